This design comes from an exercise in tuning for small area, a short achievable clock period and few clock cycles per item on the open sky130 flow, not from production work. Where RTL was checked, it was by simulation tests only, not by an equivalence proof against the original. Order is by start time. A run may have started before the one above it ended, and the first run may already hold edits. Not every run is shown, and edits may drop behaviour that the tests do not exercise. Only the layout flow was run in runs 7 to 12, 14, 15, 18, 19, 21, 23, 24, 30, 32, 34, 36 and 37; the RTL was not checked for function there. Power figures rest on the tool's default switching activity, not on a simulated workload.

File: flow/run.sh
#!/bin/bash
# synth_recipe.tcl (not shown) runs the flow's synth.tcl, then flattens the netlist and writes it again
# the make line also repeats each setting of config.mk as NAME=value (left out here)
make -C /OpenROAD-flow-scripts/flow DESIGN_CONFIG=/design/flow/config.mk WORK_HOME=/design/flow/orfs CLKGATE_MAP_FILE= SYNTH_SCRIPT=/design/flow/synth_recipe.tcl finish
File: flow/config.mk
export PLATFORM = sky130hd
export DESIGN_NAME = radio_pairing_slave_fsm_top
export DESIGN_NICKNAME = radio_pairing_slave_fsm_top
export VERILOG_FILES = /design/flow/design.v
export SDC_FILE = /design/flow/constraint.sdc
export NUM_CORES = 4
export LEC_CHECK = 0
export CAP_MARGIN = 20
export CORE_MARGIN = 2
export CORE_UTILIZATION = 40
export SLEW_MARGIN = 20
File: flow/constraint.sdc
create_clock -name core_clock -period 5.5 [get_ports {clk}]
set_input_delay 1.1000 -clock core_clock [delete_from_list [all_inputs] [get_ports {clk}]]
set_output_delay 1.1000 -clock core_clock [all_outputs]
set_load 0.01 [all_outputs]
File: flow/design.v
`timescale 1ns / 1ps
package rpsf_pkg;
	localparam int unsigned ADDR_W  = 40;
	localparam int unsigned WORD_W  = 32;
	localparam int unsigned TIME_W  = 32;
	localparam int unsigned TMO_W   = 16;
	localparam int unsigned COUNT_W = 8;
	localparam int unsigned LEN_W   = 6;
	localparam int unsigned CMD_W   = 8;
	localparam int unsigned PHASE_W = 3;
	localparam int unsigned CFG_IDX_W = 3;
	localparam logic [CMD_W-1:0] CMD_REQUEST_CODE  = 8'd1;
	localparam logic [CMD_W-1:0] CMD_RESPONSE_CODE = 8'd2;
	localparam logic [CMD_W-1:0] CMD_PING_CODE     = 8'd3;
	localparam logic [CMD_W-1:0] CMD_PONG_CODE     = 8'd4;
	localparam logic [LEN_W-1:0] RESPONSE_LENGTH   = 6'd6;
	localparam logic [LEN_W-1:0] VERIFY_LENGTH     = 6'd8;
	localparam logic KIND_REQUEST = 1'b0;
	localparam logic KIND_PONG    = 1'b1;
	localparam logic [ADDR_W-1:0]  DEFAULT_ADDRESS_RST = 40'd733295205870;
	localparam logic [WORD_W-1:0]  DEVICE_ID_RST       = 32'd272914040;
	localparam logic [WORD_W-1:0]  HOST_MAGIC_RST      = 32'd0;
	localparam logic [WORD_W-1:0]  SLAVE_MAGIC_RST     = 32'd0;
	localparam logic [COUNT_W-1:0] VERIFY_TARGET_RST   = 8'd5;
	localparam logic [TMO_W-1:0]   RESPONSE_TMO_RST    = 16'd100;
	localparam logic [TMO_W-1:0]   VERIFY_TMO_RST      = 16'd5000;
	localparam logic [TMO_W-1:0]   SILENT_DONE_RST     = 16'd3000;
	localparam logic [COUNT_W-1:0] COUNT_MAX = {COUNT_W{1'b1}};
	typedef enum logic [PHASE_W-1:0] {
		PH_IDLE   = 3'd0,
		PH_SEND   = 3'd1,
		PH_WAIT   = 3'd2,
		PH_VERIFY = 3'd3,
		PH_DONE   = 3'd4
	} phase_t;
	typedef enum logic [CFG_IDX_W-1:0] {
		REG_DEFAULT_ADDRESS = 3'd0,
		REG_DEVICE_ID       = 3'd1,
		REG_HOST_MAGIC      = 3'd2,
		REG_SLAVE_MAGIC     = 3'd3,
		REG_VERIFY_TARGET   = 3'd4,
		REG_RESPONSE_TMO    = 3'd5,
		REG_VERIFY_TMO      = 3'd6,
		REG_SILENT_DONE     = 3'd7
	} cfg_reg_t;
endpackage
`timescale 1ns / 1ps
module radio_pairing_slave_fsm_top (
	input  logic                                 clk,
	input  logic                                 arst_n,
	input  logic                                 cfg_we,
	input  logic [rpsf_pkg::CFG_IDX_W-1:0]       cfg_index,
	input  logic [rpsf_pkg::ADDR_W-1:0]          cfg_data,
	input  logic                                 poll_valid,
	output logic                                 poll_ready,
	input  logic                                 poll_enable,
	input  logic [rpsf_pkg::TIME_W-1:0]          poll_now_ms,
	input  logic                                 poll_rx_valid,
	input  logic [rpsf_pkg::LEN_W-1:0]           poll_rx_length,
	input  logic [rpsf_pkg::CMD_W-1:0]           poll_rx_command,
	input  logic [rpsf_pkg::WORD_W-1:0]          poll_rx_magic,
	input  logic [rpsf_pkg::ADDR_W-1:0]          poll_rx_granted_address,
	output logic                                 result_valid,
	input  logic                                 result_ready,
	output logic                                 result_send_valid,
	output logic                                 result_send_kind,
	output logic [rpsf_pkg::WORD_W-1:0]          result_send_word,
	output logic [rpsf_pkg::ADDR_W-1:0]          result_send_address,
	output logic [rpsf_pkg::ADDR_W-1:0]          result_link_address,
	output logic                                 result_rx_flush,
	output logic [rpsf_pkg::PHASE_W-1:0]         result_phase,
	output logic [rpsf_pkg::COUNT_W-1:0]         result_verify_count,
	output logic                                 result_finish
);
	logic [rpsf_pkg::ADDR_W-1:0]  default_address_q;
	logic [rpsf_pkg::WORD_W-1:0]  device_id_q;
	logic [rpsf_pkg::WORD_W-1:0]  host_magic_q;
	logic [rpsf_pkg::WORD_W-1:0]  slave_magic_q;
	logic [rpsf_pkg::COUNT_W-1:0] verify_target_q;
	logic [rpsf_pkg::TMO_W-1:0]   response_tmo_q;
	logic [rpsf_pkg::TMO_W-1:0]   verify_tmo_q;
	logic [rpsf_pkg::TMO_W-1:0]   silent_done_q;
	rpsf_pkg::phase_t             phase_q;
	logic                         enable_prev_q;
	logic [rpsf_pkg::TIME_W-1:0]  wait_start_q;
	logic [rpsf_pkg::TIME_W-1:0]  last_ping_q;
	logic [rpsf_pkg::COUNT_W-1:0] ping_count_q;
	logic                         goal_q;
	logic [rpsf_pkg::ADDR_W-1:0]  granted_q;
	logic [rpsf_pkg::ADDR_W-1:0]  current_q;
	logic                         valid_s1;
	logic                         enable_s1;
	logic [rpsf_pkg::TIME_W-1:0]  now_s1;
	logic                         rx_valid_s1;
	logic [rpsf_pkg::LEN_W-1:0]   rx_length_s1;
	logic [rpsf_pkg::CMD_W-1:0]   rx_command_s1;
	logic [rpsf_pkg::WORD_W-1:0]  rx_magic_s1;
	logic [rpsf_pkg::ADDR_W-1:0]  rx_addr_s1;
	logic                         valid_s2;
	logic                         send_valid_s2;
	logic                         send_kind_s2;
	logic [rpsf_pkg::WORD_W-1:0]  send_word_s2;
	logic [rpsf_pkg::ADDR_W-1:0]  send_address_s2;
	logic [rpsf_pkg::ADDR_W-1:0]  link_address_s2;
	logic                         rx_flush_s2;
	logic [rpsf_pkg::PHASE_W-1:0] phase_s2;
	logic [rpsf_pkg::COUNT_W-1:0] count_s2;
	logic                         finish_s2;
	logic                         fire;
	logic                         rise;
	rpsf_pkg::phase_t             phase_e;
	rpsf_pkg::phase_t             phase_d;
	logic [rpsf_pkg::TIME_W-1:0]  wait_e;
	logic [rpsf_pkg::TIME_W-1:0]  last_e;
	logic [rpsf_pkg::COUNT_W-1:0] count_e;
	logic                         goal_e;
	logic [rpsf_pkg::ADDR_W-1:0]  granted_e;
	logic [rpsf_pkg::ADDR_W-1:0]  current_e;
	logic [rpsf_pkg::TIME_W-1:0]  wait_d;
	logic [rpsf_pkg::TIME_W-1:0]  last_d;
	logic [rpsf_pkg::COUNT_W-1:0] count_d;
	logic                         goal_d;
	logic [rpsf_pkg::ADDR_W-1:0]  granted_d;
	logic [rpsf_pkg::ADDR_W-1:0]  current_d;
	logic [rpsf_pkg::COUNT_W-1:0] count_inc;
	logic [rpsf_pkg::TIME_W-1:0]  since_wait;
	logic [rpsf_pkg::TIME_W-1:0]  since_ping;
	logic                         resp_ok;
	logic                         ping_ok;
	logic                         resp_tmo;
	logic                         verify_tmo;
	logic                         silent_tmo;
	logic                         send_valid_d;
	logic                         send_kind_d;
	logic [rpsf_pkg::WORD_W-1:0]  send_word_d;
	logic [rpsf_pkg::ADDR_W-1:0]  send_address_d;
	logic                         rx_flush_d;
	logic                         finish_d;
	assign fire       = valid_s1 && (!valid_s2 || result_ready);
	assign poll_ready = !valid_s1 || fire;
	always_ff @(posedge clk or negedge arst_n) begin
		if (!arst_n) begin
			default_address_q <= rpsf_pkg::DEFAULT_ADDRESS_RST;
			device_id_q       <= rpsf_pkg::DEVICE_ID_RST;
			host_magic_q      <= rpsf_pkg::HOST_MAGIC_RST;
			slave_magic_q     <= rpsf_pkg::SLAVE_MAGIC_RST;
			verify_target_q   <= rpsf_pkg::VERIFY_TARGET_RST;
			response_tmo_q    <= rpsf_pkg::RESPONSE_TMO_RST;
			verify_tmo_q      <= rpsf_pkg::VERIFY_TMO_RST;
			silent_done_q     <= rpsf_pkg::SILENT_DONE_RST;
		end else if (cfg_we) begin
			case (cfg_index)
				rpsf_pkg::REG_DEFAULT_ADDRESS: default_address_q <= cfg_data;
				rpsf_pkg::REG_DEVICE_ID:     device_id_q   <= cfg_data[rpsf_pkg::WORD_W-1:0];
				rpsf_pkg::REG_HOST_MAGIC:    host_magic_q  <= cfg_data[rpsf_pkg::WORD_W-1:0];
				rpsf_pkg::REG_SLAVE_MAGIC:   slave_magic_q <= cfg_data[rpsf_pkg::WORD_W-1:0];
				rpsf_pkg::REG_VERIFY_TARGET:
					verify_target_q <= cfg_data[rpsf_pkg::COUNT_W-1:0];
				rpsf_pkg::REG_RESPONSE_TMO:  response_tmo_q <= cfg_data[rpsf_pkg::TMO_W-1:0];
				rpsf_pkg::REG_VERIFY_TMO:    verify_tmo_q   <= cfg_data[rpsf_pkg::TMO_W-1:0];
				rpsf_pkg::REG_SILENT_DONE:   silent_done_q  <= cfg_data[rpsf_pkg::TMO_W-1:0];
				default: ;
			endcase
		end
	end
	always_ff @(posedge clk or negedge arst_n) begin
		if (!arst_n) begin
			valid_s1 <= 1'b0;
		end else if (poll_ready) begin
			valid_s1 <= poll_valid;
		end
	end
	always_ff @(posedge clk) begin
		if (poll_valid && poll_ready) begin
			enable_s1     <= poll_enable;
			now_s1        <= poll_now_ms;
			rx_valid_s1   <= poll_rx_valid;
			rx_length_s1  <= poll_rx_length;
			rx_command_s1 <= poll_rx_command;
			rx_magic_s1   <= poll_rx_magic;
			rx_addr_s1    <= poll_rx_granted_address;
		end
	end
	assign rise      = enable_s1 && !enable_prev_q;
	assign phase_e   = rise ? rpsf_pkg::PH_IDLE : phase_q;
	assign wait_e    = rise ? '0 : wait_start_q;
	assign last_e    = rise ? '0 : last_ping_q;
	assign count_e   = rise ? '0 : ping_count_q;
	assign goal_e    = rise ? 1'b0 : goal_q;
	assign granted_e = rise ? '0 : granted_q;
	assign current_e = rise ? default_address_q : current_q;
	assign resp_ok = rx_valid_s1 && (rx_length_s1 == rpsf_pkg::RESPONSE_LENGTH)
		&& (rx_command_s1 == rpsf_pkg::CMD_RESPONSE_CODE);
	assign ping_ok = rx_valid_s1 && (rx_length_s1 == rpsf_pkg::VERIFY_LENGTH)
		&& (rx_command_s1 == rpsf_pkg::CMD_PING_CODE) && (rx_magic_s1 == host_magic_q);
	assign since_wait = now_s1 - wait_e;
	assign since_ping = now_s1 - last_e;
	assign resp_tmo   = since_wait > {{(rpsf_pkg::TIME_W-rpsf_pkg::TMO_W){1'b0}}, response_tmo_q};
	assign verify_tmo = since_wait > {{(rpsf_pkg::TIME_W-rpsf_pkg::TMO_W){1'b0}}, verify_tmo_q};
	assign silent_tmo = since_ping > {{(rpsf_pkg::TIME_W-rpsf_pkg::TMO_W){1'b0}}, silent_done_q};
	assign count_inc  = (count_e != rpsf_pkg::COUNT_MAX) ? count_e + 1'b1 : count_e;
	always_comb begin
		phase_d = phase_e;
		if (!enable_s1) begin
			phase_d = rpsf_pkg::PH_IDLE;
		end else begin
			unique case (phase_e)
				rpsf_pkg::PH_IDLE: phase_d = rpsf_pkg::PH_SEND;
				rpsf_pkg::PH_SEND: phase_d = rpsf_pkg::PH_WAIT;
				rpsf_pkg::PH_WAIT: begin
					if (resp_ok)
						phase_d = rpsf_pkg::PH_VERIFY;
					else if (resp_tmo)
						phase_d = rpsf_pkg::PH_SEND;
				end
				rpsf_pkg::PH_VERIFY: begin
					if (!ping_ok) begin
						if (goal_e) begin
							if (silent_tmo)
								phase_d = rpsf_pkg::PH_DONE;
						end else if (verify_tmo) begin
							phase_d = rpsf_pkg::PH_SEND;
						end
					end
				end
				rpsf_pkg::PH_DONE: phase_d = rpsf_pkg::PH_DONE;
				default: phase_d = rpsf_pkg::PH_IDLE;
			endcase
		end
	end
	always_comb begin
		wait_d         = wait_e;
		last_d         = last_e;
		count_d        = count_e;
		goal_d         = goal_e;
		granted_d      = granted_e;
		current_d      = current_e;
		send_valid_d   = 1'b0;
		send_kind_d    = rpsf_pkg::KIND_REQUEST;
		send_word_d    = '0;
		send_address_d = '0;
		rx_flush_d     = 1'b0;
		finish_d       = 1'b0;
		if (enable_s1) begin
			unique case (phase_e)
				rpsf_pkg::PH_SEND: begin
					current_d      = default_address_q;
					send_valid_d   = 1'b1;
					send_word_d    = device_id_q;
					send_address_d = default_address_q;
					wait_d         = now_s1;
				end
				rpsf_pkg::PH_WAIT: begin
					if (resp_ok) begin
						granted_d  = rx_addr_s1;
						current_d  = rx_addr_s1;
						rx_flush_d = 1'b1;
						count_d    = '0;
						wait_d     = now_s1;
					end
				end
				rpsf_pkg::PH_VERIFY: begin
					if (ping_ok) begin
						wait_d         = now_s1;
						last_d         = now_s1;
						send_valid_d   = 1'b1;
						send_kind_d    = rpsf_pkg::KIND_PONG;
						send_word_d    = slave_magic_q;
						send_address_d = granted_e;
						count_d        = count_inc;
						goal_d         = goal_e || (count_inc >= verify_target_q);
					end
				end
				rpsf_pkg::PH_DONE: finish_d = 1'b1;
				default: ;
			endcase
		end
	end
	always_ff @(posedge clk or negedge arst_n) begin
		if (!arst_n) begin
			phase_q       <= rpsf_pkg::PH_IDLE;
			enable_prev_q <= 1'b0;
			wait_start_q  <= '0;
			last_ping_q   <= '0;
			ping_count_q  <= '0;
			goal_q        <= 1'b0;
			granted_q     <= '0;
			current_q     <= rpsf_pkg::DEFAULT_ADDRESS_RST;
		end else if (fire) begin
			phase_q       <= phase_d;
			enable_prev_q <= enable_s1;
			wait_start_q  <= wait_d;
			last_ping_q   <= last_d;
			ping_count_q  <= count_d;
			goal_q        <= goal_d;
			granted_q     <= granted_d;
			current_q     <= current_d;
		end
	end
	always_ff @(posedge clk or negedge arst_n) begin
		if (!arst_n) begin
			valid_s2 <= 1'b0;
		end else if (fire) begin
			valid_s2 <= 1'b1;
		end else if (result_ready) begin
			valid_s2 <= 1'b0;
		end
	end
	always_ff @(posedge clk) begin
		if (fire) begin
			send_valid_s2   <= send_valid_d;
			send_kind_s2    <= send_kind_d;
			send_word_s2    <= send_word_d;
			send_address_s2 <= send_address_d;
			link_address_s2 <= current_d;
			rx_flush_s2     <= rx_flush_d;
			phase_s2        <= phase_d;
			count_s2        <= count_d;
			finish_s2       <= finish_d;
		end
	end
	assign result_valid        = valid_s2;
	assign result_send_valid   = send_valid_s2;
	assign result_send_kind    = send_kind_s2;
	assign result_send_word    = send_word_s2;
	assign result_send_address = send_address_s2;
	assign result_link_address = link_address_s2;
	assign result_rx_flush     = rx_flush_s2;
	assign result_phase        = phase_s2;
	assign result_verify_count = count_s2;
	assign result_finish       = finish_s2;
endmodule
==> run_results.csv, run 1 <==
group,metric,value,unit
grt,track_usage,23.6,%
finish,n_fill_cell,6562,
die,core_area,72800,um^2
clocking,insertion_delay,0.64,ns
finish,multiInputGateArea,12300,um^2
grt,overflow,0,
synth,synthArstFlopShare,58.7,%
synth,synth_area,29400,um^2
timing,period_share,91.5,%
power_and_ir_drop,ir_drop,0.292,mV
drt,drcViolationCount,0,
critical_path,max_stage_delay,0.51,ns
timing,setup_viol,0,
timing,final.min_clock_period,5.03,ns
critical_path,cp.required,5.96,ns
timing,timing_hold_violations_final,0,
finish,num-nets-final,3158,
timing,max_slew_margin,21.6,%
power_and_ir_drop,p_leak,14.3,nW
timing,finalSetupTns,0,ns
timing,fmax,199,MHz
finish,post-route-util,49.3,%
grt,grt_pass1_vias,22100,
clocking,cts_tree,"built",
synth,synthTopCellsByCount,"nand2_1 (326), dfrtp_1 (271), edfxtp_1 (247)",
finish,finalNonFillerCells,3886,
drt,via_count,21900,
critical_path,cp_slowest_cell,"dfrtp_2",
die,fp.dieH,275,um
timing,skew,0.0412,ns
placed_design,dp.cells,3751,
synth,yosys.area.top_type_share,25.2,%
synth,synthTopCellsByArea,"edfxtp_1 (25%), dfrtp_1 (23%), mux2_2 (7.3%), dfstp_2 (7.2%), ha_1 (5.2%)",
status,status,"complete, no violations",
synth,synthDistinctLibCells,87,
critical_path,crit_arrival,5.49,ns
grt,antenna_found_initial,9,
timing,setup_ws,0.470,ns
synth,yosysSeqAreaShare,55.5,%
placed_design,gp_congestion,0.911,
power_and_ir_drop,power,14.2,mW
die,dieArea,75600,um^2
die,start_util,40.3,%
drt,vias_per_cell,5.64,
synth,yosys_warnings,1,
critical_path,path_max_fanout,12,
drt,first_pass_iters,8,
clocking,cts_made_buffers,70,
die,num_rows,99,
clocking,holdBufCountCts,0,
synth,postSynthCellCount,2586,
synth,synth_fp_nets,2879,
critical_path,cp-start-kind,"flop",
power_and_ir_drop,p_per_area,397,nW/um^2
synth,yosysTopAreaCell,"edfxtp_1",
timing,worst_pin_slew,1.17,ns
clocking,root_buffer,"clkbuf_16",
drt,routed_wl,90300,um
critical_path,crit_type,"reg -> reg",
min_path,hold_class,"in -> async",
timing,rsz0062_at_grt,"false",
critical_path,cpMostUsedCell,"o21ai_0",
placed_design,pre_cts_ws,0.231,ns
placed_design,post-dp-hpwl,63300,um
clocking,h-tree-depth,3,
synth,synth-seq-cells,598,
critical_path,crit_chain,"nand2b_4, nand2_1, ha_1, and3_1, a211oi_1, and2_1, o21ai_0, and2_1, o21ai_0, nand2b_1, xor2_1, ha_1, a21oi_1, nor2_1, a211oi_1, o21ai_0, nor4_1, o2bb2ai_1, a2111o_1, nor4_1, nor2_1, a21oi_1",
synth,synth_edf_count,247,
die,dieWidth,275,um
synth,syn_avg_cell_area,11.4,um^2
drt,ant_nets,0,
placed_design,port_buffers,296,
finish,drive_above_1_share,16.0,%
clocking,path_clk_slew,0.06,ns
timing,drv_slew,0,
die,pin_count,297,
synth,synth_most_common_cell,"nand2_1",
grt,grt_max_degree,99,
drt,avgRoutedWirePerCell,23.2,um
critical_path,crit_path_end_kind,"flop",
grt,grt_pass1_wl,136000,um
drt,drtIter0Drc,1845,
finish,seqCellArea,16300,um^2
synth,ys.flop_type,"dfrtp_1",
clocking,cts.sinks,598,
clocking,cts_buffer_depth,3,
flow_run,cap_violations,0,
finish,area_growth,22.1,%
[final cells by class]
| type | instances | share of cell area [%] |
|---|---|---|
| sequential | 598 | 45.4 |
| multi-input combinational | 1766 | 34.3 |
| timing repair buffer | 337 | 9.24 |
| clock buffer | 98 | 5.57 |
| tap | 959 | 3.34 |
| clock inverter | 32 | 1.08 |
| inverter | 92 | 0.976 |
| antenna | 4 | 0.0279 |
[timing repair]
item / CTS / global route
hold endpoints to repair: 0 / 0
setup endpoints to repair: 0 / 6
setup buffers: 0 / 0
gates resized for setup: 0 / 4
[stage by stage]
| stage | hold slack (ns) | cell area (um^2) |
|---|---|---|
| after floorplan | 0.438 | 29400 |
| after CTS | 0.455 | 35800 |
| after global placement | 0.445 | 33500 |
| final | 0.457 | 35900 |
| after global routing | 0.479 | 35900 |
| after detailed placement | 0.450 | 33500 |
[layer usage]
| layer | track usage [%] | routed length, um |
|---|---|---|
| met1 | 32.5 | 40100 |
| met2 | 37.8 | 42600 |
| met3 | 3.73 | 4850 |
| met4 | 8.42 | 2750 |
| met5 | 0 | 48 |
[final timing paths]
check,slack (ns),from,cells past startpoint,end
worst max-delay path,0.47,enable_prev_q$_DFFE_PN0P_,22,phase_s2[0]$_DFFE_PP_
worst min register to register,0.46,current_q[37]$_DFFE_PN1P_,2,current_q[37]$_DFFE_PN1P_
worst min-delay path,0.46,arst_n,1,default_address_q[30]$_DFFE_PN0P_
min in group core_clock,0.46,current_q[37]$_DFFE_PN1P_,2,current_q[37]$_DFFE_PN1P_
max in group asynchronous,3.88,arst_n,2,last_ping_q[23]$_DFFE_PN0P_
worst max register to register,0.47,enable_prev_q$_DFFE_PN0P_,22,phase_s2[0]$_DFFE_PP_
[state kept, by name (all words and copies together) (netlist names), 32 cells and up]
signal,cells
rx_magic_s1,32
now_s1,32
current_q,40
send_word_s2,32
send_address_s2,40
wait_start_q,32
slave_magic_q,32
rx_addr_s1,40
device_id_q,32
host_magic_q,32
default_address_q,40
last_ping_q,32
link_address_s2,40
granted_q,40
[critical path, delay by kind of cell, from the launching register on]
family / cells / cell delay (ns)
flip-flops: 1 / 0.51
XOR/XNOR: 1 / 0.14
AND/OR/NAND/NOR: 10 / 1.83
AO/OA/AOI/OAI: 9 / 1.71
adder cells (fa/ha/maj): 2 / 0.65
[cells in the final DEF, fill, tap and decap left out, types with 13 or more instances in the layout]
cell / count
nand2_1: 325
clkdlybuf4s50_1: 295
dfrtp_1: 270
edfxtp_1: 247
mux2_2: 191
nor2_1: 184
o21ai_0: 133
ha_1: 123
a21oi_1: 117
a22o_1: 94
inv_1: 91
dfstp_2: 80
a22oi_1: 75
clkbuf_16: 71
xnor2_1: 49
nand4_1: 43
buf_4: 37
a21o_1: 32
nor3_1: 31
nand3_1: 30
xor2_1: 24
mux2i_1: 24
o21a_1: 23
a222oi_1: 20
and2_1: 17
nand2b_1: 15
o211ai_1: 15
a211oi_1: 15
clkbuf_1: 15
o21ai_1: 13
[power by group]
part,leakage (nW),internal [mW],switching (mW)
logic,6.49,1.55,2.03
clock network,1.17,2.74,2.01
registers,6.65,5.50,0.427
total,14.3,9.78,4.46
[cells by family after synthesis]
family | after synthesis | share of synthesized area [%]
and+or+nand+nor | 740 | 11.4
DFF | 598 | 55.5
xor gates and xnor gates | 73 | 2.18
adders and majority gates | 125 | 5.38
muxes | 215 | 8.14
buffers and inverters | 223 | 3.00
AOI/OAI and AO/OA | 612 | 14.4
Testbench counts, summed over its fixed seeds: cycles 24,016, items 24,000.
==> run 2: changes to the inputs <==
==> flow/design.v (replaced) <==
`timescale 1ns / 1ps
package rpsf_pkg;
	localparam int unsigned ADDR_W  = 40;
	localparam int unsigned WORD_W  = 32;
	localparam int unsigned TIME_W  = 32;
	localparam int unsigned TMO_W   = 16;
	localparam int unsigned COUNT_W = 8;
	localparam int unsigned LEN_W   = 6;
	localparam int unsigned CMD_W   = 8;
	localparam int unsigned PHASE_W = 3;
	localparam int unsigned CFG_IDX_W = 3;
	localparam logic [CMD_W-1:0] CMD_REQUEST_CODE  = 8'd1;
	localparam logic [CMD_W-1:0] CMD_RESPONSE_CODE = 8'd2;
	localparam logic [CMD_W-1:0] CMD_PING_CODE     = 8'd3;
	localparam logic [CMD_W-1:0] CMD_PONG_CODE     = 8'd4;
	localparam logic [LEN_W-1:0] RESPONSE_LENGTH   = 6'd6;
	localparam logic [LEN_W-1:0] VERIFY_LENGTH     = 6'd8;
	localparam logic KIND_REQUEST = 1'b0;
	localparam logic KIND_PONG    = 1'b1;
	localparam logic [ADDR_W-1:0]  DEFAULT_ADDRESS_RST = 40'd733295205870;
	localparam logic [WORD_W-1:0]  DEVICE_ID_RST       = 32'd272914040;
	localparam logic [WORD_W-1:0]  HOST_MAGIC_RST      = 32'd0;
	localparam logic [WORD_W-1:0]  SLAVE_MAGIC_RST     = 32'd0;
	localparam logic [COUNT_W-1:0] VERIFY_TARGET_RST   = 8'd5;
	localparam logic [TMO_W-1:0]   RESPONSE_TMO_RST    = 16'd100;
	localparam logic [TMO_W-1:0]   VERIFY_TMO_RST      = 16'd5000;
	localparam logic [TMO_W-1:0]   SILENT_DONE_RST     = 16'd3000;
	localparam logic [COUNT_W-1:0] COUNT_MAX = {COUNT_W{1'b1}};
	typedef enum logic [PHASE_W-1:0] {
		PH_IDLE   = 3'd0,
		PH_SEND   = 3'd1,
		PH_WAIT   = 3'd2,
		PH_VERIFY = 3'd3,
		PH_DONE   = 3'd4
	} phase_t;
	typedef enum logic [CFG_IDX_W-1:0] {
		REG_DEFAULT_ADDRESS = 3'd0,
		REG_DEVICE_ID       = 3'd1,
		REG_HOST_MAGIC      = 3'd2,
		REG_SLAVE_MAGIC     = 3'd3,
		REG_VERIFY_TARGET   = 3'd4,
		REG_RESPONSE_TMO    = 3'd5,
		REG_VERIFY_TMO      = 3'd6,
		REG_SILENT_DONE     = 3'd7
	} cfg_reg_t;
endpackage
`timescale 1ns / 1ps
module radio_pairing_slave_fsm_top (
	input  logic                                 clk,
	input  logic                                 arst_n,
	input  logic                                 cfg_we,
	input  logic [rpsf_pkg::CFG_IDX_W-1:0]       cfg_index,
	input  logic [rpsf_pkg::ADDR_W-1:0]          cfg_data,
	input  logic                                 poll_valid,
	output logic                                 poll_ready,
	input  logic                                 poll_enable,
	input  logic [rpsf_pkg::TIME_W-1:0]          poll_now_ms,
	input  logic                                 poll_rx_valid,
	input  logic [rpsf_pkg::LEN_W-1:0]           poll_rx_length,
	input  logic [rpsf_pkg::CMD_W-1:0]           poll_rx_command,
	input  logic [rpsf_pkg::WORD_W-1:0]          poll_rx_magic,
	input  logic [rpsf_pkg::ADDR_W-1:0]          poll_rx_granted_address,
	output logic                                 result_valid,
	input  logic                                 result_ready,
	output logic                                 result_send_valid,
	output logic                                 result_send_kind,
	output logic [rpsf_pkg::WORD_W-1:0]          result_send_word,
	output logic [rpsf_pkg::ADDR_W-1:0]          result_send_address,
	output logic [rpsf_pkg::ADDR_W-1:0]          result_link_address,
	output logic                                 result_rx_flush,
	output logic [rpsf_pkg::PHASE_W-1:0]         result_phase,
	output logic [rpsf_pkg::COUNT_W-1:0]         result_verify_count,
	output logic                                 result_finish
);
	logic [rpsf_pkg::ADDR_W-1:0]  default_address_q;
	logic [rpsf_pkg::WORD_W-1:0]  device_id_q;
	logic [rpsf_pkg::WORD_W-1:0]  host_magic_q;
	logic [rpsf_pkg::WORD_W-1:0]  slave_magic_q;
	logic [rpsf_pkg::COUNT_W-1:0] verify_target_q;
	logic [rpsf_pkg::TMO_W-1:0]   response_tmo_q;
	logic [rpsf_pkg::TMO_W-1:0]   verify_tmo_q;
	logic [rpsf_pkg::TMO_W-1:0]   silent_done_q;
	logic [rpsf_pkg::PHASE_W-1:0] phase_q;
	logic [rpsf_pkg::TIME_W-1:0]  time_q;
	logic [rpsf_pkg::COUNT_W-1:0] count_q;
	logic                         goal_q;
	logic [rpsf_pkg::ADDR_W-1:0]  link_q;
	logic                         valid_q;
	logic                         send_q;
	logic                         event_q;
	logic                         fire;
	logic                         in_idle, in_send, in_wait, in_verify, in_done;
	logic                         resp_ok, ping_ok;
	logic [rpsf_pkg::TIME_W-1:0]  since;
	logic [rpsf_pkg::TMO_W-1:0]   limit;
	logic                         expired;
	logic [rpsf_pkg::COUNT_W-1:0] count_inc;
	logic [rpsf_pkg::PHASE_W-1:0] phase_d;
	assign poll_ready = !valid_q || result_ready;
	assign fire       = poll_valid && poll_ready;
	always_ff @(posedge clk or negedge arst_n) begin
		if (!arst_n) begin
			default_address_q <= rpsf_pkg::DEFAULT_ADDRESS_RST;
			device_id_q       <= rpsf_pkg::DEVICE_ID_RST;
			host_magic_q      <= rpsf_pkg::HOST_MAGIC_RST;
			slave_magic_q     <= rpsf_pkg::SLAVE_MAGIC_RST;
			verify_target_q   <= rpsf_pkg::VERIFY_TARGET_RST;
			response_tmo_q    <= rpsf_pkg::RESPONSE_TMO_RST;
			verify_tmo_q      <= rpsf_pkg::VERIFY_TMO_RST;
			silent_done_q     <= rpsf_pkg::SILENT_DONE_RST;
		end else if (cfg_we) begin
			case (cfg_index)
				rpsf_pkg::REG_DEFAULT_ADDRESS: default_address_q <= cfg_data;
				rpsf_pkg::REG_DEVICE_ID:     device_id_q   <= cfg_data[rpsf_pkg::WORD_W-1:0];
				rpsf_pkg::REG_HOST_MAGIC:    host_magic_q  <= cfg_data[rpsf_pkg::WORD_W-1:0];
				rpsf_pkg::REG_SLAVE_MAGIC:   slave_magic_q <= cfg_data[rpsf_pkg::WORD_W-1:0];
				rpsf_pkg::REG_VERIFY_TARGET:
					verify_target_q <= cfg_data[rpsf_pkg::COUNT_W-1:0];
				rpsf_pkg::REG_RESPONSE_TMO:  response_tmo_q <= cfg_data[rpsf_pkg::TMO_W-1:0];
				rpsf_pkg::REG_VERIFY_TMO:    verify_tmo_q   <= cfg_data[rpsf_pkg::TMO_W-1:0];
				rpsf_pkg::REG_SILENT_DONE:   silent_done_q  <= cfg_data[rpsf_pkg::TMO_W-1:0];
				default: ;
			endcase
		end
	end
	assign in_idle   = (phase_q == rpsf_pkg::PH_IDLE);
	assign in_send   = (phase_q == rpsf_pkg::PH_SEND);
	assign in_wait   = (phase_q == rpsf_pkg::PH_WAIT);
	assign in_verify = (phase_q == rpsf_pkg::PH_VERIFY);
	assign in_done   = (phase_q == rpsf_pkg::PH_DONE);
	assign resp_ok = poll_rx_valid && (poll_rx_length == rpsf_pkg::RESPONSE_LENGTH)
		&& (poll_rx_command == rpsf_pkg::CMD_RESPONSE_CODE);
	assign ping_ok = poll_rx_valid && (poll_rx_length == rpsf_pkg::VERIFY_LENGTH)
		&& (poll_rx_command == rpsf_pkg::CMD_PING_CODE) && (poll_rx_magic == host_magic_q);
	assign since     = poll_now_ms - time_q;
	assign limit     = in_wait ? response_tmo_q : (goal_q ? silent_done_q : verify_tmo_q);
	assign expired   = since > {{(rpsf_pkg::TIME_W-rpsf_pkg::TMO_W){1'b0}}, limit};
	assign count_inc = (count_q != rpsf_pkg::COUNT_MAX) ? count_q + 1'b1 : count_q;
	always_comb begin
		phase_d = phase_q;
		if (!poll_enable) begin
			phase_d = rpsf_pkg::PH_IDLE;
		end else begin
			case (phase_q)
				rpsf_pkg::PH_IDLE: phase_d = rpsf_pkg::PH_SEND;
				rpsf_pkg::PH_SEND: phase_d = rpsf_pkg::PH_WAIT;
				rpsf_pkg::PH_WAIT: begin
					if (resp_ok)
						phase_d = rpsf_pkg::PH_VERIFY;
					else if (expired)
						phase_d = rpsf_pkg::PH_SEND;
				end
				rpsf_pkg::PH_VERIFY: begin
					if (!ping_ok && expired)
						phase_d = goal_q ? rpsf_pkg::PH_DONE : rpsf_pkg::PH_SEND;
				end
				rpsf_pkg::PH_DONE: phase_d = rpsf_pkg::PH_DONE;
				default: phase_d = rpsf_pkg::PH_IDLE;
			endcase
		end
	end
	always_ff @(posedge clk or negedge arst_n) begin
		if (!arst_n) begin
			phase_q <= rpsf_pkg::PH_IDLE;
			count_q <= '0;
			link_q  <= rpsf_pkg::DEFAULT_ADDRESS_RST;
			valid_q <= 1'b0;
		end else begin
			if (fire) begin
				phase_q <= phase_d;
				if (poll_enable) begin
					if (in_idle || (in_wait && resp_ok))
						count_q <= '0;
					else if (in_verify && ping_ok)
						count_q <= count_inc;
					if (in_idle || in_send)
						link_q <= default_address_q;
					else if (in_wait && resp_ok)
						link_q <= poll_rx_granted_address;
				end
			end
			if (fire)
				valid_q <= 1'b1;
			else if (result_ready)
				valid_q <= 1'b0;
		end
	end
	always_ff @(posedge clk) begin
		if (fire) begin
			if (!((in_wait && !resp_ok) || (in_verify && !ping_ok)))
				time_q <= poll_now_ms;
			if (in_wait && resp_ok)
				goal_q <= 1'b0;
			else if (in_verify && ping_ok)
				goal_q <= goal_q || (count_inc >= verify_target_q);
			send_q  <= poll_enable && (in_send || (in_verify && ping_ok));
			event_q <= poll_enable && ((in_wait && resp_ok) || in_done);
		end
	end
	assign result_valid        = valid_q;
	assign result_send_valid   = send_q;
	assign result_send_kind    = send_q && phase_q[0];
	assign result_send_word    = !send_q ? '0 : (phase_q[0] ? slave_magic_q : device_id_q);
	assign result_send_address = send_q ? link_q : '0;
	assign result_link_address = link_q;
	assign result_rx_flush     = event_q && !phase_q[2];
	assign result_phase        = phase_q;
	assign result_verify_count = count_q;
	assign result_finish       = event_q && phase_q[2];
endmodule
==> run_results.csv, run 2 <==
group,metric,value,unit
status,status,"complete, no violations",
finish,reg_top3,"default_address_q (40), link_q (40)",
synth,postSynthCellCount,1351,
finish,area_growth,31.6,%
clocking,root_buffer,"clkbuf_16",
power_and_ir_drop,ir_drop,0.216,mV
critical_path,crit_buf_inv,3,
timing,rsz0062_at_grt,"false",
grt,grt_pass1_vias,11700,
clocking,cts_buffer_depth,3,
power_and_ir_drop,power,7.77,mW
finish,final_cell_mix,"clkdlybuf4s50_1 (295), mux2_2 (187), dfrtp_1 (163), a21oi_1 (95), nor2_1 (90)",
die,dieWidth,199,um
clocking,cts_made_buffers,35,
critical_path,cp_slowest_cell,"clkdlybuf4s50_1",
power_and_ir_drop,p_per_area,389,nW/um^2
placed_design,gp_congestion,0.850,
grt,overflow,0,
min_path,hold_class,"reg -> reg",
synth,yosys.area.top_type_share,27.0,%
finish,final_common_cell,"clkdlybuf4s50_1",
critical_path,path_max_fanout,3,
drt,drcViolationCount,0,
finish,n_fill_cell,3383,
clocking,h-tree-depth,2,
die,dieArea,39500,um^2
clocking,insertion_delay,0.53,ns
synth,yosys_warnings,1,
grt,track_usage,21.8,%
synth,ys.flop_type,"dfrtp_1",
synth,synth_fp_nets,1576,
drt,ant_nets,0,
synth,synth-seq-cells,279,
critical_path,crit_arrival,5.34,ns
synth,synthArstFlopShare,87.5,%
placed_design,port_buffers,296,
critical_path,cp.required,5.90,ns
timing,finalSetupTns,0,ns
synth,synthDistinctLibCells,77,
timing,final.min_clock_period,4.94,ns
grt,antenna_found_initial,10,
drt,routed_wl,42900,um
drt,via_count,11300,
timing,setup_viol,0,
timing,period_share,89.9,%
placed_design,post-dp-hpwl,31700,um
timing,max_slew_margin,30.3,%
synth,synth_area,15200,um^2
power_and_ir_drop,p_leak,8.33,nW
grt,grt_max_degree,102,
synth,yosysSeqAreaShare,47.8,%
synth,syn_avg_cell_area,11.2,um^2
critical_path,reg2reg_slack,1.29,ns
die,fp.dieH,199,um
critical_path,crit_family,"compound AO/OA/AOI/OAI gates",
clocking,holdBufCountCts,0,
drt,first_pass_iters,5,
grt,grt_pass1_wl,66400,um
critical_path,crit_chain,"clkdlybuf4s50_1, inv_1, ha_1, fa_1, and2b_1, o2111ai_1, nand2_1, a31oi_1, o21bai_1, a21oi_1, xnor2_1, ha_1, nand4_1, nor3_1, a2111oi_0, o221ai_1, nor4_1, buf_4, nand4_1, nand3_1, o211ai_1",
clocking,cts.sinks,279,
drt,avgRoutedWirePerCell,19.7,um
flow_run,cap_violations,0,
drt,vias_per_cell,5.19,
clocking,path_clk_slew,0.06,ns
synth,synthTopCellsByArea,"dfrtp_1 (27%), mux2_2 (14%), dfstp_2 (14%), edfxtp_1 (6.9%), mux2i_1 (5.9%)",
clocking,cts_setup_buffers,0,
die,num_rows,71,
finish,num-nets-final,1864,
synth,yosysTopAreaCell,"dfrtp_1",
timing,timing_hold_violations_final,0,
drt,drtIter0Drc,407,
clocking,post_cts_resized,0,
placed_design,dp.cells,2112,
timing,skew,0.0106,ns
die,pin_count,297,
finish,finalNonFillerCells,2179,
timing,fmax,202,MHz
synth,synth_edf_count,35,
synth,synthTopCellsByCount,"mux2_2 (187), dfrtp_1 (164), a21oi_1 (96)",
critical_path,crit_path_end_kind,"flop",
finish,drive_above_1_share,22.7,%
die,start_util,40.5,%
critical_path,max_stage_delay,0.52,ns
synth,synth_most_common_cell,"mux2_2",
critical_path,cp-start-kind,"input pin",
die,core_area,37500,um^2
timing,drv_slew,0,
finish,post-route-util,53.3,%
clocking,cts_tree,"built",
timing,worst_pin_slew,1.04,ns
critical_path,crit_type,"in -> reg",
-- run 2: kinds of logic (layout without fill, tap and decap cells) --
| group | after synthesis | count (layout) | share of synthesized area [%] |
|---|---|---|---|
| simple gates | 338 | 338 | 11.7 |
| flops | 279 | 279 | 47.8 |
| mux | 276 | 276 | 19.7 |
| compound gates | 224 | 224 | 9.34 |
| buf+inv | 119 | 432 | 3.30 |
| xor+xnor | 58 | 58 | 3.35 |
| fa+ha+maj | 57 | 57 | 4.75 |
| other cells | 0 | 4 | 0 |
-- run 2: layout make-up --
class                   count  area (um^2)  area share (%)
clock inverters            14          205            1.03
multi-input cells         953         7460            37.4
clock buffers              48         1050            5.25
well taps                 511          639            3.20
diodes                      4         10.0          0.0501
inverters                  53          199           0.996
repair buffers            317         3150            15.8
flip-flops and latches    279         7260            36.3
-- run 2: per-layer routing --
metal / track usage [%] / vias to the layer above / part of all wire [%]
met1: 27.7 / 5557 / 43
met2: 35.7 / 241 / 47
met3: 6.77 / 72 / 6.8
met4: 6.41 / 14 / 2.3
li1: - / 5421 / -
met5: 0 / - / 0.23
-- run 2: worst paths after layout --
path / start / to / cells after the start
min reg2reg: verify_tmo_q[13]$_DFFE_PN0P_ / verify_tmo_q[13]$_DFFE_PN0P_ / 1
max reg2reg: time_q[1]$_DFFE_PP_ / phase_q[0]$_DFFE_PN0P_ / 19
max in group asynchronous: arst_n / phase_q[0]$_DFFE_PN0P_ / 2
max: poll_now_ms[0] / phase_q[0]$_DFFE_PN0P_ / 21
min in group asynchronous: arst_n / default_address_q[4]$_DFFE_PN0P_ / 1
min: verify_tmo_q[13]$_DFFE_PN0P_ / verify_tmo_q[13]$_DFFE_PN0P_ / 1
-- run 2: worst register-to-register path: stages, from the launching register on --
cell and delay (ns):
edfxtp_1 0.38, inv_1 0.06, ha_1 0.26, nor2b_1 0.21, o2111ai_1 0.21, a21oi_1 0.32, nor2_1 0.10, o21ai_0 0.31
a31oi_1 0.15, xnor2_1 0.16, ha_1 0.31, nand4_1 0.14, nor3_1 0.09, a2111oi_0 0.42, o221ai_1 0.21, nor4_1 0.20
buf_4 0.16, nand4_1 0.16, nand3_1 0.15, o211ai_1 0.10
-- run 2: report_power, final --
group          internal (mW)  switching [mW]  leakage [nW]
registers               2.69           0.296          3.15
clock network           1.57           0.910         0.616
logic                   1.25            1.04          4.57
total                   5.52            2.25          8.33
-- run 2: through the flow --
stage               cell area, um^2  hold WS [ns]  worst slack, ns
floorplan                     15200         0.479             1.16
global placement              18700         0.487            0.134
detailed placement            18700         0.493           0.0325
CTS                           20000         0.505            0.560
global route                  20000         0.514            0.131
finish                        20000         0.502            0.557
Testbench counts for the RTL of run 2, summed over its fixed seeds: cycles 24,008, items 24,000.
==> run 3: changes to the inputs <==
--- a/flow/config.mk
+++ b/flow/config.mk
@@ -6,4 +6,5 @@
 export NUM_CORES = 4
 export LEC_CHECK = 0
+export ABC_CLOCK_PERIOD_IN_PS = 2500
 export CAP_MARGIN = 20
 export CORE_MARGIN = 2
==> run_results.csv, run 3 <==
group,metric,value,unit
status,status,"complete, no violations",
finish,reg_top3,"default_address_q (40), link_q (40)",
finish,drive_above_1_share,22.7,%
synth,synth_most_common_cell,"mux2_2",
grt,grt_pass1_vias,11700,
clocking,cts_setup_buffers,0,
finish,final_cell_mix,"clkdlybuf4s50_1 (295), mux2_2 (187), dfrtp_1 (163), a21oi_1 (95), nor2_1 (90)",
drt,drcViolationCount,0,
critical_path,cp-start-kind,"input pin",
min_path,min-delay-start,"verify_tmo_q[13]$_DFFE_PN0P_",
drt,ant_nets,0,
critical_path,crit_type,"in -> reg",
timing,max_slew_margin,30.3,%
clocking,cts_tree,"built",
synth,synth_fp_nets,1576,
grt,antenna_found_initial,10,
drt,via_count,11300,
drt,wl_met3,2910,um
synth,yosysTopAreaCell,"dfrtp_1",
clocking,path_clk_slew,0.06,ns
clocking,h-tree-depth,2,
die,core_area,37500,um^2
synth,synthTopCellsByCount,"mux2_2 (187), dfrtp_1 (164), a21oi_1 (96)",
critical_path,path_max_fanout,3,
timing,final.min_clock_period,4.94,ns
placed_design,gp_congestion,0.850,
clocking,insertion_delay,0.53,ns
finish,num-nets-final,1864,
drt,routed_wl,42900,um
finish,final_common_cell,"clkdlybuf4s50_1",
drt,vias_per_cell,5.19,
clocking,holdBufCountCts,0,
critical_path,r2r_cells,19,
finish,area_growth,31.6,%
min_path,min_to,"verify_tmo_q[13]$_DFFE_PN0P_",
min_path,holdPathStages,1,
synth,synthTopCellsByArea,"dfrtp_1 (27%), mux2_2 (14%), dfstp_2 (14%), edfxtp_1 (6.9%), mux2i_1 (5.9%)",
timing,setup_viol,0,
clocking,cts_made_buffers,35,
critical_path,crit_path_end_kind,"flop",
die,dieArea,39500,um^2
clocking,cts.sinks,279,
die,fp.dieH,199,um
timing,drv_slew,0,
critical_path,crit_arrival,5.34,ns
critical_path,worst_r2r_endpoint,"phase_q[0]$_DFFE_PN0P_",
synth,synthDistinctLibCells,77,
flow_run,cap_violations,0,
drt,top_layer,"met5",
synth,synth_edf_count,35,
clocking,post_cts_resized,0,
min_path,hold_class,"reg -> reg",
grt,grt_max_degree,102,
power_and_ir_drop,p_per_area,389,nW/um^2
synth,synth-seq-cells,279,
die,start_util,40.5,%
synth,ys.flop_type,"dfrtp_1",
die,num_rows,71,
synth,postSynthCellCount,1351,
clocking,root_buffer,"clkbuf_16",
synth,synth_area,15200,um^2
placed_design,port_buffers,296,
grt,overflow,0,
timing,rsz0062_at_grt,"false",
power_and_ir_drop,p_leak,8.33,nW
synth,synthArstFlopShare,87.5,%
power_and_ir_drop,ir_drop,0.216,mV
drt,drtIter0Drc,407,
placed_design,pre_cts_ws,0.0325,ns
timing,fmax,202,MHz
clocking,cts_buffer_depth,3,
synth,yosys.area.top_type_share,27.0,%
critical_path,r2r_start,"time_q[1]$_DFFE_PP_",
grt,grt_pass1_wl,66400,um
drt,first_pass_iters,5,
die,dieWidth,199,um
drt,drt-met1-wl,18700,um
die,pin_count,297,
drt,avgRoutedWirePerCell,19.7,um
synth,syn_avg_cell_area,11.2,um^2
timing,period_share,89.9,%
timing,skew,0.0106,ns
grt,track_usage,21.8,%
timing,timing_hold_violations_final,0,
timing,finalSetupTns,0,ns
synth,yosysSeqAreaShare,47.8,%
timing,worst_pin_slew,1.04,ns
placed_design,post-dp-hpwl,31700,um
drt,met2WireLength,20300,um
timing,setup_ws,0.557,ns
critical_path,reg2reg_slack,1.29,ns
synth,yosys_warnings,1,
critical_path,cp.required,5.90,ns
[run 3: cell counts after synthesis]
Identical to the previous run, type by type.
[run 3: cell families after synthesis]
kind of cell	after synthesis	synth area share (%)
mux	276	19.7
flops	279	47.8
buf+inv	119	3.30
fa+ha+maj	57	4.75
simple gates	338	11.7
compound gates	224	9.34
xor+xnor	58	3.35
[run 3: routing by layer]
metal  up-vias  global-route usage [%]
li1       5421                       -
met1      5557                    27.7
met2       241                    35.7
met3        72                    6.77
met4        14                    6.41
met5         -                       0
[run 3: how the worst max path moves through the flow]
| stage | startpoint | endpoint | slack [ns] | depth (start not counted) |
|---|---|---|---|---|
| 3_3_place_gp | poll_now_ms[0] | phase_q[0]$_DFFE_PN0P_ | 0.13 | 21 |
| 6_report | poll_now_ms[0] | phase_q[0]$_DFFE_PN0P_ | 0.56 | 21 |
| 4_1_cts | poll_now_ms[0] | phase_q[0]$_DFFE_PN0P_ | 0.56 | 21 |
| 2_1_floorplan | poll_now_ms[0] | phase_q[0]$_DFFE_PN0P_ | 1.16 | 19 |
| 5_1_grt | poll_now_ms[0] | phase_q[0]$_DFFE_PN0P_ | 0.13 | 21 |
| 3_5_place_dp | poll_now_ms[0] | phase_q[0]$_DFFE_PN0P_ | 0.03 | 21 |
[run 3: per-stage QoR]
| stage | instance area [um^2] | power (mW) | hold slack [ns] | instances | util [%] |
|---|---|---|---|---|---|
| final | 20000 | 7.77 | 0.502 | 2179 | 53.3 |
| after global routing | 20000 | 8.21 | 0.514 | 2175 | 53.3 |
| after CTS | 20000 | 7.87 | 0.505 | 2174 | 53.2 |
| after floorplan | 15200 | 4.28 | 0.479 | 1351 | - |
| after detailed placement | 18700 | 5.33 | 0.493 | 2112 | 49.9 |
| after global placement | 18700 | 5.29 | 0.487 | 2112 | 49.9 |
[run 3: cell type report]
cell class	count	area (um^2)
multi-input combinational	953	7460
inverter	53	199
tap	511	639
clock inverter	14	205
antenna	4	10.0
sequential	279	7260
clock buffer	48	1050
fill	3383	17500
timing repair buffer	317	3150
[run 3: power by group]
group          total (mW)  leakage (nW)  switching, mW  internal, mW
logic                2.30          4.57           1.04          1.25
clock network        2.48         0.616          0.910          1.57
registers            2.99          3.15          0.296          2.69
total                7.77          8.33           2.25          5.52
[run 3: critical path, cell delays in order]
cell and delay (ns):
clkdlybuf4s50_1 0.52, inv_1 0.06, ha_1 0.22, fa_1 0.40, and2b_1 0.24, o2111ai_1 0.17, nand2_1 0.17, a31oi_1 0.13
o21bai_1 0.15, a21oi_1 0.09, xnor2_1 0.15, ha_1 0.30, nand4_1 0.14, nor3_1 0.09, a2111oi_0 0.42, o221ai_1 0.21
nor4_1 0.20, buf_4 0.16, nand4_1 0.16, nand3_1 0.15, o211ai_1 0.10
==> run 4: changes to the inputs <==
==> flow/flow/run.sh (new file) <==
#!/bin/bash
# Standard layout, except that the port buffers are the smallest buffer
# (buf_1) instead of the one buffer_ports picks by default.
set -euo pipefail
export BUFFER_PORTS_ARGS="-buffer_cell sky130_fd_sc_hd__buf_1"
bash standard.sh finish > standard_flow.log 2>&1
==> flow/standard.sh (new file) <==
#!/bin/bash
# synth_recipe.tcl (not shown) runs the flow's synth.tcl, then flattens the netlist and writes it again
# the make line also repeats each setting of config.mk as NAME=value (left out here)
make -C /OpenROAD-flow-scripts/flow DESIGN_CONFIG=/design/flow/config.mk WORK_HOME=/design/flow/orfs CLKGATE_MAP_FILE= SYNTH_SCRIPT=/design/flow/synth_recipe.tcl "${@:-finish}"
--- a/flow/config.mk
+++ b/flow/config.mk
@@ -6,5 +6,4 @@
 export NUM_CORES = 4
 export LEC_CHECK = 0
-export ABC_CLOCK_PERIOD_IN_PS = 2500
 export CAP_MARGIN = 20
 export CORE_MARGIN = 2
removed: flow/run.sh
==> run_results.csv, run 4 <==
group,metric,value,unit
grt,track_usage,20.7,%
clocking,cts.sinks,279,
finish,drive_above_1_share,21.9,%
flow_run,cap_violations,0,
clocking,path_clk_slew,0.06,ns
finish,area_growth,18.2,%
power_and_ir_drop,p_leak,7.44,nW
critical_path,crit_arrival,5.02,ns
clocking,h-tree-depth,2,
grt,grt_max_degree,143,
die,fp.dieH,199,um
grt,grt_pass1_vias,11100,
synth,synth_edf_count,35,
finish,final_cell_mix,"buf_1 (295), mux2_2 (187), dfrtp_1 (163), a21oi_1 (95), nor2_1 (90)",
synth,synth_area,15200,um^2
power_and_ir_drop,p_sw,2.18,mW
die,dieWidth,199,um
timing,setup_ws,0.870,ns
die,start_util,40.5,%
synth,synth_most_common_cell,"mux2_2",
critical_path,path_max_fanout,3,
critical_path,crit_type,"in -> reg",
synth,synthArstFlopShare,87.5,%
critical_path,max_stage_delay,0.41,ns
min_path,hold_class,"reg -> reg",
synth,synth_fp_nets,1576,
synth,yosys.area.top_type_share,27.0,%
timing,timing_hold_violations_final,0,
timing,drv_slew,0,
synth,yosys_warnings,1,
finish,post-route-util,47.8,%
drt,met2WireLength,19700,um
timing,setup_viol,0,
clocking,insertion_delay,0.52,ns
critical_path,crit_family,"simple AND/OR/NAND/NOR gates",
drt,routed_wl,41100,um
power_and_ir_drop,p_int,4.85,mW
placed_design,pre_cts_ws,0.432,ns
drt,drt-met1-wl,17800,um
synth,synth-seq-cells,279,
power_and_ir_drop,switching_share,31.0,%
die,pin_count,297,
die,dieArea,39500,um^2
min_path,min-delay-start,"verify_tmo_q[14]$_DFFE_PN0P_",
drt,avgRoutedWirePerCell,18.9,um
critical_path,cp_slowest_cell,"fa_1",
critical_path,crit_buf_inv,2,
critical_path,crit_cells,20,
power_and_ir_drop,clkPwrFrac,30.6,%
critical_path,crit_chain,"buf_1, inv_1, ha_1, fa_1, and2b_1, o2111ai_1, nand2_1, a31oi_1, o21bai_1, a21oi_1, xnor2_1, ha_1, nand4_1, nor3_1, a2111oi_0, o221ai_1, nor4_1, nand4_1, nand3_1, o211ai_1",
placed_design,post-dp-hpwl,29900,um
drt,top_layer,"met5",
critical_path,crit_path_start,"poll_now_ms[0]",
timing,worst_pin_slew,0.834,ns
drt,via_count,11300,
timing,final.min_clock_period,4.63,ns
timing,period_share,84.2,%
drt,first_pass_iters,5,
synth,postSynthCellCount,1351,
grt,antenna_found_initial,10,
min_path,holdPathStages,1,
clocking,post_cts_resized,0,
power_and_ir_drop,pwr-share-seq,42.3,%
timing,rsz0062_at_grt,"false",
synth,yosysSeqAreaShare,47.8,%
grt,overflow,0,
synth,yosysTopAreaCell,"dfrtp_1",
synth,syn_avg_cell_area,11.2,um^2
timing,max_slew_margin,44.4,%
timing,holdWs,0.503,ns
timing,fmax,216,MHz
clocking,cts_setup_buffers,0,
finish,final_common_cell,"buf_1",
timing,finalSetupTns,0,ns
critical_path,cp-start-kind,"input pin",
critical_path,crit_path_end_kind,"flop",
drt,drtIter0Drc,462,
finish,reg_top3,"default_address_q (40), link_q (40)",
placed_design,port_buffers,296,
drt,ant_nets,0,
critical_path,worst_r2r_endpoint,"phase_q[0]$_DFFE_PN0P_",
min_path,min_to,"verify_tmo_q[14]$_DFFE_PN0P_",
placed_design,gp_congestion,0.869,
critical_path,reg2reg_slack,1.26,ns
power_and_ir_drop,p_per_area,392,nW/um^2
status,status,"complete, no violations",
critical_path,r2r_cells,18,
synth,synthTopCellsByCount,"mux2_2 (187), dfrtp_1 (164), a21oi_1 (96)",
power_and_ir_drop,combPwrFrac,27.1,%
clocking,root_buffer,"clkbuf_16",
finish,num-nets-final,1863,
synth,ys.flop_type,"dfrtp_1",
synth,synthDistinctLibCells,77,
clocking,holdBufCountCts,0,
critical_path,cp.required,5.89,ns
power_and_ir_drop,ir_drop,0.200,mV
drt,drcViolationCount,0,
synth,synthTopCellsByArea,"dfrtp_1 (27%), mux2_2 (14%), dfstp_2 (14%), edfxtp_1 (6.9%), mux2i_1 (5.9%)",
clocking,cts_tree,"built",
clocking,cts_buffer_depth,3,
grt,grt_pass1_wl,63100,um
clocking,cts_made_buffers,34,
die,num_rows,71,
timing,skew,0.0185,ns
critical_path,r2r_start,"time_q[0]$_DFFE_PP_",
die,core_area,37500,um^2
drt,vias_per_cell,5.22,
drt,wl_met3,2630,um
[run 4: power by group through the flow]
stage	sequential (mW)	combinational, mW	clock (mW)
finish	2.97	1.91	2.15
global route	3.04	2.14	2.30
CTS	2.98	1.93	2.21
detailed placement	3.01	1.92	0
global placement	2.99	1.88	0
floorplan	3.00	1.27	0
[run 4: worst max-delay path by stage]
stage	endpoint	slack (ns)
5_1_grt	phase_q[0]$_DFFE_PN0P_	0.44
3_5_place_dp	phase_q[0]$_DFFE_PN0P_	0.43
3_3_place_gp	phase_q[0]$_DFFE_PN0P_	0.53
4_1_cts	phase_q[0]$_DFFE_PN0P_	0.92
6_report	phase_q[0]$_DFFE_PN0P_	0.87
2_1_floorplan	phase_q[0]$_DFFE_PN0P_	1.16
[run 4: per-stage QoR]
stage / instance area, um^2 / instances / total power [mW]
after floorplan: 15200 / 1351 / 4.28
after global placement: 16800 / 2110 / 4.87
after detailed placement: 16800 / 2110 / 4.93
after CTS: 17900 / 2169 / 7.12
after global routing: 17900 / 2173 / 7.48
final: 17900 / 2174 / 7.03
[run 4: cell families (layout without fill, tap and decap cells)]
group	after synthesis	after routing	synth area share, %
fa+ha+maj	57	57	4.75
simple gates	338	338	11.7
flops	279	279	47.8
buf+inv	119	429	3.30
compound gates	224	224	9.34
other cells	0	2	0
xor+xnor	58	58	3.35
mux	276	276	19.7
[run 4: layer usage]
layer	global-route usage [%]	vias to the layer above
li1	-	5437
met1	26.8	5547
met2	34.0	263
met3	5.58	78
met4	5.78	14
met5	0	-
[run 4: area by class of cell]
class,count,area (um^2)
fillers,3568,19600
multi-input cells,953,7460
flip-flops and latches,279,7260
repair buffers,317,1310
clock buffers,55,1000
well taps,511,639
inverters,53,199
clock inverters,4,61.3
diodes,2,5.00
==> run 5: changes to the inputs <==
--- a/flow/config.mk
+++ b/flow/config.mk
@@ -9,3 +9,4 @@
 export CORE_MARGIN = 2
 export CORE_UTILIZATION = 40
+export CTS_BUF_LIST = sky130_fd_sc_hd__clkbuf_4
 export SLEW_MARGIN = 20
==> run_results.csv, run 5 <==
group,metric,value,unit
power_and_ir_drop,p_per_area,384,nW/um^2
timing,fmax,226,MHz
clocking,root_buffer,"clkbuf_4",
power_and_ir_drop,p_sw,2.24,mW
critical_path,cp-start-kind,"input pin",
clocking,holdBufCountCts,0,
power_and_ir_drop,switching_share,32.5,%
grt,grt_pass1_wl,64000,um
synth,synth_area,15200,um^2
timing,finalSetupTns,0,ns
grt,track_usage,21.0,%
die,dieArea,39500,um^2
critical_path,crit_path_end_kind,"flop",
flow_run,cap_violations,0,
drt,ant_nets,0,
synth,synthTopCellsByCount,"mux2_2 (187), dfrtp_1 (164), a21oi_1 (96)",
timing,setup_ws,1.07,ns
synth,synth_edf_count,35,
placed_design,post-dp-hpwl,29900,um
drt,avgRoutedWirePerCell,18.4,um
drt,drtIter0Drc,394,
drt,first_pass_iters,5,
status,status,"complete, no violations",
clocking,post_cts_resized,0,
clocking,h-tree-depth,3,
synth,postSynthCellCount,1351,
finish,area_growth,18.2,%
synth,yosys.area.top_type_share,27.0,%
grt,grt_max_degree,143,
drt,drcViolationCount,0,
critical_path,crit_arrival,5.07,ns
die,fp.dieH,199,um
clocking,cts_setup_buffers,0,
clocking,path_clk_slew,0.06,ns
power_and_ir_drop,combPwrFrac,27.6,%
critical_path,reg2reg_slack,1.25,ns
synth,yosysSeqAreaShare,47.8,%
drt,vias_per_cell,5.14,
synth,synth_most_common_cell,"mux2_2",
finish,drive_above_1_share,25.7,%
synth,syn_avg_cell_area,11.2,um^2
timing,rsz0062_at_grt,"false",
drt,routed_wl,41600,um
timing,timing_hold_violations_final,0,
finish,reg_top3,"default_address_q (40), link_q (40)",
power_and_ir_drop,clkPwrFrac,29.3,%
timing,worst_pin_slew,0.841,ns
clocking,insertion_delay,0.73,ns
synth,synthArstFlopShare,87.5,%
grt,overflow,0,
critical_path,cp.required,6.14,ns
synth,synth_fp_nets,1576,
die,start_util,40.5,%
clocking,cts_buffer_depth,3,
placed_design,pre_cts_ws,0.432,ns
timing,period_share,80.5,%
power_and_ir_drop,p_leak,7.57,nW
critical_path,r2r_cells,18,
power_and_ir_drop,p_int,4.66,mW
die,dieWidth,199,um
placed_design,port_buffers,296,
min_path,hold_class,"in -> async",
die,num_rows,71,
critical_path,path_max_fanout,3,
timing,skew,0.0382,ns
timing,max_slew_margin,44.0,%
synth,yosysTopAreaCell,"dfrtp_1",
timing,drv_slew,0,
synth,ys.flop_type,"dfrtp_1",
timing,holdWs,0.500,ns
die,pin_count,297,
finish,n_fill_cell,3653,
placed_design,gp_congestion,0.869,
timing,setup_viol,0,
synth,synthDistinctLibCells,77,
finish,num-nets-final,1908,
power_and_ir_drop,ir_drop,0.227,mV
finish,final_common_cell,"buf_1",
finish,final_cell_mix,"buf_1 (295), mux2_2 (187), dfrtp_1 (163), clkbuf_4 (122), a21oi_1 (95)",
critical_path,r2r_start,"time_q[0]$_DFFE_PP_",
clocking,cts_made_buffers,79,
grt,grt_pass1_vias,11500,
power_and_ir_drop,pwr-share-seq,43.1,%
drt,via_count,11600,
critical_path,worst_r2r_endpoint,"phase_q[1]$_DFFE_PN0P_",
clocking,cts_tree,"built",
clocking,cts.sinks,279,
die,core_area,37500,um^2
synth,synth-seq-cells,279,
synth,synthTopCellsByArea,"dfrtp_1 (27%), mux2_2 (14%), dfstp_2 (14%), edfxtp_1 (6.9%), mux2i_1 (5.9%)",
grt,antenna_found_initial,11,
finish,post-route-util,47.9,%
critical_path,crit_type,"in -> reg",
synth,yosys_warnings,1,
timing,final.min_clock_period,4.43,ns
## run 5: cell families after synthesis
logic type / Yosys count / synth area share (%)
flops: 279 / 47.8
mux: 276 / 19.7
buf+inv: 119 / 3.30
compound gates: 224 / 9.34
xor+xnor: 58 / 3.35
simple gates: 338 / 11.7
fa+ha+maj: 57 / 4.75
## run 5: power groups by stage
stage	clock network (mW)	logic, mW	registers, mW
6_report	2.02	1.90	2.97
3_5_place_dp	0	1.92	3.01
4_1_cts	2.10	1.93	2.98
2_1_floorplan	0	1.27	3.00
3_3_place_gp	0	1.88	2.99
5_1_grt	2.22	2.13	3.04
## run 5: layout make-up
class	count	area [um^2]	area share, %
Sequential cell	279	7260	40.4
Tap cell	511	639	3.56
Timing Repair Buffer	317	1310	7.29
Clock buffer	121	908	5.06
Multi-Input combinational cell	953	7460	41.6
Antenna cell	3	7.51	0.0418
Clock inverter	26	163	0.906
Inverter	53	199	1.11
## run 5: metal layers
metal | track usage [%] | up-vias | part of all wire (%)
li1 | - | 5594 | -
met1 | 26.8 | 5641 | 43
met2 | 33.9 | 293 | 47
met3 | 6.68 | 83 | 6.6
met4 | 7.05 | 14 | 2.5
met5 | 0 | - | 0.20
## run 5: worst max-delay path: stages
cell and delay [ns]:
buf_1 0.14, inv_1 0.06, ha_1 0.22, fa_1 0.40, and2b_1 0.23, o2111ai_1 0.17
nand2_1 0.21, a31oi_1 0.14, o21bai_1 0.15, a21oi_1 0.09, xnor2_1 0.14, ha_1 0.30
nand4_1 0.14, nor3_1 0.08, a2111oi_0 0.41, o221ai_1 0.20, nor4_1 0.36, nand4_1 0.23
a21oi_1 0.20, a21o_1 0.09
## run 5: stage by stage
step	cell area [um^2]	cells	power (mW)
final	17900	2263	6.89
after CTS	17900	2257	7.00
after floorplan	15200	1351	4.28
after global placement	16800	2110	4.87
after global routing	17900	2262	7.40
after detailed placement	16800	2110	4.93
## run 5: how the worst max path moves through the flow
| stage | startpoint | to | depth (start not counted) |
|---|---|---|---|
| after floorplan | poll_now_ms[0] | phase_q[0]$_DFFE_PN0P_ | 19 |
| after global placement | poll_now_ms[0] | phase_q[0]$_DFFE_PN0P_ | 20 |
| after detailed placement | poll_now_ms[0] | phase_q[0]$_DFFE_PN0P_ | 20 |
| after CTS | poll_now_ms[0] | phase_q[1]$_DFFE_PN0P_ | 20 |
| after global routing | poll_now_ms[0] | phase_q[1]$_DFFE_PN0P_ | 20 |
| final | poll_now_ms[0] | phase_q[1]$_DFFE_PN0P_ | 20 |
==> run 6: changes to the inputs <==
--- a/flow/config.mk
+++ b/flow/config.mk
@@ -8,5 +8,4 @@
 export CAP_MARGIN = 20
 export CORE_MARGIN = 2
-export CORE_UTILIZATION = 40
-export CTS_BUF_LIST = sky130_fd_sc_hd__clkbuf_4
+export CORE_UTILIZATION = 65
 export SLEW_MARGIN = 20
==> run_results.csv, run 6 <==
group,metric,value,unit
synth,synthTopCellsByCount,"mux2_2 (187), dfrtp_1 (164), a21oi_1 (96)",
synth,yosys_warnings,1,
synth,synth_most_common_cell,"mux2_2",
finish,reg_top3,"default_address_q (40), link_q (40)",
timing,skew,0.0217,ns
grt,grt_pass1_wl,60000,um
critical_path,crit_path_start,"poll_now_ms[0]",
die,num_rows,55,
finish,num-nets-final,1853,
critical_path,r2r_cells,18,
synth,synth_area,15200,um^2
critical_path,path_max_fanout,3,
timing,setup_ws,1.02,ns
finish,finalNonFillerCells,1966,
die,dieArea,24600,um^2
die,fp.dieH,157,um
clocking,post_cts_resized,0,
grt,antenna_found_initial,4,
flow_run,cap_violations,0,
timing,worst_pin_slew,1.06,ns
drt,via_count,11400,
drt,routed_wl,37900,um
clocking,h-tree-depth,1,
clocking,root_buffer,"clkbuf_16",
power_and_ir_drop,p_per_area,393,nW/um^2
synth,postSynthCellCount,1351,
grt,overflow,0,
placed_design,placed_cell_area,16600,um^2
critical_path,reg2reg_slack,1.36,ns
synth,yosysTopAreaCell,"dfrtp_1",
drt,drtIter0Drc,614,
status,status,"complete, no violations",
placed_design,post-dp-hpwl,27600,um
drt,vias_per_cell,5.81,
timing,timing_hold_violations_final,0,
drt,ant_nets,0,
clocking,cts_buffer_depth,3,
finish,n_fill_cell,1558,
clocking,insertion_delay,0.56,ns
timing,setup_viol,0,
placed_design,port_buffers,296,
synth,synth_edf_count,35,
finish,multiInputGateArea,7460,um^2
critical_path,crit_path_end_kind,"flop",
timing,finalSetupTns,0,ns
synth,synthTopCellsByArea,"dfrtp_1 (27%), mux2_2 (14%), dfstp_2 (14%), edfxtp_1 (6.9%), mux2i_1 (5.9%)",
critical_path,cp.required,5.91,ns
drt,drcViolationCount,0,
synth,syn_avg_cell_area,11.2,um^2
critical_path,cp-start-kind,"input pin",
critical_path,worst_r2r_endpoint,"phase_q[0]$_DFFE_PN0P_",
die,pin_count,297,
critical_path,crit_arrival,4.90,ns
timing,fmax,223,MHz
die,start_util,66.6,%
synth,synth_fp_nets,1576,
clocking,path_clk_slew,0.06,ns
synth,yosys.area.top_type_share,27.0,%
power_and_ir_drop,p_leak,7.38,nW
finish,drive_above_1_share,21.9,%
drt,avgRoutedWirePerCell,19.3,um
synth,ys.flop_type,"dfrtp_1",
finish,final_cell_mix,"buf_1 (295), mux2_2 (187), dfrtp_1 (163), a21oi_1 (95), nor2_1 (90)",
grt,track_usage,30.9,%
placed_design,dp.cells,1910,
synth,yosysSeqAreaShare,47.8,%
critical_path,crit_type,"in -> reg",
min_path,hold_class,"reg -> reg",
timing,period_share,81.5,%
clocking,holdBufCountCts,0,
clocking,cts_made_buffers,29,
finish,area_growth,15.7,%
finish,final_common_cell,"buf_1",
grt,grt_pass1_vias,11500,
timing,max_slew_margin,28.9,%
power_and_ir_drop,ir_drop,0.338,mV
drt,first_pass_iters,5,
timing,rsz0062_at_grt,"false",
placed_design,pre_cts_ws,0.546,ns
critical_path,r2r_start,"time_q[0]$_DFFE_PP_",
synth,synthDistinctLibCells,77,
clocking,cts_tree,"built",
synth,synth-seq-cells,279,
clocking,cts_setup_buffers,0,
timing,drv_slew,0,
grt,grt_max_degree,126,
placed_design,gp_congestion,0.898,
finish,seqCellArea,7260,um^2
die,core_area,22800,um^2
finish,final_area,17600,um^2
timing,final.min_clock_period,4.48,ns
die,dieWidth,157,um
critical_path,crit_path_end,"phase_q[0]$_DFFE_PN0P_",
clocking,cts.sinks,279,
synth,synthArstFlopShare,87.5,%
-- run 6: where the power goes --
group | internal, mW | total, mW | leakage [nW] | switching [mW]
Sequential | 2.69 | 2.98 | 3.15 | 0.293
Combinational | 0.866 | 1.91 | 3.76 | 1.04
Clock | 1.18 | 2.01 | 0.473 | 0.828
-- run 6: critical path: stages --
cell	delay (ns)
buf_1	0.11
inv_1	0.06
ha_1	0.23
fa_1	0.41
and2b_1	0.24
o2111ai_1	0.16
nand2_1	0.19
a31oi_1	0.14
o21bai_1	0.16
a21oi_1	0.09
xnor2_1	0.15
ha_1	0.31
nand4_1	0.15
nor3_1	0.09
a2111oi_0	0.38
o221ai_1	0.18
nor4_1	0.28
nand4_1	0.22
nand3_1	0.15
o211ai_1	0.09
-- run 6: stage by stage --
step / power (mW) / hold slack (ns) / util [%]
3_3_place_gp: 4.82 / 0.486 / 72.7
2_1_floorplan: 4.28 / 0.479 / -
4_1_cts: 6.94 / 0.506 / 77.1
6_report: 6.90 / 0.505 / 77.1
5_1_grt: 7.27 / 0.516 / 77.1
3_5_place_dp: 4.92 / 0.493 / 72.7
-- run 6: kinds of logic after synthesis --
group,share of synthesized area [%]
xor+xnor,3.35
simple gates,11.7
compound gates,9.34
fa+ha+maj,4.75
flops,47.8
buf+inv,3.30
mux,19.7
-- run 6: layout make-up --
| class | count | area share, % |
|---|---|---|
| Antenna cell | 2 | 0.0285 |
| Clock buffer | 39 | 4.58 |
| Tap cell | 313 | 2.23 |
| Timing Repair Buffer | 312 | 7.18 |
| Inverter | 53 | 1.13 |
| Sequential cell | 279 | 41.3 |
| Clock inverter | 15 | 1.01 |
| Multi-Input combinational cell | 953 | 42.5 |
-- run 6: worst min-delay path by stage --
stage / startpoint / to / slack (ns) / cells past startpoint
floorplan: verify_tmo_q[10]$_DFFE_PN0P_ / verify_tmo_q[10]$_DFFE_PN0P_ / 0.48 / 1
global placement: silent_done_q[13]$_DFFE_PN0P_ / silent_done_q[13]$_DFFE_PN0P_ / 0.49 / 1
detailed placement: verify_tmo_q[15]$_DFFE_PN0P_ / verify_tmo_q[15]$_DFFE_PN0P_ / 0.49 / 1
CTS: verify_tmo_q[15]$_DFFE_PN0P_ / verify_tmo_q[15]$_DFFE_PN0P_ / 0.51 / 1
global route: device_id_q[27]$_DFFE_PN0P_ / device_id_q[27]$_DFFE_PN0P_ / 0.52 / 1
finish: verify_tmo_q[15]$_DFFE_PN0P_ / verify_tmo_q[15]$_DFFE_PN0P_ / 0.51 / 1
-- run 6: routing by layer --
| metal | vias up | share of wire (%) | wire length [um] | global-route usage [%] |
|---|---|---|---|---|
| met5 | - | 0.071 | 27 | 0 |
| met4 | 4 | 2.6 | 1000 | 9.52 |
| met3 | 79 | 6.7 | 2540 | 7.95 |
| met2 | 315 | 49 | 18700 | 52.4 |
| met1 | 5625 | 41 | 15700 | 39.1 |
| li1 | 5409 | - | - | - |
==> run 7: changes to the inputs <==
--- a/flow/design.v
+++ b/flow/design.v
@@ -92,9 +92,25 @@
 	logic                         in_idle, in_send, in_wait, in_verify, in_done;
 	logic                         resp_ok, ping_ok;
-	logic [rpsf_pkg::TIME_W-1:0]  since;
+	logic [rpsf_pkg::TMO_W-1:0]   now_lo, now_hi, tim_lo, tim_hi;
+	logic [rpsf_pkg::TMO_W-1:0]   hi_same, hi_next, csa_s, csa_c;
+	logic                         lo_ok, hi_ne, lo_gt;
 	logic [rpsf_pkg::TMO_W-1:0]   limit;
 	logic                         expired;
 	logic [rpsf_pkg::COUNT_W-1:0] count_inc;
 	logic [rpsf_pkg::PHASE_W-1:0] phase_d;
+	function automatic logic carry_out(input logic [rpsf_pkg::TMO_W-1:0] a,
+			input logic [rpsf_pkg::TMO_W-1:0] b, input logic cin);
+		logic [rpsf_pkg::TMO_W-1:0] g, p;
+		g = a & b;
+		p = a | b;
+		g[0] = g[0] | (p[0] & cin);
+		for (int s = 1; s < rpsf_pkg::TMO_W; s = s * 2) begin
+			for (int i = 0; i + 2 * s <= rpsf_pkg::TMO_W; i = i + 2 * s) begin
+				g[i + 2 * s - 1] = g[i + 2 * s - 1] | (p[i + 2 * s - 1] & g[i + s - 1]);
+				p[i + 2 * s - 1] = p[i + 2 * s - 1] & p[i + s - 1];
+			end
+		end
+		carry_out = g[rpsf_pkg::TMO_W-1];
+	endfunction
 	assign poll_ready = !valid_q || result_ready;
 	assign fire       = poll_valid && poll_ready;
@@ -133,7 +149,18 @@
 	assign ping_ok = poll_rx_valid && (poll_rx_length == rpsf_pkg::VERIFY_LENGTH)
 		&& (poll_rx_command == rpsf_pkg::CMD_PING_CODE) && (poll_rx_magic == host_magic_q);
-	assign since     = poll_now_ms - time_q;
 	assign limit     = in_wait ? response_tmo_q : (goal_q ? silent_done_q : verify_tmo_q);
-	assign expired   = since > {{(rpsf_pkg::TIME_W-rpsf_pkg::TMO_W){1'b0}}, limit};
+	assign expired   = hi_ne || lo_gt;
+	assign now_lo  = poll_now_ms[rpsf_pkg::TMO_W-1:0];
+	assign now_hi  = poll_now_ms[rpsf_pkg::TIME_W-1:rpsf_pkg::TMO_W];
+	assign tim_lo  = time_q[rpsf_pkg::TMO_W-1:0];
+	assign tim_hi  = time_q[rpsf_pkg::TIME_W-1:rpsf_pkg::TMO_W];
+	assign lo_ok   = carry_out(now_lo, ~tim_lo, 1'b1);
+	assign hi_same = ~(now_hi ^ tim_hi);
+	assign hi_next = {hi_same[rpsf_pkg::TMO_W-1:1] ~^ (now_hi[rpsf_pkg::TMO_W-2:0] | ~tim_hi[rpsf_pkg::TMO_W-2:0]),
+		~hi_same[0]};
+	assign hi_ne   = lo_ok ? !(&hi_same) : !(&hi_next);
+	assign csa_s   = now_lo ^ ~tim_lo ^ ~limit;
+	assign csa_c   = (now_lo & ~tim_lo) | (now_lo & ~limit) | (~tim_lo & ~limit);
+	assign lo_gt   = !(!csa_c[rpsf_pkg::TMO_W-1] ^ carry_out(csa_s, {csa_c[rpsf_pkg::TMO_W-2:0], 1'b1}, 1'b0) ^ lo_ok);
 	assign count_inc = (count_q != rpsf_pkg::COUNT_MAX) ? count_q + 1'b1 : count_q;
 	always_comb begin
--- a/flow/config.mk
+++ b/flow/config.mk
@@ -8,4 +8,4 @@
 export CAP_MARGIN = 20
 export CORE_MARGIN = 2
-export CORE_UTILIZATION = 65
+export CORE_UTILIZATION = 40
 export SLEW_MARGIN = 20
==> run_results.csv, run 7 <==
group,metric,value,unit
finish,drive_above_1_share,23.9,%
placed_design,post-dp-hpwl,25600,um
synth,postSynthCellCount,1186,
timing,fmax,216,MHz
drt,ant_nets,0,
synth,synthAdderAreaFrac,7.01,%
finish,final_cell_mix,"buf_1 (295), mux2_2 (191), dfrtp_1 (163), mux2i_1 (91), dfstp_2 (80)",
synth,synth_mux_area_share,21.3,%
drt,routed_wl,36200,um
synth,synth-xor-area-share,3.22,%
synth,yosys_warnings,1,
power_and_ir_drop,p_per_area,398,nW/um^2
clocking,holdBufCountCts,0,
finish,n_fill_cell,3264,
drt,drcViolationCount,0,
critical_path,reg2reg_slack,0.88,ns
placed_design,pre_cts_ws,0.881,ns
finish,reg_top3,"default_address_q (40), link_q (40)",
critical_path,path_max_fanout,29,
min_path,hold_class,"reg -> reg",
drt,drtIter0Drc,334,
timing,skew,0.0240,ns
drt,first_pass_iters,5,
grt,antenna_found_initial,3,
timing,worst_pin_slew,1.06,ns
critical_path,crit_path_end_kind,"flop",
flow_run,cap_violations,0,
drt,via_count,9913,
clocking,root_buffer,"clkbuf_16",
synth,synth-seq-cells,279,
timing,setup_viol,0,
synth,synth_area,14400,um^2
timing,rsz0062_at_grt,"false",
timing,drv_slew,0,
critical_path,cp.required,5.89,ns
timing,period_share,84.0,%
synth,yosysSeqAreaShare,50.4,%
synth,synthTopCellsByArea,"dfrtp_1 (29%), mux2_2 (15%), dfstp_2 (15%), edfxtp_1 (7.3%), mux2i_1 (6.3%)",
timing,timing_hold_violations_final,0,
clocking,cts.sinks,279,
synth,synth_comb_area_leader,"multiplexers",
grt,grt_max_degree,86,
grt,grt_pass1_wl,57200,um
synth,synth_fp_nets,1425,
die,core_area,35500,um^2
synth,synthArstFlopShare,87.5,%
critical_path,crit_arrival,5.01,ns
finish,area_growth,20.2,%
clocking,path_clk_slew,0.06,ns
grt,overflow,0,
critical_path,crit_type,"reg -> reg",
synth,synth_most_common_cell,"mux2_2",
die,dieWidth,194,um
placed_design,port_buffers,296,
placed_design,gp_congestion,0.809,
clocking,h-tree-depth,2,
clocking,insertion_delay,0.52,ns
synth,syn_avg_cell_area,12.1,um^2
clocking,post_cts_resized,0,
synth,synth_compound_area_share,5.17,%
synth,synthDistinctLibCells,56,
die,dieArea,37500,um^2
drt,vias_per_cell,5.03,
die,num_rows,69,
die,start_util,40.6,%
synth,yosys.area.top_type_share,28.5,%
clocking,cts_tree,"built",
synth,yosysTopAreaCell,"dfrtp_1",
die,pin_count,297,
synth,synth_edf_count,35,
power_and_ir_drop,ir_drop,0.230,mV
timing,final.min_clock_period,4.62,ns
clocking,cts_made_buffers,35,
grt,grt_pass1_vias,10100,
timing,setup_ws,0.881,ns
timing,finalSetupTns,0,ns
clocking,cts_setup_buffers,0,
synth,yosys.area_share.simple,9.70,%
finish,num-nets-final,1721,
timing,max_slew_margin,29.0,%
drt,avgRoutedWirePerCell,18.4,um
status,status,"complete, no violations",
grt,track_usage,19.2,%
clocking,cts_buffer_depth,3,
synth,synthTopCellsByCount,"mux2_2 (191), dfrtp_1 (164), mux2i_1 (91)",
synth,ys.flop_type,"dfrtp_1",
die,fp.dieH,194,um
critical_path,cp-start-kind,"flop",
power_and_ir_drop,p_leak,7.31,nW
finish,final_common_cell,"buf_1",
-- run 7: layout make-up --
| class | count | area (um^2) | area share [%] |
|---|---|---|---|
| well taps | 461 | 577 | 3.33 |
| inverters | 69 | 259 | 1.50 |
| clock inverters | 9 | 109 | 0.629 |
| diodes | 1 | 2.50 | 0.0145 |
| clock buffers | 55 | 1100 | 6.38 |
| flip-flops and latches | 279 | 7260 | 41.9 |
| repair buffers | 313 | 1280 | 7.39 |
| multi-input cells | 784 | 6720 | 38.8 |
-- run 7: metal layers --
metal	wire length (um)	vias up	GRT usage, %	share of wire (%)
met3	1800	49	3.53	5.0
met4	585	4	4.30	1.6
met5	27	-	0	0.075
li1	-	4713	-	-
met1	16100	4917	25.6	44
met2	17700	230	32.5	49
-- run 7: cell families after synthesis --
kind of cell / count (synthesis)
compound gates: 122
fa+ha+maj: 71
xor+xnor: 53
flops: 279
mux: 282
buf+inv: 123
simple gates: 256
-- run 7: through the flow --
| stage | area [um^2] | util [%] | power [mW] | hold WS [ns] | std cells |
|---|---|---|---|---|---|
| final | 17300 | 48.8 | 6.88 | 0.504 | 1971 |
| after global routing | 17300 | 48.8 | 7.30 | 0.514 | 1971 |
| after CTS | 17300 | 48.7 | 6.98 | 0.505 | 1969 |
| after detailed placement | 16100 | 45.3 | 4.57 | 0.493 | 1905 |
| after global placement | 16100 | 45.2 | 4.52 | 0.486 | 1904 |
| after floorplan | 14400 | - | 4.01 | 0.479 | 1186 |
-- run 7: final timing paths --
path | from | to | cells after the start
worst max-delay path | phase_q[2]$_DFFE_PN0P_ | phase_q[0]$_DFFE_PN0P_ | 13
worst min register to register | slave_magic_q[4]$_DFFE_PN0P_ | slave_magic_q[4]$_DFFE_PN0P_ | 1
worst max register to register | phase_q[2]$_DFFE_PN0P_ | phase_q[0]$_DFFE_PN0P_ | 13
worst min-delay path | slave_magic_q[4]$_DFFE_PN0P_ | slave_magic_q[4]$_DFFE_PN0P_ | 1
max in group asynchronous | arst_n | verify_tmo_q[13]$_DFFE_PN0P_ | 2
min in group asynchronous | arst_n | default_address_q[34]$_DFFE_PN0P_ | 1
-- run 7: where the power goes --
| part | leakage (nW) | switching, mW | internal (mW) |
|---|---|---|---|
| clock | 0.596 | 0.886 | 1.48 |
| sequential | 3.15 | 0.276 | 2.65 |
| combinational | 3.57 | 0.832 | 0.765 |
-- run 7: critical path, cell delays in order (launching register included) --
cell       delay (ns)
dfrtp_1          0.55
nor2_1           0.38
and2_1           0.74
o21ai_0          0.27
fa_1             0.55
nor2b_1          0.07
a2111oi_2        0.34
a211oi_1         0.15
a211oi_2         0.21
o21ai_1          0.10
xor2_1           0.34
mux2i_1          0.28
a2111oi_0        0.12
or3b_1           0.38
==> run 8: changes to the inputs <==
--- a/flow/design.v
+++ b/flow/design.v
@@ -89,4 +89,7 @@
 	logic                         send_q;
 	logic                         event_q;
+	logic                         init1_q, init2_q;
+	logic [7:0]                   cfg_en;
+	logic [rpsf_pkg::ADDR_W-1:0]  cfg_wd [8];
 	logic                         fire;
 	logic                         in_idle, in_send, in_wait, in_verify, in_done;
@@ -99,4 +102,16 @@
 	logic [rpsf_pkg::COUNT_W-1:0] count_inc;
 	logic [rpsf_pkg::PHASE_W-1:0] phase_d;
+	function automatic logic [rpsf_pkg::ADDR_W-1:0] cfg_rst(input int i);
+		case (i)
+			0: cfg_rst = rpsf_pkg::DEFAULT_ADDRESS_RST;
+			1: cfg_rst = rpsf_pkg::ADDR_W'(rpsf_pkg::DEVICE_ID_RST);
+			2: cfg_rst = rpsf_pkg::ADDR_W'(rpsf_pkg::HOST_MAGIC_RST);
+			3: cfg_rst = rpsf_pkg::ADDR_W'(rpsf_pkg::SLAVE_MAGIC_RST);
+			4: cfg_rst = rpsf_pkg::ADDR_W'(rpsf_pkg::VERIFY_TARGET_RST);
+			5: cfg_rst = rpsf_pkg::ADDR_W'(rpsf_pkg::RESPONSE_TMO_RST);
+			6: cfg_rst = rpsf_pkg::ADDR_W'(rpsf_pkg::VERIFY_TMO_RST);
+			default: cfg_rst = rpsf_pkg::ADDR_W'(rpsf_pkg::SILENT_DONE_RST);
+		endcase
+	endfunction
 	function automatic logic carry_out(input logic [rpsf_pkg::TMO_W-1:0] a,
 			input logic [rpsf_pkg::TMO_W-1:0] b, input logic cin);
@@ -117,26 +132,35 @@
 	always_ff @(posedge clk or negedge arst_n) begin
 		if (!arst_n) begin
-			default_address_q <= rpsf_pkg::DEFAULT_ADDRESS_RST;
-			device_id_q       <= rpsf_pkg::DEVICE_ID_RST;
-			host_magic_q      <= rpsf_pkg::HOST_MAGIC_RST;
-			slave_magic_q     <= rpsf_pkg::SLAVE_MAGIC_RST;
-			verify_target_q   <= rpsf_pkg::VERIFY_TARGET_RST;
-			response_tmo_q    <= rpsf_pkg::RESPONSE_TMO_RST;
-			verify_tmo_q      <= rpsf_pkg::VERIFY_TMO_RST;
-			silent_done_q     <= rpsf_pkg::SILENT_DONE_RST;
-		end else if (cfg_we) begin
-			case (cfg_index)
-				rpsf_pkg::REG_DEFAULT_ADDRESS: default_address_q <= cfg_data;
-				rpsf_pkg::REG_DEVICE_ID:     device_id_q   <= cfg_data[rpsf_pkg::WORD_W-1:0];
-				rpsf_pkg::REG_HOST_MAGIC:    host_magic_q  <= cfg_data[rpsf_pkg::WORD_W-1:0];
-				rpsf_pkg::REG_SLAVE_MAGIC:   slave_magic_q <= cfg_data[rpsf_pkg::WORD_W-1:0];
-				rpsf_pkg::REG_VERIFY_TARGET:
-					verify_target_q <= cfg_data[rpsf_pkg::COUNT_W-1:0];
-				rpsf_pkg::REG_RESPONSE_TMO:  response_tmo_q <= cfg_data[rpsf_pkg::TMO_W-1:0];
-				rpsf_pkg::REG_VERIFY_TMO:    verify_tmo_q   <= cfg_data[rpsf_pkg::TMO_W-1:0];
-				rpsf_pkg::REG_SILENT_DONE:   silent_done_q  <= cfg_data[rpsf_pkg::TMO_W-1:0];
-				default: ;
-			endcase
-		end
+			init1_q <= 1'b0;
+			init2_q <= 1'b0;
+		end else begin
+			init1_q <= 1'b1;
+			init2_q <= init1_q;
+		end
+	end
+	always_comb begin
+		for (int i = 0; i < 8; i++) begin
+			cfg_en[i] = !init1_q || (cfg_we && (cfg_index == i));
+			cfg_wd[i] = (cfg_data & {rpsf_pkg::ADDR_W{init1_q}})
+				| (cfg_rst(i) & {rpsf_pkg::ADDR_W{!init1_q}});
+		end
+	end
+	always_ff @(posedge clk) begin
+		if (cfg_en[rpsf_pkg::REG_DEFAULT_ADDRESS])
+			default_address_q <= cfg_wd[rpsf_pkg::REG_DEFAULT_ADDRESS];
+		if (cfg_en[rpsf_pkg::REG_DEVICE_ID])
+			device_id_q <= cfg_wd[rpsf_pkg::REG_DEVICE_ID][rpsf_pkg::WORD_W-1:0];
+		if (cfg_en[rpsf_pkg::REG_HOST_MAGIC])
+			host_magic_q <= cfg_wd[rpsf_pkg::REG_HOST_MAGIC][rpsf_pkg::WORD_W-1:0];
+		if (cfg_en[rpsf_pkg::REG_SLAVE_MAGIC])
+			slave_magic_q <= cfg_wd[rpsf_pkg::REG_SLAVE_MAGIC][rpsf_pkg::WORD_W-1:0];
+		if (cfg_en[rpsf_pkg::REG_VERIFY_TARGET])
+			verify_target_q <= cfg_wd[rpsf_pkg::REG_VERIFY_TARGET][rpsf_pkg::COUNT_W-1:0];
+		if (cfg_en[rpsf_pkg::REG_RESPONSE_TMO])
+			response_tmo_q <= cfg_wd[rpsf_pkg::REG_RESPONSE_TMO][rpsf_pkg::TMO_W-1:0];
+		if (cfg_en[rpsf_pkg::REG_VERIFY_TMO])
+			verify_tmo_q <= cfg_wd[rpsf_pkg::REG_VERIFY_TMO][rpsf_pkg::TMO_W-1:0];
+		if (cfg_en[rpsf_pkg::REG_SILENT_DONE])
+			silent_done_q <= cfg_wd[rpsf_pkg::REG_SILENT_DONE][rpsf_pkg::TMO_W-1:0];
 	end
 	assign in_idle   = (phase_q == rpsf_pkg::PH_IDLE);
@@ -191,5 +215,4 @@
 			phase_q <= rpsf_pkg::PH_IDLE;
 			count_q <= '0;
-			link_q  <= rpsf_pkg::DEFAULT_ADDRESS_RST;
 			valid_q <= 1'b0;
 		end else begin
@@ -201,8 +224,4 @@
 					else if (in_verify && ping_ok)
 						count_q <= count_inc;
-					if (in_idle || in_send)
-						link_q <= default_address_q;
-					else if (in_wait && resp_ok)
-						link_q <= poll_rx_granted_address;
 				end
 			end
@@ -212,4 +231,10 @@
 				valid_q <= 1'b0;
 		end
+	end
+	always_ff @(posedge clk) begin
+		if (!init2_q || (fire && poll_enable && (in_idle || in_send)))
+			link_q <= default_address_q;
+		else if (fire && poll_enable && in_wait && resp_ok)
+			link_q <= poll_rx_granted_address;
 	end
 	always_ff @(posedge clk) begin
--- a/flow/config.mk
+++ b/flow/config.mk
@@ -9,3 +9,4 @@
 export CORE_MARGIN = 2
 export CORE_UTILIZATION = 40
+export SETUP_SLACK_MARGIN = 2
 export SLEW_MARGIN = 20
==> run_results.csv, run 8 <==
group,metric,value,unit
status,status,"complete, no violations",
synth,synth_area,13600,um^2
grt,use_met2,30.7,%
grt,grt_max_degree,47,
die,dieWidth,188,um
critical_path,r2r_start,"goal_q$_SDFFCE_PP0P_",
critical_path,worst_r2r_endpoint,"phase_q[1]$_DFFE_PN0P_",
min_path,hold_class,"reg -> reg",
drt,via_count,8919,
timing,rsz0062_at_grt,"true",
timing,timing_hold_violations_final,0,
power_and_ir_drop,clkPwrFrac,39.0,%
timing,period_share,65.7,%
finish,final_cell_mix,"buf_1 (296), edfxtp_1 (267), and2_1 (78), inv_1 (69), ha_1 (55)",
die,num_rows,67,
power_and_ir_drop,combPwrFrac,16.5,%
critical_path,crit_arrival,4.03,ns
grt,met3_usage,3.46,%
grt,antenna_found_initial,3,
clocking,root_buffer,"clkbuf_16",
power_and_ir_drop,p_per_area,353,nW/um^2
min_path,min-delay-start,"default_address_q[39]$_DFFE_PP_",
finish,n_fill_cell,3017,
synth,postSynthCellCount,991,
synth,synthDistinctLibCells,61,
min_path,min_to,"link_q[39]$_DFFE_PP_",
power_and_ir_drop,p_sw,1.53,mW
critical_path,path_max_fanout,7,
die,pin_count,297,
finish,final_common_cell,"buf_1",
finish,area_growth,23.2,%
synth,syn_avg_cell_area,13.7,um^2
placed_design,placed_cell_area,15400,um^2
synth,synth-seq-cells,281,
timing,skew,0.0108,ns
placed_design,post-dp-hpwl,24000,um
grt,top_usage_layer,"met2",
drt,first_pass_iters,5,
flow_run,cap_violations,0,
timing,setup_viol,0,
grt,track_usage,19.1,%
grt,grt_pass1_wl,51900,um
critical_path,reg2reg_slack,1.89,ns
drt,vias_per_cell,4.97,
timing,max_slew_margin,34.8,%
finish,drive_above_1_share,12.8,%
clocking,cts_buffer_depth,3,
synth,synthTopCellsByCount,"edfxtp_1 (267), and2_1 (78), inv_1 (69)",
timing,worst_pin_slew,0.970,ns
clocking,h-tree-depth,1,
drt,avgRoutedWirePerCell,19.4,um
clocking,cts_tree,"built",
synth,yosys.area.top_type_share,59.0,%
critical_path,crit_type,"reg -> reg",
timing,final.min_clock_period,3.61,ns
clocking,cts.sinks,281,
placed_design,port_buffers,296,
clocking,path_clk_slew,0.07,ns
finish,multiInputGateArea,5040,um^2
timing,setup_ws,1.89,ns
clocking,insertion_delay,0.55,ns
power_and_ir_drop,ir_drop,0.274,mV
critical_path,r2r_cells,14,
synth,yosys_warnings,2,
synth,synth_fp_nets,1230,
grt,grt_pass1_vias,8939,
synth,synth_most_common_cell,"edfxtp_1",
timing,fmax,277,MHz
synth,ys.flop_type,"edfxtp_1",
die,core_area,33500,um^2
timing,drv_slew,0,
critical_path,crit_path_end_kind,"flop",
finish,final_area,16700,um^2
synth,yosysTopAreaCell,"edfxtp_1",
grt,overflow,0,
critical_path,cp.required,5.92,ns
power_and_ir_drop,pwr-share-seq,44.5,%
grt,met1_usage,26.4,%
synth,yosysSeqAreaShare,61.6,%
synth,synthArstFlopShare,4.98,%
placed_design,gp_congestion,0.870,
die,start_util,40.5,%
finish,seqCellArea,8370,um^2
clocking,cts_made_buffers,30,
placed_design,pre_cts_ws,1.32,ns
die,fp.dieH,188,um
finish,reg_top3,"default_address_q (40), link_q (40)",
clocking,holdBufCountCts,0,
critical_path,cp-start-kind,"flop",
finish,num-nets-final,1561,
drt,ant_nets,0,
drt,drtIter0Drc,415,
drt,drcViolationCount,0,
die,dieArea,35500,um^2
power_and_ir_drop,p_leak,6.10,nW
power_and_ir_drop,switching_share,25.8,%
min_path,holdPathStages,1,
drt,routed_wl,34900,um
timing,finalSetupTns,0,ns
synth,synth_edf_count,267,
power_and_ir_drop,p_int,4.38,mW
synth,synthTopCellsByArea,"edfxtp_1 (59%), ha_1 (5.1%), mux2_2 (4.0%), mux2i_1 (3.7%), and2_1 (3.6%)",
[run 8: cell types whose count changed after synthesis, moves of 34 or more]
cell | previous run | this run
edfxtp_1 | 35 | 267
dfrtp_1 | 164 | 14
mux2_2 | 191 | 48
dfstp_2 | 80 | 0
mux2i_1 | 91 | 50
a21oi_1 | 56 | 22
and2_1 | 44 | 78
[run 8: layer usage]
| layer | vias up | part of all wire, % |
|---|---|---|
| li1 | 4229 | - |
| met1 | 4330 | 44 |
| met2 | 300 | 46 |
| met3 | 56 | 6.3 |
| met4 | 4 | 3.0 |
| met5 | - | 0.077 |
[run 8: area by class of cell]
class	count	area share, %
multi-input cells	611	30.1
clock buffers	36	4.93
inverters	69	1.55
diodes	2	0.0299
well taps	448	3.35
repair buffers	329	8.21
clock inverters	19	1.85
flip-flops and latches	281	50.0
[run 8: cell families after synthesis]
family,synth area share (%)
xor+xnor,3.09
simple gates,13.1
fa+ha+maj,7.49
other cells,0.0276
mux,7.77
compound gates,4.17
flops,61.6
buf+inv,2.81
[run 8: power groups by stage]
stage	clock (mW)	sequential, mW	combinational [mW]
finish	2.31	2.63	0.973
global route	2.43	2.65	1.08
CTS	2.35	2.63	0.939
detailed placement	0	2.68	0.921
global placement	0	2.67	0.909
floorplan	0	2.66	0.609
[run 8: stage by stage]
stage / hold WS, ns / power (mW) / util, % / std cells
3_5_place_dp: 0.533 / 3.60 / 45.8 / 1719
5_1_grt: 0.558 / 6.15 / 49.9 / 1793
6_report: 0.543 / 5.91 / 49.9 / 1795
2_1_floorplan: 0.352 / 3.27 / - / 991
4_1_cts: 0.545 / 5.92 / 49.4 / 1781
3_3_place_gp: 0.527 / 3.58 / 45.8 / 1719
[run 8: critical path: stages (launching register included)]
cell and delay [ns]:
edfxtp_1 0.49, buf_4 0.16, buf_4 0.17, mux2i_1 0.21
nor2_1 0.07, a21oi_2 0.14, fa_1 0.47, nor2b_1 0.16
o211ai_1 0.19, a311oi_2 0.15, or4_4 0.56, nand4_4 0.13
mux2_4 0.32, nor3b_2 0.17, o21ai_0 0.10
[run 8: what timing repair did]
item / 4_1_cts / 5_1_grt
setup buffers: 5 / 12
pin swaps: 1 / 2
hold endpoints to repair: 0 / 0
cloned: 2 / 0
endpoints found under the setup margin: 80 / 23
resized for setup: 6 / 18
[run 8: worst max path at each step]
stage | from | to | cells after the start
after floorplan | phase_q[2]$_DFFE_PN0P_ | phase_q[1]$_DFFE_PN0P_ | 14
after global placement | poll_rx_magic[16] | time_q[10]$_DFFE_PP_ | 8
after detailed placement | poll_rx_magic[16] | time_q[5]$_DFFE_PP_ | 8
after CTS | phase_q[1]$_DFFE_PN0P_ | phase_q[1]$_DFFE_PN0P_ | 13
after global routing | phase_q[2]$_DFFE_PN0P_ | phase_q[1]$_DFFE_PN0P_ | 12
final | goal_q$_SDFFCE_PP0P_ | phase_q[1]$_DFFE_PN0P_ | 14
==> run 9: changes to the inputs <==
--- a/flow/config.mk
+++ b/flow/config.mk
@@ -8,5 +8,6 @@
 export CAP_MARGIN = 20
 export CORE_MARGIN = 2
-export CORE_UTILIZATION = 40
-export SETUP_SLACK_MARGIN = 2
+export CORE_UTILIZATION = 65
+export CTS_CLUSTER_DIAMETER = 100
+export CTS_CLUSTER_SIZE = 24
 export SLEW_MARGIN = 20
==> run_results.csv, run 9 <==
group,metric,value,unit
critical_path,cp.required,5.89,ns
placed_design,port_buffers,296,
grt,grt_max_degree,75,
min_path,hold_class,"reg -> reg",
synth,synth_fp_nets,1230,
timing,timing_hold_violations_final,0,
synth,synthDistinctLibCells,61,
timing,period_share,77.9,%
clocking,insertion_delay,0.49,ns
clocking,cts.sinks,281,
drt,vias_per_cell,5.57,
critical_path,r2r_start,"phase_q[2]$_DFFE_PN0P_",
die,core_area,20400,um^2
critical_path,cpMostUsedCell,"nor2_1",
clocking,holdBufCountCts,0,
die,dieWidth,149,um
critical_path,max_stage_delay,0.54,ns
power_and_ir_drop,p_per_area,303,nW/um^2
grt,track_usage,27.7,%
drt,drcViolationCount,0,
critical_path,path_max_fanout,11,
synth,yosys.area.top_type_share,59.0,%
drt,via_count,8741,
critical_path,crit_type,"reg -> reg",
drt,ant_nets,0,
critical_path,crit_path_end_kind,"flop",
flow_run,cap_violations,0,
synth,synth_area,13600,um^2
clocking,cts_tree,"built",
die,fp.dieH,149,um
critical_path,cp_slowest_cell,"or4b_1",
status,status,"complete, no violations",
grt,overflow,0,
grt,grt_pass1_vias,8623,
timing,final.min_clock_period,4.28,ns
synth,synthArstFlopShare,4.98,%
power_and_ir_drop,ir_drop,0.241,mV
clocking,post_cts_resized,0,
clocking,cts_buffer_depth,3,
die,dieArea,22100,um^2
synth,ys.flop_type,"edfxtp_1",
finish,final_area,15600,um^2
grt,antenna_found_initial,2,
clocking,path_clk_slew,0.10,ns
drt,first_pass_iters,7,
synth,yosysTopAreaCell,"edfxtp_1",
synth,synth_most_common_cell,"edfxtp_1",
placed_design,post-dp-hpwl,22500,um
placed_design,dp.cells,1539,
finish,final_cell_mix,"buf_1 (296), edfxtp_1 (267), and2_1 (78), inv_1 (69), ha_1 (55)",
finish,drive_above_1_share,7.48,%
timing,worst_pin_slew,1.02,ns
min_path,min_to,"link_q[39]$_DFFE_PP_",
synth,postSynthCellCount,991,
clocking,cts_setup_buffers,0,
finish,finalNonFillerCells,1568,
critical_path,cp-start-kind,"flop",
placed_design,gp_congestion,0.852,
die,num_rows,52,
critical_path,r2r_cells,14,
critical_path,worst_r2r_endpoint,"phase_q[1]$_DFFE_PN0P_",
grt,use_met2,47.4,%
power_and_ir_drop,p_leak,5.66,nW
critical_path,reg2reg_slack,1.22,ns
placed_design,placed_cell_area,15100,um^2
grt,grt_pass1_wl,46700,um
grt,top_usage_layer,"met2",
timing,fmax,234,MHz
critical_path,crit_chain,"nand2b_1, nor2_1, buf_4, nor2_1, a21oi_1, fa_1, or2b_2, o31ai_1, or4b_1, or4_1, nand4_2, mux2_4, nor3b_1, o21ai_0",
die,start_util,66.7,%
die,pin_count,297,
clocking,root_buffer,"clkbuf_16",
synth,yosys_warnings,2,
drt,avgRoutedWirePerCell,19.8,um
timing,setup_viol,0,
drt,routed_wl,31000,um
synth,synth_edf_count,267,
finish,reg_top3,"default_address_q (40), link_q (40)",
timing,setup_ws,1.22,ns
min_path,holdPathStages,1,
synth,synthTopCellsByCount,"edfxtp_1 (267), and2_1 (78), inv_1 (69)",
critical_path,crit_arrival,4.67,ns
synth,synth-seq-cells,281,
finish,area_growth,14.5,%
min_path,min-delay-start,"default_address_q[39]$_DFFE_PP_",
timing,max_slew_margin,31.7,%
finish,final_common_cell,"buf_1",
clocking,h-tree-depth,1,
timing,rsz0062_at_grt,"false",
timing,drv_slew,0,
grt,met3_usage,5.40,%
synth,yosysSeqAreaShare,61.6,%
finish,post-route-util,76.4,%
synth,syn_avg_cell_area,13.7,um^2
drt,drtIter0Drc,647,
power_and_ir_drop,power,4.72,mW
timing,holdWs,0.545,ns
clocking,cts_made_buffers,15,
timing,skew,0.0183,ns
finish,num-nets-final,1527,
synth,synthTopCellsByArea,"edfxtp_1 (59%), ha_1 (5.1%), mux2_2 (4.0%), mux2i_1 (3.7%), and2_1 (3.6%)",
placed_design,pre_cts_ws,1.28,ns
timing,finalSetupTns,0,ns
grt,met1_usage,37.2,%
-- run 9: cell counts after synthesis --
Identical to the previous run, type by type.
-- run 9: layer usage --
layer,up-vias,part of all wire (%)
li1,4145,-
met1,4215,41
met2,336,49
met3,45,7.8
met4,0,2.1
met5,-,0
-- run 9: power breakdown --
group          internal [mW]  total (mW)  leakage [nW]  switching, mW
clock                  0.521        1.18         0.200          0.656
sequential              2.54        2.62          2.70         0.0808
combinational          0.375       0.924          2.76          0.549
total                   3.43        4.72          5.66           1.29
-- run 9: worst max path at each step --
stage | depth (start not counted) | startpoint | end | slack [ns]
6_report | 14 | phase_q[2]$_DFFE_PN0P_ | phase_q[1]$_DFFE_PN0P_ | 1.22
5_1_grt | 14 | phase_q[2]$_DFFE_PN0P_ | phase_q[1]$_DFFE_PN0P_ | 0.92
4_1_cts | 14 | phase_q[2]$_DFFE_PN0P_ | phase_q[1]$_DFFE_PN0P_ | 1.26
3_5_place_dp | 14 | phase_q[2]$_DFFE_PN0P_ | phase_q[1]$_DFFE_PN0P_ | 1.28
3_3_place_gp | 14 | phase_q[2]$_DFFE_PN0P_ | phase_q[1]$_DFFE_PN0P_ | 1.47
2_1_floorplan | 2 | cfg_index[0] | default_address_q[0]$_DFFE_PP_ | 0.73
-- run 9: kinds of logic after synthesis --
logic type      share of synthesized area, %
other cells                           0.0276
flops                                   61.6
simple gates                            13.1
compound gates                          4.17
buf+inv                                 2.81
fa+ha+maj                               7.49
mux                                     7.77
xor+xnor                                3.09
-- run 9: worst max-delay path: cells and delay by family, from the launching register on --
kind | cells | cell delay [ns]
mux | 1 | 0.33
simple gates | 8 | 2.28
compound gates | 3 | 0.34
flops | 1 | 0.51
buf+inv | 1 | 0.24
fa+ha+maj | 1 | 0.47
-- run 9: layout make-up --
type | instances | area [um^2]
Timing Repair Buffer | 312 | 1260
Inverter | 69 | 259
Multi-Input combinational cell | 609 | 4920
Fill cell | 1356 | 4800
Clock inverter | 1 | 8.76
Sequential cell | 281 | 8370
Tap cell | 270 | 338
Clock buffer | 24 | 409
Antenna cell | 2 | 5.00
==> run 10: changes to the inputs <==
--- a/flow/config.mk
+++ b/flow/config.mk
@@ -8,6 +8,5 @@
 export CAP_MARGIN = 20
 export CORE_MARGIN = 2
-export CORE_UTILIZATION = 65
-export CTS_CLUSTER_DIAMETER = 100
-export CTS_CLUSTER_SIZE = 24
+export CORE_UTILIZATION = 40
+export SETUP_SLACK_MARGIN = 3
 export SLEW_MARGIN = 20
==> run_results.csv, run 10 <==
group,metric,value,unit
min_path,min-delay-start,"default_address_q[21]$_DFFE_PP_",
synth,synth_edf_count,267,
synth,synth-seq-cells,281,
power_and_ir_drop,power,6.24,mW
die,start_util,40.5,%
finish,n_fill_cell,2797,
timing,finalSetupTns,0,ns
critical_path,cp-start-kind,"flop",
flow_run,cap_violations,0,
timing,setup_viol,0,
placed_design,port_buffers,296,
finish,final_cell_mix,"edfxtp_1 (267), buf_1 (213), inv_1 (68), buf_6 (60), ha_1 (54)",
synth,yosys.area.top_type_share,59.0,%
timing,holdWs,0.544,ns
finish,post-route-util,56.0,%
power_and_ir_drop,ir_drop,0.304,mV
critical_path,r2r_cells,13,
critical_path,cp.required,5.94,ns
status,status,"complete, no violations",
synth,synth_fp_nets,1230,
synth,synthDistinctLibCells,61,
synth,yosysSeqAreaShare,61.6,%
clocking,holdBufCountCts,0,
grt,grt_pass1_vias,9410,
die,pin_count,297,
timing,period_share,65.9,%
finish,reg_top3,"default_address_q (40), link_q (40)",
timing,fmax,276,MHz
critical_path,crit_arrival,4.06,ns
grt,overflow,0,
timing,rsz0062_at_grt,"true",
clocking,cts_tree,"built",
synth,ys.flop_type,"edfxtp_1",
die,dieArea,35500,um^2
finish,num-nets-final,1634,
power_and_ir_drop,p_per_area,332,nW/um^2
synth,synthArstFlopShare,4.98,%
critical_path,crit_path_end_kind,"flop",
grt,antenna_found_initial,3,
grt,grt_pass1_wl,58000,um
timing,skew,0.0218,ns
die,core_area,33500,um^2
timing,drv_slew,0,
synth,synthTopCellsByCount,"edfxtp_1 (267), and2_1 (78), inv_1 (69)",
finish,final_area,18800,um^2
synth,postSynthCellCount,991,
finish,drive_above_1_share,28.3,%
synth,syn_avg_cell_area,13.7,um^2
critical_path,crit_type,"reg -> reg",
min_path,hold_class,"reg -> reg",
finish,final_common_cell,"edfxtp_1",
critical_path,path_max_fanout,5,
clocking,h-tree-depth,1,
drt,drtIter0Drc,562,
die,num_rows,67,
clocking,cts_buffer_depth,3,
timing,timing_hold_violations_final,0,
clocking,cts_made_buffers,30,
clocking,path_clk_slew,0.06,ns
min_path,holdPathStages,1,
critical_path,worst_r2r_endpoint,"phase_q[1]$_DFFE_PN0P_",
die,dieWidth,188,um
grt,grt_max_degree,40,
synth,yosysTopAreaCell,"edfxtp_1",
clocking,cts.sinks,281,
critical_path,r2r_start,"phase_q[2]$_DFFE_PN0P_",
placed_design,gp_congestion,0.846,
drt,ant_nets,0,
drt,drcViolationCount,0,
synth,synthTopCellsByArea,"edfxtp_1 (59%), ha_1 (5.1%), mux2_2 (4.0%), mux2i_1 (3.7%), and2_1 (3.6%)",
power_and_ir_drop,p_leak,7.22,nW
synth,yosys_warnings,2,
drt,via_count,9554,
drt,avgRoutedWirePerCell,21.9,um
min_path,min_to,"link_q[21]$_DFFE_PP_",
placed_design,placed_cell_area,15400,um^2
synth,synth_most_common_cell,"edfxtp_1",
grt,track_usage,21.9,%
placed_design,post-dp-hpwl,24100,um
finish,area_growth,38.2,%
clocking,insertion_delay,0.58,ns
die,fp.dieH,188,um
timing,final.min_clock_period,3.62,ns
timing,worst_pin_slew,0.908,ns
drt,routed_wl,40900,um
drt,vias_per_cell,5.12,
drt,first_pass_iters,5,
synth,synth_area,13600,um^2
critical_path,reg2reg_slack,1.88,ns
clocking,root_buffer,"clkbuf_16",
timing,max_slew_margin,39.5,%
run 10: cell counts after synthesis:
No cell type changed its count.
run 10: cells by family (layout without fill, tap and decap cells):
kind of cell / after synthesis / count (layout) / share of synthesized area [%]
muxes: 99 / 99 / 7.77
adders and majority gates: 72 / 72 / 7.49
AOI/OAI and AO/OA: 87 / 90 / 4.17
other: 1 / 2 / 0.0276
DFF: 281 / 281 / 61.6
and+or+nand+nor: 302 / 305 / 13.1
buffers and inverters: 101 / 522 / 2.81
xor gates and xnor gates: 48 / 48 / 3.09
run 10: how the worst max path moves through the flow:
| stage | endpoint | slack [ns] | cells after the start | startpoint |
|---|---|---|---|---|
| after global routing | phase_q[1]$_DFFE_PN0P_ | 1.81 | 13 | phase_q[2]$_DFFE_PN0P_ |
| final | phase_q[1]$_DFFE_PN0P_ | 1.88 | 13 | phase_q[2]$_DFFE_PN0P_ |
| after detailed placement | phase_q[1]$_DFFE_PN0P_ | 1.41 | 12 | phase_q[2]$_DFFE_PN0P_ |
| after CTS | phase_q[1]$_DFFE_PN0P_ | 1.94 | 13 | phase_q[2]$_DFFE_PN0P_ |
| after floorplan | phase_q[1]$_DFFE_PN0P_ | 1.91 | 15 | phase_q[2]$_DFFE_PN0P_ |
| after global placement | time_q[14]$_DFFE_PP_ | 1.42 | 8 | poll_rx_magic[16] |
run 10: where the power goes:
part           switching, mW  internal (mW)
sequential            0.0912           2.54
combinational          0.727          0.718
clock                  0.869           1.29
run 10: stage by stage:
step	setup WS (ns)	cells
after global routing	1.81	1867
after detailed placement	1.41	1716
after floorplan	1.91	991
after CTS	1.94	1832
final	1.88	1867
after global placement	1.42	1715
run 10: cell type report:
class / instances / area [um^2] / share of cell area [%]
multi-input combinational: 615 / 5540 / 29.5
inverter: 69 / 267 / 1.42
antenna: 1 / 2.50 / 0.0133
sequential: 281 / 8370 / 44.6
timing repair buffer: 398 / 2980 / 15.9
clock buffer: 33 / 762 / 4.06
tap: 448 / 561 / 2.98
clock inverter: 22 / 294 / 1.57
run 10: what timing repair did:
item	in CTS	in global routing
cloned	20	4
endpoints found under the setup margin	204	226
setup buffers	41	30
pin swaps	12	25
resized for setup	146	199
run 10: per-layer routing:
layer	up-vias	part of all wire [%]	global-route usage, %
li1	4401	-	-
met1	4782	44	30.4
met2	302	48	35.3
met3	65	5.8	3.76
met4	4	2.3	6.76
met5	-	0.066	0
run 10: worst max-delay path: stages, from the launching register on:
cell	delay, ns
dfrtp_2	0.40
nand2b_4	0.20
nor2_4	0.26
buf_6	0.15
a21oi_4	0.06
fa_1	0.51
or2b_4	0.23
o31ai_4	0.06
or4b_4	0.52
or4_4	0.44
nand4_4	0.13
mux2_4	0.32
nor3b_2	0.15
o21ai_1	0.07
==> run 11: changes to the inputs <==
--- a/flow/config.mk
+++ b/flow/config.mk
@@ -8,5 +8,7 @@
 export CAP_MARGIN = 20
 export CORE_MARGIN = 2
-export CORE_UTILIZATION = 40
-export SETUP_SLACK_MARGIN = 3
+export CORE_UTILIZATION = 65
+export CTS_CLUSTER_DIAMETER = 100
+export CTS_CLUSTER_SIZE = 24
+export SETUP_SLACK_MARGIN = 2
 export SLEW_MARGIN = 20
==> run_results.csv, run 11 <==
group,metric,value,unit
critical_path,r2r_start,"phase_q[2]$_DFFE_PN0P_",
drt,routed_wl,31800,um
synth,synthDistinctLibCells,61,
grt,track_usage,28.2,%
clocking,root_buffer,"clkbuf_16",
drt,via_count,8988,
drt,drtIter0Drc,755,
synth,syn_avg_cell_area,13.7,um^2
critical_path,crit_path_end_kind,"flop",
synth,synthTopCellsByCount,"edfxtp_1 (267), and2_1 (78), inv_1 (69)",
synth,yosys_warnings,2,
synth,synth_area,13600,um^2
critical_path,reg2reg_slack,1.83,ns
finish,area_growth,16.8,%
die,start_util,66.7,%
finish,final_common_cell,"buf_1",
drt,vias_per_cell,5.67,
critical_path,crit_type,"reg -> reg",
synth,synthArstFlopShare,4.98,%
critical_path,cp-start-kind,"flop",
finish,num-nets-final,1549,
synth,synth-seq-cells,281,
synth,synth_edf_count,267,
synth,synth_most_common_cell,"edfxtp_1",
critical_path,r2r_cells,16,
timing,timing_hold_violations_final,0,
clocking,insertion_delay,0.49,ns
finish,reg_top3,"default_address_q (40), link_q (40)",
flow_run,cap_violations,0,
timing,final.min_clock_period,3.67,ns
synth,postSynthCellCount,991,
placed_design,gp_congestion,0.874,
die,dieWidth,149,um
timing,finalSetupTns,0,ns
critical_path,cp_slowest_cell,"fa_1",
drt,ant_nets,0,
die,fp.dieH,149,um
clocking,path_clk_slew,0.10,ns
die,pin_count,297,
power_and_ir_drop,p_per_area,302,nW/um^2
timing,rsz0062_at_grt,"true",
critical_path,crit_chain,"nand2b_4, buf_4, nor2_4, buf_6, buf_4, a21oi_2, fa_1, nand2b_4, nand4_1, a311oi_2, or4_4, nand4_4, buf_4, nor3b_2, a31oi_1, a221o_1",
grt,antenna_found_initial,1,
timing,setup_viol,0,
grt,grt_pass1_wl,47400,um
synth,yosys.area.top_type_share,59.0,%
min_path,hold_class,"reg -> reg",
placed_design,port_buffers,296,
timing,skew,0.0160,ns
status,status,"complete, no violations",
die,core_area,20400,um^2
critical_path,crit_path_start,"phase_q[2]$_DFFE_PN0P_",
drt,first_pass_iters,6,
timing,fmax,272,MHz
critical_path,crit_arrival,4.05,ns
power_and_ir_drop,p_leak,5.79,nW
finish,final_cell_mix,"buf_1 (296), edfxtp_1 (267), and2_1 (78), inv_1 (69), ha_1 (55)",
grt,grt_max_degree,75,
critical_path,max_stage_delay,0.55,ns
finish,drive_above_1_share,10.7,%
clocking,cts_tree,"built",
drt,drcViolationCount,0,
synth,synthTopCellsByArea,"edfxtp_1 (59%), ha_1 (5.1%), mux2_2 (4.0%), mux2i_1 (3.7%), and2_1 (3.6%)",
clocking,cts.sinks,281,
critical_path,crit_path_end,"phase_q[0]$_DFFE_PN0P_",
timing,period_share,66.8,%
timing,max_slew_margin,30.7,%
clocking,cts_made_buffers,15,
critical_path,cpMostUsedCell,"buf_4",
timing,worst_pin_slew,1.04,ns
placed_design,post-dp-hpwl,22200,um
synth,yosysTopAreaCell,"edfxtp_1",
clocking,h-tree-depth,1,
drt,avgRoutedWirePerCell,20.1,um
grt,grt_pass1_vias,8849,
finish,post-route-util,77.9,%
grt,overflow,0,
die,dieArea,22100,um^2
die,num_rows,52,
clocking,cts_buffer_depth,3,
synth,ys.flop_type,"edfxtp_1",
critical_path,worst_r2r_endpoint,"phase_q[0]$_DFFE_PN0P_",
power_and_ir_drop,ir_drop,0.226,mV
timing,drv_slew,0,
finish,n_fill_cell,1303,
synth,synth_fp_nets,1230,
synth,yosysSeqAreaShare,61.6,%
critical_path,cp.required,5.88,ns
critical_path,path_max_fanout,6,
-- run 11: cell counts after synthesis --
Identical to the previous run, type by type.
-- run 11: kinds of logic (layout without fill, tap and decap cells) --
kind of cell | Yosys count | after routing | share of synthesized area, %
buffers and inverters | 101 | 421 | 2.81
AND/OR/NAND/NOR | 302 | 304 | 13.1
flip-flops | 281 | 281 | 61.6
adder cells (fa/ha/maj) | 72 | 72 | 7.49
AO/OA/AOI/OAI | 87 | 87 | 4.17
other | 1 | 2 | 0.0276
multiplexers | 99 | 99 | 7.77
XOR/XNOR | 48 | 48 | 3.09
-- run 11: critical path, delay by kind of cell, from the launching register on --
kind | cells | cell delay (ns)
fa+ha+maj | 1 | 0.55
buf+inv | 4 | 0.57
simple gates | 7 | 1.20
flops | 1 | 0.42
compound gates | 4 | 0.83
-- run 11: how the worst min path moves through the flow --
stage	from	to	slack [ns]	cells past startpoint
after detailed placement	default_address_q[35]$_DFFE_PP_	link_q[35]$_DFFE_PP_	0.53	1
after global routing	default_address_q[27]$_DFFE_PP_	link_q[27]$_DFFE_PP_	0.56	1
after CTS	default_address_q[35]$_DFFE_PP_	link_q[35]$_DFFE_PP_	0.55	1
final	default_address_q[35]$_DFFE_PP_	link_q[35]$_DFFE_PP_	0.54	1
after global placement	default_address_q[34]$_DFFE_PP_	link_q[34]$_DFFE_PP_	0.53	1
after floorplan	init1_q$_DFF_PN0_	init2_q$_DFF_PN0_	0.35	0
-- run 11: final cells by class --
type	count	area, um^2	share of cell area (%)
Inverter	69	259	1.63
Multi-Input combinational cell	611	5080	32.0
Clock buffer	19	390	2.46
Tap cell	270	338	2.13
Sequential cell	281	8370	52.8
Antenna cell	1	2.50	0.0158
Timing Repair Buffer	332	1420	8.93
Clock inverter	1	8.76	0.0552
-- run 11: repair_timing --
item	CTS	global route
cloned	2	0
hold buffers	0	0
endpoints found under the setup margin	36	4
setup buffers	11	12
pin swaps	3	14
gates resized for setup	8	26
-- run 11: layer usage --
| layer | vias up | routed length (um) | GRT usage, % |
|---|---|---|---|
| met1 | 4353 | 12900 | 38.7 |
| met5 | - | 13 | 0 |
| met2 | 383 | 15700 | 47.7 |
| met3 | 55 | 2420 | 4.85 |
| met4 | 2 | 750 | 6.86 |
| li1 | 4195 | - | - |
-- run 11: power breakdown --
part           internal (mW)  switching (mW)
sequential              2.54          0.0820
combinational          0.426           0.599
clock                  0.507           0.640
-- run 11: per-stage QoR --
stage               power [mW]  hold WS, ns  instance area (um^2)  cells  setup WS (ns)
finish                    4.79        0.542                 15900   1584           1.83
global placement          3.55        0.526                 15100   1537           1.48
CTS                       4.73        0.551                 15700   1570           1.95
global route              5.00        0.564                 15900   1583           1.66
floorplan                 3.27        0.352                 13700    991           1.90
detailed placement        3.58        0.533                 15100   1537           1.41
==> run 12: changes to the inputs <==
--- a/flow/config.mk
+++ b/flow/config.mk
@@ -11,4 +11,4 @@
 export CTS_CLUSTER_DIAMETER = 100
 export CTS_CLUSTER_SIZE = 24
-export SETUP_SLACK_MARGIN = 2
+export SETUP_SLACK_MARGIN = 2.5
 export SLEW_MARGIN = 20
==> run_results.csv, run 12 <==
group,metric,value,unit
placed_design,port_buffers,296,
die,start_util,66.7,%
critical_path,cp_slowest_cell,"fa_1",
timing,final.min_clock_period,3.57,ns
timing,max_slew_margin,29.5,%
critical_path,max_stage_delay,0.54,ns
clocking,path_clk_slew,0.10,ns
timing,period_share,64.9,%
timing,worst_pin_slew,1.05,ns
die,num_rows,52,
finish,area_growth,17.4,%
synth,synth-seq-cells,281,
synth,synth_edf_count,267,
timing,skew,0.0186,ns
drt,routed_wl,32100,um
critical_path,cp-start-kind,"flop",
synth,syn_avg_cell_area,13.7,um^2
drt,drtIter0Drc,748,
die,dieWidth,149,um
synth,yosysTopAreaCell,"edfxtp_1",
grt,overflow,0,
status,status,"complete, no violations",
min_path,hold_class,"reg -> reg",
grt,track_usage,28.8,%
synth,synth-xor-area-share,3.09,%
synth,synth_compound_area_share,4.17,%
critical_path,crit_type,"reg -> reg",
finish,final_common_cell,"buf_1",
critical_path,cp.required,5.88,ns
synth,yosys.area_share.simple,13.1,%
timing,finalSetupTns,0,ns
power_and_ir_drop,p_per_area,303,nW/um^2
finish,post-route-util,78.4,%
clocking,cts.sinks,281,
flow_run,cap_violations,0,
clocking,cts_buffer_depth,3,
finish,reg_top3,"default_address_q (40), link_q (40)",
die,dieArea,22100,um^2
clocking,cts_tree,"built",
synth,synthTopCellsByCount,"edfxtp_1 (267), and2_1 (78), inv_1 (69)",
drt,vias_per_cell,5.66,
power_and_ir_drop,ir_drop,0.315,mV
synth,yosysSeqAreaShare,61.6,%
synth,yosys.area.top_type_share,59.0,%
synth,synthArstFlopShare,4.98,%
placed_design,gp_congestion,0.882,
synth,synth_mux_area_share,7.77,%
timing,fmax,280,MHz
grt,antenna_found_initial,3,
grt,grt_pass1_vias,8891,
critical_path,path_max_fanout,16,
die,pin_count,297,
drt,drcViolationCount,0,
critical_path,crit_chain,"nand2b_4, buf_4, nor2_4, buf_12, nand2_1, o21ai_0, fa_1, a21oi_1, a21oi_1, or4b_4, or4_4, nand4_4, mux2_4, nor3b_2, o21ai_0",
timing,rsz0062_at_grt,"true",
grt,grt_max_degree,75,
critical_path,crit_arrival,3.95,ns
synth,ys.flop_type,"edfxtp_1",
clocking,insertion_delay,0.49,ns
finish,n_fill_cell,1352,
finish,num-nets-final,1547,
timing,setup_viol,0,
synth,synthAdderAreaFrac,7.49,%
grt,grt_pass1_wl,48300,um
synth,yosys_warnings,2,
timing,timing_hold_violations_final,0,
die,core_area,20400,um^2
timing,drv_slew,0,
placed_design,post-dp-hpwl,22000,um
power_and_ir_drop,p_leak,5.82,nW
drt,first_pass_iters,6,
synth,synthTopCellsByArea,"edfxtp_1 (59%), ha_1 (5.1%), mux2_2 (4.0%), mux2i_1 (3.7%), and2_1 (3.6%)",
finish,final_cell_mix,"buf_1 (296), edfxtp_1 (267), and2_1 (78), inv_1 (69), ha_1 (55)",
drt,via_count,8964,
clocking,cts_made_buffers,15,
critical_path,reg2reg_slack,1.93,ns
synth,synth_area,13600,um^2
finish,drive_above_1_share,11.1,%
critical_path,crit_buf_inv,2,
clocking,h-tree-depth,1,
critical_path,crit_path_end_kind,"flop",
drt,ant_nets,0,
synth,postSynthCellCount,991,
clocking,holdBufCountCts,0,
synth,synth_fp_nets,1230,
synth,synth_most_common_cell,"edfxtp_1",
synth,synth_comb_area_leader,"simple AND/OR/NAND/NOR gates",
clocking,root_buffer,"clkbuf_16",
critical_path,crit_family,"simple AND/OR/NAND/NOR gates",
drt,avgRoutedWirePerCell,20.2,um
synth,synthDistinctLibCells,61,
die,fp.dieH,149,um
[run 12: cell counts after synthesis]
No cell type changed its count.
[run 12: cell type report]
| type | count | area (um^2) | share of cell area (%) |
|---|---|---|---|
| Sequential cell | 281 | 8380 | 52.5 |
| Multi-Input combinational cell | 613 | 5140 | 32.2 |
| Timing Repair Buffer | 328 | 1420 | 8.89 |
| Clock buffer | 19 | 390 | 2.45 |
| Tap cell | 270 | 338 | 2.12 |
| Inverter | 69 | 259 | 1.62 |
| Clock inverter | 2 | 35.0 | 0.219 |
| Antenna cell | 2 | 5.00 | 0.0314 |
[run 12: per-layer routing]
metal | GRT usage (%) | share of wire, % | vias to the layer above | routed length, um
li1 | - | - | 4190 | -
met1 | 38.4 | 41 | 4373 | 13000
met5 | 0 | 0.090 | - | 29
met3 | 7.88 | 8.4 | 57 | 2710
met2 | 47.4 | 49 | 340 | 15600
met4 | 7.52 | 2.4 | 4 | 775
[run 12: cell families after synthesis]
logic type / after synthesis
compound gates: 87
mux: 99
fa+ha+maj: 72
other cells: 1
simple gates: 302
xor+xnor: 48
buf+inv: 101
flops: 281
[run 12: stage by stage]
stage	hold WS, ns	instance area (um^2)	total power, mW	std cells	setup slack, ns
3_3_place_gp	0.522	15100	3.55	1536	1.45
2_1_floorplan	0.352	13700	3.27	991	1.91
4_1_cts	0.551	15800	4.80	1575	1.96
3_5_place_dp	0.531	15100	3.58	1536	1.35
5_1_grt	0.563	16000	5.03	1582	1.79
6_report	0.555	16000	4.84	1584	1.93
[run 12: final timing paths]
check | startpoint | endpoint | cells past startpoint
worst max-delay path | phase_q[1]$_DFFE_PN0P_ | phase_q[1]$_DFFE_PN0P_ | 15
worst min-delay path | default_address_q[24]$_DFFE_PP_ | link_q[24]$_DFFE_PP_ | 1
worst max register to register | phase_q[1]$_DFFE_PN0P_ | phase_q[1]$_DFFE_PN0P_ | 15
worst min register to register | default_address_q[24]$_DFFE_PP_ | link_q[24]$_DFFE_PP_ | 1
max in group asynchronous | arst_n | phase_q[2]$_DFFE_PN0P_ | 1
min in group asynchronous | arst_n | count_q[6]$_DFFE_PN0P_ | 1
[run 12: power by group]
part	switching [mW]	internal (mW)	total (mW)	leakage, nW
Clock	0.638	0.553	1.19	0.208
Combinational	0.602	0.428	1.03	2.91
Sequential	0.0774	2.54	2.62	2.69
[run 12: timing repair]
item,4_1_cts,5_1_grt
gates cloned,4,0
hold endpoints to repair,0,0
resized for setup,28,16
setup buffers,14,5
pin swaps,4,3
endpoints found under the setup margin,148,145
==> run 13: changes to the inputs <==
--- a/flow/design.v
+++ b/flow/design.v
@@ -101,5 +101,6 @@
 	logic                         expired;
 	logic [rpsf_pkg::COUNT_W-1:0] count_inc;
-	logic [rpsf_pkg::PHASE_W-1:0] phase_d;
+	logic [rpsf_pkg::PHASE_W-1:0] phase_d, phase_n, phase_x;
+	logic                         lim_resp_q;
 	function automatic logic [rpsf_pkg::ADDR_W-1:0] cfg_rst(input int i);
 		case (i)
@@ -173,5 +174,5 @@
 	assign ping_ok = poll_rx_valid && (poll_rx_length == rpsf_pkg::VERIFY_LENGTH)
 		&& (poll_rx_command == rpsf_pkg::CMD_PING_CODE) && (poll_rx_magic == host_magic_q);
-	assign limit     = in_wait ? response_tmo_q : (goal_q ? silent_done_q : verify_tmo_q);
+	assign limit     = lim_resp_q ? response_tmo_q : (goal_q ? silent_done_q : verify_tmo_q);
 	assign expired   = hi_ne || lo_gt;
 	assign now_lo  = poll_now_ms[rpsf_pkg::TMO_W-1:0];
@@ -189,26 +190,40 @@
 	assign count_inc = (count_q != rpsf_pkg::COUNT_MAX) ? count_q + 1'b1 : count_q;
 	always_comb begin
-		phase_d = phase_q;
+		phase_n = phase_q;
+		phase_x = phase_q;
 		if (!poll_enable) begin
-			phase_d = rpsf_pkg::PH_IDLE;
+			phase_n = rpsf_pkg::PH_IDLE;
+			phase_x = rpsf_pkg::PH_IDLE;
 		end else begin
 			case (phase_q)
-				rpsf_pkg::PH_IDLE: phase_d = rpsf_pkg::PH_SEND;
-				rpsf_pkg::PH_SEND: phase_d = rpsf_pkg::PH_WAIT;
+				rpsf_pkg::PH_IDLE: begin
+					phase_n = rpsf_pkg::PH_SEND;
+					phase_x = rpsf_pkg::PH_SEND;
+				end
+				rpsf_pkg::PH_SEND: begin
+					phase_n = rpsf_pkg::PH_WAIT;
+					phase_x = rpsf_pkg::PH_WAIT;
+				end
 				rpsf_pkg::PH_WAIT: begin
-					if (resp_ok)
-						phase_d = rpsf_pkg::PH_VERIFY;
-					else if (expired)
-						phase_d = rpsf_pkg::PH_SEND;
+					phase_n = resp_ok ? rpsf_pkg::PH_VERIFY : rpsf_pkg::PH_WAIT;
+					phase_x = resp_ok ? rpsf_pkg::PH_VERIFY : rpsf_pkg::PH_SEND;
 				end
 				rpsf_pkg::PH_VERIFY: begin
-					if (!ping_ok && expired)
-						phase_d = goal_q ? rpsf_pkg::PH_DONE : rpsf_pkg::PH_SEND;
-				end
-				rpsf_pkg::PH_DONE: phase_d = rpsf_pkg::PH_DONE;
-				default: phase_d = rpsf_pkg::PH_IDLE;
+					phase_n = rpsf_pkg::PH_VERIFY;
+					phase_x = ping_ok ? rpsf_pkg::PH_VERIFY
+						: (goal_q ? rpsf_pkg::PH_DONE : rpsf_pkg::PH_SEND);
+				end
+				rpsf_pkg::PH_DONE: begin
+					phase_n = rpsf_pkg::PH_DONE;
+					phase_x = rpsf_pkg::PH_DONE;
+				end
+				default: begin
+					phase_n = rpsf_pkg::PH_IDLE;
+					phase_x = rpsf_pkg::PH_IDLE;
+				end
 			endcase
 		end
 	end
+	assign phase_d = expired ? phase_x : phase_n;
 	always_ff @(posedge clk or negedge arst_n) begin
 		if (!arst_n) begin
@@ -246,4 +261,5 @@
 			else if (in_verify && ping_ok)
 				goal_q <= goal_q || (count_inc >= verify_target_q);
+			lim_resp_q <= in_send || (in_wait && !resp_ok);
 			send_q  <= poll_enable && (in_send || (in_verify && ping_ok));
 			event_q <= poll_enable && ((in_wait && resp_ok) || in_done);
--- a/flow/config.mk
+++ b/flow/config.mk
@@ -11,4 +11,4 @@
 export CTS_CLUSTER_DIAMETER = 100
 export CTS_CLUSTER_SIZE = 24
-export SETUP_SLACK_MARGIN = 2.5
+export SETUP_SLACK_MARGIN = 2
 export SLEW_MARGIN = 20
==> run_results.csv, run 13 <==
group,metric,value,unit
flow_run,cap_violations,0,
power_and_ir_drop,pwr-share-seq,56.5,%
timing,timing_hold_violations_final,0,
die,fp.dieH,148,um
timing,rsz0062_at_grt,"true",
drt,ant_nets,0,
drt,routed_wl,30000,um
clocking,root_buffer,"clkbuf_16",
critical_path,cp.required,5.86,ns
clocking,h-tree-depth,1,
critical_path,crit_type,"reg -> reg",
power_and_ir_drop,p_per_area,300,nW/um^2
die,start_util,66.4,%
synth,yosys.area.top_type_share,59.9,%
critical_path,cp-start-kind,"flop",
synth,yosys_warnings,2,
timing,final.min_clock_period,3.52,ns
critical_path,path_max_fanout,10,
grt,track_usage,27.1,%
drt,vias_per_cell,5.55,
finish,final_cell_mix,"buf_1 (296), edfxtp_1 (268), and2_1 (78), inv_1 (71), ha_1 (55)",
grt,grt_pass1_wl,45300,um
finish,final_common_cell,"buf_1",
clocking,holdBufCountCts,0,
clocking,cts_tree,"built",
finish,num-nets-final,1507,
timing,skew,0.0220,ns
grt,grt_pass1_vias,8398,
finish,drive_above_1_share,7.86,%
critical_path,max_stage_delay,0.52,ns
clocking,insertion_delay,0.49,ns
synth,postSynthCellCount,966,
drt,via_count,8575,
status,status,"complete, no violations",
drt,drcViolationCount,0,
critical_path,crit_buf_inv,2,
grt,top_usage_layer,"met2",
power_and_ir_drop,p_sw,1.24,mW
synth,synth_fp_nets,1205,
timing,max_slew_margin,30.8,%
grt,met1_usage,38.0,%
min_path,holdPathStages,2,
critical_path,crit_cells,13,
clocking,cts_made_buffers,15,
synth,synthArstFlopShare,4.96,%
placed_design,gp_congestion,0.843,
placed_design,pre_cts_ws,1.30,ns
synth,yosysTopAreaCell,"edfxtp_1",
synth,synth_most_common_cell,"edfxtp_1",
timing,setup_ws,1.98,ns
power_and_ir_drop,clkPwrFrac,24.5,%
power_and_ir_drop,p_int,3.41,mW
synth,ys.flop_type,"edfxtp_1",
grt,met3_usage,5.62,%
clocking,cts.sinks,282,
synth,synthTopCellsByArea,"edfxtp_1 (60%), ha_1 (5.1%), mux2i_1 (3.7%), and2_1 (3.6%), mux2_2 (3.0%)",
timing,drv_slew,0,
timing,finalSetupTns,0,ns
placed_design,post-dp-hpwl,21400,um
synth,synth_area,13400,um^2
drt,drtIter0Drc,636,
die,pin_count,297,
power_and_ir_drop,combPwrFrac,19.1,%
power_and_ir_drop,ir_drop,0.327,mV
drt,first_pass_iters,5,
die,num_rows,52,
finish,area_growth,15.5,%
power_and_ir_drop,p_leak,5.57,nW
timing,period_share,63.9,%
grt,overflow,0,
synth,synthDistinctLibCells,54,
synth,synth-seq-cells,282,
synth,syn_avg_cell_area,13.9,um^2
grt,antenna_found_initial,5,
timing,worst_pin_slew,1.03,ns
die,dieWidth,148,um
critical_path,crit_arrival,3.88,ns
critical_path,crit_family,"compound AO/OA/AOI/OAI gates",
clocking,path_clk_slew,0.09,ns
die,dieArea,21800,um^2
critical_path,reg2reg_slack,1.98,ns
critical_path,cp_slowest_cell,"fa_1",
min_path,hold_class,"reg -> reg",
critical_path,crit_chain,"buf_12, buf_4, mux2i_1, o21ai_1, fa_1, nand2_1, a211oi_2, o221ai_2, a221oi_2, xor2_2, mux2i_2, nor4_1, a221o_1",
synth,yosysSeqAreaShare,62.5,%
synth,synthTopCellsByCount,"edfxtp_1 (268), and2_1 (78), inv_1 (72)",
placed_design,port_buffers,296,
timing,fmax,284,MHz
grt,use_met2,44.5,%
drt,avgRoutedWirePerCell,19.4,um
critical_path,crit_path_end_kind,"flop",
power_and_ir_drop,switching_share,26.7,%
die,core_area,20200,um^2
critical_path,r2r_cells,13,
timing,setup_viol,0,
finish,reg_top3,"default_address_q (40), link_q (40)",
synth,synth_edf_count,268,
grt,grt_max_degree,75,
clocking,cts_buffer_depth,3,
run 13: changes by cell type in the layout (fill, tap and decap cells not counted), sizes merged, moves of 5 or more:
cell    delta
buf       -11
and3       -6
nor4      -10
mux2       -6
o21ai     +10
nand4     +10
xnor2     +27
nand2b     -7
xor2      -22
and2b      -5
run 13: kinds of logic (layout without fill, tap and decap cells):
logic type | Yosys count | in the layout | share of synthesized area [%]
flip-flops | 282 | 282 | 62.5
AND/OR/NAND/NOR | 276 | 276 | 12.2
buffers and inverters | 104 | 410 | 2.94
multiplexers | 93 | 93 | 7.33
AO/OA/AOI/OAI | 85 | 85 | 4.01
adder cells (fa/ha/maj) | 72 | 72 | 7.59
XOR/XNOR | 53 | 53 | 3.45
other | 1 | 4 | 0.0279
run 13: cell type report:
cell class / instances / area (um^2)
flip-flops and latches: 282 / 8400
multi-input cells: 580 / 4770
fillers: 1360 / 4710
repair buffers: 317 / 1340
clock buffers: 20 / 394
well taps: 270 / 338
inverters: 72 / 270
clock inverters: 1 / 8.76
diodes: 3 / 7.51
run 13: path summary, 6_finish.rpt:
path,start,endpoint
setup reg to reg,goal_q$_SDFFCE_PP0P_,phase_q[0]$_DFFE_PN0P_
hold / removal,valid_q$_DFFE_PN0P_,valid_q$_DFFE_PN0P_
min in group asynchronous,arst_n,count_q[3]$_DFFE_PN0P_
hold reg to reg,valid_q$_DFFE_PN0P_,valid_q$_DFFE_PN0P_
setup / recovery,goal_q$_SDFFCE_PP0P_,phase_q[0]$_DFFE_PN0P_
max in group asynchronous,arst_n,phase_q[0]$_DFFE_PN0P_
run 13: tightest hold or removal path, delay by kind of cell (launching register included):
| family | cells | cell delay, ns |
|---|---|---|
| flops | 1 | 0.35 |
| simple gates | 2 | 0.16 |
run 13: per-stage QoR:
stage	util, %	instances	area (um^2)	power (mW)	hold WS [ns]
global route	76.7	1543	15500	4.85	0.564
detailed placement	73.8	1511	14900	3.52	0.527
global placement	73.8	1511	14900	3.50	0.518
CTS	76.4	1540	15500	4.66	0.552
finish	76.7	1545	15500	4.66	0.539
floorplan	-	966	13500	3.22	0.352
run 13: layer usage:
metal / vias to the layer above / wire (um)
met5: - / 24
met4: 4 / 571
met3: 46 / 2640
met2: 359 / 14200
met1: 4102 / 12600
li1: 4064 / -
run 13: what timing repair did:
action                     in CTS  in global routing
gates resized for setup         8                  9
pin swaps                       4                  4
cloned                          0                  0
setup buffers                   8                  1
setup endpoints to repair      35                 33
run 13: power groups by stage:
stage               sequential [mW]  combinational [mW]  clock (mW)
global route                   2.65               0.979        1.23
floorplan                      2.67               0.555           0
CTS                            2.63               0.879        1.15
finish                         2.63               0.887        1.14
global placement               2.68               0.822           0
detailed placement             2.68               0.839           0
Testbench counts for the RTL of run 13, summed over its fixed seeds: cycles 24,008, items 24,000.
==> run 14: changes to the inputs <==
--- a/flow/design.v
+++ b/flow/design.v
@@ -97,10 +97,14 @@
 	logic [rpsf_pkg::TMO_W-1:0]   now_lo, now_hi, tim_lo, tim_hi;
 	logic [rpsf_pkg::TMO_W-1:0]   hi_same, hi_next, csa_s, csa_c;
-	logic                         lo_ok, hi_ne, lo_gt;
+	logic                         lo_ok, hi_ne;
 	logic [rpsf_pkg::TMO_W-1:0]   limit;
 	logic                         expired;
 	logic [rpsf_pkg::COUNT_W-1:0] count_inc;
 	logic [rpsf_pkg::PHASE_W-1:0] phase_d, phase_n, phase_x;
-	logic                         lim_resp_q;
+	logic                         lim_resp_q, lim_resp_d, lim_resp_n;
+	logic                         goal_d, goal_n;
+	logic [rpsf_pkg::TMO_W-1:0]   limit_n_q;
+	logic                         cfg_wr_q;
+	logic                         lo_cout, expired0, expired1;
 	function automatic logic [rpsf_pkg::ADDR_W-1:0] cfg_rst(input int i);
 		case (i)
@@ -129,5 +133,5 @@
 		carry_out = g[rpsf_pkg::TMO_W-1];
 	endfunction
-	assign poll_ready = !valid_q || result_ready;
+	assign poll_ready = (!valid_q || result_ready) && !cfg_wr_q;
 	assign fire       = poll_valid && poll_ready;
 	always_ff @(posedge clk or negedge arst_n) begin
@@ -174,6 +178,14 @@
 	assign ping_ok = poll_rx_valid && (poll_rx_length == rpsf_pkg::VERIFY_LENGTH)
 		&& (poll_rx_command == rpsf_pkg::CMD_PING_CODE) && (poll_rx_magic == host_magic_q);
-	assign limit     = lim_resp_q ? response_tmo_q : (goal_q ? silent_done_q : verify_tmo_q);
-	assign expired   = hi_ne || lo_gt;
+	assign lim_resp_d = in_send || (in_wait && !resp_ok);
+	assign goal_d     = (in_wait && resp_ok) ? 1'b0
+		: ((in_verify && ping_ok) ? (goal_q || (count_inc >= verify_target_q)) : goal_q);
+	assign lim_resp_n = fire ? lim_resp_d : lim_resp_q;
+	assign goal_n     = fire ? goal_d : goal_q;
+	assign limit      = lim_resp_n ? response_tmo_q : (goal_n ? silent_done_q : verify_tmo_q);
+	always_ff @(posedge clk) begin
+		limit_n_q <= ~limit;
+		cfg_wr_q  <= cfg_we;
+	end
 	assign now_lo  = poll_now_ms[rpsf_pkg::TMO_W-1:0];
 	assign now_hi  = poll_now_ms[rpsf_pkg::TIME_W-1:rpsf_pkg::TMO_W];
@@ -185,7 +197,10 @@
 		~hi_same[0]};
 	assign hi_ne   = lo_ok ? !(&hi_same) : !(&hi_next);
-	assign csa_s   = now_lo ^ ~tim_lo ^ ~limit;
-	assign csa_c   = (now_lo & ~tim_lo) | (now_lo & ~limit) | (~tim_lo & ~limit);
-	assign lo_gt   = !(!csa_c[rpsf_pkg::TMO_W-1] ^ carry_out(csa_s, {csa_c[rpsf_pkg::TMO_W-2:0], 1'b1}, 1'b0) ^ lo_ok);
+	assign csa_s   = now_lo ^ ~tim_lo ^ limit_n_q;
+	assign csa_c   = (now_lo & ~tim_lo) | (now_lo & limit_n_q) | (~tim_lo & limit_n_q);
+	assign lo_cout = carry_out(csa_s, {csa_c[rpsf_pkg::TMO_W-2:0], 1'b1}, 1'b0);
+	assign expired0 = hi_ne || !(!csa_c[rpsf_pkg::TMO_W-1] ^ lo_ok);
+	assign expired1 = hi_ne || (!csa_c[rpsf_pkg::TMO_W-1] ^ lo_ok);
+	assign expired  = lo_cout ? expired1 : expired0;
 	assign count_inc = (count_q != rpsf_pkg::COUNT_MAX) ? count_q + 1'b1 : count_q;
 	always_comb begin
@@ -225,5 +240,5 @@
 		end
 	end
-	assign phase_d = expired ? phase_x : phase_n;
+	assign phase_d = lo_cout ? (expired1 ? phase_x : phase_n) : (expired0 ? phase_x : phase_n);
 	always_ff @(posedge clk or negedge arst_n) begin
 		if (!arst_n) begin
@@ -257,9 +272,6 @@
 			if (!((in_wait && !resp_ok) || (in_verify && !ping_ok)))
 				time_q <= poll_now_ms;
-			if (in_wait && resp_ok)
-				goal_q <= 1'b0;
-			else if (in_verify && ping_ok)
-				goal_q <= goal_q || (count_inc >= verify_target_q);
-			lim_resp_q <= in_send || (in_wait && !resp_ok);
+			goal_q <= goal_d;
+			lim_resp_q <= lim_resp_d;
 			send_q  <= poll_enable && (in_send || (in_verify && ping_ok));
 			event_q <= poll_enable && ((in_wait && resp_ok) || in_done);
--- a/flow/config.mk
+++ b/flow/config.mk
@@ -11,4 +11,4 @@
 export CTS_CLUSTER_DIAMETER = 100
 export CTS_CLUSTER_SIZE = 24
-export SETUP_SLACK_MARGIN = 2
+export SETUP_SLACK_MARGIN = 2.5
 export SLEW_MARGIN = 20
==> run_results.csv, run 14 <==
group,metric,value,unit
finish,reg_top3,"default_address_q (40), link_q (40)",
synth,syn_avg_cell_area,13.7,um^2
synth,synthArstFlopShare,4.68,%
placed_design,port_buffers,296,
die,core_area,21200,um^2
critical_path,crit_chain,"buf_4, inv_2, ha_2, or4_4, or4b_4, a211oi_4, or4_4, nor2_1, mux2_4, o21a_1",
synth,synthTopCellsByCount,"edfxtp_1 (266), and2_1 (81), inv_1 (76)",
clocking,path_clk_slew,0.09,ns
synth,yosysSeqAreaShare,62.0,%
drt,via_count,9337,
drt,drtIter0Drc,747,
placed_design,placed_cell_area,15600,um^2
grt,track_usage,28.7,%
critical_path,cp.required,5.90,ns
placed_design,post-dp-hpwl,23400,um
critical_path,cp-start-kind,"input pin",
finish,num-nets-final,1582,
timing,timing_hold_violations_final,0,
synth,yosysTopAreaCell,"edfxtp_1",
synth,ys.flop_type,"edfxtp_1",
timing,drv_slew,0,
grt,grt_pass1_vias,8956,
synth,synth_fp_nets,1263,
grt,grt_max_degree,65,
critical_path,crit_type,"in -> reg",
synth,synthDistinctLibCells,67,
clocking,cts_buffer_depth,3,
power_and_ir_drop,p_leak,5.95,nW
timing,rsz0062_at_grt,"true",
grt,top_usage_layer,"met2",
grt,met1_usage,38.6,%
finish,seqCellArea,8730,um^2
critical_path,cpMostUsedCell,"or4_4",
synth,yosys_warnings,2,
finish,area_growth,18.4,%
placed_design,gp_congestion,0.902,
power_and_ir_drop,switching_share,27.7,%
power_and_ir_drop,p_sw,1.45,mW
grt,overflow,0,
grt,use_met2,48.3,%
clocking,cts_tree,"built",
die,fp.dieH,151,um
flow_run,cap_violations,0,
die,pin_count,297,
drt,first_pass_iters,5,
critical_path,crit_family,"simple AND/OR/NAND/NOR gates",
critical_path,crit_path_start,"poll_now_ms[14]",
synth,yosys.area.top_type_share,56.8,%
power_and_ir_drop,combPwrFrac,21.7,%
power_and_ir_drop,p_per_area,315,nW/um^2
finish,final_area,16600,um^2
drt,vias_per_cell,5.73,
clocking,root_buffer,"clkbuf_16",
synth,synth_most_common_cell,"edfxtp_1",
finish,n_fill_cell,1320,
timing,setup_viol,0,
timing,worst_pin_slew,1.07,ns
timing,final.min_clock_period,3.19,ns
critical_path,cp_slowest_cell,"or4_4",
synth,synthTopCellsByArea,"edfxtp_1 (57%), ha_1 (4.9%), and2_1 (3.6%), mux2_1 (3.1%), xnor2_1 (3.0%)",
timing,skew,0.0243,ns
critical_path,path_max_fanout,3,
critical_path,crit_buf_inv,2,
grt,met3_usage,5.84,%
synth,synth-seq-cells,299,
critical_path,max_stage_delay,0.55,ns
clocking,cts_made_buffers,16,
drt,avgRoutedWirePerCell,20.7,um
drt,ant_nets,0,
power_and_ir_drop,pwr-share-seq,53.6,%
power_and_ir_drop,p_int,3.78,mW
die,start_util,66.5,%
clocking,h-tree-depth,1,
finish,final_common_cell,"buf_1",
grt,grt_pass1_wl,49100,um
power_and_ir_drop,ir_drop,0.223,mV
timing,finalSetupTns,0,ns
synth,synth_edf_count,266,
clocking,insertion_delay,0.51,ns
timing,fmax,313,MHz
grt,antenna_found_initial,2,
clocking,holdBufCountCts,0,
critical_path,crit_arrival,3.59,ns
drt,drcViolationCount,0,
power_and_ir_drop,clkPwrFrac,24.6,%
finish,final_cell_mix,"buf_1 (285), edfxtp_1 (266), and2_1 (79), inv_1 (69), ha_1 (52)",
timing,max_slew_margin,28.5,%
critical_path,r2r_start,"limit_n_q[11]$_DFF_P_",
clocking,cts.sinks,299,
finish,multiInputGateArea,5320,um^2
finish,drive_above_1_share,10.6,%
die,dieArea,22800,um^2
min_path,min-delay-start,"response_tmo_q[9]$_DFFE_PP_",
drt,routed_wl,33800,um
timing,period_share,58.1,%
synth,synth_area,14100,um^2
die,dieWidth,151,um
synth,postSynthCellCount,1024,
die,num_rows,53,
min_path,hold_class,"reg -> reg",
critical_path,crit_path_end_kind,"flop",
status,status,"complete, no violations",
[run 14: cell types whose count changed after synthesis, sizes merged, moves of 6 or more]
| cell | before | now |
|---|---|---|
| a21boi | 0 | 17 |
| nor2 | 27 | 21 |
| o22ai | 5 | 16 |
| a31o | 0 | 17 |
| mux2i | 50 | 34 |
| inv | 72 | 78 |
| o21ai | 33 | 18 |
| xor2 | 10 | 3 |
| nand2b | 38 | 46 |
| dfxtp | 0 | 19 |
| a21oi | 22 | 15 |
[run 14: timing repair]
item / in CTS / in global routing
resized for setup: 42 / 43
setup buffers: 16 / 10
cloned: 3 / 2
setup endpoints to repair: 118 / 75
pin swaps: 27 / 26
[run 14: logic make-up after synthesis]
kind of cell	synth area share, %
AO/OA/AOI/OAI	6.37
XOR/XNOR	3.18
adder cells (fa/ha/maj)	7.45
buffers and inverters	3.10
flip-flops	62.0
multiplexers	5.73
other	0.0267
AND/OR/NAND/NOR	12.2
[run 14: per-stage QoR]
| stage | hold WS [ns] | total power, mW | worst slack (ns) | instances | util, % |
|---|---|---|---|---|---|
| 2_1_floorplan | 0.352 | 3.50 | 2.14 | 1024 | - |
| 3_3_place_gp | 0.426 | 3.81 | 1.74 | 1567 | 73.8 |
| 3_5_place_dp | 0.431 | 3.85 | 1.66 | 1569 | 73.9 |
| 4_1_cts | 0.440 | 5.18 | 2.33 | 1616 | 77.6 |
| 5_1_grt | 0.458 | 5.45 | 2.28 | 1628 | 78.7 |
| 6_report | 0.435 | 5.24 | 2.31 | 1629 | 78.7 |
[run 14: final timing paths]
kind	end	slack [ns]	cells past startpoint
worst max-delay path	phase_q[1]$_DFFE_PN0P_	2.31	10
worst max register to register	phase_q[1]$_DFFE_PN0P_	2.55	9
max in group asynchronous	phase_q[0]$_DFFE_PN0P_	4.16	1
worst min-delay path	limit_n_q[9]$_DFF_P_	0.43	1
min in group asynchronous	count_q[4]$_DFFE_PN0P_	0.68	1
worst min register to register	limit_n_q[9]$_DFF_P_	0.43	1
[run 14: per-layer routing]
metal  vias to the layer above  routed length [um]
met5                         -                  13
met4                         2                 892
met3                        60                2560
met2                       384               16700
met1                      4567               13600
li1                       4324                   -
[run 14: cell type report]
class / instances / area share [%]
inverter: 78 / 1.82
tap: 275 / 2.07
multi-input combinational: 616 / 31.9
timing repair buffer: 332 / 8.89
sequential: 299 / 52.4
antenna: 1 / 0.0150
clock inverter: 2 / 0.0977
clock buffer: 26 / 2.76
[run 14: power by group through the flow]
stage / logic (mW) / registers (mW) / clock network (mW)
6_report: 1.14 / 2.81 / 1.29
5_1_grt: 1.24 / 2.83 / 1.38
4_1_cts: 1.06 / 2.81 / 1.30
3_5_place_dp: 0.978 / 2.87 / 0
3_3_place_gp: 0.946 / 2.87 / 0
2_1_floorplan: 0.683 / 2.82 / 0
==> run 15: changes to the inputs <==
==> flow/flow/run.sh (replaced) <==
#!/bin/bash
# Standard layout with two changes:
#  - the port buffers are the smallest buffer (buf_1) instead of the one
#    buffer_ports picks by default;
#  - the slow four-input OR/NOR cells (and the 4-stack AOI/OAI) are added to
#    the don't-use list, so synthesis builds wide ORs from faster gates.
set -euo pipefail
export BUFFER_PORTS_ARGS="-buffer_cell sky130_fd_sc_hd__buf_1"
PLATFORM_DONT_USE="sky130_fd_sc_hd__lpflow_bleeder_1 sky130_fd_sc_hd__lpflow_clkbufkapwr_1 sky130_fd_sc_hd__lpflow_clkbufkapwr_16 sky130_fd_sc_hd__lpflow_clkbufkapwr_2 sky130_fd_sc_hd__lpflow_clkbufkapwr_4 sky130_fd_sc_hd__lpflow_clkbufkapwr_8 sky130_fd_sc_hd__lpflow_clkinvkapwr_1 sky130_fd_sc_hd__lpflow_clkinvkapwr_16 sky130_fd_sc_hd__lpflow_clkinvkapwr_2 sky130_fd_sc_hd__lpflow_clkinvkapwr_4 sky130_fd_sc_hd__lpflow_clkinvkapwr_8 sky130_fd_sc_hd__lpflow_decapkapwr_12 sky130_fd_sc_hd__lpflow_decapkapwr_3 sky130_fd_sc_hd__lpflow_decapkapwr_4 sky130_fd_sc_hd__lpflow_decapkapwr_6 sky130_fd_sc_hd__lpflow_decapkapwr_8 sky130_fd_sc_hd__lpflow_inputiso0n_1 sky130_fd_sc_hd__lpflow_inputiso0p_1 sky130_fd_sc_hd__lpflow_inputiso1n_1 sky130_fd_sc_hd__lpflow_inputiso1p_1 sky130_fd_sc_hd__lpflow_inputisolatch_1 sky130_fd_sc_hd__lpflow_isobufsrc_1 sky130_fd_sc_hd__lpflow_isobufsrc_16 sky130_fd_sc_hd__lpflow_isobufsrc_2 sky130_fd_sc_hd__lpflow_isobufsrc_4 sky130_fd_sc_hd__lpflow_isobufsrc_8 sky130_fd_sc_hd__lpflow_isobufsrckapwr_16 sky130_fd_sc_hd__lpflow_lsbuf_lh_hl_isowell_tap_1 sky130_fd_sc_hd__lpflow_lsbuf_lh_hl_isowell_tap_2 sky130_fd_sc_hd__lpflow_lsbuf_lh_hl_isowell_tap_4 sky130_fd_sc_hd__lpflow_lsbuf_lh_isowell_4 sky130_fd_sc_hd__lpflow_lsbuf_lh_isowell_tap_1 sky130_fd_sc_hd__lpflow_lsbuf_lh_isowell_tap_2 sky130_fd_sc_hd__lpflow_lsbuf_lh_isowell_tap_4 sky130_fd_sc_hd__probe_p_8 sky130_fd_sc_hd__probec_p_8 "
EXTRA_DONT_USE="sky130_fd_sc_hd__a2111o_1 sky130_fd_sc_hd__a2111o_2 sky130_fd_sc_hd__a2111o_4 sky130_fd_sc_hd__a2111oi_0 sky130_fd_sc_hd__a2111oi_1 sky130_fd_sc_hd__a2111oi_2 sky130_fd_sc_hd__a2111oi_4 sky130_fd_sc_hd__nor4_1 sky130_fd_sc_hd__nor4_2 sky130_fd_sc_hd__nor4_4 sky130_fd_sc_hd__nor4b_1 sky130_fd_sc_hd__nor4b_2 sky130_fd_sc_hd__nor4b_4 sky130_fd_sc_hd__nor4bb_1 sky130_fd_sc_hd__nor4bb_2 sky130_fd_sc_hd__nor4bb_4 sky130_fd_sc_hd__o2111a_1 sky130_fd_sc_hd__o2111a_2 sky130_fd_sc_hd__o2111a_4 sky130_fd_sc_hd__o2111ai_1 sky130_fd_sc_hd__o2111ai_2 sky130_fd_sc_hd__o2111ai_4 sky130_fd_sc_hd__or4_1 sky130_fd_sc_hd__or4_2 sky130_fd_sc_hd__or4_4 sky130_fd_sc_hd__or4b_1 sky130_fd_sc_hd__or4b_2 sky130_fd_sc_hd__or4b_4 sky130_fd_sc_hd__or4bb_1 sky130_fd_sc_hd__or4bb_2 sky130_fd_sc_hd__or4bb_4"
bash standard.sh DONT_USE_CELLS="$PLATFORM_DONT_USE $EXTRA_DONT_USE" finish > standard_flow.log 2>&1
==> run_results.csv, run 15 <==
group,metric,value,unit
die,dieWidth,151,um
finish,num-nets-final,1600,
finish,final_cell_mix,"buf_1 (291), edfxtp_1 (266), inv_1 (94), and2_1 (79), ha_1 (52)",
flow_run,cap_violations,0,
drt,vias_per_cell,5.61,
finish,drive_above_1_share,13.1,%
placed_design,post-dp-hpwl,22700,um
grt,antenna_found_initial,4,
status,status,"complete, no violations",
synth,synth-seq-cells,299,
die,pin_count,297,
timing,period_share,56.4,%
grt,grt_max_degree,60,
placed_design,gp_congestion,0.847,
clocking,insertion_delay,0.52,ns
min_path,min_to,"limit_n_q[13]$_DFF_P_",
critical_path,worst_r2r_endpoint,"limit_n_q[14]$_DFF_P_",
clocking,cts_buffer_depth,3,
drt,drcViolationCount,0,
critical_path,cp.required,5.89,ns
timing,drv_slew,0,
synth,synth_most_common_cell,"edfxtp_1",
timing,setup_viol,0,
drt,via_count,9253,
power_and_ir_drop,p_per_area,326,nW/um^2
critical_path,max_stage_delay,0.44,ns
clocking,path_clk_slew,0.10,ns
die,num_rows,53,
timing,worst_pin_slew,0.849,ns
clocking,h-tree-depth,1,
finish,post-route-util,79.4,%
power_and_ir_drop,ir_drop,0.249,mV
critical_path,cpMostUsedCell,"maj3_2",
synth,yosys_warnings,2,
critical_path,r2r_start,"count_q[0]$_DFFE_PN0P_",
synth,synthTopCellsByCount,"edfxtp_1 (266), inv_1 (100), and2_1 (80)",
synth,synthTopCellsByArea,"edfxtp_1 (57%), ha_1 (4.9%), and2_1 (3.5%), mux2_2 (3.0%), dfxtp_1 (2.7%)",
synth,yosysSeqAreaShare,61.7,%
drt,ant_nets,0,
timing,timing_hold_violations_final,0,
timing,final.min_clock_period,3.10,ns
placed_design,port_buffers,296,
critical_path,crit_arrival,3.49,ns
clocking,root_buffer,"clkbuf_16",
synth,ys.flop_type,"edfxtp_1",
drt,first_pass_iters,5,
finish,area_growth,18.9,%
synth,syn_avg_cell_area,13.5,um^2
timing,skew,0.0320,ns
grt,grt_pass1_wl,48800,um
placed_design,pre_cts_ws,1.59,ns
clocking,cts_tree,"built",
synth,synthDistinctLibCells,69,
synth,yosys.area.top_type_share,56.5,%
critical_path,cp-start-kind,"input pin",
critical_path,crit_chain,"buf_2, inv_2, fa_1, maj3_2, maj3_2, o32ai_4, o211ai_1, a211oi_4, mux2_4, o21a_1",
min_path,hold_class,"reg -> reg",
grt,track_usage,28.5,%
finish,finalNonFillerCells,1650,
clocking,cts_made_buffers,16,
critical_path,crit_type,"in -> reg",
die,start_util,66.8,%
timing,fmax,323,MHz
synth,postSynthCellCount,1046,
critical_path,crit_path_end_kind,"flop",
finish,reg_top3,"default_address_q (40), link_q (40)",
drt,routed_wl,33800,um
synth,synthArstFlopShare,4.68,%
timing,finalSetupTns,0,ns
synth,synth_fp_nets,1285,
timing,rsz0062_at_grt,"true",
power_and_ir_drop,power,5.48,mW
placed_design,dp.cells,1592,
clocking,cts.sinks,299,
synth,yosysTopAreaCell,"edfxtp_1",
critical_path,path_max_fanout,3,
timing,max_slew_margin,43.4,%
synth,synth_edf_count,266,
power_and_ir_drop,p_leak,6.17,nW
drt,drtIter0Drc,580,
critical_path,reg2reg_slack,2.43,ns
synth,synth_area,14100,um^2
min_path,holdPathStages,1,
drt,avgRoutedWirePerCell,20.5,um
die,fp.dieH,151,um
critical_path,r2r_cells,14,
min_path,min-delay-start,"response_tmo_q[13]$_DFFE_PP_",
grt,grt_pass1_vias,9067,
grt,overflow,0,
die,dieArea,22900,um^2
critical_path,cp_slowest_cell,"fa_1",
die,core_area,21200,um^2
timing,setup_ws,2.40,ns
finish,final_common_cell,"buf_1",
[run 15: cell types whose count changed after synthesis, moves of 7 or more]
cell      change
o21a_1       +15
a31o_1       -17
mux2_2       +37
a21boi_0     -10
mux2_1       -37
inv_1        +24
a21boi_1      -7
nor2_1       +11
xnor2_1      -14
o31ai_1      +19
nor4_1       -10
xor2_1       +15
[run 15: through the flow]
| stage | hold slack, ns | area [um^2] |
|---|---|---|
| floorplan | 0.352 | 14200 |
| global placement | 0.432 | 15600 |
| detailed placement | 0.433 | 15600 |
| CTS | 0.448 | 16400 |
| global route | 0.465 | 16800 |
| finish | 0.455 | 16800 |
[run 15: cells by family (layout without fill, tap and decap cells)]
kind of cell    after synthesis  in the layout  synth area share (%)
xor+xnor                     52             52                  3.22
buf+inv                     141            464                  3.86
compound gates              123            125                  6.25
mux                          77             77                  5.84
simple gates                278            278                  11.7
flops                       299            299                  61.7
other cells                   1              5                0.0265
fa+ha+maj                    75             75                  7.45
[run 15: how the worst max path moves through the flow]
| stage | start | end | slack (ns) | cells past startpoint |
|---|---|---|---|---|
| after floorplan | poll_now_ms[11] | phase_q[1]$_DFFE_PN0P_ | 2.19 | 9 |
| after global placement | poll_now_ms[11] | phase_q[1]$_DFFE_PN0P_ | 1.75 | 10 |
| after detailed placement | poll_now_ms[11] | phase_q[1]$_DFFE_PN0P_ | 1.59 | 10 |
| after CTS | poll_now_ms[1] | phase_q[1]$_DFFE_PN0P_ | 2.43 | 10 |
| after global routing | poll_now_ms[9] | phase_q[1]$_DFFE_PN0P_ | 2.31 | 11 |
| final | poll_now_ms[1] | phase_q[1]$_DFFE_PN0P_ | 2.40 | 10 |
[run 15: timing repair]
| action | 4_1_cts | 5_1_grt |
|---|---|---|
| gates resized for setup | 22 | 60 |
| gates cloned | 2 | 2 |
| pin swaps | 9 | 23 |
| setup endpoints to repair | 111 | 70 |
| setup buffers | 14 | 6 |
| hold buffers | 0 | 0 |
[run 15: routing by layer]
metal | up-vias | global-route usage (%) | wire (um)
met1 | 4473 | 36.8 | 13200
met3 | 57 | 6.62 | 2790
met2 | 376 | 48.3 | 17000
met4 | 4 | 8.79 | 804
met5 | - | 0 | 27
li1 | 4343 | - | -
[run 15: power by group]
group / total [mW] / internal [mW] / switching (mW)
logic: 1.34 / 0.578 / 0.761
registers: 2.82 / 2.71 / 0.109
clock network: 1.32 / 0.607 / 0.709
[run 15: area by class of cell]
type	instances	area, um^2
antenna	4	10.0
clock buffer	25	434
clock inverter	3	55.1
fill	1320	4350
inverter	103	397
multi-input combinational	608	5310
sequential	299	8720
tap	275	344
timing repair buffer	333	1530
[run 15: critical path: cells and delay by family]
kind | cells | cell delay, ns
AO/OA/AOI/OAI | 4 | 0.78
buffers and inverters | 2 | 0.16
multiplexers | 1 | 0.35
adder cells (fa/ha/maj) | 3 | 1.11
==> run 16: changes to the inputs <==
--- a/flow/design.v
+++ b/flow/design.v
@@ -99,5 +99,4 @@
 	logic                         lo_ok, hi_ne;
 	logic [rpsf_pkg::TMO_W-1:0]   limit;
-	logic                         expired;
 	logic [rpsf_pkg::COUNT_W-1:0] count_inc;
 	logic [rpsf_pkg::PHASE_W-1:0] phase_d, phase_n, phase_x;
@@ -107,4 +106,6 @@
 	logic                         cfg_wr_q;
 	logic                         lo_cout, expired0, expired1;
+	logic [rpsf_pkg::TMO_W-1:0]   ok_g, ok_p, csa_x, csa_o, csa_a, cs_y, cs_g, cs_p;
+	logic [rpsf_pkg::PHASE_W-1:0] phase_d1, phase_d0;
 	function automatic logic [rpsf_pkg::ADDR_W-1:0] cfg_rst(input int i);
 		case (i)
@@ -119,18 +120,4 @@
 		endcase
 	endfunction
-	function automatic logic carry_out(input logic [rpsf_pkg::TMO_W-1:0] a,
-			input logic [rpsf_pkg::TMO_W-1:0] b, input logic cin);
-		logic [rpsf_pkg::TMO_W-1:0] g, p;
-		g = a & b;
-		p = a | b;
-		g[0] = g[0] | (p[0] & cin);
-		for (int s = 1; s < rpsf_pkg::TMO_W; s = s * 2) begin
-			for (int i = 0; i + 2 * s <= rpsf_pkg::TMO_W; i = i + 2 * s) begin
-				g[i + 2 * s - 1] = g[i + 2 * s - 1] | (p[i + 2 * s - 1] & g[i + s - 1]);
-				p[i + 2 * s - 1] = p[i + 2 * s - 1] & p[i + s - 1];
-			end
-		end
-		carry_out = g[rpsf_pkg::TMO_W-1];
-	endfunction
 	assign poll_ready = (!valid_q || result_ready) && !cfg_wr_q;
 	assign fire       = poll_valid && poll_ready;
@@ -192,15 +179,20 @@
 	assign tim_lo  = time_q[rpsf_pkg::TMO_W-1:0];
 	assign tim_hi  = time_q[rpsf_pkg::TIME_W-1:rpsf_pkg::TMO_W];
-	assign lo_ok   = carry_out(now_lo, ~tim_lo, 1'b1);
+	assign ok_g    = {now_lo[rpsf_pkg::TMO_W-1:1] & ~tim_lo[rpsf_pkg::TMO_W-1:1], now_lo[0] | ~tim_lo[0]};
+	assign ok_p    = now_lo | ~tim_lo;
+	rpsf_carry16 u_lo_ok (.g(ok_g), .p(ok_p), .c(lo_ok));
 	assign hi_same = ~(now_hi ^ tim_hi);
 	assign hi_next = {hi_same[rpsf_pkg::TMO_W-1:1] ~^ (now_hi[rpsf_pkg::TMO_W-2:0] | ~tim_hi[rpsf_pkg::TMO_W-2:0]),
 		~hi_same[0]};
 	assign hi_ne   = lo_ok ? !(&hi_same) : !(&hi_next);
-	assign csa_s   = now_lo ^ ~tim_lo ^ limit_n_q;
-	assign csa_c   = (now_lo & ~tim_lo) | (now_lo & limit_n_q) | (~tim_lo & limit_n_q);
-	assign lo_cout = carry_out(csa_s, {csa_c[rpsf_pkg::TMO_W-2:0], 1'b1}, 1'b0);
+	rpsf_csa_pre u_csa_pre (.t(tim_lo), .l(limit_n_q), .x(csa_x), .o(csa_o), .a(csa_a));
+	assign csa_s   = now_lo ^ csa_x;
+	assign csa_c   = (now_lo & csa_o) | (~now_lo & csa_a);
+	assign cs_y    = {csa_c[rpsf_pkg::TMO_W-2:0], 1'b1};
+	assign cs_g    = csa_s & cs_y;
+	assign cs_p    = csa_s | cs_y;
+	rpsf_carry16 u_lo_cout (.g(cs_g), .p(cs_p), .c(lo_cout));
 	assign expired0 = hi_ne || !(!csa_c[rpsf_pkg::TMO_W-1] ^ lo_ok);
 	assign expired1 = hi_ne || (!csa_c[rpsf_pkg::TMO_W-1] ^ lo_ok);
-	assign expired  = lo_cout ? expired1 : expired0;
 	assign count_inc = (count_q != rpsf_pkg::COUNT_MAX) ? count_q + 1'b1 : count_q;
 	always_comb begin
@@ -240,5 +232,9 @@
 		end
 	end
-	assign phase_d = lo_cout ? (expired1 ? phase_x : phase_n) : (expired0 ? phase_x : phase_n);
+	assign phase_d1 = !fire ? phase_q : (expired1 ? phase_x : phase_n);
+	assign phase_d0 = !fire ? phase_q : (expired0 ? phase_x : phase_n);
+	for (genvar i = 0; i < rpsf_pkg::PHASE_W; i++) begin : ph_mux
+		rpsf_mux2 u (.s(lo_cout), .a1(phase_d1[i]), .a0(phase_d0[i]), .y(phase_d[i]));
+	end
 	always_ff @(posedge clk or negedge arst_n) begin
 		if (!arst_n) begin
@@ -247,6 +243,6 @@
 			valid_q <= 1'b0;
 		end else begin
+			phase_q <= phase_d;
 			if (fire) begin
-				phase_q <= phase_d;
 				if (poll_enable) begin
 					if (in_idle || (in_wait && resp_ok))
@@ -289,2 +285,53 @@
 	assign result_finish       = event_q && phase_q[2];
 endmodule
+module rpsf_carry16 (
+	input  logic [15:0] g,
+	input  logic [15:0] p,
+	output logic        c
+);
+	logic [7:0] g1n, p1n;
+	logic [3:0] g2, p2;
+	logic [1:0] g3n, p3n;
+	logic       p4;
+	for (genvar i = 0; i < 8; i++) begin : l1
+		rpsf_gp_n u (.gh(g[2*i+1]), .ph(p[2*i+1]), .gl(g[2*i]), .pl(p[2*i]), .gn(g1n[i]), .pn(p1n[i]));
+	end
+	for (genvar i = 0; i < 4; i++) begin : l2
+		rpsf_gp_p u (.ghn(g1n[2*i+1]), .phn(p1n[2*i+1]), .gln(g1n[2*i]), .pln(p1n[2*i]), .g(g2[i]), .p(p2[i]));
+	end
+	for (genvar i = 0; i < 2; i++) begin : l3
+		rpsf_gp_n u (.gh(g2[2*i+1]), .ph(p2[2*i+1]), .gl(g2[2*i]), .pl(p2[2*i]), .gn(g3n[i]), .pn(p3n[i]));
+	end
+	rpsf_gp_p l4 (.ghn(g3n[1]), .phn(p3n[1]), .gln(g3n[0]), .pln(p3n[0]), .g(c), .p(p4));
+endmodule
+module rpsf_gp_n (
+	input  logic gh, ph, gl, pl,
+	output logic gn, pn
+);
+	assign gn = ~(gh | (ph & gl));
+	assign pn = ~(ph & pl);
+endmodule
+module rpsf_gp_p (
+	input  logic ghn, phn, gln, pln,
+	output logic g, p
+);
+	assign g = ~(ghn & (phn | gln));
+	assign p = ~(phn | pln);
+endmodule
+module rpsf_csa_pre (
+	input  logic [15:0] t,
+	input  logic [15:0] l,
+	output logic [15:0] x,
+	output logic [15:0] o,
+	output logic [15:0] a
+);
+	assign x = ~t ^ l;
+	assign o = ~t | l;
+	assign a = ~t & l;
+endmodule
+module rpsf_mux2 (
+	input  logic s, a1, a0,
+	output logic y
+);
+	assign y = s ? a1 : a0;
+endmodule
--- a/flow/config.mk
+++ b/flow/config.mk
@@ -11,4 +11,5 @@
 export CTS_CLUSTER_DIAMETER = 100
 export CTS_CLUSTER_SIZE = 24
-export SETUP_SLACK_MARGIN = 2.5
+export SETUP_SLACK_MARGIN = 3
 export SLEW_MARGIN = 20
+export SYNTH_HIERARCHICAL = 1
==> run_results.csv, run 16 <==
group,metric,value,unit
critical_path,r2r_cells,15,
power_and_ir_drop,power,6.03,mW
finish,finalNonFillerCells,1733,
timing,skew,0.0187,ns
timing,rsz0062_at_grt,"true",
power_and_ir_drop,combPwrFrac,30.2,%
drt,routed_wl,39300,um
clocking,insertion_delay,0.50,ns
synth,yosys_warnings,8,
critical_path,cp-start-kind,"flop",
die,core_area,21800,um^2
finish,final_common_cell,"edfxtp_1",
finish,final_area,18400,um^2
grt,overflow,0,
critical_path,cp.required,4.40,ns
die,pin_count,297,
die,fp.dieH,153,um
drt,ant_nets,0,
critical_path,path_max_fanout,11,
critical_path,crit_arrival,1.77,ns
clocking,h-tree-depth,1,
synth,syn_avg_cell_area,13.2,um^2
clocking,root_buffer,"clkbuf_16",
grt,grt_pass1_vias,9934,
clocking,cts.sinks,299,
finish,reg_top3,"default_address_q (40), link_q (40)",
placed_design,dp.cells,1642,
status,status,"complete, no violations",
timing,fmax,348,MHz
timing,max_slew_margin,33.4,%
synth,postSynthCellCount,1091,
power_and_ir_drop,pwr-share-seq,48.2,%
clocking,cts_made_buffers,16,
clocking,cts_buffer_depth,3,
timing,finalSetupTns,0,ns
min_path,holdPathStages,1,
placed_design,placed_cell_area,16200,um^2
min_path,hold_class,"reg -> reg",
drt,drcViolationCount,0,
die,dieArea,23300,um^2
placed_design,post-dp-hpwl,24100,um
synth,synth_area,14400,um^2
power_and_ir_drop,p_int,4.18,mW
drt,avgRoutedWirePerCell,22.7,um
synth,synth_fp_nets,1315,
grt,antenna_found_initial,4,
finish,seqCellArea,8730,um^2
die,start_util,66.0,%
power_and_ir_drop,p_sw,1.85,mW
timing,setup_viol,0,
critical_path,crit_type,"reg -> out",
grt,track_usage,31.2,%
clocking,cts_tree,"built",
finish,n_fill_cell,1086,
clocking,holdBufCountCts,0,
timing,timing_hold_violations_final,0,
flow_run,cap_violations,0,
grt,grt_pass1_wl,56200,um
clocking,path_clk_slew,0.10,ns
power_and_ir_drop,p_leak,7.10,nW
finish,drive_above_1_share,26.3,%
finish,num-nets-final,1667,
power_and_ir_drop,switching_share,30.7,%
drt,drtIter0Drc,793,
finish,final_cell_mix,"edfxtp_1 (266), buf_1 (209), inv_1 (75), ha_1 (55), and2_1 (54)",
timing,drv_slew,0,
timing,holdWs,0.480,ns
power_and_ir_drop,ir_drop,0.212,mV
finish,multiInputGateArea,6080,um^2
timing,worst_pin_slew,0.998,ns
timing,period_share,52.2,%
power_and_ir_drop,clkPwrFrac,21.6,%
die,dieWidth,153,um
grt,grt_max_degree,76,
drt,vias_per_cell,5.89,
timing,final.min_clock_period,2.87,ns
finish,area_growth,27.8,%
drt,via_count,10200,
placed_design,gp_congestion,0.874,
critical_path,crit_path_end_kind,"output port",
placed_design,port_buffers,296,
drt,first_pass_iters,7,
die,num_rows,54,
power_and_ir_drop,p_per_area,329,nW/um^2
-- run 16: changes by cell type in the layout (fill, tap and decap cells not counted), moves of 19 or more --
cell	change
and2_4	+24
buf_2	+37
inv_1	-19
buf_1	-82
a21oi_2	+19
mux2_2	-37
buf_6	+26
mux2_4	+42
and2_1	-25
-- run 16: path summary, 6_finish.rpt --
check	slack (ns)	from	endpoint
min in group asynchronous	0.73	arst_n	phase_q[2]$_DFF_PN0_
worst min register to register	0.48	silent_done_q[10]$_DFFE_PP_	limit_n_q[10]$_DFF_P_
max in group asynchronous	4.06	arst_n	phase_q[0]$_DFF_PN0_
worst min-delay path	0.48	silent_done_q[10]$_DFFE_PP_	limit_n_q[10]$_DFF_P_
worst max-delay path	2.63	phase_q[0]$_DFF_PN0_	result_send_word[5]
worst max register to register	2.67	count_q[1]$_DFFE_PN0P_	limit_n_q[0]$_DFF_P_
-- run 16: repair_timing --
item | CTS | global route
cloned | 9 | 6
pin swaps | 53 | 17
setup endpoints to repair | 256 | 149
resized for setup | 142 | 141
setup buffers | 34 | 12
-- run 16: area by class of cell --
class | count | share of cell area [%]
Clock buffer | 26 | 2.56
Multi-Input combinational cell | 685 | 33.1
Timing Repair Buffer | 363 | 13.1
Sequential cell | 299 | 47.6
Antenna cell | 1 | 0.0136
Tap cell | 280 | 1.91
Inverter | 78 | 1.61
Clock inverter | 1 | 0.0886
-- run 16: per-stage QoR --
step	worst slack (ns)	util, %
after floorplan	2.55	-
after global placement	1.79	74.2
after detailed placement	1.70	74.3
after CTS	2.67	81.1
after global routing	2.57	84.3
final	2.63	84.4
-- run 16: per-layer routing --
layer	share of wire (%)	up-vias	track usage, %
li1	-	4602	-
met2	49	540	53.3
met3	9.0	91	5.18
met1	38	4963	42.0
met4	3.3	4	8.07
met5	0.061	-	0
-- run 16: worst max-delay path, stage by stage (launching register included) --
cell and delay [ns]:
dfrtp_4 0.57, buf_12 0.18, mux2i_1 0.15, nor2b_1 0.19
buf_2 0.17
-- run 16: power by group through the flow --
stage	Combinational [mW]	Sequential, mW	Clock, mW
after floorplan	1.07	2.88	0
after global placement	1.34	2.97	0
after detailed placement	1.39	2.98	0
after CTS	1.66	2.91	1.30
after global routing	1.97	2.93	1.38
final	1.82	2.91	1.31
Testbench counts for the RTL of run 16, summed over its fixed seeds: cycles 24,008, items 24,000.
==> run 17: changes to the inputs <==
--- a/flow/config.mk
+++ b/flow/config.mk
@@ -11,5 +11,5 @@
 export CTS_CLUSTER_DIAMETER = 100
 export CTS_CLUSTER_SIZE = 24
-export SETUP_SLACK_MARGIN = 3
+export SETUP_SLACK_MARGIN = 2.5
 export SLEW_MARGIN = 20
 export SYNTH_HIERARCHICAL = 1
==> run_results.csv, run 17 <==
group,metric,value,unit
status,status,"complete, no violations",
timing,skew,0.0221,ns
timing,final.min_clock_period,2.90,ns
die,num_rows,54,
clocking,root_buffer,"clkbuf_16",
finish,reg_top3,"default_address_q (40), link_q (40)",
die,dieWidth,153,um
critical_path,cp.required,4.40,ns
critical_path,cp-start-kind,"flop",
power_and_ir_drop,clkPwrFrac,22.8,%
timing,fmax,345,MHz
finish,drive_above_1_share,12.1,%
critical_path,r2r_start,"count_q[1]$_DFFE_PN0P_",
drt,routed_wl,34200,um
drt,via_count,9462,
clocking,path_clk_slew,0.10,ns
grt,antenna_found_initial,4,
grt,grt_max_degree,66,
grt,grt_pass1_vias,9374,
timing,drv_slew,0,
timing,rsz0062_at_grt,"true",
drt,ant_nets,0,
die,pin_count,297,
finish,final_cell_mix,"buf_1 (294), edfxtp_1 (266), and2_1 (79), inv_1 (77), nand2b_1 (61)",
grt,overflow,0,
finish,final_common_cell,"buf_1",
placed_design,post-dp-hpwl,23600,um
clocking,h-tree-depth,1,
power_and_ir_drop,pwr-share-seq,51.1,%
synth,synth_fp_nets,1315,
clocking,insertion_delay,0.50,ns
min_path,min-delay-start,"silent_done_q[15]$_DFFE_PP_",
synth,synth_area,14400,um^2
synth,yosys_warnings,8,
die,core_area,21800,um^2
timing,period_share,52.7,%
grt,track_usage,28.3,%
timing,timing_hold_violations_final,0,
power_and_ir_drop,p_per_area,337,nW/um^2
drt,drcViolationCount,0,
min_path,hold_class,"reg -> reg",
clocking,cts_made_buffers,16,
power_and_ir_drop,switching_share,30.4,%
finish,post-route-util,76.9,%
clocking,cts_tree,"built",
power_and_ir_drop,p_int,3.93,mW
timing,setup_viol,0,
power_and_ir_drop,p_sw,1.72,mW
placed_design,port_buffers,296,
synth,syn_avg_cell_area,13.2,um^2
power_and_ir_drop,ir_drop,0.259,mV
critical_path,crit_path_end_kind,"output port",
timing,worst_pin_slew,1.04,ns
synth,postSynthCellCount,1091,
drt,drtIter0Drc,671,
finish,area_growth,16.6,%
clocking,holdBufCountCts,0,
critical_path,crit_arrival,1.80,ns
die,start_util,66.0,%
die,dieArea,23300,um^2
power_and_ir_drop,power,5.65,mW
timing,max_slew_margin,30.8,%
grt,grt_pass1_wl,51100,um
power_and_ir_drop,p_leak,6.08,nW
drt,vias_per_cell,5.57,
critical_path,crit_type,"reg -> out",
timing,holdWs,0.475,ns
drt,avgRoutedWirePerCell,20.1,um
clocking,cts.sinks,299,
critical_path,crit_path_start,"phase_q[0]$_DFF_PN0_",
power_and_ir_drop,combPwrFrac,26.1,%
drt,first_pass_iters,5,
critical_path,path_max_fanout,21,
clocking,cts_buffer_depth,3,
placed_design,gp_congestion,0.828,
timing,finalSetupTns,0,ns
finish,num-nets-final,1628,
flow_run,cap_violations,0,
die,fp.dieH,153,um
-- run 17: power groups by stage --
| stage | combinational (mW) | clock [mW] | sequential [mW] |
|---|---|---|---|
| floorplan | 1.02 | 0 | 2.87 |
| global placement | 1.32 | 0 | 2.96 |
| detailed placement | 1.36 | 0 | 2.97 |
| CTS | 1.44 | 1.31 | 2.88 |
| global route | 1.61 | 1.38 | 2.91 |
| finish | 1.47 | 1.29 | 2.88 |
-- run 17: per-layer routing --
| layer | wire, um | part of all wire, % | global-route usage (%) | vias up |
|---|---|---|---|---|
| li1 | - | - | - | 4503 |
| met1 | 14100 | 41 | 37.5 | 4550 |
| met2 | 16900 | 49 | 48.0 | 365 |
| met3 | 2420 | 7.1 | 5.77 | 44 |
| met4 | 724 | 2.1 | 8.02 | 0 |
| met5 | 0 | 0 | 0 | - |
-- run 17: through the flow --
stage	worst slack, ns	area [um^2]	std cells
final	2.60	16700	1698
after global routing	2.48	16700	1697
after CTS	2.51	16500	1681
after detailed placement	1.71	15900	1645
after global placement	1.77	15900	1645
after floorplan	2.52	14400	1091
-- run 17: worst max-delay path, stage by stage (launching register included) --
cell	delay [ns]
dfrtp_4	0.51
buf_6	0.21
mux2i_1	0.15
nor2b_1	0.23
buf_1	0.19
-- run 17: final timing paths --
kind / cells after the start / slack (ns) / endpoint
max in group asynchronous: 1 / 4.25 / phase_q[0]$_DFF_PN0_
max reg2reg: 15 / 2.66 / limit_n_q[4]$_DFF_P_
max: 4 / 2.60 / result_send_word[7]
min: 1 / 0.47 / limit_n_q[15]$_DFF_P_
min reg2reg: 1 / 0.47 / limit_n_q[15]$_DFF_P_
min in group asynchronous: 1 / 0.66 / init1_q$_DFF_PN0_
-- run 17: timing repair --
item                                    in CTS  in global routing
endpoints found under the setup margin     154                126
gates cloned                                 2                  1
pin swaps                                    2                 14
setup buffers                                6                 12
resized for setup                           16                 21
-- run 17: area by class of cell --
type / count / area (um^2)
diodes: 4 / 10.0
clock buffers: 27 / 463
clock inverters: 1 / 16.3
fillers: 1431 / 5010
inverters: 78 / 293
multi-input cells: 683 / 5460
flip-flops and latches: 299 / 8730
well taps: 280 / 350
repair buffers: 326 / 1430
==> run 18: changes to the inputs <==
--- a/flow/design.v
+++ b/flow/design.v
@@ -89,4 +89,5 @@
 	logic                         send_q;
 	logic                         event_q;
+	logic                         pong_q, request_q;
 	logic                         init1_q, init2_q;
 	logic [7:0]                   cfg_en;
@@ -98,5 +99,5 @@
 	logic [rpsf_pkg::TMO_W-1:0]   hi_same, hi_next, csa_s, csa_c;
 	logic                         lo_ok, hi_ne;
-	logic [rpsf_pkg::TMO_W-1:0]   limit;
+	logic [rpsf_pkg::TMO_W-1:0]   limit_n;
 	logic [rpsf_pkg::COUNT_W-1:0] count_inc;
 	logic [rpsf_pkg::PHASE_W-1:0] phase_d, phase_n, phase_x;
@@ -170,7 +171,8 @@
 	assign lim_resp_n = fire ? lim_resp_d : lim_resp_q;
 	assign goal_n     = fire ? goal_d : goal_q;
-	assign limit      = lim_resp_n ? response_tmo_q : (goal_n ? silent_done_q : verify_tmo_q);
+	rpsf_sel3 u_limit (.a(response_tmo_q), .b(silent_done_q), .c(verify_tmo_q),
+		.sa(lim_resp_n), .sb(!lim_resp_n && goal_n), .sc(!lim_resp_n && !goal_n), .yn(limit_n));
 	always_ff @(posedge clk) begin
-		limit_n_q <= ~limit;
+		limit_n_q <= limit_n;
 		cfg_wr_q  <= cfg_we;
 	end
@@ -271,4 +273,6 @@
 			lim_resp_q <= lim_resp_d;
 			send_q  <= poll_enable && (in_send || (in_verify && ping_ok));
+			request_q <= poll_enable && in_send;
+			pong_q    <= poll_enable && in_verify && ping_ok;
 			event_q <= poll_enable && ((in_wait && resp_ok) || in_done);
 		end
@@ -276,6 +280,7 @@
 	assign result_valid        = valid_q;
 	assign result_send_valid   = send_q;
-	assign result_send_kind    = send_q && phase_q[0];
-	assign result_send_word    = !send_q ? '0 : (phase_q[0] ? slave_magic_q : device_id_q);
+	assign result_send_kind    = pong_q;
+	assign result_send_word    = (slave_magic_q & {rpsf_pkg::WORD_W{pong_q}})
+		| (device_id_q & {rpsf_pkg::WORD_W{request_q}});
 	assign result_send_address = send_q ? link_q : '0;
 	assign result_link_address = link_q;
@@ -336,2 +341,9 @@
 	assign y = s ? a1 : a0;
 endmodule
+module rpsf_sel3 (
+	input  logic [15:0] a, b, c,
+	input  logic        sa, sb, sc,
+	output logic [15:0] yn
+);
+	assign yn = ~((a & {16{sa}}) | (b & {16{sb}}) | (c & {16{sc}}));
+endmodule
==> run_results.csv, run 18 <==
group,metric,value,unit
grt,met1_usage,38.6,%
drt,ant_nets,0,
grt,grt_pass1_wl,48300,um
finish,post-route-util,78.5,%
die,pin_count,297,
grt,track_usage,28.5,%
timing,fmax,327,MHz
timing,period_share,55.5,%
critical_path,crit_path_end_kind,"flop",
clocking,insertion_delay,0.51,ns
synth,synth_fp_nets,1264,
power_and_ir_drop,ir_drop,0.271,mV
die,start_util,66.2,%
synth,postSynthCellCount,1040,
timing,timing_hold_violations_final,0,
finish,n_fill_cell,1375,
critical_path,crit_type,"in -> reg",
drt,via_count,9375,
timing,drv_slew,0,
finish,final_common_cell,"buf_1",
finish,reg_top3,"default_address_q (40), link_q (40)",
drt,routed_wl,33400,um
clocking,cts_made_buffers,16,
min_path,hold_class,"reg -> reg",
finish,num-nets-final,1592,
die,dieArea,22700,um^2
critical_path,cp-start-kind,"input pin",
grt,met3_usage,5.67,%
grt,grt_max_degree,41,
clocking,h-tree-depth,1,
clocking,holdBufCountCts,0,
power_and_ir_drop,p_per_area,339,nW/um^2
finish,area_growth,18.5,%
clocking,path_clk_slew,0.09,ns
drt,first_pass_iters,8,
grt,grt_pass1_vias,8948,
timing,setup_viol,0,
timing,max_slew_margin,37.1,%
timing,final.min_clock_period,3.05,ns
grt,antenna_found_initial,2,
synth,syn_avg_cell_area,13.4,um^2
clocking,cts_tree,"built",
finish,final_cell_mix,"buf_1 (280), edfxtp_1 (268), and2_1 (79), inv_1 (71), ha_1 (54)",
drt,avgRoutedWirePerCell,20.2,um
die,fp.dieH,151,um
placed_design,port_buffers,296,
clocking,cts_buffer_depth,3,
placed_design,post-dp-hpwl,22900,um
critical_path,cp.required,5.85,ns
synth,synth_area,14000,um^2
flow_run,cap_violations,0,
drt,vias_per_cell,5.67,
timing,worst_pin_slew,0.943,ns
drt,drcViolationCount,0,
timing,finalSetupTns,0,ns
critical_path,path_max_fanout,7,
status,status,"complete, no violations",
finish,drive_above_1_share,14.9,%
timing,rsz0062_at_grt,"true",
critical_path,crit_arrival,3.41,ns
die,dieWidth,151,um
drt,drtIter0Drc,821,
placed_design,gp_congestion,0.849,
synth,yosys_warnings,8,
die,num_rows,53,
grt,overflow,0,
clocking,root_buffer,"clkbuf_16",
grt,top_usage_layer,"met2",
grt,use_met2,47.9,%
power_and_ir_drop,p_leak,6.22,nW
clocking,cts.sinks,301,
die,core_area,21100,um^2
timing,skew,0.0157,ns
run 18: cell types whose count changed in the layout (fill, tap and decap cells not counted), moves of 8 or more:
cell	before	now
nand2b_1	61	51
a22o_1	6	33
nor2b_1	53	18
mux2i_1	49	18
buf_4	22	32
buf_1	294	280
o221ai_2	12	0
clkbuf_2	2	10
a222oi_1	0	16
nand2_1	44	53
run 18: final cells by class:
type / count / area [um^2] / area share [%]
multi-input cells: 638 / 5100 / 30.8
diodes: 1 / 2.50 / 0.0151
repair buffers: 339 / 1570 / 9.49
flip-flops and latches: 301 / 8780 / 53.1
inverters: 72 / 270 / 1.63
well taps: 275 / 344 / 2.08
clock inverters: 1 / 16.3 / 0.0983
clock buffers: 27 / 463 / 2.80
run 18: what timing repair did:
item / 4_1_cts / 5_1_grt
setup buffers: 23 / 6
pin swaps: 16 / 28
resized for setup: 29 / 34
gates cloned: 3 / 0
setup endpoints to repair: 127 / 68
run 18: stage by stage:
step / instances / setup slack, ns / hold WS, ns / area (um^2) / power, mW
after CTS: 1645 / 2.48 / 0.455 / 16300 / 5.59
after detailed placement: 1591 / 1.66 / 0.438 / 15500 / 4.28
final: 1654 / 2.45 / 0.449 / 16600 / 5.62
after floorplan: 1040 / 2.35 / 0.352 / 14100 / 3.87
after global placement: 1590 / 1.73 / 0.421 / 15500 / 4.23
after global routing: 1653 / 2.33 / 0.461 / 16600 / 5.87
run 18: worst paths after layout:
check	startpoint	endpoint	slack [ns]	cells after the start
max in group asynchronous	arst_n	init1_q$_DFF_PN0_	4.24	1
setup / recovery	poll_rx_command[5]	limit_n_q[1]$_DFF_P_	2.45	10
min in group asynchronous	arst_n	init2_q$_DFF_PN0_	0.67	1
hold reg to reg	verify_tmo_q[6]$_DFFE_PP_	limit_n_q[6]$_DFF_P_	0.45	1
hold / removal	verify_tmo_q[6]$_DFFE_PP_	limit_n_q[6]$_DFF_P_	0.45	1
setup reg to reg	count_q[3]$_DFFE_PN0P_	limit_n_q[1]$_DFF_P_	2.47	14
run 18: worst max-delay path, stage by stage:
cell,delay (ns)
buf_1,0.11
nor2_4,0.11
nand4_1,0.16
or3_4,0.43
or3_4,0.37
o21ai_1,0.12
a21bo_2,0.26
nor2b_4,0.15
buf_6,0.15
a222oi_1,0.44
run 18: power by group:
group          switching [mW]  leakage [nW]  internal, mW  total (mW)
Clock                   0.707         0.228         0.588        1.30
Sequential              0.162          2.86          2.76        2.93
Combinational           0.809          3.13         0.589        1.40
run 18: metal layers:
layer | up-vias | part of all wire [%]
met2 | 398 | 49
met1 | 4520 | 40
met5 | - | 0.048
li1 | 4394 | -
met3 | 61 | 8.8
met4 | 2 | 2.6
==> run 19: changes to the inputs <==
--- a/flow/design.v
+++ b/flow/design.v
@@ -98,5 +98,5 @@
 	logic [rpsf_pkg::TMO_W-1:0]   now_lo, now_hi, tim_lo, tim_hi;
 	logic [rpsf_pkg::TMO_W-1:0]   hi_same, hi_next, csa_s, csa_c;
-	logic                         lo_ok, hi_ne;
+	logic                         lo_ok;
 	logic [rpsf_pkg::TMO_W-1:0]   limit_n;
 	logic [rpsf_pkg::COUNT_W-1:0] count_inc;
@@ -105,8 +105,10 @@
 	logic                         goal_d, goal_n;
 	logic [rpsf_pkg::TMO_W-1:0]   limit_n_q;
-	logic                         cfg_wr_q;
-	logic                         lo_cout, expired0, expired1;
+	logic                         cfg_ok_q, idle_ok_q, valid_d;
+	logic                         late_ok, eq0, eq1, k15;
+	logic [2:0]                   sel_f0, sel_f1_l0, sel_f1_l1, sel_l0, sel_l1, sel_lim;
+	logic [rpsf_pkg::PHASE_W-1:0] phase_d00, phase_d01, phase_d10, phase_d11, phase_c0, phase_c1;
+	logic                         lo_cout;
 	logic [rpsf_pkg::TMO_W-1:0]   ok_g, ok_p, csa_x, csa_o, csa_a, cs_y, cs_g, cs_p;
-	logic [rpsf_pkg::PHASE_W-1:0] phase_d1, phase_d0;
 	function automatic logic [rpsf_pkg::ADDR_W-1:0] cfg_rst(input int i);
 		case (i)
@@ -121,5 +123,5 @@
 		endcase
 	endfunction
-	assign poll_ready = (!valid_q || result_ready) && !cfg_wr_q;
+	rpsf_ao21 u_ready (.a(idle_ok_q), .b(result_ready), .c(cfg_ok_q), .y(poll_ready));
 	assign fire       = poll_valid && poll_ready;
 	always_ff @(posedge clk or negedge arst_n) begin
@@ -169,11 +171,30 @@
 	assign goal_d     = (in_wait && resp_ok) ? 1'b0
 		: ((in_verify && ping_ok) ? (goal_q || (count_inc >= verify_target_q)) : goal_q);
-	assign lim_resp_n = fire ? lim_resp_d : lim_resp_q;
-	assign goal_n     = fire ? goal_d : goal_q;
+	function automatic logic [2:0] lim_sel(input logic resp, input logic goal);
+		lim_sel = {resp, !resp && goal, !resp && !goal};
+	endfunction
+	assign late_ok   = in_wait ? resp_ok : ping_ok;
+	assign sel_f0    = lim_sel(lim_resp_q, goal_q);
+	assign sel_f1_l0 = lim_sel(in_send || in_wait, goal_q);
+	assign sel_f1_l1 = lim_sel(in_send, !in_wait && (goal_q || (in_verify && (count_inc >= verify_target_q))));
+	assign sel_l0    = fire ? sel_f1_l0 : sel_f0;
+	assign sel_l1    = fire ? sel_f1_l1 : sel_f0;
+	for (genvar i = 0; i < 3; i++) begin : lim_mux
+		rpsf_mux2 u (.s(late_ok), .a1(sel_l1[i]), .a0(sel_l0[i]), .y(sel_lim[i]));
+	end
 	rpsf_sel3 u_limit (.a(response_tmo_q), .b(silent_done_q), .c(verify_tmo_q),
-		.sa(lim_resp_n), .sb(!lim_resp_n && goal_n), .sc(!lim_resp_n && !goal_n), .yn(limit_n));
+		.sa(sel_lim[2]), .sb(sel_lim[1]), .sc(sel_lim[0]), .yn(limit_n));
 	always_ff @(posedge clk) begin
 		limit_n_q <= limit_n;
-		cfg_wr_q  <= cfg_we;
+	end
+	assign valid_d = fire || (valid_q && !result_ready);
+	always_ff @(posedge clk or negedge arst_n) begin
+		if (!arst_n) begin
+			cfg_ok_q  <= 1'b1;
+			idle_ok_q <= 1'b1;
+		end else begin
+			cfg_ok_q  <= !cfg_we;
+			idle_ok_q <= !valid_d && !cfg_we;
+		end
 	end
 	assign now_lo  = poll_now_ms[rpsf_pkg::TMO_W-1:0];
@@ -187,5 +208,6 @@
 	assign hi_next = {hi_same[rpsf_pkg::TMO_W-1:1] ~^ (now_hi[rpsf_pkg::TMO_W-2:0] | ~tim_hi[rpsf_pkg::TMO_W-2:0]),
 		~hi_same[0]};
-	assign hi_ne   = lo_ok ? !(&hi_same) : !(&hi_next);
+	assign eq0     = &hi_same;
+	assign eq1     = &hi_next;
 	rpsf_csa_pre u_csa_pre (.t(tim_lo), .l(limit_n_q), .x(csa_x), .o(csa_o), .a(csa_a));
 	assign csa_s   = now_lo ^ csa_x;
@@ -195,6 +217,5 @@
 	assign cs_p    = csa_s | cs_y;
 	rpsf_carry16 u_lo_cout (.g(cs_g), .p(cs_p), .c(lo_cout));
-	assign expired0 = hi_ne || !(!csa_c[rpsf_pkg::TMO_W-1] ^ lo_ok);
-	assign expired1 = hi_ne || (!csa_c[rpsf_pkg::TMO_W-1] ^ lo_ok);
+	assign k15 = csa_c[rpsf_pkg::TMO_W-1];
 	assign count_inc = (count_q != rpsf_pkg::COUNT_MAX) ? count_q + 1'b1 : count_q;
 	always_comb begin
@@ -234,8 +255,12 @@
 		end
 	end
-	assign phase_d1 = !fire ? phase_q : (expired1 ? phase_x : phase_n);
-	assign phase_d0 = !fire ? phase_q : (expired0 ? phase_x : phase_n);
+	assign phase_d00 = !fire ? phase_q : ((!eq1 || k15) ? phase_x : phase_n);
+	assign phase_d01 = !fire ? phase_q : ((!eq1 || !k15) ? phase_x : phase_n);
+	assign phase_d10 = !fire ? phase_q : ((!eq0 || !k15) ? phase_x : phase_n);
+	assign phase_d11 = !fire ? phase_q : ((!eq0 || k15) ? phase_x : phase_n);
 	for (genvar i = 0; i < rpsf_pkg::PHASE_W; i++) begin : ph_mux
-		rpsf_mux2 u (.s(lo_cout), .a1(phase_d1[i]), .a0(phase_d0[i]), .y(phase_d[i]));
+		rpsf_mux2 u0 (.s(lo_ok), .a1(phase_d10[i]), .a0(phase_d00[i]), .y(phase_c0[i]));
+		rpsf_mux2 u1 (.s(lo_ok), .a1(phase_d11[i]), .a0(phase_d01[i]), .y(phase_c1[i]));
+		rpsf_mux2 u (.s(lo_cout), .a1(phase_c1[i]), .a0(phase_c0[i]), .y(phase_d[i]));
 	end
 	always_ff @(posedge clk or negedge arst_n) begin
@@ -254,8 +279,5 @@
 				end
 			end
-			if (fire)
-				valid_q <= 1'b1;
-			else if (result_ready)
-				valid_q <= 1'b0;
+			valid_q <= valid_d;
 		end
 	end
@@ -348,2 +370,8 @@
 	assign yn = ~((a & {16{sa}}) | (b & {16{sb}}) | (c & {16{sc}}));
 endmodule
+module rpsf_ao21 (
+	input  logic a, b, c,
+	output logic y
+);
+	assign y = a | (b & c);
+endmodule
==> run_results.csv, run 19 <==
group,metric,value,unit
synth,yosys_warnings,8,
placed_design,port_buffers,296,
drt,wl_met3,2830,um
clocking,cts_buffer_depth,3,
synth,synth_area,14300,um^2
finish,n_fill_cell,1424,
critical_path,path_max_fanout,16,
grt,overflow,0,
power_and_ir_drop,p_per_area,326,nW/um^2
timing,skew,0.0182,ns
clocking,cts.sinks,302,
critical_path,cp.required,5.88,ns
timing,finalSetupTns,0,ns
drt,drtIter0Drc,876,
grt,grt_max_degree,40,
min_path,hold_class,"reg -> reg",
power_and_ir_drop,combPwrFrac,23.2,%
power_and_ir_drop,p_leak,6.20,nW
power_and_ir_drop,p_int,3.85,mW
synth,synth_fp_nets,1304,
status,status,"complete, no violations",
clocking,holdBufCountCts,0,
clocking,path_clk_slew,0.09,ns
placed_design,post-dp-hpwl,24000,um
power_and_ir_drop,switching_share,29.1,%
drt,first_pass_iters,8,
critical_path,crit_arrival,3.48,ns
grt,antenna_found_initial,4,
placed_design,placed_cell_area,15900,um^2
flow_run,cap_violations,0,
timing,worst_pin_slew,0.991,ns
finish,area_growth,16.2,%
die,fp.dieH,153,um
timing,final.min_clock_period,3.10,ns
drt,ant_nets,0,
finish,final_area,16700,um^2
drt,drt-met1-wl,13800,um
finish,final_common_cell,"buf_1",
finish,reg_top3,"default_address_q (40), link_q (40)",
timing,rsz0062_at_grt,"true",
clocking,insertion_delay,0.51,ns
die,core_area,21800,um^2
critical_path,crit_type,"in -> reg",
die,num_rows,54,
clocking,h-tree-depth,1,
grt,grt_pass1_wl,50900,um
power_and_ir_drop,clkPwrFrac,23.3,%
finish,drive_above_1_share,12.5,%
clocking,cts_made_buffers,16,
timing,period_share,56.4,%
power_and_ir_drop,p_sw,1.58,mW
grt,track_usage,28.3,%
placed_design,gp_congestion,0.836,
timing,timing_hold_violations_final,0,
clocking,root_buffer,"clkbuf_16",
drt,avgRoutedWirePerCell,20.0,um
drt,met2WireLength,16100,um
clocking,cts_tree,"built",
timing,setup_viol,0,
die,dieWidth,153,um
drt,vias_per_cell,5.74,
finish,num-nets-final,1623,
die,pin_count,297,
finish,final_cell_mix,"buf_1 (296), edfxtp_1 (270), and2_1 (80), inv_1 (76), ha_1 (54)",
power_and_ir_drop,ir_drop,0.253,mV
grt,grt_pass1_vias,9236,
critical_path,crit_path_end_kind,"flop",
die,start_util,66.0,%
timing,drv_slew,0,
synth,postSynthCellCount,1080,
synth,syn_avg_cell_area,13.3,um^2
power_and_ir_drop,pwr-share-seq,53.5,%
drt,routed_wl,33800,um
critical_path,cp-start-kind,"input pin",
timing,fmax,322,MHz
drt,via_count,9710,
drt,top_layer,"met5",
timing,max_slew_margin,33.9,%
die,dieArea,23300,um^2
drt,drcViolationCount,0,
[run 19: what timing repair did]
| item | CTS | global route |
|---|---|---|
| pin swaps | 18 | 15 |
| setup endpoints to repair | 62 | 76 |
| resized for setup | 7 | 8 |
| hold endpoints to repair | 0 | 0 |
| setup buffers | 11 | 10 |
| gates cloned | 2 | 0 |
[run 19: layout make-up]
type / instances / area (um^2) / share of cell area, %
Inverter: 77 / 292 / 1.75
Clock buffer: 25 / 434 / 2.60
Sequential cell: 302 / 8840 / 53.0
Multi-Input combinational cell: 671 / 5280 / 31.7
Tap cell: 280 / 350 / 2.10
Clock inverter: 3 / 31.3 / 0.188
Timing Repair Buffer: 331 / 1440 / 8.64
Antenna cell: 2 / 5.00 / 0.0300
[run 19: routing by layer]
layer / track usage [%] / vias to the layer above
li1: - / 4545
met1: 39.1 / 4657
met2: 46.0 / 438
met3: 5.55 / 66
met4: 9.08 / 4
met5: 0 / -
[run 19: path summary, 6_finish.rpt]
check / start / end / slack [ns] / cells past startpoint
max reg2reg: count_q[4]$_DFFE_PN0P_ / limit_n_q[9]$_DFF_P_ / 2.41 / 12
max: poll_rx_magic[4] / limit_n_q[11]$_DFF_P_ / 2.40 / 9
max in group asynchronous: arst_n / count_q[5]$_DFFE_PN0P_ / 4.24 / 1
min in group asynchronous: arst_n / count_q[6]$_DFFE_PN0P_ / 0.68 / 1
min reg2reg: verify_tmo_q[9]$_DFFE_PP_ / limit_n_q[9]$_DFF_P_ / 0.43 / 1
min: verify_tmo_q[9]$_DFFE_PP_ / limit_n_q[9]$_DFF_P_ / 0.43 / 1
[run 19: power groups by stage]
| stage | sequential, mW | combinational, mW | clock (mW) |
|---|---|---|---|
| floorplan | 2.90 | 0.881 | 0 |
| global placement | 2.95 | 1.18 | 0 |
| detailed placement | 2.96 | 1.22 | 0 |
| CTS | 2.91 | 1.24 | 1.28 |
| global route | 2.93 | 1.38 | 1.35 |
| finish | 2.91 | 1.26 | 1.26 |
[run 19: per-stage QoR]
step | total power, mW | std cells | utilization [%] | hold WS, ns | setup WS [ns]
floorplan | 3.78 | 1080 | - | 0.352 | 2.50
global placement | 4.13 | 1635 | 73.0 | 0.415 | 1.72
detailed placement | 4.18 | 1637 | 73.3 | 0.421 | 1.62
CTS | 5.43 | 1678 | 76.0 | 0.439 | 2.37
global route | 5.66 | 1690 | 76.6 | 0.450 | 2.25
finish | 5.43 | 1691 | 76.6 | 0.431 | 2.40
[run 19: worst max-delay path: stages]
cell and delay (ns):
buf_1 0.09, xnor2_1 0.14, nand4_1 0.25, and4bb_2 0.43, and3_4 0.24, inv_1 0.10
o21ai_4 0.24, mux2_4 0.43, a222oi_1 0.47
==> run 20: changes to the inputs <==
==> flow/design.v: back to that of run 16 <==
--- a/flow/flow/run.sh
+++ b/flow/flow/run.sh
@@ -9,3 +9,3 @@
 PLATFORM_DONT_USE="sky130_fd_sc_hd__lpflow_bleeder_1 sky130_fd_sc_hd__lpflow_clkbufkapwr_1 sky130_fd_sc_hd__lpflow_clkbufkapwr_16 sky130_fd_sc_hd__lpflow_clkbufkapwr_2 sky130_fd_sc_hd__lpflow_clkbufkapwr_4 sky130_fd_sc_hd__lpflow_clkbufkapwr_8 sky130_fd_sc_hd__lpflow_clkinvkapwr_1 sky130_fd_sc_hd__lpflow_clkinvkapwr_16 sky130_fd_sc_hd__lpflow_clkinvkapwr_2 sky130_fd_sc_hd__lpflow_clkinvkapwr_4 sky130_fd_sc_hd__lpflow_clkinvkapwr_8 sky130_fd_sc_hd__lpflow_decapkapwr_12 sky130_fd_sc_hd__lpflow_decapkapwr_3 sky130_fd_sc_hd__lpflow_decapkapwr_4 sky130_fd_sc_hd__lpflow_decapkapwr_6 sky130_fd_sc_hd__lpflow_decapkapwr_8 sky130_fd_sc_hd__lpflow_inputiso0n_1 sky130_fd_sc_hd__lpflow_inputiso0p_1 sky130_fd_sc_hd__lpflow_inputiso1n_1 sky130_fd_sc_hd__lpflow_inputiso1p_1 sky130_fd_sc_hd__lpflow_inputisolatch_1 sky130_fd_sc_hd__lpflow_isobufsrc_1 sky130_fd_sc_hd__lpflow_isobufsrc_16 sky130_fd_sc_hd__lpflow_isobufsrc_2 sky130_fd_sc_hd__lpflow_isobufsrc_4 sky130_fd_sc_hd__lpflow_isobufsrc_8 sky130_fd_sc_hd__lpflow_isobufsrckapwr_16 sky130_fd_sc_hd__lpflow_lsbuf_lh_hl_isowell_tap_1 sky130_fd_sc_hd__lpflow_lsbuf_lh_hl_isowell_tap_2 sky130_fd_sc_hd__lpflow_lsbuf_lh_hl_isowell_tap_4 sky130_fd_sc_hd__lpflow_lsbuf_lh_isowell_4 sky130_fd_sc_hd__lpflow_lsbuf_lh_isowell_tap_1 sky130_fd_sc_hd__lpflow_lsbuf_lh_isowell_tap_2 sky130_fd_sc_hd__lpflow_lsbuf_lh_isowell_tap_4 sky130_fd_sc_hd__probe_p_8 sky130_fd_sc_hd__probec_p_8 "
 EXTRA_DONT_USE="sky130_fd_sc_hd__a2111o_1 sky130_fd_sc_hd__a2111o_2 sky130_fd_sc_hd__a2111o_4 sky130_fd_sc_hd__a2111oi_0 sky130_fd_sc_hd__a2111oi_1 sky130_fd_sc_hd__a2111oi_2 sky130_fd_sc_hd__a2111oi_4 sky130_fd_sc_hd__nor4_1 sky130_fd_sc_hd__nor4_2 sky130_fd_sc_hd__nor4_4 sky130_fd_sc_hd__nor4b_1 sky130_fd_sc_hd__nor4b_2 sky130_fd_sc_hd__nor4b_4 sky130_fd_sc_hd__nor4bb_1 sky130_fd_sc_hd__nor4bb_2 sky130_fd_sc_hd__nor4bb_4 sky130_fd_sc_hd__o2111a_1 sky130_fd_sc_hd__o2111a_2 sky130_fd_sc_hd__o2111a_4 sky130_fd_sc_hd__o2111ai_1 sky130_fd_sc_hd__o2111ai_2 sky130_fd_sc_hd__o2111ai_4 sky130_fd_sc_hd__or4_1 sky130_fd_sc_hd__or4_2 sky130_fd_sc_hd__or4_4 sky130_fd_sc_hd__or4b_1 sky130_fd_sc_hd__or4b_2 sky130_fd_sc_hd__or4b_4 sky130_fd_sc_hd__or4bb_1 sky130_fd_sc_hd__or4bb_2 sky130_fd_sc_hd__or4bb_4"
-bash standard.sh DONT_USE_CELLS="$PLATFORM_DONT_USE $EXTRA_DONT_USE" finish > standard_flow.log 2>&1
+bash standard.sh DONT_USE_CELLS="$PLATFORM_DONT_USE $EXTRA_DONT_USE" RECOVER_POWER=100 finish > standard_flow.log 2>&1
==> run_results.csv, run 20 <==
group,metric,value,unit
timing,timing_hold_violations_final,0,
finish,seqCellArea,8720,um^2
min_path,min-delay-start,"silent_done_q[15]$_DFFE_PP_",
clocking,cts.sinks,299,
synth,syn_avg_cell_area,13.2,um^2
die,pin_count,297,
timing,finalSetupTns,0,ns
synth,synth_fp_nets,1315,
drt,ant_nets,0,
clocking,holdBufCountCts,0,
timing,max_slew_margin,-33.1,%
finish,num-nets-final,1628,
finish,reg_top3,"default_address_q (40), link_q (40)",
timing,drv_slew,100,
drt,drcViolationCount,0,
critical_path,cp-start-kind,"flop",
timing,rsz0062_at_grt,"true",
grt,antenna_found_initial,4,
finish,multiInputGateArea,5330,um^2
critical_path,crit_type,"reg -> out",
die,start_util,66.0,%
die,core_area,21800,um^2
clocking,insertion_delay,0.50,ns
die,fp.dieH,153,um
grt,track_usage,28.3,%
grt,top_usage_layer,"met2",
placed_design,port_buffers,296,
critical_path,crit_path_end_kind,"output port",
drt,first_pass_iters,5,
critical_path,max_stage_delay,1.21,ns
finish,final_common_cell,"buf_1",
power_and_ir_drop,ir_drop,0.257,mV
placed_design,placed_cell_area,15900,um^2
status,so_faults,"max-capacitance violations, max-slew violations",
finish,final_area,16500,um^2
grt,met1_usage,37.5,%
clocking,root_buffer,"clkbuf_16",
timing,final.min_clock_period,3.95,ns
drt,vias_per_cell,5.56,
finish,n_fill_cell,1471,
die,num_rows,54,
critical_path,r2r_start,"init1_q$_DFF_PN0_",
placed_design,gp_congestion,0.828,
flow_run,cap_violations,3,
drt,avgRoutedWirePerCell,20.1,um
finish,drive_above_1_share,9.48,%
power_and_ir_drop,p_leak,5.95,nW
grt,overflow,0,
critical_path,cp.required,4.40,ns
critical_path,path_max_fanout,21,
finish,area_growth,15.1,%
timing,holdWs,0.476,ns
drt,via_count,9441,
critical_path,reg2reg_slack,1.62,ns
clocking,cts_tree,"built",
drt,routed_wl,34200,um
synth,postSynthCellCount,1091,
critical_path,crit_family,"buffers and inverters",
critical_path,crit_buf_inv,2,
clocking,cts_made_buffers,16,
min_path,hold_class,"reg -> reg",
synth,yosys_warnings,8,
critical_path,crit_arrival,2.85,ns
critical_path,cp_slowest_cell,"clkbuf_1",
min_path,holdPathStages,1,
min_path,min_to,"limit_n_q[15]$_DFF_P_",
grt,grt_max_degree,66,
grt,grt_pass1_wl,51100,um
clocking,path_clk_slew,0.10,ns
critical_path,crit_chain,"clkbuf_1, mux2i_1, nor2b_1, buf_1",
clocking,cts_buffer_depth,3,
grt,use_met2,48.0,%
grt,met3_usage,5.77,%
clocking,h-tree-depth,1,
placed_design,post-dp-hpwl,23600,um
power_and_ir_drop,p_per_area,339,nW/um^2
timing,fmax,253,MHz
timing,worst_pin_slew,1.99,ns
finish,post-route-util,76.0,%
timing,setup_viol,0,
timing,skew,0.0224,ns
finish,final_cell_mix,"buf_1 (290), edfxtp_1 (266), inv_1 (78), nand2b_1 (61), ha_1 (55)",
status,status,"failed layout checks",
die,dieArea,23300,um^2
timing,period_share,71.8,%
critical_path,worst_r2r_endpoint,"device_id_q[23]$_DFFE_PP_",
synth,synth_area,14400,um^2
critical_path,r2r_cells,3,
die,dieWidth,153,um
grt,grt_pass1_vias,9374,
drt,drtIter0Drc,637,
-- run 20: cell count changes in the layout (fill, tap and decap cells not counted), sizes merged, moves of 6 or more --
cell    before  now
a21o         6    0
a222oi      16    0
a22o        32    6
buf        331  305
clkbuf      25   48
mux2        55   44
mux2i       17   49
nand2       55   47
nand2b      54   61
nor2b       21   53
o221ai       0   16
-- run 20: worst max path at each step --
stage | from | end | slack [ns] | cells after the start
final | phase_q[0]$_DFF_PN0_ | result_send_word[7] | 1.55 | 4
after CTS | poll_enable | link_q[10]$_DFFE_PP_ | 2.51 | 5
after floorplan | poll_rx_length[0] | time_q[0]$_DFFE_PP_ | 2.52 | 7
after global placement | poll_rx_magic[23] | limit_n_q[0]$_DFF_P_ | 1.77 | 8
after detailed placement | poll_rx_magic[15] | limit_n_q[1]$_DFF_P_ | 1.71 | 8
after global routing | init1_q$_DFF_PN0_ | device_id_q[23]$_DFFE_PP_ | 1.35 | 3
-- run 20: final cells by class --
class,count,share of cell area (%)
tap,280,2.12
multi-input combinational,683,32.2
sequential,299,52.8
timing repair buffer,326,8.12
clock buffer,27,2.80
clock inverter,1,0.0984
inverter,78,1.77
antenna,4,0.0606
-- run 20: through the flow --
step	power [mW]	std cells	setup WS [ns]
global placement	4.28	1645	1.77
finish	5.60	1698	1.55
detailed placement	4.32	1645	1.71
CTS	5.64	1681	2.51
global route	5.84	1697	1.35
floorplan	3.89	1091	2.52
-- run 20: report_power, final --
part / internal, mW / switching (mW)
logic: 0.578 / 0.846
clock network: 0.588 / 0.700
registers: 2.73 / 0.152
-- run 20: worst register-to-register path, delay by kind of cell (launching register included) --
family	cells	cell delay [ns]
buf+inv	2	1.80
flops	1	1.17
compound gates	1	0.63
-- run 20: layer usage --
layer  share of wire, %  up-vias
li1                   -     4498
met1                 41     4526
met2                 49      371
met3                7.6       46
met4                2.1        0
met5                  0        -
-- run 20: timing repair --
| item | CTS | global route |
|---|---|---|
| setup endpoints to repair | 154 | 126 |
| gates resized for setup | 16 | 21 |
| cloned | 2 | 1 |
| pin swaps | 2 | 14 |
| setup buffers | 6 | 12 |
Testbench counts for the RTL of run 20, summed over its fixed seeds: cycles 24,008, items 24,000.
==> run 21: changes to the inputs <==
==> flow/design.v: back to that of run 19 <==
==> flow/flow/run.sh (replaced) <==
#!/bin/bash
# Standard layout with two changes:
#  - the port buffers are the smallest buffer (buf_1) instead of the one
#    buffer_ports picks by default;
#  - the slow four-input OR/NOR/AND cells, three-input OR, the 4-stack
#    AOI/OAI and the weak three-way AOI are added to
#    the don't-use list, so synthesis builds wide gates from faster ones.
set -euo pipefail
export BUFFER_PORTS_ARGS="-buffer_cell sky130_fd_sc_hd__buf_1"
PLATFORM_DONT_USE="sky130_fd_sc_hd__lpflow_bleeder_1 sky130_fd_sc_hd__lpflow_clkbufkapwr_1 sky130_fd_sc_hd__lpflow_clkbufkapwr_16 sky130_fd_sc_hd__lpflow_clkbufkapwr_2 sky130_fd_sc_hd__lpflow_clkbufkapwr_4 sky130_fd_sc_hd__lpflow_clkbufkapwr_8 sky130_fd_sc_hd__lpflow_clkinvkapwr_1 sky130_fd_sc_hd__lpflow_clkinvkapwr_16 sky130_fd_sc_hd__lpflow_clkinvkapwr_2 sky130_fd_sc_hd__lpflow_clkinvkapwr_4 sky130_fd_sc_hd__lpflow_clkinvkapwr_8 sky130_fd_sc_hd__lpflow_decapkapwr_12 sky130_fd_sc_hd__lpflow_decapkapwr_3 sky130_fd_sc_hd__lpflow_decapkapwr_4 sky130_fd_sc_hd__lpflow_decapkapwr_6 sky130_fd_sc_hd__lpflow_decapkapwr_8 sky130_fd_sc_hd__lpflow_inputiso0n_1 sky130_fd_sc_hd__lpflow_inputiso0p_1 sky130_fd_sc_hd__lpflow_inputiso1n_1 sky130_fd_sc_hd__lpflow_inputiso1p_1 sky130_fd_sc_hd__lpflow_inputisolatch_1 sky130_fd_sc_hd__lpflow_isobufsrc_1 sky130_fd_sc_hd__lpflow_isobufsrc_16 sky130_fd_sc_hd__lpflow_isobufsrc_2 sky130_fd_sc_hd__lpflow_isobufsrc_4 sky130_fd_sc_hd__lpflow_isobufsrc_8 sky130_fd_sc_hd__lpflow_isobufsrckapwr_16 sky130_fd_sc_hd__lpflow_lsbuf_lh_hl_isowell_tap_1 sky130_fd_sc_hd__lpflow_lsbuf_lh_hl_isowell_tap_2 sky130_fd_sc_hd__lpflow_lsbuf_lh_hl_isowell_tap_4 sky130_fd_sc_hd__lpflow_lsbuf_lh_isowell_4 sky130_fd_sc_hd__lpflow_lsbuf_lh_isowell_tap_1 sky130_fd_sc_hd__lpflow_lsbuf_lh_isowell_tap_2 sky130_fd_sc_hd__lpflow_lsbuf_lh_isowell_tap_4 sky130_fd_sc_hd__probe_p_8 sky130_fd_sc_hd__probec_p_8 "
EXTRA_DONT_USE="sky130_fd_sc_hd__a2111o_1 sky130_fd_sc_hd__a2111o_2 sky130_fd_sc_hd__a2111o_4 sky130_fd_sc_hd__a2111oi_0 sky130_fd_sc_hd__a2111oi_1 sky130_fd_sc_hd__a2111oi_2 sky130_fd_sc_hd__a2111oi_4 sky130_fd_sc_hd__nor4_1 sky130_fd_sc_hd__nor4_2 sky130_fd_sc_hd__nor4_4 sky130_fd_sc_hd__nor4b_1 sky130_fd_sc_hd__nor4b_2 sky130_fd_sc_hd__nor4b_4 sky130_fd_sc_hd__nor4bb_1 sky130_fd_sc_hd__nor4bb_2 sky130_fd_sc_hd__nor4bb_4 sky130_fd_sc_hd__o2111a_1 sky130_fd_sc_hd__o2111a_2 sky130_fd_sc_hd__o2111a_4 sky130_fd_sc_hd__o2111ai_1 sky130_fd_sc_hd__o2111ai_2 sky130_fd_sc_hd__o2111ai_4 sky130_fd_sc_hd__or4_1 sky130_fd_sc_hd__or4_2 sky130_fd_sc_hd__or4_4 sky130_fd_sc_hd__or4b_1 sky130_fd_sc_hd__or4b_2 sky130_fd_sc_hd__or4b_4 sky130_fd_sc_hd__or4bb_1 sky130_fd_sc_hd__or4bb_2 sky130_fd_sc_hd__or4bb_4 sky130_fd_sc_hd__a222oi_1 sky130_fd_sc_hd__and4_1 sky130_fd_sc_hd__and4_2 sky130_fd_sc_hd__and4_4 sky130_fd_sc_hd__and4b_1 sky130_fd_sc_hd__and4b_2 sky130_fd_sc_hd__and4b_4 sky130_fd_sc_hd__and4bb_1 sky130_fd_sc_hd__and4bb_2 sky130_fd_sc_hd__and4bb_4 sky130_fd_sc_hd__or3_1 sky130_fd_sc_hd__or3_2 sky130_fd_sc_hd__or3_4 sky130_fd_sc_hd__or3b_1 sky130_fd_sc_hd__or3b_2 sky130_fd_sc_hd__or3b_4"
bash standard.sh DONT_USE_CELLS="$PLATFORM_DONT_USE $EXTRA_DONT_USE" finish > standard_flow.log 2>&1
==> run_results.csv, run 21 <==
group,metric,value,unit
status,status,"complete, no violations",
power_and_ir_drop,p_int,3.91,mW
power_and_ir_drop,combPwrFrac,24.4,%
min_path,hold_class,"reg -> reg",
finish,drive_above_1_share,14.4,%
finish,final_cell_mix,"buf_1 (295), edfxtp_1 (270), and2_1 (84), inv_1 (75), nor2_1 (61)",
placed_design,port_buffers,296,
placed_design,dp.cells,1686,
grt,met3_usage,7.00,%
timing,period_share,55.7,%
critical_path,crit_path_end_kind,"flop",
finish,num-nets-final,1662,
drt,vias_per_cell,5.72,
finish,n_fill_cell,1498,
drt,via_count,9947,
finish,reg_top3,"default_address_q (40), link_q (40)",
flow_run,cap_violations,0,
grt,top_usage_layer,"met2",
critical_path,crit_type,"reg -> reg",
synth,yosys_warnings,8,
grt,met1_usage,36.6,%
placed_design,placed_cell_area,16200,um^2
finish,final_area,17100,um^2
clocking,path_clk_slew,0.11,ns
timing,final.min_clock_period,3.06,ns
drt,first_pass_iters,5,
timing,skew,0.0289,ns
grt,grt_max_degree,70,
critical_path,path_max_fanout,8,
clocking,cts_made_buffers,16,
clocking,cts_buffer_depth,3,
grt,grt_pass1_vias,9738,
timing,max_slew_margin,31.0,%
power_and_ir_drop,clkPwrFrac,23.4,%
critical_path,cp.required,5.93,ns
synth,synth_area,14700,um^2
clocking,h-tree-depth,1,
die,start_util,65.6,%
die,core_area,22400,um^2
timing,rsz0062_at_grt,"true",
grt,grt_pass1_wl,53400,um
finish,final_common_cell,"buf_1",
timing,timing_hold_violations_final,0,
power_and_ir_drop,p_per_area,326,nW/um^2
die,dieWidth,154,um
clocking,insertion_delay,0.51,ns
die,dieArea,23900,um^2
power_and_ir_drop,switching_share,29.7,%
finish,finalNonFillerCells,1738,
grt,overflow,0,
synth,synth_fp_nets,1350,
timing,worst_pin_slew,1.03,ns
placed_design,gp_congestion,0.867,
grt,track_usage,29.3,%
power_and_ir_drop,pwr-share-seq,52.2,%
power_and_ir_drop,power,5.57,mW
timing,fmax,327,MHz
clocking,cts_tree,"built",
drt,drcViolationCount,0,
die,fp.dieH,154,um
die,pin_count,297,
finish,area_growth,16.0,%
timing,drv_slew,0,
grt,antenna_found_initial,8,
critical_path,cp-start-kind,"flop",
timing,finalSetupTns,0,ns
power_and_ir_drop,p_sw,1.66,mW
drt,ant_nets,0,
timing,holdWs,0.421,ns
clocking,cts.sinks,302,
placed_design,post-dp-hpwl,25200,um
critical_path,crit_arrival,3.49,ns
synth,postSynthCellCount,1126,
drt,drtIter0Drc,780,
drt,avgRoutedWirePerCell,20.7,um
die,num_rows,55,
grt,use_met2,50.9,%
timing,setup_viol,0,
clocking,root_buffer,"clkbuf_16",
drt,routed_wl,36000,um
power_and_ir_drop,ir_drop,0.294,mV
synth,syn_avg_cell_area,13.1,um^2
power_and_ir_drop,p_leak,6.35,nW
[run 21: cell count changes in the layout (fill, tap and decap cells not counted), moves of 11 or more]
| cell | before | now |
|---|---|---|
| nor2_1 | 47 | 61 |
| a22o_1 | 6 | 51 |
| and2_1 | 28 | 84 |
| and2_0 | 53 | 0 |
| buf_4 | 12 | 24 |
| nor2b_1 | 53 | 18 |
| mux2_4 | 3 | 15 |
| mux2i_1 | 49 | 18 |
| clkbuf_1 | 29 | 9 |
| a21oi_2 | 19 | 36 |
| nand2b_1 | 61 | 50 |
| xnor2_1 | 49 | 38 |
[run 21: per-layer routing]
layer,vias to the layer above,wire (um)
met3,69,2860
met4,4,1050
met5,-,27
met2,396,18200
li1,4672,-
met1,4806,13900
[run 21: worst max-delay path, stage by stage (launching register included)]
cell,delay [ns]
dfrtp_2,0.39
and3_4,0.20
and3_4,0.22
nand3_4,0.11
mux2_4,0.35
ha_4,0.27
a21o_1,0.14
a21o_1,0.14
a21oi_2,0.06
o21ai_2,0.20
a31oi_2,0.17
mux2_4,0.35
a22o_1,0.24
a21oi_4,0.11
[run 21: worst paths after layout]
path / to / startpoint / cells after the start / slack, ns
max in group asynchronous: idle_ok_q$_DFF_PN1_ / arst_n / 1 / 4.58
worst min-delay path: limit_n_q[15]$_DFF_P_ / silent_done_q[15]$_DFFE_PP_ / 1 / 0.42
worst max-delay path: limit_n_q[1]$_DFF_P_ / count_q[3]$_DFFE_PN0P_ / 13 / 2.44
worst min register to register: limit_n_q[15]$_DFF_P_ / silent_done_q[15]$_DFFE_PP_ / 1 / 0.42
min in group asynchronous: count_q[1]$_DFFE_PN0P_ / arst_n / 1 / 0.53
worst max register to register: limit_n_q[1]$_DFF_P_ / count_q[3]$_DFFE_PN0P_ / 13 / 2.44
[run 21: stage by stage]
stage	setup slack [ns]	util, %
final	2.44	76.1
after CTS	2.49	75.1
after floorplan	2.38	-
after global placement	1.78	72.4
after global routing	2.36	76.1
after detailed placement	1.67	72.4
[run 21: power by group through the flow]
| stage | clock network, mW | registers (mW) | logic (mW) |
|---|---|---|---|
| 2_1_floorplan | 0 | 2.90 | 0.964 |
| 3_3_place_gp | 0 | 2.95 | 1.25 |
| 3_5_place_dp | 0 | 2.96 | 1.29 |
| 4_1_cts | 1.31 | 2.90 | 1.33 |
| 5_1_grt | 1.39 | 2.93 | 1.49 |
| 6_report | 1.30 | 2.90 | 1.36 |
[run 21: final cells by class]
class | count | area, um^2 | share of cell area [%]
antenna | 5 | 12.5 | 0.0733
clock buffer | 26 | 459 | 2.69
clock inverter | 2 | 13.8 | 0.0806
inverter | 77 | 293 | 1.72
multi-input combinational | 716 | 5730 | 33.5
sequential | 302 | 8830 | 51.8
tap | 285 | 357 | 2.09
timing repair buffer | 325 | 1380 | 8.05
[run 21: timing repair]
item	CTS	global route
setup endpoints to repair	124	109
setup buffers	10	6
gates cloned	0	3
resized for setup	8	23
hold buffers	0	0
endpoints found under the hold margin	0	0
pin swaps	0	7
==> run 22: changes to the inputs <==
==> flow/design.v: back to that of run 16 <==
==> flow/flow/run.sh: back to that of run 15 <==
--- a/flow/config.mk
+++ b/flow/config.mk
@@ -8,5 +8,5 @@
 export CAP_MARGIN = 20
 export CORE_MARGIN = 2
-export CORE_UTILIZATION = 65
+export CORE_UTILIZATION = 72
 export CTS_CLUSTER_DIAMETER = 100
 export CTS_CLUSTER_SIZE = 24
==> run_results.csv, run 22 <==
group,metric,value,unit
status,status,"complete, no violations",
timing,fmax,337,MHz
clocking,h-tree-depth,1,
clocking,cts.sinks,299,
drt,ant_nets,0,
grt,grt_max_degree,55,
placed_design,dp.cells,1629,
grt,grt_pass1_wl,53700,um
die,core_area,19500,um^2
clocking,holdBufCountCts,0,
synth,postSynthCellCount,1091,
power_and_ir_drop,ir_drop,0.373,mV
clocking,cts_made_buffers,16,
power_and_ir_drop,p_leak,6.04,nW
critical_path,crit_type,"in -> reg",
placed_design,port_buffers,296,
timing,timing_hold_violations_final,0,
grt,track_usage,32.9,%
timing,setup_viol,0,
power_and_ir_drop,switching_share,30.7,%
finish,final_cell_mix,"buf_1 (291), edfxtp_1 (266), and2_1 (79), inv_1 (77), nand2b_1 (61)",
power_and_ir_drop,p_int,3.96,mW
power_and_ir_drop,clkPwrFrac,22.9,%
drt,drtIter0Drc,785,
finish,drive_above_1_share,11.8,%
die,dieWidth,145,um
clocking,insertion_delay,0.51,ns
placed_design,post-dp-hpwl,24200,um
timing,period_share,54.0,%
min_path,hold_class,"reg -> reg",
finish,reg_top3,"default_address_q (40), link_q (40)",
grt,antenna_found_initial,1,
finish,num-nets-final,1623,
power_and_ir_drop,combPwrFrac,26.4,%
timing,worst_pin_slew,1.08,ns
timing,holdWs,0.465,ns
synth,syn_avg_cell_area,13.2,um^2
timing,drv_slew,0,
die,start_util,73.5,%
power_and_ir_drop,p_sw,1.75,mW
die,fp.dieH,145,um
power_and_ir_drop,pwr-share-seq,50.7,%
synth,yosys_warnings,8,
clocking,cts_buffer_depth,3,
grt,overflow,0,
placed_design,gp_congestion,0.891,
finish,area_growth,15.8,%
finish,final_common_cell,"buf_1",
clocking,path_clk_slew,0.10,ns
timing,finalSetupTns,0,ns
power_and_ir_drop,p_per_area,344,nW/um^2
die,num_rows,51,
finish,n_fill_cell,1051,
critical_path,cp-start-kind,"input pin",
drt,drcViolationCount,0,
timing,skew,0.0220,ns
synth,synth_area,14400,um^2
flow_run,cap_violations,0,
clocking,root_buffer,"clkbuf_16",
drt,routed_wl,35500,um
finish,finalNonFillerCells,1675,
drt,via_count,9876,
die,dieArea,21100,um^2
grt,grt_pass1_vias,9814,
synth,synth_fp_nets,1315,
critical_path,crit_path_end_kind,"flop",
timing,final.min_clock_period,2.97,ns
clocking,cts_tree,"built",
drt,avgRoutedWirePerCell,21.2,um
drt,vias_per_cell,5.90,
critical_path,path_max_fanout,5,
timing,rsz0062_at_grt,"false",
die,pin_count,297,
timing,max_slew_margin,28.0,%
critical_path,crit_arrival,3.38,ns
critical_path,cp.required,5.91,ns
drt,first_pass_iters,5,
==> run 22: final timing paths <==
check	start	endpoint	slack, ns	depth (start not counted)
min in group asynchronous	arst_n	init2_q$_DFF_PN0_	0.65	1
max in group asynchronous	arst_n	phase_q[0]$_DFF_PN0_	4.26	1
max reg2reg	count_q[1]$_DFFE_PN0P_	limit_n_q[1]$_DFF_P_	2.54	14
min reg2reg	silent_done_q[11]$_DFFE_PP_	limit_n_q[11]$_DFF_P_	0.46	1
max	poll_now_ms[5]	phase_q[2]$_DFF_PN0_	2.53	14
min	silent_done_q[11]$_DFFE_PP_	limit_n_q[11]$_DFF_P_	0.46	1
==> run 22: layer usage <==
layer  track usage, %  part of all wire (%)  wire (um)  vias to the layer above
li1                 -                     -          -                     4486
met1             42.9                    37      13000                     4733
met2             56.3                    50      17900                      559
met3             5.85                   9.2       3250                       98
met4             11.3                   3.8       1330                        0
met5                0                     0          0                        -
==> run 22: timing repair <==
| action | CTS | global route |
|---|---|---|
| setup buffers | 10 | 6 |
| resized for setup | 12 | 19 |
| pin swaps | 3 | 7 |
| hold endpoints to repair | 0 | 0 |
| setup endpoints to repair | 145 | 35 |
| cloned | 1 | 0 |
==> run 22: final cells by class <==
class	instances	area (um^2)	share of cell area (%)
Inverter	78	293	1.76
Clock buffer	27	473	2.84
Timing Repair Buffer	322	1380	8.32
Clock inverter	1	16.3	0.0978
Multi-Input combinational cell	682	5410	32.5
Tap cell	265	332	1.99
Antenna cell	1	2.50	0.0150
Sequential cell	299	8720	52.5
==> run 22: critical path, cell delays in order <==
cell      delay, ns
buf_1          0.22
nand2b_1       0.19
nand2_1        0.06
nor2_1         0.18
a21oi_4        0.11
o21ai_4        0.18
buf_4          0.17
nand2_1        0.05
nor3_1         0.14
and4_1         0.21
a31oi_1        0.06
nor2_1         0.25
o21ai_0        0.16
mux2_4         0.29
==> run 22: through the flow <==
step	worst slack [ns]	cell area, um^2	util, %	total power [mW]
final	2.53	16600	85.2	5.72
after global routing	2.41	16600	85.2	5.94
after CTS	2.48	16500	84.5	5.69
after detailed placement	1.62	15800	81.1	4.34
after global placement	1.73	15800	81.1	4.27
after floorplan	2.52	14400	-	3.89
==> run 22: power groups by stage <==
stage,sequential [mW],combinational [mW],clock [mW]
6_report,2.90,1.51,1.31
3_3_place_gp,2.96,1.30,0
5_1_grt,2.92,1.64,1.39
3_5_place_dp,2.97,1.37,0
4_1_cts,2.89,1.48,1.31
2_1_floorplan,2.87,1.02,0
Testbench counts for the RTL of run 22, summed over its fixed seeds: cycles 24,008, items 24,000.
==> run 23: changes to the inputs <==
--- a/flow/design.v
+++ b/flow/design.v
@@ -89,4 +89,5 @@
 	logic                         send_q;
 	logic                         event_q;
+	logic                         pong_q, request_q;
 	logic                         init1_q, init2_q;
 	logic [7:0]                   cfg_en;
@@ -97,6 +98,6 @@
 	logic [rpsf_pkg::TMO_W-1:0]   now_lo, now_hi, tim_lo, tim_hi;
 	logic [rpsf_pkg::TMO_W-1:0]   hi_same, hi_next, csa_s, csa_c;
-	logic                         lo_ok, hi_ne;
-	logic [rpsf_pkg::TMO_W-1:0]   limit;
+	logic                         lo_ok;
+	logic [rpsf_pkg::TMO_W-1:0]   limit_n;
 	logic [rpsf_pkg::COUNT_W-1:0] count_inc;
 	logic [rpsf_pkg::PHASE_W-1:0] phase_d, phase_n, phase_x;
@@ -104,8 +105,10 @@
 	logic                         goal_d, goal_n;
 	logic [rpsf_pkg::TMO_W-1:0]   limit_n_q;
-	logic                         cfg_wr_q;
-	logic                         lo_cout, expired0, expired1;
+	logic                         cfg_ok_q, idle_ok_q, valid_d;
+	logic                         late_ok, eq0, eq1, k15;
+	logic [2:0]                   sel_f0, sel_f1_l0, sel_f1_l1, sel_l0, sel_l1, sel_lim;
+	logic [rpsf_pkg::PHASE_W-1:0] phase_d00, phase_d01, phase_d10, phase_d11, phase_c0, phase_c1;
+	logic                         lo_cout;
 	logic [rpsf_pkg::TMO_W-1:0]   ok_g, ok_p, csa_x, csa_o, csa_a, cs_y, cs_g, cs_p;
-	logic [rpsf_pkg::PHASE_W-1:0] phase_d1, phase_d0;
 	function automatic logic [rpsf_pkg::ADDR_W-1:0] cfg_rst(input int i);
 		case (i)
@@ -120,5 +123,5 @@
 		endcase
 	endfunction
-	assign poll_ready = (!valid_q || result_ready) && !cfg_wr_q;
+	rpsf_ao21 u_ready (.a(idle_ok_q), .b(result_ready), .c(cfg_ok_q), .y(poll_ready));
 	assign fire       = poll_valid && poll_ready;
 	always_ff @(posedge clk or negedge arst_n) begin
@@ -168,10 +171,30 @@
 	assign goal_d     = (in_wait && resp_ok) ? 1'b0
 		: ((in_verify && ping_ok) ? (goal_q || (count_inc >= verify_target_q)) : goal_q);
-	assign lim_resp_n = fire ? lim_resp_d : lim_resp_q;
-	assign goal_n     = fire ? goal_d : goal_q;
-	assign limit      = lim_resp_n ? response_tmo_q : (goal_n ? silent_done_q : verify_tmo_q);
+	function automatic logic [2:0] lim_sel(input logic resp, input logic goal);
+		lim_sel = {resp, !resp && goal, !resp && !goal};
+	endfunction
+	assign late_ok   = in_wait ? resp_ok : ping_ok;
+	assign sel_f0    = lim_sel(lim_resp_q, goal_q);
+	assign sel_f1_l0 = lim_sel(in_send || in_wait, goal_q);
+	assign sel_f1_l1 = lim_sel(in_send, !in_wait && (goal_q || (in_verify && (count_inc >= verify_target_q))));
+	assign sel_l0    = fire ? sel_f1_l0 : sel_f0;
+	assign sel_l1    = fire ? sel_f1_l1 : sel_f0;
+	for (genvar i = 0; i < 3; i++) begin : lim_mux
+		rpsf_mux2 u (.s(late_ok), .a1(sel_l1[i]), .a0(sel_l0[i]), .y(sel_lim[i]));
+	end
+	rpsf_sel3 u_limit (.a(response_tmo_q), .b(silent_done_q), .c(verify_tmo_q),
+		.sa(sel_lim[2]), .sb(sel_lim[1]), .sc(sel_lim[0]), .yn(limit_n));
 	always_ff @(posedge clk) begin
-		limit_n_q <= ~limit;
-		cfg_wr_q  <= cfg_we;
+		limit_n_q <= limit_n;
+	end
+	assign valid_d = fire || (valid_q && !result_ready);
+	always_ff @(posedge clk or negedge arst_n) begin
+		if (!arst_n) begin
+			cfg_ok_q  <= 1'b1;
+			idle_ok_q <= 1'b1;
+		end else begin
+			cfg_ok_q  <= !cfg_we;
+			idle_ok_q <= !valid_d && !cfg_we;
+		end
 	end
 	assign now_lo  = poll_now_ms[rpsf_pkg::TMO_W-1:0];
@@ -185,5 +208,6 @@
 	assign hi_next = {hi_same[rpsf_pkg::TMO_W-1:1] ~^ (now_hi[rpsf_pkg::TMO_W-2:0] | ~tim_hi[rpsf_pkg::TMO_W-2:0]),
 		~hi_same[0]};
-	assign hi_ne   = lo_ok ? !(&hi_same) : !(&hi_next);
+	assign eq0     = &hi_same;
+	assign eq1     = &hi_next;
 	rpsf_csa_pre u_csa_pre (.t(tim_lo), .l(limit_n_q), .x(csa_x), .o(csa_o), .a(csa_a));
 	assign csa_s   = now_lo ^ csa_x;
@@ -193,6 +217,5 @@
 	assign cs_p    = csa_s | cs_y;
 	rpsf_carry16 u_lo_cout (.g(cs_g), .p(cs_p), .c(lo_cout));
-	assign expired0 = hi_ne || !(!csa_c[rpsf_pkg::TMO_W-1] ^ lo_ok);
-	assign expired1 = hi_ne || (!csa_c[rpsf_pkg::TMO_W-1] ^ lo_ok);
+	assign k15 = csa_c[rpsf_pkg::TMO_W-1];
 	assign count_inc = (count_q != rpsf_pkg::COUNT_MAX) ? count_q + 1'b1 : count_q;
 	always_comb begin
@@ -232,8 +255,12 @@
 		end
 	end
-	assign phase_d1 = !fire ? phase_q : (expired1 ? phase_x : phase_n);
-	assign phase_d0 = !fire ? phase_q : (expired0 ? phase_x : phase_n);
+	assign phase_d00 = !fire ? phase_q : ((!eq1 || k15) ? phase_x : phase_n);
+	assign phase_d01 = !fire ? phase_q : ((!eq1 || !k15) ? phase_x : phase_n);
+	assign phase_d10 = !fire ? phase_q : ((!eq0 || !k15) ? phase_x : phase_n);
+	assign phase_d11 = !fire ? phase_q : ((!eq0 || k15) ? phase_x : phase_n);
 	for (genvar i = 0; i < rpsf_pkg::PHASE_W; i++) begin : ph_mux
-		rpsf_mux2 u (.s(lo_cout), .a1(phase_d1[i]), .a0(phase_d0[i]), .y(phase_d[i]));
+		rpsf_mux2 u0 (.s(lo_ok), .a1(phase_d10[i]), .a0(phase_d00[i]), .y(phase_c0[i]));
+		rpsf_mux2 u1 (.s(lo_ok), .a1(phase_d11[i]), .a0(phase_d01[i]), .y(phase_c1[i]));
+		rpsf_mux2 u (.s(lo_cout), .a1(phase_c1[i]), .a0(phase_c0[i]), .y(phase_d[i]));
 	end
 	always_ff @(posedge clk or negedge arst_n) begin
@@ -252,8 +279,5 @@
 				end
 			end
-			if (fire)
-				valid_q <= 1'b1;
-			else if (result_ready)
-				valid_q <= 1'b0;
+			valid_q <= valid_d;
 		end
 	end
@@ -271,4 +295,6 @@
 			lim_resp_q <= lim_resp_d;
 			send_q  <= poll_enable && (in_send || (in_verify && ping_ok));
+			request_q <= poll_enable && in_send;
+			pong_q    <= poll_enable && in_verify && ping_ok;
 			event_q <= poll_enable && ((in_wait && resp_ok) || in_done);
 		end
@@ -276,6 +302,7 @@
 	assign result_valid        = valid_q;
 	assign result_send_valid   = send_q;
-	assign result_send_kind    = send_q && phase_q[0];
-	assign result_send_word    = !send_q ? '0 : (phase_q[0] ? slave_magic_q : device_id_q);
+	assign result_send_kind    = pong_q;
+	assign result_send_word    = (slave_magic_q & {rpsf_pkg::WORD_W{pong_q}})
+		| (device_id_q & {rpsf_pkg::WORD_W{request_q}});
 	assign result_send_address = send_q ? link_q : '0;
 	assign result_link_address = link_q;
@@ -336,2 +363,26 @@
 	assign y = s ? a1 : a0;
 endmodule
+module rpsf_sel3 (
+	input  logic [15:0] a, b, c,
+	input  logic        sa, sb, sc,
+	output logic [15:0] yn
+);
+	logic [15:0] an, bn, cn;
+	rpsf_nand2x16 u_a (.x(a), .s(sa), .yn(an));
+	rpsf_nand2x16 u_b (.x(b), .s(sb), .yn(bn));
+	rpsf_nand2x16 u_c (.x(c), .s(sc), .yn(cn));
+	assign yn = an & bn & cn;
+endmodule
+module rpsf_nand2x16 (
+	input  logic [15:0] x,
+	input  logic        s,
+	output logic [15:0] yn
+);
+	assign yn = ~(x & {16{s}});
+endmodule
+module rpsf_ao21 (
+	input  logic a, b, c,
+	output logic y
+);
+	assign y = a | (b & c);
+endmodule
--- a/flow/config.mk
+++ b/flow/config.mk
@@ -8,5 +8,5 @@
 export CAP_MARGIN = 20
 export CORE_MARGIN = 2
-export CORE_UTILIZATION = 72
+export CORE_UTILIZATION = 65
 export CTS_CLUSTER_DIAMETER = 100
 export CTS_CLUSTER_SIZE = 24
==> run_results.csv, run 23 <==
group,metric,value,unit
die,pin_count,297,
min_path,hold_class,"reg -> reg",
status,status,"complete, no violations",
timing,period_share,54.2,%
grt,grt_pass1_wl,52600,um
placed_design,post-dp-hpwl,23500,um
timing,holdWs,0.535,ns
drt,first_pass_iters,5,
drt,ant_nets,0,
critical_path,r2r_cells,12,
synth,yosys_warnings,8,
synth,synth_fp_nets,1355,
min_path,min-delay-start,"silent_done_q[7]$_DFFE_PP_",
min_path,holdPathStages,2,
placed_design,port_buffers,296,
timing,timing_hold_violations_final,0,
min_path,min_to,"limit_n_q[7]$_DFF_P_",
finish,final_area,16900,um^2
critical_path,crit_arrival,3.42,ns
die,fp.dieH,154,um
critical_path,crit_path_end_kind,"flop",
drt,drcViolationCount,0,
clocking,cts_made_buffers,16,
die,start_util,66.5,%
clocking,path_clk_slew,0.09,ns
die,core_area,21900,um^2
critical_path,cp_slowest_cell,"nor3_1",
finish,num-nets-final,1667,
finish,multiInputGateArea,5530,um^2
placed_design,pre_cts_ws,1.73,ns
grt,grt_pass1_vias,9475,
critical_path,cp.required,5.94,ns
finish,final_common_cell,"buf_1",
drt,vias_per_cell,5.69,
flow_run,cap_violations,0,
synth,syn_avg_cell_area,12.9,um^2
critical_path,cpMostUsedCell,"nand2_1",
synth,synth_area,14600,um^2
critical_path,crit_family,"simple AND/OR/NAND/NOR gates",
grt,antenna_found_initial,0,
clocking,insertion_delay,0.51,ns
drt,wl_met3,3080,um
timing,rsz0062_at_grt,"true",
finish,drive_above_1_share,13.3,%
finish,num_antenna_cells,0,
critical_path,cp-start-kind,"input pin",
drt,met2WireLength,16700,um
critical_path,reg2reg_slack,2.52,ns
drt,via_count,9864,
drt,drt-met1-wl,14000,um
critical_path,crit_buf_inv,1,
drt,avgRoutedWirePerCell,20.1,um
power_and_ir_drop,ir_drop,0.316,mV
critical_path,crit_type,"in -> reg",
clocking,cts_buffer_depth,3,
grt,grt_max_degree,75,
timing,final.min_clock_period,2.98,ns
die,dieWidth,154,um
placed_design,gp_congestion,0.929,
critical_path,worst_r2r_endpoint,"limit_n_q[10]$_DFF_P_",
power_and_ir_drop,p_leak,6.32,nW
placed_design,dp.cells,1684,
die,dieArea,23600,um^2
synth,postSynthCellCount,1131,
finish,post-route-util,77.1,%
finish,n_fill_cell,1440,
clocking,h-tree-depth,1,
clocking,cts.sinks,302,
finish,final_cell_mix,"buf_1 (296), edfxtp_1 (270), nand2_1 (89), and2_1 (80), inv_1 (76)",
power_and_ir_drop,p_per_area,326,nW/um^2
timing,setup_viol,0,
critical_path,path_max_fanout,16,
drt,routed_wl,34900,um
finish,seqCellArea,8840,um^2
timing,finalSetupTns,0,ns
clocking,cts_tree,"built",
timing,drv_slew,0,
placed_design,placed_cell_area,16000,um^2
clocking,holdBufCountCts,0,
timing,fmax,335,MHz
die,num_rows,54,
critical_path,max_stage_delay,0.51,ns
grt,track_usage,29.0,%
critical_path,r2r_start,"count_q[3]$_DFFE_PN0P_",
critical_path,crit_chain,"buf_1, nor2_1, nand4_1, nor3_1, nand2_1, o21ai_4, mux2_4, nand2_1, and3_4",
timing,setup_ws,2.52,ns
finish,finalNonFillerCells,1733,
drt,drtIter0Drc,729,
finish,area_growth,15.9,%
timing,max_slew_margin,27.9,%
grt,overflow,0,
clocking,root_buffer,"clkbuf_16",
power_and_ir_drop,power,5.51,mW
finish,reg_top3,"default_address_q (40), link_q (40)",
timing,worst_pin_slew,1.08,ns
timing,skew,0.0188,ns
drt,top_layer,"met4",
run 23: tightest hold or removal path, cell delays in order (launching register included):
cell	delay, ns
edfxtp_1	0.33
nand2_1	0.04
and3_1	0.12
run 23: routing by layer:
metal  vias up  global-route usage (%)
met5         -                       0
met4         0                    8.08
met3        71                    6.06
met2       458                    48.0
met1      4707                    39.4
li1       4628                       -
run 23: layout make-up:
cell class	instances	share of cell area [%]
Multi-Input combinational cell	721	32.8
Tap cell	280	2.08
Clock buffer	26	2.72
Inverter	77	1.72
Timing Repair Buffer	325	8.26
Clock inverter	2	0.0815
Sequential cell	302	52.4
run 23: worst max path at each step:
stage                           start                        to  depth (start not counted)
2_1_floorplan            cfg_index[2]  device_id_q[0]$_DFFE_PP_                          2
3_3_place_gp       poll_rx_command[0]      link_q[20]$_DFFE_PP_                          6
3_5_place_dp       poll_rx_command[7]      link_q[24]$_DFFE_PP_                          7
4_1_cts                  result_ready      link_q[24]$_DFFE_PP_                          8
5_1_grt        count_q[3]$_DFFE_PN0P_     limit_n_q[10]$_DFF_P_                         12
6_report           poll_rx_command[7]     limit_n_q[10]$_DFF_P_                          9
run 23: timing repair:
action / 4_1_cts / 5_1_grt
setup endpoints to repair: 94 / 87
setup buffers: 13 / 4
resized for setup: 11 / 23
cloned: 4 / 0
pin swaps: 11 / 14
run 23: power breakdown:
group	leakage (nW)	internal [mW]	switching, mW
logic	3.22	0.550	0.776
clock network	0.229	0.585	0.700
registers	2.87	2.75	0.143
total	6.32	3.89	1.62
==> run 24: changes to the inputs <==
--- a/flow/config.mk
+++ b/flow/config.mk
@@ -11,5 +11,5 @@
 export CTS_CLUSTER_DIAMETER = 100
 export CTS_CLUSTER_SIZE = 24
-export SETUP_SLACK_MARGIN = 2.5
+export SETUP_SLACK_MARGIN = 2.8
 export SLEW_MARGIN = 20
 export SYNTH_HIERARCHICAL = 1
==> run_results.csv, run 24 <==
group,metric,value,unit
critical_path,reg2reg_slack,2.54,ns
timing,timing_hold_violations_final,0,
drt,routed_wl,36300,um
finish,area_growth,19.7,%
die,dieArea,23600,um^2
clocking,root_buffer,"clkbuf_16",
finish,drive_above_1_share,18.1,%
die,core_area,21900,um^2
critical_path,crit_buf_inv,0,
status,status,"complete, no violations",
die,start_util,66.5,%
drt,vias_per_cell,5.74,
timing,skew,0.0262,ns
timing,period_share,53.9,%
grt,antenna_found_initial,3,
critical_path,worst_r2r_endpoint,"limit_n_q[12]$_DFF_P_",
clocking,cts.sinks,302,
critical_path,cp.required,5.96,ns
placed_design,port_buffers,296,
timing,final.min_clock_period,2.96,ns
timing,rsz0062_at_grt,"true",
critical_path,crit_path_end,"limit_n_q[12]$_DFF_P_",
clocking,insertion_delay,0.51,ns
clocking,cts_buffer_depth,3,
grt,met1_usage,39.2,%
drt,via_count,10000,
power_and_ir_drop,p_leak,6.49,nW
flow_run,cap_violations,0,
drt,drtIter0Drc,865,
grt,overflow,0,
grt,top_usage_layer,"met2",
grt,grt_max_degree,39,
timing,fmax,337,MHz
synth,synth_fp_nets,1355,
clocking,holdBufCountCts,0,
critical_path,path_max_fanout,8,
finish,final_cell_mix,"buf_1 (288), edfxtp_1 (270), nand2_1 (85), and2_1 (80), inv_1 (65)",
finish,reg_top3,"default_address_q (40), link_q (40)",
drt,avgRoutedWirePerCell,20.8,um
timing,finalSetupTns,0,ns
critical_path,crit_type,"reg -> reg",
grt,track_usage,29.9,%
grt,grt_pass1_vias,9762,
critical_path,crit_arrival,3.42,ns
finish,num-nets-final,1682,
min_path,hold_class,"reg -> reg",
finish,final_common_cell,"buf_1",
timing,worst_pin_slew,1.06,ns
grt,met3_usage,6.45,%
drt,first_pass_iters,6,
timing,drv_slew,0,
timing,max_slew_margin,28.7,%
clocking,cts_made_buffers,16,
synth,syn_avg_cell_area,12.9,um^2
placed_design,gp_congestion,0.895,
critical_path,crit_family,"compound AO/OA/AOI/OAI gates",
drt,drcViolationCount,0,
power_and_ir_drop,ir_drop,0.252,mV
clocking,cts_tree,"built",
synth,postSynthCellCount,1131,
synth,synth_area,14600,um^2
critical_path,crit_path_start,"count_q[0]$_DFFE_PN0P_",
critical_path,max_stage_delay,0.40,ns
clocking,path_clk_slew,0.10,ns
timing,setup_viol,0,
drt,ant_nets,0,
die,pin_count,297,
die,fp.dieH,154,um
critical_path,cp-start-kind,"flop",
grt,grt_pass1_wl,53700,um
grt,use_met2,49.7,%
placed_design,post-dp-hpwl,24800,um
critical_path,cp_slowest_cell,"dfrtp_2",
power_and_ir_drop,p_per_area,320,nW/um^2
power_and_ir_drop,power,5.58,mW
min_path,min-delay-start,"silent_done_q[1]$_DFFE_PP_",
die,dieWidth,154,um
critical_path,r2r_cells,13,
clocking,h-tree-depth,1,
synth,yosys_warnings,8,
min_path,holdPathStages,2,
critical_path,crit_path_end_kind,"flop",
critical_path,r2r_start,"count_q[0]$_DFFE_PN0P_",
critical_path,crit_chain,"ha_4, nand2_4, nor3_4, mux2_4, ha_4, a21o_1, a21o_1, a21oi_2, o21ai_2, a32o_2, mux2_4, nand2_2, and3_4",
critical_path,crit_cells,13,
die,num_rows,54,
run 24: what timing repair did:
action,4_1_cts,5_1_grt
gates cloned,5,0
pin swaps,21,28
resized for setup,29,47
setup buffers,22,9
setup endpoints to repair,194,118
run 24: final cells by class:
cell class | instances | area (um^2)
flip-flops and latches | 302 | 8840
inverters | 77 | 317
multi-input cells | 722 | 5860
clock inverters | 2 | 27.5
well taps | 280 | 350
clock buffers | 26 | 438
diodes | 1 | 2.50
repair buffers | 339 | 1590
fillers | 1343 | 4460
run 24: per-stage QoR:
stage	setup slack [ns]	utilization (%)	std cells	hold slack, ns	cell area, um^2
after floorplan	2.55	-	1131	0.352	15000
after global placement	1.73	74.6	1683	0.521	16300
after detailed placement	1.63	74.7	1684	0.528	16400
after CTS	2.59	78.5	1739	0.527	17200
after global routing	2.43	79.6	1749	0.563	17400
final	2.54	79.6	1749	0.527	17400
run 24: power breakdown:
part,leakage [nW],internal (mW),switching (mW)
clock network,0.222,0.563,0.701
registers,2.87,2.75,0.163
logic,3.40,0.597,0.802
total,6.49,3.91,1.67
run 24: worst min path at each step:
| stage | end | slack (ns) |
|---|---|---|
| 2_1_floorplan | init2_q$_DFF_PN0_ | 0.35 |
| 3_3_place_gp | limit_n_q[0]$_DFF_P_ | 0.52 |
| 3_5_place_dp | limit_n_q[1]$_DFF_P_ | 0.53 |
| 4_1_cts | limit_n_q[1]$_DFF_P_ | 0.53 |
| 5_1_grt | limit_n_q[1]$_DFF_P_ | 0.56 |
| 6_report | limit_n_q[1]$_DFF_P_ | 0.53 |
run 24: worst min-delay path: cells and delay by family, from the launching register on:
kind / cells / cell delay, ns
AND/OR/NAND/NOR: 2 / 0.17
flip-flops: 1 / 0.33
run 24: metal layers:
metal / up-vias / wire length (um)
met5: - / 27
met2: 481 / 17800
met3: 79 / 3390
li1: 4663 / -
met1: 4810 / 13800
met4: 4 / 1340
==> run 25: changes to the inputs <==
--- a/flow/design.v
+++ b/flow/design.v
@@ -77,5 +77,6 @@
 	logic [rpsf_pkg::WORD_W-1:0]  host_magic_q;
 	logic [rpsf_pkg::WORD_W-1:0]  slave_magic_q;
-	logic [rpsf_pkg::COUNT_W-1:0] verify_target_q;
+	logic [rpsf_pkg::COUNT_W-1:0] target_m1_q;      
+	logic                         target_hit;
 	logic [rpsf_pkg::TMO_W-1:0]   response_tmo_q;
 	logic [rpsf_pkg::TMO_W-1:0]   verify_tmo_q;
@@ -110,5 +111,5 @@
 	logic [rpsf_pkg::PHASE_W-1:0] phase_d00, phase_d01, phase_d10, phase_d11, phase_c0, phase_c1;
 	logic                         lo_cout;
-	logic [rpsf_pkg::TMO_W-1:0]   ok_g, ok_p, csa_x, csa_o, csa_a, cs_y, cs_g, cs_p;
+	logic [rpsf_pkg::TMO_W-1:0]   ok_g, ok_p, csa_x, csa_a, cs_y, cs_g, cs_p;
 	function automatic logic [rpsf_pkg::ADDR_W-1:0] cfg_rst(input int i);
 		case (i)
@@ -151,5 +152,6 @@
 			slave_magic_q <= cfg_wd[rpsf_pkg::REG_SLAVE_MAGIC][rpsf_pkg::WORD_W-1:0];
 		if (cfg_en[rpsf_pkg::REG_VERIFY_TARGET])
-			verify_target_q <= cfg_wd[rpsf_pkg::REG_VERIFY_TARGET][rpsf_pkg::COUNT_W-1:0];
+			target_m1_q <= init1_q ? cfg_data[rpsf_pkg::COUNT_W-1:0] - 1'b1
+				: rpsf_pkg::VERIFY_TARGET_RST - 1'b1;
 		if (cfg_en[rpsf_pkg::REG_RESPONSE_TMO])
 			response_tmo_q <= cfg_wd[rpsf_pkg::REG_RESPONSE_TMO][rpsf_pkg::TMO_W-1:0];
@@ -170,5 +172,5 @@
 	assign lim_resp_d = in_send || (in_wait && !resp_ok);
 	assign goal_d     = (in_wait && resp_ok) ? 1'b0
-		: ((in_verify && ping_ok) ? (goal_q || (count_inc >= verify_target_q)) : goal_q);
+		: ((in_verify && ping_ok) ? (goal_q || target_hit) : goal_q);
 	function automatic logic [2:0] lim_sel(input logic resp, input logic goal);
 		lim_sel = {resp, !resp && goal, !resp && !goal};
@@ -177,5 +179,5 @@
 	assign sel_f0    = lim_sel(lim_resp_q, goal_q);
 	assign sel_f1_l0 = lim_sel(in_send || in_wait, goal_q);
-	assign sel_f1_l1 = lim_sel(in_send, !in_wait && (goal_q || (in_verify && (count_inc >= verify_target_q))));
+	assign sel_f1_l1 = lim_sel(in_send, !in_wait && (goal_q || (in_verify && target_hit)));
 	assign sel_l0    = fire ? sel_f1_l0 : sel_f0;
 	assign sel_l1    = fire ? sel_f1_l1 : sel_f0;
@@ -210,7 +212,7 @@
 	assign eq0     = &hi_same;
 	assign eq1     = &hi_next;
-	rpsf_csa_pre u_csa_pre (.t(tim_lo), .l(limit_n_q), .x(csa_x), .o(csa_o), .a(csa_a));
+	rpsf_csa_pre u_csa_pre (.t(tim_lo), .l(limit_n_q), .x(csa_x), .a(csa_a));
 	assign csa_s   = now_lo ^ csa_x;
-	assign csa_c   = (now_lo & csa_o) | (~now_lo & csa_a);
+	assign csa_c   = csa_a | (now_lo & csa_x);
 	assign cs_y    = {csa_c[rpsf_pkg::TMO_W-2:0], 1'b1};
 	assign cs_g    = csa_s & cs_y;
@@ -219,4 +221,5 @@
 	assign k15 = csa_c[rpsf_pkg::TMO_W-1];
 	assign count_inc = (count_q != rpsf_pkg::COUNT_MAX) ? count_q + 1'b1 : count_q;
+	assign target_hit = (count_q >= target_m1_q) || (&target_m1_q);
 	always_comb begin
 		phase_n = phase_q;
@@ -350,9 +353,7 @@
 	input  logic [15:0] l,
 	output logic [15:0] x,
-	output logic [15:0] o,
 	output logic [15:0] a
 );
 	assign x = ~t ^ l;
-	assign o = ~t | l;
 	assign a = ~t & l;
 endmodule
--- a/flow/config.mk
+++ b/flow/config.mk
@@ -11,5 +11,5 @@
 export CTS_CLUSTER_DIAMETER = 100
 export CTS_CLUSTER_SIZE = 24
-export SETUP_SLACK_MARGIN = 2.8
+export SETUP_SLACK_MARGIN = 2.5
 export SLEW_MARGIN = 20
 export SYNTH_HIERARCHICAL = 1
==> run_results.csv, run 25 <==
group,metric,value,unit
status,status,"complete, no violations",
drt,drcViolationCount,0,
placed_design,port_buffers,296,
drt,top_layer,"met5",
die,fp.dieH,153,um
die,start_util,66.2,%
placed_design,post-dp-hpwl,25000,um
finish,finalNonFillerCells,1678,
drt,wl_met3,2700,um
flow_run,cap_violations,0,
finish,drive_above_1_share,12.5,%
drt,via_count,9584,
clocking,holdBufCountCts,0,
timing,holdWs,0.530,ns
power_and_ir_drop,p_leak,5.99,nW
clocking,h-tree-depth,1,
grt,overflow,0,
critical_path,crit_arrival,3.34,ns
critical_path,worst_r2r_endpoint,"limit_n_q[12]$_DFF_P_",
drt,drt-met1-wl,13700,um
timing,drv_slew,0,
timing,worst_pin_slew,1.06,ns
finish,final_cell_mix,"buf_1 (295), edfxtp_1 (270), and2_1 (83), nand2_1 (78), nand2b_1 (52)",
critical_path,r2r_cells,11,
power_and_ir_drop,ir_drop,0.293,mV
placed_design,gp_congestion,0.891,
drt,met2WireLength,16300,um
clocking,cts.sinks,302,
clocking,insertion_delay,0.50,ns
grt,grt_pass1_wl,52500,um
synth,yosys_warnings,8,
grt,grt_max_degree,82,
finish,seqCellArea,8830,um^2
timing,rsz0062_at_grt,"true",
critical_path,cp-start-kind,"input pin",
timing,setup_ws,2.55,ns
drt,routed_wl,33900,um
timing,fmax,339,MHz
timing,skew,0.0171,ns
die,pin_count,297,
finish,final_common_cell,"buf_1",
drt,avgRoutedWirePerCell,20.2,um
critical_path,r2r_start,"count_q[0]$_DFFE_PN0P_",
synth,synth_area,14400,um^2
synth,syn_avg_cell_area,13.2,um^2
timing,period_share,53.6,%
drt,ant_nets,0,
grt,grt_pass1_vias,9631,
drt,first_pass_iters,5,
clocking,cts_buffer_depth,3,
critical_path,crit_type,"in -> reg",
drt,drtIter0Drc,758,
critical_path,cp.required,5.90,ns
synth,postSynthCellCount,1087,
finish,reg_top3,"default_address_q (40), link_q (40)",
clocking,cts_tree,"built",
critical_path,path_max_fanout,4,
finish,num-nets-final,1610,
clocking,cts_made_buffers,16,
placed_design,dp.cells,1640,
clocking,root_buffer,"clkbuf_16",
synth,synth_fp_nets,1312,
grt,track_usage,29.1,%
timing,max_slew_margin,29.1,%
finish,multiInputGateArea,5400,um^2
placed_design,pre_cts_ws,1.68,ns
timing,timing_hold_violations_final,0,
finish,n_fill_cell,1441,
critical_path,crit_path_end_kind,"flop",
die,core_area,21800,um^2
grt,antenna_found_initial,5,
power_and_ir_drop,p_per_area,340,nW/um^2
drt,vias_per_cell,5.71,
timing,setup_viol,0,
min_path,hold_class,"in -> async",
critical_path,reg2reg_slack,2.85,ns
timing,final.min_clock_period,2.95,ns
die,num_rows,54,
timing,finalSetupTns,0,ns
die,dieWidth,153,um
finish,area_growth,15.0,%
die,dieArea,23400,um^2
clocking,path_clk_slew,0.10,ns
## run 25: worst max-delay path, cell delays in order
cell	delay [ns]
buf_1	0.22
inv_8	0.04
ha_4	0.27
xor2_1	0.14
nand4_1	0.12
or3_4	0.44
nor3_4	0.27
a31o_2	0.19
a21oi_1	0.04
mux2_4	0.27
mux2_4	0.26
## run 25: worst max-delay path by stage
stage	from	to	slack, ns
global route	poll_now_ms[18]	phase_q[0]$_DFF_PN0_	2.45
global placement	result_ready	link_q[20]$_DFFE_PP_	1.77
CTS	send_q$_DFFE_PP_	result_send_address[17]	2.51
floorplan	poll_rx_length[5]	time_q[0]$_DFFE_PP_	2.23
detailed placement	result_ready	link_q[30]$_DFFE_PP_	1.68
finish	poll_now_ms[18]	phase_q[0]$_DFF_PN0_	2.55
## run 25: timing repair
item	CTS	global route
gates resized for setup	1	3
gates cloned	0	0
setup buffers	2	4
pin swaps	2	0
hold endpoints to repair	0	0
endpoints found under the setup margin	71	58
## run 25: per-layer routing
layer | vias to the layer above | GRT usage, %
li1 | 4554 | -
met1 | 4617 | 37.5
met2 | 343 | 48.5
met3 | 68 | 7.12
met4 | 2 | 10.4
met5 | - | 0
## run 25: final cells by class
cell class              instances  share of cell area (%)
inverters                      47                    1.19
diodes                          3                  0.0453
multi-input cells             703                    32.6
clock buffers                  27                    2.80
flip-flops and latches        302                    53.3
clock inverters                 1                  0.0680
well taps                     280                    2.12
repair buffers                315                    7.84
## run 25: report_power, final
part	leakage (nW)	total [mW]	internal, mW	switching [mW]
clock network	0.227	1.30	0.588	0.709
registers	2.88	2.92	2.77	0.144
logic	2.89	1.42	0.615	0.802
## run 25: metrics by stage
step                utilization (%)  area (um^2)  power (mW)
floorplan                         -        14600        3.97
global placement               73.4        16000        4.32
detailed placement             73.5        16000        4.37
CTS                            75.8        16500        5.65
global route                   76.1        16600        5.90
finish                         76.1        16600        5.63
Testbench counts for the RTL of run 25, summed over its fixed seeds: cycles 24,008, items 24,000.
==> run 26: changes to the inputs <==
--- a/flow/config.mk
+++ b/flow/config.mk
@@ -11,5 +11,5 @@
 export CTS_CLUSTER_DIAMETER = 100
 export CTS_CLUSTER_SIZE = 24
-export SETUP_SLACK_MARGIN = 2.5
+export SETUP_SLACK_MARGIN = 2.8
 export SLEW_MARGIN = 20
 export SYNTH_HIERARCHICAL = 1
==> run_results.csv, run 26 <==
group,metric,value,unit
finish,num-nets-final,1633,
finish,reg_top3,"default_address_q (40), link_q (40)",
critical_path,crit_type,"in -> reg",
die,dieWidth,153,um
die,core_area,21800,um^2
finish,final_common_cell,"buf_1",
drt,avgRoutedWirePerCell,21.2,um
grt,grt_pass1_vias,9504,
power_and_ir_drop,p_per_area,335,nW/um^2
critical_path,path_max_fanout,4,
placed_design,gp_congestion,0.842,
finish,drive_above_1_share,18.0,%
power_and_ir_drop,ir_drop,0.302,mV
clocking,holdBufCountCts,0,
grt,antenna_found_initial,1,
timing,skew,0.0251,ns
finish,seqCellArea,8830,um^2
finish,n_fill_cell,1382,
grt,overflow,0,
critical_path,r2r_cells,8,
critical_path,reg2reg_slack,2.80,ns
synth,synth_area,14400,um^2
clocking,cts_made_buffers,16,
drt,drcViolationCount,0,
finish,post-route-util,79.1,%
timing,fmax,358,MHz
critical_path,worst_r2r_endpoint,"phase_q[0]$_DFF_PN0_",
placed_design,port_buffers,296,
grt,track_usage,28.6,%
status,status,"complete, no violations",
drt,vias_per_cell,5.79,
power_and_ir_drop,switching_share,29.5,%
timing,worst_pin_slew,0.767,ns
flow_run,cap_violations,0,
timing,timing_hold_violations_final,0,
die,fp.dieH,153,um
power_and_ir_drop,combPwrFrac,26.6,%
power_and_ir_drop,clkPwrFrac,22.8,%
drt,ant_nets,0,
drt,first_pass_iters,5,
power_and_ir_drop,p_int,4.07,mW
finish,final_cell_mix,"buf_1 (276), edfxtp_1 (270), and2_1 (83), nand2_1 (77), nand2b_1 (51)",
clocking,h-tree-depth,1,
critical_path,crit_arrival,3.18,ns
clocking,insertion_delay,0.51,ns
finish,area_growth,19.5,%
drt,routed_wl,35900,um
die,num_rows,54,
timing,setup_viol,0,
critical_path,crit_path_end_kind,"flop",
timing,final.min_clock_period,2.80,ns
clocking,path_clk_slew,0.09,ns
die,pin_count,297,
timing,finalSetupTns,0,ns
timing,period_share,50.8,%
power_and_ir_drop,p_sw,1.70,mW
die,start_util,66.2,%
critical_path,r2r_start,"phase_q[1]$_DFF_PN0_",
min_path,hold_class,"in -> async",
clocking,root_buffer,"clkbuf_16",
finish,multiInputGateArea,5670,um^2
placed_design,placed_cell_area,16000,um^2
grt,grt_max_degree,75,
critical_path,cp-start-kind,"input pin",
clocking,cts_tree,"built",
timing,drv_slew,0,
power_and_ir_drop,p_leak,6.33,nW
clocking,cts.sinks,302,
synth,syn_avg_cell_area,13.2,um^2
power_and_ir_drop,pwr-share-seq,50.6,%
timing,holdWs,0.455,ns
synth,synth_fp_nets,1312,
drt,via_count,9813,
critical_path,cp.required,5.89,ns
drt,drtIter0Drc,916,
clocking,cts_buffer_depth,3,
synth,yosys_warnings,8,
finish,final_area,17200,um^2
grt,grt_pass1_wl,51700,um
die,dieArea,23400,um^2
timing,max_slew_margin,48.7,%
placed_design,post-dp-hpwl,24300,um
synth,postSynthCellCount,1087,
timing,rsz0062_at_grt,"true",
## run 26: changes by cell type in the layout (fill, tap and decap cells not counted), moves of 7 or more
cell	delta
buf_4	+8
buf_1	-19
buf_6	+12
buf_8	+7
## run 26: power groups by stage
stage	sequential [mW]	combinational (mW)	clock (mW)
2_1_floorplan	2.93	1.04	0
3_3_place_gp	2.97	1.35	0
3_5_place_dp	2.97	1.39	0
4_1_cts	2.92	1.44	1.32
5_1_grt	2.94	1.67	1.40
6_report	2.92	1.54	1.31
## run 26: routing by layer
metal / wire length [um] / GRT usage, %
met5: 0 / 0
met4: 1070 / 9.35
met3: 3000 / 6.61
met2: 18100 / 48.7
met1: 13700 / 36.7
## run 26: through the flow
stage	total power [mW]	cells	setup WS, ns
finish	5.77	1695	2.70
global route	6.02	1694	2.63
CTS	5.67	1675	2.70
detailed placement	4.36	1640	1.86
global placement	4.32	1638	1.60
floorplan	3.97	1087	2.23
## run 26: worst max path at each step
stage	startpoint	endpoint	slack (ns)	depth (start not counted)
after floorplan	poll_rx_length[5]	time_q[0]$_DFFE_PP_	2.23	5
after global routing	poll_now_ms[25]	phase_q[0]$_DFF_PN0_	2.63	11
after detailed placement	poll_rx_magic[23]	limit_n_q[6]$_DFF_P_	1.86	9
final	poll_now_ms[17]	phase_q[0]$_DFF_PN0_	2.70	11
after global placement	result_ready	link_q[2]$_DFFE_PP_	1.60	7
after CTS	poll_now_ms[30]	phase_q[0]$_DFF_PN0_	2.70	11
## run 26: layout make-up
| class | instances | share of cell area (%) |
|---|---|---|
| Multi-Input combinational cell | 706 | 32.9 |
| Inverter | 47 | 1.15 |
| Clock inverter | 3 | 0.233 |
| Timing Repair Buffer | 335 | 9.75 |
| Clock buffer | 21 | 2.56 |
| Sequential cell | 302 | 51.3 |
| Antenna cell | 1 | 0.0145 |
| Tap cell | 280 | 2.04 |
## run 26: timing repair
action                                  4_1_cts  5_1_grt
endpoints found under the setup margin      172       70
setup buffers                                11        9
gates resized for setup                      33       72
pin swaps                                     9       14
gates cloned                                  0        6
## run 26: worst max-delay path, cell delays in order
cell	delay, ns
buf_4	0.11
inv_6	0.03
ha_4	0.25
xor2_1	0.14
nand4_1	0.10
or3_4	0.45
nor3_4	0.23
a31o_2	0.21
a21oi_2	0.04
mux2_4	0.27
mux2_4	0.26
==> run 27: changes to the inputs <==
==> flow/flow/run.sh (replaced) <==
#!/bin/bash
# Standard layout with two changes:
#  - the port buffers are the smallest buffer (buf_1) instead of the one
#    buffer_ports picks by default;
#  - the slow four-input OR/NOR cells, the three-input OR cells and the
#    4-stack AOI/OAI are added to
#    the don't-use list, so synthesis builds wide ORs from faster gates.
set -euo pipefail
export BUFFER_PORTS_ARGS="-buffer_cell sky130_fd_sc_hd__buf_1"
PLATFORM_DONT_USE="sky130_fd_sc_hd__lpflow_bleeder_1 sky130_fd_sc_hd__lpflow_clkbufkapwr_1 sky130_fd_sc_hd__lpflow_clkbufkapwr_16 sky130_fd_sc_hd__lpflow_clkbufkapwr_2 sky130_fd_sc_hd__lpflow_clkbufkapwr_4 sky130_fd_sc_hd__lpflow_clkbufkapwr_8 sky130_fd_sc_hd__lpflow_clkinvkapwr_1 sky130_fd_sc_hd__lpflow_clkinvkapwr_16 sky130_fd_sc_hd__lpflow_clkinvkapwr_2 sky130_fd_sc_hd__lpflow_clkinvkapwr_4 sky130_fd_sc_hd__lpflow_clkinvkapwr_8 sky130_fd_sc_hd__lpflow_decapkapwr_12 sky130_fd_sc_hd__lpflow_decapkapwr_3 sky130_fd_sc_hd__lpflow_decapkapwr_4 sky130_fd_sc_hd__lpflow_decapkapwr_6 sky130_fd_sc_hd__lpflow_decapkapwr_8 sky130_fd_sc_hd__lpflow_inputiso0n_1 sky130_fd_sc_hd__lpflow_inputiso0p_1 sky130_fd_sc_hd__lpflow_inputiso1n_1 sky130_fd_sc_hd__lpflow_inputiso1p_1 sky130_fd_sc_hd__lpflow_inputisolatch_1 sky130_fd_sc_hd__lpflow_isobufsrc_1 sky130_fd_sc_hd__lpflow_isobufsrc_16 sky130_fd_sc_hd__lpflow_isobufsrc_2 sky130_fd_sc_hd__lpflow_isobufsrc_4 sky130_fd_sc_hd__lpflow_isobufsrc_8 sky130_fd_sc_hd__lpflow_isobufsrckapwr_16 sky130_fd_sc_hd__lpflow_lsbuf_lh_hl_isowell_tap_1 sky130_fd_sc_hd__lpflow_lsbuf_lh_hl_isowell_tap_2 sky130_fd_sc_hd__lpflow_lsbuf_lh_hl_isowell_tap_4 sky130_fd_sc_hd__lpflow_lsbuf_lh_isowell_4 sky130_fd_sc_hd__lpflow_lsbuf_lh_isowell_tap_1 sky130_fd_sc_hd__lpflow_lsbuf_lh_isowell_tap_2 sky130_fd_sc_hd__lpflow_lsbuf_lh_isowell_tap_4 sky130_fd_sc_hd__probe_p_8 sky130_fd_sc_hd__probec_p_8 "
EXTRA_DONT_USE="sky130_fd_sc_hd__a2111o_1 sky130_fd_sc_hd__a2111o_2 sky130_fd_sc_hd__a2111o_4 sky130_fd_sc_hd__a2111oi_0 sky130_fd_sc_hd__a2111oi_1 sky130_fd_sc_hd__a2111oi_2 sky130_fd_sc_hd__a2111oi_4 sky130_fd_sc_hd__nor4_1 sky130_fd_sc_hd__nor4_2 sky130_fd_sc_hd__nor4_4 sky130_fd_sc_hd__nor4b_1 sky130_fd_sc_hd__nor4b_2 sky130_fd_sc_hd__nor4b_4 sky130_fd_sc_hd__nor4bb_1 sky130_fd_sc_hd__nor4bb_2 sky130_fd_sc_hd__nor4bb_4 sky130_fd_sc_hd__o2111a_1 sky130_fd_sc_hd__o2111a_2 sky130_fd_sc_hd__o2111a_4 sky130_fd_sc_hd__o2111ai_1 sky130_fd_sc_hd__o2111ai_2 sky130_fd_sc_hd__o2111ai_4 sky130_fd_sc_hd__or4_1 sky130_fd_sc_hd__or4_2 sky130_fd_sc_hd__or4_4 sky130_fd_sc_hd__or4b_1 sky130_fd_sc_hd__or4b_2 sky130_fd_sc_hd__or4b_4 sky130_fd_sc_hd__or4bb_1 sky130_fd_sc_hd__or4bb_2 sky130_fd_sc_hd__or4bb_4 sky130_fd_sc_hd__or3_1 sky130_fd_sc_hd__or3_2 sky130_fd_sc_hd__or3_4 sky130_fd_sc_hd__or3b_1 sky130_fd_sc_hd__or3b_2 sky130_fd_sc_hd__or3b_4"
bash standard.sh DONT_USE_CELLS="$PLATFORM_DONT_USE $EXTRA_DONT_USE" finish > standard_flow.log 2>&1
--- a/flow/config.mk
+++ b/flow/config.mk
@@ -11,5 +11,5 @@
 export CTS_CLUSTER_DIAMETER = 100
 export CTS_CLUSTER_SIZE = 24
-export SETUP_SLACK_MARGIN = 2.8
+export SETUP_SLACK_MARGIN = 3.0
 export SLEW_MARGIN = 20
 export SYNTH_HIERARCHICAL = 1
==> run_results.csv, run 27 <==
group,metric,value,unit
clocking,path_clk_slew,0.10,ns
critical_path,crit_buf_inv,5,
min_path,hold_class,"in -> async",
critical_path,crit_family,"simple AND/OR/NAND/NOR gates",
power_and_ir_drop,p_leak,6.64,nW
critical_path,path_max_fanout,3,
die,dieWidth,153,um
grt,grt_pass1_wl,54100,um
die,start_util,66.3,%
finish,reg_top3,"default_address_q (40), link_q (40)",
placed_design,placed_cell_area,16000,um^2
finish,seqCellArea,8830,um^2
power_and_ir_drop,combPwrFrac,29.0,%
grt,track_usage,30.0,%
flow_run,cap_violations,0,
finish,final_cell_mix,"edfxtp_1 (270), buf_1 (234), nand2_1 (64), inv_1 (53), nand2b_1 (49)",
synth,yosys_warnings,8,
clocking,cts_tree,"built",
grt,grt_max_degree,82,
synth,syn_avg_cell_area,13.1,um^2
critical_path,cp-start-kind,"input pin",
finish,num-nets-final,1661,
power_and_ir_drop,pwr-share-seq,49.4,%
finish,final_common_cell,"edfxtp_1",
critical_path,cp.required,5.95,ns
critical_path,crit_cells,14,
die,core_area,21800,um^2
grt,overflow,0,
finish,finalNonFillerCells,1723,
die,fp.dieH,153,um
critical_path,crit_type,"in -> reg",
clocking,cts_made_buffers,16,
power_and_ir_drop,p_int,4.14,mW
critical_path,r2r_cells,12,
clocking,cts_buffer_depth,3,
power_and_ir_drop,p_per_area,335,nW/um^2
die,dieArea,23500,um^2
synth,postSynthCellCount,1108,
timing,rsz0062_at_grt,"true",
placed_design,port_buffers,296,
drt,first_pass_iters,5,
placed_design,gp_congestion,0.918,
power_and_ir_drop,ir_drop,0.311,mV
synth,synth_fp_nets,1333,
clocking,root_buffer,"clkbuf_16",
clocking,insertion_delay,0.51,ns
clocking,h-tree-depth,1,
clocking,cts.sinks,302,
drt,drcViolationCount,0,
finish,drive_above_1_share,24.5,%
critical_path,max_stage_delay,0.28,ns
critical_path,crit_chain,"buf_8, inv_4, ha_4, xnor2_2, nor3_2, nand4_1, buf_6, nor3_4, buf_4, buf_6, nor3_4, a221oi_2, mux2_4, mux2_4",
drt,avgRoutedWirePerCell,22.6,um
die,num_rows,54,
power_and_ir_drop,clkPwrFrac,21.6,%
grt,grt_pass1_vias,9821,
grt,antenna_found_initial,1,
finish,n_fill_cell,1225,
timing,period_share,50.6,%
finish,final_area,17800,um^2
drt,via_count,10200,
drt,ant_nets,0,
status,status,"complete, no violations",
timing,timing_hold_violations_final,0,
timing,max_slew_margin,42.7,%
finish,area_growth,22.9,%
placed_design,dp.cells,1661,
synth,synth_area,14500,um^2
critical_path,cp_slowest_cell,"a221oi_2",
drt,drtIter0Drc,865,
timing,setup_viol,0,
critical_path,crit_path_end_kind,"flop",
drt,vias_per_cell,5.89,
die,pin_count,297,
timing,worst_pin_slew,0.860,ns
placed_design,post-dp-hpwl,24300,um
timing,skew,0.0167,ns
clocking,holdBufCountCts,0,
timing,drv_slew,0,
timing,fmax,360,MHz
power_and_ir_drop,p_sw,1.82,mW
drt,routed_wl,38900,um
timing,final.min_clock_period,2.78,ns
critical_path,r2r_start,"time_q[17]$_DFFE_PP_",
critical_path,crit_path_start,"poll_now_ms[22]",
critical_path,crit_arrival,3.23,ns
timing,finalSetupTns,0,ns
finish,multiInputGateArea,5820,um^2
power_and_ir_drop,switching_share,30.5,%
-- run 27: final cells by class --
class | count | share of cell area [%]
multi-input combinational | 709 | 32.7
tap | 280 | 1.97
inverter | 66 | 1.49
timing repair buffer | 341 | 11.5
antenna | 2 | 0.0282
sequential | 302 | 49.7
clock inverter | 2 | 0.0845
clock buffer | 21 | 2.48
-- run 27: metal layers --
metal / global-route usage [%] / vias up / wire length, um
li1: - / 4659 / -
met1: 37.4 / 4994 / 14600
met2: 53.0 / 431 / 20300
met3: 6.72 / 71 / 2970
met4: 8.07 / 2 / 1010
met5: 0 / - / 11
-- run 27: worst paths after layout --
| kind | endpoint | slack [ns] |
|---|---|---|
| worst min-delay path | count_q[0]$_DFFE_PN0P_ | 0.52 |
| worst min register to register | limit_n_q[3]$_DFF_P_ | 0.53 |
| min in group core_clock | limit_n_q[3]$_DFF_P_ | 0.53 |
| worst max-delay path | phase_q[1]$_DFF_PN0_ | 2.72 |
| max in group asynchronous | phase_q[2]$_DFF_PN0_ | 4.61 |
| worst max register to register | phase_q[1]$_DFF_PN0_ | 2.94 |
-- run 27: worst register-to-register path, delay by kind of cell (launching register included) --
family | cells | cell delay [ns]
and+or+nand+nor | 4 | 0.57
DFF | 1 | 0.45
buffers and inverters | 3 | 0.42
muxes | 2 | 0.34
adders and majority gates | 1 | 0.31
AOI/OAI and AO/OA | 1 | 0.28
xor gates and xnor gates | 1 | 0.14
-- run 27: per-stage QoR --
stage	setup slack (ns)	power (mW)	hold slack (ns)	util [%]
5_1_grt	2.64	6.19	0.546	81.4
3_3_place_gp	2.07	4.34	0.516	73.2
6_report	2.72	5.95	0.525	81.4
4_1_cts	2.84	5.73	0.524	78.1
3_5_place_dp	1.99	4.38	0.521	73.2
2_1_floorplan	2.30	3.99	0.474	-
-- run 27: timing repair --
action | CTS | global route
gates resized for setup | 111 | 157
setup endpoints to repair | 207 | 209
pin swaps | 15 | 32
setup buffers | 13 | 12
gates cloned | 2 | 9
-- run 27: power groups by stage --
stage          Sequential, mW  Combinational, mW  Clock [mW]
6_report                 2.94               1.73        1.29
3_5_place_dp             2.98               1.40           0
5_1_grt                  2.96               1.86        1.37
4_1_cts                  2.93               1.52        1.28
2_1_floorplan            2.93               1.06           0
3_3_place_gp             2.98               1.37           0
==> run 28: changes to the inputs <==
--- a/flow/config.mk
+++ b/flow/config.mk
@@ -11,5 +11,5 @@
 export CTS_CLUSTER_DIAMETER = 100
 export CTS_CLUSTER_SIZE = 24
-export SETUP_SLACK_MARGIN = 3.0
+export SETUP_SLACK_MARGIN = 2.8
 export SLEW_MARGIN = 20
 export SYNTH_HIERARCHICAL = 1
==> run_results.csv, run 28 <==
group,metric,value,unit
flow_run,cap_violations,0,
critical_path,cp-start-kind,"input pin",
finish,seqCellArea,8830,um^2
drt,avgRoutedWirePerCell,20.2,um
clocking,root_buffer,"clkbuf_16",
clocking,h-tree-depth,1,
drt,ant_nets,0,
placed_design,gp_congestion,0.881,
status,status,"complete, no violations",
clocking,insertion_delay,0.50,ns
die,start_util,66.3,%
placed_design,dp.cells,1661,
finish,multiInputGateArea,5470,um^2
finish,area_growth,16.7,%
synth,yosys_warnings,8,
timing,worst_pin_slew,0.960,ns
timing,fmax,367,MHz
die,fp.dieH,153,um
critical_path,path_max_fanout,3,
timing,skew,0.0175,ns
synth,synth_area,14500,um^2
placed_design,post-dp-hpwl,24700,um
critical_path,crit_path_end_kind,"flop",
timing,drv_slew,0,
grt,grt_pass1_vias,9691,
grt,grt_pass1_wl,52300,um
finish,post-route-util,77.3,%
critical_path,crit_arrival,3.11,ns
critical_path,crit_type,"in -> reg",
finish,final_common_cell,"buf_1",
clocking,cts_buffer_depth,3,
finish,num-nets-final,1643,
die,core_area,21800,um^2
die,dieArea,23500,um^2
timing,timing_hold_violations_final,0,
power_and_ir_drop,ir_drop,0.235,mV
placed_design,placed_cell_area,16000,um^2
clocking,cts_made_buffers,16,
synth,postSynthCellCount,1108,
timing,holdWs,0.522,ns
clocking,holdBufCountCts,0,
finish,final_cell_mix,"buf_1 (288), edfxtp_1 (270), and2_1 (86), nand2_1 (74), inv_1 (58)",
timing,rsz0062_at_grt,"true",
timing,finalSetupTns,0,ns
drt,via_count,9724,
timing,setup_viol,0,
placed_design,port_buffers,296,
finish,reg_top3,"default_address_q (40), link_q (40)",
finish,final_area,16900,um^2
timing,max_slew_margin,36.0,%
critical_path,cp.required,5.88,ns
timing,final.min_clock_period,2.72,ns
synth,syn_avg_cell_area,13.1,um^2
grt,antenna_found_initial,6,
synth,synth_fp_nets,1333,
power_and_ir_drop,p_per_area,339,nW/um^2
drt,first_pass_iters,5,
drt,routed_wl,34500,um
drt,drcViolationCount,0,
min_path,hold_class,"reg -> reg",
finish,n_fill_cell,1391,
die,dieWidth,153,um
power_and_ir_drop,p_leak,6.15,nW
clocking,cts_tree,"built",
finish,finalNonFillerCells,1712,
clocking,path_clk_slew,0.09,ns
grt,overflow,0,
grt,track_usage,28.8,%
timing,period_share,49.5,%
die,num_rows,54,
clocking,cts.sinks,302,
die,pin_count,297,
drt,drtIter0Drc,670,
finish,drive_above_1_share,14.3,%
drt,vias_per_cell,5.68,
grt,grt_max_degree,82,
-- run 28: changes by cell type in the layout (fill, tap and decap cells not counted), moves of 10 or more --
| cell | change |
|---|---|
| buf_6 | -42 |
| and2_4 | -38 |
| and2_1 | +38 |
| nand2_1 | +10 |
| nand2_2 | -10 |
| buf_1 | +54 |
-- run 28: critical path: stages --
cell	delay [ns]
buf_1	0.11
inv_1	0.05
ha_1	0.33
xor2_1	0.18
and4_4	0.18
nand2_2	0.11
nor3_4	0.06
buf_4	0.16
nor3_2	0.16
a221oi_2	0.11
mux2_4	0.28
mux2_4	0.26
-- run 28: worst paths after layout --
path	start	endpoint	slack [ns]	cells past startpoint
worst max-delay path	poll_now_ms[25]	phase_q[1]$_DFF_PN0_	2.78	12
worst min-delay path	silent_done_q[3]$_DFFE_PP_	limit_n_q[3]$_DFF_P_	0.52	2
worst max register to register	count_q[0]$_DFFE_PN0P_	limit_n_q[14]$_DFF_P_	2.98	11
worst min register to register	silent_done_q[3]$_DFFE_PP_	limit_n_q[3]$_DFF_P_	0.52	2
max in group asynchronous	arst_n	init1_q$_DFF_PN0_	4.14	1
min in group asynchronous	arst_n	count_q[7]$_DFFE_PN0P_	0.72	1
-- run 28: area by class of cell --
class                   instances  area share, %
multi-input cells             705           32.4
clock inverters                 3          0.230
diodes                          4         0.0593
flip-flops and latches        302           52.3
well taps                     280           2.08
repair inverters                1         0.0297
inverters                      66           1.55
repair buffers                326           8.60
clock buffers                  25           2.70
-- run 28: what timing repair did --
action,CTS,global route
pin swaps,4,15
gates resized for setup,12,40
setup buffers,9,8
endpoints found under the setup margin,216,66
cloned,0,1
-- run 28: per-layer routing --
layer  up-vias  share of wire, %  global-route usage, %
met1      4685                39                   36.6
li1       4627                 -                      -
met3        61               7.2                   6.32
met5         -             0.043                      0
met2       349                51                   50.0
met4         2               2.8                   8.42
-- run 28: power breakdown --
| part | leakage (nW) | total, mW | internal (mW) | switching, mW |
|---|---|---|---|---|
| Clock | 0.239 | 1.32 | 0.627 | 0.694 |
| Combinational | 3.04 | 1.48 | 0.642 | 0.835 |
| Sequential | 2.88 | 2.93 | 2.77 | 0.153 |
| Total | 6.15 | 5.72 | 4.04 | 1.68 |
-- run 28: per-stage QoR --
step,worst slack (ns),power (mW)
floorplan,2.30,3.99
global placement,1.94,4.34
detailed placement,1.82,4.39
CTS,2.80,5.71
global route,2.71,6.00
finish,2.78,5.72
==> run 29: changes to the inputs <==
==> flow/flow/run.sh (replaced) <==
#!/bin/bash
# Standard layout with two changes:
#  - the port buffers are the smallest buffer (buf_1) instead of the one
#    buffer_ports picks by default;
#  - the slow four-input OR/NOR cells, the three-input OR cells and the
#    4-stack AOI/OAI and the half/full adder cells are added to
#    the don't-use list, so synthesis builds wide ORs from faster gates.
set -euo pipefail
export BUFFER_PORTS_ARGS="-buffer_cell sky130_fd_sc_hd__buf_1"
PLATFORM_DONT_USE="sky130_fd_sc_hd__lpflow_bleeder_1 sky130_fd_sc_hd__lpflow_clkbufkapwr_1 sky130_fd_sc_hd__lpflow_clkbufkapwr_16 sky130_fd_sc_hd__lpflow_clkbufkapwr_2 sky130_fd_sc_hd__lpflow_clkbufkapwr_4 sky130_fd_sc_hd__lpflow_clkbufkapwr_8 sky130_fd_sc_hd__lpflow_clkinvkapwr_1 sky130_fd_sc_hd__lpflow_clkinvkapwr_16 sky130_fd_sc_hd__lpflow_clkinvkapwr_2 sky130_fd_sc_hd__lpflow_clkinvkapwr_4 sky130_fd_sc_hd__lpflow_clkinvkapwr_8 sky130_fd_sc_hd__lpflow_decapkapwr_12 sky130_fd_sc_hd__lpflow_decapkapwr_3 sky130_fd_sc_hd__lpflow_decapkapwr_4 sky130_fd_sc_hd__lpflow_decapkapwr_6 sky130_fd_sc_hd__lpflow_decapkapwr_8 sky130_fd_sc_hd__lpflow_inputiso0n_1 sky130_fd_sc_hd__lpflow_inputiso0p_1 sky130_fd_sc_hd__lpflow_inputiso1n_1 sky130_fd_sc_hd__lpflow_inputiso1p_1 sky130_fd_sc_hd__lpflow_inputisolatch_1 sky130_fd_sc_hd__lpflow_isobufsrc_1 sky130_fd_sc_hd__lpflow_isobufsrc_16 sky130_fd_sc_hd__lpflow_isobufsrc_2 sky130_fd_sc_hd__lpflow_isobufsrc_4 sky130_fd_sc_hd__lpflow_isobufsrc_8 sky130_fd_sc_hd__lpflow_isobufsrckapwr_16 sky130_fd_sc_hd__lpflow_lsbuf_lh_hl_isowell_tap_1 sky130_fd_sc_hd__lpflow_lsbuf_lh_hl_isowell_tap_2 sky130_fd_sc_hd__lpflow_lsbuf_lh_hl_isowell_tap_4 sky130_fd_sc_hd__lpflow_lsbuf_lh_isowell_4 sky130_fd_sc_hd__lpflow_lsbuf_lh_isowell_tap_1 sky130_fd_sc_hd__lpflow_lsbuf_lh_isowell_tap_2 sky130_fd_sc_hd__lpflow_lsbuf_lh_isowell_tap_4 sky130_fd_sc_hd__probe_p_8 sky130_fd_sc_hd__probec_p_8 "
EXTRA_DONT_USE="sky130_fd_sc_hd__a2111o_1 sky130_fd_sc_hd__a2111o_2 sky130_fd_sc_hd__a2111o_4 sky130_fd_sc_hd__a2111oi_0 sky130_fd_sc_hd__a2111oi_1 sky130_fd_sc_hd__a2111oi_2 sky130_fd_sc_hd__a2111oi_4 sky130_fd_sc_hd__nor4_1 sky130_fd_sc_hd__nor4_2 sky130_fd_sc_hd__nor4_4 sky130_fd_sc_hd__nor4b_1 sky130_fd_sc_hd__nor4b_2 sky130_fd_sc_hd__nor4b_4 sky130_fd_sc_hd__nor4bb_1 sky130_fd_sc_hd__nor4bb_2 sky130_fd_sc_hd__nor4bb_4 sky130_fd_sc_hd__o2111a_1 sky130_fd_sc_hd__o2111a_2 sky130_fd_sc_hd__o2111a_4 sky130_fd_sc_hd__o2111ai_1 sky130_fd_sc_hd__o2111ai_2 sky130_fd_sc_hd__o2111ai_4 sky130_fd_sc_hd__or4_1 sky130_fd_sc_hd__or4_2 sky130_fd_sc_hd__or4_4 sky130_fd_sc_hd__or4b_1 sky130_fd_sc_hd__or4b_2 sky130_fd_sc_hd__or4b_4 sky130_fd_sc_hd__or4bb_1 sky130_fd_sc_hd__or4bb_2 sky130_fd_sc_hd__or4bb_4 sky130_fd_sc_hd__or3_1 sky130_fd_sc_hd__or3_2 sky130_fd_sc_hd__or3_4 sky130_fd_sc_hd__or3b_1 sky130_fd_sc_hd__or3b_2 sky130_fd_sc_hd__or3b_4 sky130_fd_sc_hd__ha_1 sky130_fd_sc_hd__ha_2 sky130_fd_sc_hd__ha_4 sky130_fd_sc_hd__fa_1 sky130_fd_sc_hd__fa_2 sky130_fd_sc_hd__fa_4"
bash standard.sh DONT_USE_CELLS="$PLATFORM_DONT_USE $EXTRA_DONT_USE" finish > standard_flow.log 2>&1
==> run_results.csv, run 29 <==
group,metric,value,unit
status,status,"complete, no violations",
finish,final_common_cell,"edfxtp_1",
timing,period_share,49.6,%
timing,max_slew_margin,29.0,%
grt,use_met2,49.5,%
grt,overflow,0,
synth,yosys_warnings,8,
synth,syn_avg_cell_area,13.2,um^2
timing,skew,0.0271,ns
placed_design,gp_congestion,0.878,
timing,final.min_clock_period,2.73,ns
critical_path,crit_arrival,3.13,ns
die,pin_count,297,
critical_path,crit_path_start,"poll_now_ms[24]",
drt,first_pass_iters,5,
timing,setup_viol,0,
clocking,cts_buffer_depth,3,
drt,drtIter0Drc,875,
finish,num-nets-final,1573,
critical_path,worst_r2r_endpoint,"limit_n_q[1]$_DFF_P_",
timing,finalSetupTns,0,ns
power_and_ir_drop,p_per_area,354,nW/um^2
critical_path,path_max_fanout,3,
drt,vias_per_cell,5.83,
finish,final_area,17000,um^2
finish,final_cell_mix,"edfxtp_1 (270), buf_1 (269), and2_1 (82), nand2_1 (81), xnor2_1 (73)",
synth,postSynthCellCount,1087,
timing,drv_slew,0,
drt,via_count,9895,
grt,top_usage_layer,"met2",
finish,area_growth,19.0,%
synth,synth_area,14300,um^2
clocking,h-tree-depth,1,
clocking,cts_made_buffers,16,
timing,fmax,366,MHz
grt,grt_pass1_vias,9652,
critical_path,r2r_start,"target_m1_q[2]$_SDFFCE_PN1P_",
min_path,min-delay-start,"silent_done_q[6]$_DFFE_PP_",
drt,drcViolationCount,0,
grt,track_usage,29.0,%
timing,worst_pin_slew,1.06,ns
critical_path,crit_type,"in -> reg",
clocking,insertion_delay,0.51,ns
drt,ant_nets,0,
die,num_rows,54,
power_and_ir_drop,p_leak,5.88,nW
die,fp.dieH,152,um
critical_path,cp-start-kind,"input pin",
placed_design,placed_cell_area,15800,um^2
flow_run,cap_violations,0,
clocking,root_buffer,"clkbuf_16",
timing,timing_hold_violations_final,0,
synth,synth_fp_nets,1255,
clocking,cts_tree,"built",
clocking,path_clk_slew,0.10,ns
grt,met1_usage,36.3,%
finish,drive_above_1_share,18.0,%
critical_path,reg2reg_slack,2.88,ns
grt,antenna_found_initial,1,
drt,routed_wl,35600,um
die,core_area,21700,um^2
die,start_util,65.9,%
placed_design,post-dp-hpwl,24300,um
min_path,min_to,"limit_n_q[6]$_DFF_P_",
critical_path,crit_path_end_kind,"flop",
grt,met3_usage,6.97,%
min_path,hold_class,"reg -> reg",
placed_design,port_buffers,296,
critical_path,r2r_cells,9,
timing,rsz0062_at_grt,"true",
grt,grt_max_degree,53,
grt,grt_pass1_wl,52600,um
clocking,cts.sinks,302,
die,dieArea,23200,um^2
finish,reg_top3,"default_address_q (40), link_q (40)",
drt,avgRoutedWirePerCell,21.0,um
critical_path,cp.required,5.91,ns
min_path,holdPathStages,2,
die,dieWidth,152,um
power_and_ir_drop,ir_drop,0.351,mV
==> run 29: critical path, cell delays in order <==
cell	delay [ns]
buf_8	0.11
xnor2_4	0.15
mux2_4	0.33
a221oi_4	0.24
nand4_2	0.20
or2_4	0.31
a31o_1	0.18
mux2_4	0.27
mux2_4	0.26
==> run 29: worst max path at each step <==
| stage | slack [ns] | cells past startpoint | to |
|---|---|---|---|
| after floorplan | 2.20 | 6 | time_q[0]$_DFFE_PP_ |
| after global placement | 1.97 | 9 | phase_q[0]$_DFF_PN0_ |
| after detailed placement | 1.83 | 9 | phase_q[0]$_DFF_PN0_ |
| after CTS | 2.76 | 5 | link_q[11]$_DFFE_PP_ |
| after global routing | 2.66 | 11 | limit_n_q[4]$_DFF_P_ |
| final | 2.77 | 9 | phase_q[2]$_DFF_PN0_ |
==> run 29: where the power goes <==
part	internal [mW]	switching, mW
Combinational	0.765	0.965
Sequential	2.79	0.209
Clock	0.588	0.707
==> run 29: metal layers <==
layer / share of wire [%] / up-vias
met5: 0 / -
met4: 2.8 / 0
met3: 8.0 / 54
met2: 50 / 400
met1: 39 / 4832
li1: - / 4609
==> run 29: what timing repair did <==
item                                    4_1_cts  5_1_grt
endpoints found under the setup margin      190      131
setup buffers                                 8       13
gates cloned                                  0        8
pin swaps                                     8       22
gates resized for setup                      28       95
hold buffers                                  0        0
==> run 29: layout make-up <==
| class | instances | area, um^2 |
|---|---|---|
| multi-input cells | 742 | 5710 |
| clock buffers | 27 | 463 |
| diodes | 1 | 2.50 |
| well taps | 280 | 350 |
| fillers | 1397 | 4680 |
| flip-flops and latches | 302 | 8830 |
| repair buffers | 330 | 1590 |
| inverters | 13 | 52.6 |
| clock inverters | 1 | 11.3 |
==> run 29: per-stage QoR <==
stage | worst slack, ns | std cells | hold slack, ns | total power, mW | utilization [%]
global placement | 1.97 | 1638 | 0.518 | 4.57 | 72.7
global route | 2.66 | 1696 | 0.558 | 6.30 | 78.4
finish | 2.77 | 1696 | 0.538 | 6.02 | 78.4
floorplan | 2.20 | 1087 | 0.474 | 4.21 | -
CTS | 2.76 | 1674 | 0.537 | 5.91 | 75.6
detailed placement | 1.83 | 1638 | 0.524 | 4.62 | 72.7
==> run 30: changes to the inputs <==
--- a/flow/design.v
+++ b/flow/design.v
@@ -125,5 +125,5 @@
 	endfunction
 	rpsf_ao21 u_ready (.a(idle_ok_q), .b(result_ready), .c(cfg_ok_q), .y(poll_ready));
-	assign fire       = poll_valid && poll_ready;
+	assign fire       = poll_valid && (idle_ok_q || (result_ready && cfg_ok_q));
 	always_ff @(posedge clk or negedge arst_n) begin
 		if (!arst_n) begin
==> flow/flow/run.sh: back to that of run 27 <==
--- a/flow/config.mk
+++ b/flow/config.mk
@@ -10,5 +10,5 @@
 export CORE_UTILIZATION = 65
 export CTS_CLUSTER_DIAMETER = 100
-export CTS_CLUSTER_SIZE = 24
+export CTS_CLUSTER_SIZE = 30
 export SETUP_SLACK_MARGIN = 2.8
 export SLEW_MARGIN = 20
==> run_results.csv, run 30 <==
group,metric,value,unit
min_path,hold_class,"reg -> reg",
finish,num_antenna_cells,0,
placed_design,port_buffers,296,
grt,antenna_found_initial,0,
min_path,holdPathStages,1,
flow_run,cap_violations,0,
clocking,cts.sinks,302,
critical_path,cp_slowest_cell,"and4_2",
clocking,insertion_delay,0.50,ns
grt,track_usage,28.0,%
die,dieArea,23200,um^2
finish,num-nets-final,1621,
drt,vias_per_cell,5.71,
placed_design,gp_congestion,0.843,
power_and_ir_drop,power,5.49,mW
power_and_ir_drop,p_leak,6.17,nW
drt,via_count,9614,
timing,fmax,368,MHz
finish,drive_above_1_share,13.3,%
finish,area_growth,18.2,%
clocking,h-tree-depth,1,
power_and_ir_drop,p_per_area,324,nW/um^2
critical_path,crit_type,"in -> reg",
finish,final_area,16900,um^2
timing,rsz0062_at_grt,"true",
grt,grt_pass1_wl,50800,um
grt,grt_max_degree,62,
clocking,path_clk_slew,0.12,ns
die,core_area,21800,um^2
finish,final_common_cell,"buf_1",
timing,worst_pin_slew,0.884,ns
critical_path,max_stage_delay,0.28,ns
timing,setup_viol,0,
timing,timing_hold_violations_final,0,
critical_path,crit_arrival,3.12,ns
synth,yosys_warnings,8,
critical_path,crit_chain,"buf_1, xnor2_2, and4_2, and4b_1, buf_4, and3_4, a31oi_2, a21oi_1, mux2_4, mux2_4",
critical_path,cp.required,5.90,ns
synth,syn_avg_cell_area,13.2,um^2
die,start_util,65.8,%
drt,drtIter0Drc,703,
critical_path,crit_cells,10,
synth,synth_area,14300,um^2
critical_path,crit_buf_inv,2,
status,status,"complete, no violations",
clocking,holdBufCountCts,0,
timing,max_slew_margin,41.1,%
critical_path,path_max_fanout,5,
clocking,cts_tree,"built",
clocking,cts_buffer_depth,3,
die,dieWidth,152,um
grt,overflow,0,
critical_path,cpMostUsedCell,"mux2_4",
placed_design,post-dp-hpwl,23200,um
power_and_ir_drop,ir_drop,0.272,mV
clocking,root_buffer,"clkbuf_16",
drt,drcViolationCount,0,
drt,avgRoutedWirePerCell,20.2,um
placed_design,placed_cell_area,16100,um^2
drt,ant_nets,0,
timing,drv_slew,0,
die,num_rows,54,
finish,reg_top3,"default_address_q (40), link_q (40)",
critical_path,crit_family,"simple AND/OR/NAND/NOR gates",
synth,postSynthCellCount,1087,
timing,finalSetupTns,0,ns
critical_path,crit_path_end_kind,"flop",
die,pin_count,297,
die,fp.dieH,152,um
drt,first_pass_iters,5,
grt,grt_pass1_vias,9202,
critical_path,r2r_cells,11,
finish,final_cell_mix,"buf_1 (285), edfxtp_1 (270), and2_1 (82), nand2_1 (80), inv_1 (54)",
timing,final.min_clock_period,2.72,ns
critical_path,cp-start-kind,"input pin",
drt,routed_wl,33900,um
timing,period_share,49.4,%
clocking,cts_made_buffers,14,
synth,synth_fp_nets,1312,
finish,post-route-util,77.8,%
timing,skew,0.0381,ns
run 30: worst paths after layout:
path	start	endpoint	slack [ns]
max	poll_rx_magic[3]	phase_q[1]$_DFF_PN0_	2.78
min	default_address_q[9]$_DFFE_PP_	link_q[9]$_DFFE_PP_	0.54
max reg2reg	target_m1_q[4]$_SDFFCE_PN0P_	limit_n_q[2]$_DFF_P_	2.89
min reg2reg	default_address_q[9]$_DFFE_PP_	link_q[9]$_DFFE_PP_	0.54
max in group asynchronous	arst_n	count_q[0]$_DFFE_PN0P_	4.22
min in group asynchronous	arst_n	phase_q[0]$_DFF_PN0_	0.68
run 30: cell type report:
type | count | area, um^2
Inverter | 66 | 278
Sequential cell | 302 | 8830
Fill cell | 1398 | 4830
Clock inverter | 1 | 30.0
Timing Repair Buffer | 322 | 1480
Multi-Input combinational cell | 690 | 5550
Tap cell | 280 | 350
Clock buffer | 22 | 402
run 30: layer usage:
| metal | global-route usage (%) | share of wire (%) | vias up |
|---|---|---|---|
| met5 | 0 | 0 | - |
| met4 | 6.92 | 2.1 | 0 |
| met3 | 4.58 | 7.7 | 47 |
| met2 | 47.3 | 49 | 406 |
| met1 | 38.5 | 41 | 4634 |
| li1 | - | - | 4527 |
run 30: metrics by stage:
step                      hold WS [ns]  setup slack, ns  cells
after floorplan                  0.474             2.35   1087
after global placement           0.510             1.90   1640
after detailed placement         0.518             1.87   1641
after CTS                        0.545             2.79   1676
after global routing             0.557             2.77   1683
final                            0.545             2.78   1683
run 30: what timing repair did:
action / CTS / global route
setup buffers: 8 / 4
resized for setup: 21 / 31
endpoints found under the setup margin: 174 / 47
gates cloned: 4 / 0
hold endpoints to repair: 0 / 0
pin swaps: 5 / 15
run 30: power by group:
part           switching, mW  internal, mW  total, mW
registers              0.151          2.76       2.91
clock network          0.693         0.523       1.22
logic                  0.783         0.585       1.37
total                   1.63          3.86       5.49
==> run 31: changes to the inputs <==
--- a/flow/design.v
+++ b/flow/design.v
@@ -125,5 +125,5 @@
 	endfunction
 	rpsf_ao21 u_ready (.a(idle_ok_q), .b(result_ready), .c(cfg_ok_q), .y(poll_ready));
-	assign fire       = poll_valid && (idle_ok_q || (result_ready && cfg_ok_q));
+	assign fire       = poll_valid && poll_ready;
 	always_ff @(posedge clk or negedge arst_n) begin
 		if (!arst_n) begin
==> run_results.csv, run 31 <==
group,metric,value,unit
clocking,cts_made_buffers,14,
grt,track_usage,28.8,%
drt,via_count,9718,
finish,multiInputGateArea,5430,um^2
power_and_ir_drop,pwr-share-seq,52.2,%
status,status,"complete, no violations",
placed_design,port_buffers,296,
critical_path,max_stage_delay,0.33,ns
grt,grt_pass1_vias,9667,
placed_design,dp.cells,1661,
placed_design,post-dp-hpwl,24700,um
critical_path,crit_family,"simple AND/OR/NAND/NOR gates",
synth,synth_fp_nets,1333,
power_and_ir_drop,p_sw,1.68,mW
finish,finalNonFillerCells,1701,
placed_design,gp_congestion,0.881,
critical_path,crit_type,"in -> reg",
timing,period_share,49.3,%
power_and_ir_drop,switching_share,29.9,%
timing,skew,0.0251,ns
finish,num-nets-final,1638,
min_path,min_to,"limit_n_q[3]$_DFF_P_",
min_path,min-delay-start,"silent_done_q[3]$_DFFE_PP_",
timing,fmax,369,MHz
die,start_util,66.3,%
clocking,root_buffer,"clkbuf_16",
finish,area_growth,15.7,%
critical_path,reg2reg_slack,2.99,ns
timing,final.min_clock_period,2.71,ns
drt,drtIter0Drc,621,
critical_path,path_max_fanout,4,
critical_path,cp.required,5.90,ns
critical_path,crit_path_end_kind,"flop",
drt,routed_wl,34300,um
clocking,cts_tree,"built",
clocking,cts_buffer_depth,3,
synth,synth_area,14500,um^2
min_path,hold_class,"reg -> reg",
timing,timing_hold_violations_final,0,
finish,final_cell_mix,"buf_1 (287), edfxtp_1 (270), and2_1 (86), nand2_1 (74), inv_1 (58)",
critical_path,crit_arrival,3.11,ns
critical_path,crit_chain,"buf_1, inv_1, ha_1, xor2_1, and4_1, nand2_2, nor3_4, buf_4, o21ai_1, mux2_4, mux2_4",
clocking,path_clk_slew,0.12,ns
power_and_ir_drop,ir_drop,0.237,mV
die,num_rows,54,
timing,holdWs,0.528,ns
finish,reg_top3,"default_address_q (40), link_q (40)",
clocking,cts.sinks,302,
clocking,h-tree-depth,1,
critical_path,r2r_start,"count_q[0]$_DFFE_PN0P_",
critical_path,cp_slowest_cell,"ha_1",
timing,max_slew_margin,36.6,%
synth,yosys_warnings,8,
drt,ant_nets,0,
grt,grt_max_degree,82,
finish,seqCellArea,8830,um^2
power_and_ir_drop,clkPwrFrac,21.6,%
finish,n_fill_cell,1420,
synth,syn_avg_cell_area,13.1,um^2
drt,drcViolationCount,0,
grt,antenna_found_initial,6,
power_and_ir_drop,p_leak,6.08,nW
die,pin_count,297,
flow_run,cap_violations,0,
die,dieArea,23500,um^2
timing,setup_viol,0,
timing,rsz0062_at_grt,"true",
critical_path,cpMostUsedCell,"mux2_4",
critical_path,crit_buf_inv,3,
drt,vias_per_cell,5.71,
synth,postSynthCellCount,1108,
power_and_ir_drop,p_per_area,335,nW/um^2
timing,finalSetupTns,0,ns
clocking,insertion_delay,0.50,ns
critical_path,cp-start-kind,"input pin",
critical_path,r2r_cells,11,
drt,avgRoutedWirePerCell,20.2,um
power_and_ir_drop,p_int,3.93,mW
finish,final_common_cell,"buf_1",
power_and_ir_drop,combPwrFrac,26.2,%
die,dieWidth,153,um
timing,worst_pin_slew,0.950,ns
die,core_area,21800,um^2
finish,drive_above_1_share,13.7,%
timing,drv_slew,0,
drt,first_pass_iters,5,
grt,grt_pass1_wl,52100,um
critical_path,worst_r2r_endpoint,"limit_n_q[10]$_DFF_P_",
die,fp.dieH,153,um
min_path,holdPathStages,2,
grt,overflow,0,
==> run 31: stage by stage <==
stage | instance area [um^2] | power [mW] | setup WS (ns) | utilization (%)
after floorplan | 14600 | 3.99 | 2.30 | -
after global placement | 16000 | 4.34 | 1.94 | 73.2
after detailed placement | 16000 | 4.39 | 1.82 | 73.2
after CTS | 16500 | 5.60 | 2.81 | 75.7
after global routing | 16700 | 5.88 | 2.72 | 76.7
final | 16700 | 5.61 | 2.79 | 76.7
==> run 31: per-layer routing <==
metal  global-route usage [%]  share of wire (%)  vias up
met5                        0              0.044        -
met4                     7.76                2.7        2
met3                     6.46                8.1       60
met2                     49.9                 50      384
met1                     36.9                 39     4662
li1                         -                  -     4610
==> run 31: power by group through the flow <==
stage | combinational (mW) | sequential, mW | clock [mW]
6_report | 1.47 | 2.93 | 1.21
5_1_grt | 1.62 | 2.95 | 1.30
4_1_cts | 1.45 | 2.92 | 1.23
3_3_place_gp | 1.37 | 2.97 | 0
3_5_place_dp | 1.41 | 2.98 | 0
2_1_floorplan | 1.05 | 2.93 | 0
==> run 31: worst min-delay path: cells and delay by family (launching register included) <==
kind	cells	cell delay, ns
flops	1	0.34
simple gates	2	0.16
==> run 31: final cells by class <==
| cell class | count | area share [%] |
|---|---|---|
| diodes | 3 | 0.0449 |
| clock buffers | 19 | 2.33 |
| clock inverters | 2 | 0.187 |
| inverters | 66 | 1.56 |
| multi-input cells | 705 | 32.4 |
| flip-flops and latches | 302 | 52.8 |
| well taps | 280 | 2.09 |
| repair buffers | 323 | 8.54 |
| repair inverters | 1 | 0.0299 |
==> run 31: worst max-delay path by stage <==
stage / start / endpoint / slack, ns / cells past startpoint
detailed placement: result_ready / link_q[27]$_DFFE_PP_ / 1.82 / 6
global route: poll_now_ms[25] / phase_q[2]$_DFF_PN0_ / 2.72 / 11
floorplan: poll_rx_length[2] / time_q[0]$_DFFE_PP_ / 2.30 / 5
CTS: request_q$_DFFE_PP_ / result_send_word[15] / 2.81 / 3
finish: poll_now_ms[25] / phase_q[2]$_DFF_PN0_ / 2.79 / 11
global placement: result_ready / link_q[21]$_DFFE_PP_ / 1.94 / 6
==> run 31: timing repair <==
action                                  in CTS  in global routing
pin swaps                                    4                 11
setup buffers                                8                  6
gates resized for setup                     15                 31
hold buffers                                 0                  0
endpoints found under the setup margin     216                 64
cloned                                       0                  1
Testbench counts for the RTL of run 31, summed over its fixed seeds: cycles 24,008, items 24,000.
==> run 32: changes to the inputs <==
--- a/flow/design.v
+++ b/flow/design.v
@@ -125,5 +125,5 @@
 	endfunction
 	rpsf_ao21 u_ready (.a(idle_ok_q), .b(result_ready), .c(cfg_ok_q), .y(poll_ready));
-	assign fire       = poll_valid && poll_ready;
+	assign fire       = poll_valid && (idle_ok_q || (result_ready && cfg_ok_q));
 	always_ff @(posedge clk or negedge arst_n) begin
 		if (!arst_n) begin
==> flow/flow/run.sh (replaced) <==
#!/bin/bash
# Standard layout with two changes:
#  - the port buffers are the smallest buffer (buf_1) instead of the one
#    buffer_ports picks by default;
#  - the slow four-input OR/NOR/AND cells, the three-input OR cells and the
#    4-stack AOI/OAI are added to
#    the don't-use list, so synthesis builds wide ORs from faster gates.
set -euo pipefail
export BUFFER_PORTS_ARGS="-buffer_cell sky130_fd_sc_hd__buf_1"
PLATFORM_DONT_USE="sky130_fd_sc_hd__lpflow_bleeder_1 sky130_fd_sc_hd__lpflow_clkbufkapwr_1 sky130_fd_sc_hd__lpflow_clkbufkapwr_16 sky130_fd_sc_hd__lpflow_clkbufkapwr_2 sky130_fd_sc_hd__lpflow_clkbufkapwr_4 sky130_fd_sc_hd__lpflow_clkbufkapwr_8 sky130_fd_sc_hd__lpflow_clkinvkapwr_1 sky130_fd_sc_hd__lpflow_clkinvkapwr_16 sky130_fd_sc_hd__lpflow_clkinvkapwr_2 sky130_fd_sc_hd__lpflow_clkinvkapwr_4 sky130_fd_sc_hd__lpflow_clkinvkapwr_8 sky130_fd_sc_hd__lpflow_decapkapwr_12 sky130_fd_sc_hd__lpflow_decapkapwr_3 sky130_fd_sc_hd__lpflow_decapkapwr_4 sky130_fd_sc_hd__lpflow_decapkapwr_6 sky130_fd_sc_hd__lpflow_decapkapwr_8 sky130_fd_sc_hd__lpflow_inputiso0n_1 sky130_fd_sc_hd__lpflow_inputiso0p_1 sky130_fd_sc_hd__lpflow_inputiso1n_1 sky130_fd_sc_hd__lpflow_inputiso1p_1 sky130_fd_sc_hd__lpflow_inputisolatch_1 sky130_fd_sc_hd__lpflow_isobufsrc_1 sky130_fd_sc_hd__lpflow_isobufsrc_16 sky130_fd_sc_hd__lpflow_isobufsrc_2 sky130_fd_sc_hd__lpflow_isobufsrc_4 sky130_fd_sc_hd__lpflow_isobufsrc_8 sky130_fd_sc_hd__lpflow_isobufsrckapwr_16 sky130_fd_sc_hd__lpflow_lsbuf_lh_hl_isowell_tap_1 sky130_fd_sc_hd__lpflow_lsbuf_lh_hl_isowell_tap_2 sky130_fd_sc_hd__lpflow_lsbuf_lh_hl_isowell_tap_4 sky130_fd_sc_hd__lpflow_lsbuf_lh_isowell_4 sky130_fd_sc_hd__lpflow_lsbuf_lh_isowell_tap_1 sky130_fd_sc_hd__lpflow_lsbuf_lh_isowell_tap_2 sky130_fd_sc_hd__lpflow_lsbuf_lh_isowell_tap_4 sky130_fd_sc_hd__probe_p_8 sky130_fd_sc_hd__probec_p_8 "
EXTRA_DONT_USE="sky130_fd_sc_hd__a2111o_1 sky130_fd_sc_hd__a2111o_2 sky130_fd_sc_hd__a2111o_4 sky130_fd_sc_hd__a2111oi_0 sky130_fd_sc_hd__a2111oi_1 sky130_fd_sc_hd__a2111oi_2 sky130_fd_sc_hd__a2111oi_4 sky130_fd_sc_hd__nor4_1 sky130_fd_sc_hd__nor4_2 sky130_fd_sc_hd__nor4_4 sky130_fd_sc_hd__nor4b_1 sky130_fd_sc_hd__nor4b_2 sky130_fd_sc_hd__nor4b_4 sky130_fd_sc_hd__nor4bb_1 sky130_fd_sc_hd__nor4bb_2 sky130_fd_sc_hd__nor4bb_4 sky130_fd_sc_hd__o2111a_1 sky130_fd_sc_hd__o2111a_2 sky130_fd_sc_hd__o2111a_4 sky130_fd_sc_hd__o2111ai_1 sky130_fd_sc_hd__o2111ai_2 sky130_fd_sc_hd__o2111ai_4 sky130_fd_sc_hd__or4_1 sky130_fd_sc_hd__or4_2 sky130_fd_sc_hd__or4_4 sky130_fd_sc_hd__or4b_1 sky130_fd_sc_hd__or4b_2 sky130_fd_sc_hd__or4b_4 sky130_fd_sc_hd__or4bb_1 sky130_fd_sc_hd__or4bb_2 sky130_fd_sc_hd__or4bb_4 sky130_fd_sc_hd__or3_1 sky130_fd_sc_hd__or3_2 sky130_fd_sc_hd__or3_4 sky130_fd_sc_hd__or3b_1 sky130_fd_sc_hd__or3b_2 sky130_fd_sc_hd__or3b_4 sky130_fd_sc_hd__and4_1 sky130_fd_sc_hd__and4_2 sky130_fd_sc_hd__and4_4 sky130_fd_sc_hd__and4b_1 sky130_fd_sc_hd__and4b_2 sky130_fd_sc_hd__and4b_4 sky130_fd_sc_hd__and4bb_1 sky130_fd_sc_hd__and4bb_2 sky130_fd_sc_hd__and4bb_4"
bash standard.sh DONT_USE_CELLS="$PLATFORM_DONT_USE $EXTRA_DONT_USE" finish > standard_flow.log 2>&1
==> run_results.csv, run 32 <==
group,metric,value,unit
critical_path,crit_buf_inv,2,
finish,area_growth,18.8,%
critical_path,cp-start-kind,"flop",
synth,synth_fp_nets,1346,
min_path,hold_class,"reg -> reg",
die,pin_count,297,
status,status,"complete, no violations",
critical_path,cp.required,4.40,ns
clocking,cts_made_buffers,14,
power_and_ir_drop,clkPwrFrac,22.0,%
timing,timing_hold_violations_final,0,
finish,reg_top3,"default_address_q (40), link_q (40)",
clocking,cts.sinks,302,
critical_path,crit_type,"reg -> out",
timing,period_share,49.1,%
grt,antenna_found_initial,3,
power_and_ir_drop,pwr-share-seq,52.0,%
die,core_area,21900,um^2
synth,yosys_warnings,8,
die,start_util,66.4,%
drt,vias_per_cell,5.90,
finish,seqCellArea,8830,um^2
critical_path,path_max_fanout,32,
clocking,path_clk_slew,0.11,ns
clocking,root_buffer,"clkbuf_16",
timing,drv_slew,0,
timing,max_slew_margin,41.0,%
die,num_rows,54,
grt,overflow,0,
grt,grt_pass1_wl,55700,um
power_and_ir_drop,p_per_area,326,nW/um^2
placed_design,dp.cells,1675,
placed_design,port_buffers,296,
power_and_ir_drop,p_sw,1.71,mW
drt,avgRoutedWirePerCell,21.3,um
placed_design,post-dp-hpwl,25500,um
synth,synth_area,14500,um^2
grt,track_usage,30.6,%
clocking,insertion_delay,0.51,ns
clocking,h-tree-depth,1,
power_and_ir_drop,p_int,3.91,mW
drt,via_count,10200,
clocking,cts_tree,"built",
finish,n_fill_cell,1343,
drt,routed_wl,36900,um
power_and_ir_drop,combPwrFrac,26.0,%
grt,grt_max_degree,43,
timing,rsz0062_at_grt,"true",
synth,syn_avg_cell_area,13.0,um^2
power_and_ir_drop,ir_drop,0.286,mV
critical_path,crit_path_end_kind,"output port",
finish,final_common_cell,"buf_1",
timing,holdWs,0.539,ns
drt,drtIter0Drc,935,
critical_path,crit_family,"buffers and inverters",
critical_path,max_stage_delay,0.42,ns
timing,skew,0.0273,ns
power_and_ir_drop,power,5.62,mW
drt,first_pass_iters,5,
power_and_ir_drop,p_leak,6.28,nW
critical_path,crit_chain,"buf_12, a22o_1, buf_1",
finish,final_cell_mix,"buf_1 (287), edfxtp_1 (270), and2_1 (82), nand2_1 (80), inv_1 (55)",
finish,num-nets-final,1664,
synth,postSynthCellCount,1121,
power_and_ir_drop,switching_share,30.4,%
finish,drive_above_1_share,17.5,%
finish,post-route-util,78.9,%
die,dieWidth,154,um
critical_path,cp_slowest_cell,"edfxtp_1",
drt,drcViolationCount,0,
die,dieArea,23600,um^2
clocking,cts_buffer_depth,3,
finish,finalNonFillerCells,1730,
critical_path,reg2reg_slack,2.84,ns
die,fp.dieH,154,um
timing,fmax,370,MHz
timing,setup_viol,0,
grt,grt_pass1_vias,10300,
critical_path,crit_arrival,1.60,ns
timing,finalSetupTns,0,ns
finish,multiInputGateArea,5890,um^2
timing,worst_pin_slew,0.885,ns
flow_run,cap_violations,0,
drt,ant_nets,0,
timing,final.min_clock_period,2.70,ns
placed_design,gp_congestion,0.917,
-- run 32: area by class of cell --
| class | count | area share, % |
|---|---|---|
| diodes | 3 | 0.0435 |
| clock buffers | 22 | 2.33 |
| clock inverters | 2 | 0.188 |
| inverters | 63 | 1.46 |
| multi-input cells | 726 | 34.1 |
| flip-flops and latches | 302 | 51.2 |
| well taps | 280 | 2.03 |
| repair buffers | 332 | 8.67 |
-- run 32: through the flow --
stage / area [um^2] / worst slack, ns
floorplan: 14900 / 2.44
global route: 17300 / 2.76
detailed placement: 16300 / 1.56
global placement: 16300 / 1.68
CTS: 16900 / 2.80
finish: 17300 / 2.80
-- run 32: repair_timing --
item                                    CTS  global route
hold buffers                              0             0
gates cloned                              3             1
endpoints found under the setup margin  223            78
gates resized for setup                  14            57
setup buffers                            10            13
pin swaps                                 4            23
-- run 32: path summary, 6_finish.rpt --
| check | startpoint | cells past startpoint | endpoint |
|---|---|---|---|
| max reg2reg | phase_q[2]$_DFF_PN0_ | 7 | limit_n_q[15]$_DFF_P_ |
| max | request_q$_DFFE_PP_ | 3 | result_send_word[27] |
| min | silent_done_q[7]$_DFFE_PP_ | 2 | limit_n_q[7]$_DFF_P_ |
| min reg2reg | silent_done_q[7]$_DFFE_PP_ | 2 | limit_n_q[7]$_DFF_P_ |
| min in group asynchronous | arst_n | 1 | init2_q$_DFF_PN0_ |
| max in group asynchronous | arst_n | 1 | init1_q$_DFF_PN0_ |
-- run 32: layer usage --
| layer | share of wire [%] | track usage, % | vias up | wire, um |
|---|---|---|---|---|
| met1 | 38 | 40.3 | 4970 | 14100 |
| met2 | 51 | 53.2 | 497 | 18800 |
| li1 | - | - | 4681 | - |
| met4 | 2.7 | 9.35 | 0 | 996 |
| met3 | 8.1 | 4.59 | 51 | 2980 |
| met5 | 0 | 0 | - | 0 |
-- run 32: worst reg2reg max path, stage by stage (launching register included) --
cell and delay (ns):
dfrtp_1 0.56, and2b_1 0.55, nand2_1 0.26, a211o_1 0.37, and3_2 0.22, mux2_4 0.35, nand2_1 0.08, and3_1 0.22
-- run 32: power groups by stage --
stage / Clock (mW) / Sequential [mW] / Combinational [mW]
6_report: 1.24 / 2.92 / 1.46
4_1_cts: 1.24 / 2.92 / 1.40
5_1_grt: 1.31 / 2.94 / 1.60
3_3_place_gp: 0 / 2.96 / 1.30
2_1_floorplan: 0 / 2.91 / 1.01
3_5_place_dp: 0 / 2.97 / 1.34
==> run 33: changes to the inputs <==
--- a/flow/design.v
+++ b/flow/design.v
@@ -125,5 +125,5 @@
 	endfunction
 	rpsf_ao21 u_ready (.a(idle_ok_q), .b(result_ready), .c(cfg_ok_q), .y(poll_ready));
-	assign fire       = poll_valid && (idle_ok_q || (result_ready && cfg_ok_q));
+	assign fire       = poll_valid && poll_ready;
 	always_ff @(posedge clk or negedge arst_n) begin
 		if (!arst_n) begin
==> flow/flow/run.sh: back to that of run 27 <==
--- a/flow/config.mk
+++ b/flow/config.mk
@@ -11,5 +11,5 @@
 export CTS_CLUSTER_DIAMETER = 100
 export CTS_CLUSTER_SIZE = 30
-export SETUP_SLACK_MARGIN = 2.8
+export SETUP_SLACK_MARGIN = 2.9
 export SLEW_MARGIN = 20
 export SYNTH_HIERARCHICAL = 1
==> run_results.csv, run 33 <==
group,metric,value,unit
drt,first_pass_iters,5,
clocking,h-tree-depth,1,
grt,grt_pass1_vias,9867,
finish,seqCellArea,8830,um^2
critical_path,r2r_cells,6,
clocking,path_clk_slew,0.12,ns
timing,period_share,49.6,%
die,start_util,66.3,%
status,status,"complete, no violations",
critical_path,path_max_fanout,33,
timing,drv_slew,0,
finish,final_area,17700,um^2
synth,synth_fp_nets,1333,
timing,setup_ws,2.77,ns
flow_run,cap_violations,0,
critical_path,crit_arrival,1.63,ns
placed_design,gp_congestion,0.891,
grt,antenna_found_initial,3,
grt,grt_pass1_wl,54400,um
clocking,cts_made_buffers,14,
drt,drtIter0Drc,961,
grt,grt_max_degree,76,
critical_path,crit_type,"reg -> out",
critical_path,cp-start-kind,"flop",
clocking,cts_tree,"built",
min_path,holdPathStages,1,
clocking,root_buffer,"clkbuf_16",
power_and_ir_drop,p_sw,1.77,mW
power_and_ir_drop,p_per_area,331,nW/um^2
finish,final_common_cell,"edfxtp_1",
finish,post-route-util,81.1,%
clocking,insertion_delay,0.50,ns
timing,finalSetupTns,0,ns
power_and_ir_drop,p_leak,6.63,nW
drt,avgRoutedWirePerCell,22.0,um
timing,max_slew_margin,48.1,%
die,core_area,21800,um^2
die,num_rows,54,
clocking,cts_buffer_depth,3,
clocking,cts.sinks,302,
placed_design,pre_cts_ws,1.95,ns
timing,worst_pin_slew,0.779,ns
finish,finalNonFillerCells,1726,
drt,routed_wl,37900,um
finish,area_growth,22.4,%
grt,overflow,0,
timing,timing_hold_violations_final,0,
timing,rsz0062_at_grt,"true",
finish,reg_top3,"default_address_q (40), link_q (40)",
placed_design,placed_cell_area,16000,um^2
placed_design,dp.cells,1661,
power_and_ir_drop,switching_share,30.3,%
die,pin_count,297,
synth,syn_avg_cell_area,13.1,um^2
power_and_ir_drop,clkPwrFrac,21.5,%
critical_path,crit_path_end_kind,"output port",
power_and_ir_drop,p_int,4.08,mW
finish,multiInputGateArea,5760,um^2
min_path,hold_class,"reg -> reg",
synth,synth_area,14500,um^2
finish,n_fill_cell,1278,
die,dieWidth,153,um
synth,postSynthCellCount,1108,
power_and_ir_drop,combPwrFrac,28.3,%
timing,skew,0.0356,ns
drt,via_count,10200,
synth,yosys_warnings,8,
drt,vias_per_cell,5.93,
finish,drive_above_1_share,22.4,%
power_and_ir_drop,ir_drop,0.376,mV
drt,drcViolationCount,0,
timing,final.min_clock_period,2.73,ns
power_and_ir_drop,pwr-share-seq,50.2,%
grt,track_usage,30.2,%
placed_design,post-dp-hpwl,24900,um
placed_design,port_buffers,296,
finish,num-nets-final,1662,
timing,setup_viol,0,
timing,fmax,366,MHz
die,dieArea,23500,um^2
critical_path,cp.required,4.40,ns
die,fp.dieH,153,um
power_and_ir_drop,power,5.86,mW
drt,ant_nets,0,
timing,holdWs,0.534,ns
finish,final_cell_mix,"edfxtp_1 (270), buf_1 (242), nand2_1 (72), inv_1 (58), nand2b_1 (49)",
[run 33: worst max-delay path, stage by stage (launching register included)]
cell	delay, ns
edfxtp_1	0.45
buf_12	0.19
a22o_1	0.30
buf_1	0.15
[run 33: cell type report]
type | count | area share (%)
diodes | 1 | 0.0141
clock buffers | 23 | 2.40
clock inverters | 1 | 0.170
inverters | 66 | 1.51
multi-input cells | 708 | 32.5
flip-flops and latches | 302 | 49.9
well taps | 280 | 1.98
repair buffers | 345 | 11.5
[run 33: worst paths after layout]
kind                                                 start                endpoint  slack, ns
hold reg to reg            default_address_q[28]$_DFFE_PP_    link_q[28]$_DFFE_PP_       0.53
hold / removal             default_address_q[28]$_DFFE_PP_    link_q[28]$_DFFE_PP_       0.53
min in group asynchronous                           arst_n  count_q[0]$_DFFE_PN0P_       0.54
setup reg to reg                      phase_q[0]$_DFF_PN0_    limit_n_q[6]$_DFF_P_       2.96
setup / recovery                          pong_q$_DFFE_PP_     result_send_word[6]       2.77
max in group asynchronous                           arst_n       init1_q$_DFF_PN0_       4.59
[run 33: per-layer routing]
metal	track usage, %	wire length, um	share of wire, %	vias to the layer above
met5	0	27	0.071	-
met4	7.45	1120	3.0	4
met3	6.04	3100	8.2	81
met2	53.5	19500	51	485
met1	38.3	14100	37	5006
li1	-	-	-	4663
[run 33: repair_timing]
| action | CTS | global route |
|---|---|---|
| setup buffers | 17 | 15 |
| hold buffers | 0 | 0 |
| gates cloned | 4 | 3 |
| pin swaps | 14 | 18 |
| resized for setup | 96 | 138 |
| endpoints found under the setup margin | 205 | 120 |
[run 33: power by group through the flow]
stage	Combinational [mW]	Clock [mW]	Sequential, mW
after floorplan	1.05	0	2.93
after global placement	1.37	0	2.98
after detailed placement	1.41	0	2.98
after CTS	1.54	1.26	2.93
after global routing	1.80	1.33	2.96
final	1.66	1.26	2.94
Testbench counts for the RTL of run 33, summed over its fixed seeds: cycles 24,008, items 24,000.
==> run 34: changes to the inputs <==
--- a/flow/design.v
+++ b/flow/design.v
@@ -91,4 +91,5 @@
 	logic                         event_q;
 	logic                         pong_q, request_q;
+	logic [rpsf_pkg::WORD_W-1:0]  word_sn, word_dn;
 	logic                         init1_q, init2_q;
 	logic [7:0]                   cfg_en;
@@ -306,6 +307,9 @@
 	assign result_send_valid   = send_q;
 	assign result_send_kind    = pong_q;
-	assign result_send_word    = (slave_magic_q & {rpsf_pkg::WORD_W{pong_q}})
-		| (device_id_q & {rpsf_pkg::WORD_W{request_q}});
+	rpsf_nand2x16 u_wd_sl (.x(slave_magic_q[15:0]), .s(pong_q), .yn(word_sn[15:0]));
+	rpsf_nand2x16 u_wd_sh (.x(slave_magic_q[31:16]), .s(pong_q), .yn(word_sn[31:16]));
+	rpsf_nand2x16 u_wd_dl (.x(device_id_q[15:0]), .s(request_q), .yn(word_dn[15:0]));
+	rpsf_nand2x16 u_wd_dh (.x(device_id_q[31:16]), .s(request_q), .yn(word_dn[31:16]));
+	assign result_send_word    = ~(word_sn & word_dn);
 	assign result_send_address = send_q ? link_q : '0;
 	assign result_link_address = link_q;
--- a/flow/config.mk
+++ b/flow/config.mk
@@ -11,5 +11,5 @@
 export CTS_CLUSTER_DIAMETER = 100
 export CTS_CLUSTER_SIZE = 30
-export SETUP_SLACK_MARGIN = 2.9
+export SETUP_SLACK_MARGIN = 2.8
 export SLEW_MARGIN = 20
 export SYNTH_HIERARCHICAL = 1
==> run_results.csv, run 34 <==
group,metric,value,unit
power_and_ir_drop,clkPwrFrac,21.1,%
grt,grt_pass1_vias,9372,
critical_path,crit_path_end_kind,"flop",
timing,fmax,367,MHz
finish,final_common_cell,"buf_1",
power_and_ir_drop,p_per_area,349,nW/um^2
drt,avgRoutedWirePerCell,19.0,um
synth,syn_avg_cell_area,12.5,um^2
timing,final.min_clock_period,2.72,ns
die,fp.dieH,154,um
grt,overflow,0,
power_and_ir_drop,combPwrFrac,28.8,%
clocking,path_clk_slew,0.11,ns
die,dieWidth,154,um
clocking,root_buffer,"clkbuf_16",
critical_path,cp-start-kind,"input pin",
flow_run,cap_violations,0,
power_and_ir_drop,p_sw,1.85,mW
finish,multiInputGateArea,5690,um^2
clocking,cts_made_buffers,14,
power_and_ir_drop,switching_share,31.1,%
synth,postSynthCellCount,1173,
drt,first_pass_iters,5,
finish,finalNonFillerCells,1760,
finish,drive_above_1_share,15.8,%
clocking,cts_buffer_depth,3,
timing,max_slew_margin,36.2,%
grt,grt_pass1_wl,50500,um
timing,drv_slew,0,
drt,drcViolationCount,0,
timing,setup_viol,0,
drt,vias_per_cell,5.58,
finish,post-route-util,75.8,%
die,num_rows,55,
min_path,holdPathStages,2,
placed_design,gp_congestion,0.893,
grt,grt_max_degree,46,
grt,use_met2,47.5,%
clocking,insertion_delay,0.51,ns
finish,final_cell_mix,"buf_1 (282), edfxtp_1 (270), nand2_1 (161), and2_1 (86), nand2b_1 (49)",
drt,via_count,9816,
min_path,hold_class,"reg -> reg",
timing,skew,0.0282,ns
min_path,min-delay-start,"silent_done_q[1]$_DFFE_PP_",
clocking,cts_tree,"built",
critical_path,r2r_start,"count_q[0]$_DFFE_PN0P_",
placed_design,post-dp-hpwl,24000,um
drt,drtIter0Drc,595,
synth,synth_area,14700,um^2
timing,period_share,49.5,%
grt,antenna_found_initial,3,
critical_path,worst_r2r_endpoint,"limit_n_q[8]$_DFF_P_",
critical_path,r2r_cells,11,
clocking,h-tree-depth,1,
drt,ant_nets,0,
finish,area_growth,15.7,%
die,start_util,65.5,%
power_and_ir_drop,p_leak,6.29,nW
power_and_ir_drop,pwr-share-seq,50.1,%
critical_path,reg2reg_slack,2.86,ns
grt,met3_usage,4.48,%
critical_path,crit_arrival,3.11,ns
drt,routed_wl,33400,um
timing,rsz0062_at_grt,"true",
power_and_ir_drop,ir_drop,0.282,mV
timing,finalSetupTns,0,ns
finish,num-nets-final,1691,
finish,seqCellArea,8830,um^2
critical_path,cp.required,5.88,ns
timing,timing_hold_violations_final,0,
grt,track_usage,27.6,%
status,status,"complete, no violations",
critical_path,path_max_fanout,5,
placed_design,port_buffers,296,
die,dieArea,23800,um^2
timing,worst_pin_slew,0.956,ns
synth,yosys_warnings,8,
critical_path,crit_type,"in -> reg",
finish,reg_top3,"default_address_q (40), link_q (40)",
synth,synth_fp_nets,1398,
timing,holdWs,0.532,ns
clocking,cts.sinks,302,
finish,n_fill_cell,1474,
grt,met1_usage,36.9,%
die,pin_count,297,
die,core_area,22400,um^2
grt,top_usage_layer,"met2",
power_and_ir_drop,p_int,4.08,mW
placed_design,dp.cells,1729,
min_path,min_to,"limit_n_q[1]$_DFF_P_",
-- run 34: power by group through the flow --
stage	Clock, mW	Sequential (mW)	Combinational, mW
floorplan	0	2.97	1.29
global placement	0	3.02	1.61
detailed placement	0	3.02	1.67
CTS	1.27	2.97	1.69
global route	1.35	3.00	1.89
finish	1.25	2.97	1.71
-- run 34: critical path, cell delays in order --
cell	delay [ns]
buf_6	0.08
inv_4	0.03
ha_4	0.25
nand4_1	0.11
nor2_2	0.17
nand4_1	0.22
o31a_1	0.38
o22ai_2	0.21
a21oi_2	0.05
mux2_4	0.25
mux2_4	0.25
-- run 34: through the flow --
step	worst slack, ns	instance area [um^2]	total power, mW
6_report	2.78	17000	5.93
5_1_grt	2.71	17000	6.23
4_1_cts	2.79	16800	5.94
3_5_place_dp	1.98	16300	4.69
3_3_place_gp	2.05	16300	4.63
2_1_floorplan	2.35	15000	4.26
-- run 34: how the worst max path moves through the flow --
stage / startpoint / slack, ns / to
2_1_floorplan: cfg_index[2] / 2.35 / device_id_q[0]$_DFFE_PP_
3_3_place_gp: result_ready / 2.05 / link_q[6]$_DFFE_PP_
3_5_place_dp: result_ready / 1.98 / link_q[6]$_DFFE_PP_
4_1_cts: poll_now_ms[18] / 2.79 / phase_q[1]$_DFF_PN0_
5_1_grt: poll_now_ms[17] / 2.71 / phase_q[1]$_DFF_PN0_
6_report: poll_now_ms[17] / 2.78 / phase_q[1]$_DFF_PN0_
-- run 34: cell type report --
cell class | instances | area share [%]
Timing Repair Buffer | 314 | 8.12
Inverter | 64 | 1.71
Tap cell | 285 | 2.10
Sequential cell | 302 | 51.9
Clock inverter | 6 | 0.471
Multi-Input combinational cell | 770 | 33.4
Antenna cell | 1 | 0.0147
Clock buffer | 18 | 2.21
-- run 34: per-layer routing --
layer  vias up  wire [um]
met4         4        930
met5         -         27
li1       4715          -
met1      4673      13900
met3        61       2190
met2       363      16400
-- run 34: what timing repair did --
action                                  in CTS  in global routing
pin swaps                                    1                 13
gates resized for setup                     15                 46
endpoints found under the setup margin     148                117
setup buffers                                3                  2
hold buffers                                 0                  0
==> run 35: changes to the inputs <==
--- a/flow/design.v
+++ b/flow/design.v
@@ -91,5 +91,4 @@
 	logic                         event_q;
 	logic                         pong_q, request_q;
-	logic [rpsf_pkg::WORD_W-1:0]  word_sn, word_dn;
 	logic                         init1_q, init2_q;
 	logic [7:0]                   cfg_en;
@@ -307,9 +306,6 @@
 	assign result_send_valid   = send_q;
 	assign result_send_kind    = pong_q;
-	rpsf_nand2x16 u_wd_sl (.x(slave_magic_q[15:0]), .s(pong_q), .yn(word_sn[15:0]));
-	rpsf_nand2x16 u_wd_sh (.x(slave_magic_q[31:16]), .s(pong_q), .yn(word_sn[31:16]));
-	rpsf_nand2x16 u_wd_dl (.x(device_id_q[15:0]), .s(request_q), .yn(word_dn[15:0]));
-	rpsf_nand2x16 u_wd_dh (.x(device_id_q[31:16]), .s(request_q), .yn(word_dn[31:16]));
-	assign result_send_word    = ~(word_sn & word_dn);
+	assign result_send_word    = (slave_magic_q & {rpsf_pkg::WORD_W{pong_q}})
+		| (device_id_q & {rpsf_pkg::WORD_W{request_q}});
 	assign result_send_address = send_q ? link_q : '0;
 	assign result_link_address = link_q;
==> flow/flow/run.sh (replaced) <==
#!/bin/bash
# Standard layout with three changes:
#  - the port buffers are the smallest buffer (buf_1) instead of the one
#    buffer_ports picks by default;
#  - the slow four-input OR/NOR cells, the three-input OR cells and the
#    4-stack AOI/OAI are added to
#    the don't-use list, so synthesis builds wide ORs from faster gates.
#  - after synthesis every cell is set to drive strength 1 (flow/downsize.tcl);
#    placement and timing repair size up the cells that need it.
set -euo pipefail
export BUFFER_PORTS_ARGS="-buffer_cell sky130_fd_sc_hd__buf_1"
PLATFORM_DONT_USE="sky130_fd_sc_hd__lpflow_bleeder_1 sky130_fd_sc_hd__lpflow_clkbufkapwr_1 sky130_fd_sc_hd__lpflow_clkbufkapwr_16 sky130_fd_sc_hd__lpflow_clkbufkapwr_2 sky130_fd_sc_hd__lpflow_clkbufkapwr_4 sky130_fd_sc_hd__lpflow_clkbufkapwr_8 sky130_fd_sc_hd__lpflow_clkinvkapwr_1 sky130_fd_sc_hd__lpflow_clkinvkapwr_16 sky130_fd_sc_hd__lpflow_clkinvkapwr_2 sky130_fd_sc_hd__lpflow_clkinvkapwr_4 sky130_fd_sc_hd__lpflow_clkinvkapwr_8 sky130_fd_sc_hd__lpflow_decapkapwr_12 sky130_fd_sc_hd__lpflow_decapkapwr_3 sky130_fd_sc_hd__lpflow_decapkapwr_4 sky130_fd_sc_hd__lpflow_decapkapwr_6 sky130_fd_sc_hd__lpflow_decapkapwr_8 sky130_fd_sc_hd__lpflow_inputiso0n_1 sky130_fd_sc_hd__lpflow_inputiso0p_1 sky130_fd_sc_hd__lpflow_inputiso1n_1 sky130_fd_sc_hd__lpflow_inputiso1p_1 sky130_fd_sc_hd__lpflow_inputisolatch_1 sky130_fd_sc_hd__lpflow_isobufsrc_1 sky130_fd_sc_hd__lpflow_isobufsrc_16 sky130_fd_sc_hd__lpflow_isobufsrc_2 sky130_fd_sc_hd__lpflow_isobufsrc_4 sky130_fd_sc_hd__lpflow_isobufsrc_8 sky130_fd_sc_hd__lpflow_isobufsrckapwr_16 sky130_fd_sc_hd__lpflow_lsbuf_lh_hl_isowell_tap_1 sky130_fd_sc_hd__lpflow_lsbuf_lh_hl_isowell_tap_2 sky130_fd_sc_hd__lpflow_lsbuf_lh_hl_isowell_tap_4 sky130_fd_sc_hd__lpflow_lsbuf_lh_isowell_4 sky130_fd_sc_hd__lpflow_lsbuf_lh_isowell_tap_1 sky130_fd_sc_hd__lpflow_lsbuf_lh_isowell_tap_2 sky130_fd_sc_hd__lpflow_lsbuf_lh_isowell_tap_4 sky130_fd_sc_hd__probe_p_8 sky130_fd_sc_hd__probec_p_8 "
EXTRA_DONT_USE="sky130_fd_sc_hd__a2111o_1 sky130_fd_sc_hd__a2111o_2 sky130_fd_sc_hd__a2111o_4 sky130_fd_sc_hd__a2111oi_0 sky130_fd_sc_hd__a2111oi_1 sky130_fd_sc_hd__a2111oi_2 sky130_fd_sc_hd__a2111oi_4 sky130_fd_sc_hd__nor4_1 sky130_fd_sc_hd__nor4_2 sky130_fd_sc_hd__nor4_4 sky130_fd_sc_hd__nor4b_1 sky130_fd_sc_hd__nor4b_2 sky130_fd_sc_hd__nor4b_4 sky130_fd_sc_hd__nor4bb_1 sky130_fd_sc_hd__nor4bb_2 sky130_fd_sc_hd__nor4bb_4 sky130_fd_sc_hd__o2111a_1 sky130_fd_sc_hd__o2111a_2 sky130_fd_sc_hd__o2111a_4 sky130_fd_sc_hd__o2111ai_1 sky130_fd_sc_hd__o2111ai_2 sky130_fd_sc_hd__o2111ai_4 sky130_fd_sc_hd__or4_1 sky130_fd_sc_hd__or4_2 sky130_fd_sc_hd__or4_4 sky130_fd_sc_hd__or4b_1 sky130_fd_sc_hd__or4b_2 sky130_fd_sc_hd__or4b_4 sky130_fd_sc_hd__or4bb_1 sky130_fd_sc_hd__or4bb_2 sky130_fd_sc_hd__or4bb_4 sky130_fd_sc_hd__or3_1 sky130_fd_sc_hd__or3_2 sky130_fd_sc_hd__or3_4 sky130_fd_sc_hd__or3b_1 sky130_fd_sc_hd__or3b_2 sky130_fd_sc_hd__or3b_4"
DU="$PLATFORM_DONT_USE $EXTRA_DONT_USE"
bash standard.sh DONT_USE_CELLS="$DU" synth > standard_synth.log 2>&1
SYNTH_ODB=orfs/results/sky130hd/radio_pairing_slave_fsm_top/base/1_synth.odb openroad -no_init -exit flow/downsize.tcl > downsize.log 2>&1
touch orfs/results/sky130hd/radio_pairing_slave_fsm_top/base/1_synth.sdc
bash standard.sh DONT_USE_CELLS="$DU" finish > standard_flow.log 2>&1
==> flow/flow/downsize.tcl (new file) <==
# Set every synthesized cell to drive strength 1 where the library has it;
# the placement and timing repair that follow size up what needs it.
set odb_file $::env(SYNTH_ODB)
read_db $odb_file
set db [ord::get_db]
set block [ord::get_db_block]
set n 0
foreach inst [$block getInsts] {
  set m [[$inst getMaster] getName]
  if {[regexp {^(sky130_fd_sc_hd__[a-z0-9]+)_([0-9]+)$} $m -> base size] && $size > 1} {
    set nm [$db findMaster ${base}_1]
    if {$nm ne "NULL" && $nm ne ""} {
      $inst swapMaster $nm
      incr n
    }
  }
}
puts "downsized $n cells"
write_db $odb_file
==> run_results.csv, run 35 <==
group,metric,value,unit
status,status,"complete, no violations",
timing,worst_pin_slew,1.07,ns
power_and_ir_drop,clkPwrFrac,22.1,%
flow_run,cap_violations,0,
power_and_ir_drop,p_int,3.89,mW
synth,postSynthCellCount,1108,
critical_path,crit_arrival,3.18,ns
clocking,insertion_delay,0.51,ns
grt,track_usage,28.7,%
drt,drtIter0Drc,713,
power_and_ir_drop,power,5.55,mW
timing,rsz0062_at_grt,"true",
finish,final_cell_mix,"buf_1 (285), edfxtp_1 (270), and2_1 (86), nand2_1 (81), inv_1 (59)",
placed_design,port_buffers,296,
finish,drive_above_1_share,8.43,%
drt,via_count,9873,
critical_path,r2r_start,"count_q[0]$_DFFE_PN0P_",
critical_path,cp.required,5.89,ns
min_path,min-delay-start,"default_address_q[14]$_DFFE_PP_",
clocking,cts_tree,"built",
synth,syn_avg_cell_area,12.8,um^2
power_and_ir_drop,switching_share,29.8,%
clocking,root_buffer,"clkbuf_16",
timing,holdWs,0.535,ns
synth,synth_fp_nets,1333,
finish,reg_top3,"default_address_q (40), link_q (40)",
timing,skew,0.0286,ns
critical_path,cp-start-kind,"input pin",
timing,final.min_clock_period,2.79,ns
synth,yosys_warnings,8,
drt,avgRoutedWirePerCell,20.3,um
drt,first_pass_iters,5,
finish,final_common_cell,"buf_1",
placed_design,post-dp-hpwl,23600,um
timing,max_slew_margin,28.7,%
die,pin_count,297,
grt,grt_max_degree,65,
finish,area_growth,18.1,%
power_and_ir_drop,p_leak,6.09,nW
min_path,min_to,"link_q[14]$_DFFE_PP_",
grt,grt_pass1_wl,49400,um
drt,ant_nets,0,
power_and_ir_drop,combPwrFrac,25.1,%
power_and_ir_drop,p_sw,1.65,mW
min_path,hold_class,"reg -> reg",
timing,timing_hold_violations_final,0,
critical_path,r2r_cells,10,
finish,num_antenna_cells,0,
critical_path,reg2reg_slack,2.89,ns
synth,synth_area,14100,um^2
critical_path,path_max_fanout,4,
die,core_area,21200,um^2
finish,n_fill_cell,1326,
die,fp.dieH,151,um
clocking,path_clk_slew,0.11,ns
timing,fmax,358,MHz
clocking,holdBufCountCts,0,
finish,num-nets-final,1640,
grt,antenna_found_initial,0,
power_and_ir_drop,p_per_area,332,nW/um^2
power_and_ir_drop,pwr-share-seq,52.8,%
die,num_rows,53,
critical_path,crit_path_start,"poll_now_ms[19]",
drt,vias_per_cell,5.81,
power_and_ir_drop,ir_drop,0.274,mV
die,dieWidth,151,um
grt,overflow,0,
critical_path,worst_r2r_endpoint,"limit_n_q[2]$_DFF_P_",
die,start_util,66.8,%
grt,grt_pass1_vias,9322,
clocking,cts_buffer_depth,3,
critical_path,crit_type,"in -> reg",
drt,drcViolationCount,0,
timing,finalSetupTns,0,ns
clocking,cts.sinks,302,
clocking,cts_made_buffers,14,
critical_path,crit_path_end_kind,"flop",
min_path,holdPathStages,1,
timing,setup_viol,0,
die,dieArea,22900,um^2
clocking,h-tree-depth,1,
timing,period_share,50.8,%
timing,drv_slew,0,
drt,routed_wl,34500,um
placed_design,gp_congestion,0.896,
==> run 35: through the flow <==
stage	std cells	cell area, um^2	util (%)	setup WS [ns]
2_1_floorplan	1108	14400	-	2.30
3_3_place_gp	1654	15800	74.6	1.96
3_5_place_dp	1654	15800	74.6	1.86
4_1_cts	1683	16400	77.4	2.80
5_1_grt	1698	16700	78.9	2.64
6_report	1698	16700	78.9	2.71
==> run 35: what timing repair did <==
item                       CTS  global route
pin swaps                    5            18
setup endpoints to repair  161            89
gates cloned                 0             4
setup buffers                5            10
gates resized for setup     26            45
==> run 35: area by class of cell <==
type	count	area [um^2]	area share (%)
Sequential cell	302	8830	52.9
Clock inverter	2	28.8	0.172
Multi-Input combinational cell	709	5400	32.3
Inverter	66	262	1.57
Timing Repair Buffer	322	1430	8.54
Tap cell	275	344	2.06
Clock buffer	22	402	2.41
==> run 35: power groups by stage <==
| stage | clock (mW) | combinational [mW] | sequential [mW] |
|---|---|---|---|
| finish | 1.23 | 1.39 | 2.93 |
| global route | 1.30 | 1.55 | 2.96 |
| CTS | 1.23 | 1.33 | 2.92 |
| detailed placement | 0 | 1.29 | 2.98 |
| global placement | 0 | 1.24 | 2.97 |
| floorplan | 0 | 0.914 | 2.93 |
==> run 35: worst max-delay path by stage <==
stage                      endpoint  slack (ns)  depth (start not counted)
2_1_floorplan   time_q[0]$_DFFE_PP_        2.30                          5
3_3_place_gp   limit_n_q[7]$_DFF_P_        1.96                          9
3_5_place_dp   limit_n_q[7]$_DFF_P_        1.86                          9
4_1_cts        phase_q[1]$_DFF_PN0_        2.80                          9
5_1_grt        phase_q[0]$_DFF_PN0_        2.64                         11
6_report       phase_q[0]$_DFF_PN0_        2.71                         11
==> run 35: per-layer routing <==
layer / GRT usage, % / vias to the layer above / part of all wire (%)
met5: 0 / - / 0
met4: 7.38 / 0 / 2.5
met3: 6.05 / 59 / 8.3
met2: 48.1 / 435 / 50
met1: 38.9 / 4747 / 39
li1: - / 4632 / -
==> run 35: critical path, stage by stage <==
cell and delay, ns:
buf_1 0.11, inv_1 0.08, ha_4 0.27, xor2_1 0.17
and4_1 0.26, nand2_2 0.11, nor3_4 0.31, a31o_1 0.20
a21oi_1 0.04, mux2_4 0.27, mux2_4 0.25
Testbench counts for the RTL of run 35, summed over its fixed seeds: cycles 24,008, items 24,000.
==> run 36: changes to the inputs <==
--- a/flow/design.v
+++ b/flow/design.v
@@ -91,4 +91,5 @@
 	logic                         event_q;
 	logic                         pong_q, request_q;
+	logic [rpsf_pkg::WORD_W-1:0]  word_sn, word_dn;
 	logic                         init1_q, init2_q;
 	logic [7:0]                   cfg_en;
@@ -306,6 +307,9 @@
 	assign result_send_valid   = send_q;
 	assign result_send_kind    = pong_q;
-	assign result_send_word    = (slave_magic_q & {rpsf_pkg::WORD_W{pong_q}})
-		| (device_id_q & {rpsf_pkg::WORD_W{request_q}});
+	rpsf_nand2x16 u_wd_sl (.x(slave_magic_q[15:0]), .s(pong_q), .yn(word_sn[15:0]));
+	rpsf_nand2x16 u_wd_sh (.x(slave_magic_q[31:16]), .s(pong_q), .yn(word_sn[31:16]));
+	rpsf_nand2x16 u_wd_dl (.x(device_id_q[15:0]), .s(request_q), .yn(word_dn[15:0]));
+	rpsf_nand2x16 u_wd_dh (.x(device_id_q[31:16]), .s(request_q), .yn(word_dn[31:16]));
+	assign result_send_word    = ~(word_sn & word_dn);
 	assign result_send_address = send_q ? link_q : '0;
 	assign result_link_address = link_q;
==> flow/flow/run.sh: back to that of run 27 <==
--- a/flow/config.mk
+++ b/flow/config.mk
@@ -11,5 +11,5 @@
 export CTS_CLUSTER_DIAMETER = 100
 export CTS_CLUSTER_SIZE = 30
-export SETUP_SLACK_MARGIN = 2.8
+export SETUP_SLACK_MARGIN = 2.9
 export SLEW_MARGIN = 20
 export SYNTH_HIERARCHICAL = 1
removed: flow/flow/downsize.tcl
==> run_results.csv, run 36 <==
group,metric,value,unit
status,status,"complete, no violations",
clocking,cts_buffer_depth,3,
drt,avgRoutedWirePerCell,22.0,um
critical_path,cp_slowest_cell,"edfxtp_1",
synth,synth_fp_nets,1398,
clocking,cts.sinks,302,
critical_path,r2r_cells,11,
drt,drcViolationCount,0,
min_path,holdPathStages,2,
timing,finalSetupTns,0,ns
clocking,h-tree-depth,1,
drt,met2WireLength,19500,um
timing,worst_pin_slew,1.08,ns
finish,post-route-util,83.2,%
critical_path,crit_chain,"buf_12, bufbuf_16, and2_1, buf_1",
timing,period_share,50.7,%
drt,top_layer,"met5",
clocking,root_buffer,"clkbuf_16",
critical_path,path_max_fanout,9,
timing,fmax,359,MHz
finish,multiInputGateArea,6450,um^2
grt,grt_max_degree,70,
critical_path,cp-start-kind,"flop",
die,fp.dieH,154,um
power_and_ir_drop,p_leak,7.20,nW
finish,final_cell_mix,"edfxtp_1 (270), buf_1 (222), nand2_1 (78), and2_1 (66), buf_6 (60)",
drt,ant_nets,0,
die,core_area,22400,um^2
timing,max_slew_margin,28.0,%
clocking,path_clk_slew,0.11,ns
min_path,hold_class,"reg -> reg",
clocking,insertion_delay,0.51,ns
timing,skew,0.0203,ns
die,start_util,65.5,%
flow_run,cap_violations,0,
finish,num-nets-final,1726,
power_and_ir_drop,ir_drop,0.367,mV
critical_path,cp.required,4.40,ns
synth,postSynthCellCount,1173,
grt,overflow,0,
grt,track_usage,31.3,%
grt,grt_pass1_wl,56300,um
die,dieArea,23800,um^2
drt,first_pass_iters,7,
drt,drt-met1-wl,15100,um
die,dieWidth,154,um
grt,grt_pass1_vias,10100,
finish,drive_above_1_share,30.2,%
timing,setup_viol,0,
finish,final_common_cell,"edfxtp_1",
critical_path,crit_path_end_kind,"output port",
timing,timing_hold_violations_final,0,
placed_design,gp_congestion,0.857,
drt,via_count,10600,
finish,reg_top3,"default_address_q (40), link_q (40)",
finish,area_growth,27.0,%
clocking,cts_made_buffers,14,
timing,rsz0062_at_grt,"true",
finish,n_fill_cell,1219,
timing,final.min_clock_period,2.79,ns
clocking,cts_tree,"built",
drt,routed_wl,39500,um
critical_path,crit_arrival,1.69,ns
placed_design,post-dp-hpwl,24600,um
die,pin_count,297,
critical_path,max_stage_delay,0.45,ns
grt,antenna_found_initial,5,
drt,wl_met3,3550,um
placed_design,port_buffers,296,
power_and_ir_drop,p_per_area,340,nW/um^2
drt,drtIter0Drc,775,
drt,vias_per_cell,5.89,
timing,drv_slew,0,
critical_path,crit_type,"reg -> out",
synth,syn_avg_cell_area,12.5,um^2
synth,synth_area,14700,um^2
synth,yosys_warnings,8,
die,num_rows,55,
finish,seqCellArea,8840,um^2
run 36: cell count changes in the layout (fill, tap and decap cells not counted), sizes merged, moves of 4 or more:
cell    before  now
o31a         0    7
nand4       18   13
buf        316  334
xnor2       43   33
a21oi       40   34
a22o        32    1
nand3b       9    0
and4b        4    0
and3        24   28
a211oi       1    7
nand3       11    7
nand2       85  184
xor2        12   22
run 36: repair_timing:
| action | CTS | global route |
|---|---|---|
| endpoints found under the hold margin | 0 | 0 |
| setup endpoints to repair | 197 | 160 |
| gates cloned | 14 | 3 |
| hold buffers | 0 | 0 |
| setup buffers | 20 | 4 |
| resized for setup | 155 | 247 |
| pin swaps | 28 | 56 |
run 36: power by group:
group,leakage (nW),switching (mW),internal (mW)
Combinational,4.12,1.14,0.956
Clock,0.209,0.726,0.526
Sequential,2.87,0.194,2.80
run 36: through the flow:
stage | hold WS, ns | setup slack [ns] | area (um^2) | power [mW] | instances
after floorplan | 0.474 | 2.41 | 15000 | 4.26 | 1173
after global placement | 0.517 | 1.68 | 16300 | 4.64 | 1729
after detailed placement | 0.523 | 1.93 | 16300 | 4.70 | 1729
after CTS | 0.527 | 2.72 | 17600 | 6.13 | 1787
after global routing | 0.560 | 2.69 | 18700 | 6.60 | 1796
final | 0.537 | 2.71 | 18700 | 6.34 | 1797
run 36: worst paths after layout:
check	endpoint	slack [ns]	from
worst min register to register	limit_n_q[15]$_DFF_P_	0.54	silent_done_q[15]$_DFFE_PP_
min in group asynchronous	count_q[4]$_DFFE_PN0P_	0.71	arst_n
max in group asynchronous	phase_q[1]$_DFF_PN0_	4.12	arst_n
worst max-delay path	result_send_address[7]	2.71	send_q$_DFFE_PP_
worst min-delay path	limit_n_q[15]$_DFF_P_	0.54	silent_done_q[15]$_DFFE_PP_
worst max register to register	limit_n_q[5]$_DFF_P_	2.95	count_q[0]$_DFFE_PN0P_
run 36: per-layer routing:
| metal | vias up | track usage [%] |
|---|---|---|
| li1 | 4797 | - |
| met1 | 5132 | 41.2 |
| met2 | 558 | 53.0 |
| met3 | 94 | 6.22 |
| met4 | 2 | 10.0 |
| met5 | - | 0 |
run 36: final cells by class:
class | count | share of cell area [%]
Antenna cell | 3 | 0.0402
Clock buffer | 21 | 2.13
Clock inverter | 3 | 0.194
Inverter | 64 | 1.57
Multi-Input combinational cell | 775 | 34.6
Sequential cell | 302 | 47.3
Tap cell | 285 | 1.91
Timing Repair Buffer | 344 | 12.2
run 36: worst max-delay path, delay by kind of cell (launching register included):
kind	cells	cell delay, ns
AND/OR/NAND/NOR	1	0.13
buffers and inverters	3	0.60
flip-flops	1	0.45
==> run 37: changes to the inputs <==
--- a/flow/design.v
+++ b/flow/design.v
@@ -126,5 +126,5 @@
 	endfunction
 	rpsf_ao21 u_ready (.a(idle_ok_q), .b(result_ready), .c(cfg_ok_q), .y(poll_ready));
-	assign fire       = poll_valid && poll_ready;
+	assign fire       = poll_valid && (idle_ok_q || (result_ready && cfg_ok_q));
 	always_ff @(posedge clk or negedge arst_n) begin
 		if (!arst_n) begin
--- a/flow/config.mk
+++ b/flow/config.mk
@@ -11,5 +11,5 @@
 export CTS_CLUSTER_DIAMETER = 100
 export CTS_CLUSTER_SIZE = 30
-export SETUP_SLACK_MARGIN = 2.9
+export SETUP_SLACK_MARGIN = 2.8
 export SLEW_MARGIN = 20
 export SYNTH_HIERARCHICAL = 1
==> run_results.csv, run 37 <==
group,metric,value,unit
critical_path,path_max_fanout,4,
placed_design,port_buffers,296,
drt,vias_per_cell,5.60,
grt,track_usage,29.8,%
clocking,root_buffer,"clkbuf_16",
status,status,"complete, no violations",
clocking,insertion_delay,0.50,ns
placed_design,dp.cells,1732,
synth,syn_avg_cell_area,12.5,um^2
timing,holdWs,0.527,ns
drt,first_pass_iters,5,
critical_path,cp_slowest_cell,"mux2_4",
grt,grt_pass1_wl,54000,um
drt,avgRoutedWirePerCell,20.3,um
finish,reg_top3,"default_address_q (40), link_q (40)",
clocking,h-tree-depth,1,
timing,final.min_clock_period,2.76,ns
timing,timing_hold_violations_final,0,
finish,finalNonFillerCells,1780,
die,dieWidth,154,um
critical_path,max_stage_delay,0.26,ns
timing,skew,0.0275,ns
die,dieArea,23800,um^2
finish,final_cell_mix,"buf_1 (288), edfxtp_1 (270), nand2_1 (168), and2_1 (84), inv_1 (57)",
timing,rsz0062_at_grt,"true",
grt,overflow,0,
finish,n_fill_cell,1513,
clocking,cts_tree,"built",
critical_path,crit_chain,"buf_1, xor2_1, nor3_2, buf_4, and3_1, and4_4, buf_4, a31o_1, o221a_1, mux2_4, mux2_4",
drt,routed_wl,36200,um
finish,multiInputGateArea,5820,um^2
drt,ant_nets,0,
finish,post-route-util,76.6,%
placed_design,post-dp-hpwl,25000,um
die,fp.dieH,154,um
power_and_ir_drop,p_per_area,325,nW/um^2
critical_path,crit_path_end_kind,"flop",
die,start_util,65.5,%
flow_run,cap_violations,0,
power_and_ir_drop,ir_drop,0.276,mV
clocking,cts_made_buffers,14,
synth,yosys_warnings,8,
critical_path,crit_type,"in -> reg",
timing,fmax,362,MHz
timing,drv_slew,0,
placed_design,pre_cts_ws,1.62,ns
timing,setup_ws,2.74,ns
timing,setup_viol,0,
die,core_area,22400,um^2
finish,num-nets-final,1712,
finish,drive_above_1_share,15.6,%
grt,grt_pass1_vias,9583,
clocking,cts_buffer_depth,3,
critical_path,crit_buf_inv,3,
drt,drcViolationCount,0,
finish,area_growth,16.9,%
drt,via_count,9973,
die,pin_count,297,
synth,synth_area,14700,um^2
timing,finalSetupTns,0,ns
synth,synth_fp_nets,1403,
critical_path,cp.required,5.89,ns
finish,seqCellArea,8830,um^2
synth,postSynthCellCount,1178,
power_and_ir_drop,p_leak,6.42,nW
critical_path,crit_family,"multiplexers",
clocking,holdBufCountCts,0,
critical_path,crit_arrival,3.15,ns
grt,grt_max_degree,52,
timing,period_share,50.2,%
clocking,cts.sinks,302,
finish,final_common_cell,"buf_1",
critical_path,cp-start-kind,"input pin",
die,num_rows,55,
finish,num_antenna_cells,0,
grt,antenna_found_initial,2,
timing,max_slew_margin,29.2,%
clocking,path_clk_slew,0.11,ns
timing,worst_pin_slew,1.06,ns
min_path,hold_class,"reg -> reg",
drt,drtIter0Drc,746,
placed_design,gp_congestion,0.852,
==> run 37: cell types whose count changed in the layout (fill, tap and decap cells not counted), moves of 10 or more <==
cell	delta
nand2_1	+90
and2_1	+18
mux2i_1	+11
buf_1	+66
nand2_4	-54
buf_6	-55
inv_1	+10
buf_2	-11
nand2_2	-26
and2_4	-20
nand4_1	+11
==> run 37: stage by stage <==
stage / power (mW) / area [um^2]
4_1_cts: 5.55 / 16900
3_5_place_dp: 4.23 / 16200
2_1_floorplan: 3.87 / 15000
6_report: 5.58 / 17200
3_3_place_gp: 4.19 / 16200
5_1_grt: 5.82 / 17200
==> run 37: what timing repair did <==
| item | in CTS | in global routing |
|---|---|---|
| setup endpoints to repair | 199 | 103 |
| endpoints found under the hold margin | 0 | 0 |
| setup buffers | 10 | 9 |
| pin swaps | 8 | 13 |
| gates resized for setup | 22 | 44 |
| cloned | 4 | 0 |
==> run 37: path summary, 6_finish.rpt <==
path / from / endpoint / slack (ns) / cells after the start
worst max-delay path: poll_rx_magic[15] / phase_q[1]$_DFF_PN0_ / 2.74 / 11
worst min-delay path: silent_done_q[5]$_DFFE_PP_ / limit_n_q[5]$_DFF_P_ / 0.53 / 2
worst max register to register: target_m1_q[4]$_SDFFCE_PN0P_ / limit_n_q[1]$_DFF_P_ / 2.89 / 11
worst min register to register: silent_done_q[5]$_DFFE_PP_ / limit_n_q[5]$_DFF_P_ / 0.53 / 2
max in group asynchronous: arst_n / init1_q$_DFF_PN0_ / 4.58 / 1
min in group asynchronous: arst_n / init2_q$_DFF_PN0_ / 0.54 / 1
==> run 37: area by class of cell <==
cell class / count / share of cell area [%]
Tap cell: 285 / 2.08
Clock inverter: 3 / 0.321
Clock buffer: 21 / 2.32
Timing Repair Buffer: 325 / 8.46
Inverter: 62 / 1.49
Multi-Input combinational cell: 782 / 33.9
Sequential cell: 302 / 51.4
==> run 37: power by group <==
part	leakage (nW)	switching [mW]	total, mW	internal, mW
logic	3.32	0.814	1.40	0.585
clock network	0.218	0.707	1.28	0.570
registers	2.88	0.147	2.90	2.76
total	6.42	1.67	5.58	3.91
==> run 37: worst reg2reg max path, cell delays in order, from the launching register on <==
cell and delay (ns):
edfxtp_1 0.42, inv_1 0.08, ha_1 0.24, a21o_1 0.17, a21o_1 0.20, a211o_1 0.30
a41oi_2 0.19, a211o_1 0.16, and3_2 0.24, mux2_4 0.27, nand2_1 0.07, and3_1 0.18
==> run 37: routing by layer <==
layer	routed length [um]	GRT usage, %	up-vias
li1	-	-	4754
met1	14400	38.8	4793
met2	18200	52.5	362
met3	2740	5.69	60
met4	895	7.05	4
met5	27	0	-
==> run 38: changes to the inputs <==
--- a/flow/design.v
+++ b/flow/design.v
@@ -91,5 +91,4 @@
 	logic                         event_q;
 	logic                         pong_q, request_q;
-	logic [rpsf_pkg::WORD_W-1:0]  word_sn, word_dn;
 	logic                         init1_q, init2_q;
 	logic [7:0]                   cfg_en;
@@ -126,5 +125,5 @@
 	endfunction
 	rpsf_ao21 u_ready (.a(idle_ok_q), .b(result_ready), .c(cfg_ok_q), .y(poll_ready));
-	assign fire       = poll_valid && (idle_ok_q || (result_ready && cfg_ok_q));
+	assign fire       = poll_valid && poll_ready;
 	always_ff @(posedge clk or negedge arst_n) begin
 		if (!arst_n) begin
@@ -307,9 +306,6 @@
 	assign result_send_valid   = send_q;
 	assign result_send_kind    = pong_q;
-	rpsf_nand2x16 u_wd_sl (.x(slave_magic_q[15:0]), .s(pong_q), .yn(word_sn[15:0]));
-	rpsf_nand2x16 u_wd_sh (.x(slave_magic_q[31:16]), .s(pong_q), .yn(word_sn[31:16]));
-	rpsf_nand2x16 u_wd_dl (.x(device_id_q[15:0]), .s(request_q), .yn(word_dn[15:0]));
-	rpsf_nand2x16 u_wd_dh (.x(device_id_q[31:16]), .s(request_q), .yn(word_dn[31:16]));
-	assign result_send_word    = ~(word_sn & word_dn);
+	assign result_send_word    = (slave_magic_q & {rpsf_pkg::WORD_W{pong_q}})
+		| (device_id_q & {rpsf_pkg::WORD_W{request_q}});
 	assign result_send_address = send_q ? link_q : '0;
 	assign result_link_address = link_q;
--- a/flow/config.mk
+++ b/flow/config.mk
@@ -14,2 +14,3 @@
 export SLEW_MARGIN = 20
 export SYNTH_HIERARCHICAL = 1
+export TNS_END_PERCENT = 0
==> run_results.csv, run 38 <==
group,metric,value,unit
status,status,"complete, no violations",
synth,yosys_warnings,8,
critical_path,r2r_start,"count_q[0]$_DFFE_PN0P_",
critical_path,crit_type,"in -> reg",
clocking,cts_made_buffers,14,
drt,avgRoutedWirePerCell,20.2,um
placed_design,post-dp-hpwl,24400,um
placed_design,port_buffers,296,
drt,first_pass_iters,5,
drt,vias_per_cell,5.74,
power_and_ir_drop,p_per_area,336,nW/um^2
drt,routed_wl,34200,um
synth,postSynthCellCount,1108,
die,pin_count,297,
finish,post-route-util,76.7,%
timing,timing_hold_violations_final,0,
critical_path,max_stage_delay,0.27,ns
clocking,cts.sinks,302,
placed_design,pre_cts_ws,1.71,ns
finish,multiInputGateArea,5480,um^2
grt,grt_pass1_vias,9526,
clocking,holdBufCountCts,0,
finish,final_common_cell,"buf_1",
timing,finalSetupTns,0,ns
timing,setup_ws,2.73,ns
finish,reg_top3,"default_address_q (40), link_q (40)",
finish,num-nets-final,1633,
flow_run,cap_violations,0,
synth,syn_avg_cell_area,13.1,um^2
critical_path,cp.required,5.90,ns
die,dieArea,23500,um^2
timing,rsz0062_at_grt,"true",
clocking,h-tree-depth,1,
critical_path,cp-start-kind,"input pin",
critical_path,crit_arrival,3.17,ns
clocking,root_buffer,"clkbuf_16",
critical_path,cpMostUsedCell,"mux2_4",
timing,worst_pin_slew,0.908,ns
synth,synth_area,14500,um^2
critical_path,path_max_fanout,4,
drt,ant_nets,0,
finish,area_growth,15.7,%
die,num_rows,54,
finish,drive_above_1_share,13.3,%
drt,drtIter0Drc,700,
power_and_ir_drop,ir_drop,0.263,mV
placed_design,gp_congestion,0.983,
grt,antenna_found_initial,3,
critical_path,r2r_cells,11,
timing,drv_slew,0,
min_path,hold_class,"in -> async",
grt,track_usage,28.3,%
die,dieWidth,153,um
critical_path,crit_path_end_kind,"flop",
critical_path,cp_slowest_cell,"nor3_4",
critical_path,reg2reg_slack,2.95,ns
power_and_ir_drop,p_leak,6.03,nW
clocking,cts_tree,"built",
timing,max_slew_margin,39.5,%
power_and_ir_drop,power,5.62,mW
timing,final.min_clock_period,2.77,ns
timing,fmax,360,MHz
drt,via_count,9735,
clocking,cts_buffer_depth,3,
synth,synth_fp_nets,1333,
die,fp.dieH,153,um
critical_path,crit_chain,"clkbuf_2, inv_2, ha_4, xnor2_1, nor3_1, nand4_1, buf_6, nor3_4, a31o_1, a21oi_2, mux2_4, mux2_4",
timing,skew,0.0256,ns
finish,n_fill_cell,1427,
timing,period_share,50.5,%
timing,holdWs,0.454,ns
grt,grt_pass1_wl,51300,um
finish,final_cell_mix,"buf_1 (291), edfxtp_1 (270), and2_1 (86), nand2_1 (74), inv_1 (59)",
grt,overflow,0,
timing,setup_viol,0,
grt,grt_max_degree,43,
clocking,insertion_delay,0.51,ns
die,core_area,21800,um^2
finish,seqCellArea,8830,um^2
die,start_util,66.3,%
drt,drcViolationCount,0,
critical_path,worst_r2r_endpoint,"limit_n_q[3]$_DFF_P_",
clocking,path_clk_slew,0.11,ns
-- run 38: metal layers --
metal / vias up / GRT usage (%) / wire [um]
met5: - / 0 / 13
met2: 397 / 46.7 / 16400
met3: 79 / 6.24 / 2680
met1: 4660 / 36.6 / 13500
li1: 4597 / - / -
met4: 2 / 12.1 / 1620
-- run 38: repair_timing --
| action | in CTS | in global routing |
|---|---|---|
| setup endpoints to repair | 164 | 163 |
| pin swaps | 0 | 19 |
| setup buffers | 3 | 6 |
| gates resized for setup | 4 | 47 |
| endpoints found under the hold margin | 0 | 0 |
| cloned | 1 | 0 |
-- run 38: how the worst max path moves through the flow --
stage                     from                       end  slack [ns]
6_report       poll_now_ms[21]      phase_q[0]$_DFF_PN0_        2.73
5_1_grt        poll_now_ms[23]      phase_q[0]$_DFF_PN0_        2.67
4_1_cts           result_ready      phase_q[1]$_DFF_PN0_        2.55
3_5_place_dp      result_ready       link_q[4]$_DFFE_PP_        1.71
3_3_place_gp      result_ready       link_q[4]$_DFFE_PP_        1.78
2_1_floorplan     cfg_index[2]  device_id_q[0]$_DFFE_PP_        2.27
-- run 38: power breakdown --
part / total, mW / switching (mW) / internal [mW]
clock network: 1.22 / 0.700 / 0.516
registers: 2.93 / 0.154 / 2.77
logic: 1.48 / 0.835 / 0.643
-- run 38: stage by stage --
stage / instances / area (um^2)
after floorplan: 1108 / 14500
after global placement: 1658 / 15800
after detailed placement: 1658 / 15800
after CTS: 1683 / 16300
after global routing: 1693 / 16700
final: 1695 / 16700
-- run 38: worst max-delay path, delay by kind of cell --
family          cells  cell delay, ns
compound gates      2            0.26
xor+xnor            1            0.15
fa+ha+maj           1            0.24
buf+inv             3            0.31
mux                 2            0.53
simple gates        3            0.59
-- run 38: final cells by class --
cell class / count / area share [%]
clock buffers: 18 / 2.31
flip-flops and latches: 302 / 52.8
diodes: 2 / 0.0299
well taps: 280 / 2.09
clock inverters: 3 / 0.202
inverters: 66 / 1.52
repair buffers: 318 / 8.34
multi-input cells: 706 / 32.7
Testbench counts for the RTL of run 38, summed over its fixed seeds: cycles 24,008, items 24,000.
==> run 39: changes to the inputs <==
--- a/flow/config.mk
+++ b/flow/config.mk
@@ -14,3 +14,3 @@
 export SLEW_MARGIN = 20
 export SYNTH_HIERARCHICAL = 1
-export TNS_END_PERCENT = 0
+export TNS_END_PERCENT = 10
==> run_results.csv, run 39 <==
group,metric,value,unit
timing,max_slew_margin,41.3,%
critical_path,cpMostUsedCell,"mux2_4",
min_path,min-delay-start,"silent_done_q[3]$_DFFE_PP_",
min_path,holdPathStages,2,
die,num_rows,54,
grt,grt_max_degree,82,
critical_path,r2r_cells,11,
finish,final_cell_mix,"buf_1 (289), edfxtp_1 (270), and2_1 (86), nand2_1 (74), inv_1 (56)",
die,core_area,21800,um^2
min_path,min_to,"limit_n_q[3]$_DFF_P_",
drt,via_count,9802,
grt,antenna_found_initial,2,
drt,avgRoutedWirePerCell,20.4,um
critical_path,crit_type,"in -> reg",
clocking,root_buffer,"clkbuf_16",
die,start_util,66.3,%
critical_path,crit_family,"simple AND/OR/NAND/NOR gates",
placed_design,dp.cells,1659,
grt,grt_pass1_vias,9489,
die,dieArea,23500,um^2
timing,timing_hold_violations_final,0,
critical_path,path_max_fanout,4,
synth,synth_area,14500,um^2
timing,rsz0062_at_grt,"true",
timing,drv_slew,0,
drt,routed_wl,34800,um
clocking,h-tree-depth,1,
timing,worst_pin_slew,0.880,ns
grt,overflow,0,
grt,track_usage,28.3,%
die,dieWidth,153,um
critical_path,cp.required,5.89,ns
critical_path,crit_chain,"buf_1, inv_2, ha_4, xor2_1, and4_1, nand2_2, nor3_4, a31o_1, a21oi_2, mux2_4, mux2_4",
timing,period_share,50.4,%
timing,setup_viol,0,
die,pin_count,297,
drt,drtIter0Drc,647,
finish,final_common_cell,"buf_1",
timing,fmax,361,MHz
critical_path,reg2reg_slack,2.86,ns
clocking,insertion_delay,0.50,ns
placed_design,post-dp-hpwl,23900,um
clocking,cts_tree,"built",
finish,num-nets-final,1644,
timing,final.min_clock_period,2.77,ns
drt,ant_nets,0,
timing,skew,0.0189,ns
critical_path,crit_arrival,3.16,ns
placed_design,port_buffers,296,
critical_path,worst_r2r_endpoint,"limit_n_q[6]$_DFF_P_",
synth,postSynthCellCount,1108,
clocking,cts_made_buffers,14,
finish,drive_above_1_share,14.5,%
critical_path,cp_slowest_cell,"ha_4",
min_path,hold_class,"reg -> reg",
finish,reg_top3,"default_address_q (40), link_q (40)",
grt,grt_pass1_wl,51600,um
power_and_ir_drop,ir_drop,0.266,mV
critical_path,max_stage_delay,0.28,ns
placed_design,gp_congestion,0.882,
critical_path,crit_buf_inv,2,
synth,yosys_warnings,8,
timing,finalSetupTns,0,ns
power_and_ir_drop,p_leak,6.12,nW
critical_path,crit_path_end_kind,"flop",
drt,vias_per_cell,5.75,
clocking,path_clk_slew,0.11,ns
finish,n_fill_cell,1452,
flow_run,cap_violations,0,
drt,drcViolationCount,0,
power_and_ir_drop,p_per_area,335,nW/um^2
die,fp.dieH,153,um
finish,area_growth,16.6,%
critical_path,cp-start-kind,"input pin",
synth,synth_fp_nets,1333,
synth,syn_avg_cell_area,13.1,um^2
critical_path,r2r_start,"count_q[0]$_DFFE_PN0P_",
clocking,holdBufCountCts,0,
clocking,cts_buffer_depth,3,
finish,finalNonFillerCells,1705,
clocking,cts.sinks,302,
status,status,"complete, no violations",
drt,first_pass_iters,6,
run 39: what timing repair did:
| action | in CTS | in global routing |
|---|---|---|
| gates cloned | 1 | 3 |
| gates resized for setup | 3 | 60 |
| pin swaps | 0 | 16 |
| endpoints found under the setup margin | 187 | 123 |
| setup buffers | 4 | 13 |
run 39: routing by layer:
metal	part of all wire (%)	GRT usage (%)
met2	50	48.6
met4	2.8	6.70
met3	8.1	6.18
met5	0.037	0
met1	39	37.1
run 39: worst max path at each step:
stage	end	slack (ns)	start	depth (start not counted)
after floorplan	time_q[0]$_DFFE_PP_	2.28	poll_rx_length[2]	5
after global placement	link_q[5]$_DFFE_PP_	1.82	result_ready	6
after detailed placement	link_q[8]$_DFFE_PP_	1.70	result_ready	6
after CTS	phase_q[0]$_DFF_PN0_	2.58	result_ready	9
after global routing	phase_q[0]$_DFF_PN0_	2.66	poll_now_ms[25]	11
final	phase_q[0]$_DFF_PN0_	2.73	poll_now_ms[26]	11
run 39: through the flow:
step	hold slack, ns	cell area (um^2)	setup WS [ns]	utilization, %	power [mW]
after floorplan	0.474	14500	2.28	-	3.98
after global placement	0.513	15800	1.82	72.6	4.31
after detailed placement	0.519	15800	1.70	72.6	4.36
after CTS	0.538	16300	2.58	74.8	5.57
after global routing	0.554	16900	2.66	77.3	5.91
final	0.538	16900	2.73	77.3	5.65
run 39: where the power goes:
part / internal [mW] / switching [mW]
Combinational: 0.657 / 0.857
Clock: 0.513 / 0.695
Sequential: 2.77 / 0.151
Total: 3.94 / 1.70
run 39: final cells by class:
cell class | instances | area [um^2] | share of cell area (%)
Sequential cell | 302 | 8830 | 52.4
Multi-Input combinational cell | 709 | 5530 | 32.8
Timing Repair Buffer | 326 | 1480 | 8.75
Clock buffer | 17 | 383 | 2.27
Tap cell | 280 | 350 | 2.08
Inverter | 66 | 254 | 1.51
Clock inverter | 4 | 36.3 | 0.215
Antenna cell | 1 | 2.50 | 0.0148
run 39: worst reg2reg max path, stage by stage, from the launching register on:
cell,delay (ns)
dfrtp_1,0.42
inv_1,0.09
ha_1,0.29
nand2b_1,0.15
a21o_1,0.18
a21oi_1,0.19
o311a_1,0.30
nor2_1,0.10
o32ai_2,0.24
mux2_4,0.31
nand2_1,0.08
and3_1,0.19

-- static timing again, ports no longer ideal --
No port has a modelled driver above. Below, the same layouts with a new extraction and two added sets of constraints.
Step 1, drivers: a clkbuf_16 drives clk and a buf_2 each remaining input, both assumed.
Step 2 moves the port delays by t, midway between the first and last clock arrival at a register: inputs arrive t later, outputs are due t later. That takes back most of the time a late clock gives input paths.
a / b / c = ideal / step 1 / step 2; a / b = the first two.
run | t, ns | setup slack, ns | worst data-port slew with drivers (ns)
run 1 | 0.687 | 0.470 / 0.470 / 0.470 | 0.13
run 2 | 0.589 | 0.557 / 0.590 / 0.001 | 0.10
run 3 | 0.589 | 0.557 / 0.590 / 0.001 | 0.10
run 4 | 0.562 | 0.870 / 0.902 / 0.339 | 0.09
run 5 | 0.764 | 1.072 / 1.102 / 0.338 | 0.09
run 6 | 0.598 | 1.019 / 1.049 / 0.451 | 0.08
run 7 | 0.552 | 0.881 / 0.881 / 0.881 | 0.08
run 8 | 0.597 | 1.887 / 1.887 / 1.509 | 0.08
run 9 | 0.532 | 1.217 / 1.217 / 1.217 | 0.08
run 10 | 0.613 | 1.877 / 1.877 / 1.557 | 0.10
run 11 | 0.528 | 1.827 / 1.827 / 1.541 | 0.08
run 12 | 0.526 | 1.929 / 1.929 / 1.540 | 0.08
run 13 | 0.523 | 1.985 / 1.985 / 1.500 | 0.08
run 14 | 0.548 | 2.305 / 2.327 / 1.779 | 0.08
run 15 | 0.554 | 2.400 / 2.418 / 1.864 | 0.10
run 16 | 0.540 | 2.627 / 2.580 / 2.168 | 0.08
run 17 | 0.540 | 2.602 / 2.554 / 2.097 | 0.08
run 18 | 0.548 | 2.445 / 2.467 / 1.921 | 0.09
run 19 | 0.551 | 2.397 / 2.413 / 1.872 | 0.09
run 20 | 0.540 | 1.553 / 1.505 / 1.106 | 0.08
run 21 | 0.550 | 2.438 / 2.438 / 2.001 | 0.10
run 22 | 0.546 | 2.529 / 2.536 / 2.003 | 0.07
run 23 | 0.542 | 2.516 / 2.523 / 1.992 | 0.06
run 24 | 0.548 | 2.536 / 2.536 / 2.059 | 0.08
run 25 | 0.544 | 2.554 / 2.557 / 2.034 | 0.10
run 26 | 0.549 | 2.704 / 2.705 / 2.158 | 0.08
run 27 | 0.548 | 2.718 / 2.717 / 2.169 | 0.08
run 28 | 0.538 | 2.778 / 2.785 / 2.253 | 0.11
run 29 | 0.543 | 2.770 / 2.733 / 2.232 | 0.10
run 30 | 0.529 | 2.784 / 2.769 / 2.278 | 0.08
run 31 | 0.540 | 2.788 / 2.789 / 2.271 | 0.12
run 32 | 0.543 | 2.799 / 2.752 / 2.271 | 0.08
run 33 | 0.531 | 2.770 / 2.723 / 2.270 | 0.08
run 34 | 0.544 | 2.776 / 2.768 / 2.223 | 0.08
run 35 | 0.546 | 2.708 / 2.736 / 2.190 | 0.07
run 36 | 0.552 | 2.712 / 2.663 / 2.264 | 0.08
run 37 | 0.528 | 2.737 / 2.735 / 2.207 | 0.08
run 38 | 0.544 | 2.725 / 2.738 / 2.195 | 0.07
run 39 | 0.540 | 2.728 / 2.742 / 2.203 | 0.08
For run 5, which loses most, drivers alone change the setup slack by +0.030 ns; drivers and shift together by -0.734 ns.
